This design comes from an exercise in tuning for small area and a short achievable clock period on the open sky130 flow, not from production work.
At most, simulation tests tie the RTL to the original design; equivalence was not proved.
The runs stand in the order in which they began. Some may have run side by side, so a run need not build on the results above it, and the first need not be the original design.
Some runs may be left out. An edit can pass the tests and still lose a function that they never use.
For runs 4 to 10, 14, 15, 26 and 27, only the layout was checked, not whether the RTL still works.
Power figures rest on the tool's default switching activity, not on a simulated workload. No driver is modelled on the clock port, so clocking that relies on it looks cheaper here than on a real chip.

<file path="flow/run.sh">
#!/bin/bash
# synth_recipe.tcl (not shown) runs the flow's synth.tcl, then flattens the netlist and writes it again
# the make line also repeats each setting of config.mk as NAME=value (left out here)
make -C /OpenROAD-flow-scripts/flow DESIGN_CONFIG=/design/flow/config.mk WORK_HOME=/design/flow/orfs CLKGATE_MAP_FILE= SYNTH_SCRIPT=/design/flow/synth_recipe.tcl finish
</file>
<file path="flow/config.mk">
export PLATFORM = sky130hd
export DESIGN_NAME = rc4_cipher_buffer
export DESIGN_NICKNAME = rc4_cipher_buffer
export VERILOG_FILES = /design/flow/design.v
export SDC_FILE = /design/flow/constraint.sdc
export NUM_CORES = 4
export LEC_CHECK = 0
export CAP_MARGIN = 20
export CORE_MARGIN = 2
export CORE_UTILIZATION = 40
export SLEW_MARGIN = 20
</file>
<file path="flow/constraint.sdc">
create_clock -name core_clock -period 4.2 [get_ports {clk}]
set_input_delay 0.8400 -clock core_clock [delete_from_list [all_inputs] [get_ports {clk}]]
set_output_delay 0.8400 -clock core_clock [all_outputs]
set_load 0.01 [all_outputs]
</file>
<file path="flow/design.v">
module rc4_cipher_buffer #(
   parameter  int DATA_W = 8,
   parameter  int DEPTH  = 256,
   localparam int ADDR_W = $clog2(DEPTH)
) (
   input  logic              clk,
   input  logic              rst,
   input  logic              flush,
   input  logic              wr_valid,
   input  logic [DATA_W-1:0] wr_data,
   input  logic              rd_start,
   input  logic              rd_ready,
   output logic              rd_valid,
   output logic [DATA_W-1:0] rd_data,
   output logic              rd_last,
   output logic [ADDR_W:0]   frame_len,
   output logic              busy,
   output logic              overflow,
   output logic              wr_drop,
   output logic [1:0]        o_dbg_state
);
   localparam int COL_W = ADDR_W / 2;
   localparam int ROW_W = ADDR_W - COL_W;
   localparam int NCOL  = 1 << COL_W;
   localparam int NROW  = 1 << ROW_W;
   localparam logic [1:0] S_IDLE    = 2'd0;
   localparam logic [1:0] S_CAPTURE = 2'd1;
   localparam logic [1:0] S_HOLD    = 2'd2;
   localparam logic [1:0] S_REPLAY  = 2'd3;
   localparam logic [ADDR_W:0] DEPTH_L = (ADDR_W+1)'(DEPTH);
   logic [DEPTH*DATA_W-1:0] r_ring;
   logic [1:0]        r_state;
   logic [ADDR_W:0]   r_count;
   logic [ADDR_W:0]   r_frame_len;
   logic              r_overflow;
   logic              r_wr_drop;
   logic [ADDR_W-1:0] r_phase;
   logic [NCOL-1:0]   r_col;
   logic [NROW-1:0]   r_row;
   logic              r_prime;      
   logic [ADDR_W-1:0] r_rem;        
   logic              r_rd_valid;
   logic              r_rd_last;
   logic [DATA_W-1:0] r_rd_data;
   logic              w_cap_start;
   logic              w_wr_en;
   logic              w_rep_start;
   logic              w_fetch;
   logic              w_xfer_last;
   logic [ADDR_W-1:0] w_start_pos;
   logic [DATA_W-1:0] w_rd_word;
   assign w_cap_start = ((r_state == S_IDLE) || (r_state == S_HOLD)) & wr_valid;
   assign w_wr_en     = w_cap_start | ((r_state == S_CAPTURE) & wr_valid & (r_count < DEPTH_L));
   assign w_rep_start = (r_state == S_HOLD) & ~wr_valid & rd_start;
   assign w_xfer_last = r_rd_valid & rd_ready & r_rd_last;
   assign w_fetch     = (r_state == S_REPLAY) & ~r_prime & (~r_rd_valid | (rd_ready & ~r_rd_last));
   always_ff @(posedge clk) begin
      r_ring <= {r_ring[(DEPTH-1)*DATA_W-1:0],
                 w_wr_en ? wr_data : r_ring[DEPTH*DATA_W-1 -: DATA_W]};
   end
   always_ff @(posedge clk) begin
      if (w_cap_start) r_phase <= '0;
      else             r_phase <= r_phase + 1'b1;
   end
   always_comb begin
      w_rd_word = '0;
      for (int r = 0; r < NROW; r++) begin
         logic [DATA_W-1:0] row_word;
         row_word = '0;
         for (int c = 0; c < NCOL; c++)
            row_word = row_word | (r_ring[(r*NCOL+c)*DATA_W +: DATA_W] & {DATA_W{r_col[c]}});
         w_rd_word = w_rd_word | (row_word & {DATA_W{r_row[r]}});
      end
   end
   assign w_start_pos = r_phase + 1'b1;
   always_ff @(posedge clk) begin
      if (w_rep_start) begin
         for (int c = 0; c < NCOL; c++) r_col[c] <= (w_start_pos[COL_W-1:0] == c);
         for (int r = 0; r < NROW; r++) r_row[r] <= (w_start_pos[ADDR_W-1:COL_W] == r);
      end else if (!w_fetch) begin
         r_col <= {r_col[NCOL-2:0], r_col[NCOL-1]};
         if (r_col[NCOL-1]) r_row <= {r_row[NROW-2:0], r_row[NROW-1]};
      end
   end
   always_ff @(posedge clk) begin
      if (w_fetch) r_rd_data <= w_rd_word;
   end
   always_ff @(posedge clk) begin
      if (w_rep_start)  r_rem <= ADDR_W'(r_frame_len - 1'b1);
      else if (w_fetch) r_rem <= r_rem - 1'b1;
   end
   always_ff @(posedge clk) begin
      if (!rst || flush) begin
         r_state     <= S_IDLE;
         r_count     <= '0;
         r_frame_len <= '0;
         r_overflow  <= 1'b0;
         r_wr_drop   <= 1'b0;
         r_prime     <= 1'b0;
         r_rd_valid  <= 1'b0;
         r_rd_last   <= 1'b0;
      end else begin
         r_prime <= w_rep_start;
         if (w_cap_start) begin
            r_state     <= S_CAPTURE;
            r_count     <= (ADDR_W+1)'(1);
            r_frame_len <= '0;
            r_overflow  <= 1'b0;
            r_wr_drop   <= 1'b0;
         end else if (w_rep_start) begin
            r_state <= S_REPLAY;
         end
         if (r_state == S_CAPTURE) begin
            if (wr_valid) begin
               if (r_count < DEPTH_L) r_count <= r_count + 1'b1;
               else                   r_overflow <= 1'b1;
            end else begin
               r_frame_len <= r_count;
               r_state     <= S_HOLD;
            end
         end
         if (r_state == S_REPLAY) begin
            if (wr_valid) r_wr_drop <= 1'b1;
            if (w_xfer_last) begin
               r_state    <= S_HOLD;
               r_rd_valid <= 1'b0;
               r_rd_last  <= 1'b0;
            end else if (w_fetch) begin
               r_rd_valid <= 1'b1;
               r_rd_last  <= (r_rem == '0);
            end
         end
      end
   end
   assign rd_valid    = r_rd_valid;
   assign rd_data     = r_rd_data;
   assign rd_last     = r_rd_last;
   assign frame_len   = r_frame_len;
   assign overflow    = r_overflow;
   assign wr_drop     = r_wr_drop;
   assign busy        = r_state[0];
   assign o_dbg_state = r_state;
endmodule
</file>
==> run notes, run 1 <==
Status -> timing/DRC/antenna clean
# port buffers -> 37
Largest net degree at the start of global routing -> 129
Setup TNS -> 0 ps
Initial antenna violation count -> 9
PwrDens -> 650.6 nW/um2
WHS -> 333.2 ps
Clock Sink Count -> 2129
Via count -> 33735
Worst-Skew Late Latency -> 810 ps
Min-Delay Path Class -> flop to flop
Ys Warns -> 1
Post-route DRC -> 0
RD Place Congestion -> 0.7470
Row cnt -> 137
DRT iter0 DRCs -> 3113
Worst rel slew slack -> 27.83%
Sequential share of the synthesized area -> 76.59%
Final Hold Fails -> 0
Share of layout cells above drive strength 1 -> 9.972%
Fmax -> 331.7 MHz
Critical Path Sink Type -> output pin
# IOs -> 38
Clk buf depth -> 3
Crit share post-route -> 71.78%
Vias/cell -> 5.477
Count of pins over their slew limit -> 0
DP Wirelength -> 73700 um
Startpoint types -> flop
Leak pwr -> 0.02484 uW
Seq cells post-synth -> 2129
Netlist Area Pre-Place -> 56270 um2
Max-cap viol count -> 0
Total wire length -> 148100 um
Syn Inst Count -> 4063
WL/cell -> 24.04 um
Kind of critical path -> flop to output pin
Final setup vio count -> 0
CTS buffer count -> 193
Post-Syn Nets -> 4083
Die Area -> 143700 um2
Area delta synth->final -> 16.20%
VDD IR max -> 0.0004671 V
Die X -> 379.1 um
Most used routing layer -> met2
Worst-Margin Slew -> 1083 ps
CTS Root Cell -> clkbuf_16
Required @ worst endpoint -> 3360 ps
Routed Antenna Nets -> 0
EDFF count, synth -> 48
CTS tree -> built
M2 GR Usage -> 31.31%
GRT Residual Overflow -> 0
Setup Fix Bufs, Post-CTS -> 0
H-Tree Depth -> 4
Hold path depth -> 0
Die Ht -> 379.1 um
Number of global-route vias before repair -> 34652
Reg2Reg Depth -> 7
GRT Total Usage -> 20.25%
Ys flop type -> dfxtp_1
Synth Area per Inst -> 13.85 um2
Hold buffer count at CTS -> 0
Clk slew on worst S/H paths -> 60 ps
Final core utilization -> 46.86%
Initial core utilization -> 40.33%
Distinct cells, synth -> 45
Global Route met1 Usage -> 28.51%
Critical Path AT -> 2170 ps
DRT Pass-1 Iters -> 7
Max FO, Critical Path -> 19
Worst Skew -> 24.32 ps
Final min period -> 3015 ps
Asr flop ratio synth -> 0%
RSZ-0062 raised after global routing -> no
First-pass GRT wire length -> 220800 um
Met3 global-route usage -> 3.375%
Nets -> 4137
Core box area -> 139500 um2
Post_cts resized -> 0
==> routing by layer <==
layer,vias to the layer above,part of all wire [%]
met5,-,0.015
met3,240,5.8
met4,4,2.8
met2,1092,45
li1,15399,-
met1,17000,47
==> flip-flops by register name, summed over array words and instances (netlist names) <==
name	count
r_phase	8
r_overflow	1
r_rd_last	1
r_wr_drop	1
r_state	2
r_ring	2048
r_row	16
r_prime	1
r_rd_data	8
r_frame_len	9
r_rem	8
r_rd_valid	1
r_count	9
r_col	16
==> report_power, final <==
group	switching, uW	leakage, uW	internal [uW]
sequential	404	0.0173	20600
clock	7670	0.00334	10700
combinational	2560	0.00419	578
total	10600	0.0248	31900
==> synthesized netlist by cell type (2+ instances only) <==
cell type	n	share of area, %
and3_1	7	0.078
a22o_1	181	2.8
a221oi_2	26	0.69
buf_1	59	0.39
nand2_1	33	0.22
clkbuf_1	111	0.74
mux2i_1	8	0.14
or4_1	8	0.11
nor2b_1	12	0.13
xor2_1	8	0.12
edfxtp_1	48	2.6
o21ai_1	23	0.20
a221oi_1	131	2.0
and2_1	2	0.022
buf_2	59	0.52
a21oi_1	12	0.11
nor2_1	42	0.28
nand2b_1	9	0.10
nand3_1	151	1.3
ha_1	6	0.13
xnor2_1	5	0.078
a22oi_1	722	9.6
dfxtp_1	2081	74
nand4_1	143	1.6
o31ai_1	3	0.040
nor3_1	8	0.071
mux2_2	9	0.18
o21bai_1	2	0.027
inv_1	5	0.033
buf_6	11	0.22
o21ai_0	124	1.1
==> worst paths after layout <==
path          startpoint              to  slack, ps
max reg2reg     r_col[1]    r_rd_data[4]       1200
min reg2reg  r_ring[225]     r_ring[233]        330
min          r_ring[225]     r_ring[233]        330
max           r_state[0]  o_dbg_state[0]       1190
==> area by class of cell <==
class	count	area [um2]
antenna	1	2.502
tap	1876	2347
timing repair buffer	100	1056
inverter	5	18.77
clock buffer	272	5613
fill	12229	74140
multi-input combinational	1688	12090
clock inverter	88	1155
sequential	2129	43100
==> cells in the final DEF, fill, tap and decap left out, types with 9 or more instances in the layout <==
| cell type | n |
|---|---|
| nor2_1 | 42 |
| nand3_1 | 151 |
| a221oi_1 | 131 |
| buf_4 | 46 |
| clkdlybuf4s50_1 | 37 |
| nor2b_1 | 12 |
| clkbuf_8 | 44 |
| o21ai_1 | 23 |
| nand2b_1 | 9 |
| edfxtp_1 | 48 |
| clkbuf_1 | 32 |
| a221oi_2 | 26 |
| bufinv_16 | 21 |
| o21ai_0 | 124 |
| a22o_1 | 181 |
| nand4_1 | 143 |
| a21oi_1 | 12 |
| clkinv_2 | 36 |
| mux2_2 | 9 |
| dfxtp_1 | 2081 |
| a22oi_1 | 722 |
| buf_12 | 17 |
| nand2_1 | 33 |
| clkbuf_16 | 195 |
==> worst max-delay path, stage by stage, from the launching register on <==
cell and delay [ps]:
dfxtp_1 480, buf_4 300, clkdlybuf4s50_1 580
==> stage by stage <==
| stage | std cells | power, uW | cell area [um2] | worst slack [ps] |
|---|---|---|---|---|
| finish | 6159 | 42540 | 65390 | 1185 |
| global route | 6158 | 43680 | 65380 | 1022 |
| CTS | 6158 | 42740 | 65380 | 1138 |
| floorplan | 4063 | 22670 | 56270 | 1368 |
| global placement | 5798 | 24580 | 58620 | 1142 |
| detailed placement | 5798 | 24590 | 58620 | 1148 |
==> cells by family after synthesis <==
| group | count (synthesis) | share of synthesized area [%] |
|---|---|---|
| DFF | 2129 | 76.59 |
| buffers and inverters | 246 | 1.926 |
| muxes | 17 | 0.3224 |
| adders and majority gates | 6 | 0.1334 |
| xor gates and xnor gates | 13 | 0.2023 |
| and+or+nand+nor | 423 | 4.085 |
| AOI/OAI and AO/OA | 1229 | 16.74 |
==> inputs of run 2 (changes only) <==
--- a/flow/design.v
+++ b/flow/design.v
@@ -21,4 +21,6 @@
 );
-   localparam int COL_W = ADDR_W / 2;
-   localparam int ROW_W = ADDR_W - COL_W;
+   localparam int OFF_W = 2;
+   localparam int COL_W = (ADDR_W - OFF_W) / 2;
+   localparam int ROW_W = ADDR_W - OFF_W - COL_W;
+   localparam int NOFF  = 1 << OFF_W;
    localparam int NCOL  = 1 << COL_W;
@@ -37,4 +39,6 @@
    logic [ADDR_W-1:0] r_phase;
-   logic [NCOL-1:0]   r_col;
-   logic [NROW-1:0]   r_row;
+   logic [NOFF-1:0]   r_q_off;
+   logic [NCOL-1:0]   r_q_col;
+   logic [NROW-1:0]   r_q_row;
+   logic [DATA_W-1:0] r_tap_dly [NOFF];   
    logic              r_prime;      
@@ -48,10 +52,14 @@
    logic              w_fetch;
+   logic              w_fetch_last;
    logic              w_xfer_last;
-   logic [ADDR_W-1:0] w_start_pos;
+   logic [ADDR_W-1:0] w_phase_nxt;
+   logic [DATA_W-1:0] w_tap_word;
    logic [DATA_W-1:0] w_rd_word;
-   assign w_cap_start = ((r_state == S_IDLE) || (r_state == S_HOLD)) & wr_valid;
-   assign w_wr_en     = w_cap_start | ((r_state == S_CAPTURE) & wr_valid & (r_count < DEPTH_L));
-   assign w_rep_start = (r_state == S_HOLD) & ~wr_valid & rd_start;
-   assign w_xfer_last = r_rd_valid & rd_ready & r_rd_last;
-   assign w_fetch     = (r_state == S_REPLAY) & ~r_prime & (~r_rd_valid | (rd_ready & ~r_rd_last));
+   assign w_cap_start  = ((r_state == S_IDLE) || (r_state == S_HOLD)) & wr_valid;
+   assign w_wr_en      = w_cap_start | ((r_state == S_CAPTURE) & wr_valid & (r_count < DEPTH_L));
+   assign w_rep_start  = (r_state == S_HOLD) & ~wr_valid & rd_start;
+   assign w_xfer_last  = r_rd_valid & rd_ready & r_rd_last;
+   assign w_fetch      = rst & ~flush & (r_state == S_REPLAY) & ~r_prime &
+                         (~r_rd_valid | (rd_ready & ~r_rd_last));
+   assign w_fetch_last = w_fetch & (r_rem == '0);
    always_ff @(posedge clk) begin
@@ -60,8 +68,21 @@
    end
+   assign w_phase_nxt = w_cap_start ? '0 : r_phase + 1'b1;
    always_ff @(posedge clk) begin
-      if (w_cap_start) r_phase <= '0;
-      else             r_phase <= r_phase + 1'b1;
+      r_phase <= w_phase_nxt;
+   end
+   always_ff @(posedge clk) begin
+      if (w_cap_start || w_fetch_last) begin
+         for (int i = 0; i < NOFF; i++) r_q_off[i] <= (w_phase_nxt[OFF_W-1:0] == i);
+         for (int i = 0; i < NCOL; i++) r_q_col[i] <= (w_phase_nxt[OFF_W+COL_W-1:OFF_W] == i);
+         for (int i = 0; i < NROW; i++) r_q_row[i] <= (w_phase_nxt[ADDR_W-1:OFF_W+COL_W] == i);
+      end else if (!w_fetch) begin
+         r_q_off <= {r_q_off[NOFF-2:0], r_q_off[NOFF-1]};
+         if (r_q_off[NOFF-1]) begin
+            r_q_col <= {r_q_col[NCOL-2:0], r_q_col[NCOL-1]};
+            if (r_q_col[NCOL-1]) r_q_row <= {r_q_row[NROW-2:0], r_q_row[NROW-1]};
+         end
+      end
    end
    always_comb begin
-      w_rd_word = '0;
+      w_tap_word = '0;
       for (int r = 0; r < NROW; r++) begin
@@ -70,15 +91,15 @@
          for (int c = 0; c < NCOL; c++)
-            row_word = row_word | (r_ring[(r*NCOL+c)*DATA_W +: DATA_W] & {DATA_W{r_col[c]}});
-         w_rd_word = w_rd_word | (row_word & {DATA_W{r_row[r]}});
+            row_word = row_word |
+                       (r_ring[((r*NCOL+c)*NOFF)*DATA_W +: DATA_W] & {DATA_W{r_q_col[c]}});
+         w_tap_word = w_tap_word | (row_word & {DATA_W{r_q_row[r]}});
       end
    end
-   assign w_start_pos = r_phase + 1'b1;
    always_ff @(posedge clk) begin
-      if (w_rep_start) begin
-         for (int c = 0; c < NCOL; c++) r_col[c] <= (w_start_pos[COL_W-1:0] == c);
-         for (int r = 0; r < NROW; r++) r_row[r] <= (w_start_pos[ADDR_W-1:COL_W] == r);
-      end else if (!w_fetch) begin
-         r_col <= {r_col[NCOL-2:0], r_col[NCOL-1]};
-         if (r_col[NCOL-1]) r_row <= {r_row[NROW-2:0], r_row[NROW-1]};
-      end
+      r_tap_dly[1] <= w_tap_word;
+      for (int i = 2; i < NOFF; i++) r_tap_dly[i] <= r_tap_dly[i-1];
+   end
+   always_comb begin
+      w_rd_word = w_tap_word & {DATA_W{r_q_off[0]}};
+      for (int i = 1; i < NOFF; i++)
+         w_rd_word = w_rd_word | (r_tap_dly[i] & {DATA_W{r_q_off[i]}});
    end
==> run notes, run 2 <==
Distinct cells, synth -> 51 (was 45)
Share of layout cells above drive strength 1 -> 10.56% (was 9.972%)
Post-synthesis mux area share -> 0.3798% (was 0.3224%)
Largest area contributor in the netlist -> dfxtp_1 (unchanged)
Number of global-route vias before repair -> 20689 (was 34652)
Netlist Area Pre-Place -> 47770 um2 (was 56270 um2)
Met3 global-route usage -> 2.876% (was 3.375%)
Setup TNS -> 0 ps (unchanged)
Largest Register -> r_ring (unchanged)
Die X -> 349.6 um (was 379.1 um)
Worst Skew -> 18.34 ps (was 24.32 ps)
Max FO, Critical Path -> 15 (was 19)
Largest net degree at the start of global routing -> 57 (was 129)
Most used routing layer -> met2 (unchanged)
Final setup vio count -> 0 (unchanged)
Synth top area share -> 88.21% (was 74.03%)
Hold buffer count at CTS -> 0 (unchanged)
Slowest CP cell -> dfxtp_1 (was clkdlybuf4s50_1)
Ys Warns -> 2 (was 1)
Row cnt -> 126 (was 137)
Post-Syn Nets -> 2848 (was 4083)
Largest family of logic cells by synthesized area -> compound AO/OA/AOI/OAI gates (unchanged)
Most frequent cells in the layout -> dfxtp_1, a22oi_1, clkbuf_16 (unchanged)
Core box area -> 118200 um2 (was 139500 um2)
Seq cells post-synth -> 2141 (was 2129)
M2 GR Usage -> 19.15% (was 31.31%)
Leak pwr -> 0.02179 uW (was 0.02484 uW)
Hold path depth -> 0 (unchanged)
Die Ht -> 349.6 um (was 379.1 um)
Initial core utilization -> 40.40% (was 40.33%)
CTS Root Cell -> clkbuf_16 (unchanged)
Area delta synth->final -> 17.33% (was 16.20%)
Post_cts resized -> 0 (unchanged)
Kind of critical path -> flop to output pin (unchanged)
VDD IR max -> 0.0004505 V (was 0.0004671 V)
Initial antenna violation count -> 0 (was 9)
# diodes -> 0 (was 1)
Clk slew on worst S/H paths -> 60 ps (about the same)
DRT iter0 DRCs -> 1268 (was 3113)
PwrDens -> 673.4 nW/um2 (was 650.6 nW/um2)
Crit share post-route -> 68.82% (was 71.78%)
CTS buffer count -> 183 (was 193)
Worst-Margin Slew -> 970.3 ps (was 1083 ps)
Required @ worst endpoint -> 3360 ps (about the same)
Worst-Skew Late Latency -> 750 ps (was 810 ps)
Via count -> 20507 (was 33735)
Final Hold Fails -> 0 (unchanged)
# port buffers -> 37 (unchanged)
Hold Path Sink -> r_ring[1122] (was r_ring[233])
Clk buf depth -> 3 (unchanged)
Min-Delay Path Class -> flop to flop (unchanged)
Commonest cells in the netlist -> dfxtp_1, a22oi_1, nand4_1 (was dfxtp_1, a22oi_1, a22o_1)
Clock Sink Count -> 2141 (was 2129)
Vias/cell -> 4.382 (was 5.477)
Syn Inst Count -> 2831 (was 4063)
Worst rel slew slack -> 35.31% (was 27.83%)
Status -> timing/DRC/antenna clean (unchanged)
Critical Path Sink Type -> output pin (unchanged)
Worst-path cell chain -> clkdlybuf4s50_1 (was buf_4 -> clkdlybuf4s50_1)
WL/cell -> 17.17 um (was 24.04 um)
Critical Path AT -> 2050 ps (was 2170 ps)
Global Route met1 Usage -> 19.10% (was 28.51%)
Reg2Reg Depth -> 6 (was 7)
FF-to-FF Start -> r_q_col[6] (was r_col[1])
Synth Area per Inst -> 16.87 um2 (was 13.85 um2)
EDFF count, synth -> 36 (was 48)
Fmax -> 346.0 MHz (was 331.7 MHz)
Setup Fix Bufs, Post-CTS -> 0 (unchanged)
Reg-to-reg setup timing slack -> 1470 ps (was 1200 ps)
Max-cap viol count -> 0 (unchanged)
DP Wirelength -> 43600 um (was 73700 um)
# IOs -> 38 (unchanged)
Total wire length -> 80360 um (was 148100 um)
Top delay family on crit path -> flip-flops (was buffers and inverters)
Asr flop ratio synth -> 0% (unchanged)
Commonest non-fill, non-tap cell in the layout -> dfxtp_1 (unchanged)
Routed Antenna Nets -> 0 (unchanged)
Post-route DRC -> 0 (unchanged)
Total power -> 37750 uW (was 42540 uW)
Simple-gate share of the synthesized area -> 2.231% (was 4.084%)
Count of pins over their slew limit -> 0 (unchanged)
WP buf/inv -> 1 (was 2)
Crit path largest cell delay -> 650 ps (was 580 ps)
Synth top area cells -> dfxtp_1, a22oi_1, edfxtp_1 (was dfxtp_1, a22oi_1, a22o_1)
Sequential share of the synthesized area -> 90.47% (was 76.59%)
RD Place Congestion -> 0.7397 (was 0.7470)
Ys flop type -> dfxtp_1 (unchanged)
Area share of xor/xnor cells in the synthesized design -> 0.2567% (was 0.2023%)
CTS tree -> built (unchanged)
RSZ-0062 raised after global routing -> no (unchanged)
Reg2reg end -> r_rd_data[7] (was r_rd_data[4])
Biggest regs -> r_ring x2048, r_tap_dly x24 (was r_ring x2048, r_col x16, r_row x16)
H-Tree Depth -> 4 (unchanged)
Final min period -> 2890 ps (was 3015 ps)
Most numerous cell in the Yosys netlist -> dfxtp_1 (unchanged)
Startpoint types -> flop (unchanged)
First-pass GRT wire length -> 122900 um (was 220800 um)
GRT Residual Overflow -> 0 (unchanged)
DRT Pass-1 Iters -> 7 (unchanged)
GRT Total Usage -> 13.20% (was 20.25%)
Adder-Cell Fraction of Synth Area -> 0.07857% (was 0.1334%)
Nets -> 3021 (was 4137)
Hold wc startpoint -> r_ring[1114] (was r_ring[225])
Max reg flops -> 2048 (unchanged)
Die Area -> 122200 um2 (was 143700 um2)
Post-synthesis compound-gate area fraction -> 5.812% (was 16.74%)
## run 2: layout make-up
cell class	instances	area (um2)
inverter	9	33.78
sequential	2141	43220
timing repair buffer	71	675.6
clock inverter	53	565.5
fill	9958	62190
clock buffer	272	5441
multi-input combinational	598	4190
tap	1536	1922
## run 2: worst max path at each step
| stage | start | to | slack, ps | depth (start not counted) |
|---|---|---|---|---|
| after floorplan | flush | r_q_row[0] | 1540 | 8 |
| after global placement | wr_valid | r_rem[7] | 850 | 7 |
| after detailed placement | wr_valid | r_rem[7] | 710 | 7 |
| after CTS | r_state[1] | o_dbg_state[1] | 1250 | 1 |
| after global routing | r_state[1] | o_dbg_state[1] | 1200 | 1 |
| final | r_state[0] | busy | 1310 | 1 |
## run 2: routing by layer
metal | vias to the layer above | wire length [um]
li1 | 9950 | -
met4 | 0 | 2148
met2 | 347 | 33850
met5 | - | 0
met1 | 10055 | 40930
met3 | 155 | 3428
## run 2: stage by stage
step           utilization [%]  cell area, um2  cells  setup WS, ps  hold slack (ps)
6_report                 47.40           56050   4680          1310            313.9
5_1_grt                  47.40           56050   4680          1199            318.2
4_1_cts                  47.40           56050   4680          1246            311.4
3_5_place_dp             42.32           50040   4355         715.0            312.1
3_3_place_gp             42.32           50040   4355         848.2            309.6
2_1_floorplan                -           47770   2831          1537            309.6
## run 2: report_power, final
group | switching, uW | total [uW] | internal [uW]
Sequential | 160 | 20800 | 20700
Combinational | 399 | 538 | 139
Clock | 7050 | 16400 | 9320
Total | 7610 | 37700 | 30100
## run 2: cell families after synthesis
family | Yosys count
flops | 2141
compound gates | 370
simple gates | 194
buf+inv | 92
mux | 17
xor+xnor | 14
fa+ha+maj | 3
==> inputs of run 3 (changes only) <==
--- a/flow/config.mk
+++ b/flow/config.mk
@@ -9,3 +9,4 @@
 export CORE_MARGIN = 2
-export CORE_UTILIZATION = 40
+export CORE_UTILIZATION = 60
+export SETUP_SLACK_MARGIN = 2.0
 export SLEW_MARGIN = 20
==> run notes, run 3 <==
Status -> timing/DRC/antenna clean (unchanged)
Synth top area share -> 88.21% (unchanged)
Post-Syn Nets -> 2848 (unchanged)
Initial antenna violation count -> 2 (was 0)
Asr flop ratio synth -> 0% (unchanged)
Register area -> 43260 um2 (was 43220 um2)
Core box area -> 78870 um2 (was 118200 um2)
Area delta synth->final -> 20.59% (was 17.33%)
Routed Antenna Nets -> 0 (unchanged)
Seq cells post-synth -> 2141 (unchanged)
Synth top area cells -> dfxtp_1, a22oi_1, edfxtp_1 (unchanged)
Most frequent cells in the layout -> dfxtp_1, a22oi_1, clkbuf_16 (unchanged)
Die Area -> 81890 um2 (was 122200 um2)
Kind of critical path -> flop to flop (was flop to output pin)
Fmax -> 414.9 MHz (was 346.0 MHz)
Clk buf depth -> 3 (unchanged)
CTS Root Cell -> clkbuf_16 (unchanged)
Sequential share of power -> 54.1% (was 55.2%)
Hold buffer count at CTS -> 0 (unchanged)
RSZ-0062 raised after global routing -> yes (was no)
VDD IR max -> 0.0005580 V (was 0.0004505 V)
Reg2Reg Depth -> 7 (was 6)
Total power -> 38490 uW (was 37750 uW)
First-pass GRT wire length -> 133400 um (was 122900 um)
# IOs -> 38 (unchanged)
Vias/cell -> 4.959 (was 4.382)
DP Wirelength -> 43110 um (was 43600 um)
Initial core utilization -> 60.57% (was 40.40%)
Max-cap viol count -> 0 (unchanged)
Startpoint types -> flop (unchanged)
Logic pwr share -> 2.4% (was 1.4%)
Ys Warns -> 2 (unchanged)
Synth Area per Inst -> 16.87 um2 (unchanged)
Final Hold Fails -> 0 (unchanged)
DRT Pass-1 Iters -> 5 (was 7)
Leak pwr -> 0.02270 uW (was 0.02179 uW)
Largest area contributor in the netlist -> dfxtp_1 (unchanged)
Count of pins over their slew limit -> 0 (unchanged)
Final min period -> 2410 ps (was 2890 ps)
WHS -> 306.3 ps (was 313.9 ps)
Clk pwr share -> 43.5% (was 43.4%)
Critical Path AT -> 2890 ps (was 2050 ps)
Largest Register -> r_ring (unchanged)
Share of layout cells above drive strength 1 -> 17.23% (was 10.56%)
# port buffers -> 37 (unchanged)
Slowest CP cell -> edfxtp_1 (was dfxtp_1)
EDFF count, synth -> 36 (unchanged)
Most numerous cell in the Yosys netlist -> dfxtp_1 (unchanged)
Switching Share -> 20.12% (was 20.16%)
GRT Total Usage -> 21.68% (was 13.20%)
Crit path largest cell delay -> 530 ps (was 650 ps)
Row cnt -> 103 (was 126)
Worst-Margin Slew -> 1121 ps (was 970.3 ps)
GRT Residual Overflow -> 0 (unchanged)
Via count -> 21308 (was 20507)
Commonest non-fill, non-tap cell in the layout -> dfxtp_1 (unchanged)
Top delay family on crit path -> compound AO/OA/AOI/OAI gates (was flip-flops)
RD Place Congestion -> 0.7998 (was 0.7397)
Required @ worst endpoint -> 4680 ps (was 3360 ps)
Netlist Area Pre-Place -> 47770 um2 (unchanged)
Max FO, Critical Path -> 20 (was 15)
Multi-input combinational cell area -> 4768 um2 (was 4190 um2)
Die Ht -> 286.2 um (was 349.6 um)
Largest net degree at the start of global routing -> 41 (was 57)
Worst Skew -> 38.44 ps (was 18.34 ps)
Crit share post-route -> 57.38% (was 68.82%)
Nets -> 3118 (was 3021)
CTS buffer count -> 184 (was 183)
H-Tree Depth -> 4 (unchanged)
Syn Inst Count -> 2831 (unchanged)
Clock Sink Count -> 2141 (unchanged)
Number of global-route vias before repair -> 22170 (was 20689)
Ys flop type -> dfxtp_1 (unchanged)
Total wire length -> 89220 um (was 80360 um)
Sequential share of the synthesized area -> 90.47% (unchanged)
Commonest cells in the netlist -> dfxtp_1, a22oi_1, nand4_1 (unchanged)
Worst rel slew slack -> 25.29% (was 35.31%)
DRT iter0 DRCs -> 1272 (was 1268)
Clk slew on worst S/H paths -> 60 ps (about the same)
Critical Path Sink Type -> flop (was output pin)
PwrDens -> 668.2 nW/um2 (was 673.4 nW/um2)
P_sw -> 7743 uW (was 7610 uW)
Die X -> 286.2 um (was 349.6 um)
Final setup vio count -> 0 (unchanged)
Hold path depth -> 0 (unchanged)
Setup TNS -> 0 ps (unchanged)
Max reg flops -> 2048 (unchanged)
Worst-path cell chain -> clkbuf_16 -> a22oi_1 -> nand4_1 -> a22oi_1 -> nand4_1 -> buf_4 -> a221o_1 (was clkdlybuf4s50_1)
Worst-Skew Late Latency -> 750 ps (about the same)
Min-Delay Path Class -> flop to flop (unchanged)
Post-route DRC -> 0 (unchanged)
Int Power -> 30750 uW (was 30140 uW)
Distinct cells, synth -> 51 (unchanged)
WP buf/inv -> 2 (was 1)
Crit path depth -> 7 (was 1)
CTS tree -> built (unchanged)
Filler cell count -> 4933 (was 9958)
WL/cell -> 20.76 um (was 17.17 um)
Biggest regs -> r_ring x2048, r_tap_dly x24 (unchanged)
run 3: cell count changes in the layout (fill, tap and decap cells not counted), moves of 14 or more:
| cell | delta |
|---|---|
| clkdlybuf4s50_1 | -26 |
| a22oi_1 | -81 |
| clkbuf_1 | +14 |
| buf_12 | +14 |
| buf_2 | +17 |
| buf_4 | +26 |
| buf_16 | +15 |
| a22oi_2 | +81 |
| dfxtp_1 | -14 |
| buf_6 | +27 |
run 3: path summary, 6_finish.rpt:
kind | from | endpoint | slack [ps]
setup / recovery | r_q_col[7] | r_rd_data[4] | 1790
hold / removal | r_ring[469] | r_ring[477] | 310
setup reg to reg | r_q_col[7] | r_rd_data[4] | 1790
hold reg to reg | r_ring[469] | r_ring[477] | 310
run 3: repair_timing:
item / CTS / global route
pin swaps: 62 / 51
setup buffers: 66 / 15
resized for setup: 233 / 79
cloned: 15 / 5
setup endpoints to repair: 99 / 60
run 3: logic make-up after synthesis:
| group | after synthesis | synth area share [%] |
|---|---|---|
| DFF | 2141 | 90.47 |
| AOI/OAI and AO/OA | 370 | 5.812 |
| and+or+nand+nor | 194 | 2.231 |
| buffers and inverters | 92 | 0.7674 |
| muxes | 17 | 0.3798 |
| xor gates and xnor gates | 14 | 0.2567 |
| adders and majority gates | 3 | 0.07858 |
run 3: worst reg2reg max path, stage by stage, from the launching register on:
cell and delay (ps):
edfxtp_1 530, clkbuf_16 270, a22oi_1 310, nand4_1 170
a22oi_1 210, nand4_1 140, buf_4 180, a221o_1 310
run 3: stage by stage:
stage          utilization (%)  cells  setup WS, ps  area [um2]
2_1_floorplan                -   2831          1713       47880
3_3_place_gp             62.70   3864         916.8       49450
3_5_place_dp             62.70   3864         762.6       49450
4_1_cts                  72.34   4275          1905       57050
5_1_grt                  73.04   4297          1753       57610
6_report                 73.04   4297          1790       57610
run 3: power by group through the flow:
stage                     sequential [uW]  combinational (uW)  clock [uW]
after global routing                20800                 947       17900
after detailed placement            21300                 541           0
after CTS                           20800                 846       17000
after floorplan                     21200                 282           0
after global placement              21300                 534           0
final                               20800                 917       16700
run 3: area by class of cell:
| class | instances | area share [%] |
|---|---|---|
| diodes | 2 | 0.008688 |
| multi-input cells | 599 | 8.277 |
| repair buffers | 166 | 3.625 |
| well taps | 1050 | 2.281 |
| clock inverters | 48 | 1.255 |
| inverters | 9 | 0.07385 |
| clock buffers | 282 | 9.383 |
| flip-flops and latches | 2141 | 75.10 |
run 3: metal layers:
metal  share of wire, %  vias to the layer above  global-route usage, %
li1                   -                    10174                      -
met1                 48                    10533                  30.97
met2                 46                      460                  33.70
met3                3.9                      141                  3.569
met4                2.3                        0                  7.984
met5                  0                        -                      0
==> inputs of run 4 (changes only) <==
--- a/flow/design.v
+++ b/flow/design.v
@@ -45,2 +45,3 @@
    logic [ADDR_W-1:0] r_rem;        
+   logic              r_rem_zero;   
    logic              r_rd_valid;
@@ -61,5 +62,5 @@
    assign w_xfer_last  = r_rd_valid & rd_ready & r_rd_last;
-   assign w_fetch      = rst & ~flush & (r_state == S_REPLAY) & ~r_prime &
+   assign w_fetch      = (r_state == S_REPLAY) & ~r_prime &
                          (~r_rd_valid | (rd_ready & ~r_rd_last));
-   assign w_fetch_last = w_fetch & (r_rem == '0);
+   assign w_fetch_last = w_fetch & r_rem_zero;
    always_ff @(posedge clk) begin
@@ -72,14 +73,25 @@
    end
+   logic              w_q_load;
+   logic              w_q_hold;
+   logic              w_q_adv;
+   logic              w_col_adv;
+   logic              w_row_adv;
+   assign w_q_load  = w_cap_start | w_fetch_last;
+   assign w_q_hold  = ~w_q_load & w_fetch;
+   assign w_q_adv   = ~w_q_load & ~w_fetch;
+   assign w_col_adv = w_q_adv & r_q_off[NOFF-1];
+   assign w_row_adv = w_col_adv & r_q_col[NCOL-1];
    always_ff @(posedge clk) begin
-      if (w_cap_start || w_fetch_last) begin
-         for (int i = 0; i < NOFF; i++) r_q_off[i] <= (w_phase_nxt[OFF_W-1:0] == i);
-         for (int i = 0; i < NCOL; i++) r_q_col[i] <= (w_phase_nxt[OFF_W+COL_W-1:OFF_W] == i);
-         for (int i = 0; i < NROW; i++) r_q_row[i] <= (w_phase_nxt[ADDR_W-1:OFF_W+COL_W] == i);
-      end else if (!w_fetch) begin
-         r_q_off <= {r_q_off[NOFF-2:0], r_q_off[NOFF-1]};
-         if (r_q_off[NOFF-1]) begin
-            r_q_col <= {r_q_col[NCOL-2:0], r_q_col[NCOL-1]};
-            if (r_q_col[NCOL-1]) r_q_row <= {r_q_row[NROW-2:0], r_q_row[NROW-1]};
-         end
-      end
+      for (int i = 0; i < NOFF; i++)
+         r_q_off[i] <= (w_q_load & (w_phase_nxt[OFF_W-1:0] == i)) |
+                       (~w_q_adv & ~w_q_load & r_q_off[i]) |
+                       (w_q_adv & r_q_off[(i+NOFF-1)%NOFF]);
+      for (int i = 0; i < NCOL; i++)
+         r_q_col[i] <= (w_q_load & (w_phase_nxt[OFF_W+COL_W-1:OFF_W] == i)) |
+                       (~w_col_adv & ~w_q_load & r_q_col[i]) |
+                       (w_col_adv & r_q_col[(i+NCOL-1)%NCOL]);
+      for (int i = 0; i < NROW; i++)
+         r_q_row[i] <= (w_q_load & (w_phase_nxt[ADDR_W-1:OFF_W+COL_W] == i)) |
+                       (~w_row_adv & ~w_q_load & r_q_row[i]) |
+                       (w_row_adv & r_q_row[(i+NROW-1)%NROW]);
    end
@@ -106,7 +118,12 @@
    always_ff @(posedge clk) begin
-      if (w_fetch) r_rd_data <= w_rd_word;
+      r_rd_data <= (w_rd_word & {DATA_W{w_fetch}}) | (r_rd_data & {DATA_W{~w_fetch}});
    end
    always_ff @(posedge clk) begin
-      if (w_rep_start)  r_rem <= ADDR_W'(r_frame_len - 1'b1);
-      else if (w_fetch) r_rem <= r_rem - 1'b1;
+      if (w_rep_start) begin
+         r_rem      <= ADDR_W'(r_frame_len - 1'b1);
+         r_rem_zero <= (r_frame_len == (ADDR_W+1)'(1));
+      end else if (w_fetch) begin
+         r_rem      <= r_rem - 1'b1;
+         r_rem_zero <= (r_rem == ADDR_W'(1));
+      end
    end
@@ -150,3 +167,3 @@
                r_rd_valid <= 1'b1;
-               r_rd_last  <= (r_rem == '0);
+               r_rd_last  <= r_rem_zero;
             end
==> run notes, run 4 <==
Share of layout cells above drive strength 1 -> 15.84% (was 17.23%)
Biggest regs -> r_ring x2048, r_tap_dly x24 (unchanged)
Nets -> 3113 (was 3118)
Commonest cells in the netlist -> dfxtp_1, a22oi_1, nand4_1 (unchanged)
DRT iter0 DRCs -> 1185 (was 1272)
Worst-path cell chain -> buf_2 (was clkbuf_16 -> a22oi_1 -> nand4_1 -> a22oi_1 -> nand4_1 -> buf_4 -> a221o_1)
DP Wirelength -> 44100 um (was 43110 um)
Clock Sink Count -> 2142 (was 2141)
Worst-Margin Slew -> 758.1 ps (was 1121 ps)
CTS tree -> built (unchanged)
Synth top area share -> 89.16% (was 88.21%)
Largest net degree at the start of global routing -> 29 (was 41)
Count of pins over their slew limit -> 0 (unchanged)
Most numerous cell in the Yosys netlist -> dfxtp_1 (unchanged)
Routed Antenna Nets -> 0 (unchanged)
Core box area -> 78870 um2 (unchanged)
Startpoint types -> flop (unchanged)
CTS buffer count -> 183 (was 184)
WL/cell -> 21.03 um (was 20.76 um)
Area delta synth->final -> 19.34% (was 20.59%)
RD Place Congestion -> 0.7856 (was 0.7998)
Number of global-route vias before repair -> 22110 (was 22170)
Final core utilization -> 72.20% (was 73.04%)
Total wire length -> 90290 um (was 89220 um)
Syn Inst Count -> 2853 (was 2831)
Initial core utilization -> 60.50% (was 60.57%)
Post-Syn Nets -> 2873 (was 2848)
# diodes -> 0 (was 2)
First-pass GRT wire length -> 134900 um (was 133400 um)
VDD IR max -> 0.0004277 V (was 0.0005580 V)
Row cnt -> 103 (unchanged)
Leak pwr -> 0.02241 uW (was 0.02270 uW)
Worst-Skew Late Latency -> 770 ps (was 750 ps)
Reg2Reg Depth -> 8 (was 7)
Hold buffer count at CTS -> 0 (unchanged)
Crit share post-route -> 53.38% (was 57.38%)
Initial antenna violation count -> 0 (was 2)
Clk slew on worst S/H paths -> 70 ps (was 60 ps)
Netlist Area Pre-Place -> 47710 um2 (was 47770 um2)
Largest area contributor in the netlist -> dfxtp_1 (unchanged)
Die Ht -> 286 um (was 286.2 um)
# IOs -> 38 (unchanged)
Crit path depth -> 1 (was 7)
Worst Skew -> 38.78 ps (was 38.44 ps)
Largest Register -> r_ring (unchanged)
Min-Delay Path Class -> flop to flop (unchanged)
Most frequent cells in the layout -> dfxtp_1, a22oi_1, clkbuf_16 (unchanged)
Asr flop ratio synth -> 0% (unchanged)
FF-to-FF Start -> r_q_col[7] (unchanged)
Synth Area per Inst -> 16.72 um2 (was 16.87 um2)
CTS Root Cell -> clkbuf_16 (unchanged)
H-Tree Depth -> 4 (unchanged)
Kind of critical path -> flop to output pin (was flop to flop)
Final min period -> 2242 ps (was 2410 ps)
EDFF count, synth -> 17 (was 36)
Final setup vio count -> 0 (unchanged)
Post-route DRC -> 0 (unchanged)
Total power -> 38290 uW (was 38490 uW)
Worst rel slew slack -> 49.39% (was 25.29%)
Reg-to-reg setup timing slack -> 1960 ps (was 1790 ps)
Vias/cell -> 4.946 (was 4.959)
Seq cells post-synth -> 2142 (was 2141)
RSZ-0062 raised after global routing -> yes (unchanged)
Fmax -> 446.0 MHz (was 414.9 MHz)
Sequential share of the synthesized area -> 90.23% (was 90.47%)
WP buf/inv -> 1 (was 2)
Setup TNS -> 0 ps (unchanged)
Via count -> 21236 (was 21308)
Critical Path Sink Type -> output pin (was flop)
Die Area -> 81800 um2 (was 81890 um2)
Crit path largest cell delay -> 460 ps (was 530 ps)
Top delay family on crit path -> flip-flops (was compound AO/OA/AOI/OAI gates)
# port buffers -> 37 (unchanged)
Distinct cells, synth -> 48 (was 51)
Final Hold Fails -> 0 (unchanged)
Max-cap viol count -> 0 (unchanged)
PwrDens -> 672.4 nW/um2 (was 668.2 nW/um2)
GRT Total Usage -> 22.15% (was 21.68%)
DRT Pass-1 Iters -> 5 (unchanged)
Max reg flops -> 2048 (unchanged)
Ys Warns -> 2 (unchanged)
Commonest non-fill, non-tap cell in the layout -> dfxtp_1 (unchanged)
Critical Path AT -> 1400 ps (was 2890 ps)
Synth top area cells -> dfxtp_1, a22oi_1, edfxtp_1 (unchanged)
Clk buf depth -> 3 (unchanged)
CP endpoint -> rd_data[3] (was r_rd_data[4])
Ys flop type -> dfxtp_1 (unchanged)
Die X -> 286 um (was 286.2 um)
Max FO, Critical Path -> 1 (was 20)
Status -> timing/DRC/antenna clean (unchanged)
Required @ worst endpoint -> 3360 ps (was 4680 ps)
Slowest CP cell -> edfxtp_1 (unchanged)
GRT Residual Overflow -> 0 (unchanged)
-- run 4: changes by cell type after synthesis, moves of 8 or more --
cell,change
dfxtp_1,+20
clkbuf_1,+12
a22o_1,-11
o21ai_0,+15
edfxtp_1,-19
buf_1,-12
nor2_1,+8
-- run 4: cell families after synthesis --
logic type | synth area share, %
flip-flops | 90.23
AO/OA/AOI/OAI | 5.911
XOR/XNOR | 0.3120
multiplexers | 0.3593
adder cells (fa/ha/maj) | 0.1783
buffers and inverters | 0.7552
AND/OR/NAND/NOR | 2.258
-- run 4: what timing repair did --
action                                 4_1_cts  5_1_grt
endpoints found under the hold margin        0        0
gates cloned                                 2        2
setup buffers                               55        9
pin swaps                                   21       46
setup endpoints to repair                   45       32
gates resized for setup                    143       65
-- run 4: report_power, final --
group,internal [uW],switching [uW]
clock,9760,7300
sequential,20600,136
combinational,173,298
-- run 4: per-layer routing --
layer	wire length (um)	global-route usage, %
met1	43260	31.00
met2	40120	33.08
met3	4074	5.558
met4	2841	9.346
met5	0	0
-- run 4: worst register-to-register path, delay by kind of cell (launching register included) --
family	cells	cell delay, ps
compound gates	3	710
buf+inv	3	520
flops	1	400
simple gates	2	350
-- run 4: worst min-delay path by stage --
stage,cells after the start,startpoint,endpoint,slack (ps)
after CTS,0,r_ring[1172],r_ring[1180],290
after floorplan,0,r_ring[1000],r_ring[1008],310
after global routing,0,r_ring[1172],r_ring[1180],290
final,0,r_ring[1172],r_ring[1180],290
after global placement,0,r_ring[201],r_ring[209],310
after detailed placement,0,r_ring[1130],r_ring[1138],310
-- run 4: area by class of cell --
class / count / area (um2)
flip-flops and latches: 2142 / 43120
fillers: 5040 / 21930
clock buffers: 263 / 5303
multi-input cells: 618 / 4614
repair buffers: 135 / 1520
well taps: 1050 / 1314
clock inverters: 73 / 1022
inverters: 13 / 48.80
-- run 4: stage by stage --
| step | worst slack, ps | std cells | instance area, um2 | hold WS [ps] |
|---|---|---|---|---|
| global placement | 859.9 | 3890 | 49390 | 309.9 |
| detailed placement | 801.3 | 3890 | 49390 | 312.1 |
| global route | 1929 | 4294 | 56940 | 288.0 |
| finish | 1958 | 4294 | 56940 | 287.6 |
| floorplan | 2068 | 2853 | 47720 | 309.6 |
| CTS | 1930 | 4283 | 56540 | 286.6 |
==> inputs of run 5 (changes only) <==
--- a/flow/config.mk
+++ b/flow/config.mk
@@ -10,2 +10,3 @@
 export CORE_UTILIZATION = 60
+export CTS_BUF_LIST = sky130_fd_sc_hd__clkbuf_8
 export SETUP_SLACK_MARGIN = 2.0
==> run notes, run 5 <==
Biggest regs -> r_ring x2048, r_tap_dly x24 (unchanged)
Max reg flops -> 2048 (unchanged)
Min-Delay Path Class -> flop to flop (unchanged)
WHS -> 278.4 ps (was 287.6 ps)
Ys flop type -> dfxtp_1 (unchanged)
Syn Inst Count -> 2853 (unchanged)
CTS Root Cell -> clkbuf_8 (was clkbuf_16)
Commonest cells in the netlist -> dfxtp_1, a22oi_1, nand4_1 (unchanged)
WL/cell -> 20.30 um (was 21.03 um)
Sequential share of power -> 56.1% (was 54.2%)
Largest area contributor in the netlist -> dfxtp_1 (unchanged)
Slowest CP cell -> edfxtp_1 (unchanged)
RD Place Congestion -> 0.7856 (unchanged)
Total wire length -> 91530 um (was 90290 um)
DP Wirelength -> 44100 um (unchanged)
Synth top area share -> 89.16% (unchanged)
GRT Total Usage -> 22.48% (was 22.15%)
DRT Pass-1 Iters -> 5 (unchanged)
CTS buffer count -> 313 (was 183)
Final Cell Area -> 57090 um2 (was 56940 um2)
VDD IR max -> 0.0003760 V (was 0.0004277 V)
EDFF count, synth -> 17 (unchanged)
Clk pwr share -> 42.3% (was 44.6%)
Worst rel slew slack -> 46.62% (was 49.39%)
Row cnt -> 103 (unchanged)
Clk slew on worst S/H paths -> 60 ps (was 70 ps)
Status -> timing/DRC/antenna clean (unchanged)
Startpoint types -> flop (unchanged)
CTS tree -> built (unchanged)
Synth Area per Inst -> 16.72 um2 (unchanged)
Largest Register -> r_ring (unchanged)
Int Power -> 29380 uW (was 30560 uW)
Asr flop ratio synth -> 0% (unchanged)
Vias/cell -> 4.881 (was 4.946)
Max-cap viol count -> 0 (unchanged)
Crit share post-route -> 56.10% (was 53.38%)
Routed Antenna Nets -> 0 (unchanged)
Leak pwr -> 0.02298 uW (was 0.02241 uW)
Initial antenna violation count -> 2 (was 0)
DRT iter0 DRCs -> 1318 (was 1185)
Critical Path AT -> 1520 ps (was 1400 ps)
Post-Syn Nets -> 2873 (unchanged)
Count of pins over their slew limit -> 0 (unchanged)
Clk buf depth -> 4 (was 3)
PwrDens -> 647.5 nW/um2 (was 672.4 nW/um2)
Critical Path Sink Type -> output pin (unchanged)
Logic pwr share -> 1.5% (was 1.2%)
# port buffers -> 37 (unchanged)
Synth top area cells -> dfxtp_1, a22oi_1, edfxtp_1 (unchanged)
Most frequent cells in the layout -> dfxtp_1, clkbuf_8, a22oi_1 (was dfxtp_1, a22oi_1, clkbuf_16)
Kind of critical path -> flop to output pin (unchanged)
Area share of xor/xnor cells in the synthesized design -> 0.3120% (unchanged)
H-Tree Depth -> 5 (was 4)
Clock Sink Count -> 2142 (unchanged)
Nets -> 3258 (was 3113)
Total power -> 36970 uW (was 38290 uW)
Ys Warns -> 2 (unchanged)
Simple-gate share of the synthesized area -> 2.258% (unchanged)
Max FO, Critical Path -> 1 (unchanged)
Worst-Skew Late Latency -> 920 ps (was 770 ps)
Die Area -> 81800 um2 (unchanged)
Share of layout cells above drive strength 1 -> 19.57% (was 15.84%)
Largest family of logic cells by synthesized area -> compound AO/OA/AOI/OAI gates (unchanged)
First-pass GRT wire length -> 137800 um (was 134900 um)
Area delta synth->final -> 19.66% (was 19.34%)
Die Ht -> 286 um (unchanged)
Commonest non-fill, non-tap cell in the layout -> dfxtp_1 (unchanged)
Final Hold Fails -> 0 (unchanged)
Distinct cells, synth -> 48 (unchanged)
Top delay family on crit path -> flip-flops (unchanged)
Number of global-route vias before repair -> 23180 (was 22110)
P_sw -> 7588 uW (was 7731 uW)
Area of placed instances -> 49390 um2 (unchanged)
Final setup vio count -> 0 (unchanged)
Netlist Area Pre-Place -> 47710 um2 (unchanged)
Core box area -> 78870 um2 (unchanged)
Worst-Margin Slew -> 799.7 ps (was 758.1 ps)
GRT Residual Overflow -> 0 (unchanged)
Post-synthesis mux area share -> 0.3593% (unchanged)
Worst Skew -> 66.53 ps (was 38.78 ps)
# IOs -> 38 (unchanged)
Post-synthesis compound-gate area fraction -> 5.911% (unchanged)
Initial core utilization -> 60.50% (unchanged)
Setup TNS -> 0 ps (unchanged)
Fmax -> 424.4 MHz (was 446.0 MHz)
Most numerous cell in the Yosys netlist -> dfxtp_1 (unchanged)
Switching Share -> 20.52% (was 20.19%)
Crit path largest cell delay -> 450 ps (was 460 ps)
Adder-Cell Fraction of Synth Area -> 0.1783% (unchanged)
Filler cell count -> 5117 (was 5040)
Required @ worst endpoint -> 3360 ps (about the same)
Die X -> 286 um (unchanged)
Worst-path cell chain -> buf_2 (unchanged)
Post-route DRC -> 0 (unchanged)
Final min period -> 2356 ps (was 2242 ps)
Sequential share of the synthesized area -> 90.23% (unchanged)
Largest net degree at the start of global routing -> 29 (unchanged)
Seq cells post-synth -> 2142 (unchanged)
RSZ-0062 raised after global routing -> yes (unchanged)
WP buf/inv -> 1 (unchanged)
Via count -> 22012 (was 21236)
run 5: changes by cell type in the layout (fill, tap and decap cells not counted), sizes merged:
cell,before,now
clkbuf,266,404
inv,20,117
clkinv,48,27
bufinv,14,0
buf,118,131
bufbuf,0,2
clkdlybuf4s15,1,0
clkinvlp,4,5
diode,0,1
run 5: layer usage:
layer  part of all wire, %  GRT usage [%]  vias up
met3                   4.0          4.290      143
li1                      -              -    10487
met1                    48          31.70    10848
met4                   2.1          9.542        0
met5                     0              0        -
met2                    46          34.29      534
run 5: path summary, 6_finish.rpt:
path / slack (ps) / cells past startpoint / end / startpoint
max: 1840 / 1 / rd_data[7] / flop
min: 280 / 0 / r_ring[1330] / r_ring[1322]
max reg2reg: 1980 / 9 / r_q_col[7] / r_state[0]
min reg2reg: 280 / 0 / r_ring[1330] / r_ring[1322]
run 5: cell families after synthesis:
family	after synthesis
adders and majority gates	7
and+or+nand+nor	199
buffers and inverters	93
xor gates and xnor gates	17
AOI/OAI and AO/OA	379
DFF	2142
muxes	16
run 5: area by class of cell:
class / instances / area [um2] / area share, %
Sequential cell: 2142 / 43120 / 75.53
Clock buffer: 400 / 5505 / 9.642
Clock inverter: 136 / 611.8 / 1.072
Multi-Input combinational cell: 618 / 4634 / 8.117
Antenna cell: 1 / 2.502 / 0.004383
Tap cell: 1050 / 1314 / 2.301
Timing Repair Buffer: 150 / 1852 / 3.243
Inverter: 13 / 52.55 / 0.09204
run 5: timing repair:
item                                    in CTS  in global routing
cloned                                       3                  4
pin swaps                                   18                 52
setup buffers                               64                 12
hold buffers                                 0                  0
resized for setup                          157                 77
endpoints found under the setup margin      45                 48
run 5: power groups by stage:
stage	combinational, uW	sequential, uW	clock (uW)
finish	560	20800	15700
global placement	257	21300	0
floorplan	180	21100	0
global route	574	20800	17000
CTS	514	20800	16000
detailed placement	261	21300	0
run 5: metrics by stage:
stage / cells / worst slack, ps / util, %
floorplan: 2853 / 2068 / -
global placement: 3890 / 859.9 / 62.62
detailed placement: 3890 / 801.3 / 62.62
CTS: 4493 / 1784 / 71.64
global route: 4510 / 1785 / 72.39
finish: 4510 / 1844 / 72.39
==> inputs of run 6 (changes only) <==
--- a/flow/config.mk
+++ b/flow/config.mk
@@ -10,3 +10,4 @@
 export CORE_UTILIZATION = 60
-export CTS_BUF_LIST = sky130_fd_sc_hd__clkbuf_8
+export CTS_CLUSTER_DIAMETER = 100
+export CTS_CLUSTER_SIZE = 30
 export SETUP_SLACK_MARGIN = 2.0
==> run notes, run 6 <==
Worst-path cell chain -> buf_12 -> buf_16 -> buf_12 -> a22oi_1 -> nand4_1 -> a22oi_2 -> nand4_1 -> buf_4 -> a221o_1 (was buf_2)
Max FO, Critical Path -> 7 (was 1)
Post-Syn Nets -> 2873 (unchanged)
Crit path largest cell delay -> 390 ps (was 450 ps)
Sequential share of power -> 68.0% (was 56.1%)
Setup TNS -> 0 ps (unchanged)
Worst rel slew slack -> 51.61% (was 46.62%)
# diodes -> 0 (was 1)
Post-route DRC -> 0 (unchanged)
Count of pins over their slew limit -> 0 (unchanged)
Share of layout cells above drive strength 1 -> 9.649% (was 19.57%)
Most frequent cells in the layout -> dfxtp_1, a22oi_1, clkbuf_16 (was dfxtp_1, clkbuf_8, a22oi_1)
Asr flop ratio synth -> 0% (unchanged)
Largest area contributor in the netlist -> dfxtp_1 (unchanged)
Final setup vio count -> 0 (unchanged)
Largest Register -> r_ring (unchanged)
GRT Residual Overflow -> 0 (unchanged)
RSZ-0062 raised after global routing -> yes (unchanged)
Clk slew on worst S/H paths -> 120 ps (was 60 ps)
DRT iter0 DRCs -> 1324 (was 1318)
Status -> timing/DRC/antenna clean (unchanged)
Min-Delay Path Class -> flop to flop (unchanged)
Slowest CP cell -> dfxtp_4 (was edfxtp_1)
Total wire length -> 86440 um (was 91530 um)
Max reg flops -> 2048 (unchanged)
Commonest cells in the netlist -> dfxtp_1, a22oi_1, nand4_1 (unchanged)
Clk pwr share -> 30.5% (was 42.3%)
Switching Share -> 19.69% (was 20.52%)
Initial core utilization -> 60.50% (unchanged)
CTS tree -> built (unchanged)
Biggest regs -> r_ring x2048, r_tap_dly x24 (unchanged)
Worst-Skew Late Latency -> 660 ps (was 920 ps)
Largest net degree at the start of global routing -> 32 (was 29)
Core box area -> 78870 um2 (unchanged)
Clock Sink Count -> 2142 (unchanged)
Clk buf depth -> 3 (was 4)
Row cnt -> 103 (unchanged)
Die Ht -> 286 um (unchanged)
Area delta synth->final -> 11.06% (was 19.66%)
Crit share post-route -> 53.01% (was 56.10%)
Synth Area per Inst -> 16.72 um2 (unchanged)
Seq cells post-synth -> 2142 (unchanged)
Syn Inst Count -> 2853 (unchanged)
Synth top area share -> 89.16% (unchanged)
PwrDens -> 576.0 nW/um2 (was 647.5 nW/um2)
RD Place Congestion -> 0.7856 (unchanged)
Netlist Area Pre-Place -> 47710 um2 (unchanged)
Final min period -> 2226 ps (was 2356 ps)
Via count -> 20255 (was 22012)
Total power -> 30520 uW (was 36970 uW)
Die X -> 286 um (unchanged)
Number of global-route vias before repair -> 20742 (was 23180)
Critical Path AT -> 2640 ps (was 1520 ps)
GRT Total Usage -> 21.03% (was 22.48%)
EDFF count, synth -> 17 (unchanged)
Filler cell count -> 5534 (was 5117)
Distinct cells, synth -> 48 (unchanged)
Worst-Margin Slew -> 724.8 ps (was 799.7 ps)
# IOs -> 38 (unchanged)
Int Power -> 24510 uW (was 29380 uW)
Commonest non-fill, non-tap cell in the layout -> dfxtp_1 (unchanged)
Max-cap viol count -> 0 (unchanged)
Routed Antenna Nets -> 0 (unchanged)
Area of placed instances -> 49390 um2 (unchanged)
Worst Skew -> 32.09 ps (was 66.53 ps)
Leak pwr -> 0.02042 uW (was 0.02298 uW)
Vias/cell -> 5.007 (was 4.881)
CTS Root Cell -> clkbuf_16 (was clkbuf_8)
Critical Path Sink Type -> flop (was output pin)
Most numerous cell in the Yosys netlist -> dfxtp_1 (unchanged)
H-Tree Depth -> 3 (was 5)
Sequential share of the synthesized area -> 90.23% (unchanged)
First-pass GRT wire length -> 128300 um (was 137800 um)
Fmax -> 449.2 MHz (was 424.4 MHz)
Startpoint types -> flop (unchanged)
Ys flop type -> dfxtp_1 (unchanged)
DRT Pass-1 Iters -> 5 (unchanged)
Required @ worst endpoint -> 4620 ps (was 3360 ps)
Ys Warns -> 2 (unchanged)
Logic pwr share -> 1.6% (was 1.5%)
Final Cell Area -> 52990 um2 (was 57090 um2)
Die Area -> 81800 um2 (unchanged)
WL/cell -> 21.37 um (was 20.30 um)
Initial antenna violation count -> 0 (was 2)
P_sw -> 6009 uW (was 7588 uW)
Kind of critical path -> flop to flop (was flop to output pin)
Nets -> 3004 (was 3258)
DP Wirelength -> 44100 um (unchanged)
CTS buffer count -> 81 (was 313)
VDD IR max -> 0.0004515 V (was 0.0003760 V)
# port buffers -> 37 (unchanged)
Synth top area cells -> dfxtp_1, a22oi_1, edfxtp_1 (unchanged)
Final Hold Fails -> 0 (unchanged)
[run 6: cell types whose count changed in the layout (fill, tap and decap cells not counted), moves of 12 or more]
cell / previous run / this run
buf_4: 53 / 33
dlygate4sd2_1: 0 / 12
inv_1: 111 / 12
clkbuf_16: 4 / 90
clkbuf_8: 400 / 0
clkinv_2: 25 / 0
buf_6: 34 / 15
[run 6: kinds of logic after synthesis]
family                     count (synthesis)  share of synthesized area, %
AOI/OAI and AO/OA                        379                         5.911
xor gates and xnor gates                  17                        0.3120
adders and majority gates                  7                        0.1783
buffers and inverters                     93                        0.7552
DFF                                     2142                         90.23
muxes                                     16                        0.3593
and+or+nand+nor                          199                         2.258
[run 6: worst paths after layout]
kind               startpoint           to  slack [ps]  depth (start not counted)
setup / recovery   r_q_col[6]         flop        1970                          9
hold / removal    r_ring[619]  r_ring[627]         320                          0
setup reg to reg   r_q_col[6]         flop        1970                          9
hold reg to reg   r_ring[619]  r_ring[627]         320                          0
[run 6: cell type report]
| cell class | count | area, um2 | area share (%) |
|---|---|---|---|
| multi-input cells | 618 | 4647 | 8.769 |
| well taps | 1050 | 1314 | 2.479 |
| clock buffers | 92 | 2175 | 4.104 |
| flip-flops and latches | 2142 | 43120 | 81.36 |
| clock inverters | 2 | 36.28 | 0.06847 |
| inverters | 13 | 48.80 | 0.09209 |
| repair buffers | 128 | 1655 | 3.124 |
[run 6: per-layer routing]
| metal | global-route usage (%) | wire length (um) | up-vias |
|---|---|---|---|
| li1 | - | - | 9783 |
| met1 | 30.58 | 42470 | 9948 |
| met2 | 32.25 | 37970 | 379 |
| met3 | 3.301 | 3489 | 145 |
| met4 | 7.487 | 2514 | 0 |
| met5 | 0 | 0 | - |
[run 6: repair_timing]
action                                  CTS  global route
hold buffers                              0             0
endpoints found under the setup margin   47            21
endpoints found under the hold margin     0             0
pin swaps                                28            48
gates cloned                              1             4
setup buffers                            51             5
gates resized for setup                 105            67
[run 6: metrics by stage]
stage,util [%],cells,setup slack [ps],hold WS [ps]
final,67.19,4045,1974,321.2
after global routing,67.19,4045,1953,326.4
after CTS,66.57,4036,1740,314.5
after detailed placement,62.62,3890,801.3,312.1
after global placement,62.62,3890,859.9,309.9
after floorplan,-,2853,2068,309.6
[run 6: power by group through the flow]
stage	logic (uW)	registers [uW]	clock network (uW)
after floorplan	180	21100	0
after global placement	257	21300	0
after detailed placement	261	21300	0
after CTS	445	20700	9510
after global routing	489	20800	10200
final	474	20700	9300
[run 6: worst max-delay path, delay by kind of cell (launching register included)]
| kind | cells | cell delay (ps) |
|---|---|---|
| compound gates | 3 | 640 |
| buf+inv | 4 | 670 |
| simple gates | 2 | 280 |
| flops | 1 | 390 |
==> inputs of run 7 (changes only) <==
--- a/flow/config.mk
+++ b/flow/config.mk
@@ -10,4 +10,4 @@
 export CORE_UTILIZATION = 60
-export CTS_CLUSTER_DIAMETER = 100
-export CTS_CLUSTER_SIZE = 30
+export CTS_CLUSTER_DIAMETER = 80
+export CTS_CLUSTER_SIZE = 24
 export SETUP_SLACK_MARGIN = 2.0
==> run notes, run 7 <==
Status -> timing/DRC/antenna clean (unchanged)
Via count -> 20426 (was 20255)
Multi-input combinational cell area -> 4652 um2 (was 4647 um2)
Worst-Margin Slew -> 792.1 ps (was 724.8 ps)
Commonest non-fill, non-tap cell in the layout -> dfxtp_1 (unchanged)
Critical Path AT -> 2700 ps (was 2640 ps)
DRT Pass-1 Iters -> 5 (unchanged)
Required @ worst endpoint -> 4600 ps (was 4620 ps)
FF-to-FF Start -> r_q_col[7] (was r_q_col[6])
Routed Antenna Nets -> 0 (unchanged)
Clk buf depth -> 3 (unchanged)
Largest Register -> r_ring (unchanged)
Commonest cells in the netlist -> dfxtp_1, a22oi_1, nand4_1 (unchanged)
Die Area -> 81800 um2 (unchanged)
Slowest CP cell -> dfxtp_4 (unchanged)
PwrDens -> 586.3 nW/um2 (was 576.0 nW/um2)
Reg2Reg Depth -> 8 (was 9)
Simple-gate share of the synthesized area -> 2.258% (unchanged)
WL/cell -> 21.35 um (was 21.37 um)
Worst rel slew slack -> 47.12% (was 51.61%)
Largest family of logic cells by synthesized area -> compound AO/OA/AOI/OAI gates (unchanged)
Sequential share of the synthesized area -> 90.23% (unchanged)
DRT iter0 DRCs -> 1280 (was 1324)
Share of layout cells above drive strength 1 -> 10.47% (was 9.649%)
Worst-Skew Late Latency -> 670 ps (was 660 ps)
Placed insts -> 3890 (unchanged)
CTS tree -> built (unchanged)
Crit share post-route -> 54.68% (was 53.01%)
RD Place Congestion -> 0.7856 (unchanged)
Startpoint types -> flop (unchanged)
Synth Area per Inst -> 16.72 um2 (unchanged)
Number of global-route vias before repair -> 20900 (was 20742)
Netlist Area Pre-Place -> 47710 um2 (unchanged)
Hold Path Sink -> r_ring[692] (was r_ring[627])
Setup TNS -> 0 ps (unchanged)
GRT Residual Overflow -> 0 (unchanged)
Post-route DRC -> 0 (unchanged)
Fmax -> 435.4 MHz (was 449.2 MHz)
Min-Delay Path Class -> flop to flop (unchanged)
Ys flop type -> dfxtp_1 (unchanged)
Post-Syn Nets -> 2873 (unchanged)
RSZ-0062 raised after global routing -> yes (unchanged)
Initial antenna violation count -> 3 (was 0)
Max FO, Critical Path -> 6 (was 7)
GRT Total Usage -> 21.25% (was 21.03%)
Non-Filler Instances -> 4071 (was 4045)
Synth top area share -> 89.16% (unchanged)
Max reg flops -> 2048 (unchanged)
Filler cell count -> 5433 (was 5534)
Ys Warns -> 2 (unchanged)
VDD IR max -> 0.0004649 V (was 0.0004515 V)
Kind of critical path -> flop to flop (unchanged)
Max-cap viol count -> 0 (unchanged)
CTS Root Cell -> clkbuf_16 (unchanged)
Largest area contributor in the netlist -> dfxtp_1 (unchanged)
Crit path largest cell delay -> 430 ps (was 390 ps)
# port buffers -> 37 (unchanged)
Count of pins over their slew limit -> 0 (unchanged)
Row cnt -> 103 (unchanged)
Worst Skew -> 22.91 ps (was 32.09 ps)
Die X -> 286 um (unchanged)
Final Hold Fails -> 0 (unchanged)
Most frequent cells in the layout -> dfxtp_1, a22oi_1, clkbuf_16 (unchanged)
WHS -> 320.2 ps (was 321.2 ps)
Most numerous cell in the Yosys netlist -> dfxtp_1 (unchanged)
Total wire length -> 86900 um (was 86440 um)
Initial core utilization -> 60.50% (unchanged)
Clk slew on worst S/H paths -> 100 ps (was 120 ps)
Asr flop ratio synth -> 0% (unchanged)
Area share of xor/xnor cells in the synthesized design -> 0.3120% (unchanged)
Largest net degree at the start of global routing -> 29 (was 32)
Distinct cells, synth -> 48 (unchanged)
Critical Path Sink Type -> flop (unchanged)
Syn Inst Count -> 2853 (unchanged)
Synth top area cells -> dfxtp_1, a22oi_1, edfxtp_1 (unchanged)
Leak pwr -> 0.02064 uW (was 0.02042 uW)
Hold wc startpoint -> r_ring[684] (was r_ring[619])
Seq cells post-synth -> 2142 (unchanged)
Adder-Cell Fraction of Synth Area -> 0.1783% (unchanged)
Area of placed instances -> 49390 um2 (unchanged)
H-Tree Depth -> 3 (unchanged)
Hold path depth -> 0 (unchanged)
Reg-to-reg setup timing slack -> 1900 ps (was 1970 ps)
Final min period -> 2297 ps (was 2226 ps)
Final setup vio count -> 0 (unchanged)
EDFF count, synth -> 17 (unchanged)
Nets -> 3027 (was 3004)
DP Wirelength -> 44100 um (unchanged)
CTS buffer count -> 99 (was 81)
Worst-path cell chain -> buf_12 -> buf_12 -> buf_16 -> a22oi_2 -> nand4_1 -> a22oi_1 -> nand4_1 -> a221o_1 (was buf_12 -> buf_16 -> buf_12 -> a22oi_1 -> nand4_1 -> a22oi_2 -> nand4_1 -> buf_4 -> a221o_1)
Biggest regs -> r_ring x2048, r_tap_dly x24 (unchanged)
Post-synthesis mux area share -> 0.3593% (unchanged)
Die Ht -> 286 um (unchanged)
Final Cell Area -> 53490 um2 (was 52990 um2)
Vias/cell -> 5.017 (was 5.007)
Area delta synth->final -> 12.11% (was 11.06%)
# IOs -> 38 (unchanged)
Core box area -> 78870 um2 (unchanged)
Post-synthesis compound-gate area fraction -> 5.911% (unchanged)
Clock Sink Count -> 2142 (unchanged)
First-pass GRT wire length -> 129600 um (was 128300 um)
Register area -> 43110 um2 (was 43120 um2)
## run 7: kinds of logic after synthesis
| family | after synthesis |
|---|---|
| and+or+nand+nor | 199 |
| DFF | 2142 |
| muxes | 16 |
| AOI/OAI and AO/OA | 379 |
| xor gates and xnor gates | 17 |
| adders and majority gates | 7 |
| buffers and inverters | 93 |
## run 7: worst max path at each step
stage / from / to
floorplan: rd_ready / r_q_col[5]
global placement: wr_valid / r_ring[7]
detailed placement: wr_valid / r_ring[1]
CTS: r_state[0] / busy
global route: r_q_col[7] / flop
finish: r_q_col[7] / flop
## run 7: cell type report
cell class / count / area share, %
Tap cell: 1050 / 2.456
Sequential cell: 2142 / 80.59
Clock buffer: 107 / 4.807
Timing Repair Buffer: 133 / 3.204
Clock inverter: 6 / 0.1427
Inverter: 13 / 0.09122
Multi-Input combinational cell: 618 / 8.696
Antenna cell: 2 / 0.009356
## run 7: timing repair
| action | 4_1_cts | 5_1_grt |
|---|---|---|
| resized for setup | 113 | 72 |
| cloned | 3 | 3 |
| setup buffers | 49 | 11 |
| hold buffers | 0 | 0 |
| pin swaps | 27 | 53 |
| endpoints found under the setup margin | 46 | 24 |
## run 7: worst max-delay path, delay by kind of cell (launching register included)
kind                   cells  cell delay, ps
flip-flops                 1             430
buffers and inverters      3             450
AND/OR/NAND/NOR            2             410
AO/OA/AOI/OAI              3             730
## run 7: metal layers
metal  track usage (%)  vias to the layer above  routed length (um)
met2             32.16                      417               38440
met3             3.820                      149                3812
li1                  -                     9829                   -
met5                 0                        -                  27
met4             8.351                        4                3001
met1             30.65                    10027               41620
## run 7: metrics by stage
step	worst slack [ps]	utilization, %	power, uW
2_1_floorplan	2068	-	21320
3_3_place_gp	859.9	62.62	21540
3_5_place_dp	801.3	62.62	21550
4_1_cts	1746	67.20	31530
5_1_grt	1863	67.82	32380
6_report	1903	67.82	31360
## run 7: where the power goes
| group | internal [uW] | leakage (uW) | switching (uW) | total [uW] |
|---|---|---|---|---|
| combinational | 190 | 0.00195 | 309 | 498 |
| sequential | 20600 | 0.0174 | 135 | 20700 |
| clock | 4380 | 0.00130 | 5750 | 10100 |
==> inputs of run 8 (changes only) <==
==> flow/flow/run.sh (new file) <==
#!/bin/bash
export CTS_ARGS="-sink_clustering_enable -repair_clock_nets -dont_use_dummy_load"
bash standard.sh > standard.log 2>&1
==> flow/standard.sh (new file) <==
#!/bin/bash
# synth_recipe.tcl (not shown) runs the flow's synth.tcl, then flattens the netlist and writes it again
# the make line also repeats each setting of config.mk as NAME=value (left out here)
make -C /OpenROAD-flow-scripts/flow DESIGN_CONFIG=/design/flow/config.mk WORK_HOME=/design/flow/orfs CLKGATE_MAP_FILE= SYNTH_SCRIPT=/design/flow/synth_recipe.tcl "${@:-finish}"
--- a/flow/config.mk
+++ b/flow/config.mk
@@ -10,4 +10,2 @@
 export CORE_UTILIZATION = 60
-export CTS_CLUSTER_DIAMETER = 80
-export CTS_CLUSTER_SIZE = 24
 export SETUP_SLACK_MARGIN = 2.0
removed: flow/run.sh
==> run notes, run 8 <==
Fmax -> 446.4 MHz (was 435.4 MHz)
Ys Warns -> 2 (unchanged)
Multi-input combinational cell area -> 4692 um2 (was 4652 um2)
Max layer used -> met4 (was met5)
DP Wirelength -> 44100 um (unchanged)
Critical Path AT -> 2690 ps (was 2700 ps)
Number of global-route vias before repair -> 22115 (was 20900)
CTS Root Cell -> clkbuf_16 (unchanged)
Largest net degree at the start of global routing -> 29 (unchanged)
Setup TNS -> 0 ps (unchanged)
Kind of critical path -> flop to flop (unchanged)
Worst-Margin Slew -> 776.7 ps (was 792.1 ps)
GRT Residual Overflow -> 0 (unchanged)
Min-Delay Path Class -> flop to flop (unchanged)
Slowest CP cell -> a221o_1 (was dfxtp_4)
Share of layout cells above drive strength 1 -> 13.48% (was 10.47%)
Critical Path Sink Type -> flop (unchanged)
Startpoint types -> flop (unchanged)
Synth top area cells -> dfxtp_1, a22oi_1, edfxtp_1 (unchanged)
Distinct cells, synth -> 48 (unchanged)
Max FO, Critical Path -> 14 (was 6)
Worst rel slew slack -> 48.15% (was 47.12%)
Via count -> 20991 (was 20426)
Most numerous cell in the Yosys netlist -> dfxtp_1 (unchanged)
Register area -> 43120 um2 (was 43110 um2)
EDFF count, synth -> 17 (unchanged)
First-pass GRT wire length -> 136300 um (was 129600 um)
Largest area contributor in the netlist -> dfxtp_1 (unchanged)
H-Tree Depth -> 4 (was 3)
Filler cell count -> 5172 (was 5433)
Metal2 WL -> 41250 um (was 38440 um)
Top delay family on crit path -> compound AO/OA/AOI/OAI gates (unchanged)
Metal-1 WL -> 42810 um (was 41620 um)
Status -> timing/DRC/antenna clean (unchanged)
Most frequent cells in the layout -> dfxtp_1, a22oi_1, clkbuf_16 (unchanged)
Clock Sink Count -> 2142 (unchanged)
Post-Syn Nets -> 2873 (unchanged)
Largest family of logic cells by synthesized area -> compound AO/OA/AOI/OAI gates (unchanged)
# IOs -> 38 (unchanged)
Leak pwr -> 0.02161 uW (was 0.02064 uW)
Clk buf depth -> 3 (unchanged)
Reg2Reg Depth -> 7 (was 8)
RSZ-0062 raised after global routing -> yes (unchanged)
Final min period -> 2240 ps (was 2297 ps)
Synth top area share -> 89.16% (unchanged)
Seq cells post-synth -> 2142 (unchanged)
Nets -> 3115 (was 3027)
RD Place Congestion -> 0.7856 (unchanged)
Asr flop ratio synth -> 0% (unchanged)
Adder-Cell Fraction of Synth Area -> 0.1783% (unchanged)
Die Ht -> 286 um (unchanged)
Vias/cell -> 5.067 (was 5.017)
Required @ worst endpoint -> 4650 ps (was 4600 ps)
Crit share post-route -> 53.33% (was 54.68%)
Synth Area per Inst -> 16.72 um2 (unchanged)
Total wire length -> 90180 um (was 86900 um)
Largest Register -> r_ring (unchanged)
Ys flop type -> dfxtp_1 (unchanged)
Die Area -> 81800 um2 (unchanged)
Crit path depth -> 7 (was 8)
Post-synthesis compound-gate area fraction -> 5.911% (unchanged)
# diodes -> 0 (was 2)
Post-route DRC -> 0 (unchanged)
WL/cell -> 21.77 um (was 21.35 um)
Pre-CTS setup slack -> 801.3 ps (unchanged)
DRT iter0 DRCs -> 1167 (was 1280)
CTS tree -> built (unchanged)
Final Hold Fails -> 0 (unchanged)
Die X -> 286 um (unchanged)
Worst-path cell chain -> buf_4 -> buf_6 -> a22oi_2 -> nand4_1 -> a22oi_1 -> nand4_1 -> a221o_1 (was buf_12 -> buf_12 -> buf_16 -> a22oi_2 -> nand4_1 -> a22oi_1 -> nand4_1 -> a221o_1)
Initial core utilization -> 60.50% (unchanged)
# port buffers -> 37 (unchanged)
Netlist Area Pre-Place -> 47710 um2 (unchanged)
Commonest non-fill, non-tap cell in the layout -> dfxtp_1 (unchanged)
Row cnt -> 103 (unchanged)
Biggest regs -> r_ring x2048, r_tap_dly x24 (unchanged)
Max reg flops -> 2048 (unchanged)
Met3 WL -> 3820 um (was 3812 um)
Post-synthesis mux area share -> 0.3593% (unchanged)
Core box area -> 78870 um2 (unchanged)
Syn Inst Count -> 2853 (unchanged)
Max-cap viol count -> 0 (unchanged)
Count of pins over their slew limit -> 0 (unchanged)
Worst Skew -> 63.11 ps (was 22.91 ps)
Routed Antenna Nets -> 0 (unchanged)
Sequential share of the synthesized area -> 90.23% (unchanged)
Simple-gate share of the synthesized area -> 2.258% (unchanged)
VDD IR max -> 0.0004691 V (was 0.0004649 V)
Final setup vio count -> 0 (unchanged)
Crit path largest cell delay -> 390 ps (was 430 ps)
PwrDens -> 633.5 nW/um2 (was 586.3 nW/um2)
WP buf/inv -> 2 (was 3)
Hold path depth -> 0 (unchanged)
Clk slew on worst S/H paths -> 60 ps (was 100 ps)
CTS buffer count -> 183 (was 99)
Worst-Skew Late Latency -> 760 ps (was 670 ps)
Area delta synth->final -> 16.37% (was 12.11%)
CP most frequent cell -> nand4_1
Commonest cells in the netlist -> dfxtp_1, a22oi_1, nand4_1 (unchanged)
Area share of xor/xnor cells in the synthesized design -> 0.3120% (unchanged)
Initial antenna violation count -> 0 (was 3)
GRT Total Usage -> 22.47% (was 21.25%)
Final setup margin -> 1960 ps (was 1903 ps)
DRT Pass-1 Iters -> 5 (unchanged)
## run 8: cell types whose count changed in the layout (fill, tap and decap cells not counted), moves of 8 or more
cell,delta
a22oi_2,+8
clkbuf_16,+79
clkdlybuf4s15_1,-8
a22oi_1,-8
## run 8: report_power, final
part / leakage (uW) / switching [uW] / internal [uW]
combinational: 0.00196 / 305 / 178
sequential: 0.0174 / 138 / 20600
clock: 0.00226 / 6310 / 7620
## run 8: per-stage QoR
stage / instance area, um2 / cells / utilization (%) / hold WS, ps / power [uW]
after floorplan: 47720 / 2853 / - / 309.6 / 21320
after CTS: 55130 / 4137 / 69.90 / 260.7 / 35440
after global placement: 49390 / 3890 / 62.62 / 309.9 / 21540
after global routing: 55530 / 4143 / 70.40 / 267.0 / 36310
after detailed placement: 49390 / 3890 / 62.62 / 312.1 / 21550
final: 55530 / 4143 / 70.40 / 266.2 / 35180
## run 8: final cells by class
| type | count | area share [%] |
|---|---|---|
| multi-input cells | 618 | 8.450 |
| clock buffers | 183 | 8.247 |
| well taps | 1050 | 2.366 |
| inverters | 13 | 0.08788 |
| flip-flops and latches | 2142 | 77.66 |
| repair buffers | 137 | 3.191 |
## run 8: timing repair
| action | 4_1_cts | 5_1_grt |
|---|---|---|
| setup buffers | 58 | 5 |
| pin swaps | 36 | 64 |
| gates resized for setup | 150 | 75 |
| cloned | 6 | 1 |
| setup endpoints to repair | 44 | 38 |
| hold buffers | 0 | 0 |
## run 8: final timing paths
| path | from | endpoint | slack, ps |
|---|---|---|---|
| min | r_ring[1717] | r_ring[1725] | 270 |
| max reg2reg | r_q_col[6] | flop | 1960 |
| min reg2reg | r_ring[1717] | r_ring[1725] | 270 |
| max | r_q_col[6] | flop | 1960 |
## run 8: cell families (layout without fill, tap and decap cells)
family / after synthesis / after routing
AO/OA/AOI/OAI: 379 / 379
XOR/XNOR: 17 / 17
adder cells (fa/ha/maj): 7 / 7
buffers and inverters: 93 / 333
flip-flops: 2142 / 2142
multiplexers: 16 / 16
AND/OR/NAND/NOR: 199 / 199
## run 8: per-layer routing
metal	track usage [%]	vias up
met4	8.312	0
met1	31.70	10349
met2	34.77	471
met3	4.362	164
met5	0	-
li1	-	10007
==> inputs of run 9 (changes only) <==
--- a/flow/design.v
+++ b/flow/design.v
@@ -42,2 +42,3 @@
    logic [NROW-1:0]   r_q_row;
+   logic [NROW-1:0]   r_q_rowl;     
    logic [DATA_W-1:0] r_tap_dly [NOFF];   
@@ -83,18 +84,29 @@
    assign w_row_adv = w_col_adv & r_q_col[NCOL-1];
+   logic [NOFF-1:0]   w_q_off_nxt;
+   logic [NCOL-1:0]   w_q_col_nxt;
+   logic [NROW-1:0]   w_q_row_nxt;
+   always_comb begin
+      for (int i = 0; i < NOFF; i++)
+         w_q_off_nxt[i] = (w_q_load & (w_phase_nxt[OFF_W-1:0] == i)) |
+                          (~w_q_adv & ~w_q_load & r_q_off[i]) |
+                          (w_q_adv & r_q_off[(i+NOFF-1)%NOFF]);
+      for (int i = 0; i < NCOL; i++)
+         w_q_col_nxt[i] = (w_q_load & (w_phase_nxt[OFF_W+COL_W-1:OFF_W] == i)) |
+                          (~w_col_adv & ~w_q_load & r_q_col[i]) |
+                          (w_col_adv & r_q_col[(i+NCOL-1)%NCOL]);
+      for (int i = 0; i < NROW; i++)
+         w_q_row_nxt[i] = (w_q_load & (w_phase_nxt[ADDR_W-1:OFF_W+COL_W] == i)) |
+                          (~w_row_adv & ~w_q_load & r_q_row[i]) |
+                          (w_row_adv & r_q_row[(i+NROW-1)%NROW]);
+   end
    always_ff @(posedge clk) begin
-      for (int i = 0; i < NOFF; i++)
-         r_q_off[i] <= (w_q_load & (w_phase_nxt[OFF_W-1:0] == i)) |
-                       (~w_q_adv & ~w_q_load & r_q_off[i]) |
-                       (w_q_adv & r_q_off[(i+NOFF-1)%NOFF]);
-      for (int i = 0; i < NCOL; i++)
-         r_q_col[i] <= (w_q_load & (w_phase_nxt[OFF_W+COL_W-1:OFF_W] == i)) |
-                       (~w_col_adv & ~w_q_load & r_q_col[i]) |
-                       (w_col_adv & r_q_col[(i+NCOL-1)%NCOL]);
-      for (int i = 0; i < NROW; i++)
-         r_q_row[i] <= (w_q_load & (w_phase_nxt[ADDR_W-1:OFF_W+COL_W] == i)) |
-                       (~w_row_adv & ~w_q_load & r_q_row[i]) |
-                       (w_row_adv & r_q_row[(i+NROW-1)%NROW]);
+      r_q_off  <= w_q_off_nxt;
+      r_q_col  <= w_q_col_nxt;
+      r_q_row  <= w_q_row_nxt;
+      r_q_rowl <= w_q_row_nxt & {NROW{w_q_off_nxt[0]}};
    end
+   logic [DATA_W-1:0] w_live_word;
    always_comb begin
-      w_tap_word = '0;
+      w_tap_word  = '0;
+      w_live_word = '0;
       for (int r = 0; r < NROW; r++) begin
@@ -105,3 +117,4 @@
                        (r_ring[((r*NCOL+c)*NOFF)*DATA_W +: DATA_W] & {DATA_W{r_q_col[c]}});
-         w_tap_word = w_tap_word | (row_word & {DATA_W{r_q_row[r]}});
+         w_tap_word  = w_tap_word  | (row_word & {DATA_W{r_q_row[r]}});
+         w_live_word = w_live_word | (row_word & {DATA_W{r_q_rowl[r]}});
       end
@@ -113,3 +126,3 @@
    always_comb begin
-      w_rd_word = w_tap_word & {DATA_W{r_q_off[0]}};
+      w_rd_word = w_live_word;
       for (int i = 1; i < NOFF; i++)
==> flow/flow/run.sh (replaced) <==
#!/bin/bash
DU="sky130_fd_sc_hd__probe_p_8 sky130_fd_sc_hd__probec_p_8 sky130_fd_sc_hd__lpflow_bleeder_1"
DU="$DU sky130_fd_sc_hd__lpflow_clkbufkapwr_1 sky130_fd_sc_hd__lpflow_clkbufkapwr_16 sky130_fd_sc_hd__lpflow_clkbufkapwr_2"
DU="$DU sky130_fd_sc_hd__lpflow_clkbufkapwr_4 sky130_fd_sc_hd__lpflow_clkbufkapwr_8"
DU="$DU sky130_fd_sc_hd__lpflow_clkinvkapwr_1 sky130_fd_sc_hd__lpflow_clkinvkapwr_16 sky130_fd_sc_hd__lpflow_clkinvkapwr_2"
DU="$DU sky130_fd_sc_hd__lpflow_clkinvkapwr_4 sky130_fd_sc_hd__lpflow_clkinvkapwr_8"
DU="$DU sky130_fd_sc_hd__lpflow_decapkapwr_12 sky130_fd_sc_hd__lpflow_decapkapwr_3 sky130_fd_sc_hd__lpflow_decapkapwr_4"
DU="$DU sky130_fd_sc_hd__lpflow_decapkapwr_6 sky130_fd_sc_hd__lpflow_decapkapwr_8"
DU="$DU sky130_fd_sc_hd__lpflow_inputiso0n_1 sky130_fd_sc_hd__lpflow_inputiso0p_1 sky130_fd_sc_hd__lpflow_inputiso1n_1"
DU="$DU sky130_fd_sc_hd__lpflow_inputiso1p_1 sky130_fd_sc_hd__lpflow_inputisolatch_1"
DU="$DU sky130_fd_sc_hd__lpflow_isobufsrc_1 sky130_fd_sc_hd__lpflow_isobufsrc_16 sky130_fd_sc_hd__lpflow_isobufsrc_2"
DU="$DU sky130_fd_sc_hd__lpflow_isobufsrc_4 sky130_fd_sc_hd__lpflow_isobufsrc_8 sky130_fd_sc_hd__lpflow_isobufsrckapwr_16"
DU="$DU sky130_fd_sc_hd__lpflow_lsbuf_lh_hl_isowell_tap_1 sky130_fd_sc_hd__lpflow_lsbuf_lh_hl_isowell_tap_2"
DU="$DU sky130_fd_sc_hd__lpflow_lsbuf_lh_hl_isowell_tap_4 sky130_fd_sc_hd__lpflow_lsbuf_lh_isowell_4"
DU="$DU sky130_fd_sc_hd__lpflow_lsbuf_lh_isowell_tap_1 sky130_fd_sc_hd__lpflow_lsbuf_lh_isowell_tap_2"
DU="$DU sky130_fd_sc_hd__lpflow_lsbuf_lh_isowell_tap_4"
DU="$DU sky130_fd_sc_hd__clkdlybuf4s15_1 sky130_fd_sc_hd__clkdlybuf4s15_2 sky130_fd_sc_hd__clkdlybuf4s18_1"
DU="$DU sky130_fd_sc_hd__clkdlybuf4s18_2 sky130_fd_sc_hd__clkdlybuf4s25_1 sky130_fd_sc_hd__clkdlybuf4s25_2"
DU="$DU sky130_fd_sc_hd__clkdlybuf4s50_1 sky130_fd_sc_hd__clkdlybuf4s50_2 sky130_fd_sc_hd__dlygate4sd1_1"
DU="$DU sky130_fd_sc_hd__dlygate4sd2_1 sky130_fd_sc_hd__dlygate4sd3_1 sky130_fd_sc_hd__dlymetal6s2s_1"
DU="$DU sky130_fd_sc_hd__dlymetal6s4s_1 sky130_fd_sc_hd__dlymetal6s6s_1"
CTS="-sink_clustering_enable -repair_clock_nets -dont_use_dummy_load"
CTS="$CTS -sink_clustering_size 24 -sink_clustering_max_diameter 80"
bash standard.sh "DONT_USE_CELLS=$DU" "CTS_ARGS=$CTS" MATCH_CELL_FOOTPRINT=0 finish > standard.log 2>&1
==> run notes, run 9 <==
Final core utilization -> 65.56% (was 70.40%)
Slowest CP cell -> edfxtp_1 (was a221o_1)
# IOs -> 38 (unchanged)
Routed Antenna Nets -> 0 (unchanged)
Die Area -> 83440 um2 (was 81800 um2)
Row cnt -> 104 (was 103)
RD Place Congestion -> 0.8033 (was 0.7856)
Core box area -> 80420 um2 (was 78870 um2)
Post-Syn Nets -> 3000 (was 2873)
Most frequent cells in the layout -> dfxtp_1, a22oi_1, clkbuf_16 (unchanged)
WL/cell -> 21.89 um (was 21.77 um)
Synth Area per Inst -> 16.34 um2 (was 16.72 um2)
Vias/cell -> 5.196 (was 5.067)
Critical Path Sink Type -> output pin (was flop)
Area share of xor/xnor cells in the synthesized design -> 0.3418% (was 0.3120%)
Sequential share of the synthesized area -> 88.76% (was 90.23%)
Seq cells post-synth -> 2150 (was 2142)
Worst-Skew Late Latency -> 670 ps (was 760 ps)
Synth top area share -> 87.71% (was 89.16%)
Max reg flops -> 2048 (unchanged)
Min-Delay Path Class -> flop to flop (unchanged)
Area delta synth->final -> 8.291% (was 16.37%)
Final setup vio count -> 0 (unchanged)
Share of layout cells above drive strength 1 -> 6.203% (was 13.48%)
Clk slew on worst S/H paths -> 90 ps (was 60 ps)
CTS buffer count -> 99 (was 183)
Kind of critical path -> flop to output pin (was flop to flop)
Largest net degree at the start of global routing -> 26 (was 29)
Synth top area cells -> dfxtp_1, a22oi_1, edfxtp_1 (unchanged)
PwrDens -> 590.1 nW/um2 (was 633.5 nW/um2)
Setup TNS -> 0 ps (unchanged)
Critical Path AT -> 1380 ps (was 2690 ps)
Initial core utilization -> 60.54% (was 60.50%)
Max-cap viol count -> 0 (unchanged)
Crit share post-route -> 52.85% (was 53.33%)
Distinct cells, synth -> 72 (was 48)
Die X -> 288.9 um (was 286 um)
WP buf/inv -> 1 (was 2)
DRT Pass-1 Iters -> 6 (was 5)
DP Wirelength -> 48340 um (was 44100 um)
# port buffers -> 37 (unchanged)
GRT Residual Overflow -> 0 (unchanged)
Status -> timing/DRC/antenna clean (unchanged)
Required @ worst endpoint -> 3360 ps (was 4650 ps)
Register area -> 43250 um2 (was 43120 um2)
Leak pwr -> 0.02036 uW (was 0.02161 uW)
Die Ht -> 288.9 um (was 286 um)
Most numerous cell in the Yosys netlist -> dfxtp_1 (unchanged)
DRT iter0 DRCs -> 1756 (was 1167)
Fmax -> 450.5 MHz (was 446.4 MHz)
Reg-to-reg setup timing slack -> 2100 ps (was 1960 ps)
Post-route DRC -> 0 (unchanged)
Worst-path cell chain -> buf_1 (was buf_4 -> buf_6 -> a22oi_2 -> nand4_1 -> a22oi_1 -> nand4_1 -> a221o_1)
Via count -> 21506 (was 20991)
Nets -> 3101 (was 3115)
Worst rel slew slack -> 22.47% (was 48.15%)
First-pass GRT wire length -> 131000 um (was 136300 um)
Final min period -> 2220 ps (was 2240 ps)
Filler cell count -> 5704 (was 5172)
Largest area contributor in the netlist -> dfxtp_1 (unchanged)
Adder-Cell Fraction of Synth Area -> 0.1542% (was 0.1783%)
Syn Inst Count -> 2980 (was 2853)
Largest Register -> r_ring (unchanged)
Clk buf depth -> 3 (unchanged)
H-Tree Depth -> 3 (was 4)
Worst-Margin Slew -> 1161 ps (was 776.7 ps)
Final Hold Fails -> 0 (unchanged)
Commonest non-fill, non-tap cell in the layout -> dfxtp_1 (unchanged)
Initial antenna violation count -> 2 (was 0)
Ys Warns -> 2 (unchanged)
Biggest regs -> r_ring x2048, r_tap_dly x24 (unchanged)
Largest family of logic cells by synthesized area -> compound AO/OA/AOI/OAI gates (unchanged)
Asr flop ratio synth -> 0% (unchanged)
Number of global-route vias before repair -> 21216 (was 22115)
Final setup margin -> 1980 ps (was 1960 ps)
CTS Root Cell -> clkbuf_16 (unchanged)
Total wire length -> 90600 um (was 90180 um)
Max FO, Critical Path -> 1 (was 14)
# diodes -> 0 (unchanged)
CTS tree -> built (unchanged)
Pre-CTS setup slack -> 1268 ps (was 801.3 ps)
Hold buffer count at CTS -> 0 (unchanged)
Ys flop type -> dfxtp_1 (unchanged)
RSZ-0062 raised after global routing -> yes (unchanged)
Crit path largest cell delay -> 520 ps (was 390 ps)
Clock Sink Count -> 2150 (was 2142)
Netlist Area Pre-Place -> 48690 um2 (was 47710 um2)
Count of pins over their slew limit -> 0 (unchanged)
Multi-input combinational cell area -> 4974 um2 (was 4692 um2)
Post-synthesis mux area share -> 0.2930% (was 0.3593%)
VDD IR max -> 0.0004649 V (was 0.0004691 V)
Top delay family on crit path -> flip-flops (was compound AO/OA/AOI/OAI gates)
Simple-gate share of the synthesized area -> 2.991% (was 2.258%)
EDFF count, synth -> 17 (unchanged)
Startpoint types -> flop (unchanged)
Commonest cells in the netlist -> dfxtp_1, a22oi_1, nand4_1 (unchanged)
GRT Total Usage -> 21.20% (was 22.47%)
Worst Skew -> 55.49 ps (was 63.11 ps)
Post-synthesis compound-gate area fraction -> 6.415% (was 5.911%)
[run 9: final cells by class]
type	count	share of cell area, %
flip-flops and latches	2150	82.04
inverters	18	0.1329
multi-input cells	712	9.434
clock buffers	99	4.699
well taps	1060	2.516
repair buffers	100	1.182
[run 9: logic make-up (layout without fill, tap and decap cells)]
| logic type | count (synthesis) | in the layout |
|---|---|---|
| flip-flops | 2150 | 2150 |
| AO/OA/AOI/OAI | 410 | 410 |
| AND/OR/NAND/NOR | 264 | 264 |
| buffers and inverters | 118 | 217 |
| XOR/XNOR | 19 | 19 |
| multiplexers | 13 | 13 |
| adder cells (fa/ha/maj) | 6 | 6 |
[run 9: power by group]
group | total (uW) | internal [uW] | leakage [uW] | switching (uW)
sequential | 20800 | 20700 | 0.0175 | 165
clock | 9850 | 4210 | 0.00122 | 5640
combinational | 409 | 125 | 0.00168 | 283
[run 9: path summary, 6_finish.rpt]
kind                            cells past startpoint      endpoint    startpoint
worst min-delay path                                0  r_ring[1285]  r_ring[1277]
worst min register to register                      0  r_ring[1285]  r_ring[1277]
worst max-delay path                                1    rd_data[2]          flop
worst max register to register                      6          flop    r_q_col[4]
[run 9: metal layers]
layer,global-route usage [%],vias to the layer above,part of all wire (%)
met5,0,-,0
met4,6.559,0,2.8
met3,3.268,151,5.1
met2,31.51,540,43
met1,32.19,10633,49
li1,-,10182,-
[run 9: metrics by stage]
stage / area, um2 / std cells / power (uW) / hold WS, ps
final: 52720 / 4139 / 31110 / 290.7
after global routing: 52720 / 4139 / 32070 / 310.4
after CTS: 52470 / 4109 / 31300 / 296.9
after detailed placement: 49870 / 4000 / 21650 / 312.1
after global placement: 49870 / 4000 / 21640 / 309.6
after floorplan: 48690 / 2980 / 21440 / 309.6
[run 9: what timing repair did]
item / in CTS / in global routing
cloned: 0 / 0
endpoints found under the setup margin: 71 / 15
pin swaps: 2 / 4
gates resized for setup: 28 / 22
setup buffers: 10 / 30
==> inputs of run 10 (changes only) <==
==> flow/design.v: back to that of run 4 <==
==> run notes, run 10 <==
FF-to-FF Start -> r_q_row[4] (was r_q_col[4])
CTS tree -> built (unchanged)
Ys Warns -> 2 (unchanged)
Final setup vio count -> 0 (unchanged)
Die X -> 286 um (was 288.9 um)
RSZ-0062 raised after global routing -> yes (unchanged)
GRT Total Usage -> 21.09% (was 21.20%)
DRT Pass-1 Iters -> 6 (unchanged)
Max reg flops -> 2048 (unchanged)
Min-Delay Path Class -> flop to flop (unchanged)
Number of global-route vias before repair -> 20476 (was 21216)
Final setup margin -> 1995 ps (was 1980 ps)
H-Tree Depth -> 3 (unchanged)
Leak pwr -> 0.02005 uW (was 0.02036 uW)
Clk buf depth -> 3 (unchanged)
Count of pins over their slew limit -> 0 (unchanged)
Distinct cells, synth -> 49 (was 72)
GRT Residual Overflow -> 0 (unchanged)
Commonest non-fill, non-tap cell in the layout -> dfxtp_1 (unchanged)
CTS buffer count -> 99 (unchanged)
WL/cell -> 21.43 um (was 21.89 um)
Final Hold Fails -> 0 (unchanged)
Crit. Startpoint -> r_q_row[4]
Initial core utilization -> 60.50% (was 60.54%)
Crit path largest cell delay -> 990 ps (was 520 ps)
Most numerous cell in the Yosys netlist -> dfxtp_1 (unchanged)
Row cnt -> 103 (was 104)
Required @ worst endpoint -> 4720 ps (was 3360 ps)
Fmax -> 453.6 MHz (was 450.5 MHz)
Kind of critical path -> flop to flop (was flop to output pin)
Worst Skew -> 42.92 ps (was 55.49 ps)
DP Wirelength -> 46680 um (was 48340 um)
Syn Inst Count -> 2853 (was 2980)
DRT iter0 DRCs -> 1403 (was 1756)
Hold wc startpoint -> r_ring[759] (was r_ring[1277])
Logic pwr share -> 1.2% (was 1.3%)
Seq cells post-synth -> 2142 (was 2150)
Core box area -> 78870 um2 (was 80420 um2)
Commonest cells in the netlist -> dfxtp_1, a22oi_1, nand4_1 (unchanged)
Worst-path cell chain -> buf_1 -> a22oi_1 -> nand4_1 -> a221o_1 (was buf_1)
Setup TNS -> 0 ps (unchanged)
Int Power -> 24920 uW (was 25020 uW)
Die Ht -> 286 um (was 288.9 um)
Asr flop ratio synth -> 0% (unchanged)
Synth top area share -> 89.16% (was 87.71%)
# IOs -> 38 (unchanged)
Crit share post-route -> 52.49% (was 52.85%)
Netlist Area Pre-Place -> 47710 um2 (was 48690 um2)
Largest net degree at the start of global routing -> 25 (was 26)
Final min period -> 2205 ps (was 2220 ps)
Startpoint types -> flop (unchanged)
Sequential share of the synthesized area -> 90.23% (was 88.76%)
Most frequent cells in the layout -> dfxtp_1, a22oi_1, clkbuf_16 (unchanged)
Switching Share -> 19.48% (was 19.59%)
CTS Root Cell -> clkbuf_16 (unchanged)
First-pass GRT wire length -> 128800 um (was 131000 um)
Initial antenna violation count -> 1 (was 2)
Synth top area cells -> dfxtp_1, a22oi_1, edfxtp_1 (unchanged)
Clock Sink Count -> 2142 (was 2150)
Via count -> 20521 (was 21506)
Routed Antenna Nets -> 0 (unchanged)
Worst-Margin Slew -> 1174 ps (was 1161 ps)
PwrDens -> 595.1 nW/um2 (was 590.1 nW/um2)
EDFF count, synth -> 17 (unchanged)
P_sw -> 6028 uW (was 6093 uW)
# port buffers -> 37 (unchanged)
Sequential share of power -> 67.1% (was 67.0%)
Post-Syn Nets -> 2873 (was 3000)
Slowest CP cell -> dfxtp_1 (was edfxtp_1)
Critical Path AT -> 2720 ps (was 1380 ps)
Share of layout cells above drive strength 1 -> 6.834% (was 6.203%)
Area delta synth->final -> 8.981% (was 8.291%)
Clk pwr share -> 31.7% (about the same)
Ys flop type -> dfxtp_1 (unchanged)
Largest Register -> r_ring (unchanged)
Worst-Skew Late Latency -> 670 ps (about the same)
Post-route DRC -> 0 (unchanged)
Clk slew on worst S/H paths -> 90 ps (about the same)
Biggest regs -> r_ring x2048, r_tap_dly x24 (unchanged)
Worst rel slew slack -> 21.64% (was 22.47%)
Synth Area per Inst -> 16.72 um2 (was 16.34 um2)
Pre-CTS setup slack -> 1287 ps (was 1268 ps)
Critical Path Sink Type -> flop (was output pin)
RD Place Congestion -> 0.7787 (was 0.8033)
Die Area -> 81800 um2 (was 83440 um2)
Vias/cell -> 5.084 (was 5.196)
Total power -> 30950 uW (was 31110 uW)
Largest area contributor in the netlist -> dfxtp_1 (unchanged)
Total wire length -> 86500 um (was 90600 um)
Nets -> 3007 (was 3101)
VDD IR max -> 0.0004911 V (was 0.0004649 V)
Max-cap viol count -> 0 (unchanged)
Status -> timing/DRC/antenna clean (unchanged)
Max FO, Critical Path -> 8 (was 1)
==> run 10: cell types whose count changed in the layout (fill, tap and decap cells not counted), moves of 7 or more <==
cell / previous run / this run
mux2_2: 2 / 9
buf_1: 47 / 56
mux2_1: 8 / 0
a222oi_1: 18 / 0
a221o_1: 3 / 10
a22oi_1: 299 / 288
nor2b_1: 19 / 3
dfxtp_1: 2121 / 2112
nand3_1: 23 / 9
a21oi_1: 32 / 17
nand2_1: 41 / 25
o21ai_0: 6 / 24
a22oi_2: 0 / 13
nor2_1: 54 / 45
==> run 10: area by class of cell <==
cell class / count / area [um2]
Antenna cell: 1 / 2.502
Clock buffer: 99 / 2477
Fill cell: 5633 / 26870
Inverter: 13 / 52.55
Multi-Input combinational cell: 618 / 4388
Sequential cell: 2142 / 43090
Tap cell: 1050 / 1314
Timing Repair Buffer: 113 / 675.6
==> run 10: metrics by stage <==
stage	utilization, %	cells	hold slack [ps]	cell area, um2
6_report	65.93	4036	282.2	52000
5_1_grt	65.93	4036	286.2	52000
4_1_cts	65.65	4015	285.6	51780
3_5_place_dp	62.18	3887	312.1	49040
3_3_place_gp	62.18	3887	309.5	49040
2_1_floorplan	-	2853	309.6	47720
==> run 10: final timing paths <==
| path | slack, ps | cells past startpoint | end |
|---|---|---|---|
| worst min register to register | 280 | 0 | r_ring[767] |
| worst min-delay path | 280 | 0 | r_ring[767] |
| worst max register to register | 2000 | 4 | flop |
| worst max-delay path | 2000 | 4 | flop |
==> run 10: cells by family (layout without fill, tap and decap cells) <==
group           count (synthesis)  in the layout  synth area share (%)
compound gates                379            379                 5.911
xor+xnor                       17             17                0.3120
fa+ha+maj                       7              7                0.1783
buf+inv                        93            225                0.7500
flops                        2142           2142                 90.23
mux                            16             16                0.3593
other cells                     0              1                     0
simple gates                  199            199                 2.263
==> run 10: worst max-delay path, delay by kind of cell (launching register included) <==
kind	cells	cell delay, ps
simple gates	1	270
flops	1	990
buf+inv	1	460
compound gates	2	350
==> run 10: what timing repair did <==
action | CTS | global route
pin swaps | 5 | 9
endpoints found under the setup margin | 34 | 18
gates resized for setup | 43 | 33
hold buffers | 0 | 0
setup buffers | 29 | 20
==> run 10: metal layers <==
metal  global-route usage (%)  routed length [um]
met2                    30.77               36810
met4                    7.579                2647
met5                        0                   0
met3                    2.935                3212
met1                    32.32               43830
==> run 10: power by group through the flow <==
stage               Clock (uW)  Combinational, uW  Sequential [uW]
floorplan                    0                180            21100
global placement             0                207            21300
detailed placement           0                210            21300
CTS                      10000                322            20800
global route             10800                388            20800
finish                    9820                371            20800
==> inputs of run 11 (changes only) <==
--- a/flow/design.v
+++ b/flow/design.v
@@ -42,2 +42,3 @@
    logic [NROW-1:0]   r_q_row;
+   logic [NROW-1:0]   r_q_rowl;     
    logic [DATA_W-1:0] r_tap_dly [NOFF];   
@@ -83,18 +84,29 @@
    assign w_row_adv = w_col_adv & r_q_col[NCOL-1];
+   logic [NOFF-1:0]   w_q_off_nxt;
+   logic [NCOL-1:0]   w_q_col_nxt;
+   logic [NROW-1:0]   w_q_row_nxt;
+   always_comb begin
+      for (int i = 0; i < NOFF; i++)
+         w_q_off_nxt[i] = (w_q_load & (w_phase_nxt[OFF_W-1:0] == i)) |
+                          (~w_q_adv & ~w_q_load & r_q_off[i]) |
+                          (w_q_adv & r_q_off[(i+NOFF-1)%NOFF]);
+      for (int i = 0; i < NCOL; i++)
+         w_q_col_nxt[i] = (w_q_load & (w_phase_nxt[OFF_W+COL_W-1:OFF_W] == i)) |
+                          (~w_col_adv & ~w_q_load & r_q_col[i]) |
+                          (w_col_adv & r_q_col[(i+NCOL-1)%NCOL]);
+      for (int i = 0; i < NROW; i++)
+         w_q_row_nxt[i] = (w_q_load & (w_phase_nxt[ADDR_W-1:OFF_W+COL_W] == i)) |
+                          (~w_row_adv & ~w_q_load & r_q_row[i]) |
+                          (w_row_adv & r_q_row[(i+NROW-1)%NROW]);
+   end
    always_ff @(posedge clk) begin
-      for (int i = 0; i < NOFF; i++)
-         r_q_off[i] <= (w_q_load & (w_phase_nxt[OFF_W-1:0] == i)) |
-                       (~w_q_adv & ~w_q_load & r_q_off[i]) |
-                       (w_q_adv & r_q_off[(i+NOFF-1)%NOFF]);
-      for (int i = 0; i < NCOL; i++)
-         r_q_col[i] <= (w_q_load & (w_phase_nxt[OFF_W+COL_W-1:OFF_W] == i)) |
-                       (~w_col_adv & ~w_q_load & r_q_col[i]) |
-                       (w_col_adv & r_q_col[(i+NCOL-1)%NCOL]);
-      for (int i = 0; i < NROW; i++)
-         r_q_row[i] <= (w_q_load & (w_phase_nxt[ADDR_W-1:OFF_W+COL_W] == i)) |
-                       (~w_row_adv & ~w_q_load & r_q_row[i]) |
-                       (w_row_adv & r_q_row[(i+NROW-1)%NROW]);
+      r_q_off  <= w_q_off_nxt;
+      r_q_col  <= w_q_col_nxt;
+      r_q_row  <= w_q_row_nxt;
+      r_q_rowl <= w_q_row_nxt & {NROW{w_q_off_nxt[0]}};
    end
+   logic [DATA_W-1:0] w_live_word;
    always_comb begin
-      w_tap_word = '0;
+      w_tap_word  = '0;
+      w_live_word = '0;
       for (int r = 0; r < NROW; r++) begin
@@ -105,3 +117,4 @@
                        (r_ring[((r*NCOL+c)*NOFF)*DATA_W +: DATA_W] & {DATA_W{r_q_col[c]}});
-         w_tap_word = w_tap_word | (row_word & {DATA_W{r_q_row[r]}});
+         w_tap_word  = w_tap_word  | (row_word & {DATA_W{r_q_row[r]}});
+         w_live_word = w_live_word | (row_word & {DATA_W{r_q_rowl[r]}});
       end
@@ -113,3 +126,3 @@
    always_comb begin
-      w_rd_word = w_tap_word & {DATA_W{r_q_off[0]}};
+      w_rd_word = w_live_word;
       for (int i = 1; i < NOFF; i++)
@@ -118,3 +131,4 @@
    always_ff @(posedge clk) begin
-      r_rd_data <= (w_rd_word & {DATA_W{w_fetch}}) | (r_rd_data & {DATA_W{~w_fetch}});
+      if (!rst)         r_rd_data <= '0;
+      else if (w_fetch) r_rd_data <= w_rd_word;
    end
==> run notes, run 11 <==
Crit path largest cell delay -> 550 ps (was 990 ps)
Crit. Startpoint -> r_q_col[4] (was r_q_row[4])
Nets -> 3051 (was 3007)
Crit share post-route -> 51.44% (was 52.49%)
Die Ht -> 287.8 um (was 286 um)
Initial core utilization -> 60.27% (was 60.50%)
Biggest regs -> r_ring x2048, r_tap_dly x24 (unchanged)
Min-Delay Path Class -> flop to flop (unchanged)
Final min period -> 2160 ps (was 2205 ps)
Max reg flops -> 2048 (unchanged)
Largest Register -> r_ring (unchanged)
Distinct cells, synth -> 57 (was 49)
Slowest CP cell -> dfxtp_4 (was dfxtp_1)
Max-cap viol count -> 0 (unchanged)
Total wire length -> 88800 um (was 86500 um)
Setup TNS -> 0 ps (unchanged)
WL/cell -> 21.72 um (was 21.43 um)
Pre-CTS setup slack -> 1307 ps (was 1287 ps)
Fmax -> 462.9 MHz (was 453.6 MHz)
Met3 WL -> 4895 um (was 3212 um)
Metal2 WL -> 38870 um (was 36810 um)
GRT Residual Overflow -> 0 (unchanged)
CTS buffer count -> 99 (unchanged)
Worst-path cell chain -> buf_4 -> a22oi_1 -> nand4_1 -> a222oi_1 -> a31oi_1 (was buf_1 -> a22oi_1 -> nand4_1 -> a221o_1)
Max layer used -> met5 (was met4)
Clock Sink Count -> 2150 (was 2142)
Commonest cells in the netlist -> dfxtp_1, a22oi_1, nand4_1 (unchanged)
Metal-1 WL -> 43100 um (was 43830 um)
Most frequent cells in the layout -> dfxtp_1, a22oi_1, clkbuf_16 (unchanged)
EDFF count, synth -> 9 (was 17)
Sequential share of the synthesized area -> 89.27% (was 90.23%)
GRT Total Usage -> 21.21% (was 21.09%)
WHS -> 302.1 ps (was 282.2 ps)
DP Wirelength -> 47320 um (was 46680 um)
H-Tree Depth -> 3 (unchanged)
Worst Skew -> 43.27 ps (was 42.92 ps)
Synth top area cells -> dfxtp_1, a22oi_1, nand4_1 (was dfxtp_1, a22oi_1, edfxtp_1)
Startpoint types -> flop (unchanged)
CTS tree -> built (unchanged)
# port buffers -> 37 (unchanged)
Critical Path AT -> 2700 ps (was 2720 ps)
Die Area -> 82810 um2 (was 81800 um2)
Hold wc startpoint -> r_ring[1143] (was r_ring[759])
Final Hold Fails -> 0 (unchanged)
RD Place Congestion -> 0.8168 (was 0.7787)
Share of layout cells above drive strength 1 -> 5.744% (was 6.834%)
Count of pins over their slew limit -> 0 (unchanged)
Die X -> 287.8 um (was 286 um)
Post-route DRC -> 0 (unchanged)
# IOs -> 38 (unchanged)
Critical Path Sink Type -> flop (unchanged)
Syn Inst Count -> 2946 (was 2853)
Multi-input combinational cell area -> 4827 um2 (was 4388 um2)
Worst rel slew slack -> 31.97% (was 21.64%)
Vias/cell -> 5.177 (was 5.084)
Status -> timing/DRC/antenna clean (unchanged)
RSZ-0062 raised after global routing -> no (was yes)
Netlist Area Pre-Place -> 48310 um2 (was 47710 um2)
Synth Area per Inst -> 16.40 um2 (was 16.72 um2)
Synth top area share -> 88.71% (was 89.16%)
Worst-Skew Late Latency -> 670 ps (about the same)
Most numerous cell in the Yosys netlist -> dfxtp_1 (unchanged)
Ys flop type -> dfxtp_1 (unchanged)
Kind of critical path -> flop to flop (unchanged)
Asr flop ratio synth -> 0% (unchanged)
Core box area -> 80160 um2 (was 78870 um2)
Ys Warns -> 2 (unchanged)
Required @ worst endpoint -> 4740 ps (was 4720 ps)
Final setup margin -> 2040 ps (was 1995 ps)
Filler cell count -> 5806 (was 5633)
Via count -> 21167 (was 20521)
Post-Syn Nets -> 2966 (was 2873)
Largest area contributor in the netlist -> dfxtp_1 (unchanged)
DRT Pass-1 Iters -> 8 (was 6)
FF-to-FF Start -> r_q_col[4] (was r_q_row[4])
PwrDens -> 592.8 nW/um2 (was 595.1 nW/um2)
Leak pwr -> 0.02013 uW (was 0.02005 uW)
First-pass GRT wire length -> 131800 um (was 128800 um)
Commonest non-fill, non-tap cell in the layout -> dfxtp_1 (unchanged)
DRT iter0 DRCs -> 1646 (was 1403)
Clk buf depth -> 3 (unchanged)
Max FO, Critical Path -> 20 (was 8)
Reg-to-reg setup timing slack -> 2040 ps (was 2000 ps)
Register area -> 43170 um2 (was 43090 um2)
CTS Root Cell -> clkbuf_16 (unchanged)
VDD IR max -> 0.0003762 V (was 0.0004911 V)
WP buf/inv -> 1 (unchanged)
Row cnt -> 104 (was 103)
Seq cells post-synth -> 2150 (was 2142)
Initial antenna violation count -> 0 (was 1)
Worst-Margin Slew -> 1019 ps (was 1174 ps)
Top delay family on crit path -> compound AO/OA/AOI/OAI gates (was flip-flops)
# diodes -> 0 (was 1)
Final setup vio count -> 0 (unchanged)
Number of global-route vias before repair -> 21420 (was 20476)
Final core utilization -> 65.22% (was 65.93%)
Clk slew on worst S/H paths -> 90 ps (about the same)
Largest net degree at the start of global routing -> 40 (was 25)
Total power -> 30990 uW (was 30950 uW)
Area delta synth->final -> 8.212% (was 8.981%)
Routed Antenna Nets -> 0 (unchanged)
-- run 11: cell types whose count changed after synthesis, moves of 7 or more --
cell / previous run / this run
nand2_1: 25 / 49
a21oi_1: 17 / 36
a222oi_1: 0 / 16
dfxtp_1: 2125 / 2141
a221oi_1: 0 / 9
clkbuf_1: 57 / 65
edfxtp_1: 17 / 9
a221o_1: 10 / 3
-- run 11: timing repair --
action | 4_1_cts | 5_1_grt
pin swaps | 2 | 0
hold buffers | 0 | 0
endpoints found under the setup margin | 61 | 32
gates cloned | 0 | 0
resized for setup | 13 | 9
setup buffers | 9 | 9
-- run 11: worst reg2reg max path: stages (launching register included) --
cell and delay (ps):
dfxtp_4 550, buf_4 350, a22oi_1 230, nand4_1 310
a222oi_1 460, a31oi_1 140
-- run 11: cell type report --
cell class	count	area share, %
well taps	1060	2.537
clock buffers	99	4.739
flip-flops and latches	2150	82.57
inverters	10	0.07180
multi-input cells	692	9.233
repair buffers	78	0.8496
-- run 11: kinds of logic (layout without fill, tap and decap cells) --
kind of cell | count (synthesis) | count (layout) | share of synthesized area [%]
flip-flops | 2150 | 2150 | 89.27
AO/OA/AOI/OAI | 421 | 421 | 6.503
AND/OR/NAND/NOR | 232 | 232 | 2.556
buffers and inverters | 104 | 187 | 0.8391
multiplexers | 18 | 18 | 0.4014
XOR/XNOR | 15 | 15 | 0.2719
adder cells (fa/ha/maj) | 6 | 6 | 0.1554
-- run 11: through the flow --
step / instances / cell area [um2]
floorplan: 2946 / 48330
global placement: 3971 / 49630
detailed placement: 3972 / 49640
CTS: 4080 / 52210
global route: 4089 / 52280
finish: 4089 / 52280
-- run 11: power breakdown --
| part | internal (uW) | leakage [uW] | switching (uW) |
|---|---|---|---|
| Clock | 4210 | 0.00122 | 5680 |
| Combinational | 88.9 | 0.00146 | 226 |
| Sequential | 20600 | 0.0174 | 174 |
| Total | 24900 | 0.0201 | 6080 |
-- run 11: worst paths after layout --
path,endpoint,cells past startpoint
hold / removal,r_ring[1151],0
setup reg to reg,r_rd_data[6],5
setup / recovery,r_rd_data[6],5
hold reg to reg,r_ring[1151],0
-- run 11: routing by layer --
metal / vias up / global-route usage [%]
met4: 2 / 5.881
met1: 10411 / 30.97
met2: 536 / 32.52
met3: 137 / 4.120
li1: 10081 / -
met5: - / 0
==> inputs of run 12 (changes only) <==
--- a/flow/config.mk
+++ b/flow/config.mk
@@ -9,4 +9,4 @@
 export CORE_MARGIN = 2
-export CORE_UTILIZATION = 60
-export SETUP_SLACK_MARGIN = 2.0
+export CORE_UTILIZATION = 70
+export SETUP_SLACK_MARGIN = 2.2
 export SLEW_MARGIN = 20
==> run notes, run 12 <==
Worst-Skew Late Latency -> 670 ps (about the same)
Hold wc startpoint -> r_ring[315] (was r_ring[1143])
Synth top area cells -> dfxtp_1, a22oi_1, nand4_1 (unchanged)
Critical Path AT -> 1150 ps (was 2700 ps)
Int Power -> 24940 uW (was 24920 uW)
Reg2reg end -> r_rd_data[7] (was r_rd_data[6])
Required @ worst endpoint -> 3360 ps (was 4740 ps)
Total power -> 31020 uW (was 30990 uW)
DRT iter0 DRCs -> 1746 (was 1646)
Vias/cell -> 5.459 (was 5.177)
Ys flop type -> dfxtp_1 (unchanged)
Syn Inst Count -> 2946 (unchanged)
Min-Delay Path Class -> flop to flop (unchanged)
Kind of critical path -> flop to output pin (was flop to flop)
Max reg flops -> 2048 (unchanged)
FF-to-FF Start -> r_q_col[1] (was r_q_col[4])
Top delay family on crit path -> flip-flops (was compound AO/OA/AOI/OAI gates)
GRT Total Usage -> 25.17% (was 21.21%)
Reg-to-reg setup timing slack -> 2220 ps (was 2040 ps)
# diodes -> 0 (unchanged)
Final min period -> 1992 ps (was 2160 ps)
Distinct cells, synth -> 57 (unchanged)
Crit path largest cell delay -> 360 ps (was 550 ps)
Synth top area share -> 88.71% (unchanged)
Number of global-route vias before repair -> 21918 (was 21420)
Leak pwr -> 0.02047 uW (was 0.02013 uW)
Largest net degree at the start of global routing -> 32 (was 40)
PwrDens -> 588.1 nW/um2 (was 592.8 nW/um2)
Hold buffer count at CTS -> 0 (unchanged)
Post-route DRC -> 0 (unchanged)
Slowest CP cell -> dfxtp_2 (was dfxtp_4)
Total wire length -> 89800 um (was 88800 um)
Final setup vio count -> 0 (unchanged)
Post-Syn Nets -> 2966 (unchanged)
Hold Path Sink -> r_ring[323] (was r_ring[1151])
Worst Skew -> 47.48 ps (was 43.27 ps)
First-pass GRT wire length -> 133700 um (was 131800 um)
Clock Sink Count -> 2150 (unchanged)
Commonest cells in the netlist -> dfxtp_1, a22oi_1, nand4_1 (unchanged)
VDD IR max -> 0.0004843 V (was 0.0003762 V)
Area delta synth->final -> 9.175% (was 8.212%)
Sequential share of power -> 66.9% (was 67.1%)
Synth Area per Inst -> 16.40 um2 (unchanged)
Crit. Startpoint -> r_rd_data[5] (was r_q_col[4])
P_sw -> 6080 uW (was 6076 uW)
CTS buffer count -> 99 (unchanged)
RD Place Congestion -> 0.8279 (was 0.8168)
Most numerous cell in the Yosys netlist -> dfxtp_1 (unchanged)
GRT Residual Overflow -> 0 (unchanged)
Reg2Reg Depth -> 6 (was 5)
WL/cell -> 22.59 um (was 21.72 um)
Setup TNS -> 0 ps (unchanged)
Max FO, Critical Path -> 2 (was 20)
Worst rel slew slack -> 36.46% (was 31.97%)
# IOs -> 38 (unchanged)
WP buf/inv -> 1 (unchanged)
Count of pins over their slew limit -> 0 (unchanged)
H-Tree Depth -> 3 (unchanged)
Clk buf depth -> 3 (unchanged)
DP Wirelength -> 46250 um (was 47320 um)
DRT Pass-1 Iters -> 6 (was 8)
Crit path depth -> 1 (was 5)
Die Area -> 71140 um2 (was 82810 um2)
Row cnt -> 96 (was 104)
CTS Root Cell -> clkbuf_16 (unchanged)
Core box area -> 68470 um2 (was 80160 um2)
Switching Share -> 19.60% (about the same)
Share of layout cells above drive strength 1 -> 8.436% (was 5.744%)
Die X -> 266.7 um (was 287.8 um)
Via count -> 21705 (was 21167)
Status -> timing/DRC/antenna clean (unchanged)
Routed Antenna Nets -> 0 (unchanged)
Worst-path cell chain -> buf_6 (was buf_4 -> a22oi_1 -> nand4_1 -> a222oi_1 -> a31oi_1)
Most frequent cells in the layout -> dfxtp_1, a22oi_1, clkbuf_16 (unchanged)
Clk slew on worst S/H paths -> 90 ps (about the same)
Max-cap viol count -> 0 (unchanged)
Sequential share of the synthesized area -> 89.27% (unchanged)
EDFF count, synth -> 9 (unchanged)
Asr flop ratio synth -> 0% (unchanged)
Final Hold Fails -> 0 (unchanged)
Largest Register -> r_ring (unchanged)
Largest area contributor in the netlist -> dfxtp_1 (unchanged)
Critical Path Sink Type -> output pin (was flop)
Netlist Area Pre-Place -> 48310 um2 (unchanged)
Hold path depth -> 0 (unchanged)
CTS tree -> built (unchanged)
Ys Warns -> 2 (unchanged)
RSZ-0062 raised after global routing -> yes (was no)
Crit share post-route -> 47.44% (was 51.44%)
Seq cells post-synth -> 2150 (unchanged)
# port buffers -> 37 (unchanged)
Logic pwr share -> 1.3% (was 1.0%)
Startpoint types -> flop (unchanged)
Initial antenna violation count -> 0 (unchanged)
Nets -> 3116 (was 3051)
Initial core utilization -> 70.57% (was 60.27%)
Clk pwr share -> 31.8% (was 31.9%)
Worst-Margin Slew -> 951.9 ps (was 1019 ps)
Die Ht -> 266.7 um (was 287.8 um)
Biggest regs -> r_ring x2048, r_tap_dly x24 (unchanged)
Fmax -> 501.9 MHz (was 462.9 MHz)
Commonest non-fill, non-tap cell in the layout -> dfxtp_1 (unchanged)
run 12: cell counts after synthesis:
Identical to the previous run, type by type.
run 12: power by group through the flow:
stage          registers (uW)  clock network [uW]  logic (uW)
2_1_floorplan           21200                   0         193
3_3_place_gp            21300                   0         245
3_5_place_dp            21300                   0         251
4_1_cts                 20800               10000         353
5_1_grt                 20800               10700         429
6_report                20800                9850         416
run 12: through the flow:
| step | hold WS, ps | util [%] | std cells | worst slack [ps] | instance area, um2 |
|---|---|---|---|---|---|
| after CTS | 309.9 | 76.57 | 3940 | 2175 | 52430 |
| after floorplan | 309.6 | - | 2946 | 2111 | 48390 |
| after global routing | 314.9 | 77.04 | 3976 | 2156 | 52750 |
| final | 306.2 | 77.04 | 3976 | 2208 | 52750 |
| after global placement | 309.5 | 72.19 | 3791 | 1206 | 49430 |
| after detailed placement | 312.1 | 72.19 | 3791 | 1003 | 49430 |
run 12: how the worst max path moves through the flow:
stage / endpoint / slack, ps
global placement: r_q_col[1] / 1210
finish: rd_data[5] / 2210
CTS: rd_data[5] / 2170
detailed placement: r_q_col[2] / 1000
floorplan: r_q_col[1] / 2110
global route: rd_data[5] / 2160
run 12: cell families after synthesis:
| kind of cell | share of synthesized area, % |
|---|---|
| flip-flops | 89.27 |
| AO/OA/AOI/OAI | 6.503 |
| AND/OR/NAND/NOR | 2.556 |
| buffers and inverters | 0.8391 |
| multiplexers | 0.4014 |
| XOR/XNOR | 0.2719 |
| adder cells (fa/ha/maj) | 0.1554 |
run 12: layout make-up:
cell class / instances / area (um2)
Multi-Input combinational cell: 693 / 4927
Timing Repair Buffer: 142 / 968.4
Tap cell: 882 / 1104
Inverter: 10 / 43.79
Fill cell: 3966 / 15720
Sequential cell: 2150 / 43230
Clock buffer: 99 / 2477
run 12: what timing repair did:
item / 4_1_cts / 5_1_grt
gates resized for setup: 115 / 27
setup buffers: 50 / 35
gates cloned: 0 / 1
setup endpoints to repair: 101 / 63
pin swaps: 12 / 14
run 12: layer usage:
layer	wire length, um	global-route usage (%)	share of wire (%)	up-vias
li1	-	-	-	10219
met1	42290	36.53	47	10692
met2	40010	38.90	45	628
met3	5038	4.456	5.6	166
met5	0	0	0	-
met4	2465	8.123	2.7	0
==> inputs of run 13 (changes only) <==
--- a/flow/config.mk
+++ b/flow/config.mk
@@ -9,4 +9,4 @@
 export CORE_MARGIN = 2
-export CORE_UTILIZATION = 70
-export SETUP_SLACK_MARGIN = 2.2
+export CORE_UTILIZATION = 80
+export SETUP_SLACK_MARGIN = 2.3
 export SLEW_MARGIN = 20
==> run notes, run 13 <==
Status -> did not finish (was timing/DRC/antenna clean)
Failed at -> 5_1_grt
Error Message -> [ERROR GRT-0232] Routing congestion too high. Check the congestion heatmap in the GUI.
# port buffers -> 37 (unchanged)
EDFF count, synth -> 9 (unchanged)
GRT Total Usage -> 67.36%
Ys flop type -> dfxtp_1 (unchanged)
Row cnt -> 90 (was 96)
Largest net degree at the start of global routing -> 37
Syn Inst Count -> 2946 (unchanged)
Sequential share of the synthesized area -> 89.27% (unchanged)
Seq cells post-synth -> 2150 (unchanged)
Pre-CTS setup slack -> 1126 ps (was 1003 ps)
GRT Residual Overflow -> 2
Hold buffer count at CTS -> 0 (unchanged)
Asr flop ratio synth -> 0% (unchanged)
Die X -> 249.8 um (was 266.7 um)
RD Place Congestion -> 0.8164 (was 0.8279)
Commonest cells in the netlist -> dfxtp_1, a22oi_1, nand4_1 (unchanged)
Clk buf depth -> 3 (unchanged)
DP Wirelength -> 49560 um (was 46250 um)
CTS Root Cell -> clkbuf_16 (unchanged)
Distinct cells, synth -> 57 (unchanged)
# IOs -> 38 (unchanged)
Netlist Area Pre-Place -> 48310 um2 (unchanged)
Worst EP post-GRT repair -> r_rd_data[7]$_SDFFE_PN0P_/D
Synth Area per Inst -> 16.40 um2 (unchanged)
Die Ht -> 249.8 um (was 266.7 um)
Clock Sink Count -> 2150 (unchanged)
Initial core utilization -> 80.50% (was 70.57%)
Largest area contributor in the netlist -> dfxtp_1 (unchanged)
H-Tree Depth -> 3 (unchanged)
Post-Syn Nets -> 2966 (unchanged)
Synth top area cells -> dfxtp_1, a22oi_1, nand4_1 (unchanged)
Ys Warns -> 2 (unchanged)
Synth top area share -> 88.71% (unchanged)
Worst_ep kind -> register input
Area of placed instances -> 49310 um2 (was 49430 um2)
Most numerous cell in the Yosys netlist -> dfxtp_1 (unchanged)
CTS buffer count -> 99 (unchanged)
Initial antenna violation count -> 12
run 13: cell counts after synthesis:
Identical to the previous run, type by type.
run 13: metrics by stage:
step	power (uW)	hold slack [ps]	std cells	utilization, %
after global placement	21530	309.6	3686	82.15
after detailed placement	21550	312.1	3686	82.15
after CTS	31430	296.8	3908	88.55
after floorplan	21350	309.6	2946	-
run 13: power by group through the flow:
| stage | registers [uW] | logic, uW | clock network [uW] |
|---|---|---|---|
| 4_1_cts | 20800 | 497 | 10200 |
| 3_3_place_gp | 21300 | 253 | 0 |
| 3_5_place_dp | 21300 | 258 | 0 |
| 2_1_floorplan | 21200 | 194 | 0 |
run 13: what timing repair did:
item                                    4_1_cts
endpoints found under the setup margin      113
pin swaps                                    53
resized for setup                           220
cloned                                        7
setup buffers                               116
run 13: cells by family after synthesis:
logic type                 synth area share [%]
AOI/OAI and AO/OA                         6.503
xor gates and xnor gates                 0.2719
adders and majority gates                0.1554
buffers and inverters                    0.8391
DFF                                       89.27
muxes                                    0.4014
and+or+nand+nor                           2.556
run 13: per-layer routing:
layer / GRT overflow / global-route usage, %
met1: 0 / 66.87
met2: 1 / 89.70
met3: 0 / 44.82
met4: 1 / 68.21
met5: 0 / 18.92
run 13: worst max-delay path by stage:
stage	slack, ps	depth (start not counted)	from	end
2_1_floorplan	2110	6	rd_ready	r_q_col[1]
3_3_place_gp	1360	3	wr_valid	r_ring[4]
3_5_place_dp	1130	5	wr_valid	r_q_col[1]
4_1_cts	2170	1	r_rd_data[4]	rd_data[4]
==> inputs of run 14 (changes only) <==
--- a/flow/design.v
+++ b/flow/design.v
@@ -59,9 +59,13 @@
    logic [DATA_W-1:0] w_rd_word;
-   assign w_cap_start  = ((r_state == S_IDLE) || (r_state == S_HOLD)) & wr_valid;
-   assign w_wr_en      = w_cap_start | ((r_state == S_CAPTURE) & wr_valid & (r_count < DEPTH_L));
+   logic              r_fa;      
+   logic              r_fb;      
+   logic              r_faz;     
+   logic              r_fbz;     
+   logic              r_we_ok;   
+   assign w_cap_start  = ~r_state[0] & wr_valid;    
+   assign w_wr_en      = r_we_ok & wr_valid;
    assign w_rep_start  = (r_state == S_HOLD) & ~wr_valid & rd_start;
    assign w_xfer_last  = r_rd_valid & rd_ready & r_rd_last;
-   assign w_fetch      = (r_state == S_REPLAY) & ~r_prime &
-                         (~r_rd_valid | (rd_ready & ~r_rd_last));
-   assign w_fetch_last = w_fetch & r_rem_zero;
+   assign w_fetch      = r_fa | (r_fb & rd_ready);
+   assign w_fetch_last = r_faz | (r_fbz & rd_ready);
    always_ff @(posedge clk) begin
@@ -134,31 +138,50 @@
    end
-   always_ff @(posedge clk) begin
+   logic [1:0]        w_state_nxt;
+   logic [ADDR_W:0]   w_count_nxt;
+   logic [ADDR_W:0]   w_frame_len_nxt;
+   logic              w_overflow_nxt;
+   logic              w_wr_drop_nxt;
+   logic              w_prime_nxt;
+   logic              w_rd_valid_nxt;
+   logic              w_rd_last_nxt;
+   logic [ADDR_W-1:0] w_rem_nxt;
+   logic              w_rem_zero_nxt;
+   always_comb begin
+      w_rem_nxt      = r_rem;
+      w_rem_zero_nxt = r_rem_zero;
       if (w_rep_start) begin
-         r_rem      <= ADDR_W'(r_frame_len - 1'b1);
-         r_rem_zero <= (r_frame_len == (ADDR_W+1)'(1));
+         w_rem_nxt      = ADDR_W'(r_frame_len - 1'b1);
+         w_rem_zero_nxt = (r_frame_len == (ADDR_W+1)'(1));
       end else if (w_fetch) begin
-         r_rem      <= r_rem - 1'b1;
-         r_rem_zero <= (r_rem == ADDR_W'(1));
+         w_rem_nxt      = r_rem - 1'b1;
+         w_rem_zero_nxt = (r_rem == ADDR_W'(1));
       end
    end
-   always_ff @(posedge clk) begin
+   always_comb begin
+      w_state_nxt     = r_state;
+      w_count_nxt     = r_count;
+      w_frame_len_nxt = r_frame_len;
+      w_overflow_nxt  = r_overflow;
+      w_wr_drop_nxt   = r_wr_drop;
+      w_prime_nxt     = w_rep_start;
+      w_rd_valid_nxt  = r_rd_valid;
+      w_rd_last_nxt   = r_rd_last;
       if (!rst || flush) begin
-         r_state     <= S_IDLE;
-         r_count     <= '0;
-         r_frame_len <= '0;
-         r_overflow  <= 1'b0;
-         r_wr_drop   <= 1'b0;
-         r_prime     <= 1'b0;
-         r_rd_valid  <= 1'b0;
-         r_rd_last   <= 1'b0;
+         w_state_nxt     = S_IDLE;
+         w_count_nxt     = '0;
+         w_frame_len_nxt = '0;
+         w_overflow_nxt  = 1'b0;
+         w_wr_drop_nxt   = 1'b0;
+         w_prime_nxt     = 1'b0;
+         w_rd_valid_nxt  = 1'b0;
+         w_rd_last_nxt   = 1'b0;
       end else begin
-         r_prime <= w_rep_start;
          if (w_cap_start) begin
-            r_state     <= S_CAPTURE;
-            r_count     <= (ADDR_W+1)'(1);
-            r_frame_len <= '0;
-            r_overflow  <= 1'b0;
-            r_wr_drop   <= 1'b0;
+            w_state_nxt     = S_CAPTURE;
+            w_count_nxt     = (ADDR_W+1)'(1);
+            w_frame_len_nxt = '0;
+            w_overflow_nxt  = 1'b0;
+            w_wr_drop_nxt   = 1'b0;
          end else if (w_rep_start) begin
-            r_state <= S_REPLAY;
+            w_state_nxt = S_REPLAY;
          end
@@ -166,7 +189,7 @@
             if (wr_valid) begin
-               if (r_count < DEPTH_L) r_count <= r_count + 1'b1;
-               else                   r_overflow <= 1'b1;
+               if (r_count < DEPTH_L) w_count_nxt    = r_count + 1'b1;
+               else                   w_overflow_nxt = 1'b1;
             end else begin
-               r_frame_len <= r_count;
-               r_state     <= S_HOLD;
+               w_frame_len_nxt = r_count;
+               w_state_nxt     = S_HOLD;
             end
@@ -174,10 +197,10 @@
          if (r_state == S_REPLAY) begin
-            if (wr_valid) r_wr_drop <= 1'b1;
+            if (wr_valid) w_wr_drop_nxt = 1'b1;
             if (w_xfer_last) begin
-               r_state    <= S_HOLD;
-               r_rd_valid <= 1'b0;
-               r_rd_last  <= 1'b0;
+               w_state_nxt    = S_HOLD;
+               w_rd_valid_nxt = 1'b0;
+               w_rd_last_nxt  = 1'b0;
             end else if (w_fetch) begin
-               r_rd_valid <= 1'b1;
-               r_rd_last  <= r_rem_zero;
+               w_rd_valid_nxt = 1'b1;
+               w_rd_last_nxt  = r_rem_zero;
             end
@@ -185,2 +208,19 @@
       end
+   end
+   always_ff @(posedge clk) begin
+      r_state     <= w_state_nxt;
+      r_count     <= w_count_nxt;
+      r_frame_len <= w_frame_len_nxt;
+      r_overflow  <= w_overflow_nxt;
+      r_wr_drop   <= w_wr_drop_nxt;
+      r_prime     <= w_prime_nxt;
+      r_rd_valid  <= w_rd_valid_nxt;
+      r_rd_last   <= w_rd_last_nxt;
+      r_rem       <= w_rem_nxt;
+      r_rem_zero  <= w_rem_zero_nxt;
+      r_fa        <= (w_state_nxt == S_REPLAY) & ~w_prime_nxt & ~w_rd_valid_nxt;
+      r_fb        <= (w_state_nxt == S_REPLAY) & ~w_prime_nxt & ~w_rd_last_nxt;
+      r_faz       <= (w_state_nxt == S_REPLAY) & ~w_prime_nxt & ~w_rd_valid_nxt & w_rem_zero_nxt;
+      r_fbz       <= (w_state_nxt == S_REPLAY) & ~w_prime_nxt & ~w_rd_last_nxt & w_rem_zero_nxt;
+      r_we_ok     <= ~w_state_nxt[0] | ((w_state_nxt == S_CAPTURE) & (w_count_nxt < DEPTH_L));
    end
--- a/flow/config.mk
+++ b/flow/config.mk
@@ -9,4 +9,4 @@
 export CORE_MARGIN = 2
-export CORE_UTILIZATION = 80
-export SETUP_SLACK_MARGIN = 2.3
+export CORE_UTILIZATION = 70
+export SETUP_SLACK_MARGIN = 2.2
 export SLEW_MARGIN = 20
==> run notes, run 14 <==
Worst-path cell chain -> buf_6
Total wire length -> 91570 um
Non-Filler Instances -> 4050
Ys flop type -> dfxtp_1 (unchanged)
VDD IR max -> 0.0004256 V
DRT Pass-1 Iters -> 8
Clk pwr share -> 31.8%
Sequential share of power -> 66.9%
Die Ht -> 267.2 um (was 249.8 um)
Slowest CP cell -> dfxtp_4
GRT Residual Overflow -> 0
CTS tree -> built
Row cnt -> 96 (was 90)
DP Wirelength -> 47630 um (was 49560 um)
Vias/cell -> 5.396
Syn Inst Count -> 2984 (was 2946)
Leak pwr -> 0.02052 uW
Clock Sink Count -> 2154 (was 2150)
Hold path depth -> 0
# IOs -> 38 (unchanged)
# port buffers -> 37 (unchanged)
Final setup vio count -> 0
Die X -> 267.2 um (was 249.8 um)
Largest area contributor in the netlist -> dfxtp_1 (unchanged)
Simple-gate share of the synthesized area -> 2.614% (was 2.556%)
Distinct cells, synth -> 58 (was 57)
Count of pins over their slew limit -> 0
Final Hold Fails -> 0
Max reg flops -> 2048
Nets -> 3140
Largest net degree at the start of global routing -> 25
PwrDens -> 586.7 nW/um2
Initial core utilization -> 70.69% (was 80.50%)
Switching Share -> 19.57%
Die Area -> 71390 um2
RSZ-0062 raised after global routing -> yes
Worst rel slew slack -> 38.16%
Synth top area cells -> dfxtp_1, a22oi_1, nand4_1 (unchanged)
Fmax -> 500.6 MHz
Reg2Reg Depth -> 7
Biggest regs -> r_ring x2048, r_tap_dly x24
Min-Delay Path Class -> flop to flop
RD Place Congestion -> 0.8296 (was 0.8164)
Ys Warns -> 2 (unchanged)
Post-synthesis mux area share -> 0.4155% (was 0.4014%)
Placed insts -> 3879 (was 3686)
Startpoint types -> flop
Most frequent cells in the layout -> dfxtp_1, a22oi_1, clkbuf_16
Crit path depth -> 1
Netlist Area Pre-Place -> 48490 um2 (was 48310 um2)
WP buf/inv -> 1
Seq cells post-synth -> 2154 (was 2150)
Synth Area per Inst -> 16.25 um2 (was 16.40 um2)
Worst-Skew Late Latency -> 670 ps
Most numerous cell in the Yosys netlist -> dfxtp_1 (unchanged)
Int Power -> 24980 uW
Kind of critical path -> flop to output pin
Post-Syn Nets -> 3004 (was 2966)
Clk slew on worst S/H paths -> 90 ps
Max FO, Critical Path -> 6
Final min period -> 1998 ps
Crit share post-route -> 47.56%
EDFF count, synth -> 8 (was 9)
Core box area -> 68590 um2
Area share of xor/xnor cells in the synthesized design -> 0.2890% (was 0.2719%)
Post-synthesis compound-gate area fraction -> 6.568% (was 6.503%)
Commonest cells in the netlist -> dfxtp_1, a22oi_1, nand4_1 (unchanged)
Number of global-route vias before repair -> 22163
Area delta synth->final -> 9.164%
Clk buf depth -> 3 (unchanged)
Initial antenna violation count -> 1
CTS buffer count -> 99 (unchanged)
Crit path largest cell delay -> 400 ps
Largest family of logic cells by synthesized area -> compound AO/OA/AOI/OAI gates (unchanged)
Final core utilization -> 77.17%
Total power -> 31050 uW
Critical Path AT -> 1160 ps
Status -> timing/DRC/antenna clean (was did not finish)
Adder-Cell Fraction of Synth Area -> 0.1548% (was 0.1554%)
Worst Skew -> 48.20 ps
Logic pwr share -> 1.2%
Critical Path Sink Type -> output pin
Commonest non-fill, non-tap cell in the layout -> dfxtp_1
Routed Antenna Nets -> 0
GRT Total Usage -> 25.76%
WL/cell -> 22.61 um
P_sw -> 6076 uW
Sequential share of the synthesized area -> 89.10% (was 89.27%)
Setup TNS -> 0 ps
First-pass GRT wire length -> 136300 um
Asr flop ratio synth -> 0% (unchanged)
Max-cap viol count -> 0
Required @ worst endpoint -> 3360 ps
Share of layout cells above drive strength 1 -> 8.146%
Hold buffer count at CTS -> 0 (unchanged)
Worst-Margin Slew -> 925.4 ps
Via count -> 21855
H-Tree Depth -> 3 (unchanged)
Top delay family on crit path -> flip-flops
Largest Register -> r_ring
Post-route DRC -> 0
Synth top area share -> 88.61% (was 88.71%)
WHS -> 296.4 ps
CTS Root Cell -> clkbuf_16 (unchanged)
DRT iter0 DRCs -> 1677
==> run 14: cell count changes after synthesis, sizes merged, moves of 5 or more <==
cell and delta:
and2 +8, nand2 +7, nand4 -7, a22oi -5
and3 +5, o32ai +5, o221ai +7, a21oi +9
nand3 +5, o21ai +13, dfxtp +5
==> run 14: cell families after synthesis <==
logic type / after synthesis
DFF: 2154
AOI/OAI and AO/OA: 440
and+or+nand+nor: 242
buffers and inverters: 107
muxes: 19
xor gates and xnor gates: 16
adders and majority gates: 6
==> run 14: final cells by class <==
cell class,count,area (um2)
timing repair buffer,129,979.7
clock buffer,99,2477
fill,3914,15660
sequential,2154,43290
multi-input combinational,723,4965
antenna,1,2.502
inverter,13,48.80
tap,931,1165
==> run 14: worst reg2reg max path, cell delays in order, from the launching register on <==
cell and delay (ps):
dfxtp_4 420, buf_2 240, a22o_1 240, a221oi_1 220, nand3_1 260, buf_2 200, a22oi_1 170, nand4_1 120
==> run 14: path summary, 6_finish.rpt <==
check	startpoint	slack, ps	to
worst min register to register	r_ring[809]	300	r_ring[817]
worst max register to register	r_q_col[0]	2230	r_tap_dly[1][7]
worst max-delay path	r_state[0]	2200	o_dbg_state[0]
worst min-delay path	r_ring[809]	300	r_ring[817]
==> run 14: layer usage <==
layer | vias to the layer above | global-route usage [%] | routed length [um]
met3 | 202 | 4.708 | 4847
met1 | 10745 | 36.56 | 42450
li1 | 10279 | - | -
met2 | 629 | 40.11 | 40650
met5 | - | 0 | 0
met4 | 0 | 9.247 | 3623
==> run 14: repair_timing <==
action,4_1_cts,5_1_grt
cloned,0,0
setup endpoints to repair,90,54
gates resized for setup,142,35
pin swaps,3,14
setup buffers,57,14
==> run 14: power groups by stage <==
stage          sequential, uW  combinational (uW)  clock [uW]
6_report                20800                 387        9880
5_1_grt                 20800                 400       10700
4_1_cts                 20800                 365       10000
3_5_place_dp            21300                 257           0
3_3_place_gp            21300                 250           0
2_1_floorplan           21200                 182           0
==> run 14: metrics by stage <==
| step | cell area [um2] | worst slack, ps |
|---|---|---|
| finish | 52930 | 2202 |
| global route | 52930 | 2148 |
| CTS | 52740 | 2116 |
| detailed placement | 49620 | 1190 |
| global placement | 49620 | 1322 |
| floorplan | 48520 | 2072 |
==> inputs of run 15 (changes only) <==
--- a/flow/config.mk
+++ b/flow/config.mk
@@ -9,4 +9,4 @@
 export CORE_MARGIN = 2
-export CORE_UTILIZATION = 70
-export SETUP_SLACK_MARGIN = 2.2
+export CORE_UTILIZATION = 75
+export SETUP_SLACK_MARGIN = 2.3
 export SLEW_MARGIN = 20
==> run notes, run 15 <==
Kind of critical path -> flop to flop (was flop to output pin)
Max reg flops -> 2048 (unchanged)
Simple-gate share of the synthesized area -> 2.614% (unchanged)
Clk slew on worst S/H paths -> 90 ps (about the same)
Die X -> 258.3 um (was 267.2 um)
WL/cell -> 25.81 um (was 22.61 um)
Clk buf depth -> 3 (unchanged)
Worst-Skew Late Latency -> 670 ps (about the same)
P_sw -> 6311 uW (was 6076 uW)
Distinct cells, synth -> 58 (unchanged)
PwrDens -> 588.1 nW/um2 (was 586.7 nW/um2)
Startpoint types -> flop (unchanged)
Largest family of logic cells by synthesized area -> compound AO/OA/AOI/OAI gates (unchanged)
Post-route DRC -> 0 (unchanged)
Post-synthesis compound-gate area fraction -> 6.568% (unchanged)
Via count -> 22962 (was 21855)
Final setup vio count -> 0 (unchanged)
Min-Delay Path Class -> flop to flop (unchanged)
Initial core utilization -> 75.49% (was 70.69%)
H-Tree Depth -> 3 (unchanged)
Final Hold Fails -> 0 (unchanged)
Slowest CP cell -> dfxtp_4 (unchanged)
Synth top area cells -> dfxtp_1, a22oi_1, nand4_1 (unchanged)
Worst rel slew slack -> 44.52% (was 38.16%)
Commonest cells in the netlist -> dfxtp_1, a22oi_1, nand4_1 (unchanged)
CTS tree -> built (unchanged)
GRT Residual Overflow -> 0 (unchanged)
Worst Skew -> 52.36 ps (was 48.20 ps)
Largest area contributor in the netlist -> dfxtp_1 (unchanged)
Final min period -> 2014 ps (was 1998 ps)
DRT iter0 DRCs -> 2205 (was 1677)
Number of global-route vias before repair -> 23874 (was 22163)
Hold buffer count at CTS -> 0 (unchanged)
Non-Filler Instances -> 3996 (was 4050)
Required @ worst endpoint -> 4740 ps (was 3360 ps)
Post-Syn Nets -> 3004 (unchanged)
VDD IR max -> 0.0005632 V (was 0.0004256 V)
Netlist Area Pre-Place -> 48490 um2 (unchanged)
RSZ-0062 raised after global routing -> yes (unchanged)
Critical Path Sink Type -> flop (was output pin)
Area share of xor/xnor cells in the synthesized design -> 0.2890% (unchanged)
Syn Inst Count -> 2984 (unchanged)
Int Power -> 25010 uW (was 24980 uW)
Crit share post-route -> 47.96% (was 47.56%)
CTS Root Cell -> clkbuf_16 (unchanged)
WHS -> 282.0 ps (was 296.4 ps)
Area delta synth->final -> 9.829% (was 9.164%)
Leak pwr -> 0.02067 uW (was 0.02052 uW)
Placed insts -> 3801 (was 3879)
Clock Sink Count -> 2154 (unchanged)
Commonest non-fill, non-tap cell in the layout -> dfxtp_1 (unchanged)
Routed Antenna Nets -> 0 (unchanged)
Setup TNS -> 0 ps (unchanged)
Biggest regs -> r_ring x2048, r_tap_dly x24 (unchanged)
Most numerous cell in the Yosys netlist -> dfxtp_1 (unchanged)
Clk pwr share -> 32.2% (was 31.8%)
Asr flop ratio synth -> 0% (unchanged)
Nets -> 3163 (was 3140)
RD Place Congestion -> 0.8108 (was 0.8296)
Critical Path AT -> 2550 ps (was 1160 ps)
Synth top area share -> 88.61% (unchanged)
Share of layout cells above drive strength 1 -> 10.19% (was 8.146%)
First-pass GRT wire length -> 149600 um (was 136300 um)
Max-cap viol count -> 0 (unchanged)
Sequential share of the synthesized area -> 89.10% (unchanged)
Die Ht -> 258.3 um (was 267.2 um)
Worst-path cell chain -> buf_6 -> a22oi_2 -> nand4_1 -> a222oi_1 -> nand4_1 -> o221a_2 (was buf_6)
Max FO, Critical Path -> 17 (was 6)
Row cnt -> 93 (was 96)
Sequential share of power -> 66.4% (was 66.9%)
GRT Total Usage -> 30.29% (was 25.76%)
Count of pins over their slew limit -> 0 (unchanged)
Switching Share -> 20.15% (was 19.57%)
DP Wirelength -> 47400 um (was 47630 um)
Worst-Margin Slew -> 831.0 ps (was 925.4 ps)
Synth Area per Inst -> 16.25 um2 (unchanged)
Fmax -> 496.4 MHz (was 500.6 MHz)
Logic pwr share -> 1.4% (was 1.2%)
Core box area -> 64230 um2 (was 68590 um2)
Adder-Cell Fraction of Synth Area -> 0.1548% (unchanged)
DRT Pass-1 Iters -> 5 (was 8)
Largest Register -> r_ring (unchanged)
# IOs -> 38 (unchanged)
Crit path largest cell delay -> 400 ps (about the same)
# port buffers -> 37 (unchanged)
Vias/cell -> 5.746 (was 5.396)
CP most frequent cell -> nand4_1
# diodes -> 0 (was 1)
Status -> timing/DRC/antenna clean (unchanged)
Ys Warns -> 2 (unchanged)
Seq cells post-synth -> 2154 (unchanged)
Total wire length -> 103100 um (was 91570 um)
Ys flop type -> dfxtp_1 (unchanged)
Die Area -> 66700 um2 (was 71390 um2)
Initial antenna violation count -> 2 (was 1)
Post-synthesis mux area share -> 0.4155% (unchanged)
Largest net degree at the start of global routing -> 30 (was 25)
EDFF count, synth -> 8 (unchanged)
CTS buffer count -> 99 (unchanged)
Most frequent cells in the layout -> dfxtp_1, a22oi_1, clkbuf_16 (unchanged)
==> run 15: cell counts after synthesis <==
Identical to the previous run, type by type.
==> run 15: what timing repair did <==
| item | in CTS | in global routing |
|---|---|---|
| setup buffers | 66 | 30 |
| pin swaps | 18 | 27 |
| resized for setup | 192 | 73 |
| setup endpoints to repair | 104 | 71 |
==> run 15: path summary, 6_finish.rpt <==
kind,startpoint,to,slack (ps),cells after the start
max,r_q_col[3],r_rd_data[4],2190,6
min,r_ring[1047],r_ring[1055],280,0
max reg2reg,r_q_col[3],r_rd_data[4],2190,6
min reg2reg,r_ring[1047],r_ring[1055],280,0
==> run 15: cells by family after synthesis <==
family / Yosys count
AOI/OAI and AO/OA: 440
xor gates and xnor gates: 16
adders and majority gates: 6
buffers and inverters: 107
DFF: 2154
muxes: 19
and+or+nand+nor: 242
==> run 15: final cells by class <==
type	instances	area [um2]
well taps	855	1070
clock buffers	99	2477
fillers	2922	10980
flip-flops and latches	2154	43300
inverters	13	48.80
multi-input cells	723	5202
repair buffers	152	1152
==> run 15: worst max-delay path, delay by kind of cell (launching register included) <==
family / cells / cell delay, ps
AOI/OAI and AO/OA: 3 / 880
and+or+nand+nor: 2 / 430
DFF: 1 / 400
buffers and inverters: 1 / 210
==> run 15: metrics by stage <==
| step | area (um2) | setup slack (ps) | power [uW] | util (%) |
|---|---|---|---|---|
| after CTS | 52830 | 2176 | 31280 | 82.24 |
| after global routing | 53250 | 2176 | 32110 | 82.90 |
| after floorplan | 48520 | 2072 | 21380 | - |
| after detailed placement | 49510 | 1197 | 21580 | 77.08 |
| final | 53250 | 2186 | 31320 | 82.90 |
| after global placement | 49510 | 1305 | 21560 | 77.08 |
==> run 15: power by group through the flow <==
stage               clock [uW]  combinational, uW  sequential [uW]
floorplan                    0                182            21200
global placement             0                248            21300
detailed placement           0                255            21300
CTS                      10100                384            20800
global route             10800                453            20800
finish                   10100                440            20800
==> run 15: layer usage <==
metal	GRT usage (%)	share of wire (%)	routed length [um]
met1	41.89	43	44190
met2	49.19	48	49040
met3	5.389	6.0	6183
met4	10.21	3.6	3709
met5	0	0.024	25
==> inputs of run 16 (changes only) <==
==> flow/design.v: back to that of run 11 <==
--- a/flow/flow/run.sh
+++ b/flow/flow/run.sh
@@ -22,3 +22,3 @@
 CTS="-sink_clustering_enable -repair_clock_nets -dont_use_dummy_load"
-CTS="$CTS -sink_clustering_size 24 -sink_clustering_max_diameter 80"
+CTS="$CTS -sink_clustering_size 16 -sink_clustering_max_diameter 60 -sink_clustering_buffer sky130_fd_sc_hd__clkbuf_8"
 bash standard.sh "DONT_USE_CELLS=$DU" "CTS_ARGS=$CTS" MATCH_CELL_FOOTPRINT=0 finish > standard.log 2>&1
--- a/flow/config.mk
+++ b/flow/config.mk
@@ -9,4 +9,4 @@
 export CORE_MARGIN = 2
-export CORE_UTILIZATION = 75
-export SETUP_SLACK_MARGIN = 2.3
+export CORE_UTILIZATION = 70
+export SETUP_SLACK_MARGIN = 2.2
 export SLEW_MARGIN = 20
==> run notes, run 16 <==
Final min period -> 2028 ps (was 2014 ps)
Vias/cell -> 5.448 (was 5.746)
WL/cell -> 21.83 um (was 25.81 um)
Via count -> 21977 (was 22962)
FF-to-FF Start -> r_q_col[4] (was r_q_col[3])
Most numerous cell in the Yosys netlist -> dfxtp_1 (unchanged)
Worst rel slew slack -> 36.32% (was 44.52%)
GRT Total Usage -> 24.87% (was 30.29%)
Worst-Skew Late Latency -> 700 ps (was 670 ps)
Routed Antenna Nets -> 0 (unchanged)
Crit path largest cell delay -> 380 ps (was 400 ps)
DRT iter0 DRCs -> 1742 (was 2205)
Largest area contributor in the netlist -> dfxtp_1 (unchanged)
CTS buffer count -> 152 (was 99)
Share of layout cells above drive strength 1 -> 10.28% (was 10.19%)
Core box area -> 68470 um2 (was 64230 um2)
DRT Pass-1 Iters -> 7 (was 5)
Largest net degree at the start of global routing -> 32 (was 30)
Crit share post-route -> 48.28% (was 47.96%)
Largest Register -> r_ring (unchanged)
VDD IR max -> 0.0004887 V (was 0.0005632 V)
Final Hold Fails -> 0 (unchanged)
# port buffers -> 37 (unchanged)
Total power -> 30450 uW (was 31320 uW)
Post-Syn Nets -> 2966 (was 3004)
Min-Delay Path Class -> flop to flop (unchanged)
Max-cap viol count -> 0 (unchanged)
Max FO, Critical Path -> 4 (was 17)
Area delta synth->final -> 9.059% (was 9.829%)
WP buf/inv -> 1 (unchanged)
Netlist Area Pre-Place -> 48310 um2 (was 48490 um2)
Hold buffer count at CTS -> 0 (unchanged)
Die Area -> 71140 um2 (was 66700 um2)
Nets -> 3174 (was 3163)
Setup TNS -> 0 ps (unchanged)
# IOs -> 38 (unchanged)
Fmax -> 493.2 MHz (was 496.4 MHz)
Post-route DRC -> 0 (unchanged)
Critical Path Sink Type -> output pin (was flop)
Sequential share of the synthesized area -> 89.27% (was 89.10%)
DP Wirelength -> 46250 um (was 47400 um)
EDFF count, synth -> 9 (was 8)
Status -> timing/DRC/antenna clean (unchanged)
Number of global-route vias before repair -> 22295 (was 23874)
Crit. Startpoint -> r_rd_last (was r_q_col[3])
RSZ-0062 raised after global routing -> yes (unchanged)
Slowest CP cell -> dfxtp_4 (unchanged)
# diodes -> 0 (unchanged)
Clk buf depth -> 3 (unchanged)
Synth top area share -> 88.71% (was 88.61%)
Worst-Margin Slew -> 953.9 ps (was 831.0 ps)
Count of pins over their slew limit -> 0 (unchanged)
Row cnt -> 96 (was 93)
Die Ht -> 266.7 um (was 258.3 um)
First-pass GRT wire length -> 132100 um (was 149600 um)
Most frequent cells in the layout -> dfxtp_1, a22oi_1, clkbuf_8 (was dfxtp_1, a22oi_1, clkbuf_16)
Leak pwr -> 0.02049 uW (was 0.02067 uW)
Ys Warns -> 2 (unchanged)
Required @ worst endpoint -> 3360 ps (was 4740 ps)
Syn Inst Count -> 2946 (was 2984)
Critical Path AT -> 1190 ps (was 2550 ps)
Startpoint types -> flop (unchanged)
Worst Skew -> 51.74 ps (was 52.36 ps)
Biggest regs -> r_ring x2048, r_tap_dly x24 (unchanged)
Max reg flops -> 2048 (unchanged)
Area of placed instances -> 49430 um2 (was 49510 um2)
CTS tree -> built (unchanged)
Asr flop ratio synth -> 0% (unchanged)
Top delay family on crit path -> flip-flops (was compound AO/OA/AOI/OAI gates)
Hold wc startpoint -> r_ring[465] (was r_ring[1047])
Distinct cells, synth -> 57 (was 58)
Final Cell Area -> 52690 um2 (was 53250 um2)
Initial antenna violation count -> 3 (was 2)
PwrDens -> 577.9 nW/um2 (was 588.1 nW/um2)
Commonest non-fill, non-tap cell in the layout -> dfxtp_1 (unchanged)
Commonest cells in the netlist -> dfxtp_1, a22oi_1, nand4_1 (unchanged)
Die X -> 266.7 um (was 258.3 um)
H-Tree Depth -> 4 (was 3)
Synth top area cells -> dfxtp_1, a22oi_1, nand4_1 (unchanged)
Clock Sink Count -> 2150 (was 2154)
Total wire length -> 88080 um (was 103100 um)
Ys flop type -> dfxtp_1 (unchanged)
Clk slew on worst S/H paths -> 100 ps (was 90 ps)
Initial core utilization -> 70.57% (was 75.49%)
RD Place Congestion -> 0.8279 (was 0.8108)
Reg2Reg Depth -> 7 (was 6)
Hold path depth -> 0 (unchanged)
Kind of critical path -> flop to output pin (was flop to flop)
GRT Residual Overflow -> 0 (unchanged)
Worst-path cell chain -> buf_6 (was buf_6 -> a22oi_2 -> nand4_1 -> a222oi_1 -> nand4_1 -> o221a_2)
Final setup vio count -> 0 (unchanged)
CTS Root Cell -> clkbuf_16 (unchanged)
Synth Area per Inst -> 16.40 um2 (was 16.25 um2)
Crit path depth -> 1 (was 6)
Seq cells post-synth -> 2150 (was 2154)
## run 16: through the flow
step / instances / setup slack [ps] / hold slack (ps) / utilization (%)
3_5_place_dp: 3791 / 1003 / 312.1 / 72.19
5_1_grt: 4034 / 2131 / 303.1 / 76.96
4_1_cts: 3989 / 2084 / 293.3 / 76.34
6_report: 4034 / 2172 / 302.2 / 76.96
2_1_floorplan: 2946 / 2111 / 309.6 / -
3_3_place_gp: 3791 / 1206 / 309.5 / 72.19
## run 16: cell type report
| cell class | instances | area (um2) |
|---|---|---|
| clock buffers | 152 | 2283 |
| fillers | 3980 | 15780 |
| inverters | 10 | 43.79 |
| multi-input cells | 694 | 4964 |
| flip-flops and latches | 2150 | 43230 |
| well taps | 882 | 1104 |
| repair buffers | 146 | 1067 |
## run 16: kinds of logic (layout without fill, tap and decap cells)
kind of cell,after synthesis,count (layout),share of synthesized area [%]
adder cells (fa/ha/maj),6,6,0.1554
AND/OR/NAND/NOR,232,232,2.556
buffers and inverters,104,308,0.8391
AO/OA/AOI/OAI,421,423,6.503
flip-flops,2150,2150,89.27
XOR/XNOR,15,15,0.2719
multiplexers,18,18,0.4014
## run 16: final timing paths
kind / to / slack [ps]
worst min-delay path: r_ring[473] / 300
worst max register to register: r_tap_dly[1][5] / 2210
worst min register to register: r_ring[473] / 300
worst max-delay path: rd_last / 2170
## run 16: repair_timing
| item | in CTS | in global routing |
|---|---|---|
| pin swaps | 14 | 19 |
| setup buffers | 46 | 43 |
| resized for setup | 145 | 37 |
| gates cloned | 0 | 2 |
| endpoints found under the setup margin | 98 | 93 |
## run 16: power breakdown
| part | internal, uW | total [uW] | switching (uW) |
|---|---|---|---|
| registers | 20600 | 20800 | 143 |
| clock network | 3620 | 9290 | 5660 |
| logic | 116 | 409 | 293 |
## run 16: routing by layer
metal / part of all wire [%] / track usage, % / up-vias
li1: - / - / 10305
met1: 47 / 35.75 / 10733
met2: 44 / 37.22 / 718
met3: 6.3 / 5.572 / 219
met4: 2.9 / 9.596 / 2
met5: 0.015 / 0 / -
==> inputs of run 17 (changes only) <==
--- a/flow/flow/run.sh
+++ b/flow/flow/run.sh
@@ -22,3 +22,3 @@
 CTS="-sink_clustering_enable -repair_clock_nets -dont_use_dummy_load"
-CTS="$CTS -sink_clustering_size 16 -sink_clustering_max_diameter 60 -sink_clustering_buffer sky130_fd_sc_hd__clkbuf_8"
+CTS="$CTS -sink_clustering_size 24 -sink_clustering_max_diameter 80"
 bash standard.sh "DONT_USE_CELLS=$DU" "CTS_ARGS=$CTS" MATCH_CELL_FOOTPRINT=0 finish > standard.log 2>&1
--- a/flow/config.mk
+++ b/flow/config.mk
@@ -10,3 +10,3 @@
 export CORE_UTILIZATION = 70
-export SETUP_SLACK_MARGIN = 2.2
+export SETUP_SLACK_MARGIN = 2.4
 export SLEW_MARGIN = 20
==> run notes, run 17 <==
Area of placed instances -> 49440 um2 (was 49430 um2)
WHS -> 289.4 ps (was 302.2 ps)
Row cnt -> 96 (unchanged)
Die Ht -> 266.7 um (unchanged)
Startpoint types -> flop (unchanged)
Crit path largest cell delay -> 400 ps (was 380 ps)
Kind of critical path -> flop to output pin (unchanged)
Largest net degree at the start of global routing -> 40 (was 32)
Worst-path cell chain -> buf_6 (unchanged)
Min-Delay Path Class -> flop to flop (unchanged)
Sequential share of the synthesized area -> 89.27% (unchanged)
Critical Path Sink Type -> output pin (unchanged)
Count of pins over their slew limit -> 0 (unchanged)
CTS buffer count -> 99 (was 152)
Core box area -> 68470 um2 (unchanged)
# port buffers -> 37 (unchanged)
Crit path depth -> 1 (unchanged)
Biggest regs -> r_ring x2048, r_tap_dly x24 (unchanged)
Most numerous cell in the Yosys netlist -> dfxtp_1 (unchanged)
Die X -> 266.7 um (unchanged)
Slowest CP cell -> dfxtp_4 (unchanged)
Worst rel slew slack -> 29.09% (was 36.32%)
DRT Pass-1 Iters -> 13 (was 7)
Reg2reg end -> r_q_col[1] (was r_tap_dly[1][5])
Initial antenna violation count -> 1 (was 3)
Distinct cells, synth -> 57 (unchanged)
Setup TNS -> 0 ps (unchanged)
GRT Residual Overflow -> 0 (unchanged)
Largest area contributor in the netlist -> dfxtp_1 (unchanged)
# IOs -> 38 (unchanged)
Netlist Area Pre-Place -> 48310 um2 (unchanged)
Max layer used -> met4 (was met5)
Critical Path AT -> 1180 ps (was 1190 ps)
CTS tree -> built (unchanged)
H-Tree Depth -> 3 (was 4)
FF-to-FF Start -> r_rd_last (was r_q_col[4])
EDFF count, synth -> 9 (unchanged)
Commonest non-fill, non-tap cell in the layout -> dfxtp_1 (unchanged)
Top delay family on crit path -> flip-flops (unchanged)
First-pass GRT wire length -> 135100 um (was 132100 um)
Number of global-route vias before repair -> 21989 (was 22295)
Hold buffer count at CTS -> 0 (unchanged)
Post-Syn Nets -> 2966 (unchanged)
Leak pwr -> 0.02076 uW (was 0.02049 uW)
Commonest cells in the netlist -> dfxtp_1, a22oi_1, nand4_1 (unchanged)
Total wire length -> 92120 um (was 88080 um)
Area delta synth->final -> 10.67% (was 9.059%)
Reg2Reg Depth -> 7 (unchanged)
Post-route DRC -> 0 (unchanged)
Crit share post-route -> 48.05% (was 48.28%)
Synth top area cells -> dfxtp_1, a22oi_1, nand4_1 (unchanged)
Required @ worst endpoint -> 3360 ps (about the same)
Vias/cell -> 5.485 (was 5.448)
DP Wirelength -> 45430 um (was 46250 um)
Final core utilization -> 78.10% (was 76.96%)
Worst Skew -> 57.10 ps (was 51.74 ps)
Worst-Margin Slew -> 1064 ps (was 953.9 ps)
DRT iter0 DRCs -> 1885 (was 1742)
Largest Register -> r_ring (unchanged)
Most frequent cells in the layout -> dfxtp_1, a22oi_1, clkbuf_16 (was dfxtp_1, a22oi_1, clkbuf_8)
Clk buf depth -> 3 (unchanged)
Clock Sink Count -> 2150 (unchanged)
Share of layout cells above drive strength 1 -> 11.05% (was 10.28%)
Syn Inst Count -> 2946 (unchanged)
RSZ-0062 raised after global routing -> yes (unchanged)
Max reg flops -> 2048 (unchanged)
Met3 WL -> 4906 um (was 5512 um)
GRT Total Usage -> 25.54% (was 24.87%)
Synth top area share -> 88.71% (unchanged)
Metal-1 WL -> 43210 um (was 41430 um)
Seq cells post-synth -> 2150 (unchanged)
Nets -> 3152 (was 3174)
Final Hold Fails -> 0 (unchanged)
Initial core utilization -> 70.57% (unchanged)
WP buf/inv -> 1 (unchanged)
Ys flop type -> dfxtp_1 (unchanged)
Max FO, Critical Path -> 2 (was 4)
Clk slew on worst S/H paths -> 90 ps (was 100 ps)
Worst-Skew Late Latency -> 660 ps (was 700 ps)
# diodes -> 0 (unchanged)
CTS Root Cell -> clkbuf_16 (unchanged)
Asr flop ratio synth -> 0% (unchanged)
Status -> timing/DRC/antenna clean (unchanged)
Reg-to-reg setup timing slack -> 2230 ps (was 2210 ps)
RD Place Congestion -> 0.7959 (was 0.8279)
Crit. Startpoint -> r_rd_data[6] (was r_rd_last)
Final min period -> 2018 ps (was 2028 ps)
PwrDens -> 581.9 nW/um2 (was 577.9 nW/um2)
Routed Antenna Nets -> 0 (unchanged)
Die Area -> 71140 um2 (unchanged)
Synth Area per Inst -> 16.40 um2 (unchanged)
Final Cell Area -> 53470 um2 (was 52690 um2)
VDD IR max -> 0.0004771 V (was 0.0004887 V)
Ys Warns -> 2 (unchanged)
Metal2 WL -> 40970 um (was 38580 um)
Via count -> 22007 (was 21977)
Fmax -> 495.6 MHz (was 493.2 MHz)
CP endpoint -> rd_data[6] (was rd_last)
WL/cell -> 22.96 um (was 21.83 um)
Max-cap viol count -> 0 (unchanged)
Final setup vio count -> 0 (unchanged)
==> run 17: power breakdown <==
group / leakage (uW) / total [uW] / internal [uW] / switching (uW)
combinational: 0.00208 / 491 / 162 / 329
sequential: 0.0175 / 20700 / 20600 / 133
clock: 0.00122 / 9880 / 4210 / 5670
total: 0.0208 / 31100 / 25000 / 6130
==> run 17: worst min path at each step <==
stage	from	end	slack (ps)	depth (start not counted)
finish	r_ring[1046]	r_ring[1054]	290	0
global route	r_ring[1046]	r_ring[1054]	300	0
CTS	r_ring[1046]	r_ring[1054]	290	0
global placement	r_ring[1385]	r_ring[1393]	310	0
floorplan	r_ring[1000]	r_ring[1008]	310	0
detailed placement	r_ring[1387]	r_ring[1395]	310	0
==> run 17: timing repair <==
action,CTS,global route
setup endpoints to repair,118,75
resized for setup,184,91
hold endpoints to repair,0,0
pin swaps,26,71
setup buffers,80,42
cloned,2,3
==> run 17: cell families after synthesis <==
family                     share of synthesized area [%]
AOI/OAI and AO/OA                                  6.503
xor gates and xnor gates                          0.2719
adders and majority gates                         0.1554
buffers and inverters                             0.8391
DFF                                                89.27
muxes                                             0.4014
and+or+nand+nor                                    2.556
==> run 17: area by class of cell <==
class,count,area [um2]
flip-flops and latches,2150,43240
fillers,3859,15000
multi-input cells,693,5200
clock buffers,99,2477
repair buffers,178,1405
well taps,882,1104
inverters,10,43.79
==> run 17: through the flow <==
step	setup slack (ps)	total power, uW	cells
detailed placement	1084	21550	3786
global route	2146	31980	4012
floorplan	2111	21350	2946
finish	2182	31120	4012
global placement	1235	21540	3785
CTS	2145	31160	3967
==> run 17: layer usage <==
| layer | vias to the layer above | global-route usage (%) |
|---|---|---|
| met3 | 218 | 4.133 |
| met5 | - | 0 |
| li1 | 10280 | - |
| met1 | 10889 | 37.29 |
| met2 | 620 | 39.22 |
| met4 | 0 | 8.898 |
==> inputs of run 18 (changes only) <==
--- a/flow/config.mk
+++ b/flow/config.mk
@@ -9,4 +9,4 @@
 export CORE_MARGIN = 2
-export CORE_UTILIZATION = 70
-export SETUP_SLACK_MARGIN = 2.4
+export CORE_UTILIZATION = 65
+export SETUP_SLACK_MARGIN = 2.5
 export SLEW_MARGIN = 20
==> run notes, run 18 <==
Status -> timing/DRC/antenna clean (unchanged)
# port buffers -> 37 (unchanged)
Setup TNS -> 0 ps (unchanged)
Synth top area cells -> dfxtp_1, a22oi_1, nand4_1 (unchanged)
Ys flop type -> dfxtp_1 (unchanged)
Critical Path AT -> 2520 ps (was 1180 ps)
Logic pwr share -> 1.9% (was 1.6%)
Ys Warns -> 2 (unchanged)
Count of pins over their slew limit -> 0 (unchanged)
DP Wirelength -> 46780 um (was 45430 um)
Reg2Reg Depth -> 10 (was 7)
Clk slew on worst S/H paths -> 90 ps (about the same)
Hold path depth -> 0 (unchanged)
Int Power -> 25060 uW (was 24980 uW)
Most frequent cells in the layout -> dfxtp_1, a22oi_1, clkbuf_16 (unchanged)
Worst-Skew Late Latency -> 680 ps (was 660 ps)
Clock Sink Count -> 2150 (unchanged)
Synth top area share -> 88.71% (unchanged)
PwrDens -> 571.9 nW/um2 (was 581.9 nW/um2)
Initial core utilization -> 65.89% (was 70.57%)
Hold buffer count at CTS -> 0 (unchanged)
Startpoint types -> flop (unchanged)
Final min period -> 1999 ps (was 2018 ps)
Vias/cell -> 5.318 (was 5.485)
# diodes -> 0 (unchanged)
Commonest non-fill, non-tap cell in the layout -> dfxtp_1 (unchanged)
RSZ-0062 raised after global routing -> yes (unchanged)
Sequential share of power -> 66.5% (was 66.7%)
First-pass GRT wire length -> 138200 um (was 135100 um)
Nets -> 3224 (was 3152)
# IOs -> 38 (unchanged)
Max FO, Critical Path -> 7 (was 2)
Seq cells post-synth -> 2150 (unchanged)
Worst-path cell chain -> buf_6 -> nand2b_4 -> a2111oi_4 -> buf_6 -> buf_8 -> buf_6 -> a211oi_4 -> buf_6 -> buf_1 -> a211o_1 (was buf_6)
Clk pwr share -> 31.6% (was 31.8%)
Worst-Margin Slew -> 1038 ps (was 1064 ps)
Largest area contributor in the netlist -> dfxtp_1 (unchanged)
Final setup vio count -> 0 (unchanged)
Kind of critical path -> flop to flop (was flop to output pin)
Number of global-route vias before repair -> 22136 (was 21989)
EDFF count, synth -> 9 (unchanged)
CTS tree -> built (unchanged)
Die X -> 276.6 um (was 266.7 um)
Critical Path Sink Type -> flop (was output pin)
Clk buf depth -> 3 (unchanged)
Post-route DRC -> 0 (unchanged)
Worst rel slew slack -> 30.71% (was 29.09%)
Final Cell Area -> 54580 um2 (was 53470 um2)
Placed insts -> 3866 (was 3786)
Biggest regs -> r_ring x2048, r_tap_dly x24 (unchanged)
Synth Area per Inst -> 16.40 um2 (unchanged)
Most numerous cell in the Yosys netlist -> dfxtp_1 (unchanged)
DRT Pass-1 Iters -> 8 (was 13)
Area of placed instances -> 49560 um2 (was 49440 um2)
Crit path largest cell delay -> 370 ps (was 400 ps)
Share of layout cells above drive strength 1 -> 14.08% (was 11.05%)
WP buf/inv -> 6 (was 1)
Crit share post-route -> 47.60% (was 48.05%)
Max reg flops -> 2048 (unchanged)
Via count -> 22129 (was 22007)
WHS -> 303.6 ps (was 289.4 ps)
Worst Skew -> 56.48 ps (was 57.10 ps)
Required @ worst endpoint -> 4720 ps (was 3360 ps)
Non-Filler Instances -> 4161 (was 4012)
DRT iter0 DRCs -> 1904 (was 1885)
CP most frequent cell -> buf_6
Slowest CP cell -> a2111oi_4 (was dfxtp_4)
Max-cap viol count -> 0 (unchanged)
H-Tree Depth -> 3 (unchanged)
P_sw -> 6147 uW (was 6132 uW)
WL/cell -> 22.58 um (was 22.96 um)
GRT Total Usage -> 24.08% (was 25.54%)
Area delta synth->final -> 12.96% (was 10.67%)
VDD IR max -> 0.0004697 V (was 0.0004771 V)
Crit path depth -> 10 (was 1)
Largest Register -> r_ring (unchanged)
Netlist Area Pre-Place -> 48310 um2 (unchanged)
Sequential share of the synthesized area -> 89.27% (unchanged)
Row cnt -> 99 (was 96)
Total wire length -> 93950 um (was 92120 um)
GRT Residual Overflow -> 0 (unchanged)
CTS buffer count -> 99 (unchanged)
Largest net degree at the start of global routing -> 25 (was 40)
Switching Share -> 19.70% (was 19.71%)
CTS Root Cell -> clkbuf_16 (unchanged)
Post-Syn Nets -> 2966 (unchanged)
Die Area -> 76530 um2 (was 71140 um2)
Distinct cells, synth -> 57 (unchanged)
Asr flop ratio synth -> 0% (unchanged)
Min-Delay Path Class -> flop to flop (unchanged)
Routed Antenna Nets -> 0 (unchanged)
Top delay family on crit path -> buffers and inverters (was flip-flops)
Final Hold Fails -> 0 (unchanged)
Commonest cells in the netlist -> dfxtp_1, a22oi_1, nand4_1 (unchanged)
Fmax -> 500.2 MHz (was 495.6 MHz)
Die Ht -> 276.6 um (was 266.7 um)
Total power -> 31210 uW (was 31120 uW)
Leak pwr -> 0.02116 uW (was 0.02076 uW)
RD Place Congestion -> 0.7443 (was 0.7959)
Syn Inst Count -> 2946 (unchanged)
Core box area -> 73330 um2 (was 68470 um2)
Initial antenna violation count -> 0 (was 1)
run 18: cell counts after synthesis:
No cell type changed its count.
run 18: logic make-up after synthesis:
| group | Yosys count | share of synthesized area (%) |
|---|---|---|
| adders and majority gates | 6 | 0.1554 |
| DFF | 2150 | 89.27 |
| muxes | 18 | 0.4014 |
| and+or+nand+nor | 232 | 2.556 |
| AOI/OAI and AO/OA | 421 | 6.503 |
| xor gates and xnor gates | 15 | 0.2719 |
| buffers and inverters | 104 | 0.8391 |
run 18: path summary, 6_finish.rpt:
check | to | slack, ps | from
setup / recovery | r_q_col[0] | 2200 | r_rd_last
hold / removal | r_ring[923] | 300 | r_ring[915]
setup reg to reg | r_q_col[0] | 2200 | r_rd_last
hold reg to reg | r_ring[923] | 300 | r_ring[915]
run 18: final cells by class:
cell class              count  area, um2
flip-flops and latches   2150      43230
repair buffers            250       2161
well taps                 959       1200
fillers                  4447      18750
clock buffers              99       2477
multi-input cells         693       5468
inverters                  10      43.79
run 18: through the flow:
stage                     worst slack (ps)  utilization (%)
after global routing                  2152            74.43
after detailed placement              1104            67.59
after CTS                             2183            73.47
after global placement                1262            67.59
final                                 2201            74.43
after floorplan                       2111                -
run 18: worst register-to-register path, cell delays in order, from the launching register on:
cell and delay [ps]:
dfxtp_2 340, buf_6 120, nand2b_4 160, a2111oi_4 370, buf_6 150, buf_8 110, buf_6 100, a211oi_4 30
buf_6 170, buf_1 90, a211o_1 250
run 18: repair_timing:
item	in CTS	in global routing
setup endpoints to repair	127	107
pin swaps	85	80
gates resized for setup	320	101
setup buffers	137	50
gates cloned	7	2
run 18: power by group through the flow:
stage	Clock, uW	Combinational, uW	Sequential, uW
2_1_floorplan	0	200	21200
3_3_place_gp	0	263	21300
3_5_place_dp	0	268	21300
4_1_cts	10000	521	20700
5_1_grt	10800	627	20800
6_report	9860	608	20700
run 18: routing by layer:
| metal | wire length [um] | track usage [%] |
|---|---|---|
| met1 | 44370 | 35.18 |
| met2 | 42160 | 37.43 |
| met3 | 4644 | 3.872 |
| met4 | 2776 | 7.288 |
| met5 | 0 | 0 |
==> inputs of run 19 (changes only) <==
--- a/flow/config.mk
+++ b/flow/config.mk
@@ -7,6 +7,7 @@
 export LEC_CHECK = 0
+export ABC_AREA = 1
 export CAP_MARGIN = 20
 export CORE_MARGIN = 2
-export CORE_UTILIZATION = 65
-export SETUP_SLACK_MARGIN = 2.5
+export CORE_UTILIZATION = 70
+export SETUP_SLACK_MARGIN = 2.2
 export SLEW_MARGIN = 20
==> run notes, run 19 <==
Status -> timing/DRC/antenna clean (unchanged)
Worst Skew -> 59.22 ps (was 56.48 ps)
DRT Pass-1 Iters -> 7 (was 8)
VDD IR max -> 0.0004429 V (was 0.0004697 V)
First-pass GRT wire length -> 142200 um (was 138200 um)
Slowest CP cell -> dfxtp_4 (was a2111oi_4)
Commonest cells in the netlist -> dfxtp_1, nand2_1, nor2_1 (was dfxtp_1, a22oi_1, nand4_1)
# diodes -> 0 (unchanged)
Most frequent cells in the layout -> dfxtp_1, nand2_1, nor2_1 (was dfxtp_1, a22oi_1, clkbuf_16)
Clock Sink Count -> 2150 (unchanged)
Top delay family on crit path -> flip-flops (was buffers and inverters)
Ys Warns -> 2 (unchanged)
Biggest regs -> r_ring x2048, r_tap_dly x24 (unchanged)
Adder-Cell Fraction of Synth Area -> 0.1499% (was 0.1554%)
Largest net degree at the start of global routing -> 30 (was 25)
Min-Delay Path Class -> flop to flop (unchanged)
Post-route DRC -> 0 (unchanged)
CTS Root Cell -> clkbuf_16 (unchanged)
DRT iter0 DRCs -> 1501 (was 1904)
Routed Antenna Nets -> 0 (unchanged)
Final Hold Fails -> 0 (unchanged)
Largest family of logic cells by synthesized area -> simple AND/OR/NAND/NOR gates (was compound AO/OA/AOI/OAI gates)
Reg2reg end -> r_rd_data[1] (was r_q_col[0])
Post-Syn Nets -> 3869 (was 2966)
Largest area contributor in the netlist -> dfxtp_1 (unchanged)
Critical Path AT -> 1140 ps (was 2520 ps)
DP Wirelength -> 51380 um (was 46780 um)
# IOs -> 38 (unchanged)
Nets -> 3978 (was 3224)
GRT Residual Overflow -> 0 (unchanged)
Simple-gate share of the synthesized area -> 11.41% (was 2.556%)
Worst-Skew Late Latency -> 670 ps (was 680 ps)
Reg2Reg Depth -> 11 (was 10)
Area delta synth->final -> 7.893% (was 12.96%)
Kind of critical path -> flop to output pin (was flop to flop)
PwrDens -> 574.6 nW/um2 (was 571.9 nW/um2)
Synth Area per Inst -> 13.01 um2 (was 16.40 um2)
Asr flop ratio synth -> 0% (unchanged)
GRT Total Usage -> 25.45% (was 24.08%)
Initial antenna violation count -> 6 (was 0)
Largest Register -> r_ring (unchanged)
Worst-path cell chain -> buf_6 (was buf_6 -> nand2b_4 -> a2111oi_4 -> buf_6 -> buf_8 -> buf_6 -> a211oi_4 -> buf_6 -> buf_1 -> a211o_1)
Die Area -> 73700 um2 (was 76530 um2)
Final setup vio count -> 0 (unchanged)
Distinct cells, synth -> 44 (was 57)
Clk slew on worst S/H paths -> 90 ps (about the same)
Syn Inst Count -> 3849 (was 2946)
Initial core utilization -> 70.42% (was 65.89%)
Vias/cell -> 4.923 (was 5.318)
Via count -> 24151 (was 22129)
RD Place Congestion -> 0.8331 (was 0.7443)
# port buffers -> 37 (unchanged)
Fmax -> 504.2 MHz (was 500.2 MHz)
Required @ worst endpoint -> 3360 ps (was 4720 ps)
Sequential share of the synthesized area -> 86.13% (was 89.27%)
EDFF count, synth -> 9 (unchanged)
Post-synthesis compound-gate area fraction -> 0.8545% (was 6.503%)
Commonest non-fill, non-tap cell in the layout -> dfxtp_1 (unchanged)
WL/cell -> 19.17 um (was 22.58 um)
Synth top area cells -> dfxtp_1, nand2_1, nor2_1 (was dfxtp_1, a22oi_1, nand4_1)
Leak pwr -> 0.02317 uW (was 0.02116 uW)
Max FO, Critical Path -> 2 (was 7)
Max-cap viol count -> 0 (unchanged)
Total power -> 31050 uW (was 31210 uW)
Number of global-route vias before repair -> 24633 (was 22136)
H-Tree Depth -> 3 (unchanged)
Count of pins over their slew limit -> 0 (unchanged)
Netlist Area Pre-Place -> 50080 um2 (was 48310 um2)
Crit path largest cell delay -> 370 ps (about the same)
Startpoint types -> flop (unchanged)
Core box area -> 71120 um2 (was 73330 um2)
Setup TNS -> 0 ps (unchanged)
Worst-Margin Slew -> 682.6 ps (was 1038 ps)
Total wire length -> 94060 um (was 93950 um)
Synth top area share -> 85.59% (was 88.71%)
CTS buffer count -> 99 (unchanged)
Final core utilization -> 75.97% (was 74.43%)
Crit share post-route -> 47.22% (was 47.60%)
Reg-to-reg setup timing slack -> 2270 ps (was 2200 ps)
Post-synthesis mux area share -> 0.01999% (was 0.4014%)
Area of placed instances -> 51180 um2 (was 49560 um2)
Share of layout cells above drive strength 1 -> 5.511% (was 14.08%)
Seq cells post-synth -> 2150 (unchanged)
Most numerous cell in the Yosys netlist -> dfxtp_1 (unchanged)
Hold Path Sink -> r_ring[94] (was r_ring[923])
Die X -> 271.5 um (was 276.6 um)
Row cnt -> 98 (was 99)
Final min period -> 1983 ps (was 1999 ps)
Final Cell Area -> 54030 um2 (was 54580 um2)
Worst rel slew slack -> 54.43% (was 30.71%)
Hold path depth -> 0 (unchanged)
Hold buffer count at CTS -> 0 (unchanged)
Area share of xor/xnor cells in the synthesized design -> 0.1049% (was 0.2719%)
WP buf/inv -> 1 (was 6)
WHS -> 290.0 ps (was 303.6 ps)
CTS tree -> built (unchanged)
Clk buf depth -> 3 (unchanged)
FF-to-FF Start -> r_q_col[0] (was r_rd_last)
Hold wc startpoint -> r_ring[86] (was r_ring[915])
RSZ-0062 raised after global routing -> yes (unchanged)
Max reg flops -> 2048 (unchanged)
Critical Path Sink Type -> output pin (was flop)
Die Ht -> 271.5 um (was 276.6 um)
Ys flop type -> dfxtp_1 (unchanged)
[run 19: power by group]
part / internal, uW / switching (uW)
registers: 20700 / 158
logic: 81.4 / 259
clock network: 4210 / 5680
total: 24900 / 6100
[run 19: how the worst max path moves through the flow]
stage	startpoint	end	slack, ps	cells past startpoint
floorplan	rd_start	r_rem[0]	2320	4
global placement	wr_valid	r_rem[1]	1560	5
detailed placement	wr_valid	r_rem[0]	1500	5
CTS	r_q_col[0]	r_rd_data[6]	2180	11
global route	r_rd_data[4]	rd_data[4]	2180	1
finish	r_rd_data[4]	rd_data[4]	2220	1
[run 19: kinds of logic (layout without fill, tap and decap cells)]
kind of cell             Yosys count  in the layout
flip-flops                      2150           2150
AND/OR/NAND/NOR                 1456           1456
buffers and inverters            153            260
AO/OA/AOI/OAI                     77             77
adder cells (fa/ha/maj)            6              6
XOR/XNOR                           6              6
multiplexers                       1              1
[run 19: layer usage]
layer | track usage (%) | up-vias | routed length, um
met3 | 3.680 | 114 | 4282
met4 | 6.449 | 0 | 1584
met5 | 0 | - | 0
li1 | - | 11912 | -
met2 | 40.80 | 472 | 43180
met1 | 36.95 | 11653 | 45020
[run 19: what timing repair did]
action	4_1_cts	5_1_grt
gates resized for setup	79	18
setup buffers	25	6
endpoints found under the setup margin	47	44
[run 19: per-stage QoR]
step,setup slack (ps),std cells
after floorplan,2319,3849
after global placement,1560,4776
after detailed placement,1499,4776
after CTS,2182,4900
after global routing,2181,4906
final,2217,4906
[run 19: area by class of cell]
type                       instances  area, um2
sequential                      2150      43210
fill                            4392      17090
multi-input combinational       1546       6282
clock buffer                      99       2477
tap                              950       1189
timing repair buffer              88      595.6
inverter                          73      281.5
==> inputs of run 20 (changes only) <==
--- a/flow/flow/run.sh
+++ b/flow/flow/run.sh
@@ -22,3 +22,3 @@
 CTS="-sink_clustering_enable -repair_clock_nets -dont_use_dummy_load"
-CTS="$CTS -sink_clustering_size 24 -sink_clustering_max_diameter 80"
+CTS="$CTS -sink_clustering_size 32 -sink_clustering_max_diameter 60"
 bash standard.sh "DONT_USE_CELLS=$DU" "CTS_ARGS=$CTS" MATCH_CELL_FOOTPRINT=0 finish > standard.log 2>&1
--- a/flow/config.mk
+++ b/flow/config.mk
@@ -7,3 +7,2 @@
 export LEC_CHECK = 0
-export ABC_AREA = 1
 export CAP_MARGIN = 20
==> run notes, run 20 <==
Status -> timing/DRC/antenna clean (unchanged)
Final Hold Fails -> 0 (unchanged)
Synth Area per Inst -> 16.40 um2 (was 13.01 um2)
Critical Path AT -> 2550 ps (was 1140 ps)
RD Place Congestion -> 0.8279 (was 0.8331)
# port buffers -> 37 (unchanged)
Filler cell count -> 4012 (was 4392)
Placed insts -> 3791 (was 4776)
Commonest cells in the netlist -> dfxtp_1, a22oi_1, nand4_1 (was dfxtp_1, nand2_1, nor2_1)
GRT Residual Overflow -> 0 (unchanged)
Post-Syn Nets -> 2966 (was 3869)
Initial core utilization -> 70.57% (was 70.42%)
Min-Delay Path Class -> flop to flop (unchanged)
CTS Root Cell -> clkbuf_16 (unchanged)
Row cnt -> 96 (was 98)
Routed Antenna Nets -> 0 (unchanged)
EDFF count, synth -> 9 (unchanged)
CTS buffer count -> 86 (was 99)
Clk slew on worst S/H paths -> 100 ps (was 90 ps)
Largest Register -> r_ring (unchanged)
DP Wirelength -> 46250 um (was 51380 um)
PwrDens -> 581.0 nW/um2 (was 574.6 nW/um2)
Ys Warns -> 2 (unchanged)
Clk buf depth -> 3 (unchanged)
Post-route DRC -> 0 (unchanged)
Number of global-route vias before repair -> 21366 (was 24633)
Setup TNS -> 0 ps (unchanged)
DRT iter0 DRCs -> 1713 (was 1501)
Die Ht -> 266.7 um (was 271.5 um)
Sequential share of the synthesized area -> 89.27% (was 86.13%)
Worst rel slew slack -> 37.26% (was 54.43%)
Vias/cell -> 5.409 (was 4.923)
Largest area contributor in the netlist -> dfxtp_1 (unchanged)
Final setup margin -> 2192 ps (was 2217 ps)
Kind of critical path -> flop to flop (was flop to output pin)
Biggest regs -> r_ring x2048, r_tap_dly x24 (unchanged)
Initial antenna violation count -> 1 (was 6)
VDD IR max -> 0.0004634 V (was 0.0004429 V)
Seq cells post-synth -> 2150 (unchanged)
Via count -> 21328 (was 24151)
H-Tree Depth -> 3 (unchanged)
Fmax -> 498.0 MHz (was 504.2 MHz)
Worst-Skew Late Latency -> 660 ps (was 670 ps)
Synth top area cells -> dfxtp_1, a22oi_1, nand4_1 (was dfxtp_1, nand2_1, nor2_1)
Non-Filler Instances -> 3943 (was 4906)
Startpoint types -> flop (unchanged)
Netlist Area Pre-Place -> 48310 um2 (was 50080 um2)
Commonest non-fill, non-tap cell in the layout -> dfxtp_1 (unchanged)
Total wire length -> 86300 um (was 94060 um)
Worst Skew -> 55.33 ps (was 59.22 ps)
Area delta synth->final -> 8.222% (was 7.893%)
# diodes -> 0 (unchanged)
Clock Sink Count -> 2150 (unchanged)
Core box area -> 68470 um2 (was 71120 um2)
CTS tree -> built (unchanged)
Crit share post-route -> 47.81% (was 47.22%)
Final min period -> 2008 ps (was 1983 ps)
Worst-Margin Slew -> 939.8 ps (was 682.6 ps)
First-pass GRT wire length -> 129700 um (was 142200 um)
Max FO, Critical Path -> 23 (was 2)
GRT Total Usage -> 24.36% (was 25.45%)
Leak pwr -> 0.02025 uW (was 0.02317 uW)
Max-cap viol count -> 0 (unchanged)
Share of layout cells above drive strength 1 -> 7.775% (was 5.511%)
Count of pins over their slew limit -> 0 (unchanged)
# IOs -> 38 (unchanged)
Pre-CTS setup slack -> 1003 ps (was 1499 ps)
Die Area -> 71140 um2 (was 73700 um2)
RSZ-0062 raised after global routing -> yes (unchanged)
Most numerous cell in the Yosys netlist -> dfxtp_1 (unchanged)
Asr flop ratio synth -> 0% (unchanged)
DRT Pass-1 Iters -> 6 (was 7)
Distinct cells, synth -> 57 (was 44)
Synth top area share -> 88.71% (was 85.59%)
Final setup vio count -> 0 (unchanged)
Hold buffer count at CTS -> 0 (unchanged)
Most frequent cells in the layout -> dfxtp_1, a22oi_1, clkbuf_16 (was dfxtp_1, nand2_1, nor2_1)
Nets -> 3083 (was 3978)
Syn Inst Count -> 2946 (was 3849)
Critical Path Sink Type -> flop (was output pin)
Area of placed instances -> 49430 um2 (was 51180 um2)
Ys flop type -> dfxtp_1 (unchanged)
Final Cell Area -> 52290 um2 (was 54030 um2)
Max reg flops -> 2048 (unchanged)
Largest net degree at the start of global routing -> 33 (was 30)
Die X -> 266.7 um (was 271.5 um)
Required @ worst endpoint -> 4750 ps (was 3360 ps)
WL/cell -> 21.89 um (was 19.17 um)
[run 20: metal layers]
metal / GRT usage [%] / share of wire [%] / up-vias
li1: - / - / 10130
met1: 35.87 / 47 / 10437
met2: 37.49 / 45 / 590
met3: 4.521 / 5.5 / 171
met4: 6.650 / 2.5 / 0
met5: 0 / 0 / -
[run 20: kinds of logic (layout without fill, tap and decap cells)]
group	count (synthesis)	in the layout	share of synthesized area, %
fa+ha+maj	6	6	0.1554
compound gates	421	421	6.503
buf+inv	104	219	0.8391
simple gates	232	232	2.556
flops	2150	2150	89.27
mux	18	18	0.4014
xor+xnor	15	15	0.2719
[run 20: stage by stage]
stage	util [%]	hold WS (ps)	power, uW
final	76.37	273.3	30380
after global placement	72.19	309.5	21540
after detailed placement	72.19	312.1	21550
after floorplan	-	309.6	21340
after global routing	76.37	269.7	31260
after CTS	75.95	262.9	30520
[run 20: final timing paths]
check | startpoint | end | slack, ps | depth (start not counted)
max | r_q_col[1] | r_rd_data[5] | 2190 | 6
min | r_ring[990] | r_ring[998] | 270 | 0
max reg2reg | r_q_col[1] | r_rd_data[5] | 2190 | 6
min reg2reg | r_ring[990] | r_ring[998] | 270 | 0
[run 20: cell type report]
class | instances | area (um2) | area share, %
Clock buffer | 86 | 2152 | 4.116
Inverter | 10 | 43.79 | 0.08375
Multi-Input combinational cell | 692 | 4900 | 9.371
Sequential cell | 2150 | 43220 | 82.67
Tap cell | 882 | 1104 | 2.111
Timing Repair Buffer | 123 | 864.6 | 1.654
[run 20: worst max-delay path, stage by stage (launching register included)]
cell	delay, ps
dfxtp_4	670
buf_6	390
a22oi_1	150
nand4_1	230
a22oi_1	130
and3_1	210
a21oi_1	140
[run 20: where the power goes]
| group | internal (uW) | switching, uW | total [uW] |
|---|---|---|---|
| clock network | 3690 | 5530 | 9230 |
| logic | 112 | 271 | 382 |
| registers | 20600 | 146 | 20800 |
| total | 24400 | 5950 | 30400 |
[run 20: what timing repair did]
item	in CTS	in global routing
setup buffers	37	28
endpoints found under the setup margin	102	58
pin swaps	10	11
gates resized for setup	101	23
==> inputs of run 21 (changes only) <==
--- a/flow/design.v
+++ b/flow/design.v
@@ -42,3 +42,2 @@
    logic [NROW-1:0]   r_q_row;
-   logic [NROW-1:0]   r_q_rowl;     
    logic [DATA_W-1:0] r_tap_dly [NOFF];   
@@ -105,8 +104,5 @@
       r_q_row  <= w_q_row_nxt;
-      r_q_rowl <= w_q_row_nxt & {NROW{w_q_off_nxt[0]}};
    end
-   logic [DATA_W-1:0] w_live_word;
    always_comb begin
       w_tap_word  = '0;
-      w_live_word = '0;
       for (int r = 0; r < NROW; r++) begin
@@ -118,3 +114,2 @@
          w_tap_word  = w_tap_word  | (row_word & {DATA_W{r_q_row[r]}});
-         w_live_word = w_live_word | (row_word & {DATA_W{r_q_rowl[r]}});
       end
@@ -126,3 +121,3 @@
    always_comb begin
-      w_rd_word = w_live_word;
+      w_rd_word = w_tap_word & {DATA_W{r_q_off[0]}};
       for (int i = 1; i < NOFF; i++)
--- a/flow/flow/run.sh
+++ b/flow/flow/run.sh
@@ -22,3 +22,3 @@
 CTS="-sink_clustering_enable -repair_clock_nets -dont_use_dummy_load"
-CTS="$CTS -sink_clustering_size 32 -sink_clustering_max_diameter 60"
+CTS="$CTS -sink_clustering_size 24 -sink_clustering_max_diameter 80"
 bash standard.sh "DONT_USE_CELLS=$DU" "CTS_ARGS=$CTS" MATCH_CELL_FOOTPRINT=0 finish > standard.log 2>&1
==> run notes, run 21 <==
Initial antenna violation count -> 1 (unchanged)
DRT iter0 DRCs -> 1512 (was 1713)
Clock Sink Count -> 2142 (was 2150)
CTS tree -> built (unchanged)
Fmax -> 475.4 MHz (was 498.0 MHz)
Core box area -> 67400 um2 (was 68470 um2)
EDFF count, synth -> 9 (unchanged)
Reg2Reg Depth -> 7 (was 6)
Clk slew on worst S/H paths -> 90 ps (was 100 ps)
WL/cell -> 21.73 um (was 21.89 um)
Routed Antenna Nets -> 0 (unchanged)
Share of layout cells above drive strength 1 -> 8.942% (was 7.775%)
Commonest cells in the netlist -> dfxtp_1, a22oi_1, nand4_1 (unchanged)
Initial core utilization -> 71.02% (was 70.57%)
Total power -> 30940 uW (was 30380 uW)
Leak pwr -> 0.02036 uW (was 0.02025 uW)
Total wire length -> 84140 um (was 86300 um)
Worst rel slew slack -> 15.55% (was 37.26%)
Clk buf depth -> 3 (unchanged)
Critical Path Sink Type -> flop (unchanged)
Distinct cells, synth -> 57 (unchanged)
GRT Residual Overflow -> 0 (unchanged)
Final min period -> 2104 ps (was 2008 ps)
Die Ht -> 265.5 um (was 266.7 um)
First-pass GRT wire length -> 126800 um (was 129700 um)
DRT Pass-1 Iters -> 6 (unchanged)
Ys Warns -> 2 (unchanged)
VDD IR max -> 0.0003961 V (was 0.0004634 V)
Hold path depth -> 0 (unchanged)
Via count -> 20653 (was 21328)
CTS Root Cell -> clkbuf_16 (unchanged)
Post-route DRC -> 0 (unchanged)
Placed insts -> 3722 (was 3791)
Setup TNS -> 0 ps (unchanged)
Seq cells post-synth -> 2142 (was 2150)
Max reg flops -> 2048 (unchanged)
Synth top area share -> 89.21% (was 88.71%)
Ys flop type -> dfxtp_1 (unchanged)
Asr flop ratio synth -> 0% (unchanged)
Hold buffer count at CTS -> 0 (unchanged)
Kind of critical path -> flop to flop (unchanged)
Slowest CP cell -> dfxtp_4 (unchanged)
Max-cap viol count -> 0 (unchanged)
Non-Filler Instances -> 3873 (was 3943)
RD Place Congestion -> 0.7879 (was 0.8279)
PwrDens -> 592.2 nW/um2 (was 581.0 nW/um2)
H-Tree Depth -> 3 (unchanged)
Row cnt -> 95 (was 96)
Crit path largest cell delay -> 440 ps (was 670 ps)
Synth top area cells -> dfxtp_1, a22oi_1, nand4_1 (unchanged)
RSZ-0062 raised after global routing -> yes (unchanged)
Area delta synth->final -> 9.156% (was 8.222%)
Largest area contributor in the netlist -> dfxtp_1 (unchanged)
Final setup vio count -> 0 (unchanged)
Largest Register -> r_ring (unchanged)
# IOs -> 38 (unchanged)
Synth Area per Inst -> 16.73 um2 (was 16.40 um2)
Worst-path cell chain -> buf_1 -> buf_6 -> a22oi_2 -> nand4_1 -> a22o_1 -> o41ai_4 -> a31oi_1 (was buf_6 -> a22oi_1 -> nand4_1 -> a22oi_1 -> and3_1 -> a21oi_1)
DP Wirelength -> 45980 um (was 46250 um)
Required @ worst endpoint -> 4690 ps (was 4750 ps)
Syn Inst Count -> 2862 (was 2946)
Nets -> 3019 (was 3083)
Largest net degree at the start of global routing -> 25 (was 33)
Die X -> 265.5 um (was 266.7 um)
Commonest non-fill, non-tap cell in the layout -> dfxtp_1 (unchanged)
Status -> timing/DRC/antenna clean (unchanged)
Worst-Margin Slew -> 1265 ps (was 939.8 ps)
Count of pins over their slew limit -> 0 (unchanged)
Worst Skew -> 39.95 ps (was 55.33 ps)
Most numerous cell in the Yosys netlist -> dfxtp_1 (unchanged)
Critical Path AT -> 2600 ps (was 2550 ps)
Most frequent cells in the layout -> dfxtp_1, a22oi_1, clkbuf_16 (unchanged)
Sequential share of the synthesized area -> 89.77% (was 89.27%)
Biggest regs -> r_ring x2048, r_tap_dly x24 (unchanged)
Die Area -> 70490 um2 (was 71140 um2)
Startpoint types -> flop (unchanged)
Netlist Area Pre-Place -> 47870 um2 (was 48310 um2)
Number of global-route vias before repair -> 21167 (was 21366)
WHS -> 285.0 ps (was 273.3 ps)
CTS buffer count -> 99 (was 86)
Crit share post-route -> 50.08% (was 47.81%)
Worst-Skew Late Latency -> 670 ps (was 660 ps)
Vias/cell -> 5.333 (was 5.409)
Post-Syn Nets -> 2882 (was 2966)
Min-Delay Path Class -> flop to flop (unchanged)
# port buffers -> 37 (unchanged)
Final Hold Fails -> 0 (unchanged)
Max FO, Critical Path -> 11 (was 23)
GRT Total Usage -> 24.10% (was 24.36%)
==> run 21: cell types whose count changed after synthesis, sizes merged, moves of 5 or more <==
cell	delta
or4	+7
a21oi	-15
dfxtp	-8
a222oi	-8
a221oi	-9
a22o	+24
nor2	-5
nand2	-26
buf	+19
o41ai	+9
clkbuf	-29
a22oi	-35
nand4	-12
==> run 21: final timing paths <==
check	start	end	slack [ps]
worst max register to register	r_q_col[2]	r_rd_data[1]	2100
worst max-delay path	r_q_col[2]	r_rd_data[1]	2100
worst min register to register	r_ring[1010]	r_ring[1018]	290
worst min-delay path	r_ring[1010]	r_ring[1018]	290
==> run 21: worst max-delay path, delay by kind of cell (launching register included) <==
family                 cells  cell delay [ps]
flip-flops                 1              440
buffers and inverters      2              310
AND/OR/NAND/NOR            1              160
AO/OA/AOI/OAI              4             1020
==> run 21: final cells by class <==
class,instances,area [um2]
well taps,873,1092
repair buffers,120,903.4
clock buffers,99,2477
multi-input cells,626,4679
fillers,3886,15150
flip-flops and latches,2142,43050
diodes,3,7.507
inverters,10,37.54
==> run 21: cell families (layout without fill, tap and decap cells) <==
| group | count (synthesis) | count (layout) | share of synthesized area, % |
|---|---|---|---|
| flip-flops | 2142 | 2142 | 89.77 |
| AO/OA/AOI/OAI | 392 | 392 | 6.119 |
| AND/OR/NAND/NOR | 194 | 194 | 2.240 |
| buffers and inverters | 94 | 229 | 1.025 |
| XOR/XNOR | 18 | 18 | 0.3293 |
| multiplexers | 16 | 16 | 0.3581 |
| adder cells (fa/ha/maj) | 6 | 6 | 0.1568 |
| other | 0 | 3 | 0 |
==> run 21: report_power, final <==
part	switching (uW)	leakage [uW]	total (uW)	internal, uW
logic	262	0.00175	388	126
registers	155	0.0174	20700	20600
clock network	5610	0.00122	9820	4210
total	6020	0.0204	30900	24900
==> run 21: per-layer routing <==
| layer | GRT usage (%) | up-vias | wire length (um) |
|---|---|---|---|
| met2 | 36.18 | 430 | 36580 |
| met1 | 35.77 | 10204 | 41250 |
| met4 | 7.146 | 0 | 1989 |
| met3 | 4.981 | 143 | 4330 |
| met5 | 0 | - | 0 |
| li1 | - | 9876 | - |
==> run 21: metrics by stage <==
stage / setup WS [ps] / util (%) / instance area (um2)
floorplan: 2220 / - / 47870
global placement: 1353 / 72.53 / 48880
detailed placement: 1249 / 72.54 / 48890
CTS: 2156 / 77.08 / 51950
global route: 2035 / 77.52 / 52240
finish: 2096 / 77.53 / 52250
==> run 21: what timing repair did <==
| item | in CTS | in global routing |
|---|---|---|
| setup buffers | 44 | 5 |
| pin swaps | 1 | 24 |
| endpoints found under the setup margin | 89 | 64 |
| gates resized for setup | 136 | 82 |
==> inputs of run 22 (changes only) <==
--- a/flow/config.mk
+++ b/flow/config.mk
@@ -7,2 +7,3 @@
 export LEC_CHECK = 0
+export ABC_AREA = 1
 export CAP_MARGIN = 20
==> run notes, run 22 <==
Commonest cells in the netlist -> dfxtp_1, nand2_1, nor2_1 (was dfxtp_1, a22oi_1, nand4_1)
DRT iter0 DRCs -> 1398 (was 1512)
Filler cell count -> 4275 (was 3886)
Status -> timing/DRC/antenna clean (unchanged)
Sequential share of the synthesized area -> 87.23% (was 89.77%)
Pre-CTS setup slack -> 1429 ps (was 1249 ps)
Total wire length -> 85780 um (was 84140 um)
CTS tree -> built (unchanged)
Number of global-route vias before repair -> 23539 (was 21167)
Switching Share -> 19.70% (was 19.47%)
# IOs -> 38 (unchanged)
Critical Path Sink Type -> output pin (was flop)
Count of pins over their slew limit -> 0 (unchanged)
Die Area -> 72520 um2 (was 70490 um2)
Distinct cells, synth -> 41 (was 57)
Fmax -> 508.7 MHz (was 475.4 MHz)
Most numerous cell in the Yosys netlist -> dfxtp_1 (unchanged)
Core box area -> 69910 um2 (was 67400 um2)
Die Ht -> 269.3 um (was 265.5 um)
Hold wc startpoint -> r_ring[617] (was r_ring[1010])
Share of layout cells above drive strength 1 -> 6.038% (was 8.942%)
P_sw -> 6111 uW (was 6025 uW)
Nets -> 3831 (was 3019)
VDD IR max -> 0.0004282 V (was 0.0003961 V)
Ys flop type -> dfxtp_1 (unchanged)
Via count -> 22906 (was 20653)
Synth Area per Inst -> 13.38 um2 (was 16.73 um2)
RD Place Congestion -> 0.8038 (was 0.7879)
Final Cell Area -> 53430 um2 (was 52250 um2)
Non-Filler Instances -> 4749 (was 3873)
Initial antenna violation count -> 2 (was 1)
Max-cap viol count -> 0 (unchanged)
CTS buffer count -> 99 (unchanged)
Synth top area share -> 86.68% (was 89.21%)
Asr flop ratio synth -> 0% (unchanged)
Int Power -> 24900 uW (was 24920 uW)
Startpoint types -> flop (unchanged)
Worst rel slew slack -> 31.37% (was 15.55%)
Max reg flops -> 2048 (unchanged)
EDFF count, synth -> 9 (unchanged)
Min-Delay Path Class -> flop to flop (unchanged)
Die X -> 269.3 um (was 265.5 um)
DRT Pass-1 Iters -> 5 (was 6)
Final min period -> 1966 ps (was 2104 ps)
Sequential share of power -> 66.8% (was 67.0%)
Largest area contributor in the netlist -> dfxtp_1 (unchanged)
Post-route DRC -> 0 (unchanged)
Reg-to-reg setup timing slack -> 2300 ps (was 2100 ps)
Worst-Margin Slew -> 1028 ps (was 1265 ps)
Final core utilization -> 76.43% (was 77.53%)
Biggest regs -> r_ring x2048, r_tap_dly x24 (unchanged)
Critical Path AT -> 1130 ps (was 2600 ps)
Clk pwr share -> 31.8% (was 31.7%)
Clk buf depth -> 3 (unchanged)
Clock Sink Count -> 2142 (unchanged)
WP buf/inv -> 1 (was 2)
GRT Total Usage -> 23.94% (was 24.10%)
Final setup vio count -> 0 (unchanged)
Logic pwr share -> 1.4% (was 1.3%)
GRT Residual Overflow -> 0 (unchanged)
Placed insts -> 4601 (was 3722)
Vias/cell -> 4.823 (was 5.333)
Setup TNS -> 0 ps (unchanged)
Routed Antenna Nets -> 0 (unchanged)
Required @ worst endpoint -> 3360 ps (was 4690 ps)
H-Tree Depth -> 3 (unchanged)
DP Wirelength -> 45090 um (was 45980 um)
Syn Inst Count -> 3682 (was 2862)
Final Hold Fails -> 0 (unchanged)
Row cnt -> 97 (was 95)
Largest Register -> r_ring (unchanged)
Top delay family on crit path -> flip-flops (was compound AO/OA/AOI/OAI gates)
Area of placed instances -> 50420 um2 (was 48890 um2)
PwrDens -> 580.4 nW/um2 (was 592.2 nW/um2)
# port buffers -> 37 (unchanged)
Worst Skew -> 48.02 ps (was 39.95 ps)
Post-Syn Nets -> 3702 (was 2882)
CP endpoint -> busy (was r_rd_data[1])
Max FO, Critical Path -> 4 (was 11)
Reg2reg end -> r_rd_data[1] (unchanged)
Leak pwr -> 0.02282 uW (was 0.02036 uW)
Most frequent cells in the layout -> dfxtp_1, nand2_1, nor2_1 (was dfxtp_1, a22oi_1, clkbuf_16)
Netlist Area Pre-Place -> 49260 um2 (was 47870 um2)
Crit share post-route -> 46.81% (was 50.08%)
WL/cell -> 18.06 um (was 21.73 um)
Crit path largest cell delay -> 360 ps (was 440 ps)
Seq cells post-synth -> 2142 (unchanged)
Hold path depth -> 0 (unchanged)
Reg2Reg Depth -> 11 (was 7)
RSZ-0062 raised after global routing -> yes (unchanged)
Crit path depth -> 1 (was 7)
Kind of critical path -> flop to output pin (was flop to flop)
CTS Root Cell -> clkbuf_16 (unchanged)
Hold buffer count at CTS -> 0 (unchanged)
Slowest CP cell -> dfxtp_4 (unchanged)
Initial core utilization -> 70.47% (was 71.02%)
Worst-Skew Late Latency -> 680 ps (was 670 ps)
Worst-path cell chain -> buf_2 (was buf_1 -> buf_6 -> a22oi_2 -> nand4_1 -> a22o_1 -> o41ai_4 -> a31oi_1)
Synth top area cells -> dfxtp_1, nand2_1, nor2_1 (was dfxtp_1, a22oi_1, nand4_1)
Area delta synth->final -> 8.460% (was 9.156%)
FF-to-FF Start -> r_q_col[5] (was r_q_col[2])
Largest net degree at the start of global routing -> 34 (was 25)
# diodes -> 0 (was 3)
Commonest non-fill, non-tap cell in the layout -> dfxtp_1 (unchanged)
Final setup margin -> 2234 ps (was 2096 ps)
First-pass GRT wire length -> 133900 um (was 126800 um)
Ys Warns -> 2 (unchanged)
Clk slew on worst S/H paths -> 90 ps (about the same)
Crit. Startpoint -> r_state[0] (was r_q_col[2])
## run 22: timing repair
item,CTS,global route
pin swaps,0,1
setup buffers,45,4
endpoints found under the hold margin,0,0
endpoints found under the setup margin,71,42
gates resized for setup,83,13
## run 22: metrics by stage
stage                     power [uW]  hold WS [ps]
final                          31010         294.9
after global routing           31920         300.8
after CTS                      31170         297.7
after detailed placement       21550         312.1
after global placement         21540         309.8
after floorplan                21340         309.6
## run 22: layout make-up
type | count | area (um2) | share of cell area (%)
Clock buffer | 99 | 2477 | 4.636
Timing Repair Buffer | 104 | 730.7 | 1.368
Multi-Input combinational cell | 1408 | 5793 | 10.84
Tap cell | 940 | 1176 | 2.201
Inverter | 56 | 216.5 | 0.4051
Sequential cell | 2142 | 43040 | 80.55
## run 22: how the worst min path moves through the flow
stage,to,slack [ps]
floorplan,r_ring[1008],310
global placement,r_ring[2001],310
detailed placement,r_ring[1191],310
CTS,r_ring[728],300
global route,r_ring[1669],300
finish,r_ring[625],290
## run 22: logic make-up (layout without fill, tap and decap cells)
kind of cell,Yosys count,in the layout,synth area share (%)
DFF,2142,2142,87.23
and+or+nand+nor,1306,1306,10.25
buffers and inverters,132,259,1.130
AOI/OAI and AO/OA,87,87,1.079
xor gates and xnor gates,8,8,0.1422
adders and majority gates,6,6,0.1524
muxes,1,1,0.02032
## run 22: power groups by stage
stage / combinational [uW] / sequential [uW] / clock, uW
floorplan: 216 / 21100 / 0
global placement: 268 / 21300 / 0
detailed placement: 273 / 21300 / 0
CTS: 418 / 20700 / 10000
global route: 448 / 20800 / 10700
finish: 421 / 20700 / 9860
## run 22: per-layer routing
metal  part of all wire [%]  track usage (%)  vias to the layer above
met2                     46            38.34                      324
met3                    3.7            3.535                      136
met5                      0                0                        -
met1                     48            34.37                    10972
met4                    2.3            6.959                        0
li1                       -                -                    11474
==> inputs of run 23 (changes only) <==
--- a/flow/flow/run.sh
+++ b/flow/flow/run.sh
@@ -22,3 +22,3 @@
 CTS="-sink_clustering_enable -repair_clock_nets -dont_use_dummy_load"
-CTS="$CTS -sink_clustering_size 24 -sink_clustering_max_diameter 80"
+CTS="$CTS -sink_clustering_size 32 -sink_clustering_max_diameter 60"
 bash standard.sh "DONT_USE_CELLS=$DU" "CTS_ARGS=$CTS" MATCH_CELL_FOOTPRINT=0 finish > standard.log 2>&1
==> run notes, run 23 <==
Critical Path AT -> 1110 ps (was 1130 ps)
Worst-Skew Late Latency -> 650 ps (was 680 ps)
Commonest non-fill, non-tap cell in the layout -> dfxtp_1 (unchanged)
Required @ worst endpoint -> 3360 ps (about the same)
Number of global-route vias before repair -> 23084 (was 23539)
Setup TNS -> 0 ps (unchanged)
Most used routing layer -> met2 (unchanged)
Netlist Area Pre-Place -> 49260 um2 (unchanged)
Worst-path cell chain -> clkbuf_2 (was buf_2)
RSZ-0062 raised after global routing -> yes (unchanged)
Hold wc startpoint -> r_ring[1047] (was r_ring[617])
Max FO, Critical Path -> 2 (was 4)
Die X -> 269.3 um (unchanged)
Reg2Reg Depth -> 11 (unchanged)
Worst Skew -> 55.17 ps (was 48.02 ps)
Post-synthesis compound-gate area fraction -> 1.079% (unchanged)
DP Wirelength -> 45090 um (unchanged)
Crit share post-route -> 46.42% (was 46.81%)
Crit path depth -> 1 (unchanged)
Die Ht -> 269.3 um (unchanged)
Largest family of logic cells by synthesized area -> simple AND/OR/NAND/NOR gates (unchanged)
Asr flop ratio synth -> 0% (unchanged)
Final Hold Fails -> 0 (unchanged)
Biggest regs -> r_ring x2048, r_tap_dly x24 (unchanged)
Most frequent cells in the layout -> dfxtp_1, nand2_1, nor2_1 (unchanged)
PwrDens -> 570.9 nW/um2 (was 580.4 nW/um2)
Multi-input combinational cell area -> 5781 um2 (was 5793 um2)
DRT iter0 DRCs -> 1393 (was 1398)
Die Area -> 72520 um2 (unchanged)
Simple-gate share of the synthesized area -> 10.25% (unchanged)
Status -> timing/DRC/antenna clean (unchanged)
Clk buf depth -> 3 (unchanged)
Initial core utilization -> 70.47% (unchanged)
Startpoint types -> flop (unchanged)
Largest Register -> r_ring (unchanged)
Min-Delay Path Class -> flop to flop (unchanged)
Synth top area share -> 86.68% (unchanged)
Adder-Cell Fraction of Synth Area -> 0.1524% (unchanged)
Met3 global-route usage -> 3.651% (was 3.535%)
Hold path depth -> 0 (unchanged)
GRT Residual Overflow -> 0 (unchanged)
Total wire length -> 84320 um (was 85780 um)
Kind of critical path -> flop to output pin (unchanged)
Hold buffer count at CTS -> 0 (unchanged)
Area share of xor/xnor cells in the synthesized design -> 0.1422% (unchanged)
Post-Syn Nets -> 3702 (unchanged)
Max reg flops -> 2048 (unchanged)
GRT Total Usage -> 23.49% (was 23.94%)
Distinct cells, synth -> 41 (unchanged)
Clk slew on worst S/H paths -> 100 ps (was 90 ps)
Row cnt -> 97 (unchanged)
Routed Antenna Nets -> 0 (unchanged)
M2 GR Usage -> 37.03% (was 38.34%)
Share of layout cells above drive strength 1 -> 5.766% (was 6.038%)
Leak pwr -> 0.02267 uW (was 0.02282 uW)
FF-to-FF Start -> r_q_col[5] (unchanged)
CTS buffer count -> 85 (was 99)
Final Cell Area -> 53130 um2 (was 53430 um2)
Nets -> 3820 (was 3831)
# port buffers -> 37 (unchanged)
CTS Root Cell -> clkbuf_16 (unchanged)
Initial antenna violation count -> 0 (was 2)
Clock Sink Count -> 2142 (unchanged)
# IOs -> 38 (unchanged)
Count of pins over their slew limit -> 0 (unchanged)
Final setup vio count -> 0 (unchanged)
Core box area -> 69910 um2 (unchanged)
Post-route DRC -> 0 (unchanged)
VDD IR max -> 0.0005126 V (was 0.0004282 V)
Reg-to-reg setup timing slack -> 2270 ps (was 2300 ps)
WL/cell -> 17.79 um (was 18.06 um)
Filler cell count -> 4372 (was 4275)
Largest net degree at the start of global routing -> 34 (unchanged)
Slowest CP cell -> dfxtp_2 (was dfxtp_4)
Vias/cell -> 4.821 (was 4.823)
Reg2reg end -> r_rd_data[5] (was r_rd_data[1])
DRT Pass-1 Iters -> 5 (unchanged)
Critical Path Sink Type -> output pin (unchanged)
Crit path largest cell delay -> 350 ps (was 360 ps)
Area of placed instances -> 50420 um2 (unchanged)
Largest area contributor in the netlist -> dfxtp_1 (unchanged)
Fmax -> 513.0 MHz (was 508.7 MHz)
Register area -> 43040 um2 (about the same)
Area delta synth->final -> 7.845% (was 8.460%)
Ys flop type -> dfxtp_1 (unchanged)
Synth Area per Inst -> 13.38 um2 (unchanged)
WP buf/inv -> 1 (unchanged)
Post-synthesis mux area share -> 0.02032% (unchanged)
CTS tree -> built (unchanged)
Worst-Margin Slew -> 1053 ps (was 1028 ps)
Ys Warns -> 2 (unchanged)
Most numerous cell in the Yosys netlist -> dfxtp_1 (unchanged)
Top delay family on crit path -> flip-flops (unchanged)
RD Place Congestion -> 0.8038 (unchanged)
Sequential share of the synthesized area -> 87.23% (unchanged)
EDFF count, synth -> 9 (unchanged)
Syn Inst Count -> 3682 (unchanged)
H-Tree Depth -> 3 (unchanged)
Hold Path Sink -> r_ring[1055] (was r_ring[625])
Via count -> 22856 (was 22906)
Final min period -> 1950 ps (was 1966 ps)
First-pass GRT wire length -> 131300 um (was 133900 um)
Worst rel slew slack -> 29.71% (was 31.37%)
Synth top area cells -> dfxtp_1, nand2_1, nor2_1 (unchanged)
Commonest cells in the netlist -> dfxtp_1, nand2_1, nor2_1 (unchanged)
Global Route met1 Usage -> 34.05% (was 34.37%)
Seq cells post-synth -> 2142 (unchanged)
Max-cap viol count -> 0 (unchanged)
## run 23: cell counts after synthesis
Identical to the previous run, type by type.
## run 23: cell type report
| class | instances | area share, % |
|---|---|---|
| flip-flops and latches | 2142 | 81.01 |
| diodes | 3 | 0.01413 |
| clock buffers | 85 | 4.003 |
| well taps | 940 | 2.214 |
| multi-input cells | 1408 | 10.88 |
| repair buffers | 107 | 1.477 |
| inverters | 56 | 0.4027 |
## run 23: worst max path at each step
stage,from,slack (ps),endpoint
2_1_floorplan,rd_start,2200,r_rem[0]
3_3_place_gp,rd_ready,1450,r_q_off[1]
3_5_place_dp,rst,1430,r_frame_len[4]
4_1_cts,r_frame_len[5],2200,frame_len[5]
5_1_grt,wr_valid,2180,r_q_col[0]
6_report,r_rd_data[4],2250,rd_data[4]
## run 23: metal layers
metal | up-vias | wire [um]
li1 | 11450 | -
met1 | 10964 | 41420
met2 | 321 | 37750
met3 | 121 | 2764
met4 | 0 | 2380
met5 | - | 0
## run 23: logic make-up (layout without fill, tap and decap cells)
logic type	count (synthesis)	count (layout)
mux	1	1
other cells	0	3
compound gates	87	87
xor+xnor	8	8
fa+ha+maj	6	6
buf+inv	132	248
simple gates	1306	1306
flops	2142	2142
## run 23: repair_timing
item / 4_1_cts / 5_1_grt
pin swaps: 0 / 2
endpoints found under the hold margin: 0 / 0
endpoints found under the setup margin: 70 / 52
setup buffers: 34 / 18
gates resized for setup: 75 / 25
## run 23: power breakdown
group,leakage (uW),total (uW),switching (uW),internal (uW)
Combinational,0.00424,427,314,112
Sequential,0.0174,20700,143,20600
Clock,0.00105,9170,5510,3650
## run 23: stage by stage
| step | hold slack (ps) | util (%) | total power [uW] | worst slack [ps] | instances |
|---|---|---|---|---|---|
| finish | 289.8 | 76.00 | 30330 | 2250 | 4741 |
| global route | 291.1 | 75.99 | 31200 | 2181 | 4738 |
| CTS | 283.0 | 75.75 | 30440 | 2201 | 4720 |
| detailed placement | 312.1 | 72.12 | 21550 | 1429 | 4601 |
| global placement | 309.8 | 72.12 | 21540 | 1451 | 4601 |
| floorplan | 309.6 | - | 21340 | 2203 | 3682 |
==> inputs of run 24 (changes only) <==
--- a/flow/flow/run.sh
+++ b/flow/flow/run.sh
@@ -22,3 +22,3 @@
 CTS="-sink_clustering_enable -repair_clock_nets -dont_use_dummy_load"
-CTS="$CTS -sink_clustering_size 32 -sink_clustering_max_diameter 60"
+CTS="$CTS -sink_clustering_size 24 -sink_clustering_max_diameter 80"
 bash standard.sh "DONT_USE_CELLS=$DU" "CTS_ARGS=$CTS" MATCH_CELL_FOOTPRINT=0 finish > standard.log 2>&1
--- a/flow/config.mk
+++ b/flow/config.mk
@@ -11,3 +11,3 @@
 export CORE_UTILIZATION = 70
-export SETUP_SLACK_MARGIN = 2.2
+export SETUP_SLACK_MARGIN = 2.0
 export SLEW_MARGIN = 20
==> run notes, run 24 <==
Status -> timing/DRC/antenna clean (unchanged)
Commonest non-fill, non-tap cell in the layout -> dfxtp_1 (unchanged)
# port buffers -> 37 (unchanged)
Setup TNS -> 0 ps (unchanged)
Total wire length -> 86580 um (was 84320 um)
Largest area contributor in the netlist -> dfxtp_1 (unchanged)
Most numerous cell in the Yosys netlist -> dfxtp_1 (unchanged)
Clock Sink Count -> 2142 (unchanged)
Final Hold Fails -> 0 (unchanged)
Most used routing layer -> met2 (unchanged)
Global Route met1 Usage -> 34.68% (was 34.05%)
GRT Total Usage -> 24.10% (was 23.49%)
Largest family of logic cells by synthesized area -> simple AND/OR/NAND/NOR gates (unchanged)
First-pass GRT wire length -> 134000 um (was 131300 um)
RSZ-0062 raised after global routing -> yes (unchanged)
Distinct cells, synth -> 41 (unchanged)
DRT iter0 DRCs -> 1362 (was 1393)
Core box area -> 69910 um2 (unchanged)
Max FO, Critical Path -> 6 (was 2)
Post-Syn Nets -> 3702 (unchanged)
Worst rel slew slack -> 36.09% (was 29.71%)
Hold wc startpoint -> r_ring[1978] (was r_ring[1047])
Die Area -> 72520 um2 (unchanged)
# IOs -> 38 (unchanged)
Post-synthesis mux area share -> 0.02032% (unchanged)
Crit path largest cell delay -> 460 ps (was 350 ps)
Sequential share of power -> 67.1% (was 68.4%)
Post-synthesis compound-gate area fraction -> 1.079% (unchanged)
Critical Path Sink Type -> output pin (unchanged)
Netlist Area Pre-Place -> 49260 um2 (unchanged)
Die Ht -> 269.3 um (unchanged)
Hold Path Sink -> r_ring[1986] (was r_ring[1055])
Synth top area share -> 86.68% (unchanged)
Filler cell count -> 4369 (was 4372)
# diodes -> 0 (was 3)
Post-route DRC -> 0 (unchanged)
Min-Delay Path Class -> flop to flop (unchanged)
PwrDens -> 583.4 nW/um2 (was 570.9 nW/um2)
EDFF count, synth -> 9 (unchanged)
Reg2Reg Depth -> 11 (unchanged)
Reg-to-reg setup timing slack -> 2100 ps (was 2270 ps)
Int Power -> 24880 uW (was 24360 uW)
DRT Pass-1 Iters -> 5 (unchanged)
DP Wirelength -> 46330 um (was 45090 um)
Startpoint types -> flop (unchanged)
RD Place Congestion -> 0.8244 (was 0.8038)
Number of global-route vias before repair -> 23388 (was 23084)
Row cnt -> 97 (unchanged)
Sequential share of the synthesized area -> 87.23% (unchanged)
Pre-CTS setup slack -> 1403 ps (was 1429 ps)
Syn Inst Count -> 3682 (unchanged)
Worst-Skew Late Latency -> 680 ps (was 650 ps)
Biggest regs -> r_ring x2048, r_tap_dly x24 (unchanged)
Commonest cells in the netlist -> dfxtp_1, nand2_1, nor2_1 (unchanged)
Switching Share -> 19.61% (was 19.69%)
Slowest CP cell -> dfxtp_1 (was dfxtp_2)
FF-to-FF Start -> r_q_col[1] (was r_q_col[5])
Ys Warns -> 2 (unchanged)
Via count -> 22767 (was 22856)
Simple-gate share of the synthesized area -> 10.25% (unchanged)
Vias/cell -> 4.826 (was 4.821)
WL/cell -> 18.35 um (was 17.79 um)
Ys flop type -> dfxtp_1 (unchanged)
Hold path depth -> 0 (unchanged)
CTS tree -> built (unchanged)
Largest Register -> r_ring (unchanged)
H-Tree Depth -> 3 (unchanged)
Logic pwr share -> 1.2% (was 1.4%)
P_sw -> 6069 uW (was 5972 uW)
Fmax -> 475.6 MHz (was 513.0 MHz)
Met3 global-route usage -> 3.348% (was 3.651%)
GRT Residual Overflow -> 0 (unchanged)
Worst Skew -> 62.01 ps (was 55.17 ps)
Most frequent cells in the layout -> dfxtp_1, nand2_1, nor2_1 (unchanged)
Synth Area per Inst -> 13.38 um2 (unchanged)
Worst-Margin Slew -> 957.4 ps (was 1053 ps)
Count of pins over their slew limit -> 0 (unchanged)
Crit share post-route -> 50.06% (was 46.42%)
WP buf/inv -> 1 (unchanged)
Seq cells post-synth -> 2142 (unchanged)
Asr flop ratio synth -> 0% (unchanged)
Critical Path AT -> 1260 ps (was 1110 ps)
Routed Antenna Nets -> 0 (unchanged)
Max-cap viol count -> 0 (unchanged)
Clk buf depth -> 3 (unchanged)
Final min period -> 2102 ps (was 1950 ps)
Kind of critical path -> flop to output pin (unchanged)
Share of layout cells above drive strength 1 -> 4.367% (was 5.766%)
Clk slew on worst S/H paths -> 90 ps (was 100 ps)
Leak pwr -> 0.02260 uW (was 0.02267 uW)
Initial antenna violation count -> 1 (was 0)
Area share of xor/xnor cells in the synthesized design -> 0.1422% (unchanged)
M2 GR Usage -> 38.11% (was 37.03%)
CTS Root Cell -> clkbuf_16 (unchanged)
Clk pwr share -> 31.7% (was 30.2%)
Max reg flops -> 2048 (unchanged)
Area delta synth->final -> 7.688% (was 7.845%)
Synth top area cells -> dfxtp_1, nand2_1, nor2_1 (unchanged)
Final setup vio count -> 0 (unchanged)
Final setup margin -> 2098 ps (was 2250 ps)
Reg2reg end -> r_rd_data[4] (was r_rd_data[5])
Die X -> 269.3 um (unchanged)
Multi-input combinational cell area -> 5759 um2 (was 5781 um2)
Required @ worst endpoint -> 3360 ps (about the same)
Register area -> 43000 um2 (was 43040 um2)
Largest net degree at the start of global routing -> 28 (was 34)
CTS buffer count -> 99 (was 85)
Adder-Cell Fraction of Synth Area -> 0.1524% (unchanged)
Nets -> 3800 (was 3820)
VDD IR max -> 0.0004530 V (was 0.0005126 V)
Worst-path cell chain -> buf_1 (was clkbuf_2)
Top delay family on crit path -> flip-flops (unchanged)
Initial core utilization -> 70.47% (unchanged)
run 24: repair_timing:
item,4_1_cts,5_1_grt
hold buffers,0,0
setup buffers,15,2
setup endpoints to repair,18,18
gates resized for setup,20,16
run 24: power by group through the flow:
stage          clock network (uW)  logic (uW)  registers, uW
3_5_place_dp                    0         254          21300
5_1_grt                     10700         396          20800
3_3_place_gp                    0         249          21300
2_1_floorplan                   0         215          21100
6_report                     9830         370          20800
4_1_cts                      9970         364          20800
run 24: area by class of cell:
type,instances,share of cell area (%)
Sequential cell,2142,81.05
Clock buffer,99,4.670
Multi-Input combinational cell,1408,10.86
Tap cell,940,2.217
Timing Repair Buffer,73,0.7948
Inverter,56,0.4080
run 24: cell families (layout without fill, tap and decap cells):
logic type | count (synthesis) | count (layout)
muxes | 1 | 1
xor gates and xnor gates | 8 | 8
DFF | 2142 | 2142
and+or+nand+nor | 1306 | 1306
buffers and inverters | 132 | 228
adders and majority gates | 6 | 6
AOI/OAI and AO/OA | 87 | 87
run 24: worst max-delay path by stage:
| stage | start | to | slack (ps) | depth (start not counted) |
|---|---|---|---|---|
| 6_report | r_state[0] | busy | 2100 | 1 |
| 5_1_grt | r_q_col[1] | r_rd_data[6] | 2000 | 11 |
| 4_1_cts | r_q_col[6] | r_rd_data[6] | 2040 | 11 |
| 3_5_place_dp | rd_ready | r_q_off[1] | 1400 | 12 |
| 3_3_place_gp | rd_ready | r_q_off[0] | 1530 | 12 |
| 2_1_floorplan | rd_start | r_rem[0] | 2140 | 5 |
run 24: stage by stage:
step	power, uW	std cells	hold slack (ps)	utilization [%]	instance area, um2
after global placement	21530	4602	309.6	72.06	50380
after global routing	31850	4718	293.3	75.89	53050
after floorplan	21340	3682	309.6	-	49260
final	30950	4718	290.8	75.89	53050
after detailed placement	21540	4602	312.1	72.06	50380
after CTS	31100	4716	291.9	75.81	52990
run 24: per-layer routing:
metal / vias to the layer above / share of wire [%] / wire, um
met4: 0 / 3.3 / 2868
met3: 141 / 3.3 / 2889
li1: 11400 / - / -
met5: - / 0 / 0
met1: 10870 / 48 / 41940
met2: 356 / 45 / 38880
==> inputs of run 25 (changes only) <==
--- a/flow/config.mk
+++ b/flow/config.mk
@@ -11,3 +11,3 @@
 export CORE_UTILIZATION = 70
-export SETUP_SLACK_MARGIN = 2.0
+export SETUP_SLACK_MARGIN = 2.4
 export SLEW_MARGIN = 20
==> run notes, run 25 <==
Worst-Skew Late Latency -> 680 ps (about the same)
Ys flop type -> dfxtp_1 (unchanged)
# port buffers -> 37 (unchanged)
Synth Area per Inst -> 13.38 um2 (unchanged)
P_sw -> 6102 uW (was 6069 uW)
Row cnt -> 97 (unchanged)
Reg2Reg Depth -> 12 (was 11)
Asr flop ratio synth -> 0% (unchanged)
Post-route DRC -> 0 (unchanged)
Initial antenna violation count -> 1 (unchanged)
Crit share post-route -> 46.68% (was 50.06%)
Count of pins over their slew limit -> 0 (unchanged)
DP Wirelength -> 46830 um (was 46330 um)
Seq cells post-synth -> 2142 (unchanged)
Max reg flops -> 2048 (unchanged)
Required @ worst endpoint -> 3360 ps (about the same)
Sequential share of the synthesized area -> 87.23% (unchanged)
Max-cap viol count -> 0 (unchanged)
Final min period -> 1961 ps (was 2102 ps)
VDD IR max -> 0.0005045 V (was 0.0004530 V)
Reg-to-reg setup timing slack -> 2450 ps (was 2100 ps)
Clock Sink Count -> 2142 (unchanged)
Die Ht -> 269.3 um (unchanged)
# diodes -> 0 (unchanged)
Most numerous cell in the Yosys netlist -> dfxtp_1 (unchanged)
Final Hold Fails -> 0 (unchanged)
Critical Path AT -> 1120 ps (was 1260 ps)
Share of layout cells above drive strength 1 -> 8.418% (was 4.367%)
RSZ-0062 raised after global routing -> yes (unchanged)
Synth top area cells -> dfxtp_1, nand2_1, nor2_1 (unchanged)
GRT Residual Overflow -> 0 (unchanged)
WL/cell -> 18.04 um (was 18.35 um)
Clk buf depth -> 3 (unchanged)
Worst Skew -> 54.49 ps (was 62.01 ps)
Switching Share -> 19.66% (was 19.61%)
H-Tree Depth -> 3 (unchanged)
Min-Delay Path Class -> flop to flop (unchanged)
Nets -> 3859 (was 3800)
Total wire length -> 86150 um (was 86580 um)
Final setup vio count -> 0 (unchanged)
Max FO, Critical Path -> 3 (was 6)
CP endpoint -> busy (unchanged)
Die Area -> 72520 um2 (unchanged)
DRT iter0 DRCs -> 1193 (was 1362)
Logic pwr share -> 1.5% (was 1.2%)
Core box area -> 69910 um2 (unchanged)
CTS Root Cell -> clkbuf_16 (unchanged)
Vias/cell -> 4.831 (was 4.826)
First-pass GRT wire length -> 135000 um (was 134000 um)
Clk slew on worst S/H paths -> 100 ps (was 90 ps)
# IOs -> 38 (unchanged)
Critical Path Sink Type -> output pin (unchanged)
Largest Register -> r_ring (unchanged)
Worst-Margin Slew -> 830.6 ps (was 957.4 ps)
Biggest regs -> r_ring x2048, r_tap_dly x24 (unchanged)
Post-Syn Nets -> 3702 (unchanged)
Crit path depth -> 1 (unchanged)
Synth top area share -> 86.68% (unchanged)
Number of global-route vias before repair -> 23779 (was 23388)
Netlist Area Pre-Place -> 49260 um2 (unchanged)
Routed Antenna Nets -> 0 (unchanged)
Commonest cells in the netlist -> dfxtp_1, nand2_1, nor2_1 (unchanged)
Top delay family on crit path -> flip-flops (unchanged)
Setup TNS -> 0 ps (unchanged)
Worst-path cell chain -> buf_6 (was buf_1)
Reg2reg end -> r_rd_data[5] (was r_rd_data[4])
Sequential share of power -> 66.8% (was 67.1%)
Int Power -> 24940 uW (was 24880 uW)
Initial core utilization -> 70.47% (unchanged)
WP buf/inv -> 1 (unchanged)
DRT Pass-1 Iters -> 6 (was 5)
CTS tree -> built (unchanged)
RD Place Congestion -> 0.8097 (was 0.8244)
Ys Warns -> 2 (unchanged)
Leak pwr -> 0.02306 uW (was 0.02260 uW)
Filler cell count -> 4216 (was 4369)
Largest area contributor in the netlist -> dfxtp_1 (unchanged)
Distinct cells, synth -> 41 (unchanged)
Clk pwr share -> 31.7% (about the same)
Crit. Startpoint -> r_state[0] (unchanged)
Commonest non-fill, non-tap cell in the layout -> dfxtp_1 (unchanged)
CTS buffer count -> 99 (unchanged)
Largest net degree at the start of global routing -> 30 (was 28)
Worst rel slew slack -> 44.55% (was 36.09%)
Status -> timing/DRC/antenna clean (unchanged)
Kind of critical path -> flop to output pin (unchanged)
Fmax -> 510.0 MHz (was 475.6 MHz)
Syn Inst Count -> 3682 (unchanged)
GRT Total Usage -> 24.00% (was 24.10%)
Via count -> 23078 (was 22767)
Die X -> 269.3 um (unchanged)
Final core utilization -> 77.49% (was 75.89%)
Crit path largest cell delay -> 370 ps (was 460 ps)
Most frequent cells in the layout -> dfxtp_1, nand2_1, nor2_1 (unchanged)
EDFF count, synth -> 9 (unchanged)
FF-to-FF Start -> r_q_col[3] (was r_q_col[1])
Hold buffer count at CTS -> 0 (unchanged)
Startpoint types -> flop (unchanged)
Area delta synth->final -> 9.963% (was 7.688%)
PwrDens -> 573.0 nW/um2 (was 583.4 nW/um2)
Slowest CP cell -> dfxtp_4 (was dfxtp_1)
[run 25: layer usage]
layer  share of wire, %  track usage, %  up-vias  wire length (um)
li1                   -               -    11528                 -
met1                 48           34.84    11099             41760
met2                 46           38.57      323             39590
met3                3.3           3.179      128              2845
met4                2.3           6.433        0              1963
met5                  0               0        -                 0
[run 25: per-stage QoR]
| step | power (uW) | setup WS (ps) | instance area (um2) | std cells | hold WS [ps] |
|---|---|---|---|---|---|
| floorplan | 21340 | 2395 | 49330 | 3682 | 309.6 |
| global placement | 21540 | 1409 | 50500 | 4604 | 309.6 |
| detailed placement | 21560 | 1369 | 50500 | 4604 | 312.1 |
| CTS | 31150 | 2209 | 53750 | 4756 | 297.1 |
| global route | 31960 | 2201 | 54170 | 4777 | 297.9 |
| finish | 31040 | 2239 | 54170 | 4777 | 293.8 |
[run 25: cells by family after synthesis]
logic type | after synthesis | share of synthesized area [%]
flops | 2142 | 87.23
simple gates | 1306 | 10.25
buf+inv | 132 | 1.130
compound gates | 87 | 1.079
xor+xnor | 8 | 0.1422
fa+ha+maj | 6 | 0.1524
mux | 1 | 0.02032
[run 25: layout make-up]
cell class	instances	area (um2)	share of cell area, %
inverters	56	242.7	0.4481
repair buffers	132	1124	2.074
clock buffers	99	2477	4.573
well taps	940	1176	2.171
flip-flops and latches	2142	43050	79.46
multi-input cells	1408	6108	11.28
[run 25: worst min path at each step]
stage / from / end / slack (ps) / cells past startpoint
floorplan: r_ring[1000] / r_ring[1008] / 310 / 0
global placement: r_ring[1727] / r_ring[1735] / 310 / 0
detailed placement: r_ring[1180] / r_ring[1188] / 310 / 0
CTS: r_ring[54] / r_ring[62] / 300 / 0
global route: r_ring[825] / r_ring[833] / 300 / 0
finish: r_ring[54] / r_ring[62] / 290 / 0
[run 25: power by group through the flow]
stage,clock network [uW],logic (uW),registers [uW]
2_1_floorplan,0,217,21100
3_5_place_dp,0,271,21300
6_report,9830,480,20700
5_1_grt,10700,508,20800
4_1_cts,9980,443,20700
3_3_place_gp,0,266,21300
[run 25: what timing repair did]
action                     in CTS  in global routing
gates resized for setup       174                 93
cloned                          1                  2
setup buffers                  52                 19
setup endpoints to repair      86                 73
pin swaps                       8                 28
==> inputs of run 26 (changes only) <==
--- a/flow/design.v
+++ b/flow/design.v
@@ -41,3 +41,6 @@
    logic [NCOL-1:0]   r_q_col;
+   logic [NCOL-1:0]   r_q_col_lo;
+   logic [NCOL-1:0]   r_q_col_hi;
    logic [NROW-1:0]   r_q_row;
+   logic [NROW-1:0]   r_q_rowl;     
    logic [DATA_W-1:0] r_tap_dly [NOFF];   
@@ -103,6 +106,11 @@
       r_q_col  <= w_q_col_nxt;
+      r_q_col_lo <= w_q_col_nxt & {NCOL{|w_q_row_nxt[NROW/2-1:0]}};
+      r_q_col_hi <= w_q_col_nxt & {NCOL{|w_q_row_nxt[NROW-1:NROW/2]}};
       r_q_row  <= w_q_row_nxt;
-   end
+      r_q_rowl <= w_q_row_nxt & {NROW{w_q_off_nxt[0]}};
+   end
+   logic [DATA_W-1:0] w_live_word;
    always_comb begin
       w_tap_word  = '0;
+      w_live_word = '0;
       for (int r = 0; r < NROW; r++) begin
@@ -112,4 +120,6 @@
             row_word = row_word |
-                       (r_ring[((r*NCOL+c)*NOFF)*DATA_W +: DATA_W] & {DATA_W{r_q_col[c]}});
+                       (r_ring[((r*NCOL+c)*NOFF)*DATA_W +: DATA_W] &
+                        {DATA_W{(r < NROW/2) ? r_q_col_lo[c] : r_q_col_hi[c]}});
          w_tap_word  = w_tap_word  | (row_word & {DATA_W{r_q_row[r]}});
+         w_live_word = w_live_word | (row_word & {DATA_W{r_q_rowl[r]}});
       end
@@ -121,3 +131,3 @@
    always_comb begin
-      w_rd_word = w_tap_word & {DATA_W{r_q_off[0]}};
+      w_rd_word = w_live_word;
       for (int i = 1; i < NOFF; i++)
--- a/flow/config.mk
+++ b/flow/config.mk
@@ -7,3 +7,2 @@
 export LEC_CHECK = 0
-export ABC_AREA = 1
 export CAP_MARGIN = 20
@@ -11,3 +10,3 @@
 export CORE_UTILIZATION = 70
-export SETUP_SLACK_MARGIN = 2.4
+export SETUP_SLACK_MARGIN = 2.3
 export SLEW_MARGIN = 20
==> run notes, run 26 <==
Die X -> 268.2 um (was 269.3 um)
Largest area contributor in the netlist -> dfxtp_1 (unchanged)
Post-route DRC -> 0 (unchanged)
Post-Syn Nets -> 3017 (was 3702)
Seq cells post-synth -> 2166 (was 2142)
Total power -> 31270 uW (was 31040 uW)
Setup TNS -> 0 ps (unchanged)
PwrDens -> 574.2 nW/um2 (was 573.0 nW/um2)
Routed Antenna Nets -> 0 (unchanged)
Reg-to-reg setup timing slack -> 2100 ps (was 2450 ps)
Max reg flops -> 2048 (unchanged)
Final setup vio count -> 0 (unchanged)
Asr flop ratio synth -> 0% (unchanged)
GRT Residual Overflow -> 0 (unchanged)
# IOs -> 38 (unchanged)
VDD IR max -> 0.0004126 V (was 0.0005045 V)
CTS Root Cell -> clkbuf_16 (unchanged)
Count of pins over their slew limit -> 0 (unchanged)
FF-to-FF Start -> r_phase[1] (was r_q_col[3])
Required @ worst endpoint -> 4700 ps (was 3360 ps)
# port buffers -> 37 (unchanged)
Final Hold Fails -> 0 (unchanged)
Min-Delay Path Class -> flop to flop (unchanged)
Largest Register -> r_ring (unchanged)
Worst-Margin Slew -> 696.7 ps (was 830.6 ps)
Distinct cells, synth -> 69 (was 41)
Vias/cell -> 5.436 (was 4.831)
Row cnt -> 96 (was 97)
Reg2Reg Depth -> 8 (was 12)
Critical Path Sink Type -> flop (was output pin)
Fmax -> 475.1 MHz (was 510.0 MHz)
RSZ-0062 raised after global routing -> yes (unchanged)
WL/cell -> 22.61 um (was 18.04 um)
Clock Sink Count -> 2166 (was 2142)
Ys flop type -> dfxtp_1 (unchanged)
RD Place Congestion -> 0.8339 (was 0.8097)
Netlist Area Pre-Place -> 48870 um2 (was 49260 um2)
Worst Skew -> 62.42 ps (was 54.49 ps)
Final setup margin -> 2095 ps (was 2239 ps)
Crit share post-route -> 50.11% (was 46.68%)
Metal-1 WL -> 43850 um (was 41760 um)
Initial antenna violation count -> 2 (was 1)
# diodes -> 0 (unchanged)
Max-cap viol count -> 0 (unchanged)
Synth top area share -> 88.36% (was 86.68%)
Largest net degree at the start of global routing -> 32 (was 30)
Met3 WL -> 5431 um (was 2845 um)
Ys Warns -> 2 (unchanged)
Die Area -> 71940 um2 (was 72520 um2)
Max FO, Critical Path -> 8 (was 3)
Sequential share of the synthesized area -> 88.91% (was 87.23%)
CTS buffer count -> 100 (was 99)
Reg2reg end -> r_q_col_hi[6] (was r_rd_data[5])
Total wire length -> 94220 um (was 86150 um)
Max layer used -> met5 (was met4)
DRT Pass-1 Iters -> 9 (was 6)
Initial core utilization -> 71.00% (was 70.47%)
Pre-CTS setup slack -> 1025 ps (was 1369 ps)
CP endpoint -> r_q_col_hi[6] (was busy)
H-Tree Depth -> 3 (unchanged)
Nets -> 3258 (was 3859)
Clk buf depth -> 3 (unchanged)
DP Wirelength -> 49770 um (was 46830 um)
Status -> timing/DRC/antenna clean (unchanged)
CTS tree -> built (unchanged)
Crit. Startpoint -> r_phase[1] (was r_state[0])
DRT iter0 DRCs -> 2204 (was 1193)
Metal2 WL -> 42010 um (was 39590 um)
Area delta synth->final -> 11.42% (was 9.963%)
First-pass GRT wire length -> 138100 um (was 135000 um)
Biggest regs -> r_ring x2048, r_tap_dly x24 (unchanged)
Syn Inst Count -> 2997 (was 3682)
WHS -> 293.0 ps (was 293.8 ps)
Most frequent cells in the layout -> dfxtp_1, a22oi_1, clkbuf_16 (was dfxtp_1, nand2_1, nor2_1)
GRT Total Usage -> 25.88% (was 24.00%)
Share of layout cells above drive strength 1 -> 11.99% (was 8.418%)
EDFF count, synth -> 9 (unchanged)
Synth Area per Inst -> 16.31 um2 (was 13.38 um2)
Worst rel slew slack -> 53.55% (was 44.55%)
Placed insts -> 3895 (was 4604)
Kind of critical path -> flop to flop (was flop to output pin)
Final min period -> 2105 ps (was 1961 ps)
Worst-Skew Late Latency -> 680 ps (about the same)
Most numerous cell in the Yosys netlist -> dfxtp_1 (unchanged)
Commonest cells in the netlist -> dfxtp_1, a22oi_1, clkbuf_1 (was dfxtp_1, nand2_1, nor2_1)
Number of global-route vias before repair -> 22715 (was 23779)
Clk slew on worst S/H paths -> 90 ps (was 100 ps)
Commonest non-fill, non-tap cell in the layout -> dfxtp_1 (unchanged)
Via count -> 22651 (was 23078)
Core box area -> 68830 um2 (was 69910 um2)
Startpoint types -> flop (unchanged)
Die Ht -> 268.2 um (was 269.3 um)
Non-Filler Instances -> 4167 (was 4777)
Leak pwr -> 0.02115 uW (was 0.02306 uW)
Critical Path AT -> 2610 ps (was 1120 ps)
Synth top area cells -> dfxtp_1, a22oi_1, nand4_1 (was dfxtp_1, nand2_1, nor2_1)
run 26: changes by cell type after synthesis, sizes merged, moves of 14 or more:
cell / change
a222oi: +17
nand4: +68
nor2: -127
nand2: -1015
a221oi: +14
dfxtp: +24
buf: -34
nand3: -42
a22oi: +290
inv: -30
clkbuf: +49
run 26: worst min-delay path by stage:
| stage | endpoint | from | depth (start not counted) | slack [ps] |
|---|---|---|---|---|
| floorplan | r_ring[1008] | r_ring[1000] | 0 | 310 |
| global placement | r_ring[1041] | r_ring[1033] | 0 | 310 |
| detailed placement | r_ring[1016] | r_ring[1008] | 0 | 310 |
| CTS | r_ring[1781] | r_ring[1773] | 0 | 290 |
| global route | r_ring[1501] | r_ring[1493] | 0 | 290 |
| finish | r_ring[707] | r_ring[699] | 0 | 290 |
run 26: timing repair:
| action | CTS | global route |
|---|---|---|
| gates resized for setup | 249 | 89 |
| pin swaps | 41 | 31 |
| setup buffers | 111 | 61 |
| hold buffers | 0 | 0 |
| hold endpoints to repair | 0 | 0 |
| setup endpoints to repair | 125 | 90 |
run 26: layer usage:
layer  GRT usage, %  vias to the layer above
li1               -                    10556
met3          4.453                      236
met1          38.06                    11146
met4          8.319                        4
met2          39.57                      709
met5              0                        -
run 26: worst max-delay path, stage by stage (launching register included):
cell and delay, ps:
dfxtp_4 390, ha_4 190, buf_4 160, nand3b_1 90
o31a_1 130, o22ai_1 130, a221o_1 370, and4bb_4 460
a21oi_2 80
run 26: layout make-up:
type,count,area (um2)
timing repair buffer,230,1642
clock buffer,100,2502
inverter,25,93.84
multi-input combinational,715,5456
tap,931,1165
sequential,2166,43590
fill,3820,14380
run 26: where the power goes:
part	switching [uW]	internal, uW	leakage [uW]
Clock	5710	4250	0.00123
Combinational	224	130	0.00232
Sequential	145	20800	0.0176
run 26: cell families (layout without fill, tap and decap cells):
logic type | Yosys count | count (layout) | synth area share [%]
muxes | 17 | 17 | 0.3687
buffers and inverters | 116 | 355 | 0.9601
xor gates and xnor gates | 18 | 18 | 0.3226
adders and majority gates | 6 | 6 | 0.1536
DFF | 2166 | 2166 | 88.91
and+or+nand+nor | 246 | 246 | 2.768
AOI/OAI and AO/OA | 428 | 428 | 6.513
run 26: stage by stage:
step / cell area [um2] / utilization [%]
after floorplan: 48950 / -
after global placement: 49990 / 72.63
after detailed placement: 49990 / 72.63
after CTS: 53710 / 78.04
after global routing: 54450 / 79.11
final: 54450 / 79.11
==> inputs of run 27 (changes only) <==
--- a/flow/config.mk
+++ b/flow/config.mk
@@ -10,3 +10,3 @@
 export CORE_UTILIZATION = 70
-export SETUP_SLACK_MARGIN = 2.3
+export SETUP_SLACK_MARGIN = 2.2
 export SLEW_MARGIN = 20
==> run notes, run 27 <==
Status -> timing/DRC/antenna clean (unchanged)
Final min period -> 2083 ps (was 2105 ps)
Max FO, Critical Path -> 4 (was 8)
Largest net degree at the start of global routing -> 31 (was 32)
Vias/cell -> 5.383 (was 5.436)
Final setup margin -> 2117 ps (was 2095 ps)
EDFF count, synth -> 9 (unchanged)
Min-Delay Path Class -> flop to flop (unchanged)
CTS Root Cell -> clkbuf_16 (unchanged)
Clk buf depth -> 3 (unchanged)
WHS -> 287.0 ps (was 293.0 ps)
Critical Path Sink Type -> output pin (was flop)
Most frequent cells in the layout -> dfxtp_1, a22oi_1, clkbuf_16 (unchanged)
Final Cell Area -> 53390 um2 (was 54450 um2)
Critical Path AT -> 1240 ps (was 2610 ps)
Post-Syn Nets -> 3017 (unchanged)
Reg2Reg Depth -> 6 (was 8)
Final setup vio count -> 0 (unchanged)
Core box area -> 68830 um2 (unchanged)
Hold wc startpoint -> r_ring[1008] (was r_ring[699])
Worst rel slew slack -> 42.45% (was 53.55%)
Seq cells post-synth -> 2166 (unchanged)
Leak pwr -> 0.02070 uW (was 0.02115 uW)
Reg-to-reg setup timing slack -> 2170 ps (was 2100 ps)
DRT Pass-1 Iters -> 9 (unchanged)
Row cnt -> 96 (unchanged)
CTS tree -> built (unchanged)
Die Area -> 71940 um2 (unchanged)
First-pass GRT wire length -> 132000 um (was 138100 um)
Die Ht -> 268.2 um (unchanged)
Total wire length -> 89960 um (was 94220 um)
Total power -> 31180 uW (was 31270 uW)
Ys Warns -> 2 (unchanged)
Routed Antenna Nets -> 0 (unchanged)
Area delta synth->final -> 9.240% (was 11.42%)
Hold Path Sink -> r_ring[1016] (was r_ring[707])
PwrDens -> 584.0 nW/um2 (was 574.2 nW/um2)
GRT Total Usage -> 24.50% (was 25.88%)
Required @ worst endpoint -> 3360 ps (was 4700 ps)
Largest Register -> r_ring (unchanged)
Kind of critical path -> flop to output pin (was flop to flop)
WL/cell -> 22.08 um (was 22.61 um)
Clock Sink Count -> 2166 (unchanged)
Hold buffer count at CTS -> 0 (unchanged)
Crit. Startpoint -> r_state[0] (was r_phase[1])
Sequential share of the synthesized area -> 88.91% (unchanged)
RSZ-0062 raised after global routing -> yes (unchanged)
Commonest non-fill, non-tap cell in the layout -> dfxtp_1 (unchanged)
Via count -> 21932 (was 22651)
Area of placed instances -> 49980 um2 (was 49990 um2)
# port buffers -> 37 (unchanged)
Final Hold Fails -> 0 (unchanged)
Crit path depth -> 2 (was 8)
Top delay family on crit path -> flip-flops (was compound AO/OA/AOI/OAI gates)
VDD IR max -> 0.0004445 V (was 0.0004126 V)
# IOs -> 38 (unchanged)
DP Wirelength -> 49480 um (was 49770 um)
GRT Residual Overflow -> 0 (unchanged)
Startpoint types -> flop (unchanged)
# diodes -> 0 (unchanged)
Clk slew on worst S/H paths -> 90 ps (about the same)
Largest area contributor in the netlist -> dfxtp_1 (unchanged)
Commonest cells in the netlist -> dfxtp_1, a22oi_1, clkbuf_1 (unchanged)
Synth top area share -> 88.36% (unchanged)
Count of pins over their slew limit -> 0 (unchanged)
Share of layout cells above drive strength 1 -> 8.909% (was 11.99%)
CTS buffer count -> 100 (unchanged)
Slowest CP cell -> dfxtp_4 (was and4bb_4)
Syn Inst Count -> 2997 (unchanged)
Fmax -> 480.0 MHz (was 475.1 MHz)
Hold path depth -> 0 (unchanged)
Post-route DRC -> 0 (unchanged)
Number of global-route vias before repair -> 22011 (was 22715)
FF-to-FF Start -> r_phase[1] (unchanged)
Asr flop ratio synth -> 0% (unchanged)
WP buf/inv -> 2 (was 1)
Setup TNS -> 0 ps (unchanged)
Die X -> 268.2 um (unchanged)
Initial antenna violation count -> 0 (was 2)
Distinct cells, synth -> 69 (unchanged)
Netlist Area Pre-Place -> 48870 um2 (unchanged)
Ys flop type -> dfxtp_1 (unchanged)
Pre-CTS setup slack -> 1146 ps (was 1025 ps)
Worst-Skew Late Latency -> 670 ps (was 680 ps)
Crit share post-route -> 49.60% (was 50.11%)
Synth top area cells -> dfxtp_1, a22oi_1, nand4_1 (unchanged)
Nets -> 3165 (was 3258)
Initial core utilization -> 71.00% (unchanged)
Worst-path cell chain -> buf_6 -> buf_4 (was ha_4 -> buf_4 -> nand3b_1 -> o31a_1 -> o22ai_1 -> a221o_1 -> and4bb_4 -> a21oi_2)
H-Tree Depth -> 3 (unchanged)
Max-cap viol count -> 0 (unchanged)
RD Place Congestion -> 0.8392 (was 0.8339)
Crit path largest cell delay -> 370 ps (was 460 ps)
Synth Area per Inst -> 16.31 um2 (unchanged)
Max reg flops -> 2048 (unchanged)
DRT iter0 DRCs -> 1881 (was 2204)
Reg2reg end -> r_q_col_hi[7] (was r_q_col_hi[6])
Worst-Margin Slew -> 858.5 ps (was 696.7 ps)
Most numerous cell in the Yosys netlist -> dfxtp_1 (unchanged)
Worst Skew -> 57.08 ps (was 62.42 ps)
Biggest regs -> r_ring x2048, r_tap_dly x24 (unchanged)
[run 27: cell types whose count changed in the layout (fill, tap and decap cells not counted), sizes merged]
cell and delta:
buf -101, clkbuf +8
[run 27: stage by stage]
stage          instances  utilization, %
3_5_place_dp        3895           72.62
6_report            4074           77.57
4_1_cts             4046           77.13
3_3_place_gp        3895           72.61
2_1_floorplan       2997               -
5_1_grt             4074           77.57
[run 27: metal layers]
layer / vias to the layer above / track usage (%) / routed length, um / share of wire, %
met5: - / 0 / 0 / 0
met4: 0 / 8.063 / 2701 / 3.0
met3: 196 / 3.546 / 4301 / 4.8
met2: 589 / 38.47 / 40550 / 45
met1: 10793 / 35.48 / 42410 / 47
li1: 10354 / - / - / -
[run 27: worst max-delay path by stage]
stage	end	slack, ps
floorplan	r_q_col_hi[1]	1870
global placement	r_q_col_lo[7]	1230
detailed placement	r_q_col_lo[1]	1150
CTS	r_rd_data[6]	2140
global route	o_dbg_state[0]	2080
finish	busy	2120
[run 27: area by class of cell]
| type | instances | area [um2] |
|---|---|---|
| clock buffer | 100 | 2502 |
| fill | 3936 | 15440 |
| inverter | 25 | 93.84 |
| multi-input combinational | 715 | 5141 |
| sequential | 2166 | 43590 |
| tap | 931 | 1165 |
| timing repair buffer | 137 | 892.1 |
[run 27: kinds of logic (layout without fill, tap and decap cells)]
group / count (synthesis) / in the layout / share of synthesized area [%]
buffers and inverters: 116 / 262 / 0.9601
AOI/OAI and AO/OA: 428 / 428 / 6.513
DFF: 2166 / 2166 / 88.91
xor gates and xnor gates: 18 / 18 / 0.3226
and+or+nand+nor: 246 / 246 / 2.768
muxes: 17 / 17 / 0.3687
adders and majority gates: 6 / 6 / 0.1536
[run 27: power breakdown]
group          leakage [uW]  internal (uW)  switching [uW]
registers            0.0176          20800             162
clock network       0.00123           4250            5690
logic               0.00188            101             169
total                0.0207          25200            6020
[run 27: what timing repair did]
item                       in CTS  in global routing
resized for setup             144                 46
setup buffers                  51                 28
setup endpoints to repair     105                 58
pin swaps                      16                 10
==> inputs of run 28 (changes only) <==
--- a/flow/design.v
+++ b/flow/design.v
@@ -41,6 +41,3 @@
    logic [NCOL-1:0]   r_q_col;
-   logic [NCOL-1:0]   r_q_col_lo;
-   logic [NCOL-1:0]   r_q_col_hi;
    logic [NROW-1:0]   r_q_row;
-   logic [NROW-1:0]   r_q_rowl;     
    logic [DATA_W-1:0] r_tap_dly [NOFF];   
@@ -106,11 +103,6 @@
       r_q_col  <= w_q_col_nxt;
-      r_q_col_lo <= w_q_col_nxt & {NCOL{|w_q_row_nxt[NROW/2-1:0]}};
-      r_q_col_hi <= w_q_col_nxt & {NCOL{|w_q_row_nxt[NROW-1:NROW/2]}};
       r_q_row  <= w_q_row_nxt;
-      r_q_rowl <= w_q_row_nxt & {NROW{w_q_off_nxt[0]}};
    end
-   logic [DATA_W-1:0] w_live_word;
    always_comb begin
       w_tap_word  = '0;
-      w_live_word = '0;
       for (int r = 0; r < NROW; r++) begin
@@ -120,6 +112,4 @@
             row_word = row_word |
-                       (r_ring[((r*NCOL+c)*NOFF)*DATA_W +: DATA_W] &
-                        {DATA_W{(r < NROW/2) ? r_q_col_lo[c] : r_q_col_hi[c]}});
+                       (r_ring[((r*NCOL+c)*NOFF)*DATA_W +: DATA_W] & {DATA_W{r_q_col[c]}});
          w_tap_word  = w_tap_word  | (row_word & {DATA_W{r_q_row[r]}});
-         w_live_word = w_live_word | (row_word & {DATA_W{r_q_rowl[r]}});
       end
@@ -131,3 +121,3 @@
    always_comb begin
-      w_rd_word = w_live_word;
+      w_rd_word = w_tap_word & {DATA_W{r_q_off[0]}};
       for (int i = 1; i < NOFF; i++)
--- a/flow/config.mk
+++ b/flow/config.mk
@@ -7,5 +7,6 @@
 export LEC_CHECK = 0
+export ABC_AREA = 1
 export CAP_MARGIN = 20
 export CORE_MARGIN = 2
-export CORE_UTILIZATION = 70
+export CORE_UTILIZATION = 72
 export SETUP_SLACK_MARGIN = 2.2
==> run notes, run 28 <==
Worst-Margin Slew -> 857.8 ps (was 858.5 ps)
DP Wirelength -> 47140 um (was 49480 um)
Share of layout cells above drive strength 1 -> 6.261% (was 8.909%)
Initial antenna violation count -> 3 (was 0)
Ys flop type -> dfxtp_1 (unchanged)
CTS Root Cell -> clkbuf_16 (unchanged)
Top delay family on crit path -> flip-flops (unchanged)
Crit share post-route -> 46.88% (was 49.60%)
PwrDens -> 580.6 nW/um2 (was 584.0 nW/um2)
Leak pwr -> 0.02287 uW (was 0.02070 uW)
CTS buffer count -> 99 (was 100)
Synth Area per Inst -> 13.38 um2 (was 16.31 um2)
Row cnt -> 95 (was 96)
Required @ worst endpoint -> 3360 ps (about the same)
First-pass GRT wire length -> 136000 um (was 132000 um)
Via count -> 23192 (was 21932)
WL/cell -> 18.61 um (was 22.08 um)
Routed Antenna Nets -> 0 (unchanged)
Vias/cell -> 4.945 (was 5.383)
Clk buf depth -> 3 (unchanged)
Max FO, Critical Path -> 2 (was 4)
GRT Total Usage -> 25.18% (was 24.50%)
# port buffers -> 37 (unchanged)
Synth top area cells -> dfxtp_1, nand2_1, nor2_1 (was dfxtp_1, a22oi_1, nand4_1)
Clock Sink Count -> 2142 (was 2166)
Kind of critical path -> flop to output pin (unchanged)
GRT Residual Overflow -> 0 (unchanged)
Seq cells post-synth -> 2142 (was 2166)
Asr flop ratio synth -> 0% (unchanged)
Worst-path cell chain -> clkbuf_2 (was buf_6 -> buf_4)
Final setup margin -> 2231 ps (was 2117 ps)
Number of global-route vias before repair -> 24157 (was 22011)
Total wire length -> 87280 um (was 89960 um)
Worst rel slew slack -> 42.74% (was 42.45%)
EDFF count, synth -> 9 (unchanged)
Synth top area share -> 86.68% (was 88.36%)
Pre-CTS setup slack -> 1433 ps (was 1146 ps)
WHS -> 302.4 ps (was 287.0 ps)
Clk slew on worst S/H paths -> 90 ps (about the same)
H-Tree Depth -> 3 (unchanged)
Most numerous cell in the Yosys netlist -> dfxtp_1 (unchanged)
Commonest non-fill, non-tap cell in the layout -> dfxtp_1 (unchanged)
Min-Delay Path Class -> flop to flop (unchanged)
Final setup vio count -> 0 (unchanged)
Slowest CP cell -> dfxtp_1 (was dfxtp_4)
Largest Register -> r_ring (unchanged)
# diodes -> 0 (unchanged)
Count of pins over their slew limit -> 0 (unchanged)
Max reg flops -> 2048 (unchanged)
Final core utilization -> 79.17% (was 77.57%)
Nets -> 3839 (was 3165)
Initial core utilization -> 72.97% (was 71.00%)
Non-Filler Instances -> 4690 (was 4074)
Syn Inst Count -> 3682 (was 2997)
RD Place Congestion -> 0.8037 (was 0.8392)
DRT iter0 DRCs -> 1447 (was 1881)
Placed insts -> 4538 (was 3895)
Distinct cells, synth -> 41 (was 69)
Sequential share of the synthesized area -> 87.23% (was 88.91%)
Largest net degree at the start of global routing -> 35 (was 31)
Critical Path Sink Type -> output pin (unchanged)
Startpoint types -> flop (unchanged)
VDD IR max -> 0.0004254 V (was 0.0004445 V)
Setup TNS -> 0 ps (unchanged)
Biggest regs -> r_ring x2048, r_tap_dly x24 (unchanged)
CTS tree -> built (unchanged)
Final Hold Fails -> 0 (unchanged)
RSZ-0062 raised after global routing -> yes (unchanged)
# IOs -> 38 (unchanged)
Post-route DRC -> 0 (unchanged)
Die X -> 265.6 um (was 268.2 um)
Worst-Skew Late Latency -> 660 ps (was 670 ps)
Critical Path AT -> 1130 ps (was 1240 ps)
Netlist Area Pre-Place -> 49260 um2 (was 48870 um2)
Largest area contributor in the netlist -> dfxtp_1 (unchanged)
Crit path largest cell delay -> 350 ps (was 370 ps)
Commonest cells in the netlist -> dfxtp_1, nand2_1, nor2_1 (was dfxtp_1, a22oi_1, clkbuf_1)
Max-cap viol count -> 0 (unchanged)
Fmax -> 507.9 MHz (was 480.0 MHz)
Post-Syn Nets -> 3702 (was 3017)
Die Ht -> 265.6 um (was 268.2 um)
Status -> timing/DRC/antenna clean (unchanged)
Die Area -> 70530 um2 (was 71940 um2)
Hold buffer count at CTS -> 0 (unchanged)
Core box area -> 67510 um2 (was 68830 um2)
Area delta synth->final -> 8.495% (was 9.240%)
Ys Warns -> 2 (unchanged)
DRT Pass-1 Iters -> 7 (was 9)
WP buf/inv -> 1 (was 2)
Final min period -> 1969 ps (was 2083 ps)
Worst Skew -> 56.52 ps (was 57.08 ps)
Most frequent cells in the layout -> dfxtp_1, nand2_1, nor2_1 (was dfxtp_1, a22oi_1, clkbuf_16)
## run 28: cell count changes in the layout (fill, tap and decap cells not counted), sizes merged, moves of 14 or more
cell	change
a221oi	-14
a222oi	-17
a22oi	-290
buf	-26
dfxtp	-24
inv	+30
nand2	+1015
nand3	+42
nand4	-68
nor2	+127
## run 28: cell families (layout without fill, tap and decap cells)
group	count (synthesis)	after routing	share of synthesized area (%)
compound gates	87	87	1.079
xor+xnor	8	8	0.1422
fa+ha+maj	6	6	0.1524
buf+inv	132	267	1.130
flops	2142	2142	87.23
mux	1	1	0.02032
simple gates	1306	1306	10.25
## run 28: per-layer routing
| metal | part of all wire, % | wire [um] | GRT usage (%) | vias up |
|---|---|---|---|---|
| met1 | 47 | 41330 | 35.55 | 11153 |
| met4 | 3.5 | 3030 | 8.731 | 0 |
| met5 | 0 | 0 | 0 | - |
| met3 | 3.3 | 2844 | 3.157 | 155 |
| met2 | 46 | 40070 | 40.84 | 403 |
| li1 | - | - | - | 11481 |
## run 28: cell type report
cell class	count	area (um2)
clock buffers	99	2477
fillers	3863	14060
inverters	56	214.0
multi-input cells	1408	5813
flip-flops and latches	2142	43040
well taps	873	1092
repair buffers	112	813.3
## run 28: power breakdown
part	switching (uW)	internal [uW]	total [uW]
combinational	302	111	413
clock	5670	4210	9880
sequential	155	20600	20700
## run 28: worst reg2reg max path, cell delays in order (launching register included)
cell and delay (ps):
dfxtp_4 440, buf_16 260, nand2_1 170, nand2_1 70, nor2_1 140, nand2_1 110, nand2_1 90, nand2_1 110
nor2_4 180, nand2_1 130, nand2_1 80, a21oi_1 60
## run 28: worst paths after layout
check / endpoint / from / cells after the start / slack [ps]
max: rd_data[7] / r_rd_data[7] / 1 / 2230
min: r_ring[678] / r_ring[670] / 0 / 300
max reg2reg: r_rd_data[7] / r_q_col[3] / 11 / 2260
min reg2reg: r_ring[678] / r_ring[670] / 0 / 300
## run 28: through the flow
step / area, um2 / total power (uW)
after floorplan: 49270 / 21340
after global placement: 50360 / 21540
after detailed placement: 50360 / 21550
after CTS: 53260 / 31130
after global routing: 53450 / 31900
final: 53450 / 31030
## run 28: timing repair
action	in CTS	in global routing
cloned	1	0
pin swaps	0	2
setup buffers	40	12
endpoints found under the setup margin	59	62
resized for setup	74	41
==> inputs of run 29 (changes only) <==
--- a/flow/flow/run.sh
+++ b/flow/flow/run.sh
@@ -22,3 +22,3 @@
 CTS="-sink_clustering_enable -repair_clock_nets -dont_use_dummy_load"
-CTS="$CTS -sink_clustering_size 24 -sink_clustering_max_diameter 80"
+CTS="$CTS -sink_clustering_size 16 -sink_clustering_max_diameter 60 -sink_clustering_buffer sky130_fd_sc_hd__clkbuf_8"
 bash standard.sh "DONT_USE_CELLS=$DU" "CTS_ARGS=$CTS" MATCH_CELL_FOOTPRINT=0 finish > standard.log 2>&1
--- a/flow/config.mk
+++ b/flow/config.mk
@@ -10,3 +10,3 @@
 export CORE_MARGIN = 2
-export CORE_UTILIZATION = 72
+export CORE_UTILIZATION = 70
 export SETUP_SLACK_MARGIN = 2.2
==> run notes, run 29 <==
Status -> timing/DRC/antenna clean (unchanged)
Initial core utilization -> 70.47% (was 72.97%)
Crit share post-route -> 47.75% (was 46.88%)
Crit path largest cell delay -> 370 ps (was 350 ps)
CP endpoint -> rd_last (was rd_data[7])
Post-route DRC -> 0 (unchanged)
Via count -> 23231 (was 23192)
Clock Sink Count -> 2142 (unchanged)
CTS Root Cell -> clkbuf_16 (unchanged)
Number of global-route vias before repair -> 23862 (was 24157)
PwrDens -> 570.2 nW/um2 (was 580.6 nW/um2)
Sequential share of the synthesized area -> 87.23% (unchanged)
EDFF count, synth -> 9 (unchanged)
H-Tree Depth -> 4 (was 3)
Total wire length -> 85130 um (was 87280 um)
Worst-Margin Slew -> 994.3 ps (was 857.8 ps)
Largest area contributor in the netlist -> dfxtp_1 (unchanged)
Commonest non-fill, non-tap cell in the layout -> dfxtp_1 (unchanged)
Required @ worst endpoint -> 3360 ps (about the same)
WL/cell -> 17.71 um (was 18.61 um)
Worst-path cell chain -> buf_6 (was clkbuf_2)
Final setup margin -> 2195 ps (was 2231 ps)
Max reg flops -> 2048 (unchanged)
RSZ-0062 raised after global routing -> yes (unchanged)
Count of pins over their slew limit -> 0 (unchanged)
Most frequent cells in the layout -> dfxtp_1, nand2_1, nor2_1 (unchanged)
RD Place Congestion -> 0.8038 (was 0.8037)
# IOs -> 38 (unchanged)
Int Power -> 24320 uW (was 24910 uW)
Final setup vio count -> 0 (unchanged)
Non-Filler Instances -> 4808 (was 4690)
Crit path depth -> 1 (unchanged)
Ys flop type -> dfxtp_1 (unchanged)
Worst-Skew Late Latency -> 710 ps (was 660 ps)
Syn Inst Count -> 3682 (unchanged)
Total power -> 30450 uW (was 31030 uW)
Filler cell count -> 4357 (was 3863)
Clk slew on worst S/H paths -> 100 ps (was 90 ps)
Row cnt -> 97 (was 95)
VDD IR max -> 0.0005017 V (was 0.0004254 V)
WHS -> 304.1 ps (was 302.4 ps)
Hold wc startpoint -> r_ring[151] (was r_ring[670])
First-pass GRT wire length -> 133900 um (was 136000 um)
Distinct cells, synth -> 41 (unchanged)
Switching Share -> 20.12% (was 19.74%)
GRT Residual Overflow -> 0 (unchanged)
Synth Area per Inst -> 13.38 um2 (unchanged)
Reg-to-reg setup timing slack -> 2280 ps (was 2260 ps)
Fmax -> 498.6 MHz (was 507.9 MHz)
Min-Delay Path Class -> flop to flop (unchanged)
Vias/cell -> 4.832 (was 4.945)
Startpoint types -> flop (unchanged)
Post-Syn Nets -> 3702 (unchanged)
Largest net degree at the start of global routing -> 34 (was 35)
Kind of critical path -> flop to output pin (unchanged)
Leak pwr -> 0.02283 uW (was 0.02287 uW)
Critical Path Sink Type -> output pin (unchanged)
CTS buffer count -> 152 (was 99)
Biggest regs -> r_ring x2048, r_tap_dly x24 (unchanged)
Asr flop ratio synth -> 0% (unchanged)
GRT Total Usage -> 24.01% (was 25.18%)
Multi-input combinational cell area -> 5809 um2 (was 5813 um2)
Reg2Reg Depth -> 11 (unchanged)
Synth top area share -> 86.68% (unchanged)
Seq cells post-synth -> 2142 (unchanged)
Final min period -> 2005 ps (was 1969 ps)
Routed Antenna Nets -> 0 (unchanged)
Register area -> 43040 um2 (unchanged)
WP buf/inv -> 1 (unchanged)
Clk buf depth -> 3 (unchanged)
Ys Warns -> 2 (unchanged)
DRT iter0 DRCs -> 1326 (was 1447)
Synth top area cells -> dfxtp_1, nand2_1, nor2_1 (unchanged)
Top delay family on crit path -> flip-flops (unchanged)
Logic pwr share -> 1.4% (was 1.3%)
Largest Register -> r_ring (unchanged)
Slowest CP cell -> dfxtp_2 (was dfxtp_1)
Hold buffer count at CTS -> 0 (unchanged)
Max FO, Critical Path -> 3 (was 2)
Pre-CTS setup slack -> 1429 ps (was 1433 ps)
Netlist Area Pre-Place -> 49260 um2 (unchanged)
# port buffers -> 37 (unchanged)
Worst Skew -> 43.72 ps (was 56.52 ps)
Die Area -> 72520 um2 (was 70530 um2)
Placed insts -> 4601 (was 4538)
Share of layout cells above drive strength 1 -> 7.420% (was 6.261%)
Critical Path AT -> 1170 ps (was 1130 ps)
DRT Pass-1 Iters -> 5 (was 7)
Setup TNS -> 0 ps (unchanged)
Final Hold Fails -> 0 (unchanged)
# diodes -> 0 (unchanged)
Worst rel slew slack -> 33.62% (was 42.74%)
CTS tree -> built (unchanged)
Die X -> 269.3 um (was 265.6 um)
Sequential share of power -> 68.1% (was 66.8%)
Crit. Startpoint -> r_rd_last (was r_rd_data[7])
Area delta synth->final -> 8.399% (was 8.495%)
P_sw -> 6127 uW (was 6126 uW)
Max-cap viol count -> 0 (unchanged)
Core box area -> 69910 um2 (was 67510 um2)
Initial antenna violation count -> 0 (was 3)
Clk pwr share -> 30.5% (was 31.8%)
FF-to-FF Start -> r_q_col[6] (was r_q_col[3])
Most numerous cell in the Yosys netlist -> dfxtp_1 (unchanged)
Die Ht -> 269.3 um (was 265.6 um)
DP Wirelength -> 45090 um (was 47140 um)
Reg2reg end -> r_rd_data[7] (unchanged)
Nets -> 3890 (was 3839)
Commonest cells in the netlist -> dfxtp_1, nand2_1, nor2_1 (unchanged)
run 29: cell counts after synthesis:
Identical to the previous run, type by type.
run 29: cell type report:
cell class / instances / share of cell area [%]
flip-flops and latches: 2142 / 80.60
multi-input cells: 1408 / 10.88
clock buffers: 152 / 4.276
well taps: 940 / 2.202
repair buffers: 110 / 1.638
inverters: 56 / 0.4100
run 29: cell families (layout without fill, tap and decap cells):
logic type               after synthesis  after routing  synth area share (%)
multiplexers                           1              1               0.02032
AO/OA/AOI/OAI                         87             87                 1.079
AND/OR/NAND/NOR                     1306           1306                 10.25
adder cells (fa/ha/maj)                6              6                0.1524
flip-flops                          2142           2142                 87.23
XOR/XNOR                               8              8                0.1422
buffers and inverters                132            318                 1.130
run 29: power by group through the flow:
| stage | Clock [uW] | Sequential, uW | Combinational, uW |
|---|---|---|---|
| after floorplan | 0 | 21100 | 216 |
| after global routing | 10200 | 20800 | 453 |
| after detailed placement | 0 | 21300 | 273 |
| after global placement | 0 | 21300 | 268 |
| after CTS | 9480 | 20700 | 422 |
| final | 9290 | 20700 | 426 |
run 29: timing repair:
| item | 4_1_cts | 5_1_grt |
|---|---|---|
| pin swaps | 1 | 1 |
| gates resized for setup | 141 | 9 |
| setup buffers | 46 | 9 |
| setup endpoints to repair | 64 | 57 |
| cloned | 0 | 0 |
run 29: worst min path at each step:
stage / cells after the start / endpoint
6_report: 0 / r_ring[159]
5_1_grt: 0 / r_tap_dly[3][6]
4_1_cts: 3 / r_ring[4]
3_5_place_dp: 0 / r_ring[1191]
3_3_place_gp: 0 / r_ring[2001]
2_1_floorplan: 0 / r_ring[1008]
run 29: worst reg2reg max path, stage by stage, from the launching register on:
cell and delay, ps:
dfxtp_4 460, buf_4 390, nand2_1 120, nand2_1 90, nor2_1 40, nand2_1 80, nand2_1 60, nand2_1 110
nor2_1 70, nand2_1 190, nand2_1 80, a21oi_1 150
run 29: routing by layer:
metal,part of all wire [%],up-vias,global-route usage (%)
met5,0,-,0
met4,2.5,0,8.085
met3,3.8,159,3.820
met2,45,396,37.83
met1,49,11117,34.40
li1,-,11559,-
run 29: stage by stage:
step / area (um2) / util, %
floorplan: 49270 / -
CTS: 53320 / 76.27
global placement: 50420 / 72.12
detailed placement: 50420 / 72.12
finish: 53400 / 76.39
global route: 53400 / 76.39
==> inputs of run 30 (changes only) <==
--- a/flow/flow/run.sh
+++ b/flow/flow/run.sh
@@ -22,3 +22,3 @@
 CTS="-sink_clustering_enable -repair_clock_nets -dont_use_dummy_load"
-CTS="$CTS -sink_clustering_size 16 -sink_clustering_max_diameter 60 -sink_clustering_buffer sky130_fd_sc_hd__clkbuf_8"
+CTS="$CTS -sink_clustering_size 24 -sink_clustering_max_diameter 80"
 bash standard.sh "DONT_USE_CELLS=$DU" "CTS_ARGS=$CTS" MATCH_CELL_FOOTPRINT=0 finish > standard.log 2>&1
--- a/flow/config.mk
+++ b/flow/config.mk
@@ -11,2 +11,3 @@
 export CORE_UTILIZATION = 70
+export PLACE_DENSITY = 0.8
 export SETUP_SLACK_MARGIN = 2.2
==> run notes, run 30 <==
CTS buffer count -> 99 (was 152)
Most frequent cells in the layout -> dfxtp_1, nand2_1, nor2_1 (unchanged)
Simple-gate share of the synthesized area -> 10.25% (unchanged)
Crit path largest cell delay -> 410 ps (was 370 ps)
Min-Delay Path Class -> flop to flop (unchanged)
DRT Pass-1 Iters -> 9 (was 5)
CTS Root Cell -> clkbuf_16 (unchanged)
WL/cell -> 19.80 um (was 17.71 um)
Sequential share of the synthesized area -> 87.23% (unchanged)
Area share of xor/xnor cells in the synthesized design -> 0.1422% (unchanged)
Hold wc startpoint -> r_ring[1653] (was r_ring[151])
Die X -> 269.3 um (unchanged)
Max-cap viol count -> 0 (unchanged)
Total wire length -> 93970 um (was 85130 um)
Startpoint types -> flop (unchanged)
Largest area contributor in the netlist -> dfxtp_1 (unchanged)
Synth top area share -> 86.68% (unchanged)
Synth Area per Inst -> 13.38 um2 (unchanged)
Asr flop ratio synth -> 0% (unchanged)
Slowest CP cell -> dfxtp_4 (was dfxtp_2)
Vias/cell -> 5.032 (was 4.832)
CP most frequent cell -> nand2_1
Sequential share of power -> 66.7% (was 68.1%)
Clk slew on worst S/H paths -> 100 ps (about the same)
Via count -> 23885 (was 23231)
Ys flop type -> dfxtp_1 (unchanged)
Crit. Startpoint -> r_q_col[3] (was r_rd_last)
Syn Inst Count -> 3682 (unchanged)
Adder-Cell Fraction of Synth Area -> 0.1524% (unchanged)
Metal-1 WL -> 41320 um (was 41380 um)
Switching Share -> 19.92% (was 20.12%)
Filler cell count -> 3855 (was 4357)
Die Area -> 72520 um2 (unchanged)
WP buf/inv -> 1 (unchanged)
P_sw -> 6193 uW (was 6127 uW)
Register area -> 43040 um2 (unchanged)
RD Place Congestion -> 0.8539 (was 0.8038)
Kind of critical path -> flop to flop (was flop to output pin)
Commonest non-fill, non-tap cell in the layout -> dfxtp_1 (unchanged)
Worst-path cell chain -> buf_4 -> nand2_1 -> nand2_1 -> nor2_1 -> nand2_1 -> nand2_1 -> nand2_1 -> nor2_1 -> nand2_1 -> nand2_1 -> a21oi_1 (was buf_6)
Largest Register -> r_ring (unchanged)
Worst Skew -> 44.69 ps (was 43.72 ps)
Crit share post-route -> 49.26% (was 47.75%)
Ys Warns -> 2 (unchanged)
WHS -> 294.5 ps (was 304.1 ps)
Multi-input combinational cell area -> 5811 um2 (was 5809 um2)
Required @ worst endpoint -> 4750 ps (was 3360 ps)
Area delta synth->final -> 8.559% (was 8.399%)
Initial antenna violation count -> 3 (was 0)
Top delay family on crit path -> simple AND/OR/NAND/NOR gates (was flip-flops)
Core box area -> 69910 um2 (unchanged)
RSZ-0062 raised after global routing -> yes (unchanged)
Max FO, Critical Path -> 16 (was 3)
Largest family of logic cells by synthesized area -> simple AND/OR/NAND/NOR gates (unchanged)
FF-to-FF Start -> r_q_col[3] (was r_q_col[6])
Largest net degree at the start of global routing -> 34 (unchanged)
DP Wirelength -> 47950 um (was 45090 um)
Post-route DRC -> 0 (unchanged)
Critical Path Sink Type -> flop (was output pin)
Non-Filler Instances -> 4747 (was 4808)
# port buffers -> 37 (unchanged)
Commonest cells in the netlist -> dfxtp_1, nand2_1, nor2_1 (unchanged)
Row cnt -> 97 (unchanged)
Clk buf depth -> 3 (unchanged)
Post-synthesis mux area share -> 0.02032% (unchanged)
Nets -> 3828 (was 3890)
Post-Syn Nets -> 3702 (unchanged)
Met3 WL -> 4809 um (was 3223 um)
Distinct cells, synth -> 41 (unchanged)
Worst-Skew Late Latency -> 660 ps (was 710 ps)
Routed Antenna Nets -> 0 (unchanged)
First-pass GRT wire length -> 141700 um (was 133900 um)
Hold buffer count at CTS -> 0 (unchanged)
H-Tree Depth -> 3 (was 4)
Int Power -> 24900 uW (was 24320 uW)
CTS tree -> built (unchanged)
Worst rel slew slack -> 31.94% (was 33.62%)
VDD IR max -> 0.0004483 V (was 0.0005017 V)
Leak pwr -> 0.02284 uW (was 0.02283 uW)
PwrDens -> 581.4 nW/um2 (was 570.2 nW/um2)
Initial core utilization -> 70.47% (unchanged)
Max reg flops -> 2048 (unchanged)
Number of global-route vias before repair -> 24820 (was 23862)
Critical Path AT -> 2610 ps (was 1170 ps)
Placed insts -> 4600 (was 4601)
Setup TNS -> 0 ps (unchanged)
DRT iter0 DRCs -> 1734 (was 1326)
Worst-Margin Slew -> 1020 ps (was 994.3 ps)
# IOs -> 38 (unchanged)
Final Hold Fails -> 0 (unchanged)
Fmax -> 483.4 MHz (was 498.6 MHz)
Count of pins over their slew limit -> 0 (unchanged)
Status -> timing/DRC/antenna clean (unchanged)
Synth top area cells -> dfxtp_1, nand2_1, nor2_1 (unchanged)
Final min period -> 2069 ps (was 2005 ps)
Logic pwr share -> 1.4% (about the same)
Clk pwr share -> 31.9% (was 30.5%)
GRT Total Usage -> 25.69% (was 24.01%)
EDFF count, synth -> 9 (unchanged)
Final setup vio count -> 0 (unchanged)
Post-synthesis compound-gate area fraction -> 1.079% (unchanged)
Max layer used -> met4 (unchanged)
Clock Sink Count -> 2142 (unchanged)
GRT Residual Overflow -> 0 (unchanged)
Share of layout cells above drive strength 1 -> 6.332% (was 7.420%)
Metal2 WL -> 43890 um (was 38400 um)
Die Ht -> 269.3 um (unchanged)
Netlist Area Pre-Place -> 49260 um2 (unchanged)
Most numerous cell in the Yosys netlist -> dfxtp_1 (unchanged)
Biggest regs -> r_ring x2048, r_tap_dly x24 (unchanged)
Seq cells post-synth -> 2142 (unchanged)
## run 30: through the flow
step           setup slack, ps  power, uW  area, um2  utilization (%)
2_1_floorplan             2203      21340      49270                -
3_3_place_gp              1553      21520      50400            72.10
3_5_place_dp              1532      21540      50400            72.10
4_1_cts                   2162      31120      53250            76.18
5_1_grt                   2113      31890      53480            76.50
6_report                  2131      31090      53480            76.50
## run 30: area by class of cell
| cell class | instances | area share, % |
|---|---|---|
| Clock buffer | 99 | 4.632 |
| Multi-Input combinational cell | 1408 | 10.86 |
| Sequential cell | 2142 | 80.48 |
| Inverter | 56 | 0.4094 |
| Antenna cell | 1 | 0.004679 |
| Tap cell | 940 | 2.199 |
| Timing Repair Buffer | 101 | 1.413 |
## run 30: per-layer routing
metal | vias up | GRT usage (%)
met3 | 225 | 3.598
met2 | 664 | 42.07
met4 | 0 | 10.13
met5 | - | 0
li1 | 11471 | -
met1 | 11525 | 35.08
## run 30: logic make-up (layout without fill, tap and decap cells)
family / Yosys count / count (layout)
flops: 2142 / 2142
simple gates: 1306 / 1306
buf+inv: 132 / 256
compound gates: 87 / 87
xor+xnor: 8 / 8
fa+ha+maj: 6 / 6
mux: 1 / 1
other cells: 0 / 1
## run 30: final timing paths
kind	cells after the start	to	slack, ps
hold reg to reg	0	r_ring[1661]	290
setup reg to reg	11	r_rd_data[3]	2130
hold / removal	0	r_ring[1661]	290
setup / recovery	11	r_rd_data[3]	2130
## run 30: power by group through the flow
stage	clock network (uW)	registers, uW	logic [uW]
final	9930	20700	432
after CTS	9990	20700	393
after detailed placement	0	21300	240
after floorplan	0	21100	216
after global placement	0	21300	235
after global routing	10700	20800	447
## run 30: worst reg2reg max path, cell delays in order, from the launching register on
cell,delay (ps)
dfxtp_4,410
buf_4,280
nand2_1,130
nand2_1,70
nor2_1,140
nand2_1,90
nand2_1,80
nand2_1,80
nor2_1,330
nand2_1,210
nand2_1,100
a21oi_1,60
## run 30: repair_timing
action                     in CTS  in global routing
setup buffers                  29                 17
setup endpoints to repair      80                 50
pin swaps                       1                  1
resized for setup             106                 40
gates cloned                    0                  1
==> inputs of run 31 (changes only) <==
--- a/flow/config.mk
+++ b/flow/config.mk
@@ -11,3 +11,3 @@
 export CORE_UTILIZATION = 70
-export PLACE_DENSITY = 0.8
+export PLACE_DENSITY = 0.72
 export SETUP_SLACK_MARGIN = 2.2
==> run notes, run 31 <==
RD Place Congestion -> 0.8416 (was 0.8539)
Filler cell count -> 4281 (was 3855)
Placed insts -> 4607 (was 4600)
DRT Pass-1 Iters -> 8 (was 9)
Die Ht -> 269.3 um (unchanged)
Routed Antenna Nets -> 0 (unchanged)
Commonest non-fill, non-tap cell in the layout -> dfxtp_1 (unchanged)
Final min period -> 1985 ps (was 2069 ps)
Slowest CP cell -> dfxtp_4 (unchanged)
Post-Syn Nets -> 3702 (unchanged)
Final setup vio count -> 0 (unchanged)
Startpoint types -> flop (unchanged)
Final Hold Fails -> 0 (unchanged)
First-pass GRT wire length -> 133700 um (was 141700 um)
DP Wirelength -> 45410 um (was 47950 um)
Most numerous cell in the Yosys netlist -> dfxtp_1 (unchanged)
Status -> timing/DRC/antenna clean (unchanged)
Sequential share of power -> 66.9% (was 66.7%)
Kind of critical path -> flop to output pin (was flop to flop)
Seq cells post-synth -> 2142 (unchanged)
Worst-Skew Late Latency -> 680 ps (was 660 ps)
Critical Path AT -> 1150 ps (was 2610 ps)
WP buf/inv -> 1 (unchanged)
Fmax -> 503.7 MHz (was 483.4 MHz)
Clk slew on worst S/H paths -> 100 ps (about the same)
Netlist Area Pre-Place -> 49260 um2 (unchanged)
Count of pins over their slew limit -> 0 (unchanged)
Ys Warns -> 2 (unchanged)
Switching Share -> 19.65% (was 19.92%)
# diodes -> 0 (was 1)
Syn Inst Count -> 3682 (unchanged)
Largest area contributor in the netlist -> dfxtp_1 (unchanged)
Worst Skew -> 47.20 ps (was 44.69 ps)
Distinct cells, synth -> 41 (unchanged)
Nets -> 3844 (was 3828)
CTS Root Cell -> clkbuf_16 (unchanged)
Total wire length -> 85440 um (was 93970 um)
DRT iter0 DRCs -> 1654 (was 1734)
GRT Total Usage -> 23.84% (was 25.69%)
Logic pwr share -> 1.4% (about the same)
Number of global-route vias before repair -> 23589 (was 24820)
Worst-Margin Slew -> 929.3 ps (was 1020 ps)
RSZ-0062 raised after global routing -> yes (unchanged)
# IOs -> 38 (unchanged)
CTS buffer count -> 99 (unchanged)
Vias/cell -> 4.876 (was 5.032)
Setup TNS -> 0 ps (unchanged)
P_sw -> 6091 uW (was 6193 uW)
Leak pwr -> 0.02285 uW (was 0.02284 uW)
Largest net degree at the start of global routing -> 27 (was 34)
Largest Register -> r_ring (unchanged)
PwrDens -> 579.2 nW/um2 (was 581.4 nW/um2)
Max reg flops -> 2048 (unchanged)
Ys flop type -> dfxtp_1 (unchanged)
Synth top area cells -> dfxtp_1, nand2_1, nor2_1 (unchanged)
Die Area -> 72520 um2 (unchanged)
CTS tree -> built (unchanged)
Max-cap viol count -> 0 (unchanged)
Critical Path Sink Type -> output pin (was flop)
Commonest cells in the netlist -> dfxtp_1, nand2_1, nor2_1 (unchanged)
# port buffers -> 37 (unchanged)
Biggest regs -> r_ring x2048, r_tap_dly x24 (unchanged)
Required @ worst endpoint -> 3360 ps (was 4750 ps)
Row cnt -> 97 (unchanged)
Total power -> 31000 uW (was 31090 uW)
Initial core utilization -> 70.47% (unchanged)
GRT Residual Overflow -> 0 (unchanged)
Non-Filler Instances -> 4762 (was 4747)
Share of layout cells above drive strength 1 -> 6.201% (was 6.332%)
Die X -> 269.3 um (unchanged)
Worst rel slew slack -> 37.96% (was 31.94%)
Area delta synth->final -> 8.653% (was 8.559%)
Most frequent cells in the layout -> dfxtp_1, nand2_1, nor2_1 (unchanged)
Top delay family on crit path -> flip-flops (was simple AND/OR/NAND/NOR gates)
Initial antenna violation count -> 1 (was 3)
Clock Sink Count -> 2142 (unchanged)
Int Power -> 24910 uW (was 24900 uW)
WL/cell -> 17.94 um (was 19.80 um)
Asr flop ratio synth -> 0% (unchanged)
Clk buf depth -> 3 (unchanged)
Synth top area share -> 86.68% (unchanged)
Core box area -> 69910 um2 (unchanged)
EDFF count, synth -> 9 (unchanged)
Worst-path cell chain -> buf_6 (was buf_4 -> nand2_1 -> nand2_1 -> nor2_1 -> nand2_1 -> nand2_1 -> nand2_1 -> nor2_1 -> nand2_1 -> nand2_1 -> a21oi_1)
H-Tree Depth -> 3 (unchanged)
Via count -> 23219 (was 23885)
Min-Delay Path Class -> flop to flop (unchanged)
Synth Area per Inst -> 13.38 um2 (unchanged)
Max FO, Critical Path -> 2 (was 16)
Sequential share of the synthesized area -> 87.23% (unchanged)
Post-route DRC -> 0 (unchanged)
VDD IR max -> 0.0004452 V (was 0.0004483 V)
Clk pwr share -> 31.7% (was 31.9%)
Crit path largest cell delay -> 380 ps (was 410 ps)
Crit share post-route -> 47.27% (was 49.26%)
run 31: power groups by stage:
stage,Sequential (uW),Combinational [uW],Clock [uW]
finish,20700,429,9840
global route,20800,458,10700
CTS,20700,423,10000
detailed placement,21300,258,0
global placement,21300,250,0
floorplan,21100,216,0
run 31: routing by layer:
| layer | vias to the layer above | GRT usage, % | part of all wire, % |
|---|---|---|---|
| li1 | 11488 | - | - |
| met1 | 11182 | 34.41 | 48 |
| met2 | 421 | 37.92 | 46 |
| met3 | 128 | 3.304 | 3.7 |
| met4 | 0 | 7.427 | 2.5 |
| met5 | - | 0 | 0 |
run 31: cells by family (layout without fill, tap and decap cells):
group                      after synthesis  after routing  synth area share (%)
buffers and inverters                  132            272                 1.130
adders and majority gates                6              6                0.1524
DFF                                   2142           2142                 87.23
xor gates and xnor gates                 8              8                0.1422
AOI/OAI and AO/OA                       87             87                 1.079
and+or+nand+nor                       1306           1306                 10.25
muxes                                    1              1               0.02032
run 31: repair_timing:
action	4_1_cts	5_1_grt
endpoints found under the setup margin	60	76
hold buffers	0	0
setup buffers	42	14
gates resized for setup	90	37
pin swaps	0	1
run 31: area by class of cell:
type	count	area [um2]	share of cell area, %
clock buffers	99	2477	4.628
inverters	56	219.0	0.4091
multi-input cells	1408	5803	10.84
flip-flops and latches	2142	43050	80.42
well taps	940	1176	2.197
repair buffers	117	807.0	1.508
run 31: worst paths after layout:
check                           slack [ps]  cells past startpoint    startpoint           end
worst max-delay path                  2210                      1    r_overflow      overflow
worst max register to register        2260                     11    r_q_col[3]  r_rd_data[6]
worst min register to register         280                      0  r_ring[1612]  r_ring[1620]
worst min-delay path                   280                      0  r_ring[1612]  r_ring[1620]
run 31: stage by stage:
stage | worst slack, ps | util, % | area [um2] | hold slack [ps]
3_3_place_gp | 1529 | 72.12 | 50420 | 310.0
3_5_place_dp | 1494 | 72.12 | 50420 | 312.1
4_1_cts | 2152 | 76.33 | 53360 | 287.8
2_1_floorplan | 2203 | - | 49270 | 309.6
6_report | 2215 | 76.57 | 53530 | 280.9
5_1_grt | 2182 | 76.57 | 53530 | 287.7

static timing again, ports no longer ideal:
In the flow no input, the clock included, has a driving cell. The finished layouts below were timed again as built, in two steps.
Step 1 sets driving cells, clkbuf_16 on the clock port and buf_2 on the other inputs (assumed; they add their load-dependent delay and slew).
Step 2, shift: input delay + t, output delay - t, t = (earliest + latest rising clock arrival at the registers) / 2. This alone moves slack from input paths to output paths.
Three values: ideal ports, drivers, drivers and shift; two values: the first two.
run	t, ns	slack for setup (ns)	clock arrival spread, ns
run 1	0.883	1.185 / 1.103 / 1.114	0.031 / 0.031
run 2	0.818	1.310 / 1.239 / 0.759	0.023 / 0.022
run 3	0.801	1.790 / 1.790 / 1.387	0.040 / 0.040
run 4	0.819	1.958 / 1.889 / 1.264	0.046 / 0.045
run 5	0.949	1.844 / 1.772 / 1.218	0.081 / 0.082
run 6	0.704	1.974 / 1.974 / 1.357	0.032 / 0.033
run 7	0.724	1.903 / 1.903 / 1.298	0.024 / 0.024
run 8	0.781	1.960 / 1.960 / 1.253	0.090 / 0.091
run 9	0.715	1.980 / 1.913 / 1.483	0.061 / 0.061
run 10	0.720	1.995 / 1.943 / 1.450	0.049 / 0.049
run 11	0.711	2.040 / 1.985 / 1.542	0.051 / 0.051
run 12	0.713	2.208 / 2.141 / 1.673	0.055 / 0.055
run 14	0.705	2.202 / 2.139 / 1.572	0.061 / 0.060
run 15	0.717	2.186 / 2.137 / 1.553	0.058 / 0.058
run 16	0.742	2.172 / 2.108 / 1.624	0.054 / 0.055
run 17	0.706	2.182 / 2.118 / 1.609	0.073 / 0.073
run 18	0.716	2.201 / 2.150 / 1.630	0.064 / 0.063
run 19	0.705	2.217 / 2.150 / 1.741	0.061 / 0.060
run 20	0.699	2.192 / 2.141 / 1.708	0.066 / 0.066
run 21	0.716	2.096 / 2.096 / 1.692	0.047 / 0.047
run 22	0.718	2.234 / 2.168 / 1.662	0.055 / 0.054
run 23	0.698	2.250 / 2.183 / 1.634	0.073 / 0.073
run 24	0.713	2.098 / 2.031 / 1.564	0.067 / 0.068
run 25	0.714	2.239 / 2.174 / 1.848	0.068 / 0.069
run 26	0.717	2.095 / 2.095 / 1.466	0.070 / 0.071
run 27	0.706	2.117 / 2.051 / 1.520	0.067 / 0.067
run 28	0.704	2.231 / 2.165 / 1.683	0.068 / 0.068
run 29	0.753	2.195 / 2.128 / 1.587	0.046 / 0.046
run 30	0.715	2.131 / 2.123 / 1.659	0.071 / 0.071
run 31	0.710	2.215 / 2.144 / 1.623	0.078 / 0.078
After both steps setup and hold are still met in every run listed. For run 8, which loses most, drivers alone change the setup slack by 0.000 ns; drivers and shift together by -0.707 ns.
